Source: an optimization exercise on an open RTL-to-GDS flow (aim: small area). Production flows keep margins and buffers that such runs may drop. Where RTL was checked, it was by simulation tests only, not by an equivalence proof against the original. The runs stand in the order in which they began. Some may have run side by side, so a run need not build on the results above it, and the first need not be the original design. Some runs may be left out. An edit can pass the tests and still lose a function that they never use. For runs 1 to 3, 22 and 23, only the layout was checked, not whether the RTL still works. Power figures rest on the tool's default switching activity, not on a simulated workload. The clock port is modelled as an ideal driver; clocking choices that lean on that would not hold on a real chip.

### run.sh
#!/bin/bash
# synth_recipe.tcl (not shown) runs the flow's synth.tcl, then flattens the netlist and writes it again
# the make line also repeats each setting of config.mk as NAME=value (left out here)
make -C /OpenROAD-flow-scripts/flow DESIGN_CONFIG=/design/flow/config.mk WORK_HOME=/design/flow/orfs CLKGATE_MAP_FILE= SYNTH_SCRIPT=/design/flow/synth_recipe.tcl finish
### config.mk
export PLATFORM = sky130hd
export DESIGN_NAME = vdc_top
export DESIGN_NICKNAME = vdc_top
export VERILOG_FILES = /design/flow/design.v
export SDC_FILE = /design/flow/constraint.sdc
export NUM_CORES = 4
export LEC_CHECK = 0
export CAP_MARGIN = 20
export CORE_MARGIN = 2
export CORE_UTILIZATION = 40
export SLEW_MARGIN = 20
### constraint.sdc
create_clock -name core_clock -period 8.0 [get_ports {clk}]
set_input_delay 1.6000 -clock core_clock [delete_from_list [all_inputs] [get_ports {clk}]]
set_output_delay 1.6000 -clock core_clock [all_outputs]
set_load 0.01 [all_outputs]
### design.v
package vdc_pkg;
	typedef enum logic [6:0] {
		REG_HT        = 7'd0,    
		REG_HP        = 7'd2,    
		REG_SYNCW     = 7'd3,    
		REG_VT        = 7'd4,    
		REG_VP        = 7'd7,    
		REG_CTV       = 7'd9,    
		REG_CTH       = 7'd22,   
		REG_POL       = 7'd37,   
		REG_MODE      = 7'd38,   
		REG_COL       = 7'd39,   
		REG_PIX       = 7'd40,   
		REG_ROW       = 7'd41,   
		REG_LINE      = 7'd42,   
		REG_IRQ_ROW   = 7'd43,   
		REG_IRQ_LINE  = 7'd44,   
		REG_IRQ_COL   = 7'd45,   
		REG_IRQ_PIX   = 7'd46    
	} vdc_reg_e;
	typedef enum logic [1:0] {
		CH_RED,
		CH_GREEN,
		CH_BLUE
	} pal_chan_e;
	typedef struct packed {
		logic [7:0]  ht;           
		logic [7:0]  hp;           
		logic [7:0]  vt;           
		logic [7:0]  vp;           
		logic [3:0]  hw;           
		logic [3:0]  vw;           
		logic [3:0]  cth;          
		logic [4:0]  ctv;          
		logic        hspol;
		logic        vspol;
		logic        tt8bg;        
		logic [15:0] irq_raster;   
		logic [15:0] irq_column;   
	} beam_cfg_t;
	typedef struct packed {
		logic [7:0] col;
		logic [3:0] pixel;
		logic [7:0] row;
		logic [4:0] line;
	} beam_pos_t;
	typedef struct packed {
		logic       valid;
		pal_chan_e  chan;
		logic [3:0] index;
		logic [7:0] value;
	} pal_wr_t;
	typedef struct packed {
		logic [7:0] red;
		logic [7:0] green;
		logic [7:0] blue;
	} rgb_t;
endpackage
module vdc_regs (
	input  logic                    clk,
	input  logic                    reset,
	input  logic                    cs,
	input  logic                    we,
	input  logic [8-1:0]  db_in,
	input  logic [7-1:0]   direct_reg,
	input  vdc_pkg::beam_pos_t      pos,
	output logic [8-1:0]  db_out,
	output vdc_pkg::beam_cfg_t      cfg,
	output vdc_pkg::pal_wr_t        pal_wr
);
	logic [6-1:0]  sel;         
	logic [7-1:0]  target;      
	logic [7-1:0]  pal_off;     
	logic [8-1:0] rd_val;
	logic                   wr_cyc;
	logic                   rd_cyc;
	logic                   sel_cyc;     
	logic                   pal_hit;
	assign wr_cyc  = cs & we;
	assign rd_cyc  = cs & ~we;
	assign sel_cyc = (direct_reg == '0);
	assign target = (direct_reg == 7'(1) || !cfg.tt8bg) ? {1'b0, sel} : direct_reg;
	always_ff @(posedge clk) begin
		if (reset) begin
			sel            <= '0;
			cfg            <= '0;                
			cfg.irq_raster <= 16'hFFFF;
			cfg.irq_column <= 16'hFFFF;
		end else if (wr_cyc) begin
			if (sel_cyc) begin
				sel <= db_in[6-1:0];
			end else begin
				case (target)
					vdc_pkg::REG_HT:       cfg.ht <= db_in;
					vdc_pkg::REG_HP:       cfg.hp <= db_in;
					vdc_pkg::REG_SYNCW: begin
						cfg.vw <= db_in[7:4];
						cfg.hw <= db_in[3:0];
					end
					vdc_pkg::REG_VT:       cfg.vt <= db_in;
					vdc_pkg::REG_VP:       cfg.vp <= db_in;
					vdc_pkg::REG_CTV:      cfg.ctv <= db_in[4:0];
					vdc_pkg::REG_CTH:      cfg.cth <= db_in[7:4];      
					vdc_pkg::REG_POL: begin
						cfg.hspol <= db_in[7];
						cfg.vspol <= db_in[6];
					end
					vdc_pkg::REG_MODE:     cfg.tt8bg <= (db_in == 8'h74);   
					vdc_pkg::REG_IRQ_ROW:  cfg.irq_raster[15:8] <= db_in;
					vdc_pkg::REG_IRQ_LINE: cfg.irq_raster[7:0]  <= db_in;
					vdc_pkg::REG_IRQ_COL:  cfg.irq_column[15:8] <= db_in;
					vdc_pkg::REG_IRQ_PIX:  cfg.irq_column[7:0]  <= db_in;
					default: ;                                         
				endcase
			end
		end
	end
	always_comb begin
		rd_val = 8'hFF;
		if (!sel_cyc) begin
			case (target)
				vdc_pkg::REG_HT:    rd_val = cfg.ht;
				vdc_pkg::REG_HP:    rd_val = cfg.hp;
				vdc_pkg::REG_SYNCW: rd_val = {cfg.vw, cfg.hw};
				vdc_pkg::REG_VT:    rd_val = cfg.vt;
				vdc_pkg::REG_VP:    rd_val = cfg.vp;
				vdc_pkg::REG_CTV:   rd_val = {3'b111, cfg.ctv};
				vdc_pkg::REG_CTH:   rd_val = {cfg.cth, 4'hF};
				vdc_pkg::REG_POL:   rd_val = {cfg.hspol, cfg.vspol, 6'h3F};
				default:            rd_val = 8'hFF;
			endcase
			if (cfg.tt8bg) begin
				case (target)
					vdc_pkg::REG_MODE:     rd_val = 8'h74;
					vdc_pkg::REG_COL:      rd_val = pos.col;
					vdc_pkg::REG_PIX:      rd_val = {4'hF, pos.pixel};
					vdc_pkg::REG_ROW:      rd_val = pos.row;
					vdc_pkg::REG_LINE:     rd_val = {3'b111, pos.line};
					vdc_pkg::REG_IRQ_ROW:  rd_val = cfg.irq_raster[15:8];
					vdc_pkg::REG_IRQ_LINE: rd_val = cfg.irq_raster[7:0];
					vdc_pkg::REG_IRQ_COL:  rd_val = cfg.irq_column[15:8];
					vdc_pkg::REG_IRQ_PIX:  rd_val = cfg.irq_column[7:0];
					default: ;
				endcase
			end
		end
	end
	always_ff @(posedge clk) begin
		if (rd_cyc) begin
			db_out <= rd_val;    
		end
	end
	assign pal_hit = wr_cyc && !sel_cyc && target >= 7'd64 &&
	                 target < (7'd96 + 7'(16));
	always_comb begin
		pal_wr  = '0;
		pal_off = target - 7'd64;
		if (target >= 7'd96) begin
			pal_wr.chan = vdc_pkg::CH_BLUE;
			pal_off     = target - 7'd96;
		end else if (target >= 7'd80) begin
			pal_wr.chan = vdc_pkg::CH_GREEN;
			pal_off     = target - 7'd80;
		end else begin
			pal_wr.chan = vdc_pkg::CH_RED;
		end
		pal_wr.valid = pal_hit;
		pal_wr.index = pal_off[4-1:0];
		pal_wr.value = db_in;
	end
endmodule
module vdc_beam (
	input  logic               clk,
	input  logic               reset,
	input  vdc_pkg::beam_cfg_t cfg,
	output vdc_pkg::beam_pos_t pos,
	output logic               hsync,
	output logic               vsync,
	output logic               irq
);
	logic       pix_end;     
	logic       col_end;     
	logic       line_end;    
	logic       row_end;     
	logic       step_line;
	logic       step_row;
	logic [8:0] hs_stop;     
	logic       hs_raw;
	logic       vs_raw;
	logic       irq_v;
	logic       irq_h;
	logic       irq_any;     
	assign pix_end   = (pos.pixel >= cfg.cth);
	assign col_end   = (pos.col >= cfg.ht);
	assign line_end  = (pos.line >= cfg.ctv);
	assign row_end   = (pos.row >= cfg.vt);
	assign step_line = pix_end & col_end;
	assign step_row  = step_line & line_end;
	always_ff @(posedge clk) begin
		if (reset) begin
			pos <= '0;
		end else begin
			pos.pixel <= pix_end ? 4'd0 : pos.pixel + 4'd1;
			if (pix_end) begin
				pos.col <= col_end ? 8'd0 : pos.col + 8'd1;
			end
			if (pos.line > cfg.ctv) begin
				pos.line <= '0;      
			end else if (step_line) begin
				pos.line <= line_end ? 5'd0 : pos.line + 5'd1;
			end
			if (step_row) begin
				pos.row <= row_end ? 8'd0 : pos.row + 8'd1;
			end
		end
	end
	assign hs_stop = {1'b0, cfg.hp} + {5'd0, cfg.hw};
	assign hs_raw  = (pos.col >= cfg.hp) && ({1'b0, pos.col} < hs_stop);
	assign vs_raw  = (pos.row == cfg.vp) && (pos.line < {1'b0, cfg.vw});
	assign irq_v = cfg.tt8bg && (pos.row == cfg.irq_raster[15:8]) &&
	               (pos.line == cfg.irq_raster[4:0]);
	assign irq_h = cfg.tt8bg && (pos.col == cfg.irq_column[15:8]) &&
	               (pos.pixel == cfg.irq_column[3:0]);
	assign irq_any = (cfg.irq_raster == 16'hFFFF) || (cfg.irq_column == 16'hFFFF);
	always_ff @(posedge clk) begin
		if (reset) begin
			hsync <= 1'b0;
			vsync <= 1'b0;
			irq   <= 1'b0;
		end else begin
			hsync <= hs_raw ^ cfg.hspol;
			vsync <= vs_raw ^ cfg.vspol;
			irq   <= irq_any ? (irq_v | irq_h) : (irq_v & irq_h);    
		end
	end
endmodule
module vdc_palette (
	input  logic                  clk,
	input  logic                  reset,
	input  vdc_pkg::pal_wr_t      pal_wr,
	input  logic [4-1:0] rgbi,
	output vdc_pkg::rgb_t         rgb
);
	logic [7:0] pal_r [16];
	logic [7:0] pal_g [16];
	logic [7:0] pal_b [16];
	function automatic vdc_pkg::rgb_t default_rgb(input int idx);
		case (idx)
			0:       default_rgb = 24'h000000;   
			1:       default_rgb = 24'h555555;   
			2:       default_rgb = 24'h00007F;   
			3:       default_rgb = 24'h0000FF;   
			4:       default_rgb = 24'h007F00;   
			5:       default_rgb = 24'h00FF00;   
			6:       default_rgb = 24'h007F7F;   
			7:       default_rgb = 24'h00FFFF;   
			8:       default_rgb = 24'h7F0000;   
			9:       default_rgb = 24'hFF0000;   
			10:      default_rgb = 24'h3F003F;   
			11:      default_rgb = 24'hFF00FF;   
			12:      default_rgb = 24'h3F3F00;   
			13:      default_rgb = 24'hFFFF00;   
			14:      default_rgb = 24'hAAAAAA;   
			default: default_rgb = 24'hFFFFFF;   
		endcase
	endfunction
	always_ff @(posedge clk) begin
		if (reset) begin
			for (int i = 0; i < 16; i++) begin
				{pal_r[i], pal_g[i], pal_b[i]} <= default_rgb(i);
			end
		end else if (pal_wr.valid) begin
			case (pal_wr.chan)       
				vdc_pkg::CH_RED:   pal_r[pal_wr.index] <= pal_wr.value;
				vdc_pkg::CH_GREEN: pal_g[pal_wr.index] <= pal_wr.value;
				vdc_pkg::CH_BLUE:  pal_b[pal_wr.index] <= pal_wr.value;
				default: ;
			endcase
		end
	end
	always_ff @(posedge clk) begin
		rgb <= {pal_r[rgbi], pal_g[rgbi], pal_b[rgbi]};    
	end
endmodule
module vdc_top (
	input  logic          clk,
	input  logic          reset,
	input  logic          cs,            
	input  logic          we,            
	input  logic [7:0]    db_in,
	input  logic [6:0]    direct_reg,    
	input  logic [3:0]    rgbi,          
	output logic [7:0]    db_out,
	output logic          hsync,
	output logic          vsync,
	output logic          irq,
	output vdc_pkg::rgb_t rgb
);
	vdc_pkg::beam_cfg_t cfg;
	vdc_pkg::beam_pos_t pos;
	vdc_pkg::pal_wr_t   pal_wr;
	vdc_regs i_regs (
		.clk        (clk),
		.reset      (reset),
		.cs         (cs),
		.we         (we),
		.db_in      (db_in),
		.direct_reg (direct_reg),
		.pos        (pos),
		.db_out     (db_out),
		.cfg        (cfg),
		.pal_wr     (pal_wr)
	);
	vdc_beam i_beam (
		.clk   (clk),
		.reset (reset),
		.cfg   (cfg),
		.pos   (pos),
		.hsync (hsync),
		.vsync (vsync),
		.irq   (irq)
	);
	vdc_palette i_palette (
		.clk    (clk),
		.reset  (reset),
		.pal_wr (pal_wr),
		.rgbi   (rgbi),
		.rgb    (rgb)
	);
endmodule
==> results.txt, run 1 <==
status=finished clean; fraction of registers with async set/reset=0%; via-per-instance ratio=5.77; number of buffers created by CTS=57; routed vias=16977; Worst setup SP type=input port; # H-tree levels=2; Fill cells=5720; Final min period=5.54 ns; nets@finish=2111; CP max stage cell=o21ai_0; cell family with most CP delay=simple AND/OR/NAND/NOR gates; Least-Margin Pin Slew=1.08 ns; max_cap viols=0; Area growth, synth to finish=12.3%; # DRC=0; Final Max Slew Viols=0; CTS tree=done; Die H=259 µm; gr usage total=21.3%; row cnt=93; YS warnings=3; critical path launch point=direct_reg[1]; Final Hold Viols=0; syn_nets=2136; most frequent cells in the layout=edfxtp_1 (392), dfxtp_1 (142), nand2_1 (128); maximum VDD drop=0.177 mV; Port-buffer cells=57; Post-CTS Setup Inserts=0; antenna violations before repair=3; f_max=0.181 GHz; CP Buf/Inv Count=2; first-pass iteration count of the detailed router=7; Hold WS=0.485 ns; PostCTS Resize Cnt=0; Crit. End Element=register; global-route wire length before repair=107 mm; Die Area=67000 µm²; slew margin rel.=27.2%; sequential power share=48.9%; core area=64300 µm²; Logic pwr share=7.0%; Initial Util=40.3%; Mapped Area=26000 µm²; most common cell after layout, fill and taps aside=edfxtp_1; latest clock arrival within the worst-skew pair=0.64 ns; routed length on met1=29.9 mm; antenna-violating nets left=0; Pint=4980 µW; RSZ-0062 raised after global routing=no; share of post-route cells with drive strength above 1=15.9%; arrival time at the worst endpoint=5.78 ns; Die X=259 µm; flops & latches, synth=534; reg2reg start=i_regs.cfg[32]$_SDFFE_PP0P_; largest net degree at the start of global routing=73; number of global-route vias before repair=16891; setup TNS=0 ns; Final Wtd Congestion=0.930; Syn Area/Cell=12.6 µm²; Clock transition at path regs=0.06 ns; Psw=1430 µW; CP Cell Sequence=clkdlybuf4s50_1, or3_1, nor3_2, or2_2, nor4_4, nand2b_2, buf_4, o21ai_0; Synth Flop Type=edfxtp_1; Layout Utilization=45.3%; Met3 Routed Length=5.09 mm; critical path class=input port to register; dpl hpwl=47.2 mm; Switching Share=22.3%; metal2 WL=34.0 mm; sequential share of the synthesized area=56.3%; cell leakage power=0.00943 µW; Wirelength per Cell=24.2 µm; CTS root buffer=clkbuf_16; Hold Path Origin=i_regs.cfg[43]$_SDFFE_PP0P_; drt total wl=71.2 mm; CTS Buffer Depth=3; Netlist cell types=82; Crit path largest cell delay=0.87 ns; final setup fails=0; EDFF count, synth=392; Clk network pwr share=44.1%; Max FO, Critical Path=46; Hold Buf Count CTS=0; starting DRC count in detailed routing=1910; overall power=6410 µW; Max Used Layer=met4; required time of the critical path=8.25 ns; Num Clock Sinks=534; gr ovfl total=0; Worst Hold Class=register to register; Clock Skew=0.0349 ns; PD cells=220 nW/µm²; Cells after Synth=2061; io pins=58; Final Cycle Share=69.2%
cell usage after synthesis (57+ instances only):
cell      number  area [µm²]
and2_1       116         726
clkbuf_1     131         492
dfxtp_1      142        2840
edfxtp_1     392       11800
mux2i_1       68         681
mux4_2       120        2700
nand2_1      129         484
nand2b_1      57         357
nand3_1       57         285
nor2_1       122         458
nor3_1        83         415
or3_1         71         444
flip-flops by register name (all words and copies together), names as in the netlist:
register         flops
i_palette.pal_b    128
i_palette.pal_g    128
i_palette.pal_r    128
i_regs.cfg          84
i_beam.pos          25
i_palette.rgb       24
i_regs.db_out        8
i_regs.sel           6
i_beam.hsync         1
i_beam.irq           1
i_beam.vsync         1
worst paths after layout:
kind	endpoint	slack, ns	depth (start not counted)
max reg2reg	i_regs.db_out[4]$_SDFFCE_PP1P_	3.98	8
min reg2reg	i_regs.cfg[43]$_SDFFE_PP0P_	0.48	2
max	i_palette.pal_r[5][0]$_SDFFCE_PN0P_	2.46	8
min	i_regs.cfg[43]$_SDFFE_PP0P_	0.48	2
power by group through the flow:
| stage | sequential (µW) | combinational [µW] | clock (µW) |
|---|---|---|---|
| detailed placement | 3200 | 450 | 0 |
| global route | 3140 | 479 | 2980 |
| finish | 3140 | 448 | 2830 |
| floorplan | 3170 | 279 | 0 |
| global placement | 3190 | 445 | 0 |
| CTS | 3140 | 451 | 2870 |
area by class of cell:
class	instances	area (µm²)	share of cell area, %
inverters	53	199	0.683
well taps	855	1070	3.67
flip-flops and latches	534	14600	50.1
diodes	1	2.50	0.00859
repair buffers	88	769	2.64
clock buffers	83	1670	5.72
multi-input cells	1302	10400	35.8
clock inverters	24	375	1.29
logic make-up (layout without fill, tap and decap cells):
logic type | count (synthesis) | after routing | share of synthesized area [%]
flops | 534 | 534 | 56.3
simple gates | 801 | 801 | 16.9
compound gates | 209 | 209 | 5.89
buf+inv | 225 | 248 | 3.56
fa+ha+maj | 53 | 53 | 2.57
mux | 189 | 189 | 13.1
xor+xnor | 50 | 50 | 1.69
other cells | 0 | 1 | 0
worst reg2reg max path, delay by kind of cell (launching register included):
kind	cells	cell delay (ns)
flops	1	0.30
buf+inv	1	0.27
compound gates	4	1.59
simple gates	2	1.04
mux	1	0.53
stage by stage:
stage | area, µm² | setup slack [ns] | cells
after global routing | 29100 | 2.25 | 2940
after floorplan | 26000 | 3.65 | 2061
after detailed placement | 27100 | 1.90 | 2831
after global placement | 27100 | 2.05 | 2831
after CTS | 29100 | 2.56 | 2938
final | 29100 | 2.46 | 2940
per-layer routing:
layer	GRT usage [%]	vias up
met2	35.0	723
met3	2.95	144
met5	0	-
met4	7.42	0
met1	29.0	8414
li1	-	7696
==> run 2, diff against run 1 <==
--- a/design.v
+++ b/design.v
@@ -66,16 +66,16 @@
 	input  vdc_pkg::beam_pos_t      pos,
 	output logic [8-1:0]  db_out,
 	output vdc_pkg::beam_cfg_t      cfg,
-	output vdc_pkg::pal_wr_t        pal_wr
+	output logic                    pal_we,
+	output logic [5:0]              pal_adr,
+	output logic [7:0]              pal_val
 );
 	logic [6-1:0]  sel;         
 	logic [7-1:0]  target;      
-	logic [7-1:0]  pal_off;     
 	logic [8-1:0] rd_val;
 	logic                   wr_cyc;
 	logic                   rd_cyc;
 	logic                   sel_cyc;     
-	logic                   pal_hit;
 	assign wr_cyc  = cs & we;
 	assign rd_cyc  = cs & ~we;
 	assign sel_cyc = (direct_reg == '0);
@@ -150,24 +150,9 @@
 			db_out <= rd_val;    
 		end
 	end
-	assign pal_hit = wr_cyc && !sel_cyc && target >= 7'd64 &&
-	                 target < (7'd96 + 7'(16));
-	always_comb begin
-		pal_wr  = '0;
-		pal_off = target - 7'd64;
-		if (target >= 7'd96) begin
-			pal_wr.chan = vdc_pkg::CH_BLUE;
-			pal_off     = target - 7'd96;
-		end else if (target >= 7'd80) begin
-			pal_wr.chan = vdc_pkg::CH_GREEN;
-			pal_off     = target - 7'd80;
-		end else begin
-			pal_wr.chan = vdc_pkg::CH_RED;
-		end
-		pal_wr.valid = pal_hit;
-		pal_wr.index = pal_off[4-1:0];
-		pal_wr.value = db_in;
-	end
+	assign pal_we  = wr_cyc && cfg.tt8bg && direct_reg[6] && !(direct_reg[5] && direct_reg[4]);
+	assign pal_adr = direct_reg[5:0];
+	assign pal_val = db_in;
 endmodule
 module vdc_beam (
 	input  logic               clk,
@@ -181,10 +166,11 @@
 	logic       pix_end;     
 	logic       col_end;     
 	logic       line_end;    
+	logic       line_over;   
 	logic       row_end;     
 	logic       step_line;
 	logic       step_row;
-	logic [8:0] hs_stop;     
+	logic [8:0] hs_off;      
 	logic       hs_raw;
 	logic       vs_raw;
 	logic       irq_v;
@@ -193,6 +179,7 @@
 	assign pix_end   = (pos.pixel >= cfg.cth);
 	assign col_end   = (pos.col >= cfg.ht);
 	assign line_end  = (pos.line >= cfg.ctv);
+	assign line_over = line_end && (pos.line != cfg.ctv);
 	assign row_end   = (pos.row >= cfg.vt);
 	assign step_line = pix_end & col_end;
 	assign step_row  = step_line & line_end;
@@ -204,7 +191,7 @@
 			if (pix_end) begin
 				pos.col <= col_end ? 8'd0 : pos.col + 8'd1;
 			end
-			if (pos.line > cfg.ctv) begin
+			if (line_over) begin
 				pos.line <= '0;      
 			end else if (step_line) begin
 				pos.line <= line_end ? 5'd0 : pos.line + 5'd1;
@@ -214,9 +201,9 @@
 			end
 		end
 	end
-	assign hs_stop = {1'b0, cfg.hp} + {5'd0, cfg.hw};
-	assign hs_raw  = (pos.col >= cfg.hp) && ({1'b0, pos.col} < hs_stop);
-	assign vs_raw  = (pos.row == cfg.vp) && (pos.line < {1'b0, cfg.vw});
+	assign hs_off = {1'b0, pos.col} - {1'b0, cfg.hp};
+	assign hs_raw = !hs_off[8] && (hs_off[7:4] == 4'd0) && (hs_off[3:0] < cfg.hw);
+	assign vs_raw = (pos.row == cfg.vp) && (pos.line < {1'b0, cfg.vw});
 	assign irq_v = cfg.tt8bg && (pos.row == cfg.irq_raster[15:8]) &&
 	               (pos.line == cfg.irq_raster[4:0]);
 	assign irq_h = cfg.tt8bg && (pos.col == cfg.irq_column[15:8]) &&
@@ -237,49 +224,57 @@
 module vdc_palette (
 	input  logic                  clk,
 	input  logic                  reset,
-	input  vdc_pkg::pal_wr_t      pal_wr,
+	input  logic                  pal_we,    
+	input  logic [5:0]            pal_adr,   
+	input  logic [7:0]            pal_val,
 	input  logic [4-1:0] rgbi,
-	output vdc_pkg::rgb_t         rgb
+	output logic [23:0]           rgb
 );
-	logic [7:0] pal_r [16];
-	logic [7:0] pal_g [16];
-	logic [7:0] pal_b [16];
-	function automatic vdc_pkg::rgb_t default_rgb(input int idx);
-		case (idx)
-			0:       default_rgb = 24'h000000;   
-			1:       default_rgb = 24'h555555;   
-			2:       default_rgb = 24'h00007F;   
-			3:       default_rgb = 24'h0000FF;   
-			4:       default_rgb = 24'h007F00;   
-			5:       default_rgb = 24'h00FF00;   
-			6:       default_rgb = 24'h007F7F;   
-			7:       default_rgb = 24'h00FFFF;   
-			8:       default_rgb = 24'h7F0000;   
-			9:       default_rgb = 24'hFF0000;   
-			10:      default_rgb = 24'h3F003F;   
-			11:      default_rgb = 24'hFF00FF;   
-			12:      default_rgb = 24'h3F3F00;   
-			13:      default_rgb = 24'hFFFF00;   
-			14:      default_rgb = 24'hAAAAAA;   
-			default: default_rgb = 24'hFFFFFF;   
-		endcase
-	endfunction
-	always_ff @(posedge clk) begin
-		if (reset) begin
-			for (int i = 0; i < 16; i++) begin
-				{pal_r[i], pal_g[i], pal_b[i]} <= default_rgb(i);
+	logic [23:0] pal [16];
+	localparam logic [24*16-1:0] DEF_RGB = {
+		24'hFFFFFF,   
+		24'hAAAAAA,   
+		24'hFFFF00,   
+		24'h3F3F00,   
+		24'hFF00FF,   
+		24'h3F003F,   
+		24'hFF0000,   
+		24'h7F0000,   
+		24'h00FFFF,   
+		24'h007F7F,   
+		24'h00FF00,   
+		24'h007F00,   
+		24'h0000FF,   
+		24'h00007F,   
+		24'h555555,   
+		24'h000000    
+	};
+	logic [7:0] val0;        
+	logic [7:0] val1;        
+	assign val0 = pal_val & {8{~reset}};
+	assign val1 = pal_val | {8{reset}};
+	for (genvar i = 0; i < 16; i++) begin : g_ent
+		for (genvar c = 0; c < 3; c++) begin : g_chan
+			localparam logic [7:0] DEF = DEF_RGB[24*i + 8*(2-c) +: 8];
+			logic en;
+			assign en = reset | (pal_we && pal_adr == 6'(16*c + i));
+			always_ff @(posedge clk) begin
+				if (en)
+					pal[i][8*(2-c) +: 8] <= (DEF & val1) | (~DEF & val0);
 			end
-		end else if (pal_wr.valid) begin
-			case (pal_wr.chan)       
-				vdc_pkg::CH_RED:   pal_r[pal_wr.index] <= pal_wr.value;
-				vdc_pkg::CH_GREEN: pal_g[pal_wr.index] <= pal_wr.value;
-				vdc_pkg::CH_BLUE:  pal_b[pal_wr.index] <= pal_wr.value;
-				default: ;
-			endcase
+		end
+	end
+	logic [16-1:0] hot;
+	logic [23:0]              rd;
+	always_comb begin
+		rd = '0;
+		for (int i = 0; i < 16; i++) begin
+			hot[i] = (rgbi == 4'(i));
+			rd     = rd | (pal[i] & {24{hot[i]}});
 		end
 	end
 	always_ff @(posedge clk) begin
-		rgb <= {pal_r[rgbi], pal_g[rgbi], pal_b[rgbi]};    
+		rgb <= rd;    
 	end
 endmodule
 module vdc_top (
@@ -298,7 +293,9 @@
 );
 	vdc_pkg::beam_cfg_t cfg;
 	vdc_pkg::beam_pos_t pos;
-	vdc_pkg::pal_wr_t   pal_wr;
+	logic               pal_we;
+	logic [5:0]         pal_adr;
+	logic [7:0]         pal_val;
 	vdc_regs i_regs (
 		.clk        (clk),
 		.reset      (reset),
@@ -309,7 +306,9 @@
 		.pos        (pos),
 		.db_out     (db_out),
 		.cfg        (cfg),
-		.pal_wr     (pal_wr)
+		.pal_we     (pal_we),
+		.pal_adr    (pal_adr),
+		.pal_val    (pal_val)
 	);
 	vdc_beam i_beam (
 		.clk   (clk),
@@ -321,10 +320,12 @@
 		.irq   (irq)
 	);
 	vdc_palette i_palette (
-		.clk    (clk),
-		.reset  (reset),
-		.pal_wr (pal_wr),
-		.rgbi   (rgbi),
-		.rgb    (rgb)
+		.clk     (clk),
+		.reset   (reset),
+		.pal_we  (pal_we),
+		.pal_adr (pal_adr),
+		.pal_val (pal_val),
+		.rgbi    (rgbi),
+		.rgb     (rgb)
 	);
 endmodule
--- a/config.mk
+++ b/config.mk
@@ -5,7 +5,10 @@
 export SDC_FILE = /design/flow/constraint.sdc
 export NUM_CORES = 4
 export LEC_CHECK = 0
-export CAP_MARGIN = 20
+export CAP_MARGIN = 0
 export CORE_MARGIN = 2
 export CORE_UTILIZATION = 40
-export SLEW_MARGIN = 20
+export CTS_BUF_LIST = sky130_fd_sc_hd__clkbuf_8
+export CTS_CLUSTER_DIAMETER = 50
+export CTS_CLUSTER_SIZE = 16
+export SLEW_MARGIN = 0
==> run 2 against run 1 <==
Net effect: first-iteration DRC count is 11% lower; sequential share of layout area is 8.3 points higher; power fell by 13%; clock skew up 0.052 ns; routed wire length fell by 1.3%; final cell count down 12%; critical endpoint is now i_regs.db_out[2]$_SDFFCE_PP1P_; combinational power decreased by 7.8%; worst hold slack got worse by 0.018 ns; synthesized area is 14% lower; clock-buffer cell count fell by 25; sequential cell count is the same; via count fell by 7.1%.
==> results.txt, run 2 <==
Top reg by flops=i_palette.pal; PD cells=223 nW/µm² (+1.2%); flop2flop setup slack=4.07 ns (+0.09 ns); top cells by area, synth=edfxtp_1 (53%), dfxtp_1 (13%), a221oi_1 (4.2%), a22o_1 (4.0%), nand2_1 (3.5%); routed vias=15766 (-7.1%); Mapped Area=22300 µm² (-14%); sequential share of the synthesized area=65.6% (+9.3 points); status=finished clean; row cnt=86 (-7.5%); Post-CTS Setup Inserts=0 (unchanged); global-route wire length before repair=102 mm (-5.1%); core area=55100 µm² (-14%); largest net degree at the start of global routing=82 (+12%); number of buffers created by CTS=54 (-5.3%); gr ovfl total=0 (unchanged); required time of the critical path=8.48 ns (+0.23 ns); Final min period=4.84 ns (-0.693 ns); PostCTS Resize Cnt=0 (unchanged); arrival time at the worst endpoint=5.32 ns (-0.46 ns); # H-tree levels=2 (unchanged); maximum VDD drop=0.127 mV (-28%); Final Max Slew Viols=0 (unchanged); cell area after layout=25000 µm² (-14%); top cell type by total area after synthesis=edfxtp_1; Worst setup SP type=input port; Die X=240 µm (-7.3%); Clock Skew=0.0868 ns (+0.0520 ns); io pins=58 (unchanged); fraction of registers with async set/reset=0% (unchanged); worst reg2reg path depth=7 (-1); share of post-route cells with drive strength above 1=10.0% (-5.9 points); nets@finish=1872 (-11%); slew margin rel.=16.9% (-10 points); via-per-instance ratio=6.06 (+5.0%); multiplexer fraction of the synthesized cell area=0.612% (-12 points); pre-CTS WS=2.61 ns (+0.707 ns); Wirelength per Cell=27.0 µm (+12%); dpl cell area=23800 µm² (-12%); Least-Margin Pin Slew=1.24 ns (+0.161 ns); most frequent cells in the layout=edfxtp_1 (392), nand2_1 (206), dfxtp_1 (142); Hold Buf Count CTS=0 (unchanged); post-synth top area share=52.9% (+7.5 points); R2R Path End=i_regs.db_out[1]$_SDFFCE_PP1P_; final setup fails=0 (unchanged); starting DRC count in detailed routing=1702 (-11%); max reg flops=384; gr usage total=24.2% (+2.9 points); EDFF count, synth=392 (unchanged); CTS tree=done; simple-gate share of the synthesized area=12.2% (-4.8 points); reg2reg start=i_regs.cfg[32]$_SDFFE_PP0P_; Synth Flop Type=edfxtp_1; most common cell in the netlist=edfxtp_1; f_max=0.207 GHz (+14%); most common cell after layout, fill and taps aside=edfxtp_1; Area growth, synth to finish=12.3% (about the same); Crit. End Element=register; max_cap viols=0 (unchanged); critical path class=input port to register; Clock transition at path regs=0.09 ns (+0.03 ns); fin worst setup slack=3.16 ns (+0.693 ns); latest clock arrival within the worst-skew pair=0.70 ns (+0.06 ns); first-pass iteration count of the detailed router=5 (-2); # DRC=0 (unchanged); Die Area=57600 µm² (-14%); Hold Path Origin=i_regs.cfg[72]$_SDFFE_PP0P_; Worst Hold Class=register to register; dpl hpwl=43.3 mm (-8.4%); hold depth=2 (unchanged); CTS Buffer Depth=3 (unchanged); registers with the most flip-flops=i_palette.pal (384), i_regs.cfg (84), i_beam.pos (25); combinational family with the most area after synthesis=compound AO/OA/AOI/OAI gates; Die H=240 µm (-7.3%); Port-buffer cells=57 (unchanged); Netlist cell types=67 (-18%); post-synthesis compound-gate area fraction=14.5% (+8.6 points); cell leakage power=0.00846 µW (-10%); antenna violations before repair=2 (-1); Post-synth top cells=edfxtp_1 (392), nand2_1 (206), dfxtp_1 (142); Num Clock Sinks=534 (unchanged); CTS root buffer=clkbuf_8; Syn Area/Cell=12.6 µm² (+0.38%); XOR/XNOR Fraction of Synth Area=1.73% (+0.044 points); YS warnings=4 (+1); Final Cycle Share=60.5% (-8.7 points); antenna-violating nets left=0 (unchanged); Adder-Cell Fraction of Synth Area=2.55% (-0.022 points); Final Wtd Congestion=0.942 (+1.2%); Initial Util=40.4% (+0.070 points); Max FO, Critical Path=15 (-67%); hold-critical path endpoint=i_regs.cfg[72]$_SDFFE_PP0P_; setup TNS=0 ns (unchanged); RSZ-0062 raised after global routing=no; number of global-route vias before repair=15075 (-11%); flops & latches, synth=534 (unchanged); Final Hold Viols=0 (unchanged); syn_nets=1828 (-14%); drt total wl=70.3 mm (-1.3%); Cells after Synth=1761 (-15%)
run 2: cell count changes after synthesis, moves of 27 or more:
cell      before  now
a21oi_1       30   74
a221oi_1       5  106
a22o_1         6  101
and2_1       116    7
clkbuf_1     131  100
mux2i_1       68    8
mux4_2       120    0
nand2_1      129  206
nand2b_1      57   11
nand3_1       57  120
nor2_1       122   38
nor3_1        83   29
o21ai_0       42   15
or3_1         71    1
run 2: cells by family after synthesis:
logic type,after synthesis
AOI/OAI and AO/OA,419
xor gates and xnor gates,44
adders and majority gates,45
buffers and inverters,161
DFF,534
muxes,13
and+or+nand+nor,545
run 2: critical path: stages:
cell and delay [ns]:
clkdlybuf4s50_1 0.70, nor3b_1 0.80, a41oi_2 0.36, or3_1 0.52, nor3_1 0.71, a22oi_1 0.23
and4_1 0.24, a21oi_1 0.15
run 2: cell type report:
type,count,area (µm²)
diodes,2,5.00
clock buffers,58,798
clock inverters,43,408
fillers,5054,30100
inverters,51,191
multi-input cells,1066,7180
flip-flops and latches,534,14600
well taps,748,936
repair buffers,98,876
run 2: report_power, final:
group          switching, µW  internal (µW)  leakage (µW)
Combinational            282            131       0.00282
Sequential              61.6           3170       0.00499
Clock                   1070            850      0.000648
Total                   1410           4150       0.00846
run 2: routing by layer:
layer  wire [µm]  up-vias  share of wire [%]  GRT usage [%]
li1            -     6948                  -              -
met1       29500     7977                 42           32.8
met2       33700      724                 48           40.2
met3        5340      115                7.6           4.12
met4        1720        2                2.4           6.89
met5          11        -              0.016              0
run 2: worst max-delay path by stage:
stage / start / to / cells past startpoint
after detailed placement: direct_reg[1] / i_regs.db_out[2]$_SDFFCE_PP1P_ / 8
after floorplan: direct_reg[3] / i_regs.db_out[6]$_SDFFCE_PP1P_ / 10
final: direct_reg[1] / i_regs.db_out[2]$_SDFFCE_PP1P_ / 8
after global placement: direct_reg[3] / i_regs.db_out[2]$_SDFFCE_PP1P_ / 8
after CTS: direct_reg[1] / i_regs.db_out[2]$_SDFFCE_PP1P_ / 8
after global routing: direct_reg[1] / i_regs.db_out[2]$_SDFFCE_PP1P_ / 8
run 2: stage by stage:
step                      hold WS [ns]  instances  util, %  total power, µW
after floorplan                  0.436       1761        -             3480
after detailed placement         0.454       2497     43.2             3710
after CTS                        0.467       2598     45.4             5590
after global routing             0.498       2598     45.4             5720
final                            0.467       2600     45.4             5560
after global placement           0.444       2497     43.2             3700
==> run 3, diff against run 2 <==
--- a/config.mk
+++ b/config.mk
@@ -8,7 +8,7 @@
 export CAP_MARGIN = 0
 export CORE_MARGIN = 2
 export CORE_UTILIZATION = 40
-export CTS_BUF_LIST = sky130_fd_sc_hd__clkbuf_8
-export CTS_CLUSTER_DIAMETER = 50
-export CTS_CLUSTER_SIZE = 16
+export CTS_BUF_LIST = sky130_fd_sc_hd__clkbuf_4
+export CTS_CLUSTER_DIAMETER = 40
+export CTS_CLUSTER_SIZE = 10
 export SLEW_MARGIN = 0
==> run 3 against run 2 <==
Net effect: register-to-register slack hardly changed; clock skew is 0.0060 ns higher; clock-buffer cell count is 48 higher; sequential cell count stayed put; still clean on timing, DRC and antenna; first-iteration DRC count is 1.1% higher; setup slack better by 0.16 ns; sequential share of layout area is 0.29 points lower.
==> results.txt, run 3 <==
core area=55100 µm² (unchanged); CP Buf/Inv Count=1 (unchanged); antenna-violating nets left=0 (unchanged); Psw=1380 µW (-2.3%); maximum VDD drop=0.129 mV (+1.3%); most common cell after layout, fill and taps aside=edfxtp_1; Final min period=4.69 ns (-0.156 ns); sequential share of the synthesized area=65.6% (unchanged); number of global-route vias before repair=15323 (+1.6%); most frequent cells in the layout=edfxtp_1 (392), nand2_1 (206), dfxtp_1 (142); hold-critical path endpoint=i_regs.cfg[72]$_SDFFE_PP0P_; gr usage total=24.6% (+0.40 points); f_max=0.213 GHz (+3.3%); EDFF count, synth=392 (unchanged); pre-CTS WS=2.61 ns (unchanged); gr ovfl total=0 (unchanged); row cnt=86 (unchanged); Clk network pwr share=36.2% (+1.7 points); drt total wl=70.6 mm (+0.55%); Clock transition at path regs=0.07 ns (-0.02 ns); critical path class=input port to register; final setup fails=0 (unchanged); Logic pwr share=7.2% (-0.2 points); max_cap viols=0 (unchanged); largest net degree at the start of global routing=82 (unchanged); Top reg by flops=i_palette.pal; Crit. End Element=register; dpl hpwl=43.3 mm (unchanged); Port-buffer cells=57 (unchanged); Hold Buf Count CTS=0 (unchanged); required time of the critical path=8.63 ns (+0.15 ns); Hold Path Origin=i_regs.cfg[72]$_SDFFE_PP0P_; CP max stage cell=nor3_1; Post-CTS Setup Inserts=0 (unchanged); CP Cell Sequence=clkdlybuf4s50_1, nor3b_1, a41oi_2, or3_1, nor3_1, a221o_1, a221oi_1, a31oi_1; YS warnings=4 (unchanged); arrival time at the worst endpoint=5.31 ns (about the same); Crit path largest cell delay=0.81 ns (about the same); latest clock arrival within the worst-skew pair=0.87 ns (+0.17 ns); CTS tree=done; Least-Margin Pin Slew=1.27 ns (+0.0281 ns); Syn Area/Cell=12.6 µm² (unchanged); Mapped Area=22300 µm² (unchanged); CTS Buffer Depth=3 (unchanged); Die Area=57600 µm² (unchanged); CTS root buffer=clkbuf_4; nets@finish=1900 (+1.5%); critical path launch point=direct_reg[1]; PD cells=227 nW/µm² (+2.2%); GRT met2 Usage=40.5% (+0.27 points); registers with the most flip-flops=i_palette.pal (384), i_regs.cfg (84), i_beam.pos (25); Num Clock Sinks=534 (unchanged); starting DRC count in detailed routing=1720 (+1.1%); top cell type by total area after synthesis=edfxtp_1; slew margin rel.=15.0% (-1.9 points); R2R Path End=i_regs.db_out[1]$_SDFFCE_PP1P_; Final Max Slew Viols=0 (unchanged); share of post-route cells with drive strength above 1=12.3% (+2.3 points); Switching Share=24.1% (-1.2 points); Initial Util=40.4% (unchanged); worst reg2reg path depth=7 (unchanged); syn_nets=1828 (unchanged); Pint=4340 µW (+4.4%); Wirelength per Cell=26.7 µm (-1.3%); Worst Hold Class=register to register; Die X=240 µm (unchanged); fraction of registers with async set/reset=0% (unchanged); status=finished clean; via-per-instance ratio=6.05 (-0.26%); post-synth top area share=52.9% (unchanged); antenna violations before repair=4 (+2); sequential power share=56.6% (-1.5 points); PostCTS Resize Cnt=0 (unchanged); Clock Skew=0.0928 ns (+0.00599 ns); fin worst setup slack=3.31 ns (+0.156 ns); flops & latches, synth=534 (unchanged); global route hottest layer=met2; Max FO, Critical Path=15 (unchanged); Die H=240 µm (unchanged); Netlist cell types=67 (unchanged); Worst setup SP type=input port; cell leakage power=0.00855 µW (+1.1%); global-route wire length before repair=103 mm (+1.1%); top cells by area, synth=edfxtp_1 (53%), dfxtp_1 (13%), a221oi_1 (4.2%), a22o_1 (4.0%), nand2_1 (3.5%); Final Cycle Share=58.6% (-2.0 points); max reg flops=384 (unchanged); M1 GR Usage=32.7% (-0.086 points); flop2flop setup slack=4.07 ns (about the same); Area growth, synth to finish=12.9%; Cells after Synth=1761 (unchanged); io pins=58 (unchanged); Synth Flop Type=edfxtp_1; # H-tree levels=3 (+1); number of buffers created by CTS=82 (+52%); first-pass iteration count of the detailed router=6 (+1); RSZ-0062 raised after global routing=no; met3 Use GR=5.38% (+1.3 points); setup TNS=0 ns (unchanged); hold depth=2 (unchanged); Final Hold Viols=0 (unchanged); most common cell in the netlist=edfxtp_1; cell family with most CP delay=simple AND/OR/NAND/NOR gates; routed vias=16022 (+1.6%); # DRC=0 (unchanged); Post-synth top cells=edfxtp_1 (392), nand2_1 (206), dfxtp_1 (142); Final Wtd Congestion=0.942 (unchanged); reg2reg start=i_regs.cfg[32]$_SDFFE_PP0P_
[run 3: routing by layer]
metal / part of all wire [%] / vias to the layer above / wire, µm
li1: - / 7049 / -
met4: 2.8 / 4 / 2010
met3: 7.5 / 138 / 5330
met2: 48 / 712 / 33700
met5: 0.042 / - / 30
met1: 42 / 8119 / 29600
[run 3: worst max path at each step]
stage                                     endpoint  slack [ns]  cells past startpoint
floorplan           i_regs.db_out[6]$_SDFFCE_PP1P_        3.71                     10
global placement    i_regs.db_out[2]$_SDFFCE_PP1P_        2.69                      8
detailed placement  i_regs.db_out[2]$_SDFFCE_PP1P_        2.61                      8
CTS                 i_regs.db_out[3]$_SDFFCE_PP1P_        3.51                      8
global route        i_regs.db_out[2]$_SDFFCE_PP1P_        3.14                      8
finish              i_regs.db_out[3]$_SDFFCE_PP1P_        3.31                      8
[run 3: kinds of logic after synthesis]
family | synth area share (%)
DFF | 65.6
AOI/OAI and AO/OA | 14.5
muxes | 0.612
adders and majority gates | 2.55
xor gates and xnor gates | 1.73
and+or+nand+nor | 12.2
buffers and inverters | 2.82
[run 3: worst reg2reg max path, cell delays in order, from the launching register on]
cell and delay, ns:
dfxtp_1 0.90, mux2_2 0.43, a41oi_2 0.37, nand3_1 0.34, nor3_2 1.00, a22oi_1 0.28, and4_1 0.28, a31oi_1 0.15
[run 3: per-stage QoR]
step / hold WS (ns) / cell area [µm²] / power, µW / instances / util [%]
floorplan: 0.436 / 22300 / 3480 / 1761 / -
global placement: 0.444 / 23800 / 3700 / 2497 / 43.2
detailed placement: 0.454 / 23800 / 3710 / 2497 / 43.2
CTS: 0.465 / 25100 / 5750 / 2648 / 45.6
global route: 0.496 / 25100 / 5920 / 2649 / 45.6
finish: 0.460 / 25100 / 5720 / 2649 / 45.6
[run 3: area by class of cell]
class                      instances  area, µm²
fill                            5066      30000
sequential                       534      14600
multi-input combinational       1066       7180
tap                              748        936
timing repair buffer              98        876
clock buffer                     106        796
clock inverter                    45        538
inverter                          51        191
antenna                            1       2.50
[run 3: power groups by stage]
stage	clock network [µW]	logic (µW)	registers, µW
CTS	2110	412	3230
global route	2230	441	3250
finish	2070	413	3230
detailed placement	0	410	3300
global placement	0	406	3290
floorplan	0	195	3280
==> run 4, diff against run 3 <==
--- a/design.v
+++ b/design.v
@@ -76,70 +76,93 @@
 	logic                   wr_cyc;
 	logic                   rd_cyc;
 	logic                   sel_cyc;     
+	logic                   reg_wr;      
+	logic                   ext;         
+	logic [8-1:0] wd0;
+	logic [8-1:0] wd1;
+	logic [7:0]  ht, hp, vt, vp;
+	logic [3:0]  hw, vw, cth;
+	logic [4:0]  ctv;
+	logic        hspol, vspol;
+	logic [15:0] irq_raster, irq_column;
 	assign wr_cyc  = cs & we;
 	assign rd_cyc  = cs & ~we;
 	assign sel_cyc = (direct_reg == '0);
-	assign target = (direct_reg == 7'(1) || !cfg.tt8bg) ? {1'b0, sel} : direct_reg;
+	assign reg_wr  = wr_cyc & ~sel_cyc;
+	assign wd0     = db_in & {8{~reset}};
+	assign wd1     = db_in | {8{reset}};
+	assign target = (direct_reg == 7'(1) || !ext) ? {1'b0, sel} : direct_reg;
+	logic en_ht, en_hp, en_syncw, en_vt, en_vp, en_ctv, en_cth, en_pol, en_mode;
+	logic en_irq_row, en_irq_line, en_irq_col, en_irq_pix;
+	assign en_ht       = reset | (reg_wr && target == vdc_pkg::REG_HT);
+	assign en_hp       = reset | (reg_wr && target == vdc_pkg::REG_HP);
+	assign en_syncw    = reset | (reg_wr && target == vdc_pkg::REG_SYNCW);
+	assign en_vt       = reset | (reg_wr && target == vdc_pkg::REG_VT);
+	assign en_vp       = reset | (reg_wr && target == vdc_pkg::REG_VP);
+	assign en_ctv      = reset | (reg_wr && target == vdc_pkg::REG_CTV);
+	assign en_cth      = reset | (reg_wr && target == vdc_pkg::REG_CTH);
+	assign en_pol      = reset | (reg_wr && target == vdc_pkg::REG_POL);
+	assign en_mode     = reset | (reg_wr && target == vdc_pkg::REG_MODE);
+	assign en_irq_row  = reset | (reg_wr && target == vdc_pkg::REG_IRQ_ROW);
+	assign en_irq_line = reset | (reg_wr && target == vdc_pkg::REG_IRQ_LINE);
+	assign en_irq_col  = reset | (reg_wr && target == vdc_pkg::REG_IRQ_COL);
+	assign en_irq_pix  = reset | (reg_wr && target == vdc_pkg::REG_IRQ_PIX);
 	always_ff @(posedge clk) begin
-		if (reset) begin
-			sel            <= '0;
-			cfg            <= '0;                
-			cfg.irq_raster <= 16'hFFFF;
-			cfg.irq_column <= 16'hFFFF;
-		end else if (wr_cyc) begin
-			if (sel_cyc) begin
-				sel <= db_in[6-1:0];
-			end else begin
-				case (target)
-					vdc_pkg::REG_HT:       cfg.ht <= db_in;
-					vdc_pkg::REG_HP:       cfg.hp <= db_in;
-					vdc_pkg::REG_SYNCW: begin
-						cfg.vw <= db_in[7:4];
-						cfg.hw <= db_in[3:0];
-					end
-					vdc_pkg::REG_VT:       cfg.vt <= db_in;
-					vdc_pkg::REG_VP:       cfg.vp <= db_in;
-					vdc_pkg::REG_CTV:      cfg.ctv <= db_in[4:0];
-					vdc_pkg::REG_CTH:      cfg.cth <= db_in[7:4];      
-					vdc_pkg::REG_POL: begin
-						cfg.hspol <= db_in[7];
-						cfg.vspol <= db_in[6];
-					end
-					vdc_pkg::REG_MODE:     cfg.tt8bg <= (db_in == 8'h74);   
-					vdc_pkg::REG_IRQ_ROW:  cfg.irq_raster[15:8] <= db_in;
-					vdc_pkg::REG_IRQ_LINE: cfg.irq_raster[7:0]  <= db_in;
-					vdc_pkg::REG_IRQ_COL:  cfg.irq_column[15:8] <= db_in;
-					vdc_pkg::REG_IRQ_PIX:  cfg.irq_column[7:0]  <= db_in;
-					default: ;                                         
-				endcase
-			end
-		end
+		if (reset | (wr_cyc & sel_cyc)) sel <= wd0[6-1:0];
+	end
+	always_ff @(posedge clk) begin
+		if (en_ht) ht <= wd0;
+		if (en_hp) hp <= wd0;
+		if (en_syncw) {vw, hw} <= wd0;
+		if (en_vt) vt <= wd0;
+		if (en_vp) vp <= wd0;
+		if (en_ctv) ctv <= wd0[4:0];
+		if (en_cth) cth <= wd0[7:4];              
+		if (en_pol) {hspol, vspol} <= wd0[7:6];
+		if (en_mode) ext <= ~reset && (db_in == 8'h74);
+		if (en_irq_row)  irq_raster[15:8] <= wd1;
+		if (en_irq_line) irq_raster[7:0]  <= wd1;
+		if (en_irq_col)  irq_column[15:8] <= wd1;
+		if (en_irq_pix)  irq_column[7:0]  <= wd1;
 	end
+	assign cfg.ht         = ht;
+	assign cfg.hp         = hp;
+	assign cfg.vt         = vt;
+	assign cfg.vp         = vp;
+	assign cfg.hw         = hw;
+	assign cfg.vw         = vw;
+	assign cfg.cth        = cth;
+	assign cfg.ctv        = ctv;
+	assign cfg.hspol      = hspol;
+	assign cfg.vspol      = vspol;
+	assign cfg.tt8bg      = ext;
+	assign cfg.irq_raster = irq_raster;
+	assign cfg.irq_column = irq_column;
 	always_comb begin
 		rd_val = 8'hFF;
 		if (!sel_cyc) begin
 			case (target)
-				vdc_pkg::REG_HT:    rd_val = cfg.ht;
-				vdc_pkg::REG_HP:    rd_val = cfg.hp;
-				vdc_pkg::REG_SYNCW: rd_val = {cfg.vw, cfg.hw};
-				vdc_pkg::REG_VT:    rd_val = cfg.vt;
-				vdc_pkg::REG_VP:    rd_val = cfg.vp;
-				vdc_pkg::REG_CTV:   rd_val = {3'b111, cfg.ctv};
-				vdc_pkg::REG_CTH:   rd_val = {cfg.cth, 4'hF};
-				vdc_pkg::REG_POL:   rd_val = {cfg.hspol, cfg.vspol, 6'h3F};
+				vdc_pkg::REG_HT:    rd_val = ht;
+				vdc_pkg::REG_HP:    rd_val = hp;
+				vdc_pkg::REG_SYNCW: rd_val = {vw, hw};
+				vdc_pkg::REG_VT:    rd_val = vt;
+				vdc_pkg::REG_VP:    rd_val = vp;
+				vdc_pkg::REG_CTV:   rd_val = {3'b111, ctv};
+				vdc_pkg::REG_CTH:   rd_val = {cth, 4'hF};
+				vdc_pkg::REG_POL:   rd_val = {hspol, vspol, 6'h3F};
 				default:            rd_val = 8'hFF;
 			endcase
-			if (cfg.tt8bg) begin
+			if (ext) begin
 				case (target)
 					vdc_pkg::REG_MODE:     rd_val = 8'h74;
 					vdc_pkg::REG_COL:      rd_val = pos.col;
 					vdc_pkg::REG_PIX:      rd_val = {4'hF, pos.pixel};
 					vdc_pkg::REG_ROW:      rd_val = pos.row;
 					vdc_pkg::REG_LINE:     rd_val = {3'b111, pos.line};
-					vdc_pkg::REG_IRQ_ROW:  rd_val = cfg.irq_raster[15:8];
-					vdc_pkg::REG_IRQ_LINE: rd_val = cfg.irq_raster[7:0];
-					vdc_pkg::REG_IRQ_COL:  rd_val = cfg.irq_column[15:8];
-					vdc_pkg::REG_IRQ_PIX:  rd_val = cfg.irq_column[7:0];
+					vdc_pkg::REG_IRQ_ROW:  rd_val = irq_raster[15:8];
+					vdc_pkg::REG_IRQ_LINE: rd_val = irq_raster[7:0];
+					vdc_pkg::REG_IRQ_COL:  rd_val = irq_column[15:8];
+					vdc_pkg::REG_IRQ_PIX:  rd_val = irq_column[7:0];
 					default: ;
 				endcase
 			end
@@ -150,7 +173,7 @@
 			db_out <= rd_val;    
 		end
 	end
-	assign pal_we  = wr_cyc && cfg.tt8bg && direct_reg[6] && !(direct_reg[5] && direct_reg[4]);
+	assign pal_we  = wr_cyc && ext && direct_reg[6] && !(direct_reg[5] && direct_reg[4]);
 	assign pal_adr = direct_reg[5:0];
 	assign pal_val = db_in;
 endmodule
@@ -176,11 +199,18 @@
 	logic       irq_v;
 	logic       irq_h;
 	logic       irq_any;     
-	assign pix_end   = (pos.pixel >= cfg.cth);
-	assign col_end   = (pos.col >= cfg.ht);
-	assign line_end  = (pos.line >= cfg.ctv);
+	function automatic logic ge8(input logic [7:0] a, input logic [7:0] b);
+		logic ge;
+		ge = 1'b1;
+		for (int i = 0; i < 8; i++)
+			ge = (a[i] & ~b[i]) | ((a[i] | ~b[i]) & ge);
+		ge8 = ge;
+	endfunction
+	assign pix_end   = ge8({4'd0, pos.pixel}, {4'd0, cfg.cth});
+	assign col_end   = ge8(pos.col, cfg.ht);
+	assign line_end  = ge8({3'd0, pos.line}, {3'd0, cfg.ctv});
 	assign line_over = line_end && (pos.line != cfg.ctv);
-	assign row_end   = (pos.row >= cfg.vt);
+	assign row_end   = ge8(pos.row, cfg.vt);
 	assign step_line = pix_end & col_end;
 	assign step_row  = step_line & line_end;
 	always_ff @(posedge clk) begin
@@ -202,8 +232,8 @@
 		end
 	end
 	assign hs_off = {1'b0, pos.col} - {1'b0, cfg.hp};
-	assign hs_raw = !hs_off[8] && (hs_off[7:4] == 4'd0) && (hs_off[3:0] < cfg.hw);
-	assign vs_raw = (pos.row == cfg.vp) && (pos.line < {1'b0, cfg.vw});
+	assign hs_raw = !hs_off[8] && (hs_off[7:4] == 4'd0) && !ge8({4'd0, hs_off[3:0]}, {4'd0, cfg.hw});
+	assign vs_raw = (pos.row == cfg.vp) && !ge8({3'd0, pos.line}, {4'd0, cfg.vw});
 	assign irq_v = cfg.tt8bg && (pos.row == cfg.irq_raster[15:8]) &&
 	               (pos.line == cfg.irq_raster[4:0]);
 	assign irq_h = cfg.tt8bg && (pos.col == cfg.irq_column[15:8]) &&
--- a/config.mk
+++ b/config.mk
@@ -8,7 +8,7 @@
 export CAP_MARGIN = 0
 export CORE_MARGIN = 2
 export CORE_UTILIZATION = 40
-export CTS_BUF_LIST = sky130_fd_sc_hd__clkbuf_4
-export CTS_CLUSTER_DIAMETER = 40
-export CTS_CLUSTER_SIZE = 10
+export CTS_BUF_LIST = sky130_fd_sc_hd__clkbuf_8
+export CTS_CLUSTER_DIAMETER = 50
+export CTS_CLUSTER_SIZE = 16
 export SLEW_MARGIN = 0
==> run 4 against run 3 <==
Net effect: sequential cell count is the same; die area shrank 2.0%; largest cell class unchanged; combinational power grew 13%; still clean on timing, DRC and antenna; largest power group unchanged; clock-buffer cell count shrank 57; critical endpoint is now i_regs.db_out[6]$_SDFFCE_PP1P_.
==> results.txt, run 4 <==
status=finished clean; sequential share of the synthesized area=71.1% (+5.5 points); CTS Buffer Depth=3 (unchanged); Die H=238 µm (-1.0%); max_cap viols=0 (unchanged); Initial Util=40.5% (+0.11 points); overall power=5490 µW (-4.0%); CTS tree=done; Clock transition at path regs=0.09 ns (+0.02 ns); arrival time at the worst endpoint=5.30 ns (about the same); core area=53800 µm² (-2.3%); global-route wire length before repair=95.5 mm (-7.1%); Num Clock Sinks=534 (unchanged); Finished Layout Cells=2284 (-14%); drt total wl=66.0 mm (-6.6%); PostCTS Resize Cnt=0 (unchanged); Wirelength per Cell=28.9 µm (+8.3%); starting DRC count in detailed routing=1792 (+4.2%); f_max=0.209 GHz (-2.0%); most common cell after layout, fill and taps aside=edfxtp_1; antenna-violating nets left=0 (unchanged); Clock Skew=0.0571 ns (-0.0357 ns); Die X=238 µm (-1.0%); routed vias=14010 (-13%); Hold Buf Count CTS=0 (unchanged); pre-CTS WS=2.65 ns (+0.0430 ns); io pins=58 (unchanged); first-pass iteration count of the detailed router=6 (unchanged); Final Hold Viols=0 (unchanged); slew margin rel.=18.5% (+3.5 points); PD cells=226 nW/µm² (-0.73%); Final Cycle Share=59.8% (+1.2 points); antenna violations before repair=2 (-2); Worst setup SP type=input port; critical path class=input port to register; Post-synth top cells=edfxtp_1 (482), nand2_1 (141), a221oi_1 (103); most common cell in the netlist=edfxtp_1; via-per-instance ratio=6.13 (+1.4%); largest net degree at the start of global routing=51 (-38%); row cnt=85 (-1.2%); latest clock arrival within the worst-skew pair=0.69 ns (-0.18 ns); gr usage total=23.3% (-1.3 points); cell leakage power=0.00806 µW (-5.8%); # DRC=0 (unchanged); top cell type by total area after synthesis=edfxtp_1; syn_nets=1532 (-16%); top cells by area, synth=edfxtp_1 (66%), dfxtp_1 (4.8%), a221oi_1 (4.1%), a22o_1 (4.0%), nand2_1 (2.4%); Port-buffer cells=57 (unchanged); post-synth top area share=66.4% (+14 points); Final Max Slew Viols=0 (unchanged); CTS root buffer=clkbuf_8; required time of the critical path=8.51 ns (-0.12 ns); Synth Flop Type=edfxtp_1; gr ovfl total=0 (unchanged); # H-tree levels=2 (-1); YS warnings=4 (unchanged); Hold WS=0.490 ns (+0.0293 ns); Final Wtd Congestion=0.905 (-3.9%); Least-Margin Pin Slew=1.22 ns (-0.0502 ns); Netlist cell types=82 (+22%); RSZ-0062 raised after global routing=no; Cells after Synth=1487 (-16%); most frequent cells in the layout=edfxtp_1 (482), nand2_1 (141), a221oi_1 (103); final setup fails=0 (unchanged); Die Area=56400 µm² (-2.0%); number of cells after detailed placement=2195 (-12%); Post-CTS Setup Inserts=0 (unchanged); number of global-route vias before repair=13507 (-12%); number of buffers created by CTS=48 (-41%); Final min period=4.78 ns (+0.0972 ns); max reg flops=384 (unchanged); dpl hpwl=41.2 mm (-4.7%); nets@finish=1594 (-16%); flops & latches, synth=534 (unchanged); Crit. End Element=register; Worst Hold Class=register to register; Mapped Area=21800 µm² (-2.1%); registers with the most flip-flops=i_palette.pal (384), i_beam.pos (25), i_palette.rgb (24); Syn Area/Cell=14.7 µm² (+16%); setup TNS=0 ns (unchanged); fraction of registers with async set/reset=0% (unchanged); Top reg by flops=i_palette.pal; EDFF count, synth=482 (+23%); maximum VDD drop=0.119 mV (-7.7%); fin worst setup slack=3.22 ns (-0.0972 ns); Area growth, synth to finish=11.4%; Max FO, Critical Path=15 (unchanged); share of post-route cells with drive strength above 1=10.3% (-1.9 points)
==> run 4: cell count changes after synthesis, sizes merged, moves of 23 or more <==
cell and change:
edfxtp +90, a21oi -46, nand3 -108, o21ai +23
dfxtp -90, clkbuf -39, nand2 -63
==> run 4: power breakdown <==
| part | internal [µW] | switching, µW |
|---|---|---|
| clock | 674 | 988 |
| combinational | 152 | 315 |
| sequential | 3270 | 84.7 |
==> run 4: final timing paths <==
| path | start | endpoint | slack [ns] | cells after the start |
|---|---|---|---|---|
| worst min register to register | i_palette.pal[7][22]$_DFFE_PP_ | i_palette.rgb[22]$_DFF_P_ | 0.49 | 2 |
| worst max-delay path | direct_reg[3] | i_regs.db_out[6]$_SDFFCE_PP1P_ | 3.22 | 8 |
| worst max register to register | i_regs.ext$_DFFE_PP_ | i_regs.vt[6]$_DFFE_PP_ | 4.56 | 6 |
| worst min-delay path | i_palette.pal[7][22]$_DFFE_PP_ | i_palette.rgb[22]$_DFF_P_ | 0.49 | 2 |
==> run 4: logic make-up (layout without fill, tap and decap cells) <==
group                    after synthesis  in the layout  synth area share [%]
flip-flops                           534            534                  71.1
AND/OR/NAND/NOR                      391            391                  9.43
AO/OA/AOI/OAI                        362            362                  13.3
buffers and inverters                114            214                  2.17
XOR/XNOR                              46             46                  1.85
adder cells (fa/ha/maj)               26             26                  1.48
multiplexers                          14             14                 0.648
other                                  0              1                     0
==> run 4: layer usage <==
layer	track usage (%)	part of all wire (%)
met5	0	0
met4	4.88	1.8
met3	4.23	8.1
met2	36.7	46
met1	34.0	44
==> run 4: worst max-delay path, stage by stage <==
cell	delay, ns
clkdlybuf4s50_1	0.77
or4b_4	0.77
o21ai_2	0.52
o21ai_1	0.32
nor4bb_1	0.79
a22oi_1	0.17
and3_1	0.21
a32oi_1	0.14
==> run 4: layout make-up <==
type	count	area, µm²
Clock inverter	39	304
Inverter	38	143
Fill cell	4708	29500
Tap cell	696	871
Timing Repair Buffer	88	803
Clock buffer	49	674
Sequential cell	534	15500
Multi-Input combinational cell	839	5990
Antenna cell	1	2.50
==> run 4: stage by stage <==
| stage | utilization (%) | area, µm² |
|---|---|---|
| after CTS | 45.2 | 24300 |
| final | 45.2 | 24300 |
| after detailed placement | 43.3 | 23300 |
| after global placement | 43.3 | 23300 |
| after floorplan | - | 21800 |
| after global routing | 45.2 | 24300 |
==> run 5, diff against run 4 <==
==> flow/run.sh (new file) <==
#!/bin/bash
# Standard layout, with two changes: ports are buffered with the smallest
# buffer, and clock tree synthesis inserts no dummy loads.
set -euo pipefail
export BUFFER_PORTS_ARGS="-buffer_cell sky130_fd_sc_hd__buf_1"
export CTS_ARGS="-sink_clustering_enable -repair_clock_nets -sink_clustering_size 16 -sink_clustering_max_diameter 50 -buf_list sky130_fd_sc_hd__clkbuf_8 -dont_use_dummy_load"
bash standard.sh > standard.log 2>&1
==> standard.sh (new file) <==
#!/bin/bash
# synth_recipe.tcl (not shown) runs the flow's synth.tcl, then flattens the netlist and writes it again
# the make line also repeats each setting of config.mk as NAME=value (left out here)
make -C /OpenROAD-flow-scripts/flow DESIGN_CONFIG=/design/flow/config.mk WORK_HOME=/design/flow/orfs CLKGATE_MAP_FILE= SYNTH_SCRIPT=/design/flow/synth_recipe.tcl "${@:-finish}"
removed: run.sh
==> run 5 against run 4 <==
Net effect: largest cell class unchanged; register-to-register slack lost 0.15 ns; still clean on timing, DRC and antenna; synthesized area unchanged; largest power group unchanged; non-clock buffer count is 5 lower; setup slack improved by 0.43 ns; clock skew up 0.071 ns; first-iteration DRC count grew 7.1%.
==> results.txt, run 5 <==
status=finished clean; Cells after Synth=1487 (unchanged); Worst Hold Class=register to register; top cell type by total area after synthesis=edfxtp_1; number of buffers created by CTS=56 (+17%); most frequent cells in the layout=edfxtp_1 (482), nand2_1 (141), a221oi_1 (103); nets@finish=1597 (+0.19%); max_cap viols=0 (unchanged); most common cell in the netlist=edfxtp_1; antenna-violating nets left=0 (unchanged); Pint=4010 µW (-2.2%); Crit. End Element=register; sequential power share=63.5% (+2.3 points); via-per-instance ratio=6.28 (+2.4%); cell area after layout=23700 µm² (-2.5%); Post-CTS Setup Inserts=0 (unchanged); Crit path top cell by count=nand2_1; Clock transition at path regs=0.09 ns (about the same); fraction of registers with async set/reset=0% (unchanged); Die H=238 µm (unchanged); Fill cells=4805 (+2.1%); EDFF count, synth=482 (unchanged); hold depth=2 (unchanged); critical path launch point=direct_reg[3]; Die X=238 µm (unchanged); CTS tree=done; slew margin rel.=22.7% (+4.2 points); Hold Path Origin=i_palette.pal[6][22]$_DFFE_PP_; Port-buffer cells=57 (unchanged); Clk network pwr share=28.4% (-1.9 points); number of global-route vias before repair=13721 (+1.6%); PD cells=223 nW/µm² (-1.1%); gr ovfl total=0 (unchanged); cell leakage power=0.00774 µW (-4.0%); CP Cell Sequence=buf_1, or4_1, o221ai_2, nand2_1, nor3_1, nand2_1, nand2_1; # H-tree levels=2 (unchanged); Netlist cell types=82 (unchanged); Die Area=56400 µm² (unchanged); Switching Share=24.3% (-0.99 points); cell family with most CP delay=simple AND/OR/NAND/NOR gates; max reg flops=384 (unchanged); Least-Margin Pin Slew=1.16 ns (-0.0628 ns); reg2reg start=i_regs.ext$_DFFE_PP_; largest net degree at the start of global routing=49 (-3.9%); routed vias=14115 (+0.75%); core area=53800 µm² (unchanged); arrival time at the worst endpoint=4.61 ns (-0.69 ns); Final Max Slew Viols=0 (unchanged); share of post-route cells with drive strength above 1=9.42% (-0.91 points); Initial Util=40.5% (unchanged); required time of the critical path=8.25 ns (-0.26 ns); Final Cycle Share=54.5% (-5.3 points); dpl hpwl=41.5 mm (+0.57%); Final min period=4.36 ns (-0.426 ns); starting DRC count in detailed routing=1920 (+7.1%); Crit path largest cell delay=0.69 ns (-0.10 ns); R2R Path End=i_regs.db_out[0]$_SDFFCE_PP1P_; Logic pwr share=8.1% (-0.4 points); CP Buf/Inv Count=1 (unchanged); io pins=58 (unchanged); antenna violations before repair=2 (unchanged); Mapped Area=21800 µm² (unchanged); Psw=1290 µW (-7.3%); Clock Skew=0.128 ns (+0.0713 ns); flop2flop setup slack=4.41 ns (-0.15 ns); final setup fails=0 (unchanged); CTS Buffer Depth=3 (unchanged); latest clock arrival within the worst-skew pair=0.70 ns (about the same); flops & latches, synth=534 (unchanged); post-synth top area share=66.4% (unchanged); YS warnings=4 (unchanged); RSZ-0062 raised after global routing=no; Synth Flop Type=edfxtp_1; most common cell after layout, fill and taps aside=edfxtp_1; Area growth, synth to finish=8.70%; Syn Area/Cell=14.7 µm² (unchanged); PostCTS Resize Cnt=0 (unchanged); CTS root buffer=clkbuf_8; critical path class=input port to register; Num Clock Sinks=534 (unchanged); drt total wl=66.9 mm (+1.5%); row cnt=85 (unchanged); registers with the most flip-flops=i_palette.pal (384), i_beam.pos (25), i_palette.rgb (24); hold-critical path endpoint=i_palette.rgb[22]$_DFF_P_; syn_nets=1532 (unchanged); f_max=0.230 GHz (+9.8%); Hold Buf Count CTS=0 (unchanged); top cells by area, synth=edfxtp_1 (66%), dfxtp_1 (4.8%), a221oi_1 (4.1%), a22o_1 (4.0%), nand2_1 (2.4%); global-route wire length before repair=97.0 mm (+1.5%); Final Wtd Congestion=0.923 (+2.0%); setup TNS=0 ns (unchanged); Final Hold Viols=0 (unchanged); Worst setup SP type=input port; Post-synth top cells=edfxtp_1 (482), nand2_1 (141), a221oi_1 (103); first-pass iteration count of the detailed router=6 (unchanged); Max FO, Critical Path=15 (unchanged); worst reg2reg path depth=7 (+1); dpl cell area=22900 µm² (-1.7%); maximum VDD drop=0.101 mV (-15%); Top reg by flops=i_palette.pal; sequential share of the synthesized area=71.1% (unchanged); CP max stage cell=o221ai_2; # DRC=0 (unchanged); Wirelength per Cell=29.8 µm (+3.2%); gr usage total=23.8% (+0.47 points)
## run 5: final cells by class
| class | count | area, µm² | share of cell area (%) |
|---|---|---|---|
| multi-input combinational | 839 | 5990 | 25.3 |
| inverter | 38 | 143 | 0.602 |
| antenna | 1 | 2.50 | 0.0106 |
| sequential | 534 | 15500 | 65.4 |
| tap | 696 | 871 | 3.67 |
| clock buffer | 56 | 771 | 3.25 |
| timing repair buffer | 83 | 410 | 1.73 |
## run 5: through the flow
step	setup slack, ns	power [µW]	util, %	hold slack [ns]	std cells
final	3.64	5290	44.1	0.424	2247
after global routing	3.51	5470	44.1	0.467	2247
after detailed placement	3.14	3850	42.6	0.483	2190
after global placement	3.22	3840	42.6	0.478	2190
after floorplan	4.13	3640	-	0.447	1487
after CTS	3.77	5320	44.0	0.430	2246
## run 5: routing by layer
layer	vias up	global-route usage [%]	share of wire, %	wire, µm
li1	6025	-	-	-
met1	7253	34.0	43	28500
met2	712	37.8	46	31100
met3	125	4.10	8.6	5750
met4	0	6.27	2.4	1590
met5	-	0	0	0
## run 5: power groups by stage
stage | registers, µW | logic [µW] | clock network [µW]
detailed placement | 3420 | 427 | 0
global route | 3380 | 461 | 1630
global placement | 3410 | 422 | 0
floorplan | 3400 | 238 | 0
finish | 3360 | 431 | 1500
CTS | 3360 | 429 | 1530
## run 5: worst max path at each step
stage / to / slack [ns] / depth (start not counted)
2_1_floorplan: i_palette.pal[3][0]$_DFFE_PP_ / 4.13 / 5
3_3_place_gp: i_regs.vt[4]$_DFFE_PP_ / 3.22 / 7
3_5_place_dp: i_regs.db_out[0]$_SDFFCE_PP1P_ / 3.14 / 8
4_1_cts: i_regs.vt[5]$_DFFE_PP_ / 3.77 / 7
5_1_grt: i_regs.vt[5]$_DFFE_PP_ / 3.51 / 7
6_report: i_regs.vt[5]$_DFFE_PP_ / 3.64 / 7
## run 5: cells by family after synthesis
family	synth area share, %
adders and majority gates	1.48
muxes	0.648
and+or+nand+nor	9.43
buffers and inverters	2.17
DFF	71.1
AOI/OAI and AO/OA	13.3
xor gates and xnor gates	1.85
## run 5: tightest hold or removal path: cells and delay by family (launching register included)
kind,cells,cell delay (ns)
DFF,1,0.34
AOI/OAI and AO/OA,1,0.07
and+or+nand+nor,1,0.06
==> run 6, diff against run 5 <==
==> flow/run.sh (replaced) <==
#!/bin/bash
# Standard layout, with two changes: ports are buffered with the smallest
# buffer, and clock tree synthesis inserts no dummy loads.
set -euo pipefail
export BUFFER_PORTS_ARGS="-buffer_cell sky130_fd_sc_hd__buf_1"
export CTS_ARGS="-sink_clustering_enable -repair_clock_nets -sink_clustering_size 30 -sink_clustering_max_diameter 60 -buf_list sky130_fd_sc_hd__clkbuf_16 -dont_use_dummy_load"
bash standard.sh > standard.log 2>&1
==> run 6 against run 5 <==
Net effect: critical endpoint is now i_regs.db_out[0]$_SDFFCE_PP1P_; sequential share of layout area decreased by 0.49 points; routed wire length shrank 0.59%; non-clock buffer count is the same; synthesized cell count is the same; still clean; critical path depth is 1 higher; cell area grew 0.75%; power is 4.3% higher; clock-buffer cell count shrank 18; highest routed layer unchanged; combinational power barely moved.
==> results.txt, run 6 <==
YS warnings=4 (unchanged); area of the multi-input gates=5990 µm² (unchanged); CP Cell Sequence=buf_1, or4b_4, o21ai_2, nand2_2, nor4b_4, a31oi_1, nor4_1, a31oi_1; most frequent cells in the layout=edfxtp_1 (482), nand2_1 (141), a221oi_1 (103); Top reg by flops=i_palette.pal; Max FO, Critical Path=15 (unchanged); top cell type by total area after synthesis=edfxtp_1; required time of the critical path=8.25 ns (about the same); number of buffers created by CTS=38 (-32%); Worst setup SP type=input port; # diodes=0 (-1); Final min period=4.44 ns (+0.0839 ns); most common cell in the netlist=edfxtp_1; slew margin rel.=23.6% (+0.98 points); CTS root buffer=clkbuf_16; Post-CTS Setup Inserts=0 (unchanged); Wirelength per Cell=29.9 µm (+0.26%); global-route wire length before repair=96.3 mm (-0.66%); share of post-route cells with drive strength above 1=8.36% (-1.1 points); Adder-Cell Fraction of Synth Area=1.48% (unchanged); dpl cell area=22900 µm² (unchanged); Die H=238 µm (unchanged); Worst Hold Class=register to register; # H-tree levels=2 (unchanged); cell family with most CP delay=simple AND/OR/NAND/NOR gates; Final Cycle Share=55.5% (+1.0 points); top cells by area, synth=edfxtp_1 (66%), dfxtp_1 (4.8%), a221oi_1 (4.1%), a22o_1 (4.0%), nand2_1 (2.4%); Storage cell area=15500 µm² (unchanged); XOR/XNOR Fraction of Synth Area=1.85% (unchanged); Num Clock Sinks=534 (unchanged); number of global-route vias before repair=13613 (-0.79%); gr usage total=23.6% (-0.17 points); Mapped Area=21800 µm² (unchanged); cell leakage power=0.00780 µW (+0.85%); PD cells=231 nW/µm² (+3.5%); Die X=238 µm (unchanged); row cnt=85 (unchanged); Crit. End Element=register; fraction of registers with async set/reset=0% (unchanged); EDFF count, synth=482 (unchanged); max_cap viols=0 (unchanged); dpl hpwl=41.5 mm (unchanged); latest clock arrival within the worst-skew pair=0.61 ns (-0.09 ns); CP max stage cell=or4b_4; via-per-instance ratio=6.35 (+1.1%); most common cell after layout, fill and taps aside=edfxtp_1; CTS Buffer Depth=3 (unchanged); registers with the most flip-flops=i_palette.pal (384), i_beam.pos (25), i_palette.rgb (24); Post-synth top cells=edfxtp_1 (482), nand2_1 (141), a221oi_1 (103); nets@finish=1579 (-1.1%); Area growth, synth to finish=9.51%; Die Area=56400 µm² (unchanged); Fill cells=4778 (-0.56%); combinational family with the most area after synthesis=compound AO/OA/AOI/OAI gates; post-synth top area share=66.4% (unchanged); drt total wl=66.5 mm (-0.59%); Hold Buf Count CTS=0 (unchanged); Least-Margin Pin Slew=1.14 ns (-0.0131 ns); simple-gate share of the synthesized area=9.43% (unchanged); post-synthesis compound-gate area fraction=13.3% (unchanged); max reg flops=384 (unchanged); number of cells after detailed placement=2190 (unchanged); syn_nets=1532 (unchanged); RSZ-0062 raised after global routing=no; PostCTS Resize Cnt=0 (unchanged); Initial Util=40.5% (unchanged); Synth Flop Type=edfxtp_1; f_max=0.225 GHz (-1.9%); # DRC=0 (unchanged); multiplexer fraction of the synthesized cell area=0.648% (unchanged); flops & latches, synth=534 (unchanged); routed vias=14148 (+0.23%); Netlist cell types=82 (unchanged); CTS tree=done; Clock Skew=0.0680 ns (-0.0604 ns); critical path class=input port to register; cell area after layout=23900 µm² (+0.75%); Clock transition at path regs=0.08 ns (about the same); sequential share of the synthesized area=71.1% (unchanged); first-pass iteration count of the detailed router=7 (+1); status=finished clean; Final Wtd Congestion=0.923 (unchanged); overall power=5520 µW (+4.3%); largest net degree at the start of global routing=49 (unchanged); gr ovfl total=0 (unchanged); setup TNS=0 ns (unchanged); antenna-violating nets left=0 (unchanged); Crit path top cell by count=a31oi_1; Final Max Slew Viols=0 (unchanged); Cells after Synth=1487 (unchanged); Final Hold Viols=0 (unchanged); antenna violations before repair=1 (-1); io pins=58 (unchanged); arrival time at the worst endpoint=4.70 ns (+0.09 ns); starting DRC count in detailed routing=2075 (+8.1%); Finished Layout Cells=2228 (-0.85%); CP Buf/Inv Count=1 (unchanged); final setup fails=0 (unchanged); maximum VDD drop=0.120 mV (+18%); Port-buffer cells=57 (unchanged); core area=53800 µm² (unchanged); Syn Area/Cell=14.7 µm² (unchanged); Crit path largest cell delay=0.73 ns (+0.04 ns)
[run 6: cell counts after synthesis]
Identical to the previous run, type by type.
[run 6: path summary, 6_finish.rpt]
check / from / cells after the start / slack, ns / end
min reg2reg: i_palette.pal[6][22]$_DFFE_PP_ / 2 / 0.45 / i_palette.rgb[22]$_DFF_P_
max: direct_reg[3] / 8 / 3.56 / i_regs.db_out[0]$_SDFFCE_PP1P_
max reg2reg: i_regs.ext$_DFFE_PP_ / 7 / 4.39 / i_regs.db_out[0]$_SDFFCE_PP1P_
min: i_palette.pal[6][22]$_DFFE_PP_ / 2 / 0.45 / i_palette.rgb[22]$_DFF_P_
[run 6: cells by family (layout without fill, tap and decap cells)]
logic type / Yosys count / count (layout)
fa+ha+maj: 26 / 26
buf+inv: 114 / 159
compound gates: 362 / 362
simple gates: 391 / 391
xor+xnor: 46 / 46
mux: 14 / 14
flops: 534 / 534
[run 6: metal layers]
layer  up-vias  global-route usage, %  wire (µm)
met5         -                      0          0
met4         0                   6.19       1610
met3       107                   3.45       5790
met2       788                   37.8      30900
met1      7252                   34.0      28300
li1       6001                      -          -
[run 6: layout make-up]
class	instances	area share, %
Clock buffer	38	3.98
Inverter	38	0.597
Multi-Input combinational cell	839	25.1
Sequential cell	534	65.0
Tap cell	696	3.65
Timing Repair Buffer	83	1.72
[run 6: stage by stage]
stage | util, % | setup slack (ns) | hold slack (ns)
6_report | 44.4 | 3.56 | 0.447
5_1_grt | 44.4 | 3.41 | 0.484
4_1_cts | 44.4 | 3.66 | 0.453
3_5_place_dp | 42.6 | 3.14 | 0.483
3_3_place_gp | 42.6 | 3.22 | 0.478
2_1_floorplan | - | 4.13 | 0.447
[run 6: tightest hold or removal path, cell delays in order, from the launching register on]
cell	delay, ns
edfxtp_1	0.33
a221oi_1	0.07
nand4_1	0.06
[run 6: power breakdown]
part / total [µW] / internal [µW] / switching (µW)
Sequential: 3360 / 3280 / 84.9
Clock: 1730 / 841 / 888
Combinational: 431 / 114 / 317
Total: 5520 / 4230 / 1290
==> run 7, diff against run 6 <==
==> flow/run.sh (replaced) <==
#!/bin/bash
# The standard layout (standard.sh, all steps) with three changes:
#  - synthesis maps the logic with an area-oriented ABC script (abc.script beside this
#    file), run from a copy of ORFS's scripts folder that differs only in that script;
#    flip-flops are mapped before ABC runs, so the registers are those of the standard
#    synthesis
#  - ports are buffered with the smallest buffer
#  - clock tree synthesis inserts no dummy loads
set -euo pipefail
work=$(pwd)
rm -rf "$work/scripts"
cp -r "$FLOW_HOME/scripts" "$work/scripts"
cp "$work/flow/abc.script" "$work/scripts/abc_speed.script"
export BUFFER_PORTS_ARGS="-buffer_cell sky130_fd_sc_hd__buf_1"
export CTS_ARGS="-sink_clustering_enable -repair_clock_nets -sink_clustering_size 16 -sink_clustering_max_diameter 50 -buf_list sky130_fd_sc_hd__clkbuf_8 -dont_use_dummy_load"
bash standard.sh "SCRIPTS_DIR=$work/scripts" finish > "$work/standard.log" 2>&1
==> flow/abc.script (new file) <==
&get -n
&st
&dch -f
&nf -R 1000 -p
&put
buffer -c
topo
stime -c
upsize -c
dnsize -c
==> run 7 against run 6 <==
Net effect: via count fell by 8.0%; sequential share of layout area rose by 2.7 points; register-to-register slack got worse by 0.77 ns; highest routed layer is now met5; sequential power barely moved; still clean on timing, DRC and antenna; largest power group unchanged; power fell by 6.7%; synthesized area fell by 3.4%.
==> results.txt, run 7 <==
routed vias=13010 (-8.0%); Wirelength per Cell=27.4 µm (-8.2%); area of the multi-input gates=5260 µm² (-12%); # H-tree levels=2 (unchanged); gr ovfl total=0 (unchanged); status=finished clean; Synth Flop Type=edfxtp_1; Initial Util=40.3% (-0.26 points); flop2flop setup slack=3.62 ns (-0.77 ns); io pins=58 (unchanged); starting DRC count in detailed routing=1812 (-13%); number of buffers created by CTS=49 (+29%); Clock Skew=0.116 ns (+0.0480 ns); Post-CTS Setup Inserts=0 (unchanged); Die Area=54500 µm² (-3.3%); Syn Area/Cell=15.5 µm² (+5.4%); f_max=0.197 GHz (-12%); top cell type by total area after synthesis=edfxtp_1; Num Clock Sinks=534 (unchanged); PostCTS Resize Cnt=0 (unchanged); Max FO, Critical Path=8 (-7); flops & latches, synth=534 (unchanged); Worst setup SP type=input port; RSZ-0062 raised after global routing=no; Worst Hold Class=register to register; Storage cell area=15500 µm² (unchanged); latest clock arrival within the worst-skew pair=0.68 ns (+0.07 ns); maximum VDD drop=0.137 mV (+15%); setup TNS=0 ns (unchanged); dpl hpwl=38.0 mm (-8.5%); Final Cycle Share=63.4% (+7.8 points); syn_nets=1408 (-8.1%); required time of the critical path=8.46 ns (+0.21 ns); antenna violations before repair=6 (+5); max_cap viols=0 (unchanged); Die H=234 µm (-1.7%); registers with the most flip-flops=i_palette.pal (384), i_beam.pos (25), i_palette.rgb (24); number of cells after detailed placement=2080 (-5.0%); Final Hold Viols=0 (unchanged); arrival time at the worst endpoint=5.53 ns (+0.83 ns); worst reg2reg path depth=14 (+7); Die X=234 µm (-1.7%); cell leakage power=0.00777 µW (-0.39%); Cells after Synth=1363 (-8.3%); CTS Buffer Depth=3 (unchanged); Clock transition at path regs=0.08 ns (about the same); Hold Buf Count CTS=0 (unchanged); Top reg by flops=i_palette.pal; nets@finish=1489 (-5.7%); Mapped Area=21100 µm² (-3.4%); # DRC=0 (unchanged); drt total wl=58.5 mm (-12%); most common cell in the netlist=edfxtp_1; Final Max Slew Viols=0 (unchanged); Final min period=5.07 ns (+0.628 ns); most common cell after layout, fill and taps aside=edfxtp_1; number of global-route vias before repair=12255 (-10%); antenna-violating nets left=0 (unchanged); top cells by area, synth=edfxtp_1 (69%), dfxtp_1 (4.9%), a222oi_1 (3.1%), a221o_1 (2.6%), a21o_1 (1.7%); largest net degree at the start of global routing=79 (+61%); Port-buffer cells=57 (unchanged); Least-Margin Pin Slew=1.27 ns (+0.131 ns); R2R Path End=i_beam.pos[11]$_SDFFE_PP0P_; Area growth, synth to finish=8.80%; final setup fails=0 (unchanged); gr usage total=21.4% (-2.2 points); share of post-route cells with drive strength above 1=10.3% (+1.9 points); post-synth top area share=68.7% (+2.3 points); Finished Layout Cells=2133 (-4.3%); Fill cells=4661 (-2.4%); reg2reg start=i_beam.pos[18]$_SDFFE_PP0N_; slew margin rel.=14.9% (-8.7 points); sequential share of the synthesized area=73.6% (+2.5 points); PD cells=225 nW/µm² (-2.8%); Crit. End Element=register; Final Wtd Congestion=0.905 (-1.9%); Post-synth top cells=edfxtp_1 (482), nand2_1 (89), a222oi_1 (65); Netlist cell types=58 (-29%); row cnt=84 (-1.2%); most frequent cells in the layout=edfxtp_1 (482), nand2_1 (89), a222oi_1 (65); hold depth=1 (-1); core area=52300 µm² (-2.7%); overall power=5150 µW (-6.7%); via-per-instance ratio=6.10 (-3.9%); Hold Path Origin=i_palette.pal[14][8]$_DFFE_PP_; first-pass iteration count of the detailed router=9 (+2); CTS root buffer=clkbuf_8; fraction of registers with async set/reset=0% (unchanged); global-route wire length before repair=84.8 mm (-12%); max reg flops=384 (unchanged); critical path class=input port to register; CTS tree=done; hold-critical path endpoint=i_palette.rgb[8]$_DFF_P_; Layout Utilization=43.8% (-0.57 points); YS warnings=4 (unchanged); EDFF count, synth=482 (unchanged)
-- run 7: changes by cell type in the layout (fill, tap and decap cells not counted), moves of 49 or more --
cell,before,now
clkbuf_8,0,49
a22o_1,99,5
a221oi_1,103,22
a221o_1,1,55
a222oi_1,6,65
nand2_1,141,89
-- run 7: power breakdown --
group	switching [µW]	internal [µW]	total, µW
combinational	280	126	405
clock	846	544	1390
sequential	81.3	3270	3350
-- run 7: critical path, stage by stage --
cell and delay (ns):
buf_1 0.26, nand2b_1 0.20, nor3_1 0.43, nand2_1 0.12
o21ai_2 0.34, mux2i_1 0.51, nor2b_1 0.14, nand2b_1 0.14
nor4b_1 0.07, buf_4 0.17, or2_2 0.35, nor4_1 0.79
o21ai_0 0.27, nand3_1 0.13
-- run 7: cells by family after synthesis --
family                     after synthesis  synth area share [%]
DFF                                    534                  73.6
AOI/OAI and AO/OA                      327                  12.8
and+or+nand+nor                        321                  7.69
buffers and inverters                  100                  1.86
adders and majority gates               41                  2.29
xor gates and xnor gates                33                  1.37
muxes                                    7                 0.332
-- run 7: worst max-delay path by stage --
stage,start,endpoint
2_1_floorplan,direct_reg[1],i_regs.db_out[5]$_SDFFCE_PP1P_
6_report,direct_reg[0],i_regs.db_out[4]$_SDFFCE_PP1P_
3_5_place_dp,direct_reg[0],i_regs.db_out[6]$_SDFFCE_PP1P_
5_1_grt,direct_reg[0],i_regs.db_out[3]$_SDFFCE_PP1P_
4_1_cts,direct_reg[0],i_regs.db_out[5]$_SDFFCE_PP1P_
3_3_place_gp,direct_reg[0],i_regs.db_out[0]$_SDFFCE_PP1P_
-- run 7: area by class of cell --
class	instances	area share, %
diodes	3	0.0327
flip-flops and latches	534	67.7
repair buffers	89	2.00
well taps	688	3.75
inverters	41	0.671
clock buffers	49	2.94
multi-input cells	729	23.0
-- run 7: layer usage --
layer	wire length, µm	vias to the layer above	track usage [%]
met5	27	-	0
met4	1230	4	5.22
met3	5650	75	4.30
met2	26400	653	32.0
met1	25200	6620	32.0
li1	-	5658	-
-- run 7: per-stage QoR --
stage	setup slack (ns)	cell area (µm²)	hold WS, ns
floorplan	3.26	21100	0.435
global placement	2.49	22200	0.458
detailed placement	2.32	22200	0.462
CTS	2.98	22900	0.416
global route	2.45	22900	0.422
finish	2.93	22900	0.415
==> run 8, diff against run 7 <==
==> flow/run.sh (replaced) <==
#!/bin/bash
# Standard layout, with two changes: ports are buffered with the smallest
# buffer, and clock tree synthesis inserts no dummy loads.
set -euo pipefail
export BUFFER_PORTS_ARGS="-buffer_cell sky130_fd_sc_hd__buf_1"
export CTS_ARGS="-sink_clustering_enable -repair_clock_nets -sink_clustering_size 16 -sink_clustering_max_diameter 100 -buf_list sky130_fd_sc_hd__clkbuf_8 -dont_use_dummy_load"
bash standard.sh > standard.log 2>&1
removed: flow/abc.script
==> run 8 against run 7 <==
Net effect: still clean; critical path depth fell by 6; clock power fell by 7%; sequential cell count did not move; clock-buffer cell count fell by 10; die area rose by 3.4%; combinational power rose by 6.4%; routed wire length rose by 14%; synthesized cell count rose by 9.1%; sequential power barely moved; non-clock buffer count fell by 6; final cell count rose by 4.5%; first-iteration DRC count rose by 7.8%.
==> results.txt, run 8 <==
status=finished clean; nets@finish=1580 (+6.1%); Synth Flop Type=edfxtp_1; XOR/XNOR Fraction of Synth Area=1.85% (+0.48 points); number of global-route vias before repair=13615 (+11%); Max FO, Critical Path=15 (+7); gr ovfl total=0 (unchanged); registers with the most flip-flops=i_palette.pal (384), i_beam.pos (25), i_palette.rgb (24); Cells after Synth=1487 (+9.1%); Num Clock Sinks=534 (unchanged); max reg flops=384 (unchanged); drt total wl=66.7 mm (+14%); most frequent cells in the layout=edfxtp_1 (482), nand2_1 (141), a221oi_1 (103); EDFF count, synth=482 (unchanged); largest net degree at the start of global routing=49 (-38%); most common cell after layout, fill and taps aside=edfxtp_1; combinational family with the most area after synthesis=compound AO/OA/AOI/OAI gates; latest clock arrival within the worst-skew pair=0.67 ns (about the same); Final Hold Viols=0 (unchanged); Hold Buf Count CTS=0 (unchanged); dpl hpwl=41.5 mm (+9.2%); RSZ-0062 raised after global routing=no; Die H=238 µm (+1.7%); post-synth top area share=66.4% (-2.3 points); row cnt=85 (+1.2%); Post-synth top cells=edfxtp_1 (482), nand2_1 (141), a221oi_1 (103); CTS root buffer=clkbuf_8; via-per-instance ratio=6.30 (+3.2%); Storage cell area=15500 µm² (unchanged); number of buffers created by CTS=39 (-20%); Crit. End Element=register; top cells by area, synth=edfxtp_1 (66%), dfxtp_1 (4.8%), a221oi_1 (4.1%), a22o_1 (4.0%), nand2_1 (2.4%); global-route wire length before repair=96.6 mm (+14%); f_max=0.230 GHz (+17%); multiplexer fraction of the synthesized cell area=0.648% (+0.32 points); Worst Hold Class=register to register; Post-CTS Setup Inserts=0 (unchanged); Final min period=4.35 ns (-0.722 ns); antenna violations before repair=2 (-4); Syn Area/Cell=14.7 µm² (-5.2%); antenna-violating nets left=0 (unchanged); Adder-Cell Fraction of Synth Area=1.48% (-0.81 points); Top reg by flops=i_palette.pal; sequential share of the synthesized area=71.1% (-2.5 points); pre-CTS WS=3.14 ns (+0.821 ns); Fill cells=4832 (+3.7%); core area=53800 µm² (+2.8%); arrival time at the worst endpoint=4.68 ns (-0.85 ns); Final Cycle Share=54.3% (-9.0 points); routed vias=14038 (+7.9%); cell leakage power=0.00762 µW (-2.0%); Clock Skew=0.0758 ns (-0.0402 ns); Least-Margin Pin Slew=1.19 ns (-0.0863 ns); Wirelength per Cell=29.9 µm (+9.1%); Die X=238 µm (+1.7%); # H-tree levels=2 (unchanged); Netlist cell types=82 (+41%); share of post-route cells with drive strength above 1=8.41% (-1.8 points); post-synthesis compound-gate area fraction=13.3% (+0.44 points); Worst setup SP type=input port; critical path class=input port to register; simple-gate share of the synthesized area=9.43% (+1.7 points); syn_nets=1532 (+8.8%); PostCTS Resize Cnt=0 (unchanged); most common cell in the netlist=edfxtp_1; gr usage total=23.7% (+2.3 points); maximum VDD drop=0.0993 mV (-28%); Final Wtd Congestion=0.923 (+2.0%); hold depth=2 (+1); slew margin rel.=20.7% (+5.8 points); Clock transition at path regs=0.10 ns (+0.02 ns); starting DRC count in detailed routing=1953 (+7.8%); first-pass iteration count of the detailed router=6 (-3); CTS tree=done; # DRC=0 (unchanged); worst reg2reg path depth=7 (-7); Die Area=56400 µm² (+3.4%); YS warnings=4 (unchanged); fraction of registers with async set/reset=0% (unchanged); max_cap viols=0 (unchanged); setup TNS=0 ns (unchanged); fin worst setup slack=3.65 ns (+0.722 ns); required time of the critical path=8.34 ns (-0.12 ns); Final Max Slew Viols=0 (unchanged); CTS Buffer Depth=3 (unchanged); PD cells=216 nW/µm² (-3.8%); flops & latches, synth=534 (unchanged); io pins=58 (unchanged); top cell type by total area after synthesis=edfxtp_1; Initial Util=40.5% (+0.26 points); Port-buffer cells=57 (unchanged); Mapped Area=21800 µm² (+3.5%); area of the multi-input gates=5990 µm² (+14%); final setup fails=0 (unchanged); Area growth, synth to finish=7.62%
## run 8: logic make-up (layout without fill, tap and decap cells)
kind of cell | Yosys count | after routing
muxes | 14 | 14
AOI/OAI and AO/OA | 362 | 362
DFF | 534 | 534
other | 0 | 1
and+or+nand+nor | 391 | 391
adders and majority gates | 26 | 26
buffers and inverters | 114 | 160
xor gates and xnor gates | 46 | 46
## run 8: final timing paths
path,from,end,slack [ns]
max reg2reg,i_regs.ext$_DFFE_PP_,i_regs.db_out[0]$_SDFFCE_PP1P_,4.32
min reg2reg,i_palette.pal[6][22]$_DFFE_PP_,i_palette.rgb[22]$_DFF_P_,0.46
min,i_palette.pal[6][22]$_DFFE_PP_,i_palette.rgb[22]$_DFF_P_,0.46
max,direct_reg[3],i_regs.db_out[0]$_SDFFCE_PP1P_,3.65
## run 8: layer usage
metal	part of all wire (%)	global-route usage (%)	vias to the layer above
met4	2.6	6.29	0
met5	0	0	-
met1	42	34.0	7203
met3	8.7	3.79	128
li1	-	-	5991
met2	46	37.8	716
## run 8: cell type report
class / count / share of cell area (%)
sequential: 534 / 66.1
antenna: 1 / 0.0107
inverter: 38 / 0.608
tap: 696 / 3.71
timing repair buffer: 83 / 1.75
multi-input combinational: 839 / 25.5
clock buffer: 39 / 2.29
## run 8: where the power goes
group | leakage, µW | internal [µW] | total (µW) | switching (µW)
clock | 0.000280 | 440 | 1290 | 845
combinational | 0.00220 | 114 | 431 | 317
sequential | 0.00514 | 3270 | 3360 | 84.5
## run 8: metrics by stage
| stage | power [µW] | hold WS [ns] | std cells | area, µm² | utilization, % |
|---|---|---|---|---|---|
| global route | 5240 | 0.507 | 2230 | 23500 | 43.6 |
| CTS | 5100 | 0.478 | 2229 | 23500 | 43.6 |
| finish | 5070 | 0.465 | 2230 | 23500 | 43.6 |
| global placement | 3840 | 0.478 | 2190 | 22900 | 42.6 |
| detailed placement | 3850 | 0.483 | 2190 | 22900 | 42.6 |
| floorplan | 3640 | 0.447 | 1487 | 21800 | - |
## run 8: worst max-delay path, stage by stage
cell and delay [ns]:
buf_1 0.34, or4b_4 0.73, o21ai_2 0.78, nand4_1 0.18, nand4b_1 0.36, nand2_1 0.17, nor4_1 0.43, a31oi_1 0.08
==> run 9, diff against run 8 <==
==> flow/run.sh (replaced) <==
#!/bin/bash
# The standard layout (standard.sh, all steps) with three changes:
#  - synthesis maps the logic with an area-oriented ABC script (abc.script beside this
#    file), run from a copy of ORFS's scripts folder that differs only in that script;
#    flip-flops are mapped before ABC runs, so the registers are those of the standard
#    synthesis
#  - ports are buffered with the smallest buffer
#  - clock tree synthesis inserts no dummy loads
set -euo pipefail
work=$(pwd)
rm -rf "$work/scripts"
cp -r "$FLOW_HOME/scripts" "$work/scripts"
cp "$work/flow/abc.script" "$work/scripts/abc_speed.script"
export BUFFER_PORTS_ARGS="-buffer_cell sky130_fd_sc_hd__buf_1"
export CTS_ARGS="-sink_clustering_enable -repair_clock_nets -sink_clustering_size 16 -sink_clustering_max_diameter 100 -buf_list sky130_fd_sc_hd__clkbuf_8 -dont_use_dummy_load"
bash standard.sh "SCRIPTS_DIR=$work/scripts" finish > "$work/standard.log" 2>&1
==> flow/abc.script (new file) <==
&get -n
&st
&dch -f
&nf -R 1000 -p
&put
buffer -c
topo
stime -c
upsize -c
dnsize -c
--- a/config.mk
+++ b/config.mk
@@ -7,7 +7,7 @@
 export LEC_CHECK = 0
 export CAP_MARGIN = 0
 export CORE_MARGIN = 2
-export CORE_UTILIZATION = 40
+export CORE_UTILIZATION = 60
 export CTS_BUF_LIST = sky130_fd_sc_hd__clkbuf_8
 export CTS_CLUSTER_DIAMETER = 50
 export CTS_CLUSTER_SIZE = 16
==> run 9 against run 8 <==
Net effect: core utilization up 21 points; global-route usage up 8.3 points; clock-buffer cell count did not move; cell area shrank 4.3%; largest cell class unchanged; sequential share of layout area up 2.9 points; largest power group unchanged; sequential cell count unchanged.
==> results.txt, run 9 <==
Fill cells=2536 (-48%); overall power=5010 µW (-1.4%); most common cell after layout, fill and taps aside=edfxtp_1; core area=34500 µm² (-36%); Crit path largest cell delay=0.86 ns (+0.08 ns); Final Hold Viols=0 (unchanged); drt total wl=57.0 mm (-15%); max_cap viols=0 (unchanged); top cell type by total area after synthesis=edfxtp_1; fraction of registers with async set/reset=0% (unchanged); # diodes=0 (-1); registers with the most flip-flops=i_palette.pal (384), i_beam.pos (25), i_palette.rgb (24); cell leakage power=0.00769 µW (+0.91%); io pins=58 (unchanged); largest net degree at the start of global routing=67 (+37%); starting DRC count in detailed routing=1865 (-4.5%); Crit. End Element=register; critical path class=input port to register; RSZ-0062 raised after global routing=no; worst reg2reg path depth=14 (+7); Clock transition at path regs=0.10 ns (about the same); hold depth=1 (-1); CTS Buffer Depth=3 (unchanged); slew margin rel.=12.7% (-8.0 points); # DRC=0 (unchanged); syn_nets=1408 (-8.1%); status=finished clean; Die X=191 µm (-19%); CP Cell Sequence=buf_1, nand2b_1, nor3_1, nand2_1, o21ai_2, mux2i_1, nor2b_1, nor2b_1, or4_1, nor4_1, o21ai_0, o211ai_1; final setup fails=0 (unchanged); Post-CTS Setup Inserts=0 (unchanged); global-route wire length before repair=83.1 mm (-14%); Die H=191 µm (-19%); max reg flops=384 (unchanged); # H-tree levels=2 (unchanged); Initial Util=61.0% (+20 points); routed vias=12965 (-7.6%); gr ovfl total=0 (unchanged); latest clock arrival within the worst-skew pair=0.64 ns (-0.03 ns); f_max=0.189 GHz (-18%); Die Area=36600 µm² (-35%); setup TNS=0 ns (unchanged); Worst setup SP type=input port; Num Clock Sinks=534 (unchanged); Crit path top cell by count=nor2b_1; Top reg by flops=i_palette.pal; dpl cell area=21900 µm² (-4.3%); Final min period=5.28 ns (+0.937 ns); first-pass iteration count of the detailed router=8 (+2); maximum VDD drop=0.190 mV (+91%); gr usage total=32.0% (+8.3 points); Netlist cell types=58 (-29%); post-synth top area share=68.7% (+2.3 points); Final Wtd Congestion=0.907 (-1.7%); Final Cycle Share=66.1% (+12 points); PD cells=223 nW/µm² (+3.0%); number of global-route vias before repair=12400 (-8.9%); Least-Margin Pin Slew=1.30 ns (+0.113 ns); Worst Hold Class=register to register; Synth Flop Type=edfxtp_1; flops & latches, synth=534 (unchanged); number of buffers created by CTS=39 (unchanged); Post-synth top cells=edfxtp_1 (482), nand2_1 (89), a222oi_1 (65); Syn Area/Cell=15.5 µm² (+5.4%); Port-buffer cells=57 (unchanged); YS warnings=4 (unchanged); antenna violations before repair=1 (-1); Mapped Area=21100 µm² (-3.4%); EDFF count, synth=482 (unchanged); CTS tree=done; most frequent cells in the layout=edfxtp_1 (482), nand2_1 (89), a222oi_1 (65); row cnt=68 (-20%); dpl hpwl=37.0 mm (-11%); Max FO, Critical Path=10 (-5); CTS root buffer=clkbuf_8; antenna-violating nets left=0 (unchanged); Final Max Slew Viols=0 (unchanged); Wirelength per Cell=30.2 µm (+1.0%); cell area after layout=22500 µm² (-4.3%); PostCTS Resize Cnt=0 (unchanged); share of post-route cells with drive strength above 1=9.45% (+1.0 points); required time of the critical path=8.47 ns (+0.13 ns); Hold Buf Count CTS=0 (unchanged); Area growth, synth to finish=6.62%; top cells by area, synth=edfxtp_1 (69%), dfxtp_1 (4.9%), a222oi_1 (3.1%), a221o_1 (2.6%), a21o_1 (1.7%); CP max stage cell=nor4_1; most common cell in the netlist=edfxtp_1; via-per-instance ratio=6.88 (+9.3%); Clock Skew=0.0702 ns (-0.00554 ns); nets@finish=1476 (-6.6%); sequential share of the synthesized area=73.6% (+2.5 points); arrival time at the worst endpoint=5.75 ns (+1.07 ns); Cells after Synth=1363 (-8.3%)
[run 9: changes by cell type in the layout (fill, tap and decap cells not counted), sizes merged, moves of 11 or more]
cell	before	now
a222oi	6	65
a22o	99	5
a21o	1	49
maj3	4	19
a22oi	19	38
xnor2	31	17
and3	5	16
nand2	143	89
a221o	1	55
a31o	0	16
a221oi	103	22
nand3	12	27
a31oi	12	1
o21ai	38	15
[run 9: cells by family (layout without fill, tap and decap cells)]
kind of cell | after synthesis | count (layout) | synth area share [%]
compound gates | 327 | 327 | 12.8
flops | 534 | 534 | 73.6
simple gates | 321 | 321 | 7.69
fa+ha+maj | 41 | 41 | 2.29
buf+inv | 100 | 166 | 1.86
mux | 7 | 7 | 0.332
xor+xnor | 33 | 33 | 1.37
[run 9: worst max-delay path, delay by kind of cell]
family | cells | cell delay (ns)
compound gates | 3 | 0.76
mux | 1 | 0.55
buf+inv | 1 | 0.28
simple gates | 7 | 2.54
[run 9: cell type report]
class | count | area, µm² | area share [%]
multi-input combinational | 729 | 5260 | 23.4
inverter | 41 | 154 | 0.685
timing repair buffer | 86 | 435 | 1.94
tap | 455 | 569 | 2.53
sequential | 534 | 15500 | 69.0
clock buffer | 39 | 537 | 2.39
[run 9: path summary, 6_finish.rpt]
check	startpoint	endpoint	slack (ns)
worst max-delay path	direct_reg[0]	i_regs.db_out[3]$_SDFFCE_PP1P_	2.72
worst min-delay path	i_palette.pal[14][8]$_DFFE_PP_	i_palette.rgb[8]$_DFF_P_	0.47
worst max register to register	i_beam.pos[18]$_SDFFE_PP0N_	i_beam.pos[11]$_SDFFE_PP0P_	3.39
worst min register to register	i_palette.pal[14][8]$_DFFE_PP_	i_palette.rgb[8]$_DFF_P_	0.47
[run 9: layer usage]
metal / GRT usage (%) / vias up / part of all wire, %
met5: 0 / - / 0.023
met4: 8.11 / 2 / 2.1
met3: 8.13 / 81 / 11
met2: 47.4 / 731 / 45
met1: 47.9 / 6519 / 42
li1: - / 5632 / -
[run 9: per-stage QoR]
| stage | utilization, % | std cells | worst slack [ns] | hold WS, ns |
|---|---|---|---|---|
| 6_report | 65.1 | 1884 | 2.72 | 0.467 |
| 2_1_floorplan | - | 1363 | 3.26 | 0.435 |
| 4_1_cts | 65.1 | 1884 | 2.95 | 0.446 |
| 3_3_place_gp | 63.5 | 1845 | 2.48 | 0.451 |
| 5_1_grt | 65.1 | 1884 | 2.30 | 0.471 |
| 3_5_place_dp | 63.5 | 1845 | 2.30 | 0.456 |
[run 9: report_power, final]
part	switching, µW	leakage (µW)	internal, µW
Combinational	278	0.00227	125
Clock	807	0.000280	440
Sequential	82.9	0.00513	3270
==> run 10, diff against run 9 <==
--- a/config.mk
+++ b/config.mk
@@ -7,7 +7,7 @@
 export LEC_CHECK = 0
 export CAP_MARGIN = 0
 export CORE_MARGIN = 2
-export CORE_UTILIZATION = 60
+export CORE_UTILIZATION = 40
 export CTS_BUF_LIST = sky130_fd_sc_hd__clkbuf_8
 export CTS_CLUSTER_DIAMETER = 50
 export CTS_CLUSTER_SIZE = 16
==> run 10 against run 9 <==
Net effect: register-to-register slack better by 0.22 ns; clock-buffer cell count unchanged; non-clock buffer count rose by 3; first-iteration DRC count is 14% lower; power grew 0.46%; sequential cell count did not move; worst hold slack lost 0.0089 ns; sequential share of layout area shrank 0.97 points; die area up 49%; via count shrank 0.14%; critical path type unchanged; largest cell class unchanged.
==> results.txt, run 10 <==
status=finished clean; CTS Buffer Depth=3 (unchanged); top cells by area, synth=edfxtp_1 (69%), dfxtp_1 (4.9%), a222oi_1 (3.1%), a221o_1 (2.6%), a21o_1 (1.7%); worst reg2reg path depth=14 (unchanged); CP Buf/Inv Count=1 (unchanged); f_max=0.196 GHz (+3.6%); number of cells after detailed placement=2080 (+13%); antenna-violating nets left=0 (unchanged); # DRC=0 (unchanged); syn_nets=1408 (unchanged); antenna violations before repair=5 (+4); latest clock arrival within the worst-skew pair=0.63 ns (about the same); gr usage total=21.4% (-11 points); dpl hpwl=38.0 mm (+2.5%); flops & latches, synth=534 (unchanged); hold depth=1 (unchanged); routed vias=12947 (-0.14%); cell area after layout=22800 µm² (+1.4%); R2R Path End=i_beam.pos[11]$_SDFFE_PP0P_; YS warnings=4 (unchanged); first-pass iteration count of the detailed router=9 (+1); hold-critical path endpoint=i_palette.rgb[8]$_DFF_P_; Die X=234 µm (+22%); fraction of registers with async set/reset=0% (unchanged); Worst setup SP type=input port; most frequent cells in the layout=edfxtp_1 (482), nand2_1 (89), a222oi_1 (65); Max FO, Critical Path=10 (unchanged); drt total wl=58.6 mm (+2.9%); via-per-instance ratio=6.10 (-11%); required time of the critical path=8.43 ns (-0.04 ns); post-synth top area share=68.7% (unchanged); nets@finish=1479 (+0.20%); Final Hold Viols=0 (unchanged); sequential share of the synthesized area=73.6% (unchanged); Hold Path Origin=i_palette.pal[14][8]$_DFFE_PP_; Crit. End Element=register; Mapped Area=21100 µm² (unchanged); share of post-route cells with drive strength above 1=9.64% (+0.19 points); core area=52300 µm² (+52%); Crit path largest cell delay=0.75 ns (-0.11 ns); Area growth, synth to finish=8.15%; Final Max Slew Viols=0 (unchanged); Finished Layout Cells=2123 (+13%); Hold Buf Count CTS=0 (unchanged); flop2flop setup slack=3.61 ns (+0.22 ns); Clock transition at path regs=0.10 ns (about the same); largest net degree at the start of global routing=79 (+18%); Initial Util=40.3% (-21 points); global-route wire length before repair=84.7 mm (+1.9%); Syn Area/Cell=15.5 µm² (unchanged); Final min period=5.10 ns (-0.182 ns); CP max stage cell=nor4_1; CP Depth=12 (unchanged); max reg flops=384 (unchanged); row cnt=84 (+24%); Netlist cell types=58 (unchanged); critical path class=input port to register; reg2reg start=i_beam.pos[18]$_SDFFE_PP0N_; Post-synth top cells=edfxtp_1 (482), nand2_1 (89), a222oi_1 (65); Clock Skew=0.0519 ns (-0.0183 ns); PD cells=221 nW/µm² (-0.95%); RSZ-0062 raised after global routing=no; number of global-route vias before repair=12201 (-1.6%); dpl cell area=22200 µm² (+1.4%); EDFF count, synth=482 (unchanged); most common cell after layout, fill and taps aside=edfxtp_1; maximum VDD drop=0.125 mV (-34%); registers with the most flip-flops=i_palette.pal (384), i_beam.pos (25), i_palette.rgb (24); CP Cell Sequence=buf_1, nand2b_1, nor3_1, nand2_1, o21ai_2, mux2i_1, nor2b_1, nor2b_1, or4_1, nor4_1, o21ai_0, o211ai_1; most common cell in the netlist=edfxtp_1; max_cap viols=0 (unchanged); Final Wtd Congestion=0.905 (-0.20%); Cells after Synth=1363 (unchanged); top cell type by total area after synthesis=edfxtp_1; CTS root buffer=clkbuf_8; CTS tree=done; Least-Margin Pin Slew=1.26 ns (-0.0388 ns); slew margin rel.=15.7% (+3.1 points); Die H=234 µm (+22%); PostCTS Resize Cnt=0 (unchanged); number of buffers created by CTS=39 (unchanged); cell leakage power=0.00770 µW (+0.21%); Final Cycle Share=63.8% (-2.3 points); Crit path top cell by count=nor2b_1; # H-tree levels=2 (unchanged); io pins=58 (unchanged); Synth Flop Type=edfxtp_1; Num Clock Sinks=534 (unchanged); final setup fails=0 (unchanged); Port-buffer cells=57 (unchanged); Top reg by flops=i_palette.pal; cell family with most CP delay=simple AND/OR/NAND/NOR gates; starting DRC count in detailed routing=1603 (-14%); Die Area=54500 µm² (+49%); Worst Hold Class=register to register; gr ovfl total=0 (unchanged); Post-CTS Setup Inserts=0 (unchanged); setup TNS=0 ns (unchanged); Wirelength per Cell=27.6 µm (-8.7%); arrival time at the worst endpoint=5.53 ns (-0.22 ns)
==> run 10: cell counts after synthesis <==
Identical to the previous run, type by type.
==> run 10: per-stage QoR <==
step,hold slack [ns],util [%],worst slack (ns),power [µW]
finish,0.458,43.6,2.90,5030
CTS,0.459,43.5,2.95,5060
floorplan,0.435,-,3.26,3620
global placement,0.458,42.5,2.49,3810
global route,0.462,43.5,2.43,5210
detailed placement,0.462,42.5,2.32,3820
==> run 10: cells by family (layout without fill, tap and decap cells) <==
family	Yosys count	after routing	share of synthesized area, %
compound gates	327	327	12.8
simple gates	321	321	7.69
mux	7	7	0.332
xor+xnor	33	33	1.37
fa+ha+maj	41	41	2.29
other cells	0	3	0
buf+inv	100	169	1.86
flops	534	534	73.6
==> run 10: cell type report <==
| type | instances | area (µm²) |
|---|---|---|
| Tap cell | 688 | 861 |
| Multi-Input combinational cell | 729 | 5260 |
| Antenna cell | 3 | 7.51 |
| Inverter | 41 | 154 |
| Timing Repair Buffer | 89 | 458 |
| Sequential cell | 534 | 15500 |
| Fill cell | 4679 | 29500 |
| Clock buffer | 39 | 537 |
==> run 10: how the worst max path moves through the flow <==
stage / from / slack, ns / end
4_1_cts: direct_reg[0] / 2.95 / i_regs.db_out[6]$_SDFFCE_PP1P_
6_report: direct_reg[0] / 2.90 / i_regs.db_out[6]$_SDFFCE_PP1P_
2_1_floorplan: direct_reg[1] / 3.26 / i_regs.db_out[5]$_SDFFCE_PP1P_
3_5_place_dp: direct_reg[0] / 2.32 / i_regs.db_out[6]$_SDFFCE_PP1P_
3_3_place_gp: direct_reg[0] / 2.49 / i_regs.db_out[0]$_SDFFCE_PP1P_
5_1_grt: direct_reg[0] / 2.43 / i_regs.db_out[3]$_SDFFCE_PP1P_
==> run 10: per-layer routing <==
metal	track usage, %	wire (µm)
met2	32.2	26200
met1	31.3	25800
met4	5.00	1260
met5	0	27
met3	5.04	5280
==> run 10: power by group <==
part | internal [µW] | switching [µW]
Combinational | 126 | 280
Clock | 440 | 828
Sequential | 3270 | 81.8
Total | 3840 | 1190
==> run 11, diff against run 10 <==
==> flow/abc.script (replaced) <==
&get -n
&st
&dch -f
&nf -R 1000 -p -F 10 -A 10 -C 32
&put
--- a/config.mk
+++ b/config.mk
@@ -9,6 +9,7 @@
 export CORE_MARGIN = 2
 export CORE_UTILIZATION = 40
 export CTS_BUF_LIST = sky130_fd_sc_hd__clkbuf_8
-export CTS_CLUSTER_DIAMETER = 50
+export CTS_CLUSTER_DIAMETER = 100
 export CTS_CLUSTER_SIZE = 16
+export GPL_TIMING_DRIVEN = 0
 export SLEW_MARGIN = 0
==> run 11 against run 10 <==
Net effect: still clean on timing, DRC and antenna; register-to-register slack worse by 1.3 ns; clock skew up 0.020 ns; critical path type unchanged; non-clock buffer count up 12; combinational power down 2%; die area down 1.8%; global-route usage about the same; first-iteration DRC count down 4.2%; via count down 2.2%; largest cell class unchanged; routed wire length down 2.8%; sequential share of layout area down 1.1 points; clock power about the same; final cell count down 1.4%; highest routed layer unchanged.
==> results.txt, run 11 <==
Crit path largest cell delay=1.09 ns (+0.34 ns); top cells by area, synth=edfxtp_1 (70%), dfxtp_1 (5.0%), a222oi_1 (4.9%), a21o_1 (1.7%), a22oi_1 (1.7%); YS warnings=4 (unchanged); Syn Area/Cell=16.3 µm² (+5.2%); nets@finish=1459 (-1.4%); CP Cell Sequence=buf_1, nand2b_1, nor3_1, nand2_1, o21ai_0, mux2i_1, nand2b_1, or2_0, nor4b_1, or2_0, nor4_1, o21ai_0, o211ai_1; CTS Buffer Depth=3 (unchanged); critical path class=input port to register; PostCTS Resize Cnt=0 (unchanged); PD cells=216 nW/µm² (-2.3%); share of post-route cells with drive strength above 1=8.00% (-1.6 points); global-route wire length before repair=83.2 mm (-1.7%); registers with the most flip-flops=i_palette.pal (384), i_beam.pos (25), i_palette.rgb (24); Port-buffer cells=57 (unchanged); EDFF count, synth=482 (unchanged); drt total wl=57.0 mm (-2.8%); Die X=231 µm (-0.92%); largest net degree at the start of global routing=42 (-47%); number of cells after detailed placement=2053 (-1.3%); Final Cycle Share=82.2% (+18 points); setup TNS=0 ns (unchanged); Final min period=6.57 ns (+1.47 ns); CTS root buffer=clkbuf_8; core area=51200 µm² (-2.2%); Final Wtd Congestion=0.977 (+8.0%); Die H=231 µm (-0.92%); Wirelength per Cell=27.2 µm (-1.4%); worst reg2reg path depth=14 (unchanged); Netlist cell types=47 (-19%); Worst Hold Class=register to register; Mapped Area=20700 µm² (-1.9%); status=finished clean; RSZ-0062 raised after global routing=no; Post-CTS Setup Inserts=0 (unchanged); Worst setup SP type=input port; arrival time at the worst endpoint=6.88 ns (+1.35 ns); fraction of registers with async set/reset=0% (unchanged); most common cell after layout, fill and taps aside=edfxtp_1; Least-Margin Pin Slew=1.35 ns (+0.0914 ns); top cell type by total area after synthesis=edfxtp_1; required time of the critical path=8.31 ns (-0.12 ns); syn_nets=1317 (-6.5%); gr ovfl total=0 (unchanged); Clock transition at path regs=0.10 ns (about the same); row cnt=83 (-1.2%); # DRC=0 (unchanged); Post-synth top cells=edfxtp_1 (482), a222oi_1 (101), nor2_1 (57); CP max stage cell=nor4b_1; Die Area=53500 µm² (-1.8%); Finished Layout Cells=2093 (-1.4%); flops & latches, synth=534 (unchanged); Synth Flop Type=edfxtp_1; Hold Buf Count CTS=0 (unchanged); most frequent cells in the layout=edfxtp_1 (482), a222oi_1 (101), buf_1 (56); routed vias=12668 (-2.2%); dpl hpwl=39.2 mm (+3.2%); final setup fails=0 (unchanged); max_cap viols=0 (unchanged); hold depth=2 (+1); Clock Skew=0.0719 ns (+0.0199 ns); Area growth, synth to finish=12.0%; Num Clock Sinks=534 (unchanged); post-synth top area share=70.0% (+1.3 points); CTS tree=done; starting DRC count in detailed routing=1535 (-4.2%); number of buffers created by CTS=39 (unchanged); antenna violations before repair=4 (-1); Final Hold Viols=0 (unchanged); max reg flops=384 (unchanged); # H-tree levels=2 (unchanged); sequential share of the synthesized area=75.0% (+1.4 points); most common cell in the netlist=edfxtp_1; number of global-route vias before repair=12499 (+2.4%); Fill cells=4485 (-4.1%); latest clock arrival within the worst-skew pair=0.64 ns (about the same); maximum VDD drop=0.152 mV (+22%); Top reg by flops=i_palette.pal; via-per-instance ratio=6.05 (-0.75%); gr usage total=21.3% (-0.034 points); Crit. End Element=register; first-pass iteration count of the detailed router=8 (-1); f_max=0.152 GHz (-22%); Initial Util=40.4% (+0.13 points); slew margin rel.=8.54% (-7.2 points); cell leakage power=0.00761 µW (-1.2%); Max FO, Critical Path=8 (-2); Final Max Slew Viols=0 (unchanged); Cells after Synth=1272 (-6.7%); antenna-violating nets left=0 (unchanged); io pins=58 (unchanged)
run 11: path summary, 6_finish.rpt:
kind	from	endpoint	slack, ns
setup reg to reg	i_beam.pos[18]$_SDFFE_PP0N_	i_beam.pos[11]$_SDFFE_PP0P_	2.32
setup / recovery	direct_reg[0]	i_regs.db_out[1]$_SDFFCE_PP1P_	1.43
hold / removal	i_palette.pal[13][8]$_DFFE_PP_	i_palette.rgb[8]$_DFF_P_	0.46
hold reg to reg	i_palette.pal[13][8]$_DFFE_PP_	i_palette.rgb[8]$_DFF_P_	0.46
run 11: power by group:
part	internal [µW]	switching, µW
Clock	440	811
Sequential	3270	75.7
Combinational	124	272
Total	3830	1160
run 11: stage by stage:
stage | total power, µW | worst slack, ns | utilization, % | hold slack, ns | instance area (µm²)
floorplan | 3590 | 2.71 | - | 0.421 | 20700
global placement | 3770 | -0.361 | 42.5 | 0.436 | 21700
detailed placement | 3810 | 1.01 | 44.2 | 0.438 | 22600
CTS | 5030 | 1.64 | 45.2 | 0.452 | 23200
global route | 5170 | 1.07 | 45.2 | 0.478 | 23200
finish | 4990 | 1.43 | 45.2 | 0.460 | 23200
run 11: worst max-delay path: cells and delay by family:
kind            cells  cell delay (ns)
simple gates        8             3.06
compound gates      3             1.18
mux                 1             0.64
buf+inv             1             0.40
run 11: layout make-up:
class	instances	area [µm²]	area share, %
clock buffers	39	537	2.32
multi-input cells	697	5160	22.3
inverters	41	154	0.665
flip-flops and latches	534	15500	67.0
repair buffers	101	936	4.04
well taps	680	851	3.67
diodes	1	2.50	0.0108
run 11: cell families after synthesis:
logic type                 Yosys count  share of synthesized area [%]
adders and majority gates           41                           2.29
buffers and inverters               41                          0.744
and+or+nand+nor                    302                           7.83
xor gates and xnor gates            33                           1.40
AOI/OAI and AO/OA                  314                           12.4
DFF                                534                           75.0
muxes                                7                          0.339
run 11: per-layer routing:
layer	share of wire (%)	track usage, %	vias to the layer above
met1	39	27.5	6382
met5	0.040	0	-
li1	-	-	5605
met2	49	36.0	554
met3	7.0	3.01	123
met4	4.5	9.19	4
==> run 12, diff against run 11 <==
--- a/config.mk
+++ b/config.mk
@@ -9,7 +9,6 @@
 export CORE_MARGIN = 2
 export CORE_UTILIZATION = 40
 export CTS_BUF_LIST = sky130_fd_sc_hd__clkbuf_8
-export CTS_CLUSTER_DIAMETER = 100
+export CTS_CLUSTER_DIAMETER = 50
 export CTS_CLUSTER_SIZE = 16
-export GPL_TIMING_DRIVEN = 0
 export SLEW_MARGIN = 0
==> run 12 against run 11 <==
Net effect: clock power hardly changed; setup slack better by 0.77 ns; power hardly changed; critical path type unchanged.
==> results.txt, run 12 <==
max_cap viols=0 (unchanged); Netlist cell types=47 (unchanged); Final min period=5.81 ns (-0.766 ns); registers with the most flip-flops=i_palette.pal (384), i_beam.pos (25), i_palette.rgb (24); PD cells=220 nW/µm² (+2.0%); Hold Path Origin=i_palette.pal[13][8]$_DFFE_PP_; EDFF count, synth=482 (unchanged); gr usage total=22.1% (+0.80 points); nets@finish=1456 (-0.21%); number of buffers created by CTS=39 (unchanged); top cells by area, synth=edfxtp_1 (70%), dfxtp_1 (5.0%), a222oi_1 (4.9%), a21o_1 (1.7%), a22oi_1 (1.7%); reg2reg start=i_beam.pos[18]$_SDFFE_PP0N_; dpl hpwl=39.4 mm (+0.49%); Mapped Area=20700 µm² (unchanged); Psw=1180 µW (+1.5%); Die Area=53500 µm² (unchanged); Syn Area/Cell=16.3 µm² (unchanged); sequential share of the synthesized area=75.0% (unchanged); most common cell after layout, fill and taps aside=edfxtp_1; Max FO, Critical Path=8 (unchanged); routed vias=12692 (+0.19%); slew margin rel.=8.80% (+0.26 points); Least-Margin Pin Slew=1.36 ns (+0.00469 ns); Die X=231 µm (unchanged); antenna-violating nets left=0 (unchanged); gr ovfl total=0 (unchanged); max reg flops=384 (unchanged); PostCTS Resize Cnt=0 (unchanged); f_max=0.172 GHz (+13%); Initial Util=40.4% (unchanged); worst reg2reg path depth=15 (+1); Final Max Slew Viols=0 (unchanged); hold depth=2 (unchanged); RSZ-0062 raised after global routing=no; most frequent cells in the layout=edfxtp_1 (482), a222oi_1 (101), buf_1 (56); arrival time at the worst endpoint=6.16 ns (-0.72 ns); global-route wire length before repair=86.0 mm (+3.2%); maximum VDD drop=0.168 mV (+10%); critical path class=input port to register; Logic pwr share=7.5% (-0.4 points); pre-CTS WS=1.70 ns (+0.687 ns); hold-critical path endpoint=i_palette.rgb[8]$_DFF_P_; Hold Buf Count CTS=0 (unchanged); starting DRC count in detailed routing=1560 (+1.6%); Top reg by flops=i_palette.pal; first-pass iteration count of the detailed router=8 (unchanged); sequential power share=67.2% (+0.2 points); final setup fails=0 (unchanged); fin worst setup slack=2.19 ns (+0.766 ns); YS warnings=4 (unchanged); Crit. End Element=register; syn_nets=1317 (unchanged); Crit path largest cell delay=0.87 ns (-0.22 ns); Final Wtd Congestion=0.934 (-4.4%); Final Hold Viols=0 (unchanged); CTS Buffer Depth=3 (unchanged); top cell type by total area after synthesis=edfxtp_1; Worst Hold Class=register to register; Area growth, synth to finish=9.73%; flop2flop setup slack=2.49 ns (+0.17 ns); Port-buffer cells=57 (unchanged); # H-tree levels=2 (unchanged); io pins=58 (unchanged); Num Clock Sinks=534 (unchanged); core area=51200 µm² (unchanged); post-synth top area share=70.0% (unchanged); number of global-route vias before repair=12438 (-0.49%); fraction of registers with async set/reset=0% (unchanged); Clock Skew=0.0883 ns (+0.0164 ns); Switching Share=23.6% (+0.36 points); Clock transition at path regs=0.11 ns (about the same); drt total wl=59.6 mm (+4.6%); CTS root buffer=clkbuf_8; Cells after Synth=1272 (unchanged); R2R Path End=i_beam.pos[11]$_SDFFE_PP0P_; Clk network pwr share=25.4% (+0.4 points); most common cell in the netlist=edfxtp_1; via-per-instance ratio=6.08 (+0.38%); status=finished clean; Pint=3820 µW (-0.46%); Post-synth top cells=edfxtp_1 (482), a222oi_1 (101), nor2_1 (57); # diodes=0 (-1); antenna violations before repair=1 (-3); overall power=4990 µW (about the same); row cnt=83 (unchanged); cell leakage power=0.00744 µW (-2.3%); Worst setup SP type=input port; # DRC=0 (unchanged); flops & latches, synth=534 (unchanged); CP max stage cell=nor4b_1; setup TNS=0 ns (unchanged); CP Cell Sequence=buf_1, nand2b_1, nor3_1, nand2_1, o21ai_0, mux2i_1, nand2b_1, or2_0, nor4b_1, or2_0, nor4_1, o21ai_0, o211ai_1; Final Cycle Share=72.6% (-9.6 points); largest net degree at the start of global routing=59 (+40%); CTS tree=done; required time of the critical path=8.35 ns (+0.04 ns); Post-CTS Setup Inserts=0 (unchanged); latest clock arrival within the worst-skew pair=0.65 ns (about the same); Wirelength per Cell=28.5 µm (+4.8%); share of post-route cells with drive strength above 1=7.45% (-0.55 points); Die H=231 µm (unchanged); Synth Flop Type=edfxtp_1
==> run 12: cell counts after synthesis <==
Identical to the previous run, type by type.
==> run 12: layout make-up <==
| type | count | area, µm² |
|---|---|---|
| clock buffer | 39 | 537 |
| fill | 4500 | 28500 |
| inverter | 41 | 154 |
| multi-input combinational | 697 | 5110 |
| sequential | 534 | 15500 |
| tap | 680 | 851 |
| timing repair buffer | 98 | 526 |
==> run 12: metrics by stage <==
step | hold slack (ns) | cells | area (µm²) | utilization [%]
5_1_grt | 0.500 | 2089 | 22700 | 44.3
4_1_cts | 0.466 | 2089 | 22700 | 44.3
3_5_place_dp | 0.443 | 2050 | 22200 | 43.3
6_report | 0.462 | 2089 | 22700 | 44.3
2_1_floorplan | 0.421 | 1272 | 20700 | -
3_3_place_gp | 0.437 | 2050 | 22200 | 43.3
==> run 12: power by group through the flow <==
stage          combinational [µW]  clock (µW)  sequential, µW
3_5_place_dp                  374           0            3420
6_report                      373        1270            3350
4_1_cts                       375        1300            3350
3_3_place_gp                  370           0            3410
2_1_floorplan                 190           0            3400
5_1_grt                       401        1390            3370
==> run 12: cell families after synthesis <==
family,Yosys count,synth area share [%]
adders and majority gates,41,2.29
xor gates and xnor gates,33,1.40
muxes,7,0.339
AOI/OAI and AO/OA,314,12.4
and+or+nand+nor,302,7.83
buffers and inverters,41,0.744
DFF,534,75.0
==> run 12: worst max-delay path, delay by kind of cell <==
kind	cells	cell delay (ns)
compound gates	3	1.16
buf+inv	1	0.30
simple gates	8	2.56
mux	1	0.52
==> run 12: worst max-delay path by stage <==
stage,startpoint,endpoint,slack [ns],depth (start not counted)
after floorplan,direct_reg[5],i_regs.db_out[0]$_SDFFCE_PP1P_,2.71,11
after global placement,direct_reg[0],i_regs.db_out[3]$_SDFFCE_PP1P_,1.83,13
after detailed placement,direct_reg[0],i_regs.db_out[5]$_SDFFCE_PP1P_,1.70,13
after CTS,direct_reg[0],i_regs.db_out[0]$_SDFFCE_PP1P_,2.36,13
after global routing,direct_reg[0],i_regs.db_out[5]$_SDFFCE_PP1P_,1.74,13
final,direct_reg[0],i_regs.db_out[0]$_SDFFCE_PP1P_,2.19,13
==> run 12: per-layer routing <==
layer  GRT usage [%]  vias to the layer above  wire, µm
met2            37.6                      527     29300
met5               0                        -         0
met3            2.92                      103      3870
li1                -                     5580         -
met1            28.8                     6482     24100
met4            8.77                        0      2320
==> run 13, diff against run 12 <==
--- a/flow/run.sh
+++ b/flow/run.sh
@@ -12,5 +12,5 @@
 cp -r "$FLOW_HOME/scripts" "$work/scripts"
 cp "$work/flow/abc.script" "$work/scripts/abc_speed.script"
 export BUFFER_PORTS_ARGS="-buffer_cell sky130_fd_sc_hd__buf_1"
-export CTS_ARGS="-sink_clustering_enable -repair_clock_nets -sink_clustering_size 16 -sink_clustering_max_diameter 100 -buf_list sky130_fd_sc_hd__clkbuf_8 -dont_use_dummy_load"
+export CTS_ARGS="-sink_clustering_enable -repair_clock_nets -sink_clustering_size 14 -sink_clustering_max_diameter 100 -buf_list sky130_fd_sc_hd__clkbuf_8 -dont_use_dummy_load"
 bash standard.sh "SCRIPTS_DIR=$work/scripts" finish > "$work/standard.log" 2>&1
==> run 13 against run 12 <==
Net effect: synthesized area unchanged; largest power group unchanged; routed wire length grew 0.22%; setup slack got worse by 0.019 ns; clock power up 6%; maximum frequency is 0.32% lower; synthesized cell count unchanged; critical path type unchanged; via count about the same; power increased by 1.4%.
==> results.txt, run 13 <==
most common cell after layout, fill and taps aside=edfxtp_1; PD cells=222 nW/µm² (+1.1%); M1 GR Usage=28.9% (+0.12 points); Clock transition at path regs=0.09 ns (-0.02 ns); Final min period=5.83 ns (+0.0186 ns); Final Max Slew Viols=0 (unchanged); GRT met2 Usage=37.8% (+0.25 points); latest clock arrival within the worst-skew pair=0.67 ns (+0.02 ns); CP Buf/Inv Count=1 (unchanged); Syn Area/Cell=16.3 µm² (unchanged); Post-CTS Setup Inserts=0 (unchanged); fraction of registers with async set/reset=0% (unchanged); Final Cycle Share=72.8% (+0.23 points); via-per-instance ratio=6.06 (-0.20%); YS warnings=4 (unchanged); Netlist cell types=47 (unchanged); sequential share of the synthesized area=75.0% (unchanged); global-route wire length before repair=86.3 mm (+0.39%); Worst Hold Class=register to register; CTS tree=done; # H-tree levels=2 (unchanged); row cnt=83 (unchanged); CP Cell Sequence=buf_1, nand2b_1, nor3_1, nand2_1, o21ai_0, mux2i_1, nand2b_1, or2_0, nor4b_1, or2_0, nor4_1, o21ai_0, o211ai_1; most common cell in the netlist=edfxtp_1; hold depth=2 (unchanged); PostCTS Resize Cnt=0 (unchanged); Least-Margin Pin Slew=1.38 ns (+0.0184 ns); Final Wtd Congestion=0.934 (unchanged); cell leakage power=0.00747 µW (+0.48%); max reg flops=384 (unchanged); worst reg2reg path depth=15 (unchanged); cell family with most CP delay=simple AND/OR/NAND/NOR gates; gr usage total=22.2% (+0.070 points); antenna violations before repair=1 (unchanged); max_cap viols=0 (unchanged); Wirelength per Cell=28.5 µm (about the same); antenna-violating nets left=0 (unchanged); largest net degree at the start of global routing=59 (unchanged); CP Depth=13 (unchanged); Final Hold Viols=0 (unchanged); EDFF count, synth=482 (unchanged); Initial Util=40.4% (unchanged); maximum VDD drop=0.148 mV (-12%); Mapped Area=20700 µm² (unchanged); Crit. End Element=register; Post-synth top cells=edfxtp_1 (482), a222oi_1 (101), nor2_1 (57); status=finished clean; Cells after Synth=1272 (unchanged); top cells by area, synth=edfxtp_1 (70%), dfxtp_1 (5.0%), a222oi_1 (4.9%), a21o_1 (1.7%), a22oi_1 (1.7%); critical path class=input port to register; Num Clock Sinks=534 (unchanged); # DRC=0 (unchanged); Synth Flop Type=edfxtp_1; number of global-route vias before repair=12481 (+0.35%); gr ovfl total=0 (unchanged); io pins=58 (unchanged); first-pass iteration count of the detailed router=7 (-1); Worst setup SP type=input port; required time of the critical path=8.32 ns (-0.03 ns); Hold WS=0.460 ns (-0.00214 ns); Area growth, synth to finish=10.1%; Die Area=53500 µm² (unchanged); CTS root buffer=clkbuf_8; setup TNS=0 ns (unchanged); drt total wl=59.7 mm (+0.22%); final setup fails=0 (unchanged); routed vias=12697 (+0.039%); most frequent cells in the layout=edfxtp_1 (482), a222oi_1 (101), buf_1 (56); Port-buffer cells=57 (unchanged); Die H=231 µm (unchanged); Max FO, Critical Path=8 (unchanged); syn_nets=1317 (unchanged); global route hottest layer=met2; Die X=231 µm (unchanged); core area=51200 µm² (unchanged); flops & latches, synth=534 (unchanged); registers with the most flip-flops=i_palette.pal (384), i_beam.pos (25), i_palette.rgb (24); f_max=0.172 GHz (-0.32%); Hold Buf Count CTS=0 (unchanged); CP max stage cell=nor4b_1; RSZ-0062 raised after global routing=no; overall power=5060 µW (+1.4%); top cell type by total area after synthesis=edfxtp_1; met3 Use GR=2.67% (-0.25 points); arrival time at the worst endpoint=6.15 ns (about the same); slew margin rel.=7.57% (-1.2 points); Crit path largest cell delay=0.89 ns (+0.02 ns); starting DRC count in detailed routing=1585 (+1.6%); # diodes=0 (unchanged); post-synth top area share=70.0% (unchanged); CTS Buffer Depth=3 (unchanged); dpl hpwl=39.4 mm (unchanged); nets@finish=1461 (+0.34%); share of post-route cells with drive strength above 1=7.78% (+0.33 points); Top reg by flops=i_palette.pal; Clock Skew=0.0917 ns (+0.00338 ns); number of buffers created by CTS=44 (+13%)
[run 13: cell counts after synthesis]
No cell type changed its count.
[run 13: path summary, 6_finish.rpt]
check,end,slack [ns],startpoint
worst max register to register,i_beam.pos[11]$_SDFFE_PP0P_,2.45,i_beam.pos[18]$_SDFFE_PP0N_
worst min register to register,i_palette.rgb[8]$_DFF_P_,0.46,i_palette.pal[13][8]$_DFFE_PP_
worst min-delay path,i_palette.rgb[8]$_DFF_P_,0.46,i_palette.pal[13][8]$_DFFE_PP_
worst max-delay path,i_regs.db_out[5]$_SDFFCE_PP1P_,2.17,direct_reg[0]
[run 13: cell families after synthesis]
logic type,after synthesis,share of synthesized area (%)
simple gates,302,7.83
flops,534,75.0
mux,7,0.339
compound gates,314,12.4
fa+ha+maj,41,2.29
buf+inv,41,0.744
xor+xnor,33,1.40
[run 13: layout make-up]
cell class                 instances  area (µm²)
inverter                          41         154
sequential                       534       15500
tap                              680         851
timing repair buffer              98         526
fill                            4482       28400
multi-input combinational        697        5110
clock buffer                      44         606
[run 13: where the power goes]
group / internal (µW) / switching (µW)
Sequential: 3270 / 81.8
Clock: 492 / 846
Combinational: 105 / 267
[run 13: tightest hold or removal path: stages, from the launching register on]
cell and delay, ns:
edfxtp_1 0.33, nand2_1 0.05, nand4_1 0.06
[run 13: routing by layer]
layer / vias up / routed length, µm
li1: 5602 / -
met4: 0 / 2270
met5: - / 0
met1: 6433 / 24100
met3: 103 / 3740
met2: 559 / 29600
[run 13: stage by stage]
stage | cells | utilization (%) | setup slack (ns) | area, µm²
floorplan | 1272 | - | 2.71 | 20700
global placement | 2050 | 43.3 | 1.83 | 22200
detailed placement | 2050 | 43.3 | 1.70 | 22200
CTS | 2094 | 44.5 | 2.32 | 22800
global route | 2094 | 44.5 | 1.70 | 22800
finish | 2094 | 44.5 | 2.17 | 22800
==> run 14, diff against run 13 <==
--- a/flow/run.sh
+++ b/flow/run.sh
@@ -12,5 +12,5 @@
 cp -r "$FLOW_HOME/scripts" "$work/scripts"
 cp "$work/flow/abc.script" "$work/scripts/abc_speed.script"
 export BUFFER_PORTS_ARGS="-buffer_cell sky130_fd_sc_hd__buf_1"
-export CTS_ARGS="-sink_clustering_enable -repair_clock_nets -sink_clustering_size 14 -sink_clustering_max_diameter 100 -buf_list sky130_fd_sc_hd__clkbuf_8 -dont_use_dummy_load"
+export CTS_ARGS="-sink_clustering_enable -repair_clock_nets -sink_clustering_size 16 -sink_clustering_max_diameter 70 -buf_list sky130_fd_sc_hd__clkbuf_8 -dont_use_dummy_load"
 bash standard.sh "SCRIPTS_DIR=$work/scripts" finish > "$work/standard.log" 2>&1
==> run 14 against run 13 <==
Net effect: still clean on timing, DRC and antenna; global-route usage down 0.054 points; combinational power is essentially flat; setup slack got worse by 0.050 ns; clock skew up 0.025 ns; critical path type unchanged; largest power group unchanged; highest routed layer unchanged.
==> results.txt, run 14 <==
top cells by area, synth=edfxtp_1 (70%), dfxtp_1 (5.0%), a222oi_1 (4.9%), a21o_1 (1.7%), a22oi_1 (1.7%); routed vias=12667 (-0.24%); most frequent cells in the layout=edfxtp_1 (482), a222oi_1 (101), buf_1 (56); Psw=1180 µW (-1.2%); fin worst setup slack=2.12 ns (-0.0505 ns); CTS root buffer=clkbuf_8; YS warnings=4 (unchanged); top cell type by total area after synthesis=edfxtp_1; EDFF count, synth=482 (unchanged); slew margin rel.=8.27% (+0.70 points); io pins=58 (unchanged); combinational family with the most area after synthesis=compound AO/OA/AOI/OAI gates; # diodes=0 (unchanged); Num Clock Sinks=534 (unchanged); Final Wtd Congestion=0.934 (unchanged); # H-tree levels=2 (unchanged); most common cell after layout, fill and taps aside=edfxtp_1; starting DRC count in detailed routing=1600 (+0.95%); Wirelength per Cell=28.5 µm (-0.13%); Mapped Area=20700 µm² (unchanged); PostCTS Resize Cnt=0 (unchanged); Post-synth top cells=edfxtp_1 (482), a222oi_1 (101), nor2_1 (57); simple-gate share of the synthesized area=7.83% (unchanged); Crit path largest cell delay=0.92 ns (+0.03 ns); latest clock arrival within the worst-skew pair=0.67 ns (about the same); Syn Area/Cell=16.3 µm² (unchanged); Switching Share=23.5% (-0.12 points); number of buffers created by CTS=42 (-4.5%); number of cells after detailed placement=2050 (unchanged); number of global-route vias before repair=12405 (-0.61%); flops & latches, synth=534 (unchanged); Least-Margin Pin Slew=1.37 ns (-0.0104 ns); Clk network pwr share=25.9% (-0.5 points); Finished Layout Cells=2092 (-0.096%); required time of the critical path=8.27 ns (-0.05 ns); critical path class=input port to register; largest net degree at the start of global routing=59 (unchanged); multiplexer fraction of the synthesized cell area=0.339% (unchanged); Hold Buf Count CTS=0 (unchanged); share of post-route cells with drive strength above 1=7.65% (-0.13 points); Layout Utilization=44.4% (-0.054 points); PD cells=221 nW/µm² (-0.59%); gr ovfl total=0 (unchanged); # DRC=0 (unchanged); row cnt=83 (unchanged); post-synthesis compound-gate area fraction=12.4% (unchanged); final setup fails=0 (unchanged); cell leakage power=0.00746 µW (-0.19%); Worst setup SP type=input port; via-per-instance ratio=6.05 (-0.14%); global-route wire length before repair=86.0 mm (-0.34%); CTS Buffer Depth=3 (unchanged); max reg flops=384 (unchanged); antenna violations before repair=1 (unchanged); cell family with most CP delay=simple AND/OR/NAND/NOR gates; Synth Flop Type=edfxtp_1; Final Hold Viols=0 (unchanged); Hold WS=0.464 ns (+0.00376 ns); arrival time at the worst endpoint=6.15 ns (about the same); maximum VDD drop=0.166 mV (+12%); Die H=231 µm (unchanged); Final min period=5.88 ns (+0.0505 ns); dpl hpwl=39.4 mm (unchanged); Die Area=53500 µm² (unchanged); fraction of registers with async set/reset=0% (unchanged); Port-buffer cells=57 (unchanged); max_cap viols=0 (unchanged); Netlist cell types=47 (unchanged); status=finished clean; Crit. End Element=register; Logic pwr share=7.4% (about the same); drt total wl=59.6 mm (-0.22%); Fill cells=4487 (+0.11%); Final Max Slew Viols=0 (unchanged); Adder-Cell Fraction of Synth Area=2.29% (unchanged); antenna-violating nets left=0 (unchanged); core area=51200 µm² (unchanged); sequential power share=66.7% (+0.5 points); Post-CTS Setup Inserts=0 (unchanged); XOR/XNOR Fraction of Synth Area=1.40% (unchanged); Top reg by flops=i_palette.pal; gr usage total=22.1% (-0.054 points); Worst Hold Class=register to register; syn_nets=1317 (unchanged); most common cell in the netlist=edfxtp_1; Clock Skew=0.117 ns (+0.0252 ns); Clock transition at path regs=0.09 ns (about the same); CP Buf/Inv Count=1 (unchanged); Pint=3850 µW (-0.55%); sequential share of the synthesized area=75.0% (unchanged); Area growth, synth to finish=9.93%; pre-CTS WS=1.70 ns (unchanged); Cells after Synth=1272 (unchanged); CP Cell Sequence=buf_1, nand2b_1, nor3_1, nand2_1, o21ai_0, mux2i_1, nand2b_1, or2_0, nor4b_1, or2_0, nor4_1, o21ai_0, o211ai_1; Die X=231 µm (unchanged); Initial Util=40.4% (unchanged); Final Cycle Share=73.5% (+0.63 points); CTS tree=done; post-synth top area share=70.0% (unchanged); first-pass iteration count of the detailed router=9 (+2); f_max=0.170 GHz (-0.86%); registers with the most flip-flops=i_palette.pal (384), i_beam.pos (25), i_palette.rgb (24); RSZ-0062 raised after global routing=no; Max FO, Critical Path=8 (unchanged); CP max stage cell=nor4b_1; nets@finish=1459 (-0.14%); setup TNS=0 ns (unchanged)
## run 14: worst paths after layout
path	startpoint	to	slack, ns	depth (start not counted)
setup / recovery	direct_reg[0]	i_regs.db_out[5]$_SDFFCE_PP1P_	2.12	13
hold reg to reg	i_palette.pal[13][8]$_DFFE_PP_	i_palette.rgb[8]$_DFF_P_	0.46	2
setup reg to reg	i_beam.pos[18]$_SDFFE_PP0N_	i_beam.pos[11]$_SDFFE_PP0P_	2.47	15
hold / removal	i_palette.pal[13][8]$_DFFE_PP_	i_palette.rgb[8]$_DFF_P_	0.46	2
## run 14: kinds of logic after synthesis
group	count (synthesis)
adder cells (fa/ha/maj)	41
flip-flops	534
multiplexers	7
buffers and inverters	41
AND/OR/NAND/NOR	302
XOR/XNOR	33
AO/OA/AOI/OAI	314
## run 14: through the flow
stage               area, µm²  total power [µW]
floorplan               20700              3590
global placement        22200              3780
detailed placement      22200              3790
CTS                     22700              5070
global route            22700              5200
finish                  22700              5030
## run 14: worst register-to-register path, delay by kind of cell, from the launching register on
family                     cells  cell delay (ns)
adders and majority gates      7             2.73
DFF                            1             0.51
xor gates and xnor gates       1             0.17
and+or+nand+nor                5             1.42
buffers and inverters          2             0.60
## run 14: final cells by class
type | count | area (µm²) | share of cell area, %
clock buffer | 42 | 578 | 2.54
inverter | 41 | 154 | 0.677
multi-input combinational | 697 | 5110 | 22.5
sequential | 534 | 15500 | 68.2
tap | 680 | 851 | 3.74
timing repair buffer | 98 | 526 | 2.31
## run 14: routing by layer
metal  global-route usage, %  share of wire [%]  vias to the layer above
li1                        -                  -                     5591
met1                    28.8                 40                     6451
met2                    37.8                 50                      527
met3                    2.97                6.3                       98
met4                    8.29                3.5                        0
met5                       0                  0                        -
## run 14: power groups by stage
stage	sequential (µW)	clock, µW	combinational (µW)
after floorplan	3400	0	190
after global placement	3410	0	370
after detailed placement	3420	0	374
after CTS	3350	1340	375
after global routing	3370	1430	401
final	3350	1300	372
==> run 15, diff against run 14 <==
--- a/flow/run.sh
+++ b/flow/run.sh
@@ -12,5 +12,5 @@
 cp -r "$FLOW_HOME/scripts" "$work/scripts"
 cp "$work/flow/abc.script" "$work/scripts/abc_speed.script"
 export BUFFER_PORTS_ARGS="-buffer_cell sky130_fd_sc_hd__buf_1"
-export CTS_ARGS="-sink_clustering_enable -repair_clock_nets -sink_clustering_size 16 -sink_clustering_max_diameter 70 -buf_list sky130_fd_sc_hd__clkbuf_8 -dont_use_dummy_load"
+export CTS_ARGS="-sink_clustering_enable -repair_clock_nets -sink_clustering_size 20 -sink_clustering_max_diameter 70 -buf_list sky130_fd_sc_hd__clkbuf_8 -dont_use_dummy_load"
 bash standard.sh "SCRIPTS_DIR=$work/scripts" finish > "$work/standard.log" 2>&1
==> run 15 against run 14 <==
Net effect: still clean; clock power is 8% lower; die area stayed put; critical path depth stayed put; via count is 0.31% lower; synthesized area stayed put; register-to-register slack worse by 0.02 ns; first-iteration DRC count is 3.3% lower; sequential power hardly changed.
==> results.txt, run 15 <==
number of buffers created by CTS=35 (-17%); Post-synth top cells=edfxtp_1 (482), a222oi_1 (101), nor2_1 (57); nets@finish=1452 (-0.48%); io pins=58 (unchanged); area of the multi-input gates=5110 µm² (unchanged); PD cells=217 nW/µm² (-1.7%); CTS root buffer=clkbuf_8; # H-tree levels=2 (unchanged); row cnt=83 (unchanged); Crit. End Element=register; gr ovfl total=0 (unchanged); Least-Margin Pin Slew=1.30 ns (-0.0618 ns); maximum VDD drop=0.180 mV (+8.4%); antenna violations before repair=1 (unchanged); f_max=0.171 GHz (+0.50%); cell leakage power=0.00741 µW (-0.67%); Area growth, synth to finish=9.46%; Final Max Slew Viols=0 (unchanged); drt total wl=59.3 mm (-0.41%); max reg flops=384 (unchanged); Hold Buf Count CTS=0 (unchanged); Wirelength per Cell=28.5 µm (about the same); share of post-route cells with drive strength above 1=7.19% (-0.46 points); most frequent cells in the layout=edfxtp_1 (482), a222oi_1 (101), buf_1 (56); Final Hold Viols=0 (unchanged); status=finished clean; post-synth top area share=70.0% (unchanged); flops & latches, synth=534 (unchanged); top cell type by total area after synthesis=edfxtp_1; Final Wtd Congestion=0.934 (unchanged); dpl hpwl=39.4 mm (unchanged); Num Clock Sinks=534 (unchanged); Cells after Synth=1272 (unchanged); Initial Util=40.4% (unchanged); final setup fails=0 (unchanged); first-pass iteration count of the detailed router=8 (-1); Fill cells=4490 (+0.067%); arrival time at the worst endpoint=6.15 ns (about the same); registers with the most flip-flops=i_palette.pal (384), i_beam.pos (25), i_palette.rgb (24); PostCTS Resize Cnt=0 (unchanged); Clock Skew=0.0800 ns (-0.0368 ns); Finished Layout Cells=2085 (-0.33%); max_cap viols=0 (unchanged); global-route wire length before repair=85.7 mm (-0.29%); critical path launch point=direct_reg[0]; Worst setup SP type=input port; Die Area=53500 µm² (unchanged); EDFF count, synth=482 (unchanged); core area=51200 µm² (unchanged); Post-CTS Setup Inserts=0 (unchanged); number of global-route vias before repair=12385 (-0.16%); cell area after layout=22600 µm² (-0.42%); Port-buffer cells=57 (unchanged); Max FO, Critical Path=8 (unchanged); Worst Hold Class=register to register; Die X=231 µm (unchanged); gr usage total=22.0% (-0.092 points); sequential share of the synthesized area=75.0% (unchanged); routed vias=12628 (-0.31%); via-per-instance ratio=6.06 (about the same); antenna-violating nets left=0 (unchanged); most common cell after layout, fill and taps aside=edfxtp_1; # diodes=0 (unchanged); Top reg by flops=i_palette.pal; Mapped Area=20700 µm² (unchanged); setup TNS=0 ns (unchanged); latest clock arrival within the worst-skew pair=0.64 ns (-0.03 ns); # DRC=0 (unchanged); required time of the critical path=8.31 ns (+0.04 ns); fraction of registers with async set/reset=0% (unchanged); syn_nets=1317 (unchanged); Netlist cell types=47 (unchanged); Die H=231 µm (unchanged); Clock transition at path regs=0.11 ns (+0.02 ns); Storage cell area=15500 µm² (unchanged); critical path class=input port to register; Synth Flop Type=edfxtp_1; dpl cell area=22200 µm² (unchanged); largest net degree at the start of global routing=59 (unchanged); RSZ-0062 raised after global routing=no; CTS Buffer Depth=3 (unchanged); reg2reg start=i_beam.pos[18]$_SDFFE_PP0N_; most common cell in the netlist=edfxtp_1; Hold Path Origin=i_palette.pal[13][8]$_DFFE_PP_; starting DRC count in detailed routing=1548 (-3.3%); Final min period=5.85 ns (-0.0293 ns); number of cells after detailed placement=2050 (unchanged); top cells by area, synth=edfxtp_1 (70%), dfxtp_1 (5.0%), a222oi_1 (4.9%), a21o_1 (1.7%), a22oi_1 (1.7%); Final Cycle Share=73.1% (-0.37 points); slew margin rel.=12.4% (+4.2 points); Syn Area/Cell=16.3 µm² (unchanged); YS warnings=4 (unchanged); CTS tree=done
[run 15: changes by cell type in the layout (fill, tap and decap cells not counted)]
cell | previous run | this run
clkbuf_8 | 42 | 35
[run 15: layer usage]
metal / track usage [%] / share of wire, %
met1: 28.5 / 41
met2: 38.1 / 50
met3: 2.95 / 6.1
met4: 7.70 / 3.2
met5: 0 / 0
[run 15: layout make-up]
class	count	share of cell area, %
well taps	680	3.76
flip-flops and latches	534	68.5
multi-input cells	697	22.6
repair buffers	98	2.32
inverters	41	0.680
clock buffers	35	2.13
[run 15: cells by family after synthesis]
family                   synth area share [%]
flip-flops                               75.0
AO/OA/AOI/OAI                            12.4
AND/OR/NAND/NOR                          7.83
buffers and inverters                   0.744
adder cells (fa/ha/maj)                  2.29
XOR/XNOR                                 1.40
multiplexers                            0.339
[run 15: critical path, stage by stage]
cell and delay (ns):
buf_1 0.30, nand2b_1 0.18, nor3_1 0.41, nand2_1 0.11, o21ai_0 0.72, mux2i_1 0.52
nand2b_1 0.15, or2_0 0.25, nor4b_1 0.89, or2_0 0.39, nor4_1 0.21, o21ai_0 0.29
o211ai_1 0.13
[run 15: path summary, 6_finish.rpt]
path,end,slack (ns),cells past startpoint
max,i_regs.db_out[0]$_SDFFCE_PP1P_,2.15,13
min,i_palette.rgb[8]$_DFF_P_,0.44,2
max reg2reg,i_beam.pos[11]$_SDFFE_PP0P_,2.45,15
min reg2reg,i_palette.rgb[8]$_DFF_P_,0.44,2
[run 15: where the power goes]
| part | switching (µW) | leakage [µW] | internal [µW] | total, µW |
|---|---|---|---|---|
| clock network | 799 | 0.000252 | 397 | 1200 |
| logic | 266 | 0.00202 | 105 | 371 |
| registers | 81.1 | 0.00513 | 3270 | 3350 |
| total | 1150 | 0.00741 | 3770 | 4920 |
[run 15: metrics by stage]
step	total power, µW	utilization [%]	setup slack, ns	hold slack, ns
6_report	4920	44.2	2.15	0.444
2_1_floorplan	3590	-	2.71	0.421
4_1_cts	4960	44.2	2.30	0.445
3_5_place_dp	3790	43.3	1.70	0.443
5_1_grt	5090	44.2	1.69	0.479
3_3_place_gp	3780	43.3	1.83	0.437
==> run 16, diff against run 15 <==
--- a/flow/run.sh
+++ b/flow/run.sh
@@ -12,5 +12,5 @@
 cp -r "$FLOW_HOME/scripts" "$work/scripts"
 cp "$work/flow/abc.script" "$work/scripts/abc_speed.script"
 export BUFFER_PORTS_ARGS="-buffer_cell sky130_fd_sc_hd__buf_1"
-export CTS_ARGS="-sink_clustering_enable -repair_clock_nets -sink_clustering_size 20 -sink_clustering_max_diameter 70 -buf_list sky130_fd_sc_hd__clkbuf_8 -dont_use_dummy_load"
+export CTS_ARGS="-sink_clustering_enable -repair_clock_nets -sink_clustering_size 16 -sink_clustering_max_diameter 70 -buf_list sky130_fd_sc_hd__clkbuf_8 -dont_use_dummy_load"
 bash standard.sh "SCRIPTS_DIR=$work/scripts" finish > "$work/standard.log" 2>&1
==> flow/abc.script (replaced) <==
&get -n
&st
&deepsyn -T 60
&dch -f
&nf -R 1000 -p -F 10 -A 10 -C 32
&put
==> run 16 against run 15 <==
Net effect: synthesized area shrank 0.26%; sequential share of layout area did not move; critical path type unchanged; largest power group unchanged; power increased by 2.4%; clock power is 8% higher; global-route usage grew 2.2 points.
==> results.txt, run 16 <==
flop2flop setup slack=4.08 ns (+1.63 ns); max_cap viols=0 (unchanged); max reg flops=384 (unchanged); Hold Path Origin=i_palette.pal[10][6]$_DFFE_PP_; number of buffers created by CTS=42 (+20%); via-per-instance ratio=6.36 (+5.0%); Area growth, synth to finish=9.75%; critical path class=input port to register; latest clock arrival within the worst-skew pair=0.68 ns (+0.04 ns); most common cell after layout, fill and taps aside=edfxtp_1; Final Cycle Share=66.3% (-6.8 points); f_max=0.189 GHz (+10%); cell leakage power=0.00745 µW (+0.53%); hold depth=2 (unchanged); Synth Flop Type=edfxtp_1; largest net degree at the start of global routing=46 (-22%); PostCTS Resize Cnt=0 (unchanged); Initial Util=40.3% (-0.11 points); Netlist cell types=52 (+11%); Top reg by flops=i_palette.pal; # DRC=0 (unchanged); dpl cell area=22100 µm² (-0.43%); Num Clock Sinks=534 (unchanged); PD cells=223 nW/µm² (+2.4%); Least-Margin Pin Slew=1.18 ns (-0.123 ns); row cnt=83 (unchanged); Clock Skew=0.108 ns (+0.0275 ns); status=finished clean; nets@finish=1462 (+0.69%); gr usage total=24.2% (+2.2 points); routed vias=13321 (+5.5%); Worst Hold Class=register to register; fraction of registers with async set/reset=0% (unchanged); Die X=231 µm (-0.13%); arrival time at the worst endpoint=5.74 ns (-0.41 ns); Worst setup SP type=input port; Die Area=53400 µm² (-0.25%); io pins=58 (unchanged); slew margin rel.=21.1% (+8.7 points); Crit. End Element=register; Port-buffer cells=57 (unchanged); share of post-route cells with drive strength above 1=7.35% (+0.16 points); starting DRC count in detailed routing=1995 (+29%); critical path launch point=direct_reg[3]; gr ovfl total=0 (unchanged); core area=51200 µm² (unchanged); CTS Buffer Depth=3 (unchanged); required time of the critical path=8.44 ns (+0.13 ns); setup TNS=0 ns (unchanged); Wirelength per Cell=31.1 µm (+9.3%); Final Wtd Congestion=0.955 (+2.3%); final setup fails=0 (unchanged); CTS root buffer=clkbuf_8; Post-CTS Setup Inserts=0 (unchanged); most common cell in the netlist=edfxtp_1; Hold Buf Count CTS=0 (unchanged); Final Hold Viols=0 (unchanged); antenna-violating nets left=0 (unchanged); syn_nets=1326 (+0.68%); reg2reg start=i_regs.ext$_DFFE_PP_; CTS tree=done; number of global-route vias before repair=13004 (+5.0%); top cell type by total area after synthesis=edfxtp_1; Syn Area/Cell=16.1 µm² (-0.96%); RSZ-0062 raised after global routing=no; YS warnings=4 (unchanged); drt total wl=65.2 mm (+9.8%); Mapped Area=20600 µm² (-0.26%); global-route wire length before repair=92.5 mm (+7.8%); Final min period=5.30 ns (-0.547 ns); fin worst setup slack=2.70 ns (+0.547 ns); hold-critical path endpoint=i_palette.rgb[6]$_DFF_P_; Max FO, Critical Path=13 (+5); maximum VDD drop=0.188 mV (+4.5%); registers with the most flip-flops=i_palette.pal (384), i_beam.pos (25), i_palette.rgb (24); post-synth top area share=70.2% (+0.18 points); Die H=231 µm (-0.13%); dpl hpwl=40.4 mm (+2.7%); # H-tree levels=2 (unchanged); # diodes=0 (unchanged); cell area after layout=22600 µm² (unchanged); top cells by area, synth=edfxtp_1 (70%), dfxtp_1 (5.0%), a222oi_1 (4.0%), a21o_1 (2.2%), a22oi_1 (2.2%); worst reg2reg path depth=9 (-6); pre-CTS WS=2.17 ns (+0.473 ns); first-pass iteration count of the detailed router=8 (unchanged); Cells after Synth=1281 (+0.71%); most frequent cells in the layout=edfxtp_1 (482), a222oi_1 (83), a22oi_1 (60), a21o_1 (60), buf_1 (56); Clock transition at path regs=0.08 ns (-0.03 ns); flops & latches, synth=534 (unchanged); antenna violations before repair=0 (-1); R2R Path End=i_regs.db_out[5]$_SDFFCE_PP1P_; EDFF count, synth=482 (unchanged); sequential share of the synthesized area=75.2% (+0.20 points); Final Max Slew Viols=0 (unchanged); Post-synth top cells=edfxtp_1 (482), a222oi_1 (83), a21o_1 (60), a22oi_1 (60), nor2_1 (59)
[run 16: area by class of cell]
| cell class | instances | area [µm²] |
|---|---|---|
| fill | 4527 | 28600 |
| tap | 680 | 851 |
| multi-input combinational | 698 | 5040 |
| clock buffer | 42 | 578 |
| sequential | 534 | 15500 |
| inverter | 49 | 184 |
| timing repair buffer | 92 | 478 |
[run 16: logic make-up after synthesis]
group | synth area share (%)
xor gates and xnor gates | 0.637
buffers and inverters | 0.892
adders and majority gates | 1.71
muxes | 0.243
AOI/OAI and AO/OA | 13.6
DFF | 75.2
and+or+nand+nor | 7.70
[run 16: layer usage]
metal | wire length [µm] | part of all wire [%] | vias up | GRT usage [%]
li1 | - | - | 5630 | -
met1 | 26000 | 40 | 6818 | 32.0
met2 | 31300 | 48 | 730 | 40.1
met3 | 5220 | 8.0 | 143 | 3.57
met4 | 2560 | 3.9 | 0 | 10.2
met5 | 0 | 0 | - | 0
[run 16: critical path, stage by stage]
cell and delay, ns:
buf_1 0.22, or4_1 0.59, o21ai_0 0.66, mux2i_1 0.69, clkinv_1 0.23, or3_1 0.44, nor2_1 0.73, a222oi_1 0.26
nand4_1 0.15, a221oi_1 0.05, nand3_1 0.10
[run 16: how the worst max path moves through the flow]
stage	end	slack, ns	cells past startpoint
finish	i_regs.db_out[5]$_SDFFCE_PP1P_	2.70	11
global route	i_regs.db_out[4]$_SDFFCE_PP1P_	2.33	11
CTS	i_regs.db_out[5]$_SDFFCE_PP1P_	2.80	11
detailed placement	i_regs.irq_raster[4]$_DFFE_PP_	2.17	8
global placement	i_regs.irq_raster[1]$_DFFE_PP_	2.14	8
floorplan	i_regs.db_out[4]$_SDFFCE_PP1P_	3.16	9
[run 16: through the flow]
step / power (µW) / hold WS, ns / std cells / util [%]
2_1_floorplan: 3590 / 0.421 / 1281 / -
3_3_place_gp: 3790 / 0.450 / 2053 / 43.1
3_5_place_dp: 3800 / 0.431 / 2053 / 43.1
4_1_cts: 5080 / 0.456 / 2095 / 44.2
5_1_grt: 5210 / 0.488 / 2095 / 44.2
6_report: 5040 / 0.452 / 2095 / 44.2
[run 16: power breakdown]
part           leakage, µW  switching, µW  internal (µW)
Sequential         0.00513           91.5           3270
Clock             0.000302            832            471
Combinational      0.00201            270            104
Total              0.00745           1190           3850
==> run 17, diff against run 16 <==
==> flow/abc.script (replaced) <==
&get -n
&st
&dch -f
&nf -R 1000 -p -F 10 -A 10 -C 32
&put
--- a/config.mk
+++ b/config.mk
@@ -8,7 +8,5 @@
 export CAP_MARGIN = 0
 export CORE_MARGIN = 2
 export CORE_UTILIZATION = 40
-export CTS_BUF_LIST = sky130_fd_sc_hd__clkbuf_8
-export CTS_CLUSTER_DIAMETER = 50
-export CTS_CLUSTER_SIZE = 16
+export PLACE_DENSITY = 0.75
 export SLEW_MARGIN = 0
==> run 17 against run 16 <==
Net effect: sequential cell count is the same; global-route usage is 3.2 points lower; worst hold slack better by 0.049 ns; power shrank 0.98%; via count fell by 1.6%; critical path depth rose by 2; combinational power is 2% lower; sequential share of layout area fell by 0.11 points; setup slack lost 0.43 ns; register-to-register slack lost 1.6 ns; first-iteration DRC count increased by 1.7%; largest cell class unchanged; largest power group unchanged.
==> results.txt, run 17 <==
status=finished clean; YS warnings=4 (unchanged); CTS tree=done; Syn Area/Cell=16.3 µm² (+0.97%); slew margin rel.=16.2% (-4.9 points); Num Clock Sinks=534 (unchanged); core area=51200 µm² (unchanged); dpl hpwl=37.6 mm (-6.9%); maximum VDD drop=0.194 mV (+3.0%); Least-Margin Pin Slew=1.25 ns (+0.0669 ns); Die X=231 µm (+0.13%); Synth Flop Type=edfxtp_1; syn_nets=1317 (-0.68%); top cell type by total area after synthesis=edfxtp_1; Worst Hold Class=register to register; worst reg2reg path depth=14 (+5); most frequent cells in the layout=edfxtp_1 (482), a222oi_1 (101), nor2_1 (57); Port-buffer cells=57 (unchanged); Final Max Slew Viols=0 (unchanged); fraction of registers with async set/reset=0% (unchanged); hold depth=2 (unchanged); area of the multi-input gates=5090 µm² (+1.2%); fin worst setup slack=2.27 ns (-0.427 ns); Layout Utilization=44.3% (+0.068 points); Area growth, synth to finish=9.63%; RSZ-0062 raised after global routing=no; cell area after layout=22700 µm² (+0.15%); Initial Util=40.4% (+0.11 points); Crit. End Element=register; reg2reg start=i_beam.pos[18]$_SDFFE_PP0N_; flops & latches, synth=534 (unchanged); number of global-route vias before repair=12679 (-2.5%); # DRC=0 (unchanged); share of post-route cells with drive strength above 1=6.89% (-0.46 points); starting DRC count in detailed routing=2028 (+1.7%); Max Used Layer=met5; Post-CTS Setup Inserts=0 (unchanged); Netlist cell types=47 (-9.6%); Final Wtd Congestion=0.988 (+3.4%); Die Area=53500 µm² (+0.26%); PD cells=220 nW/µm² (-1.1%); antenna-violating nets left=0 (unchanged); required time of the critical path=8.33 ns (-0.11 ns); global-route wire length before repair=83.4 mm (-9.7%); Top reg by flops=i_palette.pal; antenna violations before repair=2 (+2); top cells by area, synth=edfxtp_1 (70%), dfxtp_1 (5.0%), a222oi_1 (4.9%), a21o_1 (1.7%), a22oi_1 (1.7%); latest clock arrival within the worst-skew pair=0.60 ns (-0.08 ns); f_max=0.175 GHz (-7.5%); routed length on met1=21.5 mm (-17%); Hold Buf Count CTS=0 (unchanged); Post-synth top cells=edfxtp_1 (482), a222oi_1 (101), nor2_1 (57); CTS Buffer Depth=3 (unchanged); pre-CTS WS=1.75 ns (-0.426 ns); Die H=231 µm (+0.13%); Final min period=5.73 ns (+0.427 ns); post-synth top area share=70.0% (-0.18 points); gr ovfl total=0 (unchanged); gr usage total=21.0% (-3.2 points); io pins=58 (unchanged); critical path class=input port to register; dpl cell area=22100 µm² (+0.21%); routed vias=13103 (-1.6%); EDFF count, synth=482 (unchanged); Met3 Routed Length=6.09 mm (+17%); most common cell after layout, fill and taps aside=edfxtp_1; flop2flop setup slack=2.47 ns (-1.61 ns); Mapped Area=20700 µm² (+0.26%); Worst setup SP type=input port; final setup fails=0 (unchanged); metal2 WL=27.0 mm (-14%); cell leakage power=0.00743 µW (-0.26%); Clock transition at path regs=0.11 ns (+0.03 ns); sequential share of the synthesized area=75.0% (-0.20 points); Fill cells=4481 (-1.0%); Clock Skew=0.0753 ns (-0.0322 ns); hold-critical path endpoint=i_palette.rgb[23]$_DFF_P_; via-per-instance ratio=6.28 (-1.3%); arrival time at the worst endpoint=6.06 ns (+0.32 ns); critical path launch point=direct_reg[0]; nets@finish=1454 (-0.55%); Final Hold Viols=0 (unchanged); first-pass iteration count of the detailed router=9 (+1); most common cell in the netlist=edfxtp_1; Wirelength per Cell=27.3 µm (-12%); # H-tree levels=2 (unchanged); Hold Path Origin=i_palette.pal[13][23]$_DFFE_PP_; number of buffers created by CTS=41 (-2.4%); Cells after Synth=1272 (-0.70%); Max FO, Critical Path=8 (-5); Storage cell area=15500 µm² (unchanged); largest net degree at the start of global routing=91 (+98%); max reg flops=384 (unchanged); row cnt=83 (unchanged); registers with the most flip-flops=i_palette.pal (384), i_beam.pos (25), i_palette.rgb (24); setup TNS=0 ns (unchanged); drt total wl=56.9 mm (-13%); max_cap viols=0 (unchanged); PostCTS Resize Cnt=0 (unchanged); CTS root buffer=clkbuf_8; Final Cycle Share=71.6% (+5.3 points); R2R Path End=i_beam.pos[11]$_SDFFE_PP0P_
## run 17: area by class of cell
class / count / share of cell area [%]
antenna: 1 / 0.0110
clock buffer: 41 / 2.49
inverter: 41 / 0.679
multi-input combinational: 697 / 22.5
sequential: 534 / 68.4
tap: 680 / 3.75
timing repair buffer: 94 / 2.18
## run 17: logic make-up after synthesis
| family | after synthesis | synth area share (%) |
|---|---|---|
| AO/OA/AOI/OAI | 314 | 12.4 |
| XOR/XNOR | 33 | 1.40 |
| adder cells (fa/ha/maj) | 41 | 2.29 |
| buffers and inverters | 41 | 0.744 |
| flip-flops | 534 | 75.0 |
| multiplexers | 7 | 0.339 |
| AND/OR/NAND/NOR | 302 | 7.83 |
## run 17: worst max-delay path by stage
| stage | to | cells after the start | slack [ns] |
|---|---|---|---|
| 6_report | i_regs.db_out[5]$_SDFFCE_PP1P_ | 13 | 2.27 |
| 4_1_cts | i_beam.pos[11]$_SDFFE_PP0P_ | 14 | 2.34 |
| 2_1_floorplan | i_regs.db_out[0]$_SDFFCE_PP1P_ | 11 | 2.71 |
| 3_3_place_gp | i_regs.db_out[0]$_SDFFCE_PP1P_ | 13 | 1.92 |
| 3_5_place_dp | i_regs.db_out[0]$_SDFFCE_PP1P_ | 13 | 1.75 |
| 5_1_grt | i_regs.db_out[3]$_SDFFCE_PP1P_ | 13 | 1.80 |
## run 17: critical path, stage by stage
cell      delay, ns
buf_1          0.28
nand2b_1       0.19
nor3_1         0.41
nand2_1        0.08
o21ai_0        0.74
mux2i_1        0.53
nand2b_1       0.15
or2_0          0.25
nor4b_1        0.88
or2_0          0.36
nor4_1         0.19
o21ai_0        0.27
o211ai_1       0.11
## run 17: power by group
part	total, µW	internal (µW)	switching (µW)
logic	368	105	262
registers	3360	3270	86.4
clock network	1260	461	803
total	4990	3840	1150
## run 17: stage by stage
| stage | hold WS [ns] | total power [µW] | instances |
|---|---|---|---|
| 2_1_floorplan | 0.421 | 3590 | 1272 |
| 3_3_place_gp | 0.435 | 3770 | 2046 |
| 3_5_place_dp | 0.432 | 3790 | 2046 |
| 4_1_cts | 0.490 | 5010 | 2087 |
| 5_1_grt | 0.492 | 5150 | 2087 |
| 6_report | 0.501 | 4990 | 2088 |
## run 17: routing by layer
metal	up-vias	global-route usage [%]
met5	-	0
met1	6540	28.0
met2	849	34.5
met4	2	8.19
li1	5585	-
met3	127	3.56
==> run 18, diff against run 17 <==
--- a/config.mk
+++ b/config.mk
@@ -7,6 +7,5 @@
 export LEC_CHECK = 0
 export CAP_MARGIN = 0
 export CORE_MARGIN = 2
-export CORE_UTILIZATION = 40
-export PLACE_DENSITY = 0.75
+export CORE_UTILIZATION = 50
 export SLEW_MARGIN = 0
==> run 18 against run 17 <==
Net effect: routed wire length rose by 2.0%; power rose by 0.17%; clock-buffer cell count fell by 1; maximum frequency fell by 3.4%; global-route usage rose by 5.9 points; final cell count fell by 7.0%; clock power barely moved; combinational power barely moved; core utilization rose by 11 points; cell area fell by 0.78%; critical endpoint unchanged; largest power group unchanged; highest routed layer unchanged.
==> results.txt, run 18 <==
status=finished clean; drt total wl=58.1 mm (+2.0%); Final Hold Viols=0 (unchanged); antenna-violating nets left=0 (unchanged); Final Wtd Congestion=0.930 (-5.9%); Num Clock Sinks=534 (unchanged); io pins=58 (unchanged); sequential share of the synthesized area=75.0% (unchanged); Cells after Synth=1272 (unchanged); Fill cells=3268 (-27%); antenna violations before repair=5 (+3); pre-CTS WS=1.60 ns (-0.151 ns); nets@finish=1453 (-0.069%); CTS root buffer=clkbuf_8; core area=40800 µm² (-20%); required time of the critical path=8.31 ns (-0.02 ns); max reg flops=384 (unchanged); global-route wire length before repair=84.9 mm (+1.8%); Die Area=43000 µm² (-20%); maximum VDD drop=0.192 mV (-0.91%); top cells by area, synth=edfxtp_1 (70%), dfxtp_1 (5.0%), a222oi_1 (4.9%), a21o_1 (1.7%), a22oi_1 (1.7%); number of buffers created by CTS=40 (-2.4%); max_cap viols=0 (unchanged); worst reg2reg path depth=15 (+1); row cnt=74 (-11%); Wirelength per Cell=29.9 µm (+9.8%); EDFF count, synth=482 (unchanged); arrival time at the worst endpoint=6.24 ns (+0.18 ns); gr usage total=27.0% (+5.9 points); most frequent cells in the layout=edfxtp_1 (482), a222oi_1 (101), buf_1 (56); number of global-route vias before repair=12533 (-1.2%); # DRC=0 (unchanged); top cell type by total area after synthesis=edfxtp_1; Crit. End Element=register; Post-synth top cells=edfxtp_1 (482), a222oi_1 (101), nor2_1 (57); starting DRC count in detailed routing=1848 (-8.9%); Least-Margin Pin Slew=1.27 ns (+0.0189 ns); CTS Buffer Depth=3 (unchanged); gr ovfl total=0 (unchanged); slew margin rel.=15.5% (-0.62 points); fin worst setup slack=2.07 ns (-0.203 ns); area of the multi-input gates=5110 µm² (+0.34%); most common cell after layout, fill and taps aside=edfxtp_1; Die H=207 µm (-10%); Final Max Slew Viols=0 (unchanged); CP Cell Sequence=buf_1, nor2_1, nand2_1, o21ai_0, mux2i_1, nand2b_1, or2_0, nor4b_1, or2_0, nor4_1, o21ai_0, o211ai_1; flops & latches, synth=534 (unchanged); YS warnings=4 (unchanged); Synth Flop Type=edfxtp_1; Port-buffer cells=57 (unchanged); syn_nets=1317 (unchanged); Storage cell area=15500 µm² (unchanged); RSZ-0062 raised after global routing=no; routed vias=12862 (-1.8%); Crit path largest cell delay=0.87 ns (about the same); cell leakage power=0.00742 µW (about the same); Area growth, synth to finish=8.78%; Netlist cell types=47 (unchanged); Top reg by flops=i_palette.pal; via-per-instance ratio=6.63 (+5.6%); Mapped Area=20700 µm² (unchanged); Initial Util=50.7% (+10 points); hold depth=2 (unchanged); dpl hpwl=37.5 mm (-0.30%); most common cell in the netlist=edfxtp_1; final setup fails=0 (unchanged); Hold Buf Count CTS=0 (unchanged); PostCTS Resize Cnt=0 (unchanged); Hold WS=0.456 ns (-0.0449 ns); CP max stage cell=nor2_1; Final min period=5.93 ns (+0.203 ns); Syn Area/Cell=16.3 µm² (unchanged); Worst Hold Class=register to register; # H-tree levels=2 (unchanged); fraction of registers with async set/reset=0% (unchanged); registers with the most flip-flops=i_palette.pal (384), i_beam.pos (25), i_palette.rgb (24); largest net degree at the start of global routing=47 (-48%); Post-CTS Setup Inserts=0 (unchanged); Max FO, Critical Path=18 (+10); post-synth top area share=70.0% (unchanged); CTS tree=done; Worst setup SP type=input port; setup TNS=0 ns (unchanged); latest clock arrival within the worst-skew pair=0.63 ns (+0.03 ns); critical path class=input port to register; Clock Skew=0.0381 ns (-0.0372 ns); share of post-route cells with drive strength above 1=7.18% (+0.29 points); PD cells=222 nW/µm² (+0.95%); f_max=0.169 GHz (-3.4%); Clock transition at path regs=0.09 ns (-0.02 ns); Die X=207 µm (-10%); Final Cycle Share=74.1% (+2.5 points); overall power=5000 µW (+0.17%); first-pass iteration count of the detailed router=6 (-3)
[run 18: area by class of cell]
cell class | instances | share of cell area (%)
Antenna cell | 3 | 0.0334
Clock buffer | 40 | 2.45
Inverter | 41 | 0.684
Multi-Input combinational cell | 697 | 22.7
Sequential cell | 534 | 69.0
Tap cell | 532 | 2.96
Timing Repair Buffer | 94 | 2.20
[run 18: logic make-up after synthesis]
| logic type | synth area share [%] |
|---|---|
| AO/OA/AOI/OAI | 12.4 |
| XOR/XNOR | 1.40 |
| adder cells (fa/ha/maj) | 2.29 |
| buffers and inverters | 0.744 |
| flip-flops | 75.0 |
| multiplexers | 0.339 |
| AND/OR/NAND/NOR | 7.83 |
[run 18: worst max-delay path: cells and delay by family]
family | cells | cell delay (ns)
multiplexers | 1 | 0.56
AO/OA/AOI/OAI | 3 | 1.15
AND/OR/NAND/NOR | 7 | 2.74
buffers and inverters | 1 | 0.20
[run 18: layer usage]
metal	vias up	wire length (µm)	track usage [%]
met4	4	1560	7.66
met3	84	6170	6.04
met1	6458	24200	39.3
met2	721	26200	41.1
li1	5595	-	-
met5	-	26	0
[run 18: path summary, 6_finish.rpt]
path	start	to	slack, ns
worst min register to register	i_palette.pal[13][11]$_DFFE_PP_	i_palette.rgb[11]$_DFF_P_	0.46
worst min-delay path	i_palette.pal[13][11]$_DFFE_PP_	i_palette.rgb[11]$_DFF_P_	0.46
worst max-delay path	direct_reg[4]	i_regs.db_out[5]$_SDFFCE_PP1P_	2.07
worst max register to register	i_beam.pos[18]$_SDFFE_PP0N_	i_beam.pos[11]$_SDFFE_PP0P_	2.79
[run 18: power breakdown]
| group | total, µW | switching, µW | internal, µW |
|---|---|---|---|
| Sequential | 3350 | 80.3 | 3270 |
| Clock | 1280 | 826 | 450 |
| Combinational | 370 | 265 | 105 |
| Total | 5000 | 1170 | 3830 |
[run 18: through the flow]
step	area (µm²)	instances	utilization [%]
floorplan	20700	1272	-
global placement	21900	1898	53.7
detailed placement	21900	1898	53.7
CTS	22500	1938	55.1
global route	22500	1938	55.1
finish	22500	1941	55.1
==> run 19, diff against run 18 <==
==> flow/abc.script (replaced) <==
&get -n
&st
&deepsyn -T 60
&dch -f
&nf -R 1000 -p -F 10 -A 10 -C 32
&put
--- a/config.mk
+++ b/config.mk
@@ -8,4 +8,5 @@
 export CAP_MARGIN = 0
 export CORE_MARGIN = 2
 export CORE_UTILIZATION = 50
+export PLACE_DENSITY = 0.75
 export SLEW_MARGIN = 0
==> run 19 against run 18 <==
Net effect: still clean on timing, DRC and antenna; core utilization about the same; routed wire length grew 6.0%; combinational power is essentially flat; global-route usage grew 1.4 points; synthesized cell count grew 0.71%; clock-buffer cell count increased by 2; die area shrank 0.26%.
==> results.txt, run 19 <==
fin worst setup slack=2.75 ns (+0.680 ns); simple-gate share of the synthesized area=7.70% (-0.13 points); Final Hold Viols=0 (unchanged); Finished Layout Cells=1944 (+0.15%); syn_nets=1326 (+0.68%); Least-Margin Pin Slew=1.26 ns (-0.00869 ns); Switching Share=23.5% (+0.052 points); hold depth=2 (unchanged); Fill cells=3182 (-2.6%); Crit path largest cell delay=0.72 ns (-0.15 ns); slew margin rel.=16.1% (+0.58 points); Final Wtd Congestion=0.968 (+4.1%); CTS tree=done; YS warnings=4 (unchanged); io pins=58 (unchanged); Die Area=42900 µm² (-0.26%); multiplexer fraction of the synthesized cell area=0.243% (-0.096 points); Synth Flop Type=edfxtp_1; row cnt=74 (unchanged); Logic pwr share=7.3% (about the same); Layout Utilization=55.1% (about the same); post-synth top area share=70.2% (+0.18 points); Hold Buf Count CTS=0 (unchanged); Adder-Cell Fraction of Synth Area=1.71% (-0.58 points); registers with the most flip-flops=i_palette.pal (384), i_beam.pos (25), i_palette.rgb (24); met3 Use GR=4.85% (-1.2 points); antenna violations before repair=0 (-5); share of post-route cells with drive strength above 1=7.08% (-0.10 points); sequential power share=67.0% (about the same); nets@finish=1459 (+0.41%); area of the multi-input gates=5040 µm² (-1.5%); Psw=1180 µW (+0.78%); Crit. End Element=register; Final Max Slew Viols=0 (unchanged); max reg flops=384 (unchanged); via-per-instance ratio=6.87 (+3.7%); CP max stage cell=o21ai_0; Post-CTS Setup Inserts=0 (unchanged); worst reg2reg path depth=9 (-6); critical path class=input port to register; Final min period=5.25 ns (-0.680 ns); GRT met2 Usage=46.6% (+5.5 points); gr ovfl total=0 (unchanged); top cells by area, synth=edfxtp_1 (70%), dfxtp_1 (5.0%), a222oi_1 (4.0%), a21o_1 (2.2%), a22oi_1 (2.2%); most frequent cells in the layout=edfxtp_1 (482), a222oi_1 (83), a22oi_1 (60), a21o_1 (60), buf_1 (56); pre-CTS WS=2.31 ns (+0.710 ns); Mapped Area=20600 µm² (-0.26%); Die H=207 µm (-0.13%); Pint=3850 µW (+0.49%); core area=40700 µm² (-0.23%); largest net degree at the start of global routing=75 (+60%); Port-buffer cells=57 (unchanged); fraction of registers with async set/reset=0% (unchanged); dpl hpwl=38.1 mm (+1.5%); combinational family with the most area after synthesis=compound AO/OA/AOI/OAI gates; Final Cycle Share=65.6% (-8.5 points); Num Clock Sinks=534 (unchanged); # H-tree levels=2 (unchanged); # DRC=0 (unchanged); top cell type by total area after synthesis=edfxtp_1; required time of the critical path=8.45 ns (+0.14 ns); max_cap viols=0 (unchanged); Max FO, Critical Path=13 (-5); number of buffers created by CTS=42 (+5.0%); drt total wl=61.6 mm (+6.0%); Clk network pwr share=25.7% (+0.2 points); PD cells=224 nW/µm² (+0.85%); final setup fails=0 (unchanged); EDFF count, synth=482 (unchanged); CTS root buffer=clkbuf_8; most common cell in the netlist=edfxtp_1; routed vias=13357 (+3.8%); maximum VDD drop=0.202 mV (+4.9%); post-synthesis compound-gate area fraction=13.6% (+1.2 points); flops & latches, synth=534 (unchanged); CTS Buffer Depth=3 (unchanged); gr usage total=28.4% (+1.4 points); global route hottest layer=met2; sequential share of the synthesized area=75.2% (+0.20 points); Initial Util=50.6% (about the same); starting DRC count in detailed routing=1992 (+7.8%); Worst setup SP type=input port; Clock Skew=0.0802 ns (+0.0421 ns); PostCTS Resize Cnt=0 (unchanged); cell leakage power=0.00743 µW (about the same); number of global-route vias before repair=12970 (+3.5%); Area growth, synth to finish=8.75% (about the same); Syn Area/Cell=16.1 µm² (-0.96%); Cells after Synth=1281 (+0.71%); Post-synth top cells=edfxtp_1 (482), a222oi_1 (83), a21o_1 (60), a22oi_1 (60), nor2_1 (59); first-pass iteration count of the detailed router=6 (unchanged); Wirelength per Cell=31.7 µm (+5.8%); # diodes=0 (-3); Storage cell area=15500 µm² (unchanged); Worst Hold Class=register to register; XOR/XNOR Fraction of Synth Area=0.637% (-0.76 points); antenna-violating nets left=0 (unchanged); arrival time at the worst endpoint=5.70 ns (-0.54 ns); latest clock arrival within the worst-skew pair=0.67 ns (+0.04 ns); Top reg by flops=i_palette.pal; Netlist cell types=52 (+11%); RSZ-0062 raised after global routing=no; most common cell after layout, fill and taps aside=edfxtp_1; Clock transition at path regs=0.09 ns (about the same); overall power=5030 µW (+0.56%); status=finished clean; M1 GR Usage=37.3% (-2.0 points); f_max=0.190 GHz (+13%); CP Cell Sequence=buf_1, or4_1, o21ai_0, mux2i_1, clkinv_1, or3_1, nor2_1, a222oi_1, nand4_1, a221oi_1, nand3_1; global-route wire length before repair=88.7 mm (+4.4%); Die X=207 µm (-0.13%); setup TNS=0 ns (unchanged); number of cells after detailed placement=1902 (+0.21%)
-- run 19: changes by cell type in the layout (fill, tap and decap cells not counted), sizes merged, moves of 13 or more --
cell    previous run  this run
a31o              17         3
a222oi           101        83
a221oi            18        35
xor2              15         2
nand3             30        16
-- run 19: final cells by class --
type | instances | area share (%)
clock buffer | 42 | 2.58
inverter | 49 | 0.820
multi-input combinational | 698 | 22.5
sequential | 534 | 69.2
tap | 532 | 2.97
timing repair buffer | 89 | 2.03
-- run 19: path summary, 6_finish.rpt --
check	slack, ns	from	endpoint
max	2.75	direct_reg[3]	i_regs.db_out[5]$_SDFFCE_PP1P_
min	0.46	i_palette.pal[6][23]$_DFFE_PP_	i_palette.rgb[23]$_DFF_P_
max reg2reg	4.16	i_regs.ext$_DFFE_PP_	i_regs.db_out[5]$_SDFFCE_PP1P_
min reg2reg	0.46	i_palette.pal[6][23]$_DFFE_PP_	i_palette.rgb[23]$_DFF_P_
-- run 19: logic make-up (layout without fill, tap and decap cells) --
family	Yosys count	in the layout
DFF	534	534
AOI/OAI and AO/OA	349	349
and+or+nand+nor	300	300
buffers and inverters	49	180
adders and majority gates	29	29
xor gates and xnor gates	15	15
muxes	5	5
-- run 19: critical path, delay by kind of cell --
| family | cells | cell delay [ns] |
|---|---|---|
| AO/OA/AOI/OAI | 3 | 1.03 |
| buffers and inverters | 2 | 0.46 |
| multiplexers | 1 | 0.68 |
| AND/OR/NAND/NOR | 5 | 1.93 |
-- run 19: power by group through the flow --
stage / Sequential [µW] / Clock [µW] / Combinational, µW
floorplan: 3400 / 0 / 189
global placement: 3420 / 0 / 357
detailed placement: 3430 / 0 / 364
CTS: 3360 / 1310 / 366
finish: 3370 / 1290 / 368
global route: 3380 / 1400 / 393
-- run 19: stage by stage --
step / hold WS [ns] / area (µm²)
after global routing: 0.496 / 22400
after global placement: 0.443 / 21900
after detailed placement: 0.436 / 21900
after CTS: 0.473 / 22400
after floorplan: 0.421 / 20600
final: 0.465 / 22400
-- run 19: metal layers --
metal	share of wire [%]	up-vias
met5	0	-
met4	4.7	0
met3	9.8	178
met2	48	895
met1	37	6654
li1	-	5630
==> run 20, diff against run 19 <==
==> flow/run.sh (replaced) <==
#!/bin/bash
# The standard layout (standard.sh, all steps) with three changes:
#  - synthesis maps the logic with an area-oriented ABC script (abc.script beside this
#    file), run from a copy of ORFS's scripts folder that differs only in that script;
#    flip-flops are mapped before ABC runs, so the registers are those of the standard
#    synthesis; the adder step is skipped, so ABC also maps the few adders and
#    comparators as plain logic
#  - ports are buffered with the smallest buffer
#  - clock tree synthesis inserts no dummy loads
set -euo pipefail
work=$(pwd)
rm -rf "$work/scripts"
cp -r "$FLOW_HOME/scripts" "$work/scripts"
cp "$work/flow/abc.script" "$work/scripts/abc_speed.script"
export BUFFER_PORTS_ARGS="-buffer_cell sky130_fd_sc_hd__buf_1"
export CTS_ARGS="-sink_clustering_enable -repair_clock_nets -sink_clustering_size 16 -sink_clustering_max_diameter 70 -buf_list sky130_fd_sc_hd__clkbuf_8 -dont_use_dummy_load"
bash standard.sh "SCRIPTS_DIR=$work/scripts" "ADDER_MAP_FILE=" finish > "$work/standard.log" 2>&1
==> flow/abc.script (replaced) <==
&get -n
&st
&dch -f
&nf -R 1000 -p -F 10 -A 10 -C 32
&put
==> config.mk (replaced) <==
export PLATFORM = sky130hd
export DESIGN_NAME = vdc_top
export DESIGN_NICKNAME = vdc_top
export VERILOG_FILES = /design/flow/design.v
export SDC_FILE = /design/flow/constraint.sdc
export NUM_CORES = 4
export LEC_CHECK = 0
export CAP_MARGIN = 10
export CORE_MARGIN = 2
export CORE_UTILIZATION = 40
export SLEW_MARGIN = 10
==> run 20 against run 19 <==
Net effect: still clean on timing, DRC and antenna; global-route usage shrank 6.5 points; setup slack got worse by 1.2 ns; core utilization is 10 points lower; final cell count is 6.1% higher; synthesized cell count fell by 2.0%; maximum frequency shrank 19%; worst hold slack gained 0.0054 ns; first-iteration DRC count down 22%; via count decreased by 3.8%; synthesized area shrank 0.85%; non-clock buffer count increased by 5; combinational power fell by 2%.
==> results.txt, run 20 <==
status=finished clean; Die H=230 µm (+11%); largest net degree at the start of global routing=81 (+8.0%); Least-Margin Pin Slew=1.20 ns (-0.0546 ns); EDFF count, synth=482 (unchanged); routed vias=12845 (-3.8%); Die X=230 µm (+11%); antenna violations before repair=3 (+3); registers with the most flip-flops=i_palette.pal (384), i_beam.pos (25), i_palette.rgb (24); first-pass iteration count of the detailed router=8 (+2); syn_nets=1279 (-3.5%); most common cell after layout, fill and taps aside=edfxtp_1; required time of the critical path=8.35 ns (-0.10 ns); Post-CTS Setup Inserts=0 (unchanged); PostCTS Resize Cnt=0 (unchanged); Cells after Synth=1256 (-2.0%); Final min period=6.45 ns (+1.20 ns); Hold Buf Count CTS=0 (unchanged); Layout Utilization=44.7% (-10 points); arrival time at the worst endpoint=6.80 ns (+1.10 ns); sequential share of the synthesized area=75.8% (+0.64 points); Worst setup SP type=input port; YS warnings=4 (unchanged); Post-synth top cells=edfxtp_1 (482), a222oi_1 (103), nand2_1 (61); share of post-route cells with drive strength above 1=7.27% (+0.18 points); critical path launch point=direct_reg[0]; met3 Use GR=3.73% (-1.1 points); gr ovfl total=0 (unchanged); gr usage total=21.9% (-6.5 points); Mapped Area=20500 µm² (-0.85%); dpl hpwl=38.7 mm (+1.7%); Fill cells=4447 (+40%); cell leakage power=0.00721 µW (-2.9%); Hold Path Origin=i_palette.pal[13][10]$_DFFE_PP_; CTS root buffer=clkbuf_8; Top reg by flops=i_palette.pal; GRT met2 Usage=36.9% (-9.7 points); # H-tree levels=2 (unchanged); Initial Util=40.7% (-10 points); max_cap viols=0 (unchanged); Crit. End Element=register; Netlist cell types=43 (-17%); Final Wtd Congestion=0.920 (-5.0%); Wirelength per Cell=28.4 µm (-10%); Final Hold Viols=0 (unchanged); nets@finish=1415 (-3.0%); final setup fails=0 (unchanged); latest clock arrival within the worst-skew pair=0.67 ns (about the same); Syn Area/Cell=16.3 µm² (+1.1%); max reg flops=384 (unchanged); drt total wl=58.6 mm (-4.8%); fraction of registers with async set/reset=0% (unchanged); flops & latches, synth=534 (unchanged); Port-buffer cells=57 (unchanged); slew margin rel.=19.8% (+3.6 points); row cnt=82 (+11%); number of global-route vias before repair=12444 (-4.1%); critical path class=input port to register; number of buffers created by CTS=40 (-4.8%); starting DRC count in detailed routing=1555 (-22%); f_max=0.155 GHz (-19%); M1 GR Usage=28.0% (-9.3 points); Clock Skew=0.0745 ns (-0.00575 ns); PD cells=222 nW/µm² (-1.1%); setup TNS=0 ns (unchanged); most common cell in the netlist=edfxtp_1; global route hottest layer=met2; # DRC=0 (unchanged); Worst Hold Class=register to register; RSZ-0062 raised after global routing=no; Final Cycle Share=80.7% (+15 points); Die Area=53000 µm² (+23%); io pins=58 (unchanged); top cells by area, synth=edfxtp_1 (71%), dfxtp_1 (5.1%), a222oi_1 (5.0%), a22oi_1 (1.7%), a21o_1 (1.7%); global-route wire length before repair=84.3 mm (-4.9%); reg2reg start=i_beam.pos[18]$_SDFFE_PP0N_; Max FO, Critical Path=8 (-5); top cell type by total area after synthesis=edfxtp_1; Area growth, synth to finish=9.74%; CTS Buffer Depth=3 (unchanged); maximum VDD drop=0.148 mV (-26%); antenna-violating nets left=0 (unchanged); Synth Flop Type=edfxtp_1; Num Clock Sinks=534 (unchanged); Final Max Slew Viols=0 (unchanged); Clock transition at path regs=0.09 ns (about the same); post-synth top area share=70.8% (+0.60 points); core area=50300 µm² (+23%); via-per-instance ratio=6.23 (-9.4%); CTS tree=done; most frequent cells in the layout=edfxtp_1 (482), a222oi_1 (103), nand2_1 (61)
run 20: cell types whose count changed after synthesis, moves of 10 or more:
cell / change
ha_1: -21
a222oi_1: +20
clkinv_1: -18
a21o_1: -15
a22oi_1: -14
a31o_1: +14
a221oi_1: -12
a22o_1: -12
maj3_1: +12
xor2_1: +10
run 20: critical path, cell delays in order:
cell and delay [ns]:
buf_1 0.29, nand2b_1 0.18, nor3_1 0.35, nand2_1 0.14
o21ai_0 0.84, mux2i_1 0.59, nor2b_1 0.31, nand2b_1 0.13
nor4b_1 0.93, or2_0 0.32, nor4_1 0.17, a221oi_1 0.29
and3_1 0.23, o21ai_0 0.09, or3_1 0.34
run 20: metrics by stage:
| step | cell area [µm²] | cells | hold slack (ns) | total power [µW] | setup WS (ns) |
|---|---|---|---|---|---|
| floorplan | 20500 | 1256 | 0.421 | 3580 | 2.25 |
| global placement | 21900 | 2022 | 0.452 | 3770 | 1.52 |
| detailed placement | 21900 | 2022 | 0.451 | 3780 | 1.22 |
| CTS | 22400 | 2062 | 0.474 | 5010 | 1.83 |
| global route | 22400 | 2062 | 0.499 | 5150 | 1.13 |
| finish | 22400 | 2063 | 0.470 | 4980 | 1.55 |
run 20: cell families (layout without fill, tap and decap cells):
group	Yosys count	count (layout)	share of synthesized area (%)
DFF	534	534	75.8
AOI/OAI and AO/OA	330	330	13.0
and+or+nand+nor	304	304	8.01
xor gates and xnor gates	32	32	1.37
buffers and inverters	31	165	0.569
adders and majority gates	19	19	0.930
muxes	6	6	0.294
other	0	1	0
run 20: final cells by class:
type / instances / area, µm² / area share (%)
Clock buffer: 40 / 551 / 2.45
Antenna cell: 1 / 2.50 / 0.0111
Sequential cell: 534 / 15500 / 69.1
Tap cell: 672 / 841 / 3.75
Timing Repair Buffer: 94 / 495 / 2.21
Multi-Input combinational cell: 691 / 4930 / 21.9
Inverter: 31 / 116 / 0.518
run 20: metal layers:
| layer | vias to the layer above | wire, µm |
|---|---|---|
| li1 | 5560 | - |
| met1 | 6539 | 23000 |
| met2 | 618 | 28800 |
| met3 | 126 | 4370 |
| met4 | 2 | 2530 |
| met5 | - | 8 |
run 20: where the power goes:
group | leakage (µW) | switching, µW | internal [µW]
sequential | 0.00514 | 84.6 | 3270
combinational | 0.00179 | 258 | 104
clock | 0.000288 | 807 | 450
total | 0.00721 | 1150 | 3830
run 20: worst paths after layout:
path,end,slack (ns),cells after the start
hold / removal,i_palette.rgb[10]$_DFF_P_,0.47,2
hold reg to reg,i_palette.rgb[10]$_DFF_P_,0.47,2
setup / recovery,i_regs.db_out[0]$_SDFFCE_PP1P_,1.55,15
setup reg to reg,i_beam.pos[9]$_SDFFE_PP0P_,2.97,15
==> run 21, diff against run 20 <==
--- a/config.mk
+++ b/config.mk
@@ -7,5 +7,6 @@
 export LEC_CHECK = 0
 export CAP_MARGIN = 10
 export CORE_MARGIN = 2
-export CORE_UTILIZATION = 40
+export CORE_UTILIZATION = 50
+export PLACE_DENSITY = 0.75
 export SLEW_MARGIN = 10
==> run 21 against run 20 <==
Net effect: still clean; die area decreased by 20%; combinational power about the same; non-clock buffer count decreased by 1; critical path depth unchanged; clock-buffer cell count increased by 1; sequential cell count unchanged; routed wire length decreased by 2.7%; cell area decreased by 0.84%; first-iteration DRC count increased by 47%; sequential share of layout area increased by 0.58 points; synthesized area unchanged; largest power group unchanged; highest routed layer unchanged.
==> results.txt, run 21 <==
status=finished clean; most common cell after layout, fill and taps aside=edfxtp_1; Final Cycle Share=77.4% (-3.3 points); largest net degree at the start of global routing=77 (-4.9%); Fill cells=3213 (-28%); slew margin rel.=10.1% (-9.7 points); fin worst setup slack=1.81 ns (+0.261 ns); Finished Layout Cells=1923 (-6.8%); nets@finish=1415 (unchanged); Initial Util=50.3% (+9.6 points); number of buffers created by CTS=41 (+2.5%); sequential share of the synthesized area=75.8% (unchanged); Wirelength per Cell=29.7 µm (+4.4%); Area growth, synth to finish=8.82%; routed length on met1=22.8 mm (-0.81%); via-per-instance ratio=6.81 (+9.4%); Final Max Slew Viols=0 (unchanged); Synth Flop Type=edfxtp_1; number of cells after detailed placement=1881 (-7.0%); metal2 WL=26.4 mm (-8.3%); antenna-violating nets left=0 (unchanged); Adder-Cell Fraction of Synth Area=0.930% (unchanged); Final Wtd Congestion=0.959 (+4.3%); most common cell in the netlist=edfxtp_1; CTS Buffer Depth=3 (unchanged); PD cells=224 nW/µm² (+0.99%); starting DRC count in detailed routing=2282 (+47%); # DRC=0 (unchanged); XOR/XNOR Fraction of Synth Area=1.37% (unchanged); Syn Area/Cell=16.3 µm² (unchanged); syn_nets=1279 (unchanged); Die Area=42500 µm² (-20%); pre-CTS WS=1.34 ns (+0.124 ns); Num Clock Sinks=534 (unchanged); Final min period=6.19 ns (-0.261 ns); Clock Skew=0.0711 ns (-0.00334 ns); gr ovfl total=0 (unchanged); setup TNS=0 ns (unchanged); critical path class=input port to register; RSZ-0062 raised after global routing=no; Hold Buf Count CTS=0 (unchanged); drt total wl=57.0 mm (-2.7%); CTS tree=done; YS warnings=4 (unchanged); Die X=206 µm (-10%); Post-CTS Setup Inserts=0 (unchanged); PostCTS Resize Cnt=0 (unchanged); Clock transition at path regs=0.09 ns (about the same); # H-tree levels=2 (unchanged); Mapped Area=20500 µm² (unchanged); global-route wire length before repair=82.4 mm (-2.2%); maximum VDD drop=0.216 mV (+46%); Worst Hold Class=register to register; first-pass iteration count of the detailed router=7 (-1); Worst setup SP type=input port; registers with the most flip-flops=i_palette.pal (384), i_beam.pos (25), i_palette.rgb (24); max reg flops=384 (unchanged); cell family with most CP delay=simple AND/OR/NAND/NOR gates; post-synth top area share=70.8% (unchanged); Met3 Routed Length=6.08 mm (+39%); core area=40600 µm² (-19%); Die H=206 µm (-10%); share of post-route cells with drive strength above 1=7.05% (-0.22 points); cell leakage power=0.00722 µW (about the same); number of global-route vias before repair=12512 (+0.55%); final setup fails=0 (unchanged); post-synthesis compound-gate area fraction=13.0% (unchanged); CP Cell Sequence=buf_1, nand2b_1, nor3_1, nand2_1, o21ai_0, mux2i_1, nor2b_1, nand2b_1, nor4b_1, or2_0, nor4_1, a221oi_1, and3_1, nor2_1, or3_1; top cells by area, synth=edfxtp_1 (71%), dfxtp_1 (5.1%), a222oi_1 (5.0%), a22oi_1 (1.7%), a21o_1 (1.7%); gr usage total=27.0% (+5.2 points); Port-buffer cells=57 (unchanged); Final Hold Viols=0 (unchanged); EDFF count, synth=482 (unchanged); row cnt=74 (-9.8%); arrival time at the worst endpoint=6.52 ns (-0.28 ns); max_cap viols=0 (unchanged); Post-synth top cells=edfxtp_1 (482), a222oi_1 (103), nand2_1 (61); antenna violations before repair=1 (-2); Crit path largest cell delay=0.88 ns (-0.05 ns); fraction of registers with async set/reset=0% (unchanged); Max Used Layer=met5; multiplexer fraction of the synthesized cell area=0.294% (unchanged); Crit path top cell by count=nand2b_1; Netlist cell types=43 (unchanged); required time of the critical path=8.32 ns (-0.03 ns); dpl hpwl=37.4 mm (-3.5%); CP Buf/Inv Count=1 (unchanged); routed vias=13104 (+2.0%); Least-Margin Pin Slew=1.35 ns (+0.145 ns); top cell type by total area after synthesis=edfxtp_1; f_max=0.161 GHz (+4.2%); CTS root buffer=clkbuf_8; simple-gate share of the synthesized area=8.01% (unchanged); most frequent cells in the layout=edfxtp_1 (482), a222oi_1 (103), nand2_1 (61); combinational family with the most area after synthesis=compound AO/OA/AOI/OAI gates; flops & latches, synth=534 (unchanged); Max FO, Critical Path=8 (unchanged); Crit. End Element=register; Top reg by flops=i_palette.pal; latest clock arrival within the worst-skew pair=0.64 ns (-0.03 ns); CP max stage cell=nor4b_1; Cells after Synth=1256 (unchanged); io pins=58 (unchanged)
==> run 21: report_power, final <==
part           switching [µW]  internal, µW
sequential               85.5          3270
clock                     799           460
combinational             262           103
total                    1150          3840
==> run 21: layout make-up <==
type / count / area [µm²] / area share [%]
Antenna cell: 1 / 2.50 / 0.0112
Clock buffer: 41 / 564 / 2.53
Inverter: 31 / 116 / 0.523
Multi-Input combinational cell: 691 / 4910 / 22.1
Sequential cell: 534 / 15500 / 69.7
Tap cell: 532 / 666 / 2.99
Timing Repair Buffer: 93 / 488 / 2.19
==> run 21: metal layers <==
layer	GRT usage (%)	vias to the layer above
li1	-	5572
met1	38.7	6563
met2	41.8	863
met3	5.36	104
met4	8.95	2
met5	0	-
==> run 21: final timing paths <==
path	from	end	slack [ns]	cells past startpoint
worst min-delay path	i_palette.pal[13][18]$_DFFE_PP_	i_palette.rgb[18]$_DFF_P_	0.46	2
worst max-delay path	direct_reg[0]	i_regs.db_out[0]$_SDFFCE_PP1P_	1.81	15
worst max register to register	i_beam.pos[18]$_SDFFE_PP0N_	i_beam.pos[9]$_SDFFE_PP0P_	2.93	15
worst min register to register	i_palette.pal[13][18]$_DFFE_PP_	i_palette.rgb[18]$_DFF_P_	0.46	2
==> run 21: logic make-up after synthesis <==
group	count (synthesis)
multiplexers	6
adder cells (fa/ha/maj)	19
buffers and inverters	31
XOR/XNOR	32
AND/OR/NAND/NOR	304
flip-flops	534
AO/OA/AOI/OAI	330
==> run 21: worst reg2reg max path, delay by kind of cell (launching register included) <==
family | cells | cell delay (ns)
buffers and inverters | 2 | 0.49
flip-flops | 1 | 0.47
adder cells (fa/ha/maj) | 7 | 2.62
AND/OR/NAND/NOR | 6 | 1.47
==> run 21: stage by stage <==
stage	util, %	area (µm²)	total power, µW	hold WS (ns)
2_1_floorplan	-	20500	3580	0.421
3_3_place_gp	53.4	21700	3760	0.431
3_5_place_dp	53.4	21700	3780	0.452
4_1_cts	54.8	22300	5000	0.473
5_1_grt	54.8	22300	5140	0.490
6_report	54.8	22300	4980	0.464
==> run 22, diff against run 21 <==
--- a/design.v
+++ b/design.v
@@ -138,35 +138,29 @@
 	assign cfg.tt8bg      = ext;
 	assign cfg.irq_raster = irq_raster;
 	assign cfg.irq_column = irq_column;
+	logic [16:0] rsel;
+	logic [7:0]  rsrc [17];
 	always_comb begin
+		rsel[0]  = (target == vdc_pkg::REG_HT);       rsrc[0]  = ht;
+		rsel[1]  = (target == vdc_pkg::REG_HP);       rsrc[1]  = hp;
+		rsel[2]  = (target == vdc_pkg::REG_SYNCW);    rsrc[2]  = {vw, hw};
+		rsel[3]  = (target == vdc_pkg::REG_VT);       rsrc[3]  = vt;
+		rsel[4]  = (target == vdc_pkg::REG_VP);       rsrc[4]  = vp;
+		rsel[5]  = (target == vdc_pkg::REG_CTV);      rsrc[5]  = {3'b111, ctv};
+		rsel[6]  = (target == vdc_pkg::REG_CTH);      rsrc[6]  = {cth, 4'hF};
+		rsel[7]  = (target == vdc_pkg::REG_POL);      rsrc[7]  = {hspol, vspol, 6'h3F};
+		rsel[8]  = ext && (target == vdc_pkg::REG_MODE);     rsrc[8]  = 8'h74;
+		rsel[9]  = ext && (target == vdc_pkg::REG_COL);      rsrc[9]  = pos.col;
+		rsel[10] = ext && (target == vdc_pkg::REG_PIX);      rsrc[10] = {4'hF, pos.pixel};
+		rsel[11] = ext && (target == vdc_pkg::REG_ROW);      rsrc[11] = pos.row;
+		rsel[12] = ext && (target == vdc_pkg::REG_LINE);     rsrc[12] = {3'b111, pos.line};
+		rsel[13] = ext && (target == vdc_pkg::REG_IRQ_ROW);  rsrc[13] = irq_raster[15:8];
+		rsel[14] = ext && (target == vdc_pkg::REG_IRQ_LINE); rsrc[14] = irq_raster[7:0];
+		rsel[15] = ext && (target == vdc_pkg::REG_IRQ_COL);  rsrc[15] = irq_column[15:8];
+		rsel[16] = ext && (target == vdc_pkg::REG_IRQ_PIX);  rsrc[16] = irq_column[7:0];
 		rd_val = 8'hFF;
-		if (!sel_cyc) begin
-			case (target)
-				vdc_pkg::REG_HT:    rd_val = ht;
-				vdc_pkg::REG_HP:    rd_val = hp;
-				vdc_pkg::REG_SYNCW: rd_val = {vw, hw};
-				vdc_pkg::REG_VT:    rd_val = vt;
-				vdc_pkg::REG_VP:    rd_val = vp;
-				vdc_pkg::REG_CTV:   rd_val = {3'b111, ctv};
-				vdc_pkg::REG_CTH:   rd_val = {cth, 4'hF};
-				vdc_pkg::REG_POL:   rd_val = {hspol, vspol, 6'h3F};
-				default:            rd_val = 8'hFF;
-			endcase
-			if (ext) begin
-				case (target)
-					vdc_pkg::REG_MODE:     rd_val = 8'h74;
-					vdc_pkg::REG_COL:      rd_val = pos.col;
-					vdc_pkg::REG_PIX:      rd_val = {4'hF, pos.pixel};
-					vdc_pkg::REG_ROW:      rd_val = pos.row;
-					vdc_pkg::REG_LINE:     rd_val = {3'b111, pos.line};
-					vdc_pkg::REG_IRQ_ROW:  rd_val = irq_raster[15:8];
-					vdc_pkg::REG_IRQ_LINE: rd_val = irq_raster[7:0];
-					vdc_pkg::REG_IRQ_COL:  rd_val = irq_column[15:8];
-					vdc_pkg::REG_IRQ_PIX:  rd_val = irq_column[7:0];
-					default: ;
-				endcase
-			end
-		end
+		for (int k = 0; k < 17; k++)
+			rd_val = rd_val & ~({8{rsel[k] & ~sel_cyc}} & ~rsrc[k]);
 	end
 	always_ff @(posedge clk) begin
 		if (rd_cyc) begin
@@ -283,11 +277,19 @@
 	logic [7:0] val1;        
 	assign val0 = pal_val & {8{~reset}};
 	assign val1 = pal_val | {8{reset}};
+	logic [16-1:0] ent_sel;
+	logic [2:0]               chan_sel;
+	always_comb begin
+		for (int i = 0; i < 16; i++)
+			ent_sel[i] = reset | (pal_adr[3:0] == 4'(i));
+		for (int c = 0; c < 3; c++)
+			chan_sel[c] = reset | (pal_we && pal_adr[5:4] == 2'(c));
+	end
 	for (genvar i = 0; i < 16; i++) begin : g_ent
 		for (genvar c = 0; c < 3; c++) begin : g_chan
 			localparam logic [7:0] DEF = DEF_RGB[24*i + 8*(2-c) +: 8];
 			logic en;
-			assign en = reset | (pal_we && pal_adr == 6'(16*c + i));
+			assign en = ent_sel[i] & chan_sel[c];
 			always_ff @(posedge clk) begin
 				if (en)
 					pal[i][8*(2-c) +: 8] <= (DEF & val1) | (~DEF & val0);
==> run 22 against run 21 <==
Net effect: clock skew is 0.038 ns lower; die area is 1.3% lower; still clean on timing, DRC and antenna; global-route usage is 0.14 points lower; synthesized cell count is 0.24% higher.
==> results.txt, run 22 <==
status=finished clean; Max FO, Critical Path=8 (unchanged); routed length on met1=21.6 mm (-5.0%); top cell type by total area after synthesis=edfxtp_1; required time of the critical path=8.44 ns (+0.12 ns); via-per-instance ratio=6.66 (-2.3%); fraction of registers with async set/reset=0% (unchanged); first-pass iteration count of the detailed router=7 (unchanged); Least-Margin Pin Slew=1.20 ns (-0.151 ns); Fill cells=3168 (-1.4%); gr usage total=26.9% (-0.14 points); top cells by area, synth=edfxtp_1 (72%), dfxtp_1 (5.2%), a222oi_1 (4.3%), nor2_1 (1.9%), o22ai_1 (1.6%); registers with the most flip-flops=i_palette.pal (384), i_beam.pos (25), i_palette.rgb (24); antenna violations before repair=4 (+3); routed vias=12742 (-2.8%); Num Clock Sinks=534 (unchanged); Final Wtd Congestion=0.967 (+0.86%); Max Used Layer=met5; PostCTS Resize Cnt=0 (unchanged); Die H=205 µm (-0.64%); antenna-violating nets left=0 (unchanged); Port-buffer cells=57 (unchanged); max reg flops=384 (unchanged); share of post-route cells with drive strength above 1=6.34% (-0.71 points); Synth Flop Type=edfxtp_1; # H-tree levels=2 (unchanged); Worst Hold Class=register to register; Worst setup SP type=register; cell leakage power=0.00684 µW (-5.3%); syn_nets=1282 (+0.23%); area of the multi-input gates=4610 µm² (-6.2%); most common cell in the netlist=edfxtp_1; nets@finish=1413 (-0.14%); Pint=3740 µW (-2.4%); CTS Buffer Depth=3 (unchanged); Top reg by flops=i_palette.pal; Syn Area/Cell=16.0 µm² (-1.5%); CTS root buffer=clkbuf_8; Psw=1130 µW (-1.1%); max_cap viols=0 (unchanged); f_max=0.214 GHz (+32%); Final Max Slew Viols=0 (unchanged); gr ovfl total=0 (unchanged); largest net degree at the start of global routing=60 (-22%); dpl cell area=21400 µm² (-1.5%); final setup fails=0 (unchanged); CTS tree=done; EDFF count, synth=482 (unchanged); Die X=205 µm (-0.64%); hold depth=2 (unchanged); Hold Buf Count CTS=0 (unchanged); sequential share of the synthesized area=76.8% (+1.0 points); most common cell after layout, fill and taps aside=edfxtp_1; slew margin rel.=20.2% (+10 points); drt total wl=56.4 mm (-1.1%); Clock Skew=0.0332 ns (-0.0380 ns); Layout Utilization=55.0% (+0.27 points); R2R Path End=i_beam.pos[9]$_SDFFE_PP0P_; flops & latches, synth=534 (unchanged); Switching Share=23.2% (+0.24 points); RSZ-0062 raised after global routing=no; number of buffers created by CTS=39 (-4.9%); worst reg2reg path depth=14 (-1); PD cells=223 nW/µm² (-0.55%); Hold Path Origin=i_palette.pal[13][13]$_DFFE_PP_; Area growth, synth to finish=8.55%; Post-CTS Setup Inserts=0 (unchanged); Mapped Area=20200 µm² (-1.3%); Clk network pwr share=25.4% (about the same); global-route wire length before repair=81.7 mm (-0.85%); io pins=58 (unchanged); sequential power share=67.3% (about the same); setup TNS=0 ns (unchanged); latest clock arrival within the worst-skew pair=0.60 ns (-0.04 ns); hold-critical path endpoint=i_palette.rgb[13]$_DFF_P_; YS warnings=5 (+1); Clock transition at path regs=0.10 ns (about the same); Cells after Synth=1259 (+0.24%); Final Cycle Share=58.5% (-19 points); starting DRC count in detailed routing=1932 (-15%); Netlist cell types=44 (+2.3%); core area=39800 µm² (-2.0%); arrival time at the worst endpoint=5.13 ns (-1.39 ns); # DRC=0 (unchanged); Initial Util=50.7% (+0.37 points); post-synth top area share=71.7% (+0.93 points); critical path launch point=i_beam.pos[18]$_SDFFE_PP0N_; Post-synth top cells=edfxtp_1 (482), nor2_1 (103), a222oi_1 (86); critical path class=register to register; Final min period=4.68 ns (-1.51 ns); Logic pwr share=7.2% (about the same); row cnt=73 (-1.4%); reg2reg start=i_beam.pos[18]$_SDFFE_PP0N_; metal2 WL=27.3 mm (+3.3%); Wirelength per Cell=29.5 µm (-0.65%); Final Hold Viols=0 (unchanged); flop2flop setup slack=3.32 ns (+0.39 ns); maximum VDD drop=0.156 mV (-28%); Met3 Routed Length=5.17 mm (-15%); dpl hpwl=37.5 mm (+0.53%); Die Area=42000 µm² (-1.3%); number of global-route vias before repair=12266 (-2.0%); most frequent cells in the layout=edfxtp_1 (482), nor2_1 (103), a222oi_1 (86); cell area after layout=21900 µm² (-1.6%); Crit. End Element=register; Storage cell area=15500 µm² (unchanged)
[run 22: changes by cell type in the layout (fill, tap and decap cells not counted), sizes merged, moves of 9 or more]
cell    change
a21o       -37
a222oi     -17
a22oi      -16
a31o       -17
nand2       +9
nor2       +50
o22ai      +40
[run 22: per-stage QoR]
| step | total power (µW) | hold slack, ns | setup slack, ns | std cells |
|---|---|---|---|---|
| finish | 4880 | 0.468 | 3.32 | 1914 |
| global route | 5020 | 0.487 | 3.12 | 1914 |
| CTS | 4880 | 0.472 | 3.34 | 1913 |
| detailed placement | 3700 | 0.444 | 3.04 | 1874 |
| global placement | 3680 | 0.438 | 3.14 | 1874 |
| floorplan | 3500 | 0.421 | 3.80 | 1259 |
[run 22: kinds of logic after synthesis]
family          synth area share [%]
fa+ha+maj                       1.19
compound gates                  10.9
buf+inv                        0.669
simple gates                    8.81
flops                           76.8
mux                            0.297
xor+xnor                        1.26
[run 22: worst max path at each step]
stage | to | slack (ns)
final | i_beam.pos[9]$_SDFFE_PP0P_ | 3.32
after global routing | i_beam.pos[9]$_SDFFE_PP0P_ | 3.12
after CTS | i_beam.pos[9]$_SDFFE_PP0P_ | 3.34
after detailed placement | i_regs.db_out[7]$_DFFE_PP_ | 3.04
after global placement | i_regs.db_out[7]$_DFFE_PP_ | 3.14
after floorplan | i_beam.pos[9]$_SDFFE_PP0P_ | 3.80
[run 22: routing by layer]
metal / vias up / global-route usage, %
met3: 128 / 4.09
met5: - / 0
met1: 6318 / 36.1
met2: 819 / 44.3
met4: 6 / 10.8
li1: 5471 / -
[run 22: final cells by class]
class	instances	area share [%]
multi-input cells	689	21.0
clock buffers	39	2.45
diodes	1	0.0114
repair buffers	90	2.11
well taps	525	3.00
inverters	36	0.617
flip-flops and latches	534	70.8
[run 22: critical path, cell delays in order (launching register included)]
cell and delay [ns]:
dfxtp_1 0.48, clkinv_1 0.18, maj3_1 0.37, maj3_1 0.36
maj3_1 0.38, maj3_1 0.37, maj3_1 0.40, maj3_1 0.37
maj3_1 0.41, nor2b_1 0.13, buf_4 0.20, nand2_1 0.18
o21bai_1 0.48, o21bai_1 0.18, a21oi_1 0.05
[run 22: power by group through the flow]
stage	clock, µW	combinational, µW	sequential [µW]
6_report	1240	353	3280
5_1_grt	1350	376	3290
4_1_cts	1250	351	3280
3_5_place_dp	0	349	3350
3_3_place_gp	0	342	3340
2_1_floorplan	0	180	3320
==> run 23, diff against run 22 <==
--- a/design.v
+++ b/design.v
@@ -92,21 +92,33 @@
 	assign wd0     = db_in & {8{~reset}};
 	assign wd1     = db_in | {8{reset}};
 	assign target = (direct_reg == 7'(1) || !ext) ? {1'b0, sel} : direct_reg;
+	logic [2:0]  t_hi;
+	logic [15:0] t_lo;
+	always_comb begin
+		for (int k = 0; k < 3; k++)
+			t_hi[k] = (target[6:4] == 3'(k));
+		for (int j = 0; j < 16; j++)
+			t_lo[j] = (target[3:0] == 4'(j));
+	end
+	logic [2:0]  w_hi;
+	logic [15:0] w_lo;
+	assign w_hi = {3{reset}} | ({3{reg_wr}} & t_hi);
+	assign w_lo = {16{reset}} | t_lo;
 	logic en_ht, en_hp, en_syncw, en_vt, en_vp, en_ctv, en_cth, en_pol, en_mode;
 	logic en_irq_row, en_irq_line, en_irq_col, en_irq_pix;
-	assign en_ht       = reset | (reg_wr && target == vdc_pkg::REG_HT);
-	assign en_hp       = reset | (reg_wr && target == vdc_pkg::REG_HP);
-	assign en_syncw    = reset | (reg_wr && target == vdc_pkg::REG_SYNCW);
-	assign en_vt       = reset | (reg_wr && target == vdc_pkg::REG_VT);
-	assign en_vp       = reset | (reg_wr && target == vdc_pkg::REG_VP);
-	assign en_ctv      = reset | (reg_wr && target == vdc_pkg::REG_CTV);
-	assign en_cth      = reset | (reg_wr && target == vdc_pkg::REG_CTH);
-	assign en_pol      = reset | (reg_wr && target == vdc_pkg::REG_POL);
-	assign en_mode     = reset | (reg_wr && target == vdc_pkg::REG_MODE);
-	assign en_irq_row  = reset | (reg_wr && target == vdc_pkg::REG_IRQ_ROW);
-	assign en_irq_line = reset | (reg_wr && target == vdc_pkg::REG_IRQ_LINE);
-	assign en_irq_col  = reset | (reg_wr && target == vdc_pkg::REG_IRQ_COL);
-	assign en_irq_pix  = reset | (reg_wr && target == vdc_pkg::REG_IRQ_PIX);
+	assign en_ht       = w_hi[0] & w_lo[0];      
+	assign en_hp       = w_hi[0] & w_lo[2];      
+	assign en_syncw    = w_hi[0] & w_lo[3];      
+	assign en_vt       = w_hi[0] & w_lo[4];      
+	assign en_vp       = w_hi[0] & w_lo[7];      
+	assign en_ctv      = w_hi[0] & w_lo[9];      
+	assign en_cth      = w_hi[1] & w_lo[6];      
+	assign en_pol      = w_hi[2] & w_lo[5];      
+	assign en_mode     = w_hi[2] & w_lo[6];      
+	assign en_irq_row  = w_hi[2] & w_lo[11];     
+	assign en_irq_line = w_hi[2] & w_lo[12];     
+	assign en_irq_col  = w_hi[2] & w_lo[13];     
+	assign en_irq_pix  = w_hi[2] & w_lo[14];     
 	always_ff @(posedge clk) begin
 		if (reset | (wr_cyc & sel_cyc)) sel <= wd0[6-1:0];
 	end
@@ -141,23 +153,23 @@
 	logic [16:0] rsel;
 	logic [7:0]  rsrc [17];
 	always_comb begin
-		rsel[0]  = (target == vdc_pkg::REG_HT);       rsrc[0]  = ht;
-		rsel[1]  = (target == vdc_pkg::REG_HP);       rsrc[1]  = hp;
-		rsel[2]  = (target == vdc_pkg::REG_SYNCW);    rsrc[2]  = {vw, hw};
-		rsel[3]  = (target == vdc_pkg::REG_VT);       rsrc[3]  = vt;
-		rsel[4]  = (target == vdc_pkg::REG_VP);       rsrc[4]  = vp;
-		rsel[5]  = (target == vdc_pkg::REG_CTV);      rsrc[5]  = {3'b111, ctv};
-		rsel[6]  = (target == vdc_pkg::REG_CTH);      rsrc[6]  = {cth, 4'hF};
-		rsel[7]  = (target == vdc_pkg::REG_POL);      rsrc[7]  = {hspol, vspol, 6'h3F};
-		rsel[8]  = ext && (target == vdc_pkg::REG_MODE);     rsrc[8]  = 8'h74;
-		rsel[9]  = ext && (target == vdc_pkg::REG_COL);      rsrc[9]  = pos.col;
-		rsel[10] = ext && (target == vdc_pkg::REG_PIX);      rsrc[10] = {4'hF, pos.pixel};
-		rsel[11] = ext && (target == vdc_pkg::REG_ROW);      rsrc[11] = pos.row;
-		rsel[12] = ext && (target == vdc_pkg::REG_LINE);     rsrc[12] = {3'b111, pos.line};
-		rsel[13] = ext && (target == vdc_pkg::REG_IRQ_ROW);  rsrc[13] = irq_raster[15:8];
-		rsel[14] = ext && (target == vdc_pkg::REG_IRQ_LINE); rsrc[14] = irq_raster[7:0];
-		rsel[15] = ext && (target == vdc_pkg::REG_IRQ_COL);  rsrc[15] = irq_column[15:8];
-		rsel[16] = ext && (target == vdc_pkg::REG_IRQ_PIX);  rsrc[16] = irq_column[7:0];
+		rsel[0]  = t_hi[0] && t_lo[0];       rsrc[0]  = ht;
+		rsel[1]  = t_hi[0] && t_lo[2];       rsrc[1]  = hp;
+		rsel[2]  = t_hi[0] && t_lo[3];    rsrc[2]  = {vw, hw};
+		rsel[3]  = t_hi[0] && t_lo[4];       rsrc[3]  = vt;
+		rsel[4]  = t_hi[0] && t_lo[7];       rsrc[4]  = vp;
+		rsel[5]  = t_hi[0] && t_lo[9];      rsrc[5]  = {3'b111, ctv};
+		rsel[6]  = t_hi[1] && t_lo[6];      rsrc[6]  = {cth, 4'hF};
+		rsel[7]  = t_hi[2] && t_lo[5];      rsrc[7]  = {hspol, vspol, 6'h3F};
+		rsel[8]  = ext && t_hi[2] && t_lo[6];     rsrc[8]  = 8'h74;
+		rsel[9]  = ext && t_hi[2] && t_lo[7];      rsrc[9]  = pos.col;
+		rsel[10] = ext && t_hi[2] && t_lo[8];      rsrc[10] = {4'hF, pos.pixel};
+		rsel[11] = ext && t_hi[2] && t_lo[9];      rsrc[11] = pos.row;
+		rsel[12] = ext && t_hi[2] && t_lo[10];     rsrc[12] = {3'b111, pos.line};
+		rsel[13] = ext && t_hi[2] && t_lo[11];  rsrc[13] = irq_raster[15:8];
+		rsel[14] = ext && t_hi[2] && t_lo[12]; rsrc[14] = irq_raster[7:0];
+		rsel[15] = ext && t_hi[2] && t_lo[13];  rsrc[15] = irq_column[15:8];
+		rsel[16] = ext && t_hi[2] && t_lo[14];  rsrc[16] = irq_column[7:0];
 		rd_val = 8'hFF;
 		for (int k = 0; k < 17; k++)
 			rd_val = rd_val & ~({8{rsel[k] & ~sel_cyc}} & ~rsrc[k]);
==> run 23 against run 22 <==
Net effect: still clean on timing, DRC and antenna; via count down 1.5%; clock-buffer cell count up 1; non-clock buffer count down 4; clock skew up 0.061 ns; combinational power about the same; critical endpoint is now i_beam.pos[11]$_SDFFE_PP0P_; largest cell class unchanged.
==> results.txt, run 23 <==
Clock transition at path regs=0.11 ns (about the same); Max FO, Critical Path=11 (+3); Initial Util=50.7% (about the same); Syn Area/Cell=16.1 µm² (+0.36%); Post-synth top cells=edfxtp_1 (482), nor2_1 (122), a222oi_1 (88); Hold Path Origin=i_palette.pal[13][9]$_DFFE_PP_; CP Buf/Inv Count=2 (unchanged); starting DRC count in detailed routing=2033 (+5.2%); Netlist cell types=47 (+6.8%); arrival time at the worst endpoint=5.42 ns (+0.29 ns); number of global-route vias before repair=12118 (-1.2%); status=finished clean; Area growth, synth to finish=8.53% (about the same); Die X=205 µm (about the same); Final Wtd Congestion=0.955 (-1.2%); Crit. End Element=register; YS warnings=5 (unchanged); Crit path largest cell delay=0.44 ns (-0.04 ns); global-route wire length before repair=80.0 mm (-2.2%); Worst Hold Class=register to register; CTS Buffer Depth=3 (unchanged); maximum VDD drop=0.130 mV (-17%); reg2reg start=i_beam.pos[18]$_SDFFE_PP0N_; most frequent cells in the layout=edfxtp_1 (482), nor2_1 (120), a222oi_1 (88); Final Max Slew Viols=0 (unchanged); registers with the most flip-flops=i_palette.pal (384), i_beam.pos (25), i_palette.rgb (24); Clock Skew=0.0945 ns (+0.0614 ns); critical path launch point=i_beam.pos[18]$_SDFFE_PP0N_; PostCTS Resize Cnt=0 (unchanged); row cnt=73 (unchanged); nets@finish=1405 (-0.57%); max_cap viols=0 (unchanged); Die Area=42000 µm² (about the same); Mapped Area=20200 µm² (about the same); pre-CTS WS=2.90 ns (-0.136 ns); CTS root buffer=clkbuf_8; core area=39800 µm² (unchanged); gr ovfl total=0 (unchanged); # H-tree levels=2 (unchanged); EDFF count, synth=482 (unchanged); overall power=4860 µW (-0.30%); largest net degree at the start of global routing=49 (-18%); gr usage total=26.6% (-0.27 points); drt total wl=55.4 mm (-1.8%); Num Clock Sinks=534 (unchanged); Worst setup SP type=register; Die H=205 µm (about the same); io pins=58 (unchanged); Hold Buf Count CTS=0 (unchanged); antenna-violating nets left=0 (unchanged); Crit path top cell by count=maj3_1; latest clock arrival within the worst-skew pair=0.64 ns (+0.04 ns); Wirelength per Cell=29.1 µm (-1.4%); top cells by area, synth=edfxtp_1 (72%), dfxtp_1 (5.2%), a222oi_1 (4.4%), nor2_1 (2.3%), nand2_1 (1.3%); flops & latches, synth=534 (unchanged); cell family with most CP delay=adder cells; Top reg by flops=i_palette.pal; most common cell in the netlist=edfxtp_1; Post-CTS Setup Inserts=0 (unchanged); Final Hold Viols=0 (unchanged); via-per-instance ratio=6.59 (-1.1%); final setup fails=0 (unchanged); antenna violations before repair=1 (-3); most common cell after layout, fill and taps aside=edfxtp_1; sequential share of the synthesized area=76.9% (about the same); PD cells=222 nW/µm² (-0.25%); first-pass iteration count of the detailed router=6 (-1); routed vias=12553 (-1.5%); syn_nets=1277 (-0.39%); CP max stage cell=dfxtp_1; fin worst setup slack=3.12 ns (-0.196 ns); max reg flops=384 (unchanged); cell leakage power=0.00676 µW (-1.2%); Final Cycle Share=61.0% (+2.5 points); critical path class=register to register; number of buffers created by CTS=40 (+2.6%); top cell type by total area after synthesis=edfxtp_1; dpl hpwl=36.3 mm (-3.3%); Final min period=4.88 ns (+0.196 ns); CTS tree=done; Least-Margin Pin Slew=1.24 ns (+0.0439 ns); required time of the critical path=8.54 ns (+0.10 ns); Port-buffer cells=57 (unchanged); RSZ-0062 raised after global routing=no; Synth Flop Type=edfxtp_1; post-synth top area share=71.7% (about the same); f_max=0.205 GHz (-4.0%); CP Cell Sequence=clkinv_1, maj3_1, maj3_1, maj3_1, maj3_1, maj3_1, maj3_1, maj3_1, nor2b_1, buf_4, and2_0, nor3b_1, and3_1, o21bai_1, a21oi_1; setup TNS=0 ns (unchanged); slew margin rel.=17.2% (-2.9 points); share of post-route cells with drive strength above 1=6.30% (-0.036 points); # DRC=0 (unchanged); fraction of registers with async set/reset=0% (unchanged); Cells after Synth=1254 (-0.40%)
==> run 23: layout make-up <==
cell class	count	area, µm²
antenna	1	2.50
fill	3153	17900
timing repair buffer	86	440
sequential	534	15500
tap	525	657
inverter	30	113
clock buffer	40	551
multi-input combinational	690	4630
==> run 23: path summary, 6_finish.rpt <==
check / to / slack, ns / cells past startpoint
max: i_beam.pos[11]$_SDFFE_PP0P_ / 3.12 / 15
min: i_palette.rgb[9]$_DFF_P_ / 0.45 / 2
max reg2reg: i_beam.pos[11]$_SDFFE_PP0P_ / 3.12 / 15
min reg2reg: i_palette.rgb[9]$_DFF_P_ / 0.45 / 2
==> run 23: cells by family after synthesis <==
logic type | share of synthesized area, %
buffers and inverters | 0.558
AOI/OAI and AO/OA | 10.4
and+or+nand+nor | 8.93
muxes | 0.347
DFF | 76.9
xor gates and xnor gates | 1.69
adders and majority gates | 1.24
==> run 23: metrics by stage <==
stage               area [µm²]  util, %  hold WS [ns]  instances
CTS                      21900     55.0         0.451       1904
global route             21900     55.0         0.476       1905
global placement         21300     53.6         0.435       1864
finish                   21900     55.0         0.450       1906
floorplan                20200        -         0.421       1254
detailed placement       21300     53.6         0.438       1864
==> run 23: power breakdown <==
group	internal [µW]	switching (µW)	total, µW
registers	3210	61.2	3270
logic	91.8	264	356
clock network	450	791	1240
total	3750	1120	4860
==> run 23: worst reg2reg max path: stages, from the launching register on <==
cell,delay [ns]
dfxtp_1,0.44
clkinv_1,0.19
maj3_1,0.39
maj3_1,0.36
maj3_1,0.37
maj3_1,0.37
maj3_1,0.36
maj3_1,0.36
maj3_1,0.38
nor2b_1,0.12
buf_4,0.20
and2_0,0.36
nor3b_1,0.44
and3_1,0.28
o21bai_1,0.08
a21oi_1,0.12
==> run 23: routing by layer <==
metal | wire, µm | vias up | share of wire (%) | GRT usage (%)
met2 | 24700 | 874 | 45 | 39.7
met4 | 2560 | 0 | 4.6 | 13.3
met5 | 0 | - | 0 | 0
met3 | 6680 | 125 | 12 | 5.49
met1 | 21500 | 6137 | 39 | 37.4
li1 | - | 5417 | - | -
==> run 24, diff against run 23 <==
--- a/design.v
+++ b/design.v
@@ -92,33 +92,21 @@
 	assign wd0     = db_in & {8{~reset}};
 	assign wd1     = db_in | {8{reset}};
 	assign target = (direct_reg == 7'(1) || !ext) ? {1'b0, sel} : direct_reg;
-	logic [2:0]  t_hi;
-	logic [15:0] t_lo;
-	always_comb begin
-		for (int k = 0; k < 3; k++)
-			t_hi[k] = (target[6:4] == 3'(k));
-		for (int j = 0; j < 16; j++)
-			t_lo[j] = (target[3:0] == 4'(j));
-	end
-	logic [2:0]  w_hi;
-	logic [15:0] w_lo;
-	assign w_hi = {3{reset}} | ({3{reg_wr}} & t_hi);
-	assign w_lo = {16{reset}} | t_lo;
 	logic en_ht, en_hp, en_syncw, en_vt, en_vp, en_ctv, en_cth, en_pol, en_mode;
 	logic en_irq_row, en_irq_line, en_irq_col, en_irq_pix;
-	assign en_ht       = w_hi[0] & w_lo[0];      
-	assign en_hp       = w_hi[0] & w_lo[2];      
-	assign en_syncw    = w_hi[0] & w_lo[3];      
-	assign en_vt       = w_hi[0] & w_lo[4];      
-	assign en_vp       = w_hi[0] & w_lo[7];      
-	assign en_ctv      = w_hi[0] & w_lo[9];      
-	assign en_cth      = w_hi[1] & w_lo[6];      
-	assign en_pol      = w_hi[2] & w_lo[5];      
-	assign en_mode     = w_hi[2] & w_lo[6];      
-	assign en_irq_row  = w_hi[2] & w_lo[11];     
-	assign en_irq_line = w_hi[2] & w_lo[12];     
-	assign en_irq_col  = w_hi[2] & w_lo[13];     
-	assign en_irq_pix  = w_hi[2] & w_lo[14];     
+	assign en_ht       = reset | (reg_wr && target == vdc_pkg::REG_HT);
+	assign en_hp       = reset | (reg_wr && target == vdc_pkg::REG_HP);
+	assign en_syncw    = reset | (reg_wr && target == vdc_pkg::REG_SYNCW);
+	assign en_vt       = reset | (reg_wr && target == vdc_pkg::REG_VT);
+	assign en_vp       = reset | (reg_wr && target == vdc_pkg::REG_VP);
+	assign en_ctv      = reset | (reg_wr && target == vdc_pkg::REG_CTV);
+	assign en_cth      = reset | (reg_wr && target == vdc_pkg::REG_CTH);
+	assign en_pol      = reset | (reg_wr && target == vdc_pkg::REG_POL);
+	assign en_mode     = reset | (reg_wr && target == vdc_pkg::REG_MODE);
+	assign en_irq_row  = reset | (reg_wr && target == vdc_pkg::REG_IRQ_ROW);
+	assign en_irq_line = reset | (reg_wr && target == vdc_pkg::REG_IRQ_LINE);
+	assign en_irq_col  = reset | (reg_wr && target == vdc_pkg::REG_IRQ_COL);
+	assign en_irq_pix  = reset | (reg_wr && target == vdc_pkg::REG_IRQ_PIX);
 	always_ff @(posedge clk) begin
 		if (reset | (wr_cyc & sel_cyc)) sel <= wd0[6-1:0];
 	end
@@ -153,23 +141,23 @@
 	logic [16:0] rsel;
 	logic [7:0]  rsrc [17];
 	always_comb begin
-		rsel[0]  = t_hi[0] && t_lo[0];       rsrc[0]  = ht;
-		rsel[1]  = t_hi[0] && t_lo[2];       rsrc[1]  = hp;
-		rsel[2]  = t_hi[0] && t_lo[3];    rsrc[2]  = {vw, hw};
-		rsel[3]  = t_hi[0] && t_lo[4];       rsrc[3]  = vt;
-		rsel[4]  = t_hi[0] && t_lo[7];       rsrc[4]  = vp;
-		rsel[5]  = t_hi[0] && t_lo[9];      rsrc[5]  = {3'b111, ctv};
-		rsel[6]  = t_hi[1] && t_lo[6];      rsrc[6]  = {cth, 4'hF};
-		rsel[7]  = t_hi[2] && t_lo[5];      rsrc[7]  = {hspol, vspol, 6'h3F};
-		rsel[8]  = ext && t_hi[2] && t_lo[6];     rsrc[8]  = 8'h74;
-		rsel[9]  = ext && t_hi[2] && t_lo[7];      rsrc[9]  = pos.col;
-		rsel[10] = ext && t_hi[2] && t_lo[8];      rsrc[10] = {4'hF, pos.pixel};
-		rsel[11] = ext && t_hi[2] && t_lo[9];      rsrc[11] = pos.row;
-		rsel[12] = ext && t_hi[2] && t_lo[10];     rsrc[12] = {3'b111, pos.line};
-		rsel[13] = ext && t_hi[2] && t_lo[11];  rsrc[13] = irq_raster[15:8];
-		rsel[14] = ext && t_hi[2] && t_lo[12]; rsrc[14] = irq_raster[7:0];
-		rsel[15] = ext && t_hi[2] && t_lo[13];  rsrc[15] = irq_column[15:8];
-		rsel[16] = ext && t_hi[2] && t_lo[14];  rsrc[16] = irq_column[7:0];
+		rsel[0]  = (target == vdc_pkg::REG_HT);       rsrc[0]  = ht;
+		rsel[1]  = (target == vdc_pkg::REG_HP);       rsrc[1]  = hp;
+		rsel[2]  = (target == vdc_pkg::REG_SYNCW);    rsrc[2]  = {vw, hw};
+		rsel[3]  = (target == vdc_pkg::REG_VT);       rsrc[3]  = vt;
+		rsel[4]  = (target == vdc_pkg::REG_VP);       rsrc[4]  = vp;
+		rsel[5]  = (target == vdc_pkg::REG_CTV);      rsrc[5]  = {3'b111, ctv};
+		rsel[6]  = (target == vdc_pkg::REG_CTH);      rsrc[6]  = {cth, 4'hF};
+		rsel[7]  = (target == vdc_pkg::REG_POL);      rsrc[7]  = {hspol, vspol, 6'h3F};
+		rsel[8]  = ext && (target == vdc_pkg::REG_MODE);     rsrc[8]  = 8'h74;
+		rsel[9]  = ext && (target == vdc_pkg::REG_COL);      rsrc[9]  = pos.col;
+		rsel[10] = ext && (target == vdc_pkg::REG_PIX);      rsrc[10] = {4'hF, pos.pixel};
+		rsel[11] = ext && (target == vdc_pkg::REG_ROW);      rsrc[11] = pos.row;
+		rsel[12] = ext && (target == vdc_pkg::REG_LINE);     rsrc[12] = {3'b111, pos.line};
+		rsel[13] = ext && (target == vdc_pkg::REG_IRQ_ROW);  rsrc[13] = irq_raster[15:8];
+		rsel[14] = ext && (target == vdc_pkg::REG_IRQ_LINE); rsrc[14] = irq_raster[7:0];
+		rsel[15] = ext && (target == vdc_pkg::REG_IRQ_COL);  rsrc[15] = irq_column[15:8];
+		rsel[16] = ext && (target == vdc_pkg::REG_IRQ_PIX);  rsrc[16] = irq_column[7:0];
 		rd_val = 8'hFF;
 		for (int k = 0; k < 17; k++)
 			rd_val = rd_val & ~({8{rsel[k] & ~sel_cyc}} & ~rsrc[k]);
@@ -310,12 +298,17 @@
 	end
 	logic [16-1:0] hot;
 	logic [23:0]              rd;
+	logic [23:0]              grp [6];
 	always_comb begin
-		rd = '0;
-		for (int i = 0; i < 16; i++) begin
+		for (int i = 0; i < 16; i++)
 			hot[i] = (rgbi == 4'(i));
-			rd     = rd | (pal[i] & {24{hot[i]}});
+		for (int g = 0; g < 6; g++) begin
+			grp[g] = '0;
+			for (int k = 0; k < 3; k++)
+				if (3*g + k < 16)
+					grp[g] = grp[g] | (pal[3*g+k] & {24{hot[3*g+k]}});
 		end
+		rd = (grp[0] | grp[1] | grp[2]) | (grp[3] | grp[4] | grp[5]);
 	end
 	always_ff @(posedge clk) begin
 		rgb <= rd;    
--- a/flow/run.sh
+++ b/flow/run.sh
@@ -13,5 +13,5 @@
 cp -r "$FLOW_HOME/scripts" "$work/scripts"
 cp "$work/flow/abc.script" "$work/scripts/abc_speed.script"
 export BUFFER_PORTS_ARGS="-buffer_cell sky130_fd_sc_hd__buf_1"
-export CTS_ARGS="-sink_clustering_enable -repair_clock_nets -sink_clustering_size 16 -sink_clustering_max_diameter 70 -buf_list sky130_fd_sc_hd__clkbuf_8 -dont_use_dummy_load"
+export CTS_ARGS="-sink_clustering_enable -repair_clock_nets -sink_clustering_size 32 -sink_clustering_max_diameter 120 -buf_list sky130_fd_sc_hd__clkbuf_16 -dont_use_dummy_load"
 bash standard.sh "SCRIPTS_DIR=$work/scripts" "ADDER_MAP_FILE=" finish > "$work/standard.log" 2>&1
==> run 24 against run 23 <==
Net effect: highest routed layer unchanged; cell area shrank 0.74%; global-route usage about the same; power is 0.29% lower; largest cell class unchanged; critical endpoint unchanged.
==> results.txt, run 24 <==
Final Hold Viols=0 (unchanged); cell leakage power=0.00689 µW (+1.9%); Fill cells=3136 (-0.54%); Crit. End Element=register; area of the multi-input gates=4480 µm² (-3.2%); Clock Skew=0.0682 ns (-0.0263 ns); PD cells=223 nW/µm² (+0.46%); status=finished clean; global-route wire length before repair=80.6 mm (+0.84%); final setup fails=0 (unchanged); row cnt=73 (unchanged); Least-Margin Pin Slew=1.32 ns (+0.0795 ns); Clock transition at path regs=0.12 ns (about the same); Initial Util=50.6% (-0.082 points); RSZ-0062 raised after global routing=no; max_cap viols=0 (unchanged); most common cell in the netlist=edfxtp_1; antenna violations before repair=1 (unchanged); first-pass iteration count of the detailed router=9 (+3); Die Area=41700 µm² (-0.60%); Top reg by flops=i_palette.pal; CP max stage cell=nor2b_1; core area=39600 µm² (-0.46%); CTS tree=done; via-per-instance ratio=6.77 (+2.8%); most frequent cells in the layout=edfxtp_1 (482), a222oi_1 (120), nor2_1 (106); Hold Buf Count CTS=0 (unchanged); # H-tree levels=1 (-1); Storage cell area=15500 µm² (unchanged); max reg flops=384 (unchanged); CP Buf/Inv Count=1 (-1); syn_nets=1257 (-1.6%); routed vias=12651 (+0.78%); Port-buffer cells=57 (unchanged); maximum VDD drop=0.177 mV (+36%); top cell type by total area after synthesis=edfxtp_1; post-synth top area share=72.2% (+0.45 points); Post-CTS Setup Inserts=0 (unchanged); setup TNS=0 ns (unchanged); Final Cycle Share=63.5% (+2.5 points); required time of the critical path=8.41 ns (-0.13 ns); number of buffers created by CTS=20 (-50%); gr usage total=26.6% (about the same); Synth Flop Type=edfxtp_1; latest clock arrival within the worst-skew pair=0.58 ns (-0.06 ns); antenna-violating nets left=0 (unchanged); most common cell after layout, fill and taps aside=edfxtp_1; critical path class=register to register; f_max=0.197 GHz (-4.0%); Cells after Synth=1234 (-1.6%); number of global-route vias before repair=12425 (+2.5%); CTS Buffer Depth=3 (unchanged); sequential share of the synthesized area=77.4% (+0.48 points); CTS root buffer=clkbuf_16; Final Wtd Congestion=0.938 (-1.9%); top cells by area, synth=edfxtp_1 (72%), a222oi_1 (6.0%), dfxtp_1 (5.2%), nor2_1 (2.0%), o22ai_1 (1.6%); Crit path top cell by count=maj3_1; # DRC=0 (unchanged); Die X=204 µm (-0.30%); Num Clock Sinks=534 (unchanged); io pins=58 (unchanged); Wirelength per Cell=29.7 µm (+2.0%); registers with the most flip-flops=i_palette.pal (384), i_beam.pos (25), i_palette.rgb (24); Post-synth top cells=edfxtp_1 (482), a222oi_1 (120), nor2_1 (107); Crit path largest cell delay=0.62 ns (+0.18 ns); nets@finish=1368 (-2.6%); starting DRC count in detailed routing=2155 (+6.0%); Mapped Area=20100 µm² (-0.62%); slew margin rel.=11.8% (-5.5 points); dpl cell area=21200 µm² (-0.47%); arrival time at the worst endpoint=5.49 ns (+0.07 ns); Netlist cell types=45 (-4.3%); Worst Hold Class=register to register; Max FO, Critical Path=8 (-3); Area growth, synth to finish=8.40%; Final min period=5.08 ns (+0.201 ns); dpl hpwl=36.2 mm (-0.40%); cell family with most CP delay=adder cells; drt total wl=55.4 mm (about the same); gr ovfl total=0 (unchanged); EDFF count, synth=482 (unchanged); fraction of registers with async set/reset=0% (unchanged); PostCTS Resize Cnt=0 (unchanged); largest net degree at the start of global routing=43 (-12%); Die H=204 µm (-0.30%); cell area after layout=21700 µm² (-0.74%); share of post-route cells with drive strength above 1=5.14% (-1.2 points); Worst setup SP type=register; flops & latches, synth=534 (unchanged); CP Cell Sequence=clkinv_1, maj3_1, maj3_1, maj3_1, maj3_1, maj3_1, maj3_1, maj3_1, nor2b_1, nand2_1, o21bai_1, o21bai_1, a21oi_1; Final Max Slew Viols=0 (unchanged); Syn Area/Cell=16.3 µm² (+0.99%); YS warnings=6 (+1)
run 24: cell types whose count changed in the layout (fill, tap and decap cells not counted), moves of 10 or more:
cell,change
a22oi_1,-21
a21oi_1,+28
nand4_1,+16
nor2_1,-14
o22ai_1,+13
clkbuf_16,+20
clkbuf_8,-40
nand2_1,-16
and4_1,-23
nand3_1,-10
a222oi_1,+32
run 24: layout make-up:
class / count / share of cell area [%]
inverter: 36 / 0.622
antenna: 1 / 0.0115
clock buffer: 20 / 2.30
sequential: 534 / 71.4
tap: 525 / 3.02
multi-input combinational: 664 / 20.6
timing repair buffer: 89 / 2.09
run 24: worst register-to-register path, delay by kind of cell, from the launching register on:
family,cells,cell delay (ns)
DFF,1,0.45
and+or+nand+nor,2,0.99
AOI/OAI and AO/OA,3,0.78
adders and majority gates,7,2.58
buffers and inverters,1,0.16
run 24: metrics by stage:
step / power (µW) / worst slack (ns) / instances / util, % / hold WS [ns]
after global routing: 4970 / 2.67 / 1869 / 54.8 / 0.530
after detailed placement: 3690 / 2.86 / 1848 / 53.6 / 0.476
after CTS: 4850 / 3.02 / 1868 / 54.8 / 0.503
after floorplan: 3500 / 3.80 / 1234 / - / 0.429
final: 4850 / 2.92 / 1869 / 54.8 / 0.508
after global placement: 3680 / 2.94 / 1848 / 53.6 / 0.479
run 24: cells by family after synthesis:
group / after synthesis / share of synthesized area (%)
AND/OR/NAND/NOR: 309 / 7.54
adder cells (fa/ha/maj): 24 / 1.20
XOR/XNOR: 29 / 1.27
multiplexers: 6 / 0.299
buffers and inverters: 36 / 0.674
AO/OA/AOI/OAI: 296 / 11.7
flip-flops: 534 / 77.4
run 24: worst paths after layout:
path                            cells past startpoint                     endpoint                            from  slack (ns)
worst max register to register                     13  i_beam.pos[11]$_SDFFE_PP0P_     i_beam.pos[18]$_SDFFE_PP0N_        2.92
worst min-delay path                                2     i_palette.rgb[3]$_DFF_P_  i_palette.pal[15][3]$_DFFE_PP_        0.51
worst min register to register                      2     i_palette.rgb[3]$_DFF_P_  i_palette.pal[15][3]$_DFFE_PP_        0.51
worst max-delay path                               13  i_beam.pos[11]$_SDFFE_PP0P_     i_beam.pos[18]$_SDFFE_PP0N_        2.92
run 24: routing by layer:
metal / routed length [µm] / track usage, %
met1: 19600 / 34.6
met2: 28500 / 46.3
met4: 2530 / 10.9
met3: 4890 / 2.28
met5: 0 / 0
run 24: power breakdown:
part | internal (µW) | switching [µW]
Combinational | 89.0 | 264
Clock | 454 | 762
Sequential | 3210 | 68.0
Total | 3760 | 1090
==> run 25, diff against run 24 <==
--- a/flow/run.sh
+++ b/flow/run.sh
@@ -13,5 +13,5 @@
 cp -r "$FLOW_HOME/scripts" "$work/scripts"
 cp "$work/flow/abc.script" "$work/scripts/abc_speed.script"
 export BUFFER_PORTS_ARGS="-buffer_cell sky130_fd_sc_hd__buf_1"
-export CTS_ARGS="-sink_clustering_enable -repair_clock_nets -sink_clustering_size 32 -sink_clustering_max_diameter 120 -buf_list sky130_fd_sc_hd__clkbuf_16 -dont_use_dummy_load"
+export CTS_ARGS="-sink_clustering_enable -repair_clock_nets -sink_clustering_size 16 -sink_clustering_max_diameter 70 -buf_list sky130_fd_sc_hd__clkbuf_8 -dont_use_dummy_load"
 bash standard.sh "SCRIPTS_DIR=$work/scripts" "ADDER_MAP_FILE=" finish > "$work/standard.log" 2>&1
==> run 25 against run 24 <==
Net effect: still clean; register-to-register slack better by 0.03 ns; clock skew down 0.017 ns; core utilization up 0.085 points; cell area up 0.16%; via count up 0.40%; power up 0.35%; setup slack better by 0.031 ns; clock-buffer cell count up 19; largest power group unchanged.
==> results.txt, run 25 <==
Port-buffer cells=57 (unchanged); CTS root buffer=clkbuf_8; # H-tree levels=2 (+1); io pins=58 (unchanged); hold depth=2 (unchanged); Final Wtd Congestion=0.938 (unchanged); reg2reg start=i_beam.pos[18]$_SDFFE_PP0N_; most frequent cells in the layout=edfxtp_1 (482), a222oi_1 (120), nor2_1 (106); Fill cells=3146 (+0.32%); Psw=1130 µW (+2.9%); Die H=204 µm (unchanged); Synth Flop Type=edfxtp_1; flop2flop setup slack=2.95 ns (+0.03 ns); Final min period=5.05 ns (-0.0308 ns); gr usage total=26.8% (+0.23 points); Mapped Area=20100 µm² (unchanged); final setup fails=0 (unchanged); EDFF count, synth=482 (unchanged); RSZ-0062 raised after global routing=no; Initial Util=50.6% (unchanged); CTS tree=done; Hold Path Origin=i_palette.pal[15][1]$_DFFE_PP_; Clk network pwr share=25.3% (+0.2 points); sequential power share=67.4% (-0.2 points); Wirelength per Cell=29.6 µm (-0.15%); Final Cycle Share=63.1% (-0.39 points); most common cell in the netlist=edfxtp_1; Adder-Cell Fraction of Synth Area=1.20% (unchanged); combinational family with the most area after synthesis=compound AO/OA/AOI/OAI gates; required time of the critical path=8.45 ns (+0.04 ns); dpl hpwl=36.2 mm (unchanged); share of post-route cells with drive strength above 1=6.53% (+1.4 points); PostCTS Resize Cnt=0 (unchanged); Die Area=41700 µm² (unchanged); Layout Utilization=54.9% (+0.085 points); routed vias=12702 (+0.40%); PD cells=223 nW/µm² (+0.19%); status=finished clean; arrival time at the worst endpoint=5.50 ns (about the same); post-synthesis compound-gate area fraction=11.7% (unchanged); Max FO, Critical Path=8 (unchanged); Switching Share=23.1% (+0.57 points); Top reg by flops=i_palette.pal; core area=39600 µm² (unchanged); Hold Buf Count CTS=0 (unchanged); Crit. End Element=register; nets@finish=1387 (+1.4%); Netlist cell types=45 (unchanged); Die X=204 µm (unchanged); simple-gate share of the synthesized area=7.54% (unchanged); drt total wl=55.9 mm (+0.81%); top cell type by total area after synthesis=edfxtp_1; most common cell after layout, fill and taps aside=edfxtp_1; # DRC=0 (unchanged); # diodes=0 (-1); CTS Buffer Depth=3 (unchanged); Storage cell area=15500 µm² (unchanged); Least-Margin Pin Slew=1.31 ns (-0.0152 ns); Post-synth top cells=edfxtp_1 (482), a222oi_1 (120), nor2_1 (107); Cells after Synth=1234 (unchanged); Clock Skew=0.0513 ns (-0.0170 ns); critical path class=register to register; Clock transition at path regs=0.10 ns (-0.02 ns); antenna violations before repair=0 (-1); area of the multi-input gates=4480 µm² (unchanged); f_max=0.198 GHz (+0.61%); setup TNS=0 ns (unchanged); Logic pwr share=7.2% (about the same); XOR/XNOR Fraction of Synth Area=1.27% (unchanged); row cnt=73 (unchanged); post-synth top area share=72.2% (unchanged); sequential share of the synthesized area=77.4% (unchanged); maximum VDD drop=0.206 mV (+16%); gr ovfl total=0 (unchanged); R2R Path End=i_beam.pos[11]$_SDFFE_PP0P_; Final Hold Viols=0 (unchanged); starting DRC count in detailed routing=2184 (+1.3%); latest clock arrival within the worst-skew pair=0.60 ns (+0.02 ns); cell leakage power=0.00692 µW (+0.50%); Worst setup SP type=register; registers with the most flip-flops=i_palette.pal (384), i_beam.pos (25), i_palette.rgb (24); max_cap viols=0 (unchanged); flops & latches, synth=534 (unchanged); multiplexer fraction of the synthesized cell area=0.299% (unchanged); slew margin rel.=12.8% (+1.0 points); number of global-route vias before repair=12566 (+1.1%); antenna-violating nets left=0 (unchanged); syn_nets=1257 (unchanged); hold-critical path endpoint=i_palette.rgb[1]$_DFF_P_; via-per-instance ratio=6.73 (-0.55%); Area growth, synth to finish=8.57%; max reg flops=384 (unchanged); worst reg2reg path depth=13 (unchanged); Pint=3740 µW (-0.40%); fin worst setup slack=2.95 ns (+0.0308 ns); top cells by area, synth=edfxtp_1 (72%), a222oi_1 (6.0%), dfxtp_1 (5.2%), nor2_1 (2.0%), o22ai_1 (1.6%); Post-CTS Setup Inserts=0 (unchanged); Num Clock Sinks=534 (unchanged); largest net degree at the start of global routing=43 (unchanged); Final Max Slew Viols=0 (unchanged); global-route wire length before repair=81.0 mm (+0.43%); pre-CTS WS=2.86 ns (unchanged); Worst Hold Class=register to register; number of buffers created by CTS=39 (+95%); YS warnings=6 (unchanged); Syn Area/Cell=16.3 µm² (unchanged); fraction of registers with async set/reset=0% (unchanged); first-pass iteration count of the detailed router=9 (unchanged)
[run 25: changes by cell type in the layout (fill, tap and decap cells not counted)]
cell	change
clkbuf_16	-20
clkbuf_8	+39
or2_2	+1
diode_2	-1
or2_1	-1
[run 25: kinds of logic after synthesis]
group / count (synthesis)
DFF: 534
muxes: 6
and+or+nand+nor: 309
adders and majority gates: 24
xor gates and xnor gates: 29
buffers and inverters: 36
AOI/OAI and AO/OA: 296
[run 25: critical path, cell delays in order (launching register included)]
cell,delay [ns]
dfxtp_1,0.44
clkinv_1,0.16
maj3_1,0.38
maj3_1,0.36
maj3_1,0.36
maj3_1,0.37
maj3_1,0.36
maj3_1,0.36
maj3_1,0.39
nor2b_1,0.60
nand2_1,0.35
o21bai_1,0.55
o21bai_1,0.19
a21oi_1,0.05
[run 25: power groups by stage]
stage               logic (µW)  registers, µW  clock network [µW]
floorplan                  180           3320                   0
global placement           342           3330                   0
detailed placement         348           3340                   0
CTS                        349           3280                1250
global route               377           3290                1330
finish                     353           3280                1230
[run 25: per-stage QoR]
step | instances | area [µm²] | total power [µW] | hold slack [ns]
final | 1887 | 21800 | 4870 | 0.500
after global routing | 1887 | 21800 | 5000 | 0.516
after CTS | 1887 | 21800 | 4880 | 0.503
after detailed placement | 1848 | 21200 | 3690 | 0.476
after global placement | 1848 | 21200 | 3680 | 0.479
after floorplan | 1234 | 20100 | 3500 | 0.429
[run 25: worst max-delay path by stage]
stage,startpoint,end,slack [ns],cells after the start
5_1_grt,i_beam.pos[18]$_SDFFE_PP0N_,i_beam.pos[9]$_SDFFE_PP0P_,2.69,13
6_report,i_beam.pos[18]$_SDFFE_PP0N_,i_beam.pos[11]$_SDFFE_PP0P_,2.95,13
3_5_place_dp,direct_reg[0],i_regs.db_out[5]$_DFFE_PP_,2.86,11
4_1_cts,i_beam.pos[18]$_SDFFE_PP0N_,i_beam.pos[11]$_SDFFE_PP0P_,3.00,13
2_1_floorplan,i_beam.pos[18]$_SDFFE_PP0N_,i_beam.pos[9]$_SDFFE_PP0P_,3.80,13
3_3_place_gp,direct_reg[0],i_regs.db_out[5]$_DFFE_PP_,2.94,11
[run 25: final cells by class]
cell class	count	area share [%]
multi-input combinational	664	20.6
sequential	534	71.3
tap	525	3.02
inverter	36	0.621
clock buffer	39	2.47
timing repair buffer	89	2.09
[run 25: per-layer routing]
layer  share of wire, %  track usage (%)
met1                 35             33.8
met2                 51             46.3
met3                9.1             3.64
met4                4.5             12.2
met5                  0                0
==> run 26, diff against run 25 <==
--- a/flow/run.sh
+++ b/flow/run.sh
@@ -13,5 +13,5 @@
 cp -r "$FLOW_HOME/scripts" "$work/scripts"
 cp "$work/flow/abc.script" "$work/scripts/abc_speed.script"
 export BUFFER_PORTS_ARGS="-buffer_cell sky130_fd_sc_hd__buf_1"
-export CTS_ARGS="-sink_clustering_enable -repair_clock_nets -sink_clustering_size 16 -sink_clustering_max_diameter 70 -buf_list sky130_fd_sc_hd__clkbuf_8 -dont_use_dummy_load"
+export CTS_ARGS="-sink_clustering_enable -repair_clock_nets -sink_clustering_size 16 -sink_clustering_max_diameter 55 -buf_list sky130_fd_sc_hd__clkbuf_8 -dont_use_dummy_load"
 bash standard.sh "SCRIPTS_DIR=$work/scripts" "ADDER_MAP_FILE=" finish > "$work/standard.log" 2>&1
==> run 26 against run 25 <==
Net effect: power up 1.2%; die area is the same; sequential power is essentially flat; largest cell class unchanged; highest routed layer unchanged; non-clock buffer count up 1.
==> results.txt, run 26 <==
status=finished clean; RSZ-0062 raised after global routing=no; CTS tree=done; cell family with most CP delay=adder cells; antenna-violating nets left=0 (unchanged); via-per-instance ratio=6.69 (-0.62%); Wirelength per Cell=29.4 µm (-0.73%); Worst Hold Class=register to register; arrival time at the worst endpoint=5.42 ns (-0.08 ns); Hold WS=0.466 ns (-0.0338 ns); global-route wire length before repair=81.1 mm (+0.21%); Num Clock Sinks=534 (unchanged); cell leakage power=0.00696 µW (+0.59%); Least-Margin Pin Slew=1.29 ns (-0.0138 ns); dpl hpwl=36.2 mm (unchanged); Max Used Layer=met4; Mapped Area=20100 µm² (unchanged); drt total wl=55.6 mm (-0.41%); Netlist cell types=45 (unchanged); antenna violations before repair=0 (unchanged); Final Max Slew Viols=0 (unchanged); PostCTS Resize Cnt=0 (unchanged); Syn Area/Cell=16.3 µm² (unchanged); routed vias=12663 (-0.31%); f_max=0.201 GHz (+1.4%); maximum VDD drop=0.205 mV (-0.70%); Psw=1130 µW (+0.54%); sequential share of the synthesized area=77.4% (unchanged); Final Hold Viols=0 (unchanged); Layout Utilization=55.1% (+0.19 points); required time of the critical path=8.44 ns (about the same); Worst setup SP type=register; Clk network pwr share=26.3% (+1.0 points); Post-synth top cells=edfxtp_1 (482), a222oi_1 (120), nor2_1 (107); gr ovfl total=0 (unchanged); syn_nets=1257 (unchanged); Post-CTS Setup Inserts=0 (unchanged); top cell type by total area after synthesis=edfxtp_1; simple-gate share of the synthesized area=7.54% (unchanged); CP Buf/Inv Count=1 (unchanged); Logic pwr share=7.2% (about the same); Pint=3790 µW (+1.4%); fin worst setup slack=3.02 ns (+0.0701 ns); max_cap viols=0 (unchanged); Adder-Cell Fraction of Synth Area=1.20% (unchanged); YS warnings=6 (unchanged); latest clock arrival within the worst-skew pair=0.62 ns (+0.02 ns); Die Area=41700 µm² (unchanged); metal2 WL=28.3 mm (-0.76%); critical path class=register to register; Area growth, synth to finish=8.93%; CP Cell Sequence=clkinv_1, maj3_1, maj3_1, maj3_1, maj3_1, maj3_1, maj3_1, maj3_1, nor2b_1, nand2_1, o21bai_1, o21bai_1, a21oi_1; Crit path largest cell delay=0.59 ns (about the same); nets@finish=1393 (+0.43%); Synth Flop Type=edfxtp_1; Final Wtd Congestion=0.938 (unchanged); Top reg by flops=i_palette.pal; Crit. End Element=register; Die H=204 µm (unchanged); most common cell after layout, fill and taps aside=edfxtp_1; Max FO, Critical Path=8 (unchanged); largest net degree at the start of global routing=43 (unchanged); starting DRC count in detailed routing=2096 (-4.0%); CP max stage cell=nor2b_1; final setup fails=0 (unchanged); CTS root buffer=clkbuf_8; slew margin rel.=13.7% (+0.92 points); combinational family with the most area after synthesis=compound AO/OA/AOI/OAI gates; sequential power share=66.6% (-0.8 points); Final Cycle Share=62.2% (-0.88 points); # diodes=0 (unchanged); most frequent cells in the layout=edfxtp_1 (482), a222oi_1 (120), nor2_1 (107); Met3 Routed Length=5.29 mm (+4.0%); number of buffers created by CTS=44 (+13%); Die X=204 µm (unchanged); share of post-route cells with drive strength above 1=6.87% (+0.34 points); fraction of registers with async set/reset=0% (unchanged); registers with the most flip-flops=i_palette.pal (384), i_beam.pos (25), i_palette.rgb (24); # DRC=0 (unchanged); Switching Share=23.0% (-0.16 points); Initial Util=50.6% (unchanged); number of global-route vias before repair=12609 (+0.34%); top cells by area, synth=edfxtp_1 (72%), a222oi_1 (6.0%), dfxtp_1 (5.2%), nor2_1 (2.0%), o22ai_1 (1.6%); post-synth top area share=72.2% (unchanged); core area=39600 µm² (unchanged); post-synthesis compound-gate area fraction=11.7% (unchanged); max reg flops=384 (unchanged); row cnt=73 (unchanged); EDFF count, synth=482 (unchanged); Port-buffer cells=57 (unchanged); pre-CTS WS=2.86 ns (unchanged); Final min period=4.98 ns (-0.0701 ns); CTS Buffer Depth=3 (unchanged); most common cell in the netlist=edfxtp_1; XOR/XNOR Fraction of Synth Area=1.27% (unchanged); # H-tree levels=2 (unchanged); setup TNS=0 ns (unchanged); io pins=58 (unchanged); flops & latches, synth=534 (unchanged); Clock Skew=0.0614 ns (+0.0102 ns); Hold Buf Count CTS=0 (unchanged); PD cells=225 nW/µm² (+0.89%); multiplexer fraction of the synthesized cell area=0.299% (unchanged); routed length on met1=19.5 mm (-1.3%); gr usage total=26.9% (+0.082 points); Cells after Synth=1234 (unchanged); first-pass iteration count of the detailed router=10 (+1); Clock transition at path regs=0.09 ns (about the same); Crit path top cell by count=maj3_1
[run 26: final cells by class]
cell class	instances	area, µm²
clock buffers	44	606
multi-input cells	664	4470
fillers	3133	17800
flip-flops and latches	534	15500
well taps	525	657
inverters	36	135
repair buffers	90	463
[run 26: per-layer routing]
metal | vias to the layer above | track usage (%)
met3 | 149 | 3.64
met5 | - | 0
li1 | 5438 | -
met4 | 0 | 12.2
met1 | 6213 | 34.0
met2 | 863 | 46.4
[run 26: power groups by stage]
stage / clock [µW] / combinational [µW] / sequential [µW]
after global routing: 1410 / 377 / 3290
after global placement: 0 / 342 / 3330
final: 1290 / 353 / 3280
after CTS: 1310 / 349 / 3280
after floorplan: 0 / 180 / 3320
after detailed placement: 0 / 348 / 3340
[run 26: final timing paths]
| check | from | end | slack, ns | cells past startpoint |
|---|---|---|---|---|
| setup reg to reg | i_beam.pos[18]$_SDFFE_PP0N_ | i_beam.pos[11]$_SDFFE_PP0P_ | 3.02 | 13 |
| setup / recovery | i_beam.pos[18]$_SDFFE_PP0N_ | i_beam.pos[11]$_SDFFE_PP0P_ | 3.02 | 13 |
| hold reg to reg | i_palette.pal[15][1]$_DFFE_PP_ | i_palette.rgb[1]$_DFF_P_ | 0.47 | 2 |
| hold / removal | i_palette.pal[15][1]$_DFFE_PP_ | i_palette.rgb[1]$_DFF_P_ | 0.47 | 2 |
[run 26: metrics by stage]
stage	cell area (µm²)	std cells	power [µW]
detailed placement	21200	1848	3690
global route	21800	1893	5080
finish	21800	1893	4930
global placement	21200	1848	3680
CTS	21800	1892	4940
floorplan	20100	1234	3500
[run 26: worst reg2reg max path, cell delays in order (launching register included)]
cell,delay [ns]
dfxtp_1,0.42
clkinv_1,0.16
maj3_1,0.37
maj3_1,0.36
maj3_1,0.36
maj3_1,0.37
maj3_1,0.36
maj3_1,0.36
maj3_1,0.39
nor2b_1,0.59
nand2_1,0.34
o21bai_1,0.54
o21bai_1,0.19
a21oi_1,0.05
[run 26: logic make-up after synthesis]
family	after synthesis
AOI/OAI and AO/OA	296
and+or+nand+nor	309
adders and majority gates	24
xor gates and xnor gates	29
DFF	534
muxes	6
buffers and inverters	36
==> run 27, diff against run 26 <==
--- a/flow/run.sh
+++ b/flow/run.sh
@@ -13,5 +13,5 @@
 cp -r "$FLOW_HOME/scripts" "$work/scripts"
 cp "$work/flow/abc.script" "$work/scripts/abc_speed.script"
 export BUFFER_PORTS_ARGS="-buffer_cell sky130_fd_sc_hd__buf_1"
-export CTS_ARGS="-sink_clustering_enable -repair_clock_nets -sink_clustering_size 16 -sink_clustering_max_diameter 55 -buf_list sky130_fd_sc_hd__clkbuf_8 -dont_use_dummy_load"
+export CTS_ARGS="-sink_clustering_enable -repair_clock_nets -sink_clustering_size 16 -sink_clustering_max_diameter 70 -buf_list sky130_fd_sc_hd__clkbuf_8 -dont_use_dummy_load"
 bash standard.sh "SCRIPTS_DIR=$work/scripts" "ADDER_MAP_FILE=" finish > "$work/standard.log" 2>&1
==> flow/abc.script (replaced) <==
&get -n
&st
&deepsyn -T 60
&dch -f
&nf -R 1000 -p -F 10 -A 10 -C 32
&put
==> run 27 against run 26 <==
Net effect: combinational power is 3% higher; sequential cell count unchanged; synthesized cell count rose by 2.1%; setup slack lost 0.15 ns; synthesized area is 0.34% higher; largest cell class unchanged; critical endpoint is now i_regs.hp[7]$_DFFE_PP_; clock-buffer cell count shrank 3; maximum frequency is 3.0% lower; cell area increased by 0.25%.
==> results.txt, run 27 <==
status=finished clean; Cells after Synth=1260 (+2.1%); Netlist cell types=48 (+6.7%); CP Cell Sequence=buf_1, nor2b_1, nand2_1, o31ai_1, o21ai_0, or3_1, nor2b_1, nand3_1, o21bai_1; number of buffers created by CTS=41 (-6.8%); # diodes=0 (unchanged); Crit path largest cell delay=0.79 ns (+0.20 ns); cell family with most CP delay=compound AO/OA/AOI/OAI gates; Die Area=41900 µm² (+0.33%); Wirelength per Cell=31.4 µm (+6.8%); max reg flops=384 (unchanged); Crit path top cell by count=nor2b_1; sequential share of the synthesized area=77.1% (-0.26 points); Final Wtd Congestion=0.940 (+0.27%); antenna-violating nets left=0 (unchanged); top cells by area, synth=edfxtp_1 (72%), dfxtp_1 (5.2%), a222oi_1 (3.5%), nor2_1 (2.0%), o22ai_1 (1.6%); routed vias=13064 (+3.2%); Storage cell area=15500 µm² (unchanged); nets@finish=1412 (+1.4%); PostCTS Resize Cnt=0 (unchanged); # H-tree levels=2 (unchanged); gr ovfl total=0 (unchanged); setup TNS=0 ns (unchanged); Least-Margin Pin Slew=1.28 ns (-0.0128 ns); latest clock arrival within the worst-skew pair=0.62 ns (about the same); row cnt=73 (unchanged); first-pass iteration count of the detailed router=8 (-2); Port-buffer cells=57 (unchanged); max_cap viols=0 (unchanged); arrival time at the worst endpoint=5.34 ns (-0.08 ns); Final Max Slew Viols=0 (unchanged); syn_nets=1283 (+2.1%); final setup fails=0 (unchanged); antenna violations before repair=2 (+2); Clock Skew=0.0869 ns (+0.0255 ns); PD cells=224 nW/µm² (-0.70%); Die H=205 µm (+0.17%); cell leakage power=0.00681 µW (-2.2%); fraction of registers with async set/reset=0% (unchanged); Layout Utilization=55.1% (about the same); Clock transition at path regs=0.09 ns (about the same); core area=39700 µm² (+0.23%); registers with the most flip-flops=i_palette.pal (384), i_beam.pos (25), i_palette.rgb (24); cell area after layout=21900 µm² (+0.25%); CTS root buffer=clkbuf_8; Post-CTS Setup Inserts=0 (unchanged); Worst setup SP type=input port; Final min period=5.13 ns (+0.153 ns); dpl cell area=21300 µm² (+0.39%); Crit. End Element=register; CTS Buffer Depth=3 (unchanged); area of the multi-input gates=4580 µm² (+2.5%); f_max=0.195 GHz (-3.0%); top cell type by total area after synthesis=edfxtp_1; global-route wire length before repair=85.7 mm (+5.6%); dpl hpwl=37.2 mm (+3.0%); Area growth, synth to finish=8.83% (about the same); Worst Hold Class=register to register; Die X=205 µm (+0.17%); flops & latches, synth=534 (unchanged); number of global-route vias before repair=12527 (-0.65%); Max FO, Critical Path=9 (+1); Fill cells=3147 (+0.45%); post-synth top area share=71.9% (-0.25 points); Final Hold Viols=0 (unchanged); largest net degree at the start of global routing=52 (+21%); CTS tree=done; most common cell in the netlist=edfxtp_1; via-per-instance ratio=6.83 (+2.1%); EDFF count, synth=482 (unchanged); Hold WS=0.461 ns (-0.00526 ns); # DRC=0 (unchanged); Num Clock Sinks=534 (unchanged); Synth Flop Type=edfxtp_1; most frequent cells in the layout=edfxtp_1 (482), nor2_1 (99), a222oi_1 (70); Post-synth top cells=edfxtp_1 (482), nor2_1 (108), a222oi_1 (70); share of post-route cells with drive strength above 1=6.85% (-0.022 points); Hold Buf Count CTS=0 (unchanged); CP Buf/Inv Count=1 (unchanged); starting DRC count in detailed routing=2074 (-1.0%); CP max stage cell=o31ai_1; io pins=58 (unchanged); gr usage total=28.8% (+1.9 points); critical path class=input port to register; RSZ-0062 raised after global routing=no; YS warnings=6 (unchanged); required time of the critical path=8.21 ns (-0.23 ns); slew margin rel.=14.7% (+1.0 points); most common cell after layout, fill and taps aside=edfxtp_1; Final Cycle Share=64.2% (+1.9 points); Initial Util=50.7% (+0.057 points); drt total wl=60.0 mm (+7.8%); Mapped Area=20100 µm² (+0.34%); maximum VDD drop=0.219 mV (+7.2%); Top reg by flops=i_palette.pal; Syn Area/Cell=16.0 µm² (-1.7%)
==> run 27: cell count changes in the layout (fill, tap and decap cells not counted), moves of 6 or more <==
cell	delta
a41o_1	-6
a21oi_1	-22
a221oi_1	+22
and3_1	+16
maj3_1	-15
nor2_4	+7
a22o_1	+23
and4_1	+10
a22oi_1	+33
nor2_1	-8
nand4_1	-12
a222oi_1	-50
nand2_1	+11
==> run 27: kinds of logic (layout without fill, tap and decap cells) <==
logic type | Yosys count | after routing | synth area share (%)
xor gates and xnor gates | 25 | 25 | 1.09
muxes | 3 | 3 | 0.149
adders and majority gates | 9 | 9 | 0.448
and+or+nand+nor | 344 | 344 | 8.58
buffers and inverters | 39 | 166 | 0.727
AOI/OAI and AO/OA | 306 | 306 | 11.9
DFF | 534 | 534 | 77.1
==> run 27: cell type report <==
type | count | area share, %
Sequential cell | 534 | 70.8
Tap cell | 525 | 3.00
Inverter | 39 | 0.668
Multi-Input combinational cell | 687 | 20.9
Clock buffer | 41 | 2.58
Timing Repair Buffer | 86 | 1.99
==> run 27: per-stage QoR <==
stage,setup WS (ns),std cells,total power [µW]
3_5_place_dp,2.40,1869,3700
4_1_cts,3.05,1910,4910
6_report,2.87,1912,4900
2_1_floorplan,3.44,1260,3510
3_3_place_gp,2.70,1869,3690
5_1_grt,2.61,1912,5050
==> run 27: final timing paths <==
| check | depth (start not counted) | start | slack (ns) | end |
|---|---|---|---|---|
| max | 9 | direct_reg[0] | 2.87 | i_regs.hp[7]$_DFFE_PP_ |
| min | 2 | i_palette.pal[12][3]$_DFFE_PP_ | 0.46 | i_palette.rgb[3]$_DFF_P_ |
| max reg2reg | 16 | i_beam.pos[18]$_SDFFE_PP0N_ | 4.20 | i_beam.pos[12]$_SDFFE_PP0P_ |
| min reg2reg | 2 | i_palette.pal[12][3]$_DFFE_PP_ | 0.46 | i_palette.rgb[3]$_DFF_P_ |
==> run 27: tightest hold or removal path, stage by stage, from the launching register on <==
cell and delay, ns:
edfxtp_1 0.33, nand2_1 0.04, nand4_1 0.06
==> run 27: report_power, final <==
| part | switching, µW | internal, µW | total (µW) |
|---|---|---|---|
| Combinational | 272 | 93.1 | 365 |
| Clock | 794 | 460 | 1250 |
| Sequential | 70.7 | 3210 | 3280 |
==> run 27: layer usage <==
| layer | part of all wire [%] | global-route usage (%) | vias up |
|---|---|---|---|
| met2 | 47 | 46.7 | 982 |
| met3 | 11 | 4.45 | 161 |
| met5 | 0 | 0 | - |
| met1 | 38 | 39.2 | 6464 |
| met4 | 4.2 | 11.7 | 0 |
| li1 | - | - | 5457 |
==> run 28, diff against run 27 <==
--- a/flow/run.sh
+++ b/flow/run.sh
@@ -12,6 +12,7 @@
 rm -rf "$work/scripts"
 cp -r "$FLOW_HOME/scripts" "$work/scripts"
 cp "$work/flow/abc.script" "$work/scripts/abc_speed.script"
+export DONT_USE_CELLS="sky130_fd_sc_hd__buf_4 sky130_fd_sc_hd__buf_6 sky130_fd_sc_hd__buf_8 sky130_fd_sc_hd__buf_12 sky130_fd_sc_hd__buf_16 sky130_fd_sc_hd__clkbuf_4"
 export BUFFER_PORTS_ARGS="-buffer_cell sky130_fd_sc_hd__buf_1"
 export CTS_ARGS="-sink_clustering_enable -repair_clock_nets -sink_clustering_size 16 -sink_clustering_max_diameter 70 -buf_list sky130_fd_sc_hd__clkbuf_8 -dont_use_dummy_load"
 bash standard.sh "SCRIPTS_DIR=$work/scripts" "ADDER_MAP_FILE=" finish > "$work/standard.log" 2>&1
==> flow/abc.script (replaced) <==
&get -n
&st
&dch -f
&nf -R 1000 -p -F 10 -A 10 -C 32
&put
==> run 28 against run 27 <==
Net effect: still clean; clock-buffer cell count shrank 2; sequential cell count unchanged; sequential power barely moved; die area is 0.33% lower; routed wire length down 6.9%; largest cell class unchanged.
==> results.txt, run 28 <==
critical path class=register to register; largest net degree at the start of global routing=43 (-17%); status=finished clean; CP max stage cell=nor2b_1; Max FO, Critical Path=8 (-1); antenna-violating nets left=0 (unchanged); Clock transition at path regs=0.10 ns (about the same); CP Cell Sequence=clkinv_1, maj3_1, maj3_1, maj3_1, maj3_1, maj3_1, maj3_1, maj3_1, nor2b_1, nand2_1, o21bai_1, o21bai_1, a21oi_1; Least-Margin Pin Slew=1.31 ns (+0.0266 ns); CTS Buffer Depth=3 (unchanged); registers with the most flip-flops=i_palette.pal (384), i_beam.pos (25), i_palette.rgb (24); Post-synth top cells=edfxtp_1 (482), a222oi_1 (120), nor2_1 (107); number of global-route vias before repair=12566 (+0.31%); post-synth top area share=72.2% (+0.25 points); Mapped Area=20100 µm² (-0.34%); Final Max Slew Viols=0 (unchanged); Final Cycle Share=63.1% (-1.0 points); first-pass iteration count of the detailed router=9 (+1); EDFF count, synth=482 (unchanged); YS warnings=6 (unchanged); Netlist cell types=45 (-6.3%); Die X=204 µm (-0.17%); Die H=204 µm (-0.17%); syn_nets=1257 (-2.0%); Worst Hold Class=register to register; Final Wtd Congestion=0.938 (-0.27%); dpl hpwl=36.2 mm (-2.9%); most common cell in the netlist=edfxtp_1; cell leakage power=0.00692 µW (+1.6%); CTS tree=done; number of buffers created by CTS=39 (-4.9%); Crit path top cell by count=maj3_1; Final min period=5.05 ns (-0.0829 ns); required time of the critical path=8.45 ns (+0.24 ns); slew margin rel.=12.8% (-2.0 points); most common cell after layout, fill and taps aside=edfxtp_1; gr ovfl total=0 (unchanged); Post-CTS Setup Inserts=0 (unchanged); CTS root buffer=clkbuf_8; Crit. End Element=register; RSZ-0062 raised after global routing=no; Hold Buf Count CTS=0 (unchanged); Layout Utilization=54.9% (-0.20 points); gr usage total=26.8% (-2.0 points); Cells after Synth=1234 (-2.1%); antenna violations before repair=0 (-2); starting DRC count in detailed routing=2184 (+5.3%); # DRC=0 (unchanged); nets@finish=1387 (-1.8%); Area growth, synth to finish=8.57%; Initial Util=50.6% (-0.057 points); Worst setup SP type=register; Wirelength per Cell=29.6 µm (-5.7%); # diodes=0 (unchanged); Hold WS=0.500 ns (+0.0391 ns); Synth Flop Type=edfxtp_1; final setup fails=0 (unchanged); pre-CTS WS=2.86 ns (+0.455 ns); PD cells=223 nW/µm² (-0.18%); routed vias=12702 (-2.8%); Die Area=41700 µm² (-0.33%); Port-buffer cells=57 (unchanged); Top reg by flops=i_palette.pal; drt total wl=55.9 mm (-6.9%); io pins=58 (unchanged); Clock Skew=0.0513 ns (-0.0357 ns); Final Hold Viols=0 (unchanged); latest clock arrival within the worst-skew pair=0.60 ns (-0.02 ns); share of post-route cells with drive strength above 1=6.53% (-0.31 points); sequential share of the synthesized area=77.4% (+0.26 points); most frequent cells in the layout=edfxtp_1 (482), a222oi_1 (120), nor2_1 (106); max reg flops=384 (unchanged); arrival time at the worst endpoint=5.50 ns (+0.16 ns); core area=39600 µm² (-0.23%); via-per-instance ratio=6.73 (-1.5%); Syn Area/Cell=16.3 µm² (+1.8%); # H-tree levels=2 (unchanged); top cell type by total area after synthesis=edfxtp_1; PostCTS Resize Cnt=0 (unchanged); global-route wire length before repair=81.0 mm (-5.5%); fraction of registers with async set/reset=0% (unchanged); maximum VDD drop=0.206 mV (-6.1%); f_max=0.198 GHz (+1.6%); Crit path largest cell delay=0.60 ns (-0.19 ns); setup TNS=0 ns (unchanged); flops & latches, synth=534 (unchanged); fin worst setup slack=2.95 ns (+0.0829 ns); row cnt=73 (unchanged); max_cap viols=0 (unchanged); Num Clock Sinks=534 (unchanged); top cells by area, synth=edfxtp_1 (72%), a222oi_1 (6.0%), dfxtp_1 (5.2%), nor2_1 (2.0%), o22ai_1 (1.6%); overall power=4870 µW (-0.77%)
## run 28: per-layer routing
layer / wire length [µm] / GRT usage (%) / part of all wire, % / vias to the layer above
met5: 0 / 0 / 0 / -
met4: 2540 / 12.2 / 4.5 / 0
met3: 5090 / 3.64 / 9.1 / 143
met2: 28500 / 46.3 / 51 / 805
met1: 19700 / 33.8 / 35 / 6324
li1: - / - / - / 5430
## run 28: cell families (layout without fill, tap and decap cells)
logic type,count (synthesis),in the layout,synth area share (%)
buffers and inverters,36,164,0.674
AND/OR/NAND/NOR,309,309,7.54
multiplexers,6,6,0.299
AO/OA/AOI/OAI,296,296,11.7
adder cells (fa/ha/maj),24,24,1.20
flip-flops,534,534,77.4
XOR/XNOR,29,29,1.27
## run 28: path summary, 6_finish.rpt
path	startpoint	endpoint	slack, ns	cells after the start
max	i_beam.pos[18]$_SDFFE_PP0N_	i_beam.pos[11]$_SDFFE_PP0P_	2.95	13
min	i_palette.pal[15][1]$_DFFE_PP_	i_palette.rgb[1]$_DFF_P_	0.50	2
max reg2reg	i_beam.pos[18]$_SDFFE_PP0N_	i_beam.pos[11]$_SDFFE_PP0P_	2.95	13
min reg2reg	i_palette.pal[15][1]$_DFFE_PP_	i_palette.rgb[1]$_DFF_P_	0.50	2
## run 28: worst max-delay path, delay by kind of cell (launching register included)
kind	cells	cell delay, ns
fa+ha+maj	7	2.58
buf+inv	1	0.16
simple gates	2	0.95
compound gates	3	0.79
flops	1	0.44
## run 28: through the flow
step | instances | instance area (µm²)
after floorplan | 1234 | 20100
after global placement | 1848 | 21200
after detailed placement | 1848 | 21200
after CTS | 1887 | 21800
after global routing | 1887 | 21800
final | 1887 | 21800
## run 28: cell type report
type / count / area (µm²)
inverter: 36 / 135
multi-input combinational: 664 / 4480
timing repair buffer: 89 / 455
sequential: 534 / 15500
fill: 3146 / 17900
tap: 525 / 657
clock buffer: 39 / 537
## run 28: power breakdown
part	switching (µW)	total, µW	leakage [µW]	internal, µW
combinational	263	353	0.00170	89.1
sequential	68.4	3280	0.00494	3210
clock	794	1230	0.000280	439
==> run 29, diff against run 28 <==
--- a/flow/run.sh
+++ b/flow/run.sh
@@ -12,7 +12,6 @@
 rm -rf "$work/scripts"
 cp -r "$FLOW_HOME/scripts" "$work/scripts"
 cp "$work/flow/abc.script" "$work/scripts/abc_speed.script"
-export DONT_USE_CELLS="sky130_fd_sc_hd__buf_4 sky130_fd_sc_hd__buf_6 sky130_fd_sc_hd__buf_8 sky130_fd_sc_hd__buf_12 sky130_fd_sc_hd__buf_16 sky130_fd_sc_hd__clkbuf_4"
 export BUFFER_PORTS_ARGS="-buffer_cell sky130_fd_sc_hd__buf_1"
 export CTS_ARGS="-sink_clustering_enable -repair_clock_nets -sink_clustering_size 16 -sink_clustering_max_diameter 70 -buf_list sky130_fd_sc_hd__clkbuf_8 -dont_use_dummy_load"
 bash standard.sh "SCRIPTS_DIR=$work/scripts" "ADDER_MAP_FILE=" finish > "$work/standard.log" 2>&1
--- a/config.mk
+++ b/config.mk
@@ -7,6 +7,6 @@
 export LEC_CHECK = 0
 export CAP_MARGIN = 10
 export CORE_MARGIN = 2
-export CORE_UTILIZATION = 50
-export PLACE_DENSITY = 0.75
+export CORE_UTILIZATION = 60
+export PLACE_DENSITY = 0.85
 export SLEW_MARGIN = 10
==> run 29 against run 28 <==
Net effect: synthesized area unchanged; final cell count fell by 4.3%; critical path depth grew 1; register-to-register slack improved by 0.36 ns; first-iteration DRC count up 6.9%; sequential power hardly changed; cell area shrank 0.48%; maximum frequency rose by 7.7%; die area is 16% lower; sequential cell count unchanged; largest power group unchanged.
==> results.txt, run 29 <==
Clock Skew=0.0579 ns (+0.00667 ns); routed vias=12806 (+0.82%); dpl hpwl=37.3 mm (+3.1%); Syn Area/Cell=16.3 µm² (unchanged); sequential share of the synthesized area=77.4% (unchanged); f_max=0.213 GHz (+7.7%); first-pass iteration count of the detailed router=11 (+2); syn_nets=1257 (unchanged); most frequent cells in the layout=edfxtp_1 (482), a222oi_1 (120), nor2_1 (107); top cell type by total area after synthesis=edfxtp_1; Mapped Area=20100 µm² (unchanged); setup TNS=0 ns (unchanged); Die X=187 µm (-8.5%); # DRC=0 (unchanged); hold-critical path endpoint=i_palette.rgb[11]$_DFF_P_; Final Wtd Congestion=0.962 (+2.6%); Max FO, Critical Path=8 (unchanged); max_cap viols=0 (unchanged); Netlist cell types=45 (unchanged); flops & latches, synth=534 (unchanged); CTS root buffer=clkbuf_8; Crit path top cell by count=maj3_1; global-route wire length before repair=81.4 mm (+0.51%); RSZ-0062 raised after global routing=no; Initial Util=61.3% (+11 points); Psw=1120 µW (-0.32%); area of the multi-input gates=4470 µm² (-0.17%); largest net degree at the start of global routing=60 (+40%); pre-CTS WS=3.07 ns (+0.208 ns); Hold Path Origin=i_palette.pal[6][11]$_DFFE_PP_; post-synth top area share=72.2% (unchanged); number of global-route vias before repair=12716 (+1.2%); arrival time at the worst endpoint=5.11 ns (-0.39 ns); CP max stage cell=dfxtp_1; Worst setup SP type=register; Clock transition at path regs=0.10 ns (about the same); gr usage total=31.7% (+4.9 points); Fill cells=2226 (-29%); antenna violations before repair=1 (+1); sequential power share=67.5% (about the same); Final Hold Viols=0 (unchanged); Port-buffer cells=57 (unchanged); Pint=3740 µW (about the same); CTS tree=done; row cnt=66 (-9.6%); R2R Path End=i_beam.pos[9]$_SDFFE_PP0P_; status=finished clean; most common cell in the netlist=edfxtp_1; PostCTS Resize Cnt=0 (unchanged); Cells after Synth=1234 (unchanged); fraction of registers with async set/reset=0% (unchanged); slew margin rel.=14.9% (+2.1 points); PD cells=224 nW/µm² (+0.41%); Wirelength per Cell=30.6 µm (+3.5%); final setup fails=0 (unchanged); Final min period=4.69 ns (-0.361 ns); cell family with most CP delay=adder cells; Num Clock Sinks=534 (unchanged); cell area after layout=21700 µm² (-0.48%); nets@finish=1388 (+0.072%); Storage cell area=15500 µm² (unchanged); # diodes=0 (unchanged); Worst Hold Class=register to register; maximum VDD drop=0.211 mV (+2.2%); Die H=187 µm (-8.5%); CTS Buffer Depth=3 (unchanged); top cells by area, synth=edfxtp_1 (72%), a222oi_1 (6.0%), dfxtp_1 (5.2%), nor2_1 (2.0%), o22ai_1 (1.6%); CP Depth=14 (+1); starting DRC count in detailed routing=2334 (+6.9%); # H-tree levels=2 (unchanged); Least-Margin Pin Slew=1.28 ns (-0.0288 ns); Final Cycle Share=58.6% (-4.5 points); max reg flops=384 (unchanged); drt total wl=55.3 mm (-1.0%); hold depth=2 (unchanged); Logic pwr share=7.3% (about the same); Top reg by flops=i_palette.pal; YS warnings=6 (unchanged); antenna-violating nets left=0 (unchanged); core area=32700 µm² (-18%); via-per-instance ratio=7.09 (+5.4%); dpl cell area=21100 µm² (-0.48%); required time of the critical path=8.43 ns (-0.02 ns); EDFF count, synth=482 (unchanged); Crit path largest cell delay=0.49 ns (-0.11 ns); reg2reg start=i_beam.pos[18]$_SDFFE_PP0N_; Post-synth top cells=edfxtp_1 (482), a222oi_1 (120), nor2_1 (107); critical path launch point=i_beam.pos[18]$_SDFFE_PP0N_; Post-CTS Setup Inserts=0 (unchanged); number of buffers created by CTS=39 (unchanged); critical path class=register to register; Crit. End Element=register; CP Buf/Inv Count=2 (+1); Switching Share=23.1% (-0.058 points); CP Cell Sequence=clkinv_1, maj3_1, maj3_1, maj3_1, maj3_1, maj3_1, maj3_1, maj3_1, nor2b_1, buf_4, nand2_1, o21bai_1, o21bai_1, a21oi_1; most common cell after layout, fill and taps aside=edfxtp_1; cell leakage power=0.00692 µW (about the same); fin worst setup slack=3.31 ns (+0.361 ns); worst reg2reg path depth=14 (+1); Area growth, synth to finish=8.05%; Final Max Slew Viols=0 (unchanged); Die Area=34900 µm² (-16%); latest clock arrival within the worst-skew pair=0.60 ns (about the same); Synth Flop Type=edfxtp_1; share of post-route cells with drive strength above 1=6.46% (-0.078 points); Hold Buf Count CTS=0 (unchanged); registers with the most flip-flops=i_palette.pal (384), i_beam.pos (25), i_palette.rgb (24); gr ovfl total=0 (unchanged); Clk network pwr share=25.2% (about the same); io pins=58 (unchanged); flop2flop setup slack=3.31 ns (+0.36 ns)
-- run 29: cell counts after synthesis --
No cell type changed its count.
-- run 29: worst max-delay path by stage --
stage,to,slack [ns]
after global routing,i_beam.pos[9]$_SDFFE_PP0P_,3.06
final,i_beam.pos[9]$_SDFFE_PP0P_,3.31
after global placement,i_regs.db_out[1]$_DFFE_PP_,3.17
after detailed placement,i_regs.db_out[1]$_DFFE_PP_,3.07
after CTS,i_beam.pos[11]$_SDFFE_PP0P_,3.36
after floorplan,i_beam.pos[9]$_SDFFE_PP0P_,3.80
-- run 29: cell type report --
cell class / instances / area share [%]
sequential: 534 / 71.6
tap: 442 / 2.55
timing repair buffer: 90 / 2.14
inverter: 36 / 0.624
clock buffer: 39 / 2.48
multi-input combinational: 664 / 20.6
-- run 29: tightest hold or removal path: cells and delay by family, from the launching register on --
kind	cells	cell delay, ns
and+or+nand+nor	1	0.08
AOI/OAI and AO/OA	1	0.07
DFF	1	0.33
-- run 29: layer usage --
| metal | track usage [%] | share of wire, % | routed length (µm) |
|---|---|---|---|
| met5 | 0 | 0 | 0 |
| met4 | 17.9 | 6.7 | 3730 |
| met3 | 4.67 | 11 | 6000 |
| met2 | 54.0 | 49 | 27000 |
| met1 | 39.4 | 34 | 18500 |
-- run 29: kinds of logic (layout without fill, tap and decap cells) --
logic type	count (synthesis)	count (layout)	synth area share [%]
buffers and inverters	36	165	0.674
AND/OR/NAND/NOR	309	309	7.54
AO/OA/AOI/OAI	296	296	11.7
adder cells (fa/ha/maj)	24	24	1.20
multiplexers	6	6	0.299
XOR/XNOR	29	29	1.27
flip-flops	534	534	77.4
-- run 29: metrics by stage --
step	std cells	util [%]	hold slack (ns)	total power [µW]
2_1_floorplan	1234	-	0.429	3500
3_3_place_gp	1766	64.6	0.481	3670
3_5_place_dp	1766	64.6	0.486	3690
4_1_cts	1805	66.3	0.499	4860
5_1_grt	1805	66.3	0.534	4990
6_report	1805	66.3	0.501	4860
-- run 29: power by group through the flow --
| stage | Combinational, µW | Sequential (µW) | Clock (µW) |
|---|---|---|---|
| 2_1_floorplan | 180 | 3320 | 0 |
| 3_3_place_gp | 333 | 3340 | 0 |
| 3_5_place_dp | 345 | 3350 | 0 |
| 4_1_cts | 346 | 3280 | 1230 |
| 5_1_grt | 373 | 3300 | 1320 |
| 6_report | 353 | 3280 | 1230 |
==> run 30, diff against run 29 <==
--- a/flow/run.sh
+++ b/flow/run.sh
@@ -13,5 +13,5 @@
 cp -r "$FLOW_HOME/scripts" "$work/scripts"
 cp "$work/flow/abc.script" "$work/scripts/abc_speed.script"
 export BUFFER_PORTS_ARGS="-buffer_cell sky130_fd_sc_hd__buf_1"
-export CTS_ARGS="-sink_clustering_enable -repair_clock_nets -sink_clustering_size 16 -sink_clustering_max_diameter 70 -buf_list sky130_fd_sc_hd__clkbuf_8 -dont_use_dummy_load"
+export CTS_ARGS="-sink_clustering_enable -repair_clock_nets -sink_clustering_size 20 -sink_clustering_max_diameter 50 -buf_list sky130_fd_sc_hd__clkbuf_8 -dont_use_dummy_load"
 bash standard.sh "SCRIPTS_DIR=$work/scripts" "ADDER_MAP_FILE=" finish > "$work/standard.log" 2>&1
--- a/config.mk
+++ b/config.mk
@@ -7,6 +7,6 @@
 export LEC_CHECK = 0
 export CAP_MARGIN = 10
 export CORE_MARGIN = 2
-export CORE_UTILIZATION = 60
-export PLACE_DENSITY = 0.85
+export CORE_UTILIZATION = 50
+export PLACE_DENSITY = 0.75
 export SLEW_MARGIN = 10
==> run 30 against run 29 <==
Net effect: maximum frequency down 6.3%; routed wire length up 1.4%; non-clock buffer count down 1; highest routed layer unchanged; cell area up 0.61%; worst hold slack worse by 0.025 ns.
==> results.txt, run 30 <==
status=finished clean; Final Hold Viols=0 (unchanged); registers with the most flip-flops=i_palette.pal (384), i_beam.pos (25), i_palette.rgb (24); most frequent cells in the layout=edfxtp_1 (482), a222oi_1 (120), nor2_1 (106); maximum VDD drop=0.204 mV (-3.3%); most common cell in the netlist=edfxtp_1; number of global-route vias before repair=12540 (-1.4%); # diodes=0 (unchanged); area of the multi-input gates=4480 µm² (+0.17%); RSZ-0062 raised after global routing=no; # H-tree levels=2 (unchanged); largest net degree at the start of global routing=43 (-28%); CTS tree=done; EDFF count, synth=482 (unchanged); Crit path top cell by count=maj3_1; fraction of registers with async set/reset=0% (unchanged); Mapped Area=20100 µm² (unchanged); drt total wl=56.1 mm (+1.4%); post-synth top area share=72.2% (unchanged); Netlist cell types=45 (unchanged); starting DRC count in detailed routing=2123 (-9.0%); Top reg by flops=i_palette.pal; final setup fails=0 (unchanged); first-pass iteration count of the detailed router=7 (-4); Die X=204 µm (+9.3%); Logic pwr share=7.2% (about the same); arrival time at the worst endpoint=5.44 ns (+0.33 ns); Fill cells=3129 (+41%); CP Cell Sequence=clkinv_1, maj3_1, maj3_1, maj3_1, maj3_1, maj3_1, maj3_1, maj3_1, nor2b_1, nand2_1, o21bai_1, o21bai_1, a21oi_1; Clock transition at path regs=0.11 ns (about the same); critical path class=register to register; Syn Area/Cell=16.3 µm² (unchanged); Synth Flop Type=edfxtp_1; row cnt=73 (+11%); gr ovfl total=0 (unchanged); Layout Utilization=55.0% (-11 points); Wirelength per Cell=29.7 µm (-3.1%); Crit. End Element=register; number of buffers created by CTS=41 (+5.1%); latest clock arrival within the worst-skew pair=0.61 ns (about the same); max reg flops=384 (unchanged); Clock Skew=0.0837 ns (+0.0257 ns); # DRC=0 (unchanged); CP Depth=13 (-1); PostCTS Resize Cnt=0 (unchanged); Post-CTS Setup Inserts=0 (unchanged); antenna violations before repair=0 (-1); CTS Buffer Depth=3 (unchanged); max_cap viols=0 (unchanged); Psw=1130 µW (+0.77%); Port-buffer cells=57 (unchanged); Final Cycle Share=62.5% (+3.9 points); Worst setup SP type=register; PD cells=224 nW/µm² (about the same); cell family with most CP delay=adder cells; f_max=0.200 GHz (-6.3%); hold depth=2 (unchanged); Max FO, Critical Path=8 (unchanged); syn_nets=1257 (unchanged); cell leakage power=0.00694 µW (+0.19%); Die Area=41700 µm² (+20%); CP max stage cell=nor2b_1; Post-synth top cells=edfxtp_1 (482), a222oi_1 (120), nor2_1 (107); CP Buf/Inv Count=1 (-1); sequential share of the synthesized area=77.4% (unchanged); core area=39600 µm² (+21%); Storage cell area=15500 µm² (unchanged); slew margin rel.=11.3% (-3.6 points); sequential power share=67.1% (-0.4 points); most common cell after layout, fill and taps aside=edfxtp_1; CTS root buffer=clkbuf_8; setup TNS=0 ns (unchanged); required time of the critical path=8.44 ns (about the same); Area growth, synth to finish=8.70%; Least-Margin Pin Slew=1.33 ns (+0.0516 ns); gr usage total=27.0% (-4.8 points); YS warnings=6 (unchanged); top cell type by total area after synthesis=edfxtp_1; nets@finish=1389 (+0.072%); Crit path largest cell delay=0.60 ns (+0.11 ns); worst reg2reg path depth=13 (-1); Switching Share=23.1% (+0.035 points); Final Max Slew Viols=0 (unchanged); global-route wire length before repair=81.4 mm (about the same); dpl hpwl=36.2 mm (-3.0%); Final min period=5.00 ns (+0.314 ns); Initial Util=50.6% (-11 points); Worst Hold Class=register to register; Clk network pwr share=25.7% (+0.5 points); top cells by area, synth=edfxtp_1 (72%), a222oi_1 (6.0%), dfxtp_1 (5.2%), nor2_1 (2.0%), o22ai_1 (1.6%); antenna-violating nets left=0 (unchanged); io pins=58 (unchanged); flops & latches, synth=534 (unchanged); Die H=204 µm (+9.3%); Num Clock Sinks=534 (unchanged); Final Wtd Congestion=0.938 (-2.5%); via-per-instance ratio=6.73 (-5.1%); routed vias=12712 (-0.73%); Cells after Synth=1234 (unchanged); Hold Buf Count CTS=0 (unchanged); Pint=3760 µW (+0.57%); share of post-route cells with drive strength above 1=6.67% (+0.22 points)
[run 30: path summary, 6_finish.rpt]
check / startpoint / to / slack [ns]
setup / recovery: i_beam.pos[18]$_SDFFE_PP0N_ / i_beam.pos[9]$_SDFFE_PP0P_ / 3.00
hold / removal: i_palette.pal[15][1]$_DFFE_PP_ / i_palette.rgb[1]$_DFF_P_ / 0.48
setup reg to reg: i_beam.pos[18]$_SDFFE_PP0N_ / i_beam.pos[9]$_SDFFE_PP0P_ / 3.00
hold reg to reg: i_palette.pal[15][1]$_DFFE_PP_ / i_palette.rgb[1]$_DFF_P_ / 0.48
[run 30: final cells by class]
class / instances / area share (%)
flip-flops and latches: 534 / 71.2
multi-input cells: 664 / 20.5
well taps: 525 / 3.01
clock buffers: 41 / 2.59
repair buffers: 89 / 2.09
inverters: 36 / 0.620
[run 30: cell families (layout without fill, tap and decap cells)]
| family | Yosys count | in the layout | share of synthesized area [%] |
|---|---|---|---|
| adders and majority gates | 24 | 24 | 1.20 |
| and+or+nand+nor | 309 | 309 | 7.54 |
| xor gates and xnor gates | 29 | 29 | 1.27 |
| muxes | 6 | 6 | 0.299 |
| AOI/OAI and AO/OA | 296 | 296 | 11.7 |
| DFF | 534 | 534 | 77.4 |
| buffers and inverters | 36 | 166 | 0.674 |
[run 30: worst min-delay path, delay by kind of cell (launching register included)]
kind	cells	cell delay (ns)
AO/OA/AOI/OAI	1	0.09
flip-flops	1	0.33
AND/OR/NAND/NOR	1	0.07
[run 30: per-layer routing]
metal	track usage [%]	up-vias	share of wire, %
met1	34.3	6354	36
met5	0	-	0
met4	12.4	0	4.7
li1	-	5430	-
met3	3.56	146	8.8
met2	46.2	782	51
[run 30: stage by stage]
stage	total power [µW]	cell area, µm²	hold slack (ns)	worst slack (ns)	cells
floorplan	3500	20100	0.429	3.80	1234
finish	4890	21800	0.476	3.00	1889
detailed placement	3690	21200	0.476	2.86	1848
global placement	3680	21200	0.479	2.94	1848
CTS	4900	21800	0.456	3.03	1889
global route	5030	21800	0.491	2.71	1889
[run 30: power groups by stage]
stage          Clock (µW)  Sequential (µW)  Combinational (µW)
5_1_grt              1360             3290                 377
4_1_cts              1270             3280                 350
3_3_place_gp            0             3330                 342
2_1_floorplan           0             3320                 180
6_report             1260             3280                 353
3_5_place_dp            0             3340                 348
==> run 31, diff against run 30 <==
--- a/flow/run.sh
+++ b/flow/run.sh
@@ -13,5 +13,5 @@
 cp -r "$FLOW_HOME/scripts" "$work/scripts"
 cp "$work/flow/abc.script" "$work/scripts/abc_speed.script"
 export BUFFER_PORTS_ARGS="-buffer_cell sky130_fd_sc_hd__buf_1"
-export CTS_ARGS="-sink_clustering_enable -repair_clock_nets -sink_clustering_size 20 -sink_clustering_max_diameter 50 -buf_list sky130_fd_sc_hd__clkbuf_8 -dont_use_dummy_load"
+export CTS_ARGS="-sink_clustering_enable -repair_clock_nets -sink_clustering_size 18 -sink_clustering_max_diameter 55 -buf_list sky130_fd_sc_hd__clkbuf_8 -dont_use_dummy_load"
 bash standard.sh "SCRIPTS_DIR=$work/scripts" "ADDER_MAP_FILE=" finish > "$work/standard.log" 2>&1
==> run 31 against run 30 <==
Net effect: first-iteration DRC count down 4.0%; highest routed layer unchanged; sequential share of layout area is essentially flat; core utilization is essentially flat; non-clock buffer count increased by 1; critical path depth is the same; critical path type unchanged; sequential cell count did not move; sequential power hardly changed; via count hardly changed; register-to-register slack got worse by 0.02 ns; worst hold slack gained 0.023 ns.
==> results.txt, run 31 <==
CTS root buffer=clkbuf_8; Initial Util=50.6% (unchanged); via-per-instance ratio=6.72 (-0.11%); gr ovfl total=0 (unchanged); PD cells=224 nW/µm² (about the same); Port-buffer cells=57 (unchanged); io pins=58 (unchanged); first-pass iteration count of the detailed router=9 (+2); drt total wl=56.0 mm (about the same); arrival time at the worst endpoint=5.46 ns (+0.02 ns); number of cells after detailed placement=1848 (unchanged); post-synth top area share=72.2% (unchanged); Hold Buf Count CTS=0 (unchanged); Post-synth top cells=edfxtp_1 (482), a222oi_1 (120), nor2_1 (107); CTS tree=done; Final Max Slew Viols=0 (unchanged); latest clock arrival within the worst-skew pair=0.59 ns (-0.02 ns); # diodes=0 (unchanged); flop2flop setup slack=2.98 ns (-0.02 ns); antenna violations before repair=0 (unchanged); top cells by area, synth=edfxtp_1 (72%), a222oi_1 (6.0%), dfxtp_1 (5.2%), nor2_1 (2.0%), o22ai_1 (1.6%); Area growth, synth to finish=8.73% (about the same); maximum VDD drop=0.215 mV (+5.5%); most common cell in the netlist=edfxtp_1; Hold Path Origin=i_palette.pal[15][1]$_DFFE_PP_; max_cap viols=0 (unchanged); sequential share of the synthesized area=77.4% (unchanged); Wirelength per Cell=29.6 µm (-0.12%); required time of the critical path=8.45 ns (about the same); critical path class=register to register; Worst Hold Class=register to register; starting DRC count in detailed routing=2039 (-4.0%); Final Hold Viols=0 (unchanged); pre-CTS WS=2.86 ns (unchanged); PostCTS Resize Cnt=0 (unchanged); registers with the most flip-flops=i_palette.pal (384), i_beam.pos (25), i_palette.rgb (24); RSZ-0062 raised after global routing=no; nets@finish=1390 (+0.072%); hold-critical path endpoint=i_palette.rgb[1]$_DFF_P_; most common cell after layout, fill and taps aside=edfxtp_1; dpl hpwl=36.2 mm (unchanged); most frequent cells in the layout=edfxtp_1 (482), a222oi_1 (120), nor2_1 (107); Syn Area/Cell=16.3 µm² (unchanged); hold depth=2 (unchanged); syn_nets=1257 (unchanged); largest net degree at the start of global routing=43 (unchanged); worst reg2reg path depth=13 (unchanged); share of post-route cells with drive strength above 1=6.67% (about the same); Die Area=41700 µm² (unchanged); Clock transition at path regs=0.10 ns (about the same); setup TNS=0 ns (unchanged); gr usage total=26.9% (-0.057 points); Hold WS=0.499 ns (+0.0229 ns); fin worst setup slack=2.98 ns (-0.0158 ns); # DRC=0 (unchanged); dpl cell area=21200 µm² (unchanged); Synth Flop Type=edfxtp_1; Cells after Synth=1234 (unchanged); Crit. End Element=register; # H-tree levels=2 (unchanged); antenna-violating nets left=0 (unchanged); row cnt=73 (unchanged); final setup fails=0 (unchanged); EDFF count, synth=482 (unchanged); Final min period=5.02 ns (+0.0159 ns); number of buffers created by CTS=41 (unchanged); flops & latches, synth=534 (unchanged); reg2reg start=i_beam.pos[18]$_SDFFE_PP0N_; Top reg by flops=i_palette.pal; Post-CTS Setup Inserts=0 (unchanged); fraction of registers with async set/reset=0% (unchanged); YS warnings=6 (unchanged); Worst setup SP type=register; Max FO, Critical Path=8 (unchanged); slew margin rel.=12.6% (+1.4 points); Finished Layout Cells=1890 (+0.053%); status=finished clean; core area=39600 µm² (unchanged); routed vias=12705 (-0.055%); R2R Path End=i_beam.pos[9]$_SDFFE_PP0P_; Die H=204 µm (unchanged); Least-Margin Pin Slew=1.31 ns (-0.0208 ns); Final Cycle Share=62.7% (+0.20 points); f_max=0.199 GHz (-0.32%); Fill cells=3133 (+0.13%); cell area after layout=21800 µm² (about the same); Netlist cell types=45 (unchanged); cell leakage power=0.00694 µW (about the same); Final Wtd Congestion=0.938 (unchanged); top cell type by total area after synthesis=edfxtp_1; Clock Skew=0.0650 ns (-0.0186 ns); Mapped Area=20100 µm² (unchanged); global-route wire length before repair=81.2 mm (-0.16%); max reg flops=384 (unchanged); Die X=204 µm (unchanged); number of global-route vias before repair=12513 (-0.22%); Num Clock Sinks=534 (unchanged); CTS Buffer Depth=3 (unchanged)
[run 31: final cells by class]
type                       instances  area, µm²  share of cell area (%)
tap                              525        657                    3.01
multi-input combinational        664       4470                    20.5
clock buffer                      41        564                    2.59
timing repair buffer              90        463                    2.12
inverter                          36        135                   0.620
sequential                       534      15500                    71.1
[run 31: how the worst max path moves through the flow]
stage	start	end	slack, ns
floorplan	i_beam.pos[18]$_SDFFE_PP0N_	i_beam.pos[9]$_SDFFE_PP0P_	3.80
global placement	direct_reg[0]	i_regs.db_out[5]$_DFFE_PP_	2.94
detailed placement	direct_reg[0]	i_regs.db_out[5]$_DFFE_PP_	2.86
CTS	i_beam.pos[18]$_SDFFE_PP0N_	i_beam.pos[11]$_SDFFE_PP0P_	3.02
global route	i_beam.pos[18]$_SDFFE_PP0N_	i_beam.pos[9]$_SDFFE_PP0P_	2.68
finish	i_beam.pos[18]$_SDFFE_PP0N_	i_beam.pos[9]$_SDFFE_PP0P_	2.98
[run 31: layer usage]
metal	up-vias	track usage (%)	wire, µm
met1	6352	34.1	20100
met2	787	46.3	28400
met3	137	3.70	5030
met5	-	0	0
li1	5429	-	-
met4	0	11.9	2560
[run 31: through the flow]
stage	utilization (%)	power, µW
2_1_floorplan	-	3500
3_3_place_gp	53.6	3680
3_5_place_dp	53.6	3690
4_1_cts	55.0	4900
5_1_grt	55.0	5030
6_report	55.0	4890
[run 31: report_power, final]
group	internal [µW]	leakage, µW	switching (µW)
logic	89.3	0.00171	264
clock network	461	0.000295	798
registers	3210	0.00494	68.3
[run 31: cell families (layout without fill, tap and decap cells)]
kind of cell	count (synthesis)	count (layout)	synth area share (%)
mux	6	6	0.299
xor+xnor	29	29	1.27
compound gates	296	296	11.7
simple gates	309	309	7.54
fa+ha+maj	24	24	1.20
flops	534	534	77.4
buf+inv	36	167	0.674
[run 31: critical path: stages (launching register included)]
cell	delay, ns
dfxtp_1	0.42
clkinv_1	0.16
maj3_1	0.38
maj3_1	0.36
maj3_1	0.36
maj3_1	0.37
maj3_1	0.36
maj3_1	0.36
maj3_1	0.39
nor2b_1	0.60
nand2_1	0.35
o21bai_1	0.54
o21bai_1	0.19
a21oi_1	0.05
==> run 32, diff against run 31 <==
--- a/flow/run.sh
+++ b/flow/run.sh
@@ -13,5 +13,5 @@
 cp -r "$FLOW_HOME/scripts" "$work/scripts"
 cp "$work/flow/abc.script" "$work/scripts/abc_speed.script"
 export BUFFER_PORTS_ARGS="-buffer_cell sky130_fd_sc_hd__buf_1"
-export CTS_ARGS="-sink_clustering_enable -repair_clock_nets -sink_clustering_size 18 -sink_clustering_max_diameter 55 -buf_list sky130_fd_sc_hd__clkbuf_8 -dont_use_dummy_load"
+export CTS_ARGS="-sink_clustering_enable -repair_clock_nets -sink_clustering_size 28 -sink_clustering_max_diameter 70 -buf_list sky130_fd_sc_hd__clkbuf_16 -dont_use_dummy_load"
 bash standard.sh "SCRIPTS_DIR=$work/scripts" "ADDER_MAP_FILE=" finish > "$work/standard.log" 2>&1
==> run 32 against run 31 <==
Net effect: combinational power about the same; synthesized area unchanged; highest routed layer unchanged; clock skew increased by 0.017 ns; first-iteration DRC count increased by 5.8%; non-clock buffer count unchanged; sequential cell count unchanged; sequential power about the same; register-to-register slack about the same; critical path type unchanged; via count decreased by 0.18%; clock-buffer cell count decreased by 14; largest cell class unchanged.
==> results.txt, run 32 <==
pre-CTS WS=2.86 ns (unchanged); slew margin rel.=12.0% (-0.64 points); Clock Skew=0.0823 ns (+0.0173 ns); via-per-instance ratio=6.75 (+0.46%); Syn Area/Cell=16.3 µm² (unchanged); dpl hpwl=36.2 mm (unchanged); CTS Buffer Depth=3 (unchanged); YS warnings=6 (unchanged); antenna-violating nets left=0 (unchanged); gr usage total=26.7% (-0.21 points); fraction of registers with async set/reset=0% (unchanged); f_max=0.199 GHz (about the same); Worst setup SP type=register; Least-Margin Pin Slew=1.32 ns (+0.00960 ns); most common cell after layout, fill and taps aside=edfxtp_1; post-synth top area share=72.2% (unchanged); arrival time at the worst endpoint=5.42 ns (-0.04 ns); post-synthesis compound-gate area fraction=11.7% (unchanged); setup TNS=0 ns (unchanged); first-pass iteration count of the detailed router=9 (unchanged); Max FO, Critical Path=8 (unchanged); Final Cycle Share=62.8% (about the same); Die X=204 µm (unchanged); nets@finish=1376 (-1.0%); Final Wtd Congestion=0.938 (unchanged); most frequent cells in the layout=edfxtp_1 (482), a222oi_1 (120), nor2_1 (107); drt total wl=55.7 mm (-0.53%); status=finished clean; sequential share of the synthesized area=77.4% (unchanged); Post-synth top cells=edfxtp_1 (482), a222oi_1 (120), nor2_1 (107); dpl cell area=21200 µm² (unchanged); required time of the critical path=8.40 ns (-0.05 ns); registers with the most flip-flops=i_palette.pal (384), i_beam.pos (25), i_palette.rgb (24); Synth Flop Type=edfxtp_1; Mapped Area=20100 µm² (unchanged); Hold Buf Count CTS=0 (unchanged); global route hottest layer=met2; multiplexer fraction of the synthesized cell area=0.299% (unchanged); Area growth, synth to finish=9.31%; Post-CTS Setup Inserts=0 (unchanged); Final min period=5.02 ns (+0.00288 ns); # DRC=0 (unchanged); largest net degree at the start of global routing=43 (unchanged); io pins=58 (unchanged); max reg flops=384 (unchanged); M1 GR Usage=33.6% (-0.58 points); routed vias=12682 (-0.18%); Die Area=41700 µm² (unchanged); Num Clock Sinks=534 (unchanged); starting DRC count in detailed routing=2157 (+5.8%); # H-tree levels=1 (-1); global-route wire length before repair=81.0 mm (-0.32%); PD cells=229 nW/µm² (+2.1%); Final Hold Viols=0 (unchanged); antenna violations before repair=2 (+2); fin worst setup slack=2.98 ns (-0.00288 ns); gr ovfl total=0 (unchanged); number of buffers created by CTS=27 (-34%); Top reg by flops=i_palette.pal; Worst Hold Class=register to register; Crit. End Element=register; Cells after Synth=1234 (unchanged); combinational family with the most area after synthesis=compound AO/OA/AOI/OAI gates; most common cell in the netlist=edfxtp_1; cell area after layout=21900 µm² (+0.53%); RSZ-0062 raised after global routing=no; CTS tree=done; Final Max Slew Viols=0 (unchanged); Netlist cell types=45 (unchanged); Die H=204 µm (unchanged); met3 Use GR=3.17% (-0.53 points); critical path class=register to register; CTS root buffer=clkbuf_16; Storage cell area=15500 µm² (unchanged); simple-gate share of the synthesized area=7.54% (unchanged); core area=39600 µm² (unchanged); maximum VDD drop=0.191 mV (-11%); EDFF count, synth=482 (unchanged); latest clock arrival within the worst-skew pair=0.59 ns (about the same); cell leakage power=0.00698 µW (+0.54%); Adder-Cell Fraction of Synth Area=1.20% (unchanged); max_cap viols=0 (unchanged); XOR/XNOR Fraction of Synth Area=1.27% (unchanged); share of post-route cells with drive strength above 1=5.63% (-1.0 points); top cell type by total area after synthesis=edfxtp_1; number of global-route vias before repair=12534 (+0.17%); row cnt=73 (unchanged); Port-buffer cells=57 (unchanged); Initial Util=50.6% (unchanged); syn_nets=1257 (unchanged); PostCTS Resize Cnt=0 (unchanged); Wirelength per Cell=29.7 µm (+0.11%); Hold WS=0.505 ns (+0.00662 ns); Fill cells=3110 (-0.73%); top cells by area, synth=edfxtp_1 (72%), a222oi_1 (6.0%), dfxtp_1 (5.2%), nor2_1 (2.0%), o22ai_1 (1.6%); final setup fails=0 (unchanged); GRT met2 Usage=46.1% (-0.28 points); flops & latches, synth=534 (unchanged); area of the multi-input gates=4470 µm² (unchanged); Clock transition at path regs=0.10 ns (about the same); Layout Utilization=55.3% (+0.29 points)
-- run 32: cell counts after synthesis --
No cell type changed its count.
-- run 32: final timing paths --
| kind | startpoint | endpoint | slack [ns] | cells past startpoint |
|---|---|---|---|---|
| hold / removal | i_palette.pal[15][1]$_DFFE_PP_ | i_palette.rgb[1]$_DFF_P_ | 0.51 | 2 |
| hold reg to reg | i_palette.pal[15][1]$_DFFE_PP_ | i_palette.rgb[1]$_DFF_P_ | 0.51 | 2 |
| setup / recovery | i_beam.pos[18]$_SDFFE_PP0N_ | i_beam.pos[11]$_SDFFE_PP0P_ | 2.98 | 13 |
| setup reg to reg | i_beam.pos[18]$_SDFFE_PP0N_ | i_beam.pos[11]$_SDFFE_PP0P_ | 2.98 | 13 |
-- run 32: logic make-up after synthesis --
kind of cell	count (synthesis)
compound gates	296
xor+xnor	29
fa+ha+maj	24
buf+inv	36
flops	534
mux	6
simple gates	309
-- run 32: critical path, stage by stage (launching register included) --
cell	delay, ns
dfxtp_1	0.42
clkinv_1	0.16
maj3_1	0.37
maj3_1	0.36
maj3_1	0.36
maj3_1	0.37
maj3_1	0.36
maj3_1	0.36
maj3_1	0.39
nor2b_1	0.60
nand2_1	0.34
o21bai_1	0.54
o21bai_1	0.19
a21oi_1	0.05
-- run 32: metal layers --
| metal | part of all wire, % | up-vias | wire [µm] |
|---|---|---|---|
| met2 | 51 | 820 | 28200 |
| li1 | - | 5415 | - |
| met3 | 8.8 | 148 | 4890 |
| met4 | 5.3 | 0 | 2970 |
| met5 | 0 | - | 0 |
| met1 | 35 | 6299 | 19700 |
-- run 32: where the power goes --
| part | internal, µW | switching (µW) |
|---|---|---|
| Combinational | 89.2 | 265 |
| Sequential | 3210 | 68.7 |
| Clock | 600 | 785 |
| Total | 3900 | 1120 |
-- run 32: stage by stage --
stage          total power (µW)  cells
2_1_floorplan              3500   1234
3_3_place_gp               3680   1848
3_5_place_dp               3690   1848
4_1_cts                    5030   1875
5_1_grt                    5150   1878
6_report                   5020   1878
-- run 32: final cells by class --
type                            instances  share of cell area (%)
Antenna cell                            2                  0.0228
Inverter                               36                   0.616
Multi-Input combinational cell        664                    20.4
Clock buffer                           27                    3.08
Sequential cell                       534                    70.8
Timing Repair Buffer                   90                    2.11
Tap cell                              525                    3.00

[static timing again, ports no longer ideal]
Ports are ideal in the flow. The routed layouts listed here were re-timed in OpenROAD.
Step 1: set_driving_cell puts a clkbuf_16 on clk and a buf_2 on each other input, an assumption about the parent block.
Step 2 moves the port delays by t, midway between the first and last clock arrival at a register: inputs arrive t later, outputs are due t later. That takes back most of the time a late clock gives input paths.
Slacks: ideal ports / drivers / drivers and shift; pairs: ideal ports / drivers.
| run | t (ns) | setup slack, ns | clock arrival spread, ns |
|---|---|---|---|
| run 1 | 0.689 | 2.465 / 2.484 / 1.795 | 0.035 / 0.035 |
| run 2 | 0.711 | 3.158 / 3.159 / 2.448 | 0.096 / 0.096 |
| run 3 | 0.884 | 3.314 / 3.315 / 2.431 | 0.108 / 0.108 |
| run 4 | 0.717 | 3.217 / 3.255 / 2.539 | 0.071 / 0.071 |
| run 5 | 0.704 | 3.643 / 3.673 / 2.969 | 0.158 / 0.158 |
| run 6 | 0.615 | 3.559 / 3.595 / 2.980 | 0.108 / 0.108 |
| run 7 | 0.665 | 2.931 / 2.891 / 2.226 | 0.152 / 0.152 |
| run 8 | 0.684 | 3.653 / 3.679 / 2.994 | 0.080 / 0.081 |
| run 9 | 0.657 | 2.716 / 2.706 / 2.049 | 0.071 / 0.071 |
| run 10 | 0.660 | 2.897 / 2.851 / 2.191 | 0.064 / 0.064 |
| run 11 | 0.656 | 1.426 / 1.381 / 0.725 | 0.078 / 0.078 |
| run 12 | 0.657 | 2.192 / 2.153 / 1.496 | 0.100 / 0.100 |
| run 13 | 0.677 | 2.174 / 2.147 / 1.469 | 0.093 / 0.093 |
| run 14 | 0.665 | 2.123 / 2.092 / 1.427 | 0.117 / 0.117 |
| run 15 | 0.651 | 2.153 / 2.124 / 1.473 | 0.085 / 0.085 |
| run 16 | 0.683 | 2.699 / 2.721 / 2.038 | 0.109 / 0.109 |
| run 17 | 0.613 | 2.273 / 2.233 / 1.619 | 0.089 / 0.089 |
| run 18 | 0.670 | 2.069 / 2.095 / 1.425 | 0.051 / 0.052 |
| run 19 | 0.667 | 2.750 / 2.753 / 2.086 | 0.101 / 0.101 |
| run 20 | 0.679 | 1.547 / 1.493 / 0.813 | 0.093 / 0.093 |
| run 21 | 0.664 | 1.807 / 1.789 / 1.125 | 0.085 / 0.086 |
| run 22 | 0.631 | 3.316 / 3.316 / 2.898 | 0.036 / 0.037 |
| run 23 | 0.644 | 3.120 / 3.120 / 2.777 | 0.098 / 0.099 |
| run 24 | 0.601 | 2.919 / 2.919 / 2.607 | 0.074 / 0.074 |
| run 25 | 0.632 | 2.950 / 2.950 / 2.588 | 0.056 / 0.056 |
| run 26 | 0.627 | 3.020 / 3.020 / 2.598 | 0.092 / 0.091 |
| run 27 | 0.634 | 2.867 / 2.862 / 2.228 | 0.094 / 0.094 |
| run 28 | 0.632 | 2.950 / 2.950 / 2.588 | 0.056 / 0.056 |
| run 29 | 0.616 | 3.311 / 3.311 / 2.970 | 0.088 / 0.088 |
| run 30 | 0.627 | 2.997 / 2.997 / 2.601 | 0.103 / 0.103 |
| run 31 | 0.617 | 2.981 / 2.981 / 2.624 | 0.084 / 0.085 |
| run 32 | 0.611 | 2.978 / 2.978 / 2.593 | 0.099 / 0.099 |
After both steps every run listed still meets setup and hold. The setup slack of run 3, which loses most, moves by +0.001 ns with the drivers and by -0.883 ns with both steps.
